From an optimization exercise on the open Yosys and OpenROAD flow, aimed at small area, a short achievable clock period and few clock cycles per item; shortcuts taken in it are not production practice.
Where RTL was checked, it was by simulation tests only, not by an equivalence proof against the original.
The runs stand in the order in which they began. Some may have run side by side, so a run need not build on the results above it, and the first need not be the original design.
The series may have gaps, and a smaller design here may also do less where the tests do not look.
Only the layout flow was run in runs 2 to 5, 9 to 14, 27, 28 and 32; the RTL was not checked for function there.
Power and IR drop assume default switching activity.

==> flow/config.mk <==
export PLATFORM = sky130hd
export DESIGN_NAME = csa_multiplier
export DESIGN_NICKNAME = csa_multiplier
export VERILOG_FILES = /design/flow/design.v
export SDC_FILE = /design/flow/constraint.sdc
export NUM_CORES = 4
export LEC_CHECK = 0
export CAP_MARGIN = 20
export CORE_MARGIN = 2
export CORE_UTILIZATION = 40
export SLEW_MARGIN = 20
==> flow/constraint.sdc <==
create_clock -name core_clock -period 6.5 [get_ports {clk}]
set_input_delay 1.3000 -clock core_clock [delete_from_list [all_inputs] [get_ports {clk}]]
set_output_delay 1.3000 -clock core_clock [all_outputs]
set_load 0.01 [all_outputs]
==> flow/design.v <==
package mult_pkg;
    typedef logic [16-1:0]   operand_t;    
    typedef logic [32-1:0] product_t;    
    function automatic [32-1:0] pp_row(
        input [16-1:0] x,
        input                  y_bit,
        input integer          shift
    );
        pp_row = {{(32-16){1'b0}}, x & {16{y_bit}}} << shift;
    endfunction
endpackage
module pp_generator (
    input  logic                    clk,
    input  logic                    rst_n,
    input  logic                    in_valid,
    input  logic [16-1:0]   x,
    input  logic [16-1:0]   y,
    output logic                    slot_valid,
    output logic [16-1:0]   slot_x_op,
    output logic [16-1:0]   slot_y_op,
    output logic [32-1:0] slot_sum_vec,
    output logic [32-1:0] slot_carry_vec
);
    logic [32-1:0] row0;
    logic [32-1:0] row1;
    assign row0 = mult_pkg::pp_row(x, y[0], 0);
    assign row1 = mult_pkg::pp_row(x, y[1], 1);
    always_ff @(posedge clk) begin
        if (!rst_n) begin
            slot_valid <= 1'b0;
        end else begin
            slot_valid <= in_valid;
        end
    end
    always_ff @(posedge clk) begin
        if (in_valid) begin
            slot_x_op      <= x;
            slot_y_op      <= y;
            slot_sum_vec   <= row0;
            slot_carry_vec <= row1;
        end
    end
endmodule
module csa_reduce_stage #(
    parameter int FIRST_ROW = 2
) (
    input  logic                    clk,
    input  logic                    rst_n,
    input  logic                    up_valid,
    input  logic [16-1:0]   up_x_op,
    input  logic [16-1:0]   up_y_op,
    input  logic [32-1:0] up_sum_vec,
    input  logic [32-1:0] up_carry_vec,
    output logic                    down_valid,
    output logic [16-1:0]   down_x_op,
    output logic [16-1:0]   down_y_op,
    output logic [32-1:0] down_sum_vec,
    output logic [32-1:0] down_carry_vec
);
    localparam int ROWS = 7;
    logic [32-1:0] sum_chain   [ROWS+1];
    logic [32-1:0] carry_chain [ROWS+1];
    logic [32-1:0] pp          [ROWS];
    logic [32-1:0] maj         [ROWS];
    assign sum_chain[0]   = up_sum_vec;
    assign carry_chain[0] = up_carry_vec;
    for (genvar r = 0; r < ROWS; r++) begin : g_row
        assign pp[r] = mult_pkg::pp_row(up_x_op, up_y_op[FIRST_ROW + r], FIRST_ROW + r);
        assign maj[r] = (sum_chain[r] & carry_chain[r])
                      | (sum_chain[r] & pp[r])
                      | (carry_chain[r] & pp[r]);    
        assign sum_chain[r+1]   = sum_chain[r] ^ carry_chain[r] ^ pp[r];
        assign carry_chain[r+1] = maj[r] << 1;       
    end
    always_ff @(posedge clk) begin
        if (!rst_n) begin
            down_valid <= 1'b0;
        end else begin
            down_valid <= up_valid;
        end
    end
    always_ff @(posedge clk) begin
        if (up_valid) begin
            down_x_op      <= up_x_op;
            down_y_op      <= up_y_op;
            down_sum_vec   <= sum_chain[ROWS];
            down_carry_vec <= carry_chain[ROWS];
        end
    end
endmodule
module carry_prop_adder (
    input  logic                    clk,
    input  logic                    rst_n,
    input  logic                    slot_valid,
    input  logic [32-1:0] slot_sum_vec,
    input  logic [32-1:0] slot_carry_vec,
    output logic                    out_valid,
    output logic [32-1:0] product
);
    localparam int W = 32;
    logic [W:0]   ripple;
    logic [W-1:0] half_sum;
    logic [W-1:0] sum_bits;
    always_comb begin
        ripple[0] = 1'b0;
        for (int i = 0; i < W; i++) begin
            half_sum[i]  = slot_sum_vec[i] ^ slot_carry_vec[i];
            sum_bits[i]  = half_sum[i] ^ ripple[i];
            ripple[i+1]  = (slot_sum_vec[i] & slot_carry_vec[i]) | (half_sum[i] & ripple[i]);
        end
    end
    always_ff @(posedge clk) begin
        if (!rst_n) begin
            out_valid <= 1'b0;
            product   <= '0;
        end else begin
            out_valid <= slot_valid;
            if (slot_valid) begin
                product <= sum_bits;    
            end
        end
    end
endmodule
module csa_multiplier (
    input  logic                    clk,
    input  logic                    rst_n,
    input  logic                    in_valid,
    input  logic [16-1:0]   x,
    input  logic [16-1:0]   y,
    output logic                    out_valid,
    output logic [32-1:0] product
);
    localparam int NUM_STAGES = ((16 - 2) / 7);
    logic                    slot_valid     [NUM_STAGES+1];
    logic [16-1:0]   slot_x_op      [NUM_STAGES+1];
    logic [16-1:0]   slot_y_op      [NUM_STAGES+1];
    logic [32-1:0] slot_sum_vec   [NUM_STAGES+1];
    logic [32-1:0] slot_carry_vec [NUM_STAGES+1];
    pp_generator u_pp_gen (
        .clk            (clk),
        .rst_n          (rst_n),
        .in_valid       (in_valid),
        .x              (x),
        .y              (y),
        .slot_valid     (slot_valid[0]),
        .slot_x_op      (slot_x_op[0]),
        .slot_y_op      (slot_y_op[0]),
        .slot_sum_vec   (slot_sum_vec[0]),
        .slot_carry_vec (slot_carry_vec[0])
    );
    for (genvar s = 0; s < NUM_STAGES; s++) begin : g_stage
        csa_reduce_stage #(
            .FIRST_ROW (2 + s * 7)
        ) u_stage (
            .clk            (clk),
            .rst_n          (rst_n),
            .up_valid       (slot_valid[s]),
            .up_x_op        (slot_x_op[s]),
            .up_y_op        (slot_y_op[s]),
            .up_sum_vec     (slot_sum_vec[s]),
            .up_carry_vec   (slot_carry_vec[s]),
            .down_valid     (slot_valid[s+1]),
            .down_x_op      (slot_x_op[s+1]),
            .down_y_op      (slot_y_op[s+1]),
            .down_sum_vec   (slot_sum_vec[s+1]),
            .down_carry_vec (slot_carry_vec[s+1])
        );
    end
    carry_prop_adder u_cpa (
        .clk            (clk),
        .rst_n          (rst_n),
        .slot_valid     (slot_valid[NUM_STAGES]),
        .slot_sum_vec   (slot_sum_vec[NUM_STAGES]),
        .slot_carry_vec (slot_carry_vec[NUM_STAGES]),
        .out_valid      (out_valid),
        .product        (product)
    );
endmodule
==> flow/run.sh <==
#!/bin/bash
# synth_recipe.tcl (not shown) runs the flow's synth.tcl, then flattens the netlist and writes it again
# the make line also repeats each setting of config.mk as NAME=value (left out here)
make -C /OpenROAD-flow-scripts/flow DESIGN_CONFIG=/design/flow/config.mk WORK_HOME=/design/flow/orfs CLKGATE_MAP_FILE= SYNTH_SCRIPT=/design/flow/synth_recipe.tcl finish
==> results.ini, run 1 <==
[finish]
final_cell_mix=fa_1 (211), edfxtp_1 (172), inv_1 (160)
multiInputGateArea_sq_mm=0.00649
fillers=2947
area_growth_pct=14.1
final_nets=1301
layout_commonest_cell=fa_1
drive_above_1_share_pct=5.09
finish.instance_area_sq_mm=0.0150
diodes=0
regArea_sq_mm=0.00589

[pwr]
powerDensity_mw_per_mm2=511
switching_power_mw=2.84
peakVddDrop_mv=0.271
p_clk_share_pct=16.6
p_int_mw=4.80
p_comb_share_pct=53.3
swShare_pct=37.2
p_leak_nw=5.86
pwr-share-seq_pct=30.2

[synthesis]
ys_types=14
mappedNetlistArea_sq_mm=0.0131
yosysSeqAreaShare_pct=44.9
synth.top_cell.area_share_pct=39.4
synth_seq_cells=208
synth_top_area_cell=edfxtp_1
synthTopCellsByArea=edfxtp_1 (39%), fa_1 (34%), dfxtp_1 (5.5%)
syn_inst=955
synth.avg_cell_area_sq_um=13.7
syn-num-nets=1230
synth.yosys.warnings=18

[die]
start_util_pct=40.5
dieArea_sq_mm=0.0342
core_area_sq_mm=0.0324
pin_count=68
std_cell_rows=66
chipWidth_um=185
fp.dieH_um=185

[timing]
period_needed_ns=6.22
fin_skew_ns=0.0150
slew_violations=0
finalCritPeriodShare_pct=95.7
fmax_mhz=161
rsz0062_at_grt=no
finalSetupViolations=0
hold_viol=0
slew_headroom_pct=30.8
tightest_slew_ns=1.04
whs_ns=0.417

[route]
vias=6427
drt-total-wl_um=19200
antenna_left=0
remaining_drc_errors=0
dr.pass1.iters=6
wl_per_cell_um=12.9
first_iter_violations=217
vias_per_cell=4.33

[setup_path]
path_max_fanout=1
cpLargestDelayFamily=adder cells
crit_type=reg2reg
endpoint_kind=flip-flop
crit_path_start_kind=flip-flop
critPathMaxStageDelay_ns=0.40
slowest_stage=fa_1
required_ns=6.95
path_buf_inv=1
cp_common_cell=fa_2
path_cells=ha_1, fa_2, fa_2, fa_2, fa_2, fa_2, fa_2, fa_2, fa_2, fa_2, fa_2, fa_2, fa_2, fa_2, fa_1, inv_1, fa_1, nand2_1, o211a_1
worstPathArrival_ns=6.67

[global_routing]
grt_usage_pct=11.8
grt_first_pass_wirelength_um=33200
grt_pass1_vias=6822
antenna_found_initial=0
grt_max_degree=65
grt_overflow=0

[cts]
cts_buffers=23
clk-insertion-delay-late_ns=0.51
cts_sinks=208
htree_levels=1
cts.clk_slew.worst_paths_ns=0.06
cts_root_buffer=clkbuf_16
cts_tree=done
clockBufferDepth=3

[flow_run]
cap_violations=0

[placed_design]
place_congestion=0.704
place_area_sq_mm=0.0142
port_buffers=67
dpl.hpwl_um=15500

[hold_path]
hold_path.class=reg2reg

[outcome]
status=timing/DRC/antenna clean

## final cells by class
cell class / count / share of cell area [%]
Sequential cell: 208 / 39.4
Timing Repair Buffer: 69 / 4.52
Inverter: 160 / 4.01
Clock buffer: 31 / 4.26
Clock inverter: 10 / 0.719
Multi-Input combinational cell: 564 / 43.4
Tap cell: 442 / 3.70
## cell usage after synthesis
library cell and instances:
clkbuf_1 7, buf_6 1, ha_1 16, mux2i_1 30, inv_1 160, edfxtp_1 172
o211a_1 2, dfxtp_1 36, nor2b_1 30, buf_12 3, buf_2 12, nand2_1 148
fa_1 224, and2_1 114
## metrics by stage
stage                     instances  TNS, ns  util [%]  total power, mW  setup WS, ns
after floorplan                 955        0         -             5.40        0.0401
after global placement         1443   -0.225      43.8             6.38        -0.218
after detailed placement       1443   -0.291      43.8             6.52        -0.247
after CTS                      1484        0      46.2             7.82        0.0274
after global routing           1484        0      46.2             8.65        0.0406
final                          1484        0      46.2             7.65         0.282
## cells by family (layout without fill, tap and decap cells)
logic type                 after synthesis  in the layout  share of synthesized area [%]
AOI/OAI and AO/OA                        2              2                          0.153
adders and majority gates              240            240                           35.7
muxes                                   30             30                           2.29
buffers and inverters                  183            270                           5.79
and+or+nand+nor                        292            292                           11.1
DFF                                    208            208                           44.9
## final timing paths
path / startpoint / endpoint / slack [ns] / depth (start not counted)
worst min register to register: u_pp_gen.slot_y_op[15] / g_stage[0].u_stage.down_y_op[15] / 0.42 / 0
worst max-delay path: g_stage[1].u_stage.down_carry_vec[15] / u_cpa.product[30] / 0.28 / 19
worst min-delay path: u_pp_gen.slot_y_op[15] / g_stage[0].u_stage.down_y_op[15] / 0.42 / 0
worst max register to register: g_stage[1].u_stage.down_carry_vec[15] / u_cpa.product[30] / 0.28 / 19
## sequential cells by signal, summed over array words and instances, names as in the netlist, 7 cells and up
signal and flops:
g_stage.u_stage.down_carry_vec 32, g_stage.u_stage.down_sum_vec 55, g_stage.u_stage.down_x_op 16, g_stage.u_stage.down_y_op 7
u_cpa.product 32, u_pp_gen.slot_carry_vec 16, u_pp_gen.slot_sum_vec 16, u_pp_gen.slot_x_op 16
u_pp_gen.slot_y_op 14
## layer usage
metal  up-vias  track usage, %  part of all wire [%]  wire length (um)
li1       3071               -                     -                 -
met1      3241            16.4                    48              9200
met2        90            19.3                    46              8850
met3        25            1.75                   3.3               634
met4         0            3.21                   2.5               488
met5         -               0                     0                 0
## power by group through the flow
stage / combinational (mW) / sequential (mW) / clock (mW)
after floorplan: 3.12 / 2.29 / 0
after global placement: 4.05 / 2.33 / 0
after detailed placement: 4.19 / 2.34 / 0
after CTS: 4.19 / 2.31 / 1.31
after global routing: 4.94 / 2.34 / 1.36
final: 4.07 / 2.31 / 1.27
## repair_timing
action                     in CTS  in global routing
setup endpoints to repair       2                  1
resized for setup               6                  5
hold buffers                    0                  0
setup buffers                   0                  0
Testbench counts, summed over its fixed seeds: cycles 12,024, items 12,000.
==> inputs of run 2 (changes only) <==
==> flow/design.v (replaced) <==
module csa_multiplier (
    input  logic        clk,
    input  logic        rst_n,
    input  logic        in_valid,
    input  logic [15:0] x,
    input  logic [15:0] y,
    output logic        out_valid,
    output logic [31:0] product
);
    logic        v1, v2;
    logic [15:0] xr;
    logic [15:0] yr;
    logic [31:0] sa, sb;        
    logic [31:0] ta, tb;        
    logic pp1;
    logic pp2;
    logic pp3;
    logic pp4;
    logic pp5;
    logic pp6;
    logic pp7;
    logic pp8;
    logic pp9;
    logic pp10;
    logic pp11;
    logic pp12;
    logic pp13;
    logic pp14;
    logic pp15;
    logic pp16;
    logic pp17;
    logic pp18;
    logic pp19;
    logic pp20;
    logic pp21;
    logic pp22;
    logic pp23;
    logic pp24;
    logic pp25;
    logic pp26;
    logic pp27;
    logic pp28;
    logic pp29;
    logic pp30;
    logic pp31;
    logic pp32;
    logic pp33;
    logic pp34;
    logic pp35;
    logic pp36;
    logic pp37;
    logic pp38;
    logic pp39;
    logic pp40;
    logic pp41;
    logic pp42;
    logic pp43;
    logic pp44;
    logic pp45;
    logic pp46;
    logic pp47;
    logic pp48;
    logic pp49;
    logic pp50;
    logic pp51;
    logic pp52;
    logic pp53;
    logic pp54;
    logic pp55;
    logic pp56;
    logic pp57;
    logic pp58;
    logic pp59;
    logic pp60;
    logic pp61;
    logic pp62;
    logic pp63;
    logic pp64;
    logic pp65;
    logic pp66;
    logic pp67;
    logic pp68;
    logic pp69;
    logic pp70;
    logic pp71;
    logic pp72;
    logic pp73;
    logic pp74;
    logic pp75;
    logic pp76;
    logic pp77;
    logic pp78;
    logic pp79;
    logic pp80;
    logic pp81;
    logic pp82;
    logic pp83;
    logic pp84;
    logic pp85;
    logic pp86;
    logic pp87;
    logic pp88;
    logic pp89;
    logic pp90;
    logic pp91;
    logic pp92;
    logic pp93;
    logic pp94;
    logic pp95;
    logic pp96;
    logic pp97;
    logic pp98;
    logic pp99;
    logic pp100;
    logic pp101;
    logic pp102;
    logic pp103;
    logic pp104;
    logic pp105;
    logic pp106;
    logic pp107;
    logic pp108;
    logic pp109;
    logic pp110;
    logic pp111;
    logic pp112;
    logic pp113;
    logic pp114;
    logic pp115;
    logic pp116;
    logic pp117;
    logic pp118;
    logic pp119;
    logic pp120;
    logic pp121;
    logic pp122;
    logic pp123;
    logic pp124;
    logic pp125;
    logic pp126;
    logic pp127;
    logic pp128;
    logic pp129;
    logic pp130;
    logic pp131;
    logic pp132;
    logic pp133;
    logic pp134;
    logic pp135;
    logic pp136;
    logic pp137;
    logic pp138;
    logic pp139;
    logic pp140;
    logic pp141;
    logic pp142;
    logic pp143;
    logic pp144;
    logic pp145;
    logic pp146;
    logic pp147;
    logic pp148;
    logic pp149;
    logic pp150;
    logic pp151;
    logic pp152;
    logic pp153;
    logic pp154;
    logic pp155;
    logic pp156;
    logic pp157;
    logic pp158;
    logic pp159;
    logic pp160;
    logic pp161;
    logic pp162;
    logic pp163;
    logic pp164;
    logic pp165;
    logic pp166;
    logic pp167;
    logic pp168;
    logic pp169;
    logic pp170;
    logic pp171;
    logic pp172;
    logic pp173;
    logic pp174;
    logic pp175;
    logic pp176;
    logic pp177;
    logic pp178;
    logic pp179;
    logic pp180;
    logic pp181;
    logic pp182;
    logic pp183;
    logic pp184;
    logic pp185;
    logic pp186;
    logic pp187;
    logic pp188;
    logic pp189;
    logic pp190;
    logic pp191;
    logic pp192;
    logic pp193;
    logic pp194;
    logic pp195;
    logic pp196;
    logic pp197;
    logic pp198;
    logic pp199;
    logic pp200;
    logic pp201;
    logic pp202;
    logic pp203;
    logic pp204;
    logic pp205;
    logic pp206;
    logic pp207;
    logic pp208;
    logic pp209;
    logic pp210;
    logic pp211;
    logic pp212;
    logic pp213;
    logic pp214;
    logic pp215;
    logic pp216;
    logic pp217;
    logic pp218;
    logic pp219;
    logic pp220;
    logic pp221;
    logic pp222;
    logic pp223;
    logic pp224;
    logic pp225;
    logic pp226;
    logic pp227;
    logic pp228;
    logic pp229;
    logic pp230;
    logic pp231;
    logic pp232;
    logic pp233;
    logic pp234;
    logic pp235;
    logic pp236;
    logic pp237;
    logic pp238;
    logic pp239;
    logic pp240;
    logic pp241;
    logic pp242;
    logic pp243;
    logic pp244;
    logic pp245;
    logic pp246;
    logic pp247;
    logic pp248;
    logic pp249;
    logic pp250;
    logic pp251;
    logic pp252;
    logic pp253;
    logic pp254;
    logic pp255;
    logic pp256;
    logic s257;
    logic c258;
    logic s259;
    logic c260;
    logic s261;
    logic c262;
    logic s263;
    logic c264;
    logic s265;
    logic c266;
    logic s267;
    logic c268;
    logic s269;
    logic c270;
    logic s271;
    logic c272;
    logic s273;
    logic c274;
    logic s275;
    logic c276;
    logic s277;
    logic c278;
    logic s279;
    logic c280;
    logic s281;
    logic c282;
    logic s283;
    logic c284;
    logic s285;
    logic c286;
    logic s287;
    logic c288;
    logic s289;
    logic c290;
    logic s291;
    logic c292;
    logic s293;
    logic c294;
    logic s295;
    logic c296;
    logic s297;
    logic c298;
    logic s299;
    logic c300;
    logic s301;
    logic c302;
    logic s303;
    logic c304;
    logic s305;
    logic c306;
    logic s307;
    logic c308;
    logic s309;
    logic c310;
    logic s311;
    logic c312;
    logic s313;
    logic c314;
    logic s315;
    logic c316;
    logic s317;
    logic c318;
    logic s319;
    logic c320;
    logic s321;
    logic c322;
    logic s323;
    logic c324;
    logic s325;
    logic c326;
    logic s327;
    logic c328;
    logic s329;
    logic c330;
    logic s331;
    logic c332;
    logic s333;
    logic c334;
    logic s335;
    logic c336;
    logic s337;
    logic c338;
    logic s339;
    logic c340;
    logic s341;
    logic c342;
    logic s343;
    logic c344;
    logic s345;
    logic c346;
    logic s347;
    logic c348;
    logic s349;
    logic c350;
    logic s351;
    logic c352;
    logic s353;
    logic c354;
    logic s355;
    logic c356;
    logic s357;
    logic c358;
    logic s359;
    logic c360;
    logic s361;
    logic c362;
    logic s363;
    logic c364;
    logic s365;
    logic c366;
    logic s367;
    logic c368;
    logic s369;
    logic c370;
    logic s371;
    logic c372;
    logic s373;
    logic c374;
    logic s375;
    logic c376;
    logic s377;
    logic c378;
    logic s379;
    logic c380;
    logic s381;
    logic c382;
    logic s383;
    logic c384;
    logic s385;
    logic c386;
    logic s387;
    logic c388;
    logic s389;
    logic c390;
    logic s391;
    logic c392;
    logic s393;
    logic c394;
    logic s395;
    logic c396;
    logic s397;
    logic c398;
    logic s399;
    logic c400;
    logic s401;
    logic c402;
    logic s403;
    logic c404;
    logic s405;
    logic c406;
    logic s407;
    logic c408;
    logic s409;
    logic c410;
    logic s411;
    logic c412;
    logic s413;
    logic c414;
    logic s415;
    logic c416;
    logic s417;
    logic c418;
    logic s419;
    logic c420;
    logic s421;
    logic c422;
    logic s423;
    logic c424;
    logic s425;
    logic c426;
    logic s427;
    logic c428;
    logic s429;
    logic c430;
    logic s431;
    logic c432;
    logic s433;
    logic c434;
    logic s435;
    logic c436;
    logic s437;
    logic c438;
    logic s439;
    logic c440;
    logic s441;
    logic c442;
    logic s443;
    logic c444;
    logic s445;
    logic c446;
    logic s447;
    logic c448;
    logic s449;
    logic c450;
    logic s451;
    logic c452;
    logic s453;
    logic c454;
    logic s455;
    logic c456;
    logic s457;
    logic c458;
    logic s459;
    logic c460;
    logic s461;
    logic c462;
    logic s463;
    logic c464;
    logic s465;
    logic c466;
    logic s467;
    logic c468;
    logic s469;
    logic c470;
    logic s471;
    logic c472;
    logic s473;
    logic c474;
    logic s475;
    logic c476;
    logic s477;
    logic c478;
    logic s479;
    logic c480;
    logic s481;
    logic c482;
    logic s483;
    logic c484;
    logic s485;
    logic c486;
    logic s487;
    logic c488;
    logic s489;
    logic c490;
    logic s491;
    logic c492;
    logic s493;
    logic c494;
    logic s495;
    logic c496;
    logic s497;
    logic c498;
    logic s499;
    logic c500;
    logic s501;
    logic c502;
    logic s503;
    logic c504;
    logic s505;
    logic c506;
    logic s507;
    logic c508;
    logic s509;
    logic c510;
    logic s511;
    logic c512;
    logic s513;
    logic c514;
    logic s515;
    logic c516;
    logic s517;
    logic c518;
    logic s519;
    logic c520;
    logic s521;
    logic c522;
    logic s523;
    logic c524;
    logic s525;
    logic c526;
    logic s527;
    logic c528;
    logic s529;
    logic c530;
    logic s531;
    logic c532;
    logic s533;
    logic c534;
    logic s535;
    logic c536;
    logic s537;
    logic c538;
    logic s539;
    logic c540;
    logic s541;
    logic c542;
    logic s543;
    logic c544;
    logic s545;
    logic c546;
    logic s547;
    logic c548;
    logic s549;
    logic c550;
    logic s551;
    logic c552;
    logic s553;
    logic c554;
    logic s555;
    logic c556;
    logic s557;
    logic c558;
    logic s559;
    logic c560;
    logic s561;
    logic c562;
    logic s563;
    logic c564;
    logic s565;
    logic c566;
    logic s567;
    logic c568;
    logic s569;
    logic c570;
    logic s571;
    logic c572;
    logic s573;
    logic c574;
    logic s575;
    logic c576;
    logic s577;
    logic c578;
    logic s579;
    logic c580;
    logic s581;
    logic c582;
    logic s583;
    logic c584;
    logic s585;
    logic c586;
    logic s587;
    logic c588;
    logic s589;
    logic c590;
    logic s591;
    logic c592;
    logic s593;
    logic c594;
    logic s595;
    logic c596;
    logic s597;
    logic c598;
    logic s599;
    logic c600;
    logic s601;
    logic c602;
    logic s603;
    logic c604;
    logic s605;
    logic c606;
    logic s607;
    logic c608;
    logic s609;
    logic c610;
    logic s611;
    logic c612;
    logic s613;
    logic c614;
    logic s615;
    logic c616;
    logic s617;
    logic c618;
    logic s619;
    logic c620;
    logic s621;
    logic c622;
    logic s623;
    logic c624;
    logic s625;
    logic c626;
    logic s627;
    logic c628;
    logic s629;
    logic c630;
    logic s631;
    logic c632;
    logic s633;
    logic c634;
    logic s635;
    logic c636;
    logic s637;
    logic c638;
    logic s639;
    logic c640;
    logic s641;
    logic c642;
    logic s643;
    logic c644;
    logic s645;
    logic c646;
    logic s647;
    logic c648;
    logic s649;
    logic c650;
    logic s651;
    logic c652;
    logic s653;
    logic c654;
    logic s655;
    logic c656;
    logic s657;
    logic c658;
    logic s659;
    logic c660;
    logic s661;
    logic c662;
    logic s663;
    logic c664;
    logic s665;
    logic c666;
    logic s667;
    logic c668;
    logic s669;
    logic c670;
    logic s671;
    logic c672;
    logic s673;
    logic c674;
    logic s675;
    logic c676;
    always_ff @(posedge clk) begin
        if (!rst_n) v1 <= 1'b0;
        else        v1 <= in_valid;
    end
    always_ff @(posedge clk) begin
        xr <= x;
        yr <= y;
    end
    assign pp1 = xr[0] & yr[0];
    assign pp2 = xr[1] & yr[0];
    assign pp3 = xr[2] & yr[0];
    assign pp4 = xr[3] & yr[0];
    assign pp5 = xr[4] & yr[0];
    assign pp6 = xr[5] & yr[0];
    assign pp7 = xr[6] & yr[0];
    assign pp8 = xr[7] & yr[0];
    assign pp9 = xr[8] & yr[0];
    assign pp10 = xr[9] & yr[0];
    assign pp11 = xr[10] & yr[0];
    assign pp12 = xr[11] & yr[0];
    assign pp13 = xr[12] & yr[0];
    assign pp14 = xr[13] & yr[0];
    assign pp15 = xr[14] & yr[0];
    assign pp16 = xr[15] & yr[0];
    assign pp17 = xr[0] & yr[1];
    assign pp18 = xr[1] & yr[1];
    assign pp19 = xr[2] & yr[1];
    assign pp20 = xr[3] & yr[1];
    assign pp21 = xr[4] & yr[1];
    assign pp22 = xr[5] & yr[1];
    assign pp23 = xr[6] & yr[1];
    assign pp24 = xr[7] & yr[1];
    assign pp25 = xr[8] & yr[1];
    assign pp26 = xr[9] & yr[1];
    assign pp27 = xr[10] & yr[1];
    assign pp28 = xr[11] & yr[1];
    assign pp29 = xr[12] & yr[1];
    assign pp30 = xr[13] & yr[1];
    assign pp31 = xr[14] & yr[1];
    assign pp32 = xr[15] & yr[1];
    assign pp33 = xr[0] & yr[2];
    assign pp34 = xr[1] & yr[2];
    assign pp35 = xr[2] & yr[2];
    assign pp36 = xr[3] & yr[2];
    assign pp37 = xr[4] & yr[2];
    assign pp38 = xr[5] & yr[2];
    assign pp39 = xr[6] & yr[2];
    assign pp40 = xr[7] & yr[2];
    assign pp41 = xr[8] & yr[2];
    assign pp42 = xr[9] & yr[2];
    assign pp43 = xr[10] & yr[2];
    assign pp44 = xr[11] & yr[2];
    assign pp45 = xr[12] & yr[2];
    assign pp46 = xr[13] & yr[2];
    assign pp47 = xr[14] & yr[2];
    assign pp48 = xr[15] & yr[2];
    assign pp49 = xr[0] & yr[3];
    assign pp50 = xr[1] & yr[3];
    assign pp51 = xr[2] & yr[3];
    assign pp52 = xr[3] & yr[3];
    assign pp53 = xr[4] & yr[3];
    assign pp54 = xr[5] & yr[3];
    assign pp55 = xr[6] & yr[3];
    assign pp56 = xr[7] & yr[3];
    assign pp57 = xr[8] & yr[3];
    assign pp58 = xr[9] & yr[3];
    assign pp59 = xr[10] & yr[3];
    assign pp60 = xr[11] & yr[3];
    assign pp61 = xr[12] & yr[3];
    assign pp62 = xr[13] & yr[3];
    assign pp63 = xr[14] & yr[3];
    assign pp64 = xr[15] & yr[3];
    assign pp65 = xr[0] & yr[4];
    assign pp66 = xr[1] & yr[4];
    assign pp67 = xr[2] & yr[4];
    assign pp68 = xr[3] & yr[4];
    assign pp69 = xr[4] & yr[4];
    assign pp70 = xr[5] & yr[4];
    assign pp71 = xr[6] & yr[4];
    assign pp72 = xr[7] & yr[4];
    assign pp73 = xr[8] & yr[4];
    assign pp74 = xr[9] & yr[4];
    assign pp75 = xr[10] & yr[4];
    assign pp76 = xr[11] & yr[4];
    assign pp77 = xr[12] & yr[4];
    assign pp78 = xr[13] & yr[4];
    assign pp79 = xr[14] & yr[4];
    assign pp80 = xr[15] & yr[4];
    assign pp81 = xr[0] & yr[5];
    assign pp82 = xr[1] & yr[5];
    assign pp83 = xr[2] & yr[5];
    assign pp84 = xr[3] & yr[5];
    assign pp85 = xr[4] & yr[5];
    assign pp86 = xr[5] & yr[5];
    assign pp87 = xr[6] & yr[5];
    assign pp88 = xr[7] & yr[5];
    assign pp89 = xr[8] & yr[5];
    assign pp90 = xr[9] & yr[5];
    assign pp91 = xr[10] & yr[5];
    assign pp92 = xr[11] & yr[5];
    assign pp93 = xr[12] & yr[5];
    assign pp94 = xr[13] & yr[5];
    assign pp95 = xr[14] & yr[5];
    assign pp96 = xr[15] & yr[5];
    assign pp97 = xr[0] & yr[6];
    assign pp98 = xr[1] & yr[6];
    assign pp99 = xr[2] & yr[6];
    assign pp100 = xr[3] & yr[6];
    assign pp101 = xr[4] & yr[6];
    assign pp102 = xr[5] & yr[6];
    assign pp103 = xr[6] & yr[6];
    assign pp104 = xr[7] & yr[6];
    assign pp105 = xr[8] & yr[6];
    assign pp106 = xr[9] & yr[6];
    assign pp107 = xr[10] & yr[6];
    assign pp108 = xr[11] & yr[6];
    assign pp109 = xr[12] & yr[6];
    assign pp110 = xr[13] & yr[6];
    assign pp111 = xr[14] & yr[6];
    assign pp112 = xr[15] & yr[6];
    assign pp113 = xr[0] & yr[7];
    assign pp114 = xr[1] & yr[7];
    assign pp115 = xr[2] & yr[7];
    assign pp116 = xr[3] & yr[7];
    assign pp117 = xr[4] & yr[7];
    assign pp118 = xr[5] & yr[7];
    assign pp119 = xr[6] & yr[7];
    assign pp120 = xr[7] & yr[7];
    assign pp121 = xr[8] & yr[7];
    assign pp122 = xr[9] & yr[7];
    assign pp123 = xr[10] & yr[7];
    assign pp124 = xr[11] & yr[7];
    assign pp125 = xr[12] & yr[7];
    assign pp126 = xr[13] & yr[7];
    assign pp127 = xr[14] & yr[7];
    assign pp128 = xr[15] & yr[7];
    assign pp129 = xr[0] & yr[8];
    assign pp130 = xr[1] & yr[8];
    assign pp131 = xr[2] & yr[8];
    assign pp132 = xr[3] & yr[8];
    assign pp133 = xr[4] & yr[8];
    assign pp134 = xr[5] & yr[8];
    assign pp135 = xr[6] & yr[8];
    assign pp136 = xr[7] & yr[8];
    assign pp137 = xr[8] & yr[8];
    assign pp138 = xr[9] & yr[8];
    assign pp139 = xr[10] & yr[8];
    assign pp140 = xr[11] & yr[8];
    assign pp141 = xr[12] & yr[8];
    assign pp142 = xr[13] & yr[8];
    assign pp143 = xr[14] & yr[8];
    assign pp144 = xr[15] & yr[8];
    assign pp145 = xr[0] & yr[9];
    assign pp146 = xr[1] & yr[9];
    assign pp147 = xr[2] & yr[9];
    assign pp148 = xr[3] & yr[9];
    assign pp149 = xr[4] & yr[9];
    assign pp150 = xr[5] & yr[9];
    assign pp151 = xr[6] & yr[9];
    assign pp152 = xr[7] & yr[9];
    assign pp153 = xr[8] & yr[9];
    assign pp154 = xr[9] & yr[9];
    assign pp155 = xr[10] & yr[9];
    assign pp156 = xr[11] & yr[9];
    assign pp157 = xr[12] & yr[9];
    assign pp158 = xr[13] & yr[9];
    assign pp159 = xr[14] & yr[9];
    assign pp160 = xr[15] & yr[9];
    assign pp161 = xr[0] & yr[10];
    assign pp162 = xr[1] & yr[10];
    assign pp163 = xr[2] & yr[10];
    assign pp164 = xr[3] & yr[10];
    assign pp165 = xr[4] & yr[10];
    assign pp166 = xr[5] & yr[10];
    assign pp167 = xr[6] & yr[10];
    assign pp168 = xr[7] & yr[10];
    assign pp169 = xr[8] & yr[10];
    assign pp170 = xr[9] & yr[10];
    assign pp171 = xr[10] & yr[10];
    assign pp172 = xr[11] & yr[10];
    assign pp173 = xr[12] & yr[10];
    assign pp174 = xr[13] & yr[10];
    assign pp175 = xr[14] & yr[10];
    assign pp176 = xr[15] & yr[10];
    assign pp177 = xr[0] & yr[11];
    assign pp178 = xr[1] & yr[11];
    assign pp179 = xr[2] & yr[11];
    assign pp180 = xr[3] & yr[11];
    assign pp181 = xr[4] & yr[11];
    assign pp182 = xr[5] & yr[11];
    assign pp183 = xr[6] & yr[11];
    assign pp184 = xr[7] & yr[11];
    assign pp185 = xr[8] & yr[11];
    assign pp186 = xr[9] & yr[11];
    assign pp187 = xr[10] & yr[11];
    assign pp188 = xr[11] & yr[11];
    assign pp189 = xr[12] & yr[11];
    assign pp190 = xr[13] & yr[11];
    assign pp191 = xr[14] & yr[11];
    assign pp192 = xr[15] & yr[11];
    assign pp193 = xr[0] & yr[12];
    assign pp194 = xr[1] & yr[12];
    assign pp195 = xr[2] & yr[12];
    assign pp196 = xr[3] & yr[12];
    assign pp197 = xr[4] & yr[12];
    assign pp198 = xr[5] & yr[12];
    assign pp199 = xr[6] & yr[12];
    assign pp200 = xr[7] & yr[12];
    assign pp201 = xr[8] & yr[12];
    assign pp202 = xr[9] & yr[12];
    assign pp203 = xr[10] & yr[12];
    assign pp204 = xr[11] & yr[12];
    assign pp205 = xr[12] & yr[12];
    assign pp206 = xr[13] & yr[12];
    assign pp207 = xr[14] & yr[12];
    assign pp208 = xr[15] & yr[12];
    assign pp209 = xr[0] & yr[13];
    assign pp210 = xr[1] & yr[13];
    assign pp211 = xr[2] & yr[13];
    assign pp212 = xr[3] & yr[13];
    assign pp213 = xr[4] & yr[13];
    assign pp214 = xr[5] & yr[13];
    assign pp215 = xr[6] & yr[13];
    assign pp216 = xr[7] & yr[13];
    assign pp217 = xr[8] & yr[13];
    assign pp218 = xr[9] & yr[13];
    assign pp219 = xr[10] & yr[13];
    assign pp220 = xr[11] & yr[13];
    assign pp221 = xr[12] & yr[13];
    assign pp222 = xr[13] & yr[13];
    assign pp223 = xr[14] & yr[13];
    assign pp224 = xr[15] & yr[13];
    assign pp225 = xr[0] & yr[14];
    assign pp226 = xr[1] & yr[14];
    assign pp227 = xr[2] & yr[14];
    assign pp228 = xr[3] & yr[14];
    assign pp229 = xr[4] & yr[14];
    assign pp230 = xr[5] & yr[14];
    assign pp231 = xr[6] & yr[14];
    assign pp232 = xr[7] & yr[14];
    assign pp233 = xr[8] & yr[14];
    assign pp234 = xr[9] & yr[14];
    assign pp235 = xr[10] & yr[14];
    assign pp236 = xr[11] & yr[14];
    assign pp237 = xr[12] & yr[14];
    assign pp238 = xr[13] & yr[14];
    assign pp239 = xr[14] & yr[14];
    assign pp240 = xr[15] & yr[14];
    assign pp241 = xr[0] & yr[15];
    assign pp242 = xr[1] & yr[15];
    assign pp243 = xr[2] & yr[15];
    assign pp244 = xr[3] & yr[15];
    assign pp245 = xr[4] & yr[15];
    assign pp246 = xr[5] & yr[15];
    assign pp247 = xr[6] & yr[15];
    assign pp248 = xr[7] & yr[15];
    assign pp249 = xr[8] & yr[15];
    assign pp250 = xr[9] & yr[15];
    assign pp251 = xr[10] & yr[15];
    assign pp252 = xr[11] & yr[15];
    assign pp253 = xr[12] & yr[15];
    assign pp254 = xr[13] & yr[15];
    assign pp255 = xr[14] & yr[15];
    assign pp256 = xr[15] & yr[15];
    assign s257 = pp18 ^ pp3;
    assign c258 = pp18 & pp3;
    assign s259 = pp19 ^ pp34 ^ pp4;
    assign c260 = (pp19 & pp34) | (pp19 & pp4) | (pp34 & pp4);
    assign s261 = pp49 ^ c258;
    assign c262 = pp49 & c258;
    assign s263 = pp20 ^ pp35 ^ pp5;
    assign c264 = (pp20 & pp35) | (pp20 & pp5) | (pp35 & pp5);
    assign s265 = pp50 ^ pp65 ^ c262;
    assign c266 = (pp50 & pp65) | (pp50 & c262) | (pp65 & c262);
    assign s267 = c260 ^ s263;
    assign c268 = c260 & s263;
    assign s269 = pp21 ^ pp36 ^ pp51;
    assign c270 = (pp21 & pp36) | (pp21 & pp51) | (pp36 & pp51);
    assign s271 = pp6 ^ pp66 ^ pp81;
    assign c272 = (pp6 & pp66) | (pp6 & pp81) | (pp66 & pp81);
    assign s273 = c264 ^ s269 ^ s271;
    assign c274 = (c264 & s269) | (c264 & s271) | (s269 & s271);
    assign s275 = c268 ^ c266;
    assign c276 = c268 & c266;
    assign s277 = pp22 ^ pp37 ^ pp52;
    assign c278 = (pp22 & pp37) | (pp22 & pp52) | (pp37 & pp52);
    assign s279 = pp67 ^ pp7 ^ pp82;
    assign c280 = (pp67 & pp7) | (pp67 & pp82) | (pp7 & pp82);
    assign s281 = pp97 ^ c270 ^ c272;
    assign c282 = (pp97 & c270) | (pp97 & c272) | (c270 & c272);
    assign s283 = s277 ^ s279 ^ c274;
    assign c284 = (s277 & s279) | (s277 & c274) | (s279 & c274);
    assign s285 = s281 ^ c276;
    assign c286 = s281 & c276;
    assign s287 = pp113 ^ pp23 ^ pp38;
    assign c288 = (pp113 & pp23) | (pp113 & pp38) | (pp23 & pp38);
    assign s289 = pp53 ^ pp68 ^ pp8;
    assign c290 = (pp53 & pp68) | (pp53 & pp8) | (pp68 & pp8);
    assign s291 = pp83 ^ pp98 ^ c278;
    assign c292 = (pp83 & pp98) | (pp83 & c278) | (pp98 & c278);
    assign s293 = c280 ^ s287 ^ s289;
    assign c294 = (c280 & s287) | (c280 & s289) | (s287 & s289);
    assign s295 = c282 ^ s291 ^ s293;
    assign c296 = (c282 & s291) | (c282 & s293) | (s291 & s293);
    assign s297 = c286 ^ c284;
    assign c298 = c286 & c284;
    assign s299 = pp114 ^ pp129 ^ pp24;
    assign c300 = (pp114 & pp129) | (pp114 & pp24) | (pp129 & pp24);
    assign s301 = pp39 ^ pp54 ^ pp69;
    assign c302 = (pp39 & pp54) | (pp39 & pp69) | (pp54 & pp69);
    assign s303 = pp84 ^ pp9 ^ pp99;
    assign c304 = (pp84 & pp9) | (pp84 & pp99) | (pp9 & pp99);
    assign s305 = c288 ^ c290 ^ s299;
    assign c306 = (c288 & c290) | (c288 & s299) | (c290 & s299);
    assign s307 = s301 ^ s303 ^ c292;
    assign c308 = (s301 & s303) | (s301 & c292) | (s303 & c292);
    assign s309 = c294 ^ s305 ^ s307;
    assign c310 = (c294 & s305) | (c294 & s307) | (s305 & s307);
    assign s311 = c296 ^ c298;
    assign c312 = c296 & c298;
    assign s313 = pp10 ^ pp100 ^ pp115;
    assign c314 = (pp10 & pp100) | (pp10 & pp115) | (pp100 & pp115);
    assign s315 = pp130 ^ pp145 ^ pp25;
    assign c316 = (pp130 & pp145) | (pp130 & pp25) | (pp145 & pp25);
    assign s317 = pp40 ^ pp55 ^ pp70;
    assign c318 = (pp40 & pp55) | (pp40 & pp70) | (pp55 & pp70);
    assign s319 = pp85 ^ c300 ^ c302;
    assign c320 = (pp85 & c300) | (pp85 & c302) | (c300 & c302);
    assign s321 = c304 ^ s313 ^ s315;
    assign c322 = (c304 & s313) | (c304 & s315) | (s313 & s315);
    assign s323 = s317 ^ c306 ^ s319;
    assign c324 = (s317 & c306) | (s317 & s319) | (c306 & s319);
    assign s325 = s321 ^ c308 ^ s323;
    assign c326 = (s321 & c308) | (s321 & s323) | (c308 & s323);
    assign s327 = c312 ^ c310;
    assign c328 = c312 & c310;
    assign s329 = pp101 ^ pp11 ^ pp116;
    assign c330 = (pp101 & pp11) | (pp101 & pp116) | (pp11 & pp116);
    assign s331 = pp131 ^ pp146 ^ pp161;
    assign c332 = (pp131 & pp146) | (pp131 & pp161) | (pp146 & pp161);
    assign s333 = pp26 ^ pp41 ^ pp56;
    assign c334 = (pp26 & pp41) | (pp26 & pp56) | (pp41 & pp56);
    assign s335 = pp71 ^ pp86 ^ c314;
    assign c336 = (pp71 & pp86) | (pp71 & c314) | (pp86 & c314);
    assign s337 = c316 ^ c318 ^ s329;
    assign c338 = (c316 & c318) | (c316 & s329) | (c318 & s329);
    assign s339 = s331 ^ s333 ^ c320;
    assign c340 = (s331 & s333) | (s331 & c320) | (s333 & c320);
    assign s341 = c322 ^ s335 ^ s337;
    assign c342 = (c322 & s335) | (c322 & s337) | (s335 & s337);
    assign s343 = c324 ^ s339 ^ s341;
    assign c344 = (c324 & s339) | (c324 & s341) | (s339 & s341);
    assign s345 = c326 ^ c328;
    assign c346 = c326 & c328;
    assign s347 = pp102 ^ pp117 ^ pp12;
    assign c348 = (pp102 & pp117) | (pp102 & pp12) | (pp117 & pp12);
    assign s349 = pp132 ^ pp147 ^ pp162;
    assign c350 = (pp132 & pp147) | (pp132 & pp162) | (pp147 & pp162);
    assign s351 = pp177 ^ pp27 ^ pp42;
    assign c352 = (pp177 & pp27) | (pp177 & pp42) | (pp27 & pp42);
    assign s353 = pp57 ^ pp72 ^ pp87;
    assign c354 = (pp57 & pp72) | (pp57 & pp87) | (pp72 & pp87);
    assign s355 = c330 ^ c332 ^ c334;
    assign c356 = (c330 & c332) | (c330 & c334) | (c332 & c334);
    assign s357 = s347 ^ s349 ^ s351;
    assign c358 = (s347 & s349) | (s347 & s351) | (s349 & s351);
    assign s359 = s353 ^ c336 ^ c338;
    assign c360 = (s353 & c336) | (s353 & c338) | (c336 & c338);
    assign s361 = s355 ^ s357 ^ c340;
    assign c362 = (s355 & s357) | (s355 & c340) | (s357 & c340);
    assign s363 = c342 ^ s359 ^ s361;
    assign c364 = (c342 & s359) | (c342 & s361) | (s359 & s361);
    assign s365 = c344 ^ c346;
    assign c366 = c344 & c346;
    assign s367 = pp103 ^ pp118 ^ pp13;
    assign c368 = (pp103 & pp118) | (pp103 & pp13) | (pp118 & pp13);
    assign s369 = pp133 ^ pp148 ^ pp163;
    assign c370 = (pp133 & pp148) | (pp133 & pp163) | (pp148 & pp163);
    assign s371 = pp178 ^ pp193 ^ pp28;
    assign c372 = (pp178 & pp193) | (pp178 & pp28) | (pp193 & pp28);
    assign s373 = pp43 ^ pp58 ^ pp73;
    assign c374 = (pp43 & pp58) | (pp43 & pp73) | (pp58 & pp73);
    assign s375 = pp88 ^ c348 ^ c350;
    assign c376 = (pp88 & c348) | (pp88 & c350) | (c348 & c350);
    assign s377 = c352 ^ c354 ^ s367;
    assign c378 = (c352 & c354) | (c352 & s367) | (c354 & s367);
    assign s379 = s369 ^ s371 ^ s373;
    assign c380 = (s369 & s371) | (s369 & s373) | (s371 & s373);
    assign s381 = c356 ^ c358 ^ s375;
    assign c382 = (c356 & c358) | (c356 & s375) | (c358 & s375);
    assign s383 = s377 ^ s379 ^ c360;
    assign c384 = (s377 & s379) | (s377 & c360) | (s379 & c360);
    assign s385 = s381 ^ c362 ^ s383;
    assign c386 = (s381 & c362) | (s381 & s383) | (c362 & s383);
    assign s387 = c364 ^ c366;
    assign c388 = c364 & c366;
    assign s389 = pp104 ^ pp119 ^ pp134;
    assign c390 = (pp104 & pp119) | (pp104 & pp134) | (pp119 & pp134);
    assign s391 = pp14 ^ pp149 ^ pp164;
    assign c392 = (pp14 & pp149) | (pp14 & pp164) | (pp149 & pp164);
    assign s393 = pp179 ^ pp194 ^ pp209;
    assign c394 = (pp179 & pp194) | (pp179 & pp209) | (pp194 & pp209);
    assign s395 = pp29 ^ pp44 ^ pp59;
    assign c396 = (pp29 & pp44) | (pp29 & pp59) | (pp44 & pp59);
    assign s397 = pp74 ^ pp89 ^ c368;
    assign c398 = (pp74 & pp89) | (pp74 & c368) | (pp89 & c368);
    assign s399 = c370 ^ c372 ^ c374;
    assign c400 = (c370 & c372) | (c370 & c374) | (c372 & c374);
    assign s401 = s389 ^ s391 ^ s393;
    assign c402 = (s389 & s391) | (s389 & s393) | (s391 & s393);
    assign s403 = s395 ^ c376 ^ c378;
    assign c404 = (s395 & c376) | (s395 & c378) | (c376 & c378);
    assign s405 = c380 ^ s397 ^ s399;
    assign c406 = (c380 & s397) | (c380 & s399) | (s397 & s399);
    assign s407 = s401 ^ c382 ^ s403;
    assign c408 = (s401 & c382) | (s401 & s403) | (c382 & s403);
    assign s409 = s405 ^ c384 ^ s407;
    assign c410 = (s405 & c384) | (s405 & s407) | (c384 & s407);
    assign s411 = c386 ^ s409;
    assign c412 = c386 & s409;
    assign s413 = pp105 ^ pp120 ^ pp135;
    assign c414 = (pp105 & pp120) | (pp105 & pp135) | (pp120 & pp135);
    assign s415 = pp15 ^ pp150 ^ pp165;
    assign c416 = (pp15 & pp150) | (pp15 & pp165) | (pp150 & pp165);
    assign s417 = pp180 ^ pp195 ^ pp210;
    assign c418 = (pp180 & pp195) | (pp180 & pp210) | (pp195 & pp210);
    assign s419 = pp225 ^ pp30 ^ pp45;
    assign c420 = (pp225 & pp30) | (pp225 & pp45) | (pp30 & pp45);
    assign s421 = pp60 ^ pp75 ^ pp90;
    assign c422 = (pp60 & pp75) | (pp60 & pp90) | (pp75 & pp90);
    assign s423 = c390 ^ c392 ^ c394;
    assign c424 = (c390 & c392) | (c390 & c394) | (c392 & c394);
    assign s425 = c396 ^ s413 ^ s415;
    assign c426 = (c396 & s413) | (c396 & s415) | (s413 & s415);
    assign s427 = s417 ^ s419 ^ s421;
    assign c428 = (s417 & s419) | (s417 & s421) | (s419 & s421);
    assign s429 = c398 ^ c400 ^ c402;
    assign c430 = (c398 & c400) | (c398 & c402) | (c400 & c402);
    assign s431 = s423 ^ s425 ^ s427;
    assign c432 = (s423 & s425) | (s423 & s427) | (s425 & s427);
    assign s433 = c404 ^ c406 ^ s429;
    assign c434 = (c404 & c406) | (c404 & s429) | (c406 & s429);
    assign s435 = s431 ^ c408 ^ s433;
    assign c436 = (s431 & c408) | (s431 & s433) | (c408 & s433);
    assign s437 = c410 ^ s435;
    assign c438 = c410 & s435;
    assign s439 = pp106 ^ pp121 ^ pp136;
    assign c440 = (pp106 & pp121) | (pp106 & pp136) | (pp121 & pp136);
    assign s441 = pp151 ^ pp16 ^ pp166;
    assign c442 = (pp151 & pp16) | (pp151 & pp166) | (pp16 & pp166);
    assign s443 = pp181 ^ pp196 ^ pp211;
    assign c444 = (pp181 & pp196) | (pp181 & pp211) | (pp196 & pp211);
    assign s445 = pp226 ^ pp241 ^ pp31;
    assign c446 = (pp226 & pp241) | (pp226 & pp31) | (pp241 & pp31);
    assign s447 = pp46 ^ pp61 ^ pp76;
    assign c448 = (pp46 & pp61) | (pp46 & pp76) | (pp61 & pp76);
    assign s449 = pp91 ^ c414 ^ c416;
    assign c450 = (pp91 & c414) | (pp91 & c416) | (c414 & c416);
    assign s451 = c418 ^ c420 ^ c422;
    assign c452 = (c418 & c420) | (c418 & c422) | (c420 & c422);
    assign s453 = s439 ^ s441 ^ s443;
    assign c454 = (s439 & s441) | (s439 & s443) | (s441 & s443);
    assign s455 = s445 ^ s447 ^ c424;
    assign c456 = (s445 & s447) | (s445 & c424) | (s447 & c424);
    assign s457 = c426 ^ c428 ^ s449;
    assign c458 = (c426 & c428) | (c426 & s449) | (c428 & s449);
    assign s459 = s451 ^ s453 ^ c430;
    assign c460 = (s451 & s453) | (s451 & c430) | (s453 & c430);
    assign s461 = s455 ^ c432 ^ s457;
    assign c462 = (s455 & c432) | (s455 & s457) | (c432 & s457);
    assign s463 = c434 ^ s459 ^ s461;
    assign c464 = (c434 & s459) | (c434 & s461) | (s459 & s461);
    assign s465 = c436 ^ s463;
    assign c466 = c436 & s463;
    assign s467 = pp107 ^ pp122 ^ pp137;
    assign c468 = (pp107 & pp122) | (pp107 & pp137) | (pp122 & pp137);
    assign s469 = pp152 ^ pp167 ^ pp182;
    assign c470 = (pp152 & pp167) | (pp152 & pp182) | (pp167 & pp182);
    assign s471 = pp197 ^ pp212 ^ pp227;
    assign c472 = (pp197 & pp212) | (pp197 & pp227) | (pp212 & pp227);
    assign s473 = pp242 ^ pp32 ^ pp47;
    assign c474 = (pp242 & pp32) | (pp242 & pp47) | (pp32 & pp47);
    assign s475 = pp62 ^ pp77 ^ pp92;
    assign c476 = (pp62 & pp77) | (pp62 & pp92) | (pp77 & pp92);
    assign s477 = c440 ^ c442 ^ c444;
    assign c478 = (c440 & c442) | (c440 & c444) | (c442 & c444);
    assign s479 = c446 ^ c448 ^ s467;
    assign c480 = (c446 & c448) | (c446 & s467) | (c448 & s467);
    assign s481 = s469 ^ s471 ^ s473;
    assign c482 = (s469 & s471) | (s469 & s473) | (s471 & s473);
    assign s483 = s475 ^ c450 ^ c452;
    assign c484 = (s475 & c450) | (s475 & c452) | (c450 & c452);
    assign s485 = c454 ^ s477 ^ s479;
    assign c486 = (c454 & s477) | (c454 & s479) | (s477 & s479);
    assign s487 = s481 ^ c456 ^ c458;
    assign c488 = (s481 & c456) | (s481 & c458) | (c456 & c458);
    assign s489 = s483 ^ s485 ^ c460;
    assign c490 = (s483 & s485) | (s483 & c460) | (s485 & c460);
    assign s491 = c462 ^ s487 ^ s489;
    assign c492 = (c462 & s487) | (c462 & s489) | (s487 & s489);
    assign s493 = c464 ^ c466;
    assign c494 = c464 & c466;
    assign s495 = pp108 ^ pp123 ^ pp138;
    assign c496 = (pp108 & pp123) | (pp108 & pp138) | (pp123 & pp138);
    assign s497 = pp153 ^ pp168 ^ pp183;
    assign c498 = (pp153 & pp168) | (pp153 & pp183) | (pp168 & pp183);
    assign s499 = pp198 ^ pp213 ^ pp228;
    assign c500 = (pp198 & pp213) | (pp198 & pp228) | (pp213 & pp228);
    assign s501 = pp243 ^ pp48 ^ pp63;
    assign c502 = (pp243 & pp48) | (pp243 & pp63) | (pp48 & pp63);
    assign s503 = pp78 ^ pp93 ^ c468;
    assign c504 = (pp78 & pp93) | (pp78 & c468) | (pp93 & c468);
    assign s505 = c470 ^ c472 ^ c474;
    assign c506 = (c470 & c472) | (c470 & c474) | (c472 & c474);
    assign s507 = c476 ^ s495 ^ s497;
    assign c508 = (c476 & s495) | (c476 & s497) | (s495 & s497);
    assign s509 = s499 ^ s501 ^ c478;
    assign c510 = (s499 & s501) | (s499 & c478) | (s501 & c478);
    assign s511 = c480 ^ c482 ^ s503;
    assign c512 = (c480 & c482) | (c480 & s503) | (c482 & s503);
    assign s513 = s505 ^ s507 ^ c484;
    assign c514 = (s505 & s507) | (s505 & c484) | (s507 & c484);
    assign s515 = s509 ^ c486 ^ s511;
    assign c516 = (s509 & c486) | (s509 & s511) | (c486 & s511);
    assign s517 = c488 ^ s513 ^ s515;
    assign c518 = (c488 & s513) | (c488 & s515) | (s513 & s515);
    assign s519 = c490 ^ s517 ^ c492;
    assign c520 = (c490 & s517) | (c490 & c492) | (s517 & c492);
    assign s521 = pp109 ^ pp124 ^ pp139;
    assign c522 = (pp109 & pp124) | (pp109 & pp139) | (pp124 & pp139);
    assign s523 = pp154 ^ pp169 ^ pp184;
    assign c524 = (pp154 & pp169) | (pp154 & pp184) | (pp169 & pp184);
    assign s525 = pp199 ^ pp214 ^ pp229;
    assign c526 = (pp199 & pp214) | (pp199 & pp229) | (pp214 & pp229);
    assign s527 = pp244 ^ pp64 ^ pp79;
    assign c528 = (pp244 & pp64) | (pp244 & pp79) | (pp64 & pp79);
    assign s529 = pp94 ^ c496 ^ c498;
    assign c530 = (pp94 & c496) | (pp94 & c498) | (c496 & c498);
    assign s531 = c500 ^ c502 ^ s521;
    assign c532 = (c500 & c502) | (c500 & s521) | (c502 & s521);
    assign s533 = s523 ^ s525 ^ s527;
    assign c534 = (s523 & s525) | (s523 & s527) | (s525 & s527);
    assign s535 = c504 ^ c506 ^ c508;
    assign c536 = (c504 & c506) | (c504 & c508) | (c506 & c508);
    assign s537 = s529 ^ s531 ^ s533;
    assign c538 = (s529 & s531) | (s529 & s533) | (s531 & s533);
    assign s539 = c510 ^ c512 ^ s535;
    assign c540 = (c510 & c512) | (c510 & s535) | (c512 & s535);
    assign s541 = s537 ^ c514 ^ c516;
    assign c542 = (s537 & c514) | (s537 & c516) | (c514 & c516);
    assign s543 = s539 ^ c518 ^ s541;
    assign c544 = (s539 & c518) | (s539 & s541) | (c518 & s541);
    assign s545 = pp110 ^ pp125 ^ pp140;
    assign c546 = (pp110 & pp125) | (pp110 & pp140) | (pp125 & pp140);
    assign s547 = pp155 ^ pp170 ^ pp185;
    assign c548 = (pp155 & pp170) | (pp155 & pp185) | (pp170 & pp185);
    assign s549 = pp200 ^ pp215 ^ pp230;
    assign c550 = (pp200 & pp215) | (pp200 & pp230) | (pp215 & pp230);
    assign s551 = pp245 ^ pp80 ^ pp95;
    assign c552 = (pp245 & pp80) | (pp245 & pp95) | (pp80 & pp95);
    assign s553 = c522 ^ c524 ^ c526;
    assign c554 = (c522 & c524) | (c522 & c526) | (c524 & c526);
    assign s555 = c528 ^ s545 ^ s547;
    assign c556 = (c528 & s545) | (c528 & s547) | (s545 & s547);
    assign s557 = s549 ^ s551 ^ c530;
    assign c558 = (s549 & s551) | (s549 & c530) | (s551 & c530);
    assign s559 = c532 ^ c534 ^ s553;
    assign c560 = (c532 & c534) | (c532 & s553) | (c534 & s553);
    assign s561 = s555 ^ c536 ^ s557;
    assign c562 = (s555 & c536) | (s555 & s557) | (c536 & s557);
    assign s563 = c538 ^ s559 ^ c540;
    assign c564 = (c538 & s559) | (c538 & c540) | (s559 & c540);
    assign s565 = s561 ^ c542 ^ s563;
    assign c566 = (s561 & c542) | (s561 & s563) | (c542 & s563);
    assign s567 = pp111 ^ pp126 ^ pp141;
    assign c568 = (pp111 & pp126) | (pp111 & pp141) | (pp126 & pp141);
    assign s569 = pp156 ^ pp171 ^ pp186;
    assign c570 = (pp156 & pp171) | (pp156 & pp186) | (pp171 & pp186);
    assign s571 = pp201 ^ pp216 ^ pp231;
    assign c572 = (pp201 & pp216) | (pp201 & pp231) | (pp216 & pp231);
    assign s573 = pp246 ^ pp96 ^ c546;
    assign c574 = (pp246 & pp96) | (pp246 & c546) | (pp96 & c546);
    assign s575 = c548 ^ c550 ^ c552;
    assign c576 = (c548 & c550) | (c548 & c552) | (c550 & c552);
    assign s577 = s567 ^ s569 ^ s571;
    assign c578 = (s567 & s569) | (s567 & s571) | (s569 & s571);
    assign s579 = c554 ^ c556 ^ s573;
    assign c580 = (c554 & c556) | (c554 & s573) | (c556 & s573);
    assign s581 = s575 ^ s577 ^ c558;
    assign c582 = (s575 & s577) | (s575 & c558) | (s577 & c558);
    assign s583 = c560 ^ s579 ^ c562;
    assign c584 = (c560 & s579) | (c560 & c562) | (s579 & c562);
    assign s585 = s581 ^ s583 ^ c564;
    assign c586 = (s581 & s583) | (s581 & c564) | (s583 & c564);
    assign s587 = pp112 ^ pp127 ^ pp142;
    assign c588 = (pp112 & pp127) | (pp112 & pp142) | (pp127 & pp142);
    assign s589 = pp157 ^ pp172 ^ pp187;
    assign c590 = (pp157 & pp172) | (pp157 & pp187) | (pp172 & pp187);
    assign s591 = pp202 ^ pp217 ^ pp232;
    assign c592 = (pp202 & pp217) | (pp202 & pp232) | (pp217 & pp232);
    assign s593 = pp247 ^ c568 ^ c570;
    assign c594 = (pp247 & c568) | (pp247 & c570) | (c568 & c570);
    assign s595 = c572 ^ s587 ^ s589;
    assign c596 = (c572 & s587) | (c572 & s589) | (s587 & s589);
    assign s597 = s591 ^ c574 ^ c576;
    assign c598 = (s591 & c574) | (s591 & c576) | (c574 & c576);
    assign s599 = c578 ^ s593 ^ s595;
    assign c600 = (c578 & s593) | (c578 & s595) | (s593 & s595);
    assign s601 = c580 ^ s597 ^ s599;
    assign c602 = (c580 & s597) | (c580 & s599) | (s597 & s599);
    assign s603 = c582 ^ s601 ^ c584;
    assign c604 = (c582 & s601) | (c582 & c584) | (s601 & c584);
    assign s605 = pp128 ^ pp143 ^ pp158;
    assign c606 = (pp128 & pp143) | (pp128 & pp158) | (pp143 & pp158);
    assign s607 = pp173 ^ pp188 ^ pp203;
    assign c608 = (pp173 & pp188) | (pp173 & pp203) | (pp188 & pp203);
    assign s609 = pp218 ^ pp233 ^ pp248;
    assign c610 = (pp218 & pp233) | (pp218 & pp248) | (pp233 & pp248);
    assign s611 = c588 ^ c590 ^ c592;
    assign c612 = (c588 & c590) | (c588 & c592) | (c590 & c592);
    assign s613 = s605 ^ s607 ^ s609;
    assign c614 = (s605 & s607) | (s605 & s609) | (s607 & s609);
    assign s615 = c594 ^ c596 ^ s611;
    assign c616 = (c594 & c596) | (c594 & s611) | (c596 & s611);
    assign s617 = s613 ^ c598 ^ c600;
    assign c618 = (s613 & c598) | (s613 & c600) | (c598 & c600);
    assign s619 = s615 ^ c602 ^ s617;
    assign c620 = (s615 & c602) | (s615 & s617) | (c602 & s617);
    assign s621 = pp144 ^ pp159 ^ pp174;
    assign c622 = (pp144 & pp159) | (pp144 & pp174) | (pp159 & pp174);
    assign s623 = pp189 ^ pp204 ^ pp219;
    assign c624 = (pp189 & pp204) | (pp189 & pp219) | (pp204 & pp219);
    assign s625 = pp234 ^ pp249 ^ c606;
    assign c626 = (pp234 & pp249) | (pp234 & c606) | (pp249 & c606);
    assign s627 = c608 ^ c610 ^ s621;
    assign c628 = (c608 & c610) | (c608 & s621) | (c610 & s621);
    assign s629 = s623 ^ c612 ^ c614;
    assign c630 = (s623 & c612) | (s623 & c614) | (c612 & c614);
    assign s631 = s625 ^ s627 ^ c616;
    assign c632 = (s625 & s627) | (s625 & c616) | (s627 & c616);
    assign s633 = s629 ^ c618 ^ s631;
    assign c634 = (s629 & c618) | (s629 & s631) | (c618 & s631);
    assign s635 = pp160 ^ pp175 ^ pp190;
    assign c636 = (pp160 & pp175) | (pp160 & pp190) | (pp175 & pp190);
    assign s637 = pp205 ^ pp220 ^ pp235;
    assign c638 = (pp205 & pp220) | (pp205 & pp235) | (pp220 & pp235);
    assign s639 = pp250 ^ c622 ^ c624;
    assign c640 = (pp250 & c622) | (pp250 & c624) | (c622 & c624);
    assign s641 = s635 ^ s637 ^ c626;
    assign c642 = (s635 & s637) | (s635 & c626) | (s637 & c626);
    assign s643 = c628 ^ s639 ^ c630;
    assign c644 = (c628 & s639) | (c628 & c630) | (s639 & c630);
    assign s645 = s641 ^ c632 ^ s643;
    assign c646 = (s641 & c632) | (s641 & s643) | (c632 & s643);
    assign s647 = pp176 ^ pp191 ^ pp206;
    assign c648 = (pp176 & pp191) | (pp176 & pp206) | (pp191 & pp206);
    assign s649 = pp221 ^ pp236 ^ pp251;
    assign c650 = (pp221 & pp236) | (pp221 & pp251) | (pp236 & pp251);
    assign s651 = c636 ^ c638 ^ s647;
    assign c652 = (c636 & c638) | (c636 & s647) | (c638 & s647);
    assign s653 = s649 ^ c640 ^ s651;
    assign c654 = (s649 & c640) | (s649 & s651) | (c640 & s651);
    assign s655 = c642 ^ s653 ^ c644;
    assign c656 = (c642 & s653) | (c642 & c644) | (s653 & c644);
    assign s657 = pp192 ^ pp207 ^ pp222;
    assign c658 = (pp192 & pp207) | (pp192 & pp222) | (pp207 & pp222);
    assign s659 = pp237 ^ pp252 ^ c648;
    assign c660 = (pp237 & pp252) | (pp237 & c648) | (pp252 & c648);
    assign s661 = c650 ^ s657 ^ c652;
    assign c662 = (c650 & s657) | (c650 & c652) | (s657 & c652);
    assign s663 = s659 ^ c654 ^ s661;
    assign c664 = (s659 & c654) | (s659 & s661) | (c654 & s661);
    assign s665 = pp208 ^ pp223 ^ pp238;
    assign c666 = (pp208 & pp223) | (pp208 & pp238) | (pp223 & pp238);
    assign s667 = pp253 ^ c658 ^ s665;
    assign c668 = (pp253 & c658) | (pp253 & s665) | (c658 & s665);
    assign s669 = c660 ^ s667 ^ c662;
    assign c670 = (c660 & s667) | (c660 & c662) | (s667 & c662);
    assign s671 = pp224 ^ pp239 ^ pp254;
    assign c672 = (pp224 & pp239) | (pp224 & pp254) | (pp239 & pp254);
    assign s673 = c666 ^ s671 ^ c668;
    assign c674 = (c666 & s671) | (c666 & c668) | (s671 & c668);
    assign s675 = pp240 ^ pp255 ^ c672;
    assign c676 = (pp240 & pp255) | (pp240 & c672) | (pp255 & c672);
    assign ta[0] = pp1;
    assign tb[0] = 1'b0;
    assign ta[1] = pp2;
    assign tb[1] = pp17;
    assign ta[2] = pp33;
    assign tb[2] = s257;
    assign ta[3] = s259;
    assign tb[3] = s261;
    assign ta[4] = s265;
    assign tb[4] = s267;
    assign ta[5] = s273;
    assign tb[5] = s275;
    assign ta[6] = s283;
    assign tb[6] = s285;
    assign ta[7] = s295;
    assign tb[7] = s297;
    assign ta[8] = s309;
    assign tb[8] = s311;
    assign ta[9] = s325;
    assign tb[9] = s327;
    assign ta[10] = s343;
    assign tb[10] = s345;
    assign ta[11] = s363;
    assign tb[11] = s365;
    assign ta[12] = s385;
    assign tb[12] = s387;
    assign ta[13] = c388;
    assign tb[13] = s411;
    assign ta[14] = c412;
    assign tb[14] = s437;
    assign ta[15] = c438;
    assign tb[15] = s465;
    assign ta[16] = s491;
    assign tb[16] = s493;
    assign ta[17] = c494;
    assign tb[17] = s519;
    assign ta[18] = c520;
    assign tb[18] = s543;
    assign ta[19] = c544;
    assign tb[19] = s565;
    assign ta[20] = c566;
    assign tb[20] = s585;
    assign ta[21] = c586;
    assign tb[21] = s603;
    assign ta[22] = c604;
    assign tb[22] = s619;
    assign ta[23] = c620;
    assign tb[23] = s633;
    assign ta[24] = c634;
    assign tb[24] = s645;
    assign ta[25] = c646;
    assign tb[25] = s655;
    assign ta[26] = c656;
    assign tb[26] = s663;
    assign ta[27] = c664;
    assign tb[27] = s669;
    assign ta[28] = c670;
    assign tb[28] = s673;
    assign ta[29] = c674;
    assign tb[29] = s675;
    assign ta[30] = pp256;
    assign tb[30] = c676;
    assign ta[31] = 1'b0;
    assign tb[31] = 1'b0;
    always_ff @(posedge clk) begin
        if (!rst_n) v2 <= 1'b0;
        else        v2 <= v1;
    end
    always_ff @(posedge clk) begin
        sa <= ta;
        sb <= tb;
    end
    assign out_valid = v2;
    assign product   = sa + sb;
endmodule
==> results.ini, run 2 <==
[timing]
fmax_mhz=218  ; +36%
setup_tns_ns=0  ; unchanged
period_needed_ns=4.59  ; -1.63 ns
tightest_slew_ns=0.778  ; -0.259 ns
fin_skew_ns=0.0103  ; -0.00472 ns
slew_violations=0  ; unchanged
whs_ns=0.449  ; +0.0320 ns
finalSetupViolations=0  ; unchanged
rsz0062_at_grt=no
hold_viol=0  ; unchanged
slew_headroom_pct=48.1  ; +17 points
finalCritPeriodShare_pct=70.6  ; -25 points

[route]
first_iter_violations=373  ; +72%
dr.pass1.iters=5  ; -1
wl_per_cell_um=16.8  ; +30%
vias_per_cell=4.72  ; +9.0%
vias=6423  ; -0.062%
antenna_left=0  ; unchanged
remaining_drc_errors=0  ; unchanged
drt-total-wl_um=22800  ; +19%

[finish]
layout_commonest_cell=inv_1
final_nets=1309  ; +0.61%
final_cell_mix=inv_1 (204), fa_1 (196), and2_1 (150)
largestRegisters=sa: 31 flops, sb: 30 flops
largest_register_ff_count=31  ; -44%
diodes=0  ; unchanged
fillers=2322  ; -21%
largest_register=sa
area_growth_pct=13.1
final_util_pct=45.6  ; -0.61 points
drive_above_1_share_pct=3.57  ; -1.5 points

[die]
std_cell_rows=57  ; -14%
dieArea_sq_mm=0.0256  ; -25%
fp.dieH_um=160  ; -14%
pin_count=68  ; unchanged
chipWidth_um=160  ; -14%
core_area_sq_mm=0.0241  ; -26%
start_util_pct=40.3  ; -0.16 points

[synthesis]
synthTopCellsByArea=fa_1 (40%), dfxtp_1 (20%), and2_1 (9.7%)
ys.flop_type=dfxtp_1
syn-num-nets=1264  ; +2.8%
synth_most_common_cell=inv_1
synth_top_area_cell=fa_1
synth_seq_cells=95  ; -54%
synth.yosys.warnings=1  ; -17
mappedNetlistArea_sq_mm=0.00972  ; -26%
yosysSeqAreaShare_pct=19.6  ; -25 points
yosys-top-cells-count=inv_1 (204), fa_1 (196), and2_1 (150)
async_flop_share_pct=0  ; unchanged
synth.avg_cell_area_sq_um=9.84  ; -28%
ys_types=49  ; +35
synth_edf_count=0  ; -100%
synth.top_cell.area_share_pct=40.4  ; +0.96 points
syn_inst=988  ; +3.5%

[setup_path]
slowest_stage=clkdlybuf4s50_1
required_ns=5.20  ; -1.75 ns
endpoint_kind=output pin
path_max_fanout=4  ; +3
rr_worst_depth=9  ; -10
critPathMaxStageDelay_ns=0.55  ; +0.15 ns
reg2reg_to=sb[17]
crit_path_end=product[29]
r2r_start=yr[13]
crit_type=reg2out
path_cells=ha_1, inv_1, fa_1, nand2b_1, a21oi_4, o21ai_4, a32oi_2, a21oi_4, o311a_1, nor2_1, clkdlybuf4s50_1
crit_path_start_kind=flip-flop
critPathLaunch=sa[1]
rrSetupSlack_ns=2.19  ; +1.91 ns
cp_common_cell=a21oi_4
worstPathArrival_ns=3.29  ; -3.38 ns

[global_routing]
grt_pass1_vias=6980  ; +2.3%
grt_first_pass_wirelength_um=37900  ; +14%
grt_max_degree=17  ; -74%
antenna_found_initial=0  ; unchanged
grt_overflow=0  ; unchanged
grt_usage_pct=19.2  ; +7.4 points

[cts]
cts_buffers=9  ; -61%
cts_sinks=95  ; -54%
cts.clk_slew.worst_paths_ns=0.07  ; about the same
htree_levels=3  ; +2
clk-insertion-delay-late_ns=0.36  ; -0.15 ns
ctsHoldBuffers=0  ; unchanged
ctsResizeCount=0  ; -6
cts_root_buffer=clkbuf_16
clockBufferDepth=2  ; -1
cts_tree=done
postCtsSetupBuffers=0  ; unchanged

[hold_path]
hold_path.class=reg2reg

[outcome]
status=timing/DRC/antenna clean

[placed_design]
port_buffers=67  ; unchanged
dpl.hpwl_um=17500  ; +13%
place_congestion=0.875  ; +24%

[pwr]
power_mw=4.30  ; -44%
peakVddDrop_mv=0.242  ; -10%
p_leak_nw=5.17  ; -12%
powerDensity_mw_per_mm2=391  ; -24%

[flow_run]
cap_violations=0  ; unchanged

run 2: cell types whose count changed in the layout (fill, tap and decap cells not counted), moves of 24 or more:
cell,change
a21oi_1,+24
and2_1,+36
dfxtp_1,+62
edfxtp_1,-172
ha_1,+29
inv_1,+44
mux2i_1,-30
nor2b_1,-30
run 2: logic make-up after synthesis:
logic type / share of synthesized area [%]
fa+ha+maj: 46.2
compound gates: 6.63
simple gates: 15.9
xor+xnor: 2.43
buf+inv: 9.27
flops: 19.6
run 2: cell type report:
cell class / instances / area (sq um) / share of cell area, %
tap: 324 / 405 / 3.69
clock buffer: 9 / 225 / 2.05
sequential: 95 / 1900 / 17.3
multi-input combinational: 654 / 6920 / 62.9
clock inverter: 6 / 91.3 / 0.831
inverter: 204 / 766 / 6.97
timing repair buffer: 69 / 686 / 6.24
run 2: layer usage:
layer	track usage (%)	share of wire, %
met1	28.0	47
met3	3.56	6.7
met2	29.8	45
met5	0	0
met4	4.50	1.6
run 2: per-stage QoR:
| step | cell area [sq um] | setup slack (ns) | std cells |
|---|---|---|---|
| 2_1_floorplan | 9720 | 2.55 | 988 |
| 3_3_place_gp | 10700 | 2.29 | 1346 |
| 3_5_place_dp | 10700 | 2.21 | 1346 |
| 4_1_cts | 11000 | 1.88 | 1361 |
| 5_1_grt | 11000 | 1.72 | 1361 |
| 6_report | 11000 | 1.91 | 1361 |
run 2: worst max-delay path: cells and delay by family (launching register included):
kind	cells	cell delay (ns)
AO/OA/AOI/OAI	5	1.10
buffers and inverters	2	0.62
adder cells (fa/ha/maj)	2	0.60
flip-flops	1	0.31
AND/OR/NAND/NOR	2	0.30
run 2: power by group:
part	total (mW)	switching [mW]	leakage [nW]	internal [mW]
clock network	0.574	0.236	0.156	0.338
logic	2.86	1.47	4.21	1.39
registers	0.859	0.0984	0.798	0.761
run 2: worst min-delay path by stage:
stage          startpoint  cells after the start  slack [ns]  endpoint
5_1_grt                v1                      1        0.46        v2
3_3_place_gp           v1                      1        0.43        v2
4_1_cts                v1                      1        0.45        v2
3_5_place_dp           v1                      1        0.44        v2
2_1_floorplan          v1                      1        0.41        v2
6_report               v1                      1        0.45        v2
==> inputs of run 3 (changes only) <==
--- a/flow/config.mk
+++ b/flow/config.mk
@@ -8,4 +8,5 @@
 export CAP_MARGIN = 20
 export CORE_MARGIN = 2
 export CORE_UTILIZATION = 40
+export SETUP_SLACK_MARGIN = 3.0
 export SLEW_MARGIN = 20
==> results.ini, run 3 <==
[outcome]
status=timing/DRC/antenna clean

[finish]
final_cells=1483  ; +9.0%
final_cell_mix=inv_1 (169), fa_1 (134), and2_1 (133)
finish.instance_area_sq_mm=0.0126  ; +15%
layout_commonest_cell=inv_1
largestRegisters=sa: 31 flops, sb: 30 flops
largest_register=sa
final_util_pct=52.4  ; +6.9 points
final_nets=1431  ; +9.3%
area_growth_pct=30.1
largest_register_ff_count=31  ; unchanged
diodes=0  ; unchanged
drive_above_1_share_pct=33.0  ; +29 points

[die]
fp.dieH_um=160  ; unchanged
start_util_pct=40.3  ; unchanged
dieArea_sq_mm=0.0256  ; unchanged
chipWidth_um=160  ; unchanged
pin_count=68  ; unchanged
std_cell_rows=57  ; unchanged
core_area_sq_mm=0.0241  ; unchanged

[placed_design]
place_congestion=0.822  ; -6.1%
place_inst=1344  ; -0.15%
place_area_sq_mm=0.0108  ; +0.79%
dpl.hpwl_um=16900  ; -3.2%
port_buffers=67  ; unchanged

[timing]
fmax_mhz=254  ; +16%
slew_violations=0  ; unchanged
period_needed_ns=3.94  ; -0.645 ns
slew_headroom_pct=63.2  ; +15 points
rsz0062_at_grt=yes
tightest_slew_ns=0.552  ; -0.227 ns
fin_skew_ns=0.00945  ; -0.000816 ns
finalCritPeriodShare_pct=60.7  ; -9.9 points
hold_viol=0  ; unchanged
setup_tns_ns=0  ; unchanged
finalSetupViolations=0  ; unchanged

[global_routing]
grt_pass1_vias=7669  ; +9.9%
antenna_found_initial=0  ; unchanged
grt_overflow=0  ; unchanged
grt_usage_pct=21.1  ; +1.9 points
grt_first_pass_wirelength_um=41400  ; +9.2%
grt_max_degree=17  ; unchanged

[cts]
cts_tree=done
cts_sinks=95  ; unchanged
clockBufferDepth=2  ; unchanged
htree_levels=3  ; unchanged
cts_buffers=9  ; unchanged
cts.clk_slew.worst_paths_ns=0.07  ; about the same
cts_root_buffer=clkbuf_16
clk-insertion-delay-late_ns=0.36  ; about the same
ctsHoldBuffers=0  ; unchanged

[setup_path]
worstPathArrival_ns=2.64  ; -0.65 ns
required_ns=5.20  ; about the same
crit_path_start_kind=flip-flop
crit_type=reg2out
path_max_fanout=4  ; unchanged
endpoint_kind=output pin

[synthesis]
synth.avg_cell_area_sq_um=9.84  ; unchanged
ys_types=49  ; unchanged
mappedNetlistArea_sq_mm=0.00972  ; unchanged
synth.top_cell.area_share_pct=40.4  ; unchanged
synth_top_area_cell=fa_1
syn-num-nets=1264  ; unchanged
syn_inst=988  ; unchanged
synth_seq_cells=95  ; unchanged
ys.flop_type=dfxtp_1
synth.yosys.warnings=1  ; unchanged
yosysSeqAreaShare_pct=19.6  ; unchanged
async_flop_share_pct=0  ; unchanged
synthTopCellsByArea=fa_1 (40%), dfxtp_1 (20%), and2_1 (9.7%)
synth_edf_count=0  ; unchanged
yosys-top-cells-count=inv_1 (204), fa_1 (196), and2_1 (150)
synth_most_common_cell=inv_1

[hold_path]
hold_path.class=reg2reg

[route]
dr.pass1.iters=4  ; -1
vias=7043  ; +9.7%
remaining_drc_errors=0  ; unchanged
antenna_left=0  ; unchanged
vias_per_cell=4.75  ; +0.63%
drt-total-wl_um=25800  ; +13%
wl_per_cell_um=17.4  ; +3.6%
first_iter_violations=376  ; +0.80%

[flow_run]
cap_violations=0  ; unchanged

[pwr]
peakVddDrop_mv=0.199  ; -18%
p_leak_nw=5.81  ; +12%
powerDensity_mw_per_mm2=364  ; -6.8%

-- run 3: cell counts after synthesis --
No cell type changed its count.
-- run 3: where the power goes --
group          switching [mW]  internal [mW]
clock                   0.232          0.309
combinational            1.71           1.51
sequential             0.0834          0.758
-- run 3: path summary, 6_finish.rpt --
path	slack (ns)	start	cells past startpoint	endpoint
worst max register to register	2.82	yr[9]	12	sb[17]
worst min-delay path	0.45	v1	1	v2
worst min register to register	0.45	v1	1	v2
worst max-delay path	2.56	sa[1]	11	product[29]
-- run 3: area by class of cell --
type	count	area, sq um
Timing Repair Buffer	191	1670
Inverter	204	768
Clock inverter	4	55.1
Clock buffer	11	243
Sequential cell	95	2030
Multi-Input combinational cell	654	7480
Fill cell	2228	11500
Tap cell	324	405
-- run 3: kinds of logic (layout without fill, tap and decap cells) --
group	after synthesis	count (layout)	share of synthesized area (%)
DFF	95	95	19.6
xor gates and xnor gates	27	27	2.43
AOI/OAI and AO/OA	85	85	6.63
and+or+nand+nor	301	301	15.9
adders and majority gates	241	241	46.2
buffers and inverters	239	410	9.27
-- run 3: what timing repair did --
item	in CTS	in global routing
setup buffers	106	18
pin swaps	64	72
hold endpoints to repair	0	0
gates resized for setup	215	109
setup endpoints to repair	50	44
-- run 3: worst max-delay path, stage by stage (launching register included) --
cell      delay (ns)
dfxtp_2         0.34
ha_4            0.14
inv_2           0.04
fa_2            0.33
nand2b_4        0.16
a21oi_4         0.20
o21ai_4         0.11
a32oi_4         0.29
a21oi_4         0.11
o311a_1         0.37
nor2_2          0.07
buf_2           0.13
-- run 3: metrics by stage --
stage                     worst slack, ns  total power, mW  hold WS, ns
after CTS                            2.57             4.43        0.447
after global placement               2.37             3.75        0.417
after floorplan                      2.93             2.70        0.412
after global routing                 2.45             5.08        0.484
final                                2.56             4.60        0.446
after detailed placement             2.34             3.79        0.430
-- run 3: per-layer routing --
metal  up-vias  part of all wire (%)  track usage (%)  wire, um
li1       3249                     -                -         -
met2       228                    45             32.8     11700
met5         -                     0                0         0
met3        23                   7.7             5.66      1970
met4         0                   1.4             4.79       352
met1      3543                    46             29.6     11800
==> inputs of run 4 (changes only) <==
--- a/flow/config.mk
+++ b/flow/config.mk
@@ -5,6 +5,7 @@
 export SDC_FILE = /design/flow/constraint.sdc
 export NUM_CORES = 4
 export LEC_CHECK = 0
+export ABC_CLOCK_PERIOD_IN_PS = 3500
 export CAP_MARGIN = 20
 export CORE_MARGIN = 2
 export CORE_UTILIZATION = 40
==> results.ini, run 4 <==
[outcome]
status=timing/DRC/antenna clean

[finish]
drive_above_1_share_pct=33.0  ; unchanged
layout_commonest_cell=inv_1
final_util_pct=52.4  ; unchanged
largest_register_ff_count=31  ; unchanged
area_growth_pct=30.1  ; unchanged
largest_register=sa
final_nets=1431  ; unchanged
final_cells=1483  ; unchanged
largestRegisters=sa: 31 flops, sb: 30 flops
diodes=0  ; unchanged
final_cell_mix=inv_1 (169), fa_1 (134), and2_1 (133)

[synthesis]
synth_mux_area_share_pct=0  ; unchanged
synth-simple-area-share_pct=15.9  ; unchanged
synthTopCellsByArea=fa_1 (40%), dfxtp_1 (20%), and2_1 (9.7%)
synth_compound_area_share_pct=6.63  ; unchanged
synth.avg_cell_area_sq_um=9.84  ; unchanged
synth_comb_area_leader=adder cells
syn_inst=988  ; unchanged
synth_xor_area_share_pct=2.43  ; unchanged
synth.top_cell.area_share_pct=40.4  ; unchanged
yosys-top-cells-count=inv_1 (204), fa_1 (196), and2_1 (150)
synthAdderAreaFrac_pct=46.2  ; unchanged
ys.flop_type=dfxtp_1
synth_seq_cells=95  ; unchanged
synth_edf_count=0  ; unchanged
synth.yosys.warnings=1  ; unchanged
syn-num-nets=1264  ; unchanged
mappedNetlistArea_sq_mm=0.00972  ; unchanged
yosysSeqAreaShare_pct=19.6  ; unchanged
synth_top_area_cell=fa_1
ys_types=49  ; unchanged
async_flop_share_pct=0  ; unchanged
synth_most_common_cell=inv_1

[placed_design]
place_inst=1344  ; unchanged
port_buffers=67  ; unchanged
dpl.hpwl_um=16900  ; unchanged
place_congestion=0.822  ; unchanged

[die]
std_cell_rows=57  ; unchanged
start_util_pct=40.3  ; unchanged
core_area_sq_mm=0.0241  ; unchanged
dieArea_sq_mm=0.0256  ; unchanged
chipWidth_um=160  ; unchanged
fp.dieH_um=160  ; unchanged
pin_count=68  ; unchanged

[route]
antenna_left=0  ; unchanged
remaining_drc_errors=0  ; unchanged
vias=7043  ; unchanged
vias_per_cell=4.75  ; unchanged
wl_per_cell_um=17.4  ; unchanged
drt-total-wl_um=25800  ; unchanged
first_iter_violations=376  ; unchanged
dr.pass1.iters=4  ; unchanged

[timing]
rsz0062_at_grt=yes
fin_skew_ns=0.00945  ; unchanged
fmax_mhz=254  ; unchanged
finalCritPeriodShare_pct=60.7  ; unchanged
tightest_slew_ns=0.552  ; unchanged
finalSetupViolations=0  ; unchanged
setup_tns_ns=0  ; unchanged
hold_viol=0  ; unchanged
slew_violations=0  ; unchanged
whs_ns=0.446  ; unchanged
period_needed_ns=3.94  ; unchanged
slew_headroom_pct=63.2  ; unchanged

[flow_run]
cap_violations=0  ; unchanged

[cts]
cts_sinks=95  ; unchanged
cts_buffers=9  ; unchanged
ctsHoldBuffers=0  ; unchanged
clk-insertion-delay-late_ns=0.36  ; about the same
cts_root_buffer=clkbuf_16
clockBufferDepth=2  ; unchanged
cts_tree=done
cts.clk_slew.worst_paths_ns=0.07  ; about the same
htree_levels=3  ; unchanged

[global_routing]
antenna_found_initial=0  ; unchanged
grt_overflow=0  ; unchanged
grt_max_degree=17  ; unchanged
grt_usage_pct=21.1  ; unchanged
grt_first_pass_wirelength_um=41400  ; unchanged
grt_pass1_vias=7669  ; unchanged

[hold_path]
hold_path_depth=1  ; unchanged
hold_path.class=reg2reg

[setup_path]
slowest_stage=o311a_1
critPathMaxStageDelay_ns=0.37  ; about the same
path_cells=ha_4, inv_2, fa_2, nand2b_4, a21oi_4, o21ai_4, a32oi_4, a21oi_4, o311a_1, nor2_2, buf_2
endpoint_kind=output pin
cp_common_cell=a21oi_4
required_ns=5.20  ; about the same
rr_worst_depth=12  ; unchanged
crit_path_start_kind=flip-flop
worstPathArrival_ns=2.64  ; about the same
crit_type=reg2out
path_max_fanout=4  ; unchanged

[pwr]
powerDensity_mw_per_mm2=364  ; unchanged
peakVddDrop_mv=0.199  ; unchanged
p_leak_nw=5.81  ; unchanged

[run 4: kinds of logic (layout without fill, tap and decap cells)]
family	Yosys count	count (layout)
and+or+nand+nor	301	301
adders and majority gates	241	241
DFF	95	95
AOI/OAI and AO/OA	85	85
buffers and inverters	239	410
xor gates and xnor gates	27	27
[run 4: worst paths after layout]
| kind | slack (ns) | startpoint | endpoint |
|---|---|---|---|
| max reg2reg | 2.82 | yr[9] | sb[17] |
| min | 0.45 | v1 | v2 |
| min reg2reg | 0.45 | v1 | v2 |
| max | 2.56 | sa[1] | product[29] |
[run 4: area by class of cell]
type | count | area (sq um)
clock buffer | 11 | 243
clock inverter | 4 | 55.1
fill | 2228 | 11500
inverter | 204 | 768
multi-input combinational | 654 | 7480
sequential | 95 | 2030
tap | 324 | 405
timing repair buffer | 191 | 1670
[run 4: stage by stage]
stage          area, sq um  power (mW)  setup slack (ns)
2_1_floorplan        10100        2.70              2.93
3_3_place_gp         10800        3.75              2.37
3_5_place_dp         10800        3.79              2.34
4_1_cts              12200        4.43              2.57
5_1_grt              12600        5.08              2.45
6_report             12600        4.60              2.56
[run 4: metal layers]
layer  wire length [um]  vias up  global-route usage [%]
met1              11800     3543                    29.6
met3               1970       23                    5.66
met4                352        0                    4.79
li1                   -     3249                       -
met2              11700      228                    32.8
met5                  0        -                       0
[run 4: timing repair]
action,4_1_cts,5_1_grt
gates resized for setup,215,109
gates cloned,0,0
setup endpoints to repair,50,44
setup buffers,106,18
pin swaps,64,72
endpoints found under the hold margin,0,0
[run 4: power by group]
| group | internal (mW) | switching [mW] | total, mW |
|---|---|---|---|
| logic | 1.51 | 1.71 | 3.22 |
| clock network | 0.309 | 0.232 | 0.541 |
| registers | 0.758 | 0.0834 | 0.841 |
| total | 2.58 | 2.02 | 4.60 |
[run 4: critical path: cells and delay by family (launching register included)]
family,cells,cell delay [ns]
AO/OA/AOI/OAI,5,1.08
adder cells (fa/ha/maj),2,0.47
buffers and inverters,2,0.17
flip-flops,1,0.34
AND/OR/NAND/NOR,2,0.23
==> run 5: too many edits to list; what changed since run 4 <==
flow/design.v: 1449 -> 1536 lines; modules unchanged: 0
  csa_multiplier: edited, 1449 -> 1536 lines, shown in part
==> module csa_multiplier, changes in run 5, first 31 of 1107 lines <==
@@ -7,11 +7,87 @@
     output logic        out_valid,
     output logic [31:0] product
 );
-    logic        v1, v2;
-    logic [15:0] xr;
-    logic [15:0] yr;
-    logic [31:0] sa, sb;        
-    logic [31:0] ta, tb;        
+    logic [3:1] vld;    
+    logic [15:0] xr, yr;
+    logic t1_c0_0;
+    logic t1_c1_0;
+    logic t1_c1_1;
+    logic t1_c2_0;
+    logic t1_c3_0;
+    logic t1_c4_0;
+    logic t1_c5_0;
+    logic t1_c6_0;
+    logic t1_c6_1;
+    logic t1_c6_2;
+    logic t1_c7_0;
+    logic t1_c7_1;
+    logic t1_c8_0;
+    logic t1_c8_1;
+    logic t1_c9_0;
+    logic t1_c9_1;
+    logic t1_c10_0;
+    logic t1_c10_1;
+    logic t1_c11_0;
+    logic t1_c11_1;
--- a/flow/config.mk
+++ b/flow/config.mk
@@ -5,9 +5,7 @@
 export SDC_FILE = /design/flow/constraint.sdc
 export NUM_CORES = 4
 export LEC_CHECK = 0
-export ABC_CLOCK_PERIOD_IN_PS = 3500
 export CAP_MARGIN = 20
 export CORE_MARGIN = 2
 export CORE_UTILIZATION = 40
-export SETUP_SLACK_MARGIN = 3.0
 export SLEW_MARGIN = 20
==> results.ini, run 5 <==
[synthesis]
synth_seq_cells=144  ; +52%
synthAdderAreaFrac_pct=40.6  ; -5.6 points
synth_most_common_cell=inv_1
synth.yosys.warnings=1  ; unchanged
synth_top_area_cell=fa_1
yosysSeqAreaShare_pct=26.3  ; +6.7 points
synth.avg_cell_area_sq_um=10.2  ; +3.4%
synth-simple-area-share_pct=17.3  ; +1.4 points
synth_xor_area_share_pct=1.44  ; -0.99 points
syn_inst=1077  ; +9.0%
syn-num-nets=1347  ; +6.6%
mappedNetlistArea_sq_mm=0.0110  ; +13%
async_flop_share_pct=0  ; unchanged
synth_mux_area_share_pct=0  ; unchanged
ys.flop_type=dfxtp_1
yosys-top-cells-count=inv_1 (221), and2_1 (214), fa_1 (201)
synth_edf_count=0  ; unchanged
synthTopCellsByArea=fa_1 (37%), dfxtp_1 (26%), and2_1 (12%)
synth_compound_area_share_pct=5.20  ; -1.4 points
ys_types=50  ; +2.0%
synth_comb_area_leader=adder cells
synth.top_cell.area_share_pct=36.7  ; -3.6 points

[timing]
rsz0062_at_grt=no
setup_tns_ns=0  ; unchanged
finalSetupViolations=0  ; unchanged
fin_skew_ns=0.0148  ; +0.00531 ns
slew_violations=0  ; unchanged
tightest_slew_ns=0.752  ; +0.200 ns
fmax_mhz=297  ; +17%
hold_viol=0  ; unchanged
period_needed_ns=3.37  ; -0.572 ns
finalCritPeriodShare_pct=51.9  ; -8.8 points
slew_headroom_pct=49.8  ; -13 points

[finish]
largest_register=pr
final_cells=1479  ; -0.27%
final_cell_mix=inv_1 (221), and2_1 (214), fa_1 (201)
largest_register_ff_count=32  ; +3.2%
final_nets=1395  ; -2.5%
layout_commonest_cell=inv_1
largestRegisters=pr: 32 flops, xr: 16 flops, yr: 16 flops
drive_above_1_share_pct=3.43  ; -30 points
diodes=0  ; unchanged
area_growth_pct=14.1

[setup_path]
endpoint_kind=flip-flop
path_max_fanout=10  ; +6
required_ns=6.84  ; +1.64 ns
crit_type=reg2reg
critPathMaxStageDelay_ns=0.52  ; +0.15 ns
cpLargestDelayFamily=adder cells
worstPathArrival_ns=3.71  ; +1.07 ns
rr_worst_depth=11  ; -1
slowest_stage=fa_1
cp.depth=11  ; unchanged
crit_path_start_kind=flip-flop
path_buf_inv=2  ; unchanged
path_cells=inv_1, fa_1, inv_1, ha_1, ha_1, a21oi_1, o211ai_1, or2_2, o31ai_1, nand2_1, a221oi_1

[die]
std_cell_rows=60  ; +5.3%
chipWidth_um=170  ; +6.0%
core_area_sq_mm=0.0270  ; +12%
start_util_pct=40.7  ; +0.33 points
pin_count=68  ; unchanged
dieArea_sq_mm=0.0287  ; +12%
fp.dieH_um=170  ; +6.0%

[cts]
cts_root_buffer=clkbuf_16
ctsResizeCount=0  ; -100%
cts_sinks=144  ; +52%
cts_tree=done
postCtsSetupBuffers=0  ; -100%
cts_buffers=17  ; +8
cts.clk_slew.worst_paths_ns=0.07  ; about the same
clockBufferDepth=2  ; unchanged
clk-insertion-delay-late_ns=0.43  ; +0.07 ns
ctsHoldBuffers=0  ; unchanged
htree_levels=4  ; +1

[route]
wl_per_cell_um=16.9  ; -2.7%
antenna_left=0  ; unchanged
drt-total-wl_um=25000  ; -2.9%
vias_per_cell=4.80  ; +1.1%
vias=7099  ; +0.80%
remaining_drc_errors=0  ; unchanged
first_iter_violations=376  ; unchanged
dr.pass1.iters=5  ; +1

[global_routing]
grt_first_pass_wirelength_um=41800  ; +0.87%
met2_usage_pct=29.4  ; -3.4 points
antenna_found_initial=0  ; unchanged
grt_usage_pct=19.1  ; -2.0 points
grt_util_met1_pct=26.5  ; -3.1 points
grt_overflow=0  ; unchanged
use_met3_pct=5.08  ; -0.58 points
grt_max_degree=17  ; unchanged
grt.busiest_layer=met2
grt_pass1_vias=7812  ; +1.9%

[outcome]
status=timing/DRC/antenna clean

[pwr]
peakVddDrop_mv=0.248  ; +24%
p_comb_share_pct=59.5  ; -10 points
switching_power_mw=2.63  ; +30%
pwr-share-seq_pct=23.1  ; +4.8 points
powerDensity_mw_per_mm2=479  ; +31%
p_clk_share_pct=17.4  ; +5.6 points
swShare_pct=44.0  ; +0.054 points
p_int_mw=3.35  ; +30%
p_leak_nw=5.84  ; +0.40%

[placed_design]
dpl.hpwl_um=18200  ; +7.3%
place_congestion=0.819  ; -0.30%
port_buffers=67  ; unchanged
place_inst=1447  ; +7.7%

[hold_path]
hold_path.class=reg2reg
hold_path_depth=0  ; -1

[flow_run]
cap_violations=0  ; unchanged

-- run 5: changes by cell type after synthesis, moves of 9 or more --
cell	before	now
ha_1	45	34
and2_1	150	214
dfxtp_1	95	144
inv_1	204	221
nor2_1	6	15
nand2_1	127	69
-- run 5: worst paths after layout --
path | end | slack, ns | start
worst max-delay path | pr[30] | 3.13 | t1_c12_0
worst min-delay path | pr[0] | 0.33 | t1_c0_0
worst max register to register | pr[30] | 3.13 | t1_c12_0
worst min register to register | pr[0] | 0.33 | t1_c0_0
-- run 5: cell families (layout without fill, tap and decap cells) --
family | Yosys count | in the layout
adders and majority gates | 235 | 235
and+or+nand+nor | 335 | 335
xor gates and xnor gates | 18 | 18
buffers and inverters | 259 | 320
AOI/OAI and AO/OA | 86 | 86
DFF | 144 | 144
-- run 5: worst register-to-register path, cell delays in order, from the launching register on --
cell	delay [ns]
dfxtp_1	0.31
inv_1	0.05
fa_1	0.52
inv_1	0.04
ha_1	0.27
ha_1	0.42
a21oi_1	0.21
o211ai_1	0.13
or2_2	0.33
o31ai_1	0.52
nand2_1	0.19
a221oi_1	0.29
-- run 5: power groups by stage --
| stage | registers (mW) | clock network, mW | logic (mW) |
|---|---|---|---|
| 4_1_cts | 1.39 | 1.07 | 3.59 |
| 3_3_place_gp | 1.41 | 0 | 3.52 |
| 5_1_grt | 1.42 | 1.10 | 4.08 |
| 2_1_floorplan | 1.38 | 0 | 2.65 |
| 6_report | 1.38 | 1.04 | 3.56 |
| 3_5_place_dp | 1.41 | 0 | 3.56 |
-- run 5: metrics by stage --
step	worst slack [ns]	utilization (%)	hold slack [ns]	instance area (sq um)	power, mW
after floorplan	3.57	-	0.310	11000	4.03
after global placement	3.20	44.1	0.313	11900	4.93
after detailed placement	3.19	44.1	0.313	11900	4.97
after CTS	3.16	46.4	0.330	12500	6.04
after global routing	2.96	46.4	0.345	12500	6.60
final	3.13	46.4	0.330	12500	5.99
-- run 5: per-layer routing --
layer,vias to the layer above,wire length (um)
met1,3527,11800
met5,-,0
li1,3291,-
met3,33,1920
met2,248,10900
met4,0,408
-- run 5: layout make-up --
cell class                 count  area [sq um]
timing repair buffer          67           671
tap                          341           427
fill                        2506         14400
clock buffer                  17           425
sequential                   144          2880
multi-input combinational    674          7070
inverter                     221           830
clock inverter                15           200
==> inputs of run 6 (changes only) <==
--- a/flow/design.v
+++ b/flow/design.v
@@ -7,7 +7,7 @@
     output logic        out_valid,
     output logic [31:0] product
 );
-    logic [3:1] vld;    
+    logic [4:1] vld;    
     logic [15:0] xr, yr;
     logic t1_c0_0;
     logic t1_c1_0;
@@ -16,41 +16,56 @@
     logic t1_c3_0;
     logic t1_c4_0;
     logic t1_c5_0;
+    logic t1_c5_1;
+    logic t1_c5_2;
     logic t1_c6_0;
     logic t1_c6_1;
-    logic t1_c6_2;
     logic t1_c7_0;
     logic t1_c7_1;
     logic t1_c8_0;
     logic t1_c8_1;
+    logic t1_c8_2;
+    logic t1_c8_3;
     logic t1_c9_0;
     logic t1_c9_1;
+    logic t1_c9_2;
     logic t1_c10_0;
     logic t1_c10_1;
+    logic t1_c10_2;
     logic t1_c11_0;
     logic t1_c11_1;
     logic t1_c11_2;
     logic t1_c11_3;
+    logic t1_c11_4;
     logic t1_c12_0;
     logic t1_c12_1;
     logic t1_c12_2;
+    logic t1_c12_3;
     logic t1_c13_0;
     logic t1_c13_1;
     logic t1_c13_2;
+    logic t1_c13_3;
     logic t1_c14_0;
     logic t1_c14_1;
     logic t1_c14_2;
+    logic t1_c14_3;
     logic t1_c15_0;
     logic t1_c15_1;
     logic t1_c15_2;
+    logic t1_c15_3;
+    logic t1_c15_4;
+    logic t1_c15_5;
     logic t1_c16_0;
     logic t1_c16_1;
     logic t1_c16_2;
     logic t1_c16_3;
+    logic t1_c16_4;
     logic t1_c17_0;
     logic t1_c17_1;
     logic t1_c17_2;
     logic t1_c17_3;
+    logic t1_c17_4;
+    logic t1_c17_5;
     logic t1_c18_0;
     logic t1_c18_1;
     logic t1_c18_2;
@@ -59,33 +74,95 @@
     logic t1_c19_1;
     logic t1_c19_2;
     logic t1_c19_3;
+    logic t1_c19_4;
     logic t1_c20_0;
     logic t1_c20_1;
     logic t1_c20_2;
     logic t1_c20_3;
+    logic t1_c20_4;
     logic t1_c21_0;
     logic t1_c21_1;
+    logic t1_c21_2;
     logic t1_c22_0;
     logic t1_c22_1;
     logic t1_c22_2;
+    logic t1_c22_3;
     logic t1_c23_0;
     logic t1_c23_1;
     logic t1_c23_2;
+    logic t1_c23_3;
     logic t1_c24_0;
     logic t1_c24_1;
     logic t1_c24_2;
+    logic t1_c24_3;
     logic t1_c25_0;
     logic t1_c25_1;
-    logic t1_c25_2;
     logic t1_c26_0;
+    logic t1_c26_1;
+    logic t1_c26_2;
     logic t1_c27_0;
     logic t1_c27_1;
+    logic t1_c27_2;
     logic t1_c28_0;
-    logic t1_c28_1;
     logic t1_c29_0;
     logic t1_c29_1;
     logic t1_c30_0;
     logic t1_c30_1;
+    logic t2_c0_0;
+    logic t2_c1_0;
+    logic t2_c1_1;
+    logic t2_c2_0;
+    logic t2_c3_0;
+    logic t2_c4_0;
+    logic t2_c5_0;
+    logic t2_c6_0;
+    logic t2_c7_0;
+    logic t2_c8_0;
+    logic t2_c8_1;
+    logic t2_c9_0;
+    logic t2_c9_1;
+    logic t2_c10_0;
+    logic t2_c10_1;
+    logic t2_c11_0;
+    logic t2_c11_1;
+    logic t2_c12_0;
+    logic t2_c12_1;
+    logic t2_c13_0;
+    logic t2_c13_1;
+    logic t2_c14_0;
+    logic t2_c14_1;
+    logic t2_c15_0;
+    logic t2_c15_1;
+    logic t2_c16_0;
+    logic t2_c16_1;
+    logic t2_c17_0;
+    logic t2_c17_1;
+    logic t2_c18_0;
+    logic t2_c18_1;
+    logic t2_c19_0;
+    logic t2_c19_1;
+    logic t2_c20_0;
+    logic t2_c20_1;
+    logic t2_c21_0;
+    logic t2_c21_1;
+    logic t2_c22_0;
+    logic t2_c22_1;
+    logic t2_c23_0;
+    logic t2_c23_1;
+    logic t2_c24_0;
+    logic t2_c24_1;
+    logic t2_c25_0;
+    logic t2_c25_1;
+    logic t2_c26_0;
+    logic t2_c26_1;
+    logic t2_c27_0;
+    logic t2_c27_1;
+    logic t2_c28_0;
+    logic t2_c28_1;
+    logic t2_c29_0;
+    logic t2_c29_1;
+    logic t2_c30_0;
+    logic t2_c30_1;
     logic [31:0] fa_a, fa_b, sum;
     logic [31:0] pr;
     logic pp1;
@@ -766,9 +843,9 @@
     logic c676;
     always_ff @(posedge clk) begin
         if (!rst_n) vld <= '0;
-        else        vld <= {vld[2:1], in_valid};
+        else        vld <= {vld[3:1], in_valid};
     end
-    assign out_valid = vld[3];
+    assign out_valid = vld[4];
     always_ff @(posedge clk) begin
         xr <= x;
         yr <= y;
@@ -1343,92 +1420,92 @@
     assign c568 = (s501 & c398) | (s501 & c400) | (c398 & c400);
     assign s569 = s405 ^ c404 ^ c504;
     assign c570 = (s405 & c404) | (s405 & c504) | (c404 & c504);
-    assign s571 = s411 ^ c410 ^ c508;
-    assign c572 = (s411 & c410) | (s411 & c508) | (c410 & c508);
-    assign s573 = s513 ^ c416 ^ c418;
-    assign c574 = (s513 & c416) | (s513 & c418) | (c416 & c418);
-    assign s575 = s515 ^ c420 ^ c514;
-    assign c576 = (s515 & c420) | (s515 & c514) | (c420 & c514);
-    assign s577 = s517 ^ s519 ^ c516;
-    assign c578 = (s517 & s519) | (s517 & c516) | (s519 & c516);
-    assign s579 = s521 ^ c426 ^ c428;
-    assign c580 = (s521 & c426) | (s521 & c428) | (c426 & c428);
-    assign s581 = s523 ^ c430 ^ c432;
-    assign c582 = (s523 & c430) | (s523 & c432) | (c430 & c432);
-    assign s583 = s525 ^ s527 ^ c438;
-    assign c584 = (s525 & s527) | (s525 & c438) | (s527 & c438);
-    assign s585 = s529 ^ s531 ^ c526;
-    assign c586 = (s529 & s531) | (s529 & c526) | (s531 & c526);
-    assign s587 = s533 ^ s535 ^ c448;
-    assign c588 = (s533 & s535) | (s533 & c448) | (s535 & c448);
-    assign s589 = c450 ^ c530 ^ c532;
-    assign c590 = (c450 & c530) | (c450 & c532) | (c530 & c532);
-    assign s591 = s537 ^ s539 ^ c456;
-    assign c592 = (s537 & s539) | (s537 & c456) | (s539 & c456);
-    assign s593 = c534 ^ c536;
-    assign c594 = c534 & c536;
-    assign s595 = s541 ^ s543 ^ c460;
-    assign c596 = (s541 & s543) | (s541 & c460) | (s543 & c460);
-    assign s597 = c462 ^ c538 ^ c540;
-    assign c598 = (c462 & c538) | (c462 & c540) | (c538 & c540);
-    assign s599 = s545 ^ s547 ^ c542;
-    assign c600 = (s545 & s547) | (s545 & c542) | (s547 & c542);
-    assign s601 = s549 ^ s551 ^ c474;
-    assign c602 = (s549 & s551) | (s549 & c474) | (s551 & c474);
-    assign s603 = s553 ^ c476 ^ c478;
-    assign c604 = (s553 & c476) | (s553 & c478) | (c476 & c478);
-    assign s605 = s555 ^ s557 ^ c554;
-    assign c606 = (s555 & s557) | (s555 & c554) | (s557 & c554);
-    assign s607 = s559 ^ c488 ^ c556;
-    assign c608 = (s559 & c488) | (s559 & c556) | (c488 & c556);
-    assign s609 = s561 ^ c490 ^ c492;
-    assign c610 = (s561 & c490) | (s561 & c492) | (c490 & c492);
-    assign s611 = s563 ^ c494 ^ c496;
-    assign c612 = (s563 & c494) | (s563 & c496) | (c494 & c496);
-    assign s613 = s567 ^ c500 ^ c566;
-    assign c614 = (s567 & c500) | (s567 & c566) | (c500 & c566);
-    assign s615 = s503 ^ c502 ^ c568;
-    assign c616 = (s503 & c502) | (s503 & c568) | (c502 & c568);
-    assign s617 = t1_c6_0 ^ t1_c6_1 ^ t1_c6_2;
-    assign c618 = (t1_c6_0 & t1_c6_1) | (t1_c6_0 & t1_c6_2) | (t1_c6_1 & t1_c6_2);
-    assign s619 = t1_c11_0 ^ t1_c11_1 ^ t1_c11_2;
-    assign c620 = (t1_c11_0 & t1_c11_1) | (t1_c11_0 & t1_c11_2) | (t1_c11_1 & t1_c11_2);
-    assign s621 = t1_c12_0 ^ t1_c12_1 ^ t1_c12_2;
-    assign c622 = (t1_c12_0 & t1_c12_1) | (t1_c12_0 & t1_c12_2) | (t1_c12_1 & t1_c12_2);
-    assign s623 = t1_c13_0 ^ t1_c13_1 ^ t1_c13_2;
-    assign c624 = (t1_c13_0 & t1_c13_1) | (t1_c13_0 & t1_c13_2) | (t1_c13_1 & t1_c13_2);
-    assign s625 = t1_c14_0 ^ t1_c14_1 ^ t1_c14_2;
-    assign c626 = (t1_c14_0 & t1_c14_1) | (t1_c14_0 & t1_c14_2) | (t1_c14_1 & t1_c14_2);
-    assign s627 = t1_c15_0 ^ t1_c15_1 ^ t1_c15_2;
-    assign c628 = (t1_c15_0 & t1_c15_1) | (t1_c15_0 & t1_c15_2) | (t1_c15_1 & t1_c15_2);
-    assign s629 = t1_c16_0 ^ t1_c16_1 ^ t1_c16_2;
-    assign c630 = (t1_c16_0 & t1_c16_1) | (t1_c16_0 & t1_c16_2) | (t1_c16_1 & t1_c16_2);
-    assign s631 = t1_c17_0 ^ t1_c17_1 ^ t1_c17_2;
-    assign c632 = (t1_c17_0 & t1_c17_1) | (t1_c17_0 & t1_c17_2) | (t1_c17_1 & t1_c17_2);
-    assign s633 = t1_c18_0 ^ t1_c18_1 ^ t1_c18_2;
-    assign c634 = (t1_c18_0 & t1_c18_1) | (t1_c18_0 & t1_c18_2) | (t1_c18_1 & t1_c18_2);
-    assign s635 = t1_c19_0 ^ t1_c19_1 ^ t1_c19_2;
-    assign c636 = (t1_c19_0 & t1_c19_1) | (t1_c19_0 & t1_c19_2) | (t1_c19_1 & t1_c19_2);
-    assign s637 = t1_c20_0 ^ t1_c20_1 ^ t1_c20_2;
-    assign c638 = (t1_c20_0 & t1_c20_1) | (t1_c20_0 & t1_c20_2) | (t1_c20_1 & t1_c20_2);
-    assign s639 = t1_c22_0 ^ t1_c22_1 ^ t1_c22_2;
-    assign c640 = (t1_c22_0 & t1_c22_1) | (t1_c22_0 & t1_c22_2) | (t1_c22_1 & t1_c22_2);
-    assign s641 = t1_c23_0 ^ t1_c23_1 ^ t1_c23_2;
-    assign c642 = (t1_c23_0 & t1_c23_1) | (t1_c23_0 & t1_c23_2) | (t1_c23_1 & t1_c23_2);
-    assign s643 = t1_c24_0 ^ t1_c24_1 ^ t1_c24_2;
-    assign c644 = (t1_c24_0 & t1_c24_1) | (t1_c24_0 & t1_c24_2) | (t1_c24_1 & t1_c24_2);
-    assign s645 = t1_c25_0 ^ t1_c25_1 ^ t1_c25_2;
-    assign c646 = (t1_c25_0 & t1_c25_1) | (t1_c25_0 & t1_c25_2) | (t1_c25_1 & t1_c25_2);
+    assign s571 = t1_c5_0 ^ t1_c5_1 ^ t1_c5_2;
+    assign c572 = (t1_c5_0 & t1_c5_1) | (t1_c5_0 & t1_c5_2) | (t1_c5_1 & t1_c5_2);
+    assign s573 = t1_c8_0 ^ t1_c8_1 ^ t1_c8_2;
+    assign c574 = (t1_c8_0 & t1_c8_1) | (t1_c8_0 & t1_c8_2) | (t1_c8_1 & t1_c8_2);
+    assign s575 = t1_c9_0 ^ t1_c9_1 ^ t1_c9_2;
+    assign c576 = (t1_c9_0 & t1_c9_1) | (t1_c9_0 & t1_c9_2) | (t1_c9_1 & t1_c9_2);
+    assign s577 = t1_c10_0 ^ t1_c10_1 ^ t1_c10_2;
+    assign c578 = (t1_c10_0 & t1_c10_1) | (t1_c10_0 & t1_c10_2) | (t1_c10_1 & t1_c10_2);
+    assign s579 = t1_c11_0 ^ t1_c11_1 ^ t1_c11_2;
+    assign c580 = (t1_c11_0 & t1_c11_1) | (t1_c11_0 & t1_c11_2) | (t1_c11_1 & t1_c11_2);
+    assign s581 = t1_c12_0 ^ t1_c12_1 ^ t1_c12_2;
+    assign c582 = (t1_c12_0 & t1_c12_1) | (t1_c12_0 & t1_c12_2) | (t1_c12_1 & t1_c12_2);
+    assign s583 = t1_c13_0 ^ t1_c13_1 ^ t1_c13_2;
+    assign c584 = (t1_c13_0 & t1_c13_1) | (t1_c13_0 & t1_c13_2) | (t1_c13_1 & t1_c13_2);
+    assign s585 = t1_c14_0 ^ t1_c14_1 ^ t1_c14_2;
+    assign c586 = (t1_c14_0 & t1_c14_1) | (t1_c14_0 & t1_c14_2) | (t1_c14_1 & t1_c14_2);
+    assign s587 = t1_c15_0 ^ t1_c15_1 ^ t1_c15_2;
+    assign c588 = (t1_c15_0 & t1_c15_1) | (t1_c15_0 & t1_c15_2) | (t1_c15_1 & t1_c15_2);
+    assign s589 = t1_c15_3 ^ t1_c15_4 ^ t1_c15_5;
+    assign c590 = (t1_c15_3 & t1_c15_4) | (t1_c15_3 & t1_c15_5) | (t1_c15_4 & t1_c15_5);
+    assign s591 = t1_c16_0 ^ t1_c16_1 ^ t1_c16_2;
+    assign c592 = (t1_c16_0 & t1_c16_1) | (t1_c16_0 & t1_c16_2) | (t1_c16_1 & t1_c16_2);
+    assign s593 = t1_c16_3 ^ t1_c16_4;
+    assign c594 = t1_c16_3 & t1_c16_4;
+    assign s595 = t1_c17_0 ^ t1_c17_1 ^ t1_c17_2;
+    assign c596 = (t1_c17_0 & t1_c17_1) | (t1_c17_0 & t1_c17_2) | (t1_c17_1 & t1_c17_2);
+    assign s597 = t1_c17_3 ^ t1_c17_4 ^ t1_c17_5;
+    assign c598 = (t1_c17_3 & t1_c17_4) | (t1_c17_3 & t1_c17_5) | (t1_c17_4 & t1_c17_5);
+    assign s599 = t1_c18_0 ^ t1_c18_1 ^ t1_c18_2;
+    assign c600 = (t1_c18_0 & t1_c18_1) | (t1_c18_0 & t1_c18_2) | (t1_c18_1 & t1_c18_2);
+    assign s601 = t1_c19_0 ^ t1_c19_1 ^ t1_c19_2;
+    assign c602 = (t1_c19_0 & t1_c19_1) | (t1_c19_0 & t1_c19_2) | (t1_c19_1 & t1_c19_2);
+    assign s603 = t1_c20_0 ^ t1_c20_1 ^ t1_c20_2;
+    assign c604 = (t1_c20_0 & t1_c20_1) | (t1_c20_0 & t1_c20_2) | (t1_c20_1 & t1_c20_2);
+    assign s605 = t1_c21_0 ^ t1_c21_1 ^ t1_c21_2;
+    assign c606 = (t1_c21_0 & t1_c21_1) | (t1_c21_0 & t1_c21_2) | (t1_c21_1 & t1_c21_2);
+    assign s607 = t1_c22_0 ^ t1_c22_1 ^ t1_c22_2;
+    assign c608 = (t1_c22_0 & t1_c22_1) | (t1_c22_0 & t1_c22_2) | (t1_c22_1 & t1_c22_2);
+    assign s609 = t1_c23_0 ^ t1_c23_1 ^ t1_c23_2;
+    assign c610 = (t1_c23_0 & t1_c23_1) | (t1_c23_0 & t1_c23_2) | (t1_c23_1 & t1_c23_2);
+    assign s611 = t1_c24_0 ^ t1_c24_1 ^ t1_c24_2;
+    assign c612 = (t1_c24_0 & t1_c24_1) | (t1_c24_0 & t1_c24_2) | (t1_c24_1 & t1_c24_2);
+    assign s613 = t1_c26_0 ^ t1_c26_1 ^ t1_c26_2;
+    assign c614 = (t1_c26_0 & t1_c26_1) | (t1_c26_0 & t1_c26_2) | (t1_c26_1 & t1_c26_2);
+    assign s615 = t1_c27_0 ^ t1_c27_1 ^ t1_c27_2;
+    assign c616 = (t1_c27_0 & t1_c27_1) | (t1_c27_0 & t1_c27_2) | (t1_c27_1 & t1_c27_2);
+    assign s617 = t1_c6_0 ^ t1_c6_1 ^ c572;
+    assign c618 = (t1_c6_0 & t1_c6_1) | (t1_c6_0 & c572) | (t1_c6_1 & c572);
+    assign s619 = s579 ^ t1_c11_3 ^ t1_c11_4;
+    assign c620 = (s579 & t1_c11_3) | (s579 & t1_c11_4) | (t1_c11_3 & t1_c11_4);
+    assign s621 = s581 ^ t1_c12_3 ^ c580;
+    assign c622 = (s581 & t1_c12_3) | (s581 & c580) | (t1_c12_3 & c580);
+    assign s623 = s583 ^ t1_c13_3 ^ c582;
+    assign c624 = (s583 & t1_c13_3) | (s583 & c582) | (t1_c13_3 & c582);
+    assign s625 = s585 ^ t1_c14_3 ^ c584;
+    assign c626 = (s585 & t1_c14_3) | (s585 & c584) | (t1_c14_3 & c584);
+    assign s627 = s587 ^ s589 ^ c586;
+    assign c628 = (s587 & s589) | (s587 & c586) | (s589 & c586);
+    assign s629 = s591 ^ s593 ^ c588;
+    assign c630 = (s591 & s593) | (s591 & c588) | (s593 & c588);
+    assign s631 = s595 ^ s597 ^ c592;
+    assign c632 = (s595 & s597) | (s595 & c592) | (s597 & c592);
+    assign s633 = s599 ^ t1_c18_3 ^ c596;
+    assign c634 = (s599 & t1_c18_3) | (s599 & c596) | (t1_c18_3 & c596);
+    assign s635 = s601 ^ t1_c19_3 ^ t1_c19_4;
+    assign c636 = (s601 & t1_c19_3) | (s601 & t1_c19_4) | (t1_c19_3 & t1_c19_4);
+    assign s637 = s603 ^ t1_c20_3 ^ t1_c20_4;
+    assign c638 = (s603 & t1_c20_3) | (s603 & t1_c20_4) | (t1_c20_3 & t1_c20_4);
+    assign s639 = s607 ^ t1_c22_3 ^ c606;
+    assign c640 = (s607 & t1_c22_3) | (s607 & c606) | (t1_c22_3 & c606);
+    assign s641 = s609 ^ t1_c23_3 ^ c608;
+    assign c642 = (s609 & t1_c23_3) | (s609 & c608) | (t1_c23_3 & c608);
+    assign s643 = s611 ^ t1_c24_3 ^ c610;
+    assign c644 = (s611 & t1_c24_3) | (s611 & c610) | (t1_c24_3 & c610);
+    assign s645 = t1_c25_0 ^ t1_c25_1 ^ c612;
+    assign c646 = (t1_c25_0 & t1_c25_1) | (t1_c25_0 & c612) | (t1_c25_1 & c612);
     assign s647 = t1_c7_0 ^ t1_c7_1 ^ c618;
     assign c648 = (t1_c7_0 & t1_c7_1) | (t1_c7_0 & c618) | (t1_c7_1 & c618);
-    assign s649 = t1_c8_0 ^ t1_c8_1;
-    assign c650 = t1_c8_0 & t1_c8_1;
-    assign s651 = t1_c9_0 ^ t1_c9_1;
-    assign c652 = t1_c9_0 & t1_c9_1;
-    assign s653 = t1_c10_0 ^ t1_c10_1;
-    assign c654 = t1_c10_0 & t1_c10_1;
-    assign s655 = s619 ^ t1_c11_3;
-    assign c656 = s619 & t1_c11_3;
+    assign s649 = s573 ^ t1_c8_3;
+    assign c650 = s573 & t1_c8_3;
+    assign s651 = s575 ^ c574;
+    assign c652 = s575 & c574;
+    assign s653 = s577 ^ c576;
+    assign c654 = s577 & c576;
+    assign s655 = s619 ^ c578;
+    assign c656 = s619 & c578;
     assign s657 = s621 ^ c620;
     assign c658 = s621 & c620;
     assign s659 = s623 ^ c622;
@@ -1437,18 +1514,18 @@
     assign c662 = s625 & c624;
     assign s663 = s627 ^ c626;
     assign c664 = s627 & c626;
-    assign s665 = s629 ^ t1_c16_3 ^ c628;
-    assign c666 = (s629 & t1_c16_3) | (s629 & c628) | (t1_c16_3 & c628);
-    assign s667 = s631 ^ t1_c17_3 ^ c630;
-    assign c668 = (s631 & t1_c17_3) | (s631 & c630) | (t1_c17_3 & c630);
-    assign s669 = s633 ^ t1_c18_3 ^ c632;
-    assign c670 = (s633 & t1_c18_3) | (s633 & c632) | (t1_c18_3 & c632);
-    assign s671 = s635 ^ t1_c19_3 ^ c634;
-    assign c672 = (s635 & t1_c19_3) | (s635 & c634) | (t1_c19_3 & c634);
-    assign s673 = s637 ^ t1_c20_3 ^ c636;
-    assign c674 = (s637 & t1_c20_3) | (s637 & c636) | (t1_c20_3 & c636);
-    assign s675 = t1_c21_0 ^ t1_c21_1 ^ c638;
-    assign c676 = (t1_c21_0 & t1_c21_1) | (t1_c21_0 & c638) | (t1_c21_1 & c638);
+    assign s665 = s629 ^ c590 ^ c628;
+    assign c666 = (s629 & c590) | (s629 & c628) | (c590 & c628);
+    assign s667 = s631 ^ c594 ^ c630;
+    assign c668 = (s631 & c594) | (s631 & c630) | (c594 & c630);
+    assign s669 = s633 ^ c598 ^ c632;
+    assign c670 = (s633 & c598) | (s633 & c632) | (c598 & c632);
+    assign s671 = s635 ^ c600 ^ c634;
+    assign c672 = (s635 & c600) | (s635 & c634) | (c600 & c634);
+    assign s673 = s637 ^ c602 ^ c636;
+    assign c674 = (s637 & c602) | (s637 & c636) | (c602 & c636);
+    assign s675 = s605 ^ c604 ^ c638;
+    assign c676 = (s605 & c604) | (s605 & c638) | (c604 & c638);
     always_ff @(posedge clk) begin
         t1_c0_0 <= pp1;
         t1_c1_0 <= pp2;
@@ -1456,80 +1533,159 @@
         t1_c2_0 <= s257;
         t1_c3_0 <= s407;
         t1_c4_0 <= s507;
-        t1_c5_0 <= s571;
+        t1_c5_0 <= s411;
+        t1_c5_1 <= c410;
+        t1_c5_2 <= c508;
         t1_c6_0 <= s509;
         t1_c6_1 <= c412;
-        t1_c6_2 <= c572;
         t1_c7_0 <= s511;
         t1_c7_1 <= c510;
-        t1_c8_0 <= s573;
-        t1_c8_1 <= c512;
-        t1_c9_0 <= s575;
-        t1_c9_1 <= c574;
-        t1_c10_0 <= s577;
-        t1_c10_1 <= c576;
-        t1_c11_0 <= s579;
-        t1_c11_1 <= c518;
-        t1_c11_2 <= c520;
-        t1_c11_3 <= c578;
-        t1_c12_0 <= s581;
-        t1_c12_1 <= c522;
-        t1_c12_2 <= c580;
-        t1_c13_0 <= s583;
-        t1_c13_1 <= c524;
-        t1_c13_2 <= c582;
-        t1_c14_0 <= s585;
-        t1_c14_1 <= c528;
-        t1_c14_2 <= c584;
-        t1_c15_0 <= s587;
-        t1_c15_1 <= s589;
-        t1_c15_2 <= c586;
-        t1_c16_0 <= s591;
-        t1_c16_1 <= s593;
-        t1_c16_2 <= c588;
-        t1_c16_3 <= c590;
-        t1_c17_0 <= s595;
-        t1_c17_1 <= s597;
-        t1_c17_2 <= c592;
-        t1_c17_3 <= c594;
-        t1_c18_0 <= s599;
-        t1_c18_1 <= c544;
-        t1_c18_2 <= c596;
-        t1_c18_3 <= c598;
-        t1_c19_0 <= s601;
-        t1_c19_1 <= c546;
-        t1_c19_2 <= c548;
-        t1_c19_3 <= c600;
-        t1_c20_0 <= s603;
-        t1_c20_1 <= c550;
-        t1_c20_2 <= c552;
-        t1_c20_3 <= c602;
-        t1_c21_0 <= s605;
-        t1_c21_1 <= c604;
-        t1_c22_0 <= s607;
-        t1_c22_1 <= c558;
-        t1_c22_2 <= c606;
-        t1_c23_0 <= s609;
-        t1_c23_1 <= c560;
-        t1_c23_2 <= c608;
-        t1_c24_0 <= s611;
-        t1_c24_1 <= c562;
-        t1_c24_2 <= c610;
+        t1_c8_0 <= s513;
+        t1_c8_1 <= c416;
+        t1_c8_2 <= c418;
+        t1_c8_3 <= c512;
+        t1_c9_0 <= s515;
+        t1_c9_1 <= c420;
+        t1_c9_2 <= c514;
+        t1_c10_0 <= s517;
+        t1_c10_1 <= s519;
+        t1_c10_2 <= c516;
+        t1_c11_0 <= s521;
+        t1_c11_1 <= c426;
+        t1_c11_2 <= c428;
+        t1_c11_3 <= c518;
+        t1_c11_4 <= c520;
+        t1_c12_0 <= s523;
+        t1_c12_1 <= c430;
+        t1_c12_2 <= c432;
+        t1_c12_3 <= c522;
+        t1_c13_0 <= s525;
+        t1_c13_1 <= s527;
+        t1_c13_2 <= c438;
+        t1_c13_3 <= c524;
+        t1_c14_0 <= s529;
+        t1_c14_1 <= s531;
+        t1_c14_2 <= c526;
+        t1_c14_3 <= c528;
+        t1_c15_0 <= s533;
+        t1_c15_1 <= s535;
+        t1_c15_2 <= c448;
+        t1_c15_3 <= c450;
+        t1_c15_4 <= c530;
+        t1_c15_5 <= c532;
+        t1_c16_0 <= s537;
+        t1_c16_1 <= s539;
+        t1_c16_2 <= c456;
+        t1_c16_3 <= c534;
+        t1_c16_4 <= c536;
+        t1_c17_0 <= s541;
+        t1_c17_1 <= s543;
+        t1_c17_2 <= c460;
+        t1_c17_3 <= c462;
+        t1_c17_4 <= c538;
+        t1_c17_5 <= c540;
+        t1_c18_0 <= s545;
+        t1_c18_1 <= s547;
+        t1_c18_2 <= c542;
+        t1_c18_3 <= c544;
+        t1_c19_0 <= s549;
+        t1_c19_1 <= s551;
+        t1_c19_2 <= c474;
+        t1_c19_3 <= c546;
+        t1_c19_4 <= c548;
+        t1_c20_0 <= s553;
+        t1_c20_1 <= c476;
+        t1_c20_2 <= c478;
+        t1_c20_3 <= c550;
+        t1_c20_4 <= c552;
+        t1_c21_0 <= s555;
+        t1_c21_1 <= s557;
+        t1_c21_2 <= c554;
+        t1_c22_0 <= s559;
+        t1_c22_1 <= c488;
+        t1_c22_2 <= c556;
+        t1_c22_3 <= c558;
+        t1_c23_0 <= s561;
+        t1_c23_1 <= c490;
+        t1_c23_2 <= c492;
+        t1_c23_3 <= c560;
+        t1_c24_0 <= s563;
+        t1_c24_1 <= c494;
+        t1_c24_2 <= c496;
+        t1_c24_3 <= c562;
         t1_c25_0 <= s565;
         t1_c25_1 <= c564;
-        t1_c25_2 <= c612;
-        t1_c26_0 <= s613;
-        t1_c27_0 <= s615;
-        t1_c27_1 <= c614;
+        t1_c26_0 <= s567;
+        t1_c26_1 <= c500;
+        t1_c26_2 <= c566;
+        t1_c27_0 <= s503;
+        t1_c27_1 <= c502;
+        t1_c27_2 <= c568;
         t1_c28_0 <= s569;
-        t1_c28_1 <= c616;
         t1_c29_0 <= s505;
         t1_c29_1 <= c570;
         t1_c30_0 <= pp256;
         t1_c30_1 <= c506;
     end
-    assign fa_a = {1'b0, t1_c30_0, t1_c29_0, t1_c28_0, t1_c27_0, t1_c26_0, s645, s643, s641, s639, s675, s673, s671, s669, s667, s665, s663, s661, s659, s657, s655, s653, s651, s649, s647, s617, t1_c5_0, t1_c4_0, t1_c3_0, t1_c2_0, t1_c1_0, t1_c0_0};
-    assign fa_b = {1'b0, t1_c30_1, t1_c29_1, t1_c28_1, t1_c27_1, c646, c644, c642, c640, c676, c674, c672, c670, c668, c666, c664, c662, c660, c658, c656, c654, c652, c650, c648, 1'b0, 1'b0, 1'b0, 1'b0, 1'b0, 1'b0, t1_c1_1, 1'b0};
+    always_ff @(posedge clk) begin
+        t2_c0_0 <= t1_c0_0;
+        t2_c1_0 <= t1_c1_0;
+        t2_c1_1 <= t1_c1_1;
+        t2_c2_0 <= t1_c2_0;
+        t2_c3_0 <= t1_c3_0;
+        t2_c4_0 <= t1_c4_0;
+        t2_c5_0 <= s571;
+        t2_c6_0 <= s617;
+        t2_c7_0 <= s647;
+        t2_c8_0 <= s649;
+        t2_c8_1 <= c648;
+        t2_c9_0 <= s651;
+        t2_c9_1 <= c650;
+        t2_c10_0 <= s653;
+        t2_c10_1 <= c652;
+        t2_c11_0 <= s655;
+        t2_c11_1 <= c654;
+        t2_c12_0 <= s657;
+        t2_c12_1 <= c656;
+        t2_c13_0 <= s659;
+        t2_c13_1 <= c658;
+        t2_c14_0 <= s661;
+        t2_c14_1 <= c660;
+        t2_c15_0 <= s663;
+        t2_c15_1 <= c662;
+        t2_c16_0 <= s665;
+        t2_c16_1 <= c664;
+        t2_c17_0 <= s667;
+        t2_c17_1 <= c666;
+        t2_c18_0 <= s669;
+        t2_c18_1 <= c668;
+        t2_c19_0 <= s671;
+        t2_c19_1 <= c670;
+        t2_c20_0 <= s673;
+        t2_c20_1 <= c672;
+        t2_c21_0 <= s675;
+        t2_c21_1 <= c674;
+        t2_c22_0 <= s639;
+        t2_c22_1 <= c676;
+        t2_c23_0 <= s641;
+        t2_c23_1 <= c640;
+        t2_c24_0 <= s643;
+        t2_c24_1 <= c642;
+        t2_c25_0 <= s645;
+        t2_c25_1 <= c644;
+        t2_c26_0 <= s613;
+        t2_c26_1 <= c646;
+        t2_c27_0 <= s615;
+        t2_c27_1 <= c614;
+        t2_c28_0 <= t1_c28_0;
+        t2_c28_1 <= c616;
+        t2_c29_0 <= t1_c29_0;
+        t2_c29_1 <= t1_c29_1;
+        t2_c30_0 <= t1_c30_0;
+        t2_c30_1 <= t1_c30_1;
+    end
+    assign fa_a = {1'b0, t2_c30_0, t2_c29_0, t2_c28_0, t2_c27_0, t2_c26_0, t2_c25_0, t2_c24_0, t2_c23_0, t2_c22_0, t2_c21_0, t2_c20_0, t2_c19_0, t2_c18_0, t2_c17_0, t2_c16_0, t2_c15_0, t2_c14_0, t2_c13_0, t2_c12_0, t2_c11_0, t2_c10_0, t2_c9_0, t2_c8_0, t2_c7_0, t2_c6_0, t2_c5_0, t2_c4_0, t2_c3_0, t2_c2_0, t2_c1_0, t2_c0_0};
+    assign fa_b = {1'b0, t2_c30_1, t2_c29_1, t2_c28_1, t2_c27_1, t2_c26_1, t2_c25_1, t2_c24_1, t2_c23_1, t2_c22_1, t2_c21_1, t2_c20_1, t2_c19_1, t2_c18_1, t2_c17_1, t2_c16_1, t2_c15_1, t2_c14_1, t2_c13_1, t2_c12_1, t2_c11_1, t2_c10_1, t2_c9_1, t2_c8_1, 1'b0, 1'b0, 1'b0, 1'b0, 1'b0, 1'b0, t2_c1_1, 1'b0};
     assign sum  = fa_a + fa_b;
     always_ff @(posedge clk) pr <= sum;
     assign product = pr;
==> results.ini, run 6 <==
[die]
std_cell_rows=64  ; +6.7%
start_util_pct=40.4  ; -0.26 points
fp.dieH_um=179  ; +5.8%
chipWidth_um=179  ; +5.8%
core_area_sq_mm=0.0304  ; +13%
pin_count=68  ; unchanged
dieArea_sq_mm=0.0322  ; +12%

[timing]
period_needed_ns=2.78  ; -0.591 ns
slew_headroom_pct=45.4  ; -4.5 points
slew_violations=0  ; unchanged
finalSetupViolations=0  ; unchanged
rsz0062_at_grt=no
whs_ns=0.325  ; -0.00436 ns
finalCritPeriodShare_pct=42.8  ; -9.1 points
tightest_slew_ns=0.818  ; +0.0669 ns
fmax_mhz=360  ; +21%
fin_skew_ns=0.0214  ; +0.00662 ns
hold_viol=0  ; unchanged
setup_tns_ns=0  ; unchanged

[finish]
final_cell_mix=dfxtp_1 (222), fa_1 (201), inv_1 (190)
drive_above_1_share_pct=4.23  ; +0.81 points
largest_register=pr
largestRegisters=pr: 32 flops, xr: 16 flops, yr: 16 flops
area_growth_pct=14.3
diodes=0  ; unchanged
largest_register_ff_count=32  ; unchanged
layout_commonest_cell=dfxtp_1
final_nets=1457  ; +4.4%
finish.instance_area_sq_mm=0.0141  ; +12%

[global_routing]
grt_usage_pct=16.9  ; -2.1 points
grt_max_degree=17  ; unchanged
grt_util_met1_pct=24.7  ; -1.8 points
grt_pass1_vias=7929  ; +1.5%
met2_usage_pct=25.8  ; -3.6 points
grt.busiest_layer=met2
grt_first_pass_wirelength_um=42200  ; +0.91%
use_met3_pct=3.33  ; -1.8 points
antenna_found_initial=0  ; unchanged
grt_overflow=0  ; unchanged

[route]
remaining_drc_errors=0  ; unchanged
antenna_left=0  ; unchanged
wl_per_cell_um=16.1  ; -5.1%
vias=7458  ; +5.1%
first_iter_violations=471  ; +25%
dr.pass1.iters=5  ; unchanged
drt-total-wl_um=25700  ; +2.8%
vias_per_cell=4.66  ; -2.9%

[flow_run]
cap_violations=0  ; unchanged

[placed_design]
port_buffers=67  ; unchanged
dpl.hpwl_um=18800  ; +3.2%
place_area_sq_mm=0.0133  ; +12%
place_congestion=0.840  ; +2.5%

[setup_path]
crit_type=reg2reg
path_max_fanout=16  ; +6
endpoint_kind=flip-flop
crit_path_start_kind=flip-flop
required_ns=6.88  ; +0.04 ns
worstPathArrival_ns=3.16  ; -0.55 ns
rrSetupSlack_ns=3.72  ; +0.59 ns

[pwr]
powerDensity_mw_per_mm2=409  ; -15%
p_leak_nw=6.47  ; +11%
peakVddDrop_mv=0.191  ; -23%

[cts]
clk-insertion-delay-late_ns=0.52  ; +0.09 ns
cts_buffers=24  ; +7
postCtsSetupBuffers=0  ; unchanged
cts_sinks=222  ; +54%
cts_root_buffer=clkbuf_16
htree_levels=1  ; -3
cts.clk_slew.worst_paths_ns=0.06  ; about the same
ctsHoldBuffers=0  ; unchanged
clockBufferDepth=3  ; +1
cts_tree=done
ctsResizeCount=0  ; unchanged

[hold_path]
hold_path.class=reg2reg

[synthesis]
synth_edf_count=0  ; unchanged
yosys-top-cells-count=dfxtp_1 (222), fa_1 (201), inv_1 (190)
synthTopCellsByArea=dfxtp_1 (36%), fa_1 (33%), and2_1 (6.7%)
synth.top_cell.area_share_pct=36.2  ; -0.57 points
synth_top_area_cell=dfxtp_1
synth_most_common_cell=dfxtp_1
ys_types=50  ; unchanged
syn-num-nets=1404  ; +4.2%
ys.flop_type=dfxtp_1
async_flop_share_pct=0  ; unchanged
synth.avg_cell_area_sq_um=10.8  ; +6.6%
syn_inst=1134  ; +5.3%
mappedNetlistArea_sq_mm=0.0123  ; +12%
yosysSeqAreaShare_pct=36.2  ; +9.8 points
synth.yosys.warnings=1  ; unchanged
synth_seq_cells=222  ; +54%

[outcome]
status=timing/DRC/antenna clean

==> run 6: path summary, 6_finish.rpt <==
check	to	depth (start not counted)	start
worst max register to register	t1_c15_0	4	yr[10]
worst min register to register	pr[0]	0	t2_c0_0
worst max-delay path	t1_c15_0	4	yr[10]
worst min-delay path	pr[0]	0	t2_c0_0
==> run 6: layer usage <==
layer,wire length [um],share of wire [%]
met5,0,0
met4,554,2.2
met3,2030,7.9
met2,10900,42
met1,12300,48
==> run 6: layout make-up <==
type	instances	area, sq um
timing repair buffer	67	671
sequential	222	4440
tap	396	495
inverter	190	713
clock inverter	12	101
fill	2787	16400
multi-input combinational	682	6930
clock buffer	32	702
==> run 6: critical path, stage by stage (launching register included) <==
cell and delay [ns]:
dfxtp_1 0.84, and2_1 0.26, fa_1 0.52, fa_1 0.60
fa_1 0.41
==> run 6: report_power, final <==
part           switching, mW  internal (mW)  leakage (nW)  total (mW)
combinational           1.31           1.06          4.21        2.37
clock                  0.535          0.800         0.397        1.34
sequential             0.220           1.83          1.86        2.05
total                   2.06           3.69          6.47        5.75
==> run 6: metrics by stage <==
stage | worst slack, ns | utilization, % | cells | total power, mW
after floorplan | 4.06 | - | 1134 | 3.73
after detailed placement | 3.72 | 43.5 | 1557 | 4.46
after global routing | 3.61 | 46.2 | 1601 | 6.25
after CTS | 3.74 | 46.2 | 1601 | 5.83
after global placement | 3.75 | 43.5 | 1557 | 4.41
final | 3.72 | 46.2 | 1601 | 5.75
==> run 6: cell families after synthesis <==
family | Yosys count | synth area share, %
XOR/XNOR | 23 | 1.70
AND/OR/NAND/NOR | 342 | 13.9
buffers and inverters | 230 | 7.50
AO/OA/AOI/OAI | 79 | 4.26
multiplexers | 3 | 0.244
flip-flops | 222 | 36.2
adder cells (fa/ha/maj) | 235 | 36.2
Testbench counts for the RTL of run 6, summed over its fixed seeds: cycles 12,024, items 12,000.
==> inputs of run 7 (changes only) <==
--- a/flow/config.mk
+++ b/flow/config.mk
@@ -8,4 +8,5 @@
 export CAP_MARGIN = 20
 export CORE_MARGIN = 2
 export CORE_UTILIZATION = 40
+export SETUP_SLACK_MARGIN = 4.0
 export SLEW_MARGIN = 20
==> results.ini, run 7 <==
[hold_path]
hold_path.class=reg2reg
hold_path_depth=0  ; unchanged
hold_path.startpoint=t1_c1_1
whs_endpoint=t2_c1_1

[timing]
slew_violations=0  ; unchanged
fin_skew_ns=0.0222  ; +0.000848 ns
finalSetupViolations=0  ; unchanged
whs_ns=0.325  ; +0.000107 ns
period_needed_ns=2.44  ; -0.345 ns
fmax_mhz=410  ; +14%
hold_viol=0  ; unchanged
slew_headroom_pct=60.3  ; +15 points
setup_tns_ns=0  ; unchanged
rsz0062_at_grt=yes
finalCritPeriodShare_pct=37.5  ; -5.3 points
tightest_slew_ns=0.589  ; -0.229 ns

[cts]
clockBufferDepth=3  ; unchanged
ctsHoldBuffers=0  ; unchanged
htree_levels=1  ; unchanged
clk-insertion-delay-late_ns=0.52  ; about the same
cts_buffers=24  ; unchanged
postCtsSetupBuffers=0  ; unchanged
cts_tree=done
cts.clk_slew.worst_paths_ns=0.06  ; about the same
cts_sinks=222  ; unchanged
cts_root_buffer=clkbuf_16

[route]
vias_per_cell=4.65  ; -0.11%
first_iter_violations=493  ; +4.7%
remaining_drc_errors=0  ; unchanged
dr.pass1.iters=5  ; unchanged
vias=7450  ; -0.11%
drt-total-wl_um=25800  ; +0.45%
antenna_left=0  ; unchanged
wl_per_cell_um=16.1  ; +0.45%

[pwr]
p_leak_nw=6.53  ; +1.0%
powerDensity_mw_per_mm2=403  ; -1.5%
peakVddDrop_mv=0.191  ; -0.26%

[synthesis]
synth.avg_cell_area_sq_um=10.8  ; unchanged
syn-num-nets=1404  ; unchanged
yosysSeqAreaShare_pct=36.2  ; unchanged
async_flop_share_pct=0  ; unchanged
synth_edf_count=0  ; unchanged
synth.top_cell.area_share_pct=36.2  ; unchanged
ys_types=50  ; unchanged
synth_most_common_cell=dfxtp_1
ys.flop_type=dfxtp_1
yosys-top-cells-count=dfxtp_1 (222), fa_1 (201), inv_1 (190)
synth_top_area_cell=dfxtp_1
mappedNetlistArea_sq_mm=0.0123  ; unchanged
syn_inst=1134  ; unchanged
synth.yosys.warnings=1  ; unchanged
synthTopCellsByArea=dfxtp_1 (36%), fa_1 (33%), and2_1 (6.7%)
synth_seq_cells=222  ; unchanged

[setup_path]
path_cells=and2_1, fa_1, inv_1, fa_1, inv_1, fa_1
path_buf_inv=2  ; +2
critPathMaxStageDelay_ns=0.53  ; -0.31 ns
required_ns=6.88  ; about the same
crit_path_start_kind=flip-flop
path_max_fanout=16  ; unchanged
r2r_start=yr[3]
endpoint_kind=flip-flop
slowest_stage=fa_1
rr_worst_depth=6  ; +2
reg2reg_to=t1_c12_0
worstPathArrival_ns=2.82  ; -0.34 ns
rrSetupSlack_ns=4.06  ; +0.34 ns
cp_common_cell=fa_1
critPathLaunch=yr[3]
crit_type=reg2reg
cpLargestDelayFamily=adder cells

[finish]
largest_register=pr
largest_register_ff_count=32  ; unchanged
drive_above_1_share_pct=6.89  ; +2.7 points
diodes=0  ; unchanged
layout_commonest_cell=fa_1
final_nets=1457  ; unchanged
largestRegisters=pr: 32 flops, xr: 16 flops, yr: 16 flops
area_growth_pct=14.7
final_cell_mix=fa_1 (201), inv_1 (190), dfxtp_1 (190)

[global_routing]
grt_overflow=0  ; unchanged
grt_first_pass_wirelength_um=42200  ; +0.11%
grt_usage_pct=17.0  ; +0.037 points
antenna_found_initial=0  ; unchanged
grt_max_degree=17  ; unchanged
grt_pass1_vias=7927  ; -0.025%

[die]
std_cell_rows=64  ; unchanged
fp.dieH_um=179  ; unchanged
start_util_pct=40.4  ; unchanged
dieArea_sq_mm=0.0322  ; unchanged
core_area_sq_mm=0.0304  ; unchanged
pin_count=68  ; unchanged
chipWidth_um=179  ; unchanged

[placed_design]
dpl.hpwl_um=18800  ; unchanged
place_congestion=0.840  ; unchanged
port_buffers=67  ; unchanged

[flow_run]
cap_violations=0  ; unchanged

[outcome]
status=timing/DRC/antenna clean

run 7: kinds of logic after synthesis:
group	synth area share, %
flip-flops	36.2
multiplexers	0.244
XOR/XNOR	1.70
AND/OR/NAND/NOR	13.9
AO/OA/AOI/OAI	4.26
adder cells (fa/ha/maj)	36.2
buffers and inverters	7.50
run 7: final cells by class:
type                       instances  area, sq um
timing repair buffer              67          629
multi-input combinational        682         6930
tap                              396          495
inverter                         190          713
clock buffer                      32          702
sequential                       222         4530
clock inverter                    12          101
fill                            2778        16300
run 7: worst max-delay path by stage:
stage | end | depth (start not counted)
3_3_place_gp | t1_c24_0 | 5
5_1_grt | t1_c12_0 | 6
6_report | t1_c12_0 | 6
2_1_floorplan | t1_c15_0 | 6
3_5_place_dp | t1_c24_0 | 5
4_1_cts | t1_c14_0 | 5
run 7: repair_timing:
action                                  CTS  global route
endpoints found under the setup margin   91            24
gates resized for setup                  65            18
cloned                                    0             0
run 7: power by group:
| group | internal (mW) | switching (mW) | total, mW |
|---|---|---|---|
| Sequential | 1.83 | 0.216 | 2.04 |
| Clock | 0.800 | 0.537 | 1.34 |
| Combinational | 0.997 | 1.31 | 2.30 |
run 7: metal layers:
layer | GRT usage, % | share of wire [%] | vias to the layer above
li1 | - | - | 3504
met1 | 24.8 | 48 | 3649
met2 | 25.9 | 42 | 251
met3 | 3.27 | 7.5 | 46
met4 | 4.47 | 2.4 | 0
met5 | 0 | 0 | -
run 7: worst reg2reg max path, cell delays in order, from the launching register on:
cell	delay, ns
dfxtp_2	0.43
and2_1	0.23
fa_1	0.53
inv_1	0.06
fa_1	0.53
inv_1	0.07
fa_1	0.46
run 7: per-stage QoR:
stage | utilization [%] | setup WS [ns] | area (sq um) | power, mW | instances
after floorplan | - | 4.06 | 12300 | 3.73 | 1134
after global placement | 43.5 | 3.75 | 13300 | 4.41 | 1557
after detailed placement | 43.5 | 3.72 | 13300 | 4.46 | 1557
after CTS | 46.2 | 4.01 | 14100 | 5.76 | 1601
after global routing | 46.3 | 3.97 | 14100 | 6.19 | 1601
final | 46.3 | 4.06 | 14100 | 5.68 | 1601
==> inputs of run 8 (changes only) <==
==> flow/flow/run.sh (new file) <==
#!/bin/bash
# Own layout flow: the standard layout, with one change in synthesis:
# Yosys's synth runs with -noabc, so its early "abc -fast" pass does not
# re-map the hand-written full/half adders before extract_fa maps them to
# the library's fa/ha cells. Everything else (the ORFS make targets, the
# final abc mapping, floorplan, placement, CTS, routing) is the standard flow.
set -euo pipefail
here=$(pwd)
sed 's/yosys synth -nofsm -noshare /yosys synth -nofsm -noshare -noabc /' synth_recipe.tcl > noabc_synth.tcl
grep -q -- "-noabc" noabc_synth.tcl
bash standard.sh SYNTH_SCRIPT="$here/noabc_synth.tcl" finish > "$here/flow_make.log" 2>&1
==> flow/standard.sh (new file) <==
#!/bin/bash
# synth_recipe.tcl (not shown) runs the flow's synth.tcl, then flattens the netlist and writes it again
# the make line also repeats each setting of config.mk as NAME=value (left out here)
make -C /OpenROAD-flow-scripts/flow DESIGN_CONFIG=/design/flow/config.mk WORK_HOME=/design/flow/orfs CLKGATE_MAP_FILE= SYNTH_SCRIPT=/design/flow/synth_recipe.tcl "${@:-finish}"
removed: flow/run.sh
==> results.ini, run 8 <==
[outcome]
status=timing/DRC/antenna clean

[setup_path]
cpLargestDelayFamily=flip-flops
rr_worst_depth=4  ; -2
endpoint_kind=output pin
critPathLaunch=pr[31]
cp.depth=1  ; -5
path_buf_inv=1  ; -1
r2r_start=yr[10]
worstPathArrival_ns=1.12  ; -1.70 ns
path_max_fanout=1  ; -15
slowest_stage=dfxtp_1
critPathMaxStageDelay_ns=0.32  ; -0.21 ns
crit_path_end=product[31]
crit_path_start_kind=flip-flop
required_ns=5.20  ; -1.68 ns
path_cells=dlygate4sd2_1
crit_type=reg2out
reg2reg_to=t1_c15_0
rrSetupSlack_ns=4.09  ; +0.03 ns

[timing]
fin_skew_ns=0.0166  ; -0.00566 ns
finalCritPeriodShare_pct=37.2  ; -0.29 points
slew_violations=0  ; unchanged
period_needed_ns=2.42  ; -0.0187 ns
finalSetupViolations=0  ; unchanged
hold_viol=0  ; unchanged
rsz0062_at_grt=no
fmax_mhz=414  ; +0.78%
setup_tns_ns=0  ; unchanged
tightest_slew_ns=0.520  ; -0.0689 ns
slew_headroom_pct=65.0  ; +4.7 points

[synthesis]
synth.yosys.warnings=1  ; unchanged
synthTopCellsByArea=dfxtp_1 (38%), fa_1 (34%), and2_1 (14%)
synth_most_common_cell=and2_1
synth_edf_count=0  ; unchanged
syn_inst=916  ; -19%
ys_types=44  ; -12%
ys.flop_type=dfxtp_1
async_flop_share_pct=0  ; unchanged
synth_seq_cells=222  ; unchanged
syn-num-nets=1186  ; -16%
yosys-top-cells-count=and2_1 (260), dfxtp_1 (222), fa_1 (201)
synth.avg_cell_area_sq_um=12.8  ; +18%
synth.top_cell.area_share_pct=38.0  ; +1.9 points
synth_top_area_cell=dfxtp_1
yosysSeqAreaShare_pct=38.0  ; +1.9 points
mappedNetlistArea_sq_mm=0.0117  ; -4.9%

[pwr]
p_leak_nw=5.79  ; -11%
peakVddDrop_mv=0.182  ; -4.5%
powerDensity_mw_per_mm2=416  ; +3.3%

[placed_design]
port_buffers=67  ; unchanged
place_area_sq_mm=0.0127  ; -4.1%
place_congestion=0.754  ; -10%
dpl.hpwl_um=17400  ; -7.5%

[hold_path]
hold_path.startpoint=t2_c0_0
hold_path.class=reg2reg

[global_routing]
grt_max_degree=17  ; unchanged
use_met3_pct=3.20  ; -0.067 points
grt.busiest_layer=met2
grt_pass1_vias=7468  ; -5.8%
grt_usage_pct=17.5  ; +0.54 points
grt_overflow=0  ; unchanged
antenna_found_initial=0  ; unchanged
met2_usage_pct=27.3  ; +1.3 points
grt_util_met1_pct=25.3  ; +0.51 points
grt_first_pass_wirelength_um=41400  ; -2.0%

[finish]
finish.instance_area_sq_mm=0.0136  ; -3.7%
final_nets=1245  ; -15%
diodes=0  ; unchanged
layout_commonest_cell=and2_1
drive_above_1_share_pct=8.06  ; +1.2 points
largestRegisters=pr: 32 flops, xr: 16 flops, yr: 16 flops
final_cell_mix=and2_1 (260), fa_1 (201), dfxtp_1 (190)
area_growth_pct=16.2
largest_register=pr
largest_register_ff_count=32  ; unchanged

[flow_run]
cap_violations=0  ; unchanged

[die]
chipWidth_um=175  ; -2.4%
std_cell_rows=62  ; -3.1%
fp.dieH_um=175  ; -2.4%
core_area_sq_mm=0.0287  ; -5.7%
dieArea_sq_mm=0.0306  ; -4.8%
pin_count=68  ; unchanged
start_util_pct=40.7  ; +0.32 points

[route]
first_iter_violations=331  ; -33%
antenna_left=0  ; unchanged
drt-total-wl_um=25300  ; -2.1%
wl_per_cell_um=18.4  ; +14%
vias=6604  ; -11%
vias_per_cell=4.80  ; +3.1%
dr.pass1.iters=4  ; -1
remaining_drc_errors=0  ; unchanged

[cts]
cts_tree=done
cts_root_buffer=clkbuf_16
cts_sinks=222  ; unchanged
clk-insertion-delay-late_ns=0.54  ; +0.02 ns
htree_levels=1  ; unchanged
cts_buffers=25  ; +4.2%
clockBufferDepth=3  ; unchanged
cts.clk_slew.worst_paths_ns=0.06  ; about the same
ctsHoldBuffers=0  ; unchanged

==> run 8: cell count changes in the layout (fill, tap and decap cells not counted), moves of 4 or more <==
cell,before,now
nor3_1,7,3
a21oi_1,29,19
nand3_1,10,5
clkbuf_1,2,6
and2_1,132,260
nand2_1,155,20
a21o_1,9,4
dfxtp_2,14,32
a31oi_1,2,6
inv_1,190,6
dfxtp_4,18,0
==> run 8: final cells by class <==
cell class / count / area, sq um
clock inverters: 8 / 133
fillers: 2596 / 15100
multi-input cells: 652 / 7110
clock buffers: 36 / 717
repair buffers: 68 / 637
well taps: 384 / 480
inverters: 6 / 22.5
flip-flops and latches: 222 / 4480
==> run 8: layer usage <==
metal	wire [um]	up-vias	share of wire [%]
li1	-	3024	-
met1	11800	3344	47
met2	11200	192	44
met3	1600	44	6.3
met4	631	0	2.5
met5	0	-	0
==> run 8: metrics by stage <==
| stage | utilization [%] | setup slack [ns] | power [mW] | hold slack, ns | cells |
|---|---|---|---|---|---|
| 4_1_cts | 47.2 | 4.04 | 5.71 | 0.326 | 1375 |
| 2_1_floorplan | - | 4.23 | 3.48 | 0.310 | 916 |
| 6_report | 47.3 | 4.08 | 5.66 | 0.325 | 1376 |
| 5_1_grt | 47.3 | 4.02 | 6.12 | 0.334 | 1376 |
| 3_5_place_dp | 44.3 | 3.81 | 4.30 | 0.312 | 1331 |
| 3_3_place_gp | 44.3 | 3.81 | 4.26 | 0.311 | 1331 |
==> run 8: worst min-delay path by stage <==
stage / end / slack, ns / depth (start not counted)
floorplan: pr[0] / 0.31 / 0
detailed placement: t2_c4_0 / 0.31 / 0
global placement: t2_c1_0 / 0.31 / 0
CTS: t2_c4_0 / 0.33 / 0
finish: pr[0] / 0.33 / 0
global route: pr[0] / 0.33 / 0
==> run 8: timing repair <==
item / in CTS / in global routing
resized for setup: 63 / 7
pin swaps: 0 / 1
setup buffers: 0 / 1
endpoints found under the setup margin: 89 / 13
endpoints found under the hold margin: 0 / 0
==> run 8: cell families (layout without fill, tap and decap cells) <==
kind of cell | Yosys count | after routing | share of synthesized area [%]
adders and majority gates | 235 | 235 | 38.1
xor gates and xnor gates | 26 | 26 | 1.95
AOI/OAI and AO/OA | 70 | 70 | 4.27
DFF | 222 | 222 | 38.0
and+or+nand+nor | 321 | 321 | 16.3
buffers and inverters | 42 | 118 | 1.36
==> run 8: power by group <==
| part | internal, mW | switching [mW] |
|---|---|---|
| clock | 0.885 | 0.554 |
| combinational | 1.00 | 1.15 |
| sequential | 1.83 | 0.236 |
==> run 8: worst register-to-register path, delay by kind of cell, from the launching register on <==
| kind | cells | cell delay (ns) |
|---|---|---|
| simple gates | 1 | 0.24 |
| flops | 1 | 0.61 |
| fa+ha+maj | 3 | 1.43 |
==> run 9: too many edits to list; what changed since run 8 <==
flow/design.v: 1692 -> 1539 lines; modules unchanged: 0
  csa_multiplier: edited, 1692 -> 1539 lines, shown in part
==> module csa_multiplier, changes in run 9, first 34 of 2642 lines <==
@@ -8,43 +8,45 @@
     output logic [31:0] product
 );
     logic [4:1] vld;    
-    logic [15:0] xr, yr;
+    logic [15:0] xr;
+    logic [7:0]  b_one, b_two, b_neg;    
+    logic        yr15;
+    logic [7:0]  e_one, e_two, e_neg;
+    logic [16:0] ye;
     logic t1_c0_0;
+    logic t1_c0_1;
     logic t1_c1_0;
-    logic t1_c1_1;
     logic t1_c2_0;
     logic t1_c3_0;
     logic t1_c4_0;
+    logic t1_c4_1;
+    logic t1_c4_2;
     logic t1_c5_0;
     logic t1_c5_1;
-    logic t1_c5_2;
     logic t1_c6_0;
     logic t1_c6_1;
     logic t1_c7_0;
     logic t1_c7_1;
     logic t1_c8_0;
     logic t1_c8_1;
-    logic t1_c8_2;
-    logic t1_c8_3;
     logic t1_c9_0;
     logic t1_c9_1;
     logic t1_c9_2;
+    logic t1_c9_3;
--- a/flow/config.mk
+++ b/flow/config.mk
@@ -8,5 +8,7 @@
 export CAP_MARGIN = 20
 export CORE_MARGIN = 2
 export CORE_UTILIZATION = 40
+export CTS_CLUSTER_DIAMETER = 100
+export CTS_CLUSTER_SIZE = 30
 export SETUP_SLACK_MARGIN = 4.0
 export SLEW_MARGIN = 20
==> results.ini, run 9 <==
[timing]
period_needed_ns=2.60  ; +0.183 ns
slew_headroom_pct=44.6  ; -20 points
setup_tns_ns=0  ; unchanged
tightest_slew_ns=0.830  ; +0.310 ns
finalSetupViolations=0  ; unchanged
rsz0062_at_grt=yes
hold_viol=0  ; unchanged
fin_skew_ns=0.0198  ; +0.00325 ns
finalCritPeriodShare_pct=40.0  ; +2.8 points
slew_violations=0  ; unchanged
fmax_mhz=385  ; -7.0%

[die]
chipWidth_um=170  ; -2.5%
core_area_sq_mm=0.0271  ; -5.6%
dieArea_sq_mm=0.0291  ; -5.0%
fp.dieH_um=170  ; -2.5%
std_cell_rows=60  ; -3.2%
start_util_pct=40.9  ; +0.19 points
pin_count=68  ; unchanged

[synthesis]
synth.top_cell.area_share_pct=41.5  ; +3.5 points
ys_types=35  ; -20%
synthTopCellsByArea=dfxtp_1 (42%), fa_1 (20%), xnor2_1 (10%)
mappedNetlistArea_sq_mm=0.0111  ; -5.1%
synth_top_area_cell=dfxtp_1
syn-num-nets=1143  ; -3.6%
yosysSeqAreaShare_pct=41.5  ; +3.5 points
synth_edf_count=0  ; unchanged
ys.flop_type=dfxtp_1
yosys-top-cells-count=dfxtp_1 (230), xnor2_1 (132), a22oi_1 (120)
synth.yosys.warnings=1  ; unchanged
synth.avg_cell_area_sq_um=11.8  ; -7.5%
synth_most_common_cell=dfxtp_1
syn_inst=939  ; +2.5%
async_flop_share_pct=0  ; unchanged
synth_seq_cells=230  ; +3.6%

[placed_design]
place_congestion=0.820  ; +8.8%
place_inst=1303  ; -2.1%
dpl.hpwl_um=15300  ; -12%
port_buffers=67  ; unchanged

[cts]
cts_root_buffer=clkbuf_16
cts.clk_slew.worst_paths_ns=0.10  ; +0.04 ns
cts_sinks=230  ; +3.6%
clk-insertion-delay-late_ns=0.49  ; -0.05 ns
cts_tree=done
clockBufferDepth=3  ; unchanged
ctsHoldBuffers=0  ; unchanged
cts_buffers=12  ; -52%
htree_levels=1  ; unchanged

[finish]
diodes=0  ; unchanged
largest_register=pr
final_util_pct=45.8  ; -1.5 points
final_nets=1156  ; -7.1%
drive_above_1_share_pct=6.28  ; -1.8 points
largestRegisters=pr: 32 flops, xr: 16 flops
area_growth_pct=12.0
final_cell_mix=dfxtp_1 (218), xnor2_1 (131), a22oi_1 (120)
largest_register_ff_count=32  ; unchanged
layout_commonest_cell=dfxtp_1
final_cells=1327  ; -3.6%

[global_routing]
grt_pass1_vias=6814  ; -8.8%
grt_first_pass_wirelength_um=36300  ; -12%
grt_overflow=0  ; unchanged
grt_max_degree=31  ; +14
antenna_found_initial=0  ; unchanged
grt_usage_pct=15.7  ; -1.8 points

[setup_path]
path_cells=ha_4, fa_2, a211oi_4, nor3_2, nor3_2, o211ai_2, a41oi_4, o221ai_4, a211oi_4, o21bai_2, xor2_1
required_ns=6.88  ; +1.68 ns
worstPathArrival_ns=2.98  ; +1.86 ns
path_max_fanout=4  ; +3
cpLargestDelayFamily=compound AO/OA/AOI/OAI gates
crit_path_start_kind=flip-flop
path_buf_inv=0  ; -1
slowest_stage=fa_2
r2r_start=t2_c3_1
critPathLaunch=t2_c3_1
crit_type=reg2reg
endpoint_kind=flip-flop
critPathMaxStageDelay_ns=0.37  ; +0.05 ns

[pwr]
peakVddDrop_mv=0.168  ; -7.7%
p_leak_nw=5.02  ; -13%
powerDensity_mw_per_mm2=432  ; +3.7%

[route]
drt-total-wl_um=21900  ; -13%
vias=6562  ; -0.64%
dr.pass1.iters=5  ; +1
remaining_drc_errors=0  ; unchanged
wl_per_cell_um=16.5  ; -10%
vias_per_cell=4.94  ; +3.0%
antenna_left=0  ; unchanged
first_iter_violations=408  ; +23%

[flow_run]
cap_violations=0  ; unchanged

[outcome]
status=timing/DRC/antenna clean

[hold_path]
hold_path.startpoint=t1_c31_0
hold_path.class=reg2reg

[run 9: changes by cell type in the layout (fill, tap and decap cells not counted), moves of 26 or more]
cell	before	now
nand2_1	20	50
ha_1	32	58
a22oi_1	0	120
dfxtp_1	190	218
xnor2_1	14	131
fa_1	201	109
and2_1	260	6
inv_1	6	39
[run 9: power breakdown]
part | switching, mW | internal (mW) | total, mW
logic | 1.12 | 1.12 | 2.24
registers | 0.284 | 1.99 | 2.28
clock network | 0.466 | 0.378 | 0.844
total | 1.87 | 3.49 | 5.36
[run 9: layout make-up]
| class | instances | area (sq um) |
|---|---|---|
| clock buffer | 13 | 325 |
| sequential | 230 | 4620 |
| multi-input combinational | 588 | 6070 |
| tap | 372 | 465 |
| timing repair buffer | 81 | 738 |
| clock inverter | 4 | 48.8 |
| fill | 2486 | 14700 |
| inverter | 39 | 146 |
[run 9: layer usage]
metal,part of all wire (%),up-vias,global-route usage [%]
li1,-,3102,-
met1,49,3241,22.8
met2,44,190,24.8
met3,5.7,29,2.40
met4,1.6,0,3.79
met5,0,-,0
[run 9: what timing repair did]
action	in CTS	in global routing
resized for setup	42	11
pin swaps	11	6
setup endpoints to repair	46	21
setup buffers	4	3
[run 9: worst register-to-register path, stage by stage, from the launching register on]
cell,delay (ns)
dfxtp_2,0.35
ha_4,0.15
fa_2,0.37
a211oi_4,0.25
nor3_2,0.09
nor3_2,0.14
o211ai_2,0.19
a41oi_4,0.27
o221ai_4,0.19
a211oi_4,0.26
o21bai_2,0.10
xor2_1,0.14
[run 9: path summary, 6_finish.rpt]
check / end / cells past startpoint / slack, ns
worst min-delay path: t2_c31_0 / 0 / 0.34
worst max register to register: pr[30] / 11 / 3.90
worst min register to register: t2_c31_0 / 0 / 0.34
worst max-delay path: pr[30] / 11 / 3.90
[run 9: cell families (layout without fill, tap and decap cells)]
logic type	after synthesis	count (layout)	synth area share (%)
xor gates and xnor gates	164	164	13.0
AOI/OAI and AO/OA	164	164	11.2
buffers and inverters	121	137	4.10
DFF	230	230	41.5
and+or+nand+nor	91	91	3.69
adders and majority gates	169	169	26.5
[run 9: metrics by stage]
step / setup slack [ns] / power, mW / cell area, sq um / hold slack (ns)
2_1_floorplan: 4.02 / 3.82 / 11100 / 0.310
3_3_place_gp: 3.67 / 4.53 / 12000 / 0.310
3_5_place_dp: 3.65 / 4.58 / 12000 / 0.313
4_1_cts: 3.66 / 5.43 / 12400 / 0.338
5_1_grt: 3.75 / 5.90 / 12400 / 0.344
6_report: 3.90 / 5.36 / 12400 / 0.337
## Run 10: large edit since run 9, in outline
flow/design.v: 1539 -> 1725 lines; modules unchanged: 0
  csa_multiplier: edited, 1539 -> 1725 lines, not shown
==> flow/flow/run.sh (replaced) <==
#!/bin/bash
# Own layout flow: the standard layout with two changes.
# 1. Synthesis: Yosys's synth runs with -noabc, so its early "abc -fast" pass
#    does not re-map the hand-written full/half adders before extract_fa maps
#    them to the library's fa/ha cells (no inverters between adders).
# 2. Port buffers: buffer_ports still gives every input and output port a
#    buffer, but uses the plain buffer named below instead of the delay cell
#    it picks by default.
# Everything else is the standard flow (standard.sh, ORFS make targets).
set -euo pipefail
here=$(pwd)
sed 's/yosys synth -nofsm -noshare /yosys synth -nofsm -noshare -noabc /' synth_recipe.tcl > noabc_synth.tcl
grep -q -- "-noabc" noabc_synth.tcl
export BUFFER_PORTS_ARGS="-buffer_cell sky130_fd_sc_hd__buf_1"
bash standard.sh SYNTH_SCRIPT="$here/noabc_synth.tcl" finish > "$here/flow_make.log" 2>&1
--- a/flow/config.mk
+++ b/flow/config.mk
@@ -8,7 +8,7 @@
 export CAP_MARGIN = 20
 export CORE_MARGIN = 2
 export CORE_UTILIZATION = 40
-export CTS_CLUSTER_DIAMETER = 100
-export CTS_CLUSTER_SIZE = 30
+export CTS_CLUSTER_DIAMETER = 80
+export CTS_CLUSTER_SIZE = 24
 export SETUP_SLACK_MARGIN = 4.0
 export SLEW_MARGIN = 20
==> results.ini, run 10 <==
[die]
fp.dieH_um=173  ; +1.6%
chipWidth_um=173  ; +1.6%
pin_count=68  ; unchanged
start_util_pct=40.9  ; about the same
dieArea_sq_mm=0.0300  ; +3.3%
std_cell_rows=61  ; +1.7%
core_area_sq_mm=0.0280  ; +3.4%

[cts]
htree_levels=1  ; unchanged
cts_sinks=230  ; unchanged
ctsHoldBuffers=0  ; unchanged
cts_tree=done
clk-insertion-delay-late_ns=0.49  ; about the same
clockBufferDepth=3  ; unchanged
cts.clk_slew.worst_paths_ns=0.09  ; about the same
cts_buffers=15  ; +3
cts_root_buffer=clkbuf_16

[placed_design]
port_buffers=67  ; unchanged
dpl.hpwl_um=16900  ; +10%
place_congestion=0.883  ; +7.6%
place_area_sq_mm=0.0119  ; -0.56%

[pwr]
peakVddDrop_mv=0.151  ; -9.9%
swShare_pct=37.8  ; +2.9 points
p_leak_nw=4.97  ; -0.83%
p_comb_share_pct=44.5  ; +2.7 points
pwr-share-seq_pct=39.3  ; -3.2 points
switching_power_mw=2.20  ; +17%
powerDensity_mw_per_mm2=469  ; +8.5%
p_clk_share_pct=16.2  ; +0.4 points
p_int_mw=3.62  ; +3.7%
power_mw=5.82  ; +8.5%

[route]
wl_per_cell_um=17.0  ; +3.3%
vias=7120  ; +8.5%
dr.pass1.iters=7  ; +2
first_iter_violations=533  ; +31%
antenna_left=0  ; unchanged
vias_per_cell=5.07  ; +2.6%
remaining_drc_errors=0  ; unchanged
drt-total-wl_um=23900  ; +9.3%

[setup_path]
reg2reg_to=t1_c7_1
path_cells=a22oi_1, xnor2_1, fa_1, fa_1
rrSetupSlack_ns=4.09  ; +0.19 ns
cp_common_cell=fa_1
required_ns=6.87  ; about the same
slowest_stage=dfxtp_1
crit_type=reg2reg
endpoint_kind=flip-flop
path_buf_inv=0  ; unchanged
path_max_fanout=17  ; +13
crit_path_start_kind=flip-flop
cpLargestDelayFamily=adder cells
critPathMaxStageDelay_ns=0.89  ; +0.52 ns
worstPathArrival_ns=2.78  ; -0.20 ns
r2r_start=xr[6]
cp.depth=4  ; -7
rr_worst_depth=4  ; -7

[global_routing]
grt_max_degree=35  ; +13%
antenna_found_initial=1  ; +1
grt_first_pass_wirelength_um=40000  ; +10%
grt_usage_pct=16.3  ; +0.57 points
grt_overflow=0  ; unchanged
grt_pass1_vias=7378  ; +8.3%

[finish]
largestRegisters=pr: 32 flops, xr: 16 flops
diodes=0  ; unchanged
final_cell_mix=dfxtp_1 (222), xnor2_1 (136), a22oi_1 (121)
area_growth_pct=8.31
finish.instance_area_sq_mm=0.0124  ; about the same
drive_above_1_share_pct=4.97  ; -1.3 points
largest_register=pr
final_nets=1221  ; +5.6%
largest_register_ff_count=32  ; unchanged
layout_commonest_cell=dfxtp_1

[synthesis]
synthTopCellsByArea=dfxtp_1 (40%), fa_1 (19%), xnor2_1 (10%)
syn-num-nets=1212  ; +6.0%
synth.top_cell.area_share_pct=40.2  ; -1.4 points
yosysSeqAreaShare_pct=40.2  ; -1.4 points
syn_inst=1011  ; +7.7%
async_flop_share_pct=0  ; unchanged
synth_most_common_cell=dfxtp_1
mappedNetlistArea_sq_mm=0.0115  ; +3.4%
synth_seq_cells=230  ; unchanged
ys.flop_type=dfxtp_1
synth.avg_cell_area_sq_um=11.3  ; -4.0%
synth.yosys.warnings=1  ; unchanged
ys_types=46  ; +31%
synth_edf_count=0  ; unchanged
synth_top_area_cell=dfxtp_1
yosys-top-cells-count=dfxtp_1 (230), xnor2_1 (136), a22oi_1 (121)

[timing]
fin_skew_ns=0.0120  ; -0.00785 ns
period_needed_ns=2.41  ; -0.186 ns
rsz0062_at_grt=no
setup_tns_ns=0  ; unchanged
whs_ns=0.331  ; -0.00624 ns
fmax_mhz=414  ; +7.7%
finalCritPeriodShare_pct=37.1  ; -2.9 points
slew_violations=0  ; unchanged
finalSetupViolations=0  ; unchanged
hold_viol=0  ; unchanged
tightest_slew_ns=0.866  ; +0.0362 ns
slew_headroom_pct=42.2  ; -2.4 points

[hold_path]
hold_path_depth=0  ; unchanged
whs_endpoint=pr[1]
hold_path.class=reg2reg
hold_path.startpoint=t2_p1

[outcome]
status=timing/DRC/antenna clean

[flow_run]
cap_violations=0  ; unchanged

[run 10: changes by cell type after synthesis, sizes merged, moves of 5 or more]
cell and delta:
a21o +7, a21oi +12, a31oi +5, buf +7, clkbuf -5, nand2 +9
nor2 +6, o21ai +9
[run 10: through the flow]
stage	setup slack [ns]	util (%)	instances
finish	4.09	44.3	1404
global route	4.01	44.3	1404
CTS	4.00	44.2	1400
detailed placement	3.88	42.5	1377
global placement	3.90	42.5	1377
floorplan	4.07	-	1011
[run 10: what timing repair did]
action,CTS,global route
setup buffers,0,4
pin swaps,1,7
endpoints found under the setup margin,7,16
resized for setup,5,6
[run 10: layout make-up]
cell class | instances | area (sq um)
repair buffers | 76 | 319
multi-input cells | 661 | 6420
fillers | 2603 | 15600
well taps | 378 | 473
clock inverters | 7 | 73.8
inverters | 36 | 135
clock buffers | 16 | 379
flip-flops and latches | 230 | 4610
[run 10: power groups by stage]
stage | sequential (mW) | combinational, mW | clock, mW
finish | 2.29 | 2.59 | 0.942
global route | 2.35 | 2.99 | 1.03
CTS | 2.29 | 2.60 | 0.980
detailed placement | 2.33 | 2.55 | 0
global placement | 2.32 | 2.51 | 0
floorplan | 2.24 | 1.89 | 0
[run 10: routing by layer]
layer	vias to the layer above	wire length (um)	track usage (%)
met2	212	10200	25.0
met4	0	454	4.59
met5	-	0	0
met3	35	1540	3.42
met1	3475	11700	23.3
li1	3398	-	-
[run 10: kinds of logic after synthesis]
kind of cell             count (synthesis)  share of synthesized area (%)
AND/OR/NAND/NOR                        114                           4.46
flip-flops                             230                           40.2
multiplexers                             1                         0.0873
XOR/XNOR                               170                           13.0
buffers and inverters                  120                           4.01
adder cells (fa/ha/maj)                166                           25.1
AO/OA/AOI/OAI                          210                           13.2
[run 10: worst max-delay path by stage]
stage / slack [ns] / from / endpoint
2_1_floorplan: 4.07 / b_neg[1] / t1_c11_2
3_3_place_gp: 3.90 / b_neg[5] / t1_c26_1
3_5_place_dp: 3.88 / b_neg[5] / t1_c26_1
4_1_cts: 4.00 / b_neg[1] / t1_c15_3
5_1_grt: 4.01 / xr[12] / t1_c14_3
6_report: 4.09 / xr[6] / t1_c7_1
==> inputs of run 11 (changes only) <==
--- a/flow/design.v
+++ b/flow/design.v
@@ -1304,422 +1304,275 @@
     logic pg0_1_g, pg0_1_p;
     assign pg0_1_g = 1'b0;
     assign pg0_1_p = t2_p1 & t2_p0;
-    logic pg0_2_g, pg0_2_p;
-    assign pg0_2_g = 1'b0;
-    assign pg0_2_p = t2_p2 & t2_p1;
     logic pg0_3_g, pg0_3_p;
     assign pg0_3_g = ag3;
     assign pg0_3_p = ap3 & t2_p2;
-    logic pg0_4_g, pg0_4_p;
-    assign pg0_4_g = ag4 | (ap4 & ag3);
-    assign pg0_4_p = ap4 & ap3;
     logic pg0_5_g, pg0_5_p;
     assign pg0_5_g = ag5 | (ap5 & ag4);
     assign pg0_5_p = ap5 & ap4;
-    logic pg0_6_g, pg0_6_p;
-    assign pg0_6_g = ag6 | (ap6 & ag5);
-    assign pg0_6_p = ap6 & ap5;
     logic pg0_7_g, pg0_7_p;
     assign pg0_7_g = ag7 | (ap7 & ag6);
     assign pg0_7_p = ap7 & ap6;
-    logic pg0_8_g, pg0_8_p;
-    assign pg0_8_g = ag8 | (ap8 & ag7);
-    assign pg0_8_p = ap8 & ap7;
     logic pg0_9_g, pg0_9_p;
     assign pg0_9_g = ag9 | (ap9 & ag8);
     assign pg0_9_p = ap9 & ap8;
-    logic pg0_10_g, pg0_10_p;
-    assign pg0_10_g = ag10 | (ap10 & ag9);
-    assign pg0_10_p = ap10 & ap9;
     logic pg0_11_g, pg0_11_p;
     assign pg0_11_g = ag11 | (ap11 & ag10);
     assign pg0_11_p = ap11 & ap10;
-    logic pg0_12_g, pg0_12_p;
-    assign pg0_12_g = ag12 | (ap12 & ag11);
-    assign pg0_12_p = ap12 & ap11;
     logic pg0_13_g, pg0_13_p;
     assign pg0_13_g = ag13 | (ap13 & ag12);
     assign pg0_13_p = ap13 & ap12;
-    logic pg0_14_g, pg0_14_p;
-    assign pg0_14_g = ag14 | (ap14 & ag13);
-    assign pg0_14_p = ap14 & ap13;
     logic pg0_15_g, pg0_15_p;
     assign pg0_15_g = ag15 | (ap15 & ag14);
     assign pg0_15_p = ap15 & ap14;
-    logic pg0_16_g, pg0_16_p;
-    assign pg0_16_g = ag16 | (ap16 & ag15);
-    assign pg0_16_p = ap16 & ap15;
     logic pg0_17_g, pg0_17_p;
     assign pg0_17_g = ag17 | (ap17 & ag16);
     assign pg0_17_p = ap17 & ap16;
-    logic pg0_18_g, pg0_18_p;
-    assign pg0_18_g = ag18 | (ap18 & ag17);
-    assign pg0_18_p = ap18 & ap17;
     logic pg0_19_g, pg0_19_p;
     assign pg0_19_g = ag19 | (ap19 & ag18);
     assign pg0_19_p = ap19 & ap18;
-    logic pg0_20_g, pg0_20_p;
-    assign pg0_20_g = ag20 | (ap20 & ag19);
-    assign pg0_20_p = ap20 & ap19;
     logic pg0_21_g, pg0_21_p;
     assign pg0_21_g = ag21 | (ap21 & ag20);
     assign pg0_21_p = ap21 & ap20;
-    logic pg0_22_g, pg0_22_p;
-    assign pg0_22_g = ag22 | (ap22 & ag21);
-    assign pg0_22_p = ap22 & ap21;
     logic pg0_23_g, pg0_23_p;
     assign pg0_23_g = ag23 | (ap23 & ag22);
     assign pg0_23_p = ap23 & ap22;
-    logic pg0_24_g, pg0_24_p;
-    assign pg0_24_g = ag24 | (ap24 & ag23);
-    assign pg0_24_p = ap24 & ap23;
     logic pg0_25_g, pg0_25_p;
     assign pg0_25_g = ag25 | (ap25 & ag24);
     assign pg0_25_p = ap25 & ap24;
-    logic pg0_26_g, pg0_26_p;
-    assign pg0_26_g = ag26 | (ap26 & ag25);
-    assign pg0_26_p = ap26 & ap25;
     logic pg0_27_g, pg0_27_p;
     assign pg0_27_g = ag27 | (ap27 & ag26);
     assign pg0_27_p = ap27 & ap26;
-    logic pg0_28_g, pg0_28_p;
-    assign pg0_28_g = ag28 | (ap28 & ag27);
-    assign pg0_28_p = ap28 & ap27;
     logic pg0_29_g, pg0_29_p;
     assign pg0_29_g = ag29 | (ap29 & ag28);
     assign pg0_29_p = ap29 & ap28;
-    logic pg0_30_g, pg0_30_p;
-    assign pg0_30_g = ag30 | (ap30 & ag29);
-    assign pg0_30_p = ap30 & ap29;
     logic pg0_31_g, pg0_31_p;
     assign pg0_31_g = ag31 | (ap31 & ag30);
     assign pg0_31_p = ap31 & ap30;
-    logic pg1_2_g, pg1_2_p;
-    assign pg1_2_g = pg0_2_g;
-    assign pg1_2_p = pg0_2_p & t2_p0;
     logic pg1_3_g, pg1_3_p;
     assign pg1_3_g = pg0_3_g | (pg0_3_p & pg0_1_g);
     assign pg1_3_p = pg0_3_p & pg0_1_p;
-    logic pg1_4_g, pg1_4_p;
-    assign pg1_4_g = pg0_4_g | (pg0_4_p & pg0_2_g);
-    assign pg1_4_p = pg0_4_p & pg0_2_p;
     logic pg1_5_g, pg1_5_p;
     assign pg1_5_g = pg0_5_g | (pg0_5_p & pg0_3_g);
     assign pg1_5_p = pg0_5_p & pg0_3_p;
-    logic pg1_6_g, pg1_6_p;
-    assign pg1_6_g = pg0_6_g | (pg0_6_p & pg0_4_g);
-    assign pg1_6_p = pg0_6_p & pg0_4_p;
     logic pg1_7_g, pg1_7_p;
     assign pg1_7_g = pg0_7_g | (pg0_7_p & pg0_5_g);
     assign pg1_7_p = pg0_7_p & pg0_5_p;
-    logic pg1_8_g, pg1_8_p;
-    assign pg1_8_g = pg0_8_g | (pg0_8_p & pg0_6_g);
-    assign pg1_8_p = pg0_8_p & pg0_6_p;
     logic pg1_9_g, pg1_9_p;
     assign pg1_9_g = pg0_9_g | (pg0_9_p & pg0_7_g);
     assign pg1_9_p = pg0_9_p & pg0_7_p;
-    logic pg1_10_g, pg1_10_p;
-    assign pg1_10_g = pg0_10_g | (pg0_10_p & pg0_8_g);
-    assign pg1_10_p = pg0_10_p & pg0_8_p;
     logic pg1_11_g, pg1_11_p;
     assign pg1_11_g = pg0_11_g | (pg0_11_p & pg0_9_g);
     assign pg1_11_p = pg0_11_p & pg0_9_p;
-    logic pg1_12_g, pg1_12_p;
-    assign pg1_12_g = pg0_12_g | (pg0_12_p & pg0_10_g);
-    assign pg1_12_p = pg0_12_p & pg0_10_p;
     logic pg1_13_g, pg1_13_p;
     assign pg1_13_g = pg0_13_g | (pg0_13_p & pg0_11_g);
     assign pg1_13_p = pg0_13_p & pg0_11_p;
-    logic pg1_14_g, pg1_14_p;
-    assign pg1_14_g = pg0_14_g | (pg0_14_p & pg0_12_g);
-    assign pg1_14_p = pg0_14_p & pg0_12_p;
     logic pg1_15_g, pg1_15_p;
     assign pg1_15_g = pg0_15_g | (pg0_15_p & pg0_13_g);
     assign pg1_15_p = pg0_15_p & pg0_13_p;
-    logic pg1_16_g, pg1_16_p;
-    assign pg1_16_g = pg0_16_g | (pg0_16_p & pg0_14_g);
-    assign pg1_16_p = pg0_16_p & pg0_14_p;
     logic pg1_17_g, pg1_17_p;
     assign pg1_17_g = pg0_17_g | (pg0_17_p & pg0_15_g);
     assign pg1_17_p = pg0_17_p & pg0_15_p;
-    logic pg1_18_g, pg1_18_p;
-    assign pg1_18_g = pg0_18_g | (pg0_18_p & pg0_16_g);
-    assign pg1_18_p = pg0_18_p & pg0_16_p;
     logic pg1_19_g, pg1_19_p;
     assign pg1_19_g = pg0_19_g | (pg0_19_p & pg0_17_g);
     assign pg1_19_p = pg0_19_p & pg0_17_p;
-    logic pg1_20_g, pg1_20_p;
-    assign pg1_20_g = pg0_20_g | (pg0_20_p & pg0_18_g);
-    assign pg1_20_p = pg0_20_p & pg0_18_p;
     logic pg1_21_g, pg1_21_p;
     assign pg1_21_g = pg0_21_g | (pg0_21_p & pg0_19_g);
     assign pg1_21_p = pg0_21_p & pg0_19_p;
-    logic pg1_22_g, pg1_22_p;
-    assign pg1_22_g = pg0_22_g | (pg0_22_p & pg0_20_g);
-    assign pg1_22_p = pg0_22_p & pg0_20_p;
     logic pg1_23_g, pg1_23_p;
     assign pg1_23_g = pg0_23_g | (pg0_23_p & pg0_21_g);
     assign pg1_23_p = pg0_23_p & pg0_21_p;
-    logic pg1_24_g, pg1_24_p;
-    assign pg1_24_g = pg0_24_g | (pg0_24_p & pg0_22_g);
-    assign pg1_24_p = pg0_24_p & pg0_22_p;
     logic pg1_25_g, pg1_25_p;
     assign pg1_25_g = pg0_25_g | (pg0_25_p & pg0_23_g);
     assign pg1_25_p = pg0_25_p & pg0_23_p;
-    logic pg1_26_g, pg1_26_p;
-    assign pg1_26_g = pg0_26_g | (pg0_26_p & pg0_24_g);
-    assign pg1_26_p = pg0_26_p & pg0_24_p;
     logic pg1_27_g, pg1_27_p;
     assign pg1_27_g = pg0_27_g | (pg0_27_p & pg0_25_g);
     assign pg1_27_p = pg0_27_p & pg0_25_p;
-    logic pg1_28_g, pg1_28_p;
-    assign pg1_28_g = pg0_28_g | (pg0_28_p & pg0_26_g);
-    assign pg1_28_p = pg0_28_p & pg0_26_p;
     logic pg1_29_g, pg1_29_p;
     assign pg1_29_g = pg0_29_g | (pg0_29_p & pg0_27_g);
     assign pg1_29_p = pg0_29_p & pg0_27_p;
-    logic pg1_30_g, pg1_30_p;
-    assign pg1_30_g = pg0_30_g | (pg0_30_p & pg0_28_g);
-    assign pg1_30_p = pg0_30_p & pg0_28_p;
     logic pg1_31_g, pg1_31_p;
     assign pg1_31_g = pg0_31_g | (pg0_31_p & pg0_29_g);
     assign pg1_31_p = pg0_31_p & pg0_29_p;
-    logic pg2_4_g, pg2_4_p;
-    assign pg2_4_g = pg1_4_g;
-    assign pg2_4_p = pg1_4_p & t2_p0;
     logic pg2_5_g, pg2_5_p;
     assign pg2_5_g = pg1_5_g | (pg1_5_p & pg0_1_g);
     assign pg2_5_p = pg1_5_p & pg0_1_p;
-    logic pg2_6_g, pg2_6_p;
-    assign pg2_6_g = pg1_6_g | (pg1_6_p & pg1_2_g);
-    assign pg2_6_p = pg1_6_p & pg1_2_p;
     logic pg2_7_g, pg2_7_p;
     assign pg2_7_g = pg1_7_g | (pg1_7_p & pg1_3_g);
     assign pg2_7_p = pg1_7_p & pg1_3_p;
-    logic pg2_8_g, pg2_8_p;
-    assign pg2_8_g = pg1_8_g | (pg1_8_p & pg1_4_g);
-    assign pg2_8_p = pg1_8_p & pg1_4_p;
     logic pg2_9_g, pg2_9_p;
     assign pg2_9_g = pg1_9_g | (pg1_9_p & pg1_5_g);
     assign pg2_9_p = pg1_9_p & pg1_5_p;
-    logic pg2_10_g, pg2_10_p;
-    assign pg2_10_g = pg1_10_g | (pg1_10_p & pg1_6_g);
-    assign pg2_10_p = pg1_10_p & pg1_6_p;
     logic pg2_11_g, pg2_11_p;
     assign pg2_11_g = pg1_11_g | (pg1_11_p & pg1_7_g);
     assign pg2_11_p = pg1_11_p & pg1_7_p;
-    logic pg2_12_g, pg2_12_p;
-    assign pg2_12_g = pg1_12_g | (pg1_12_p & pg1_8_g);
-    assign pg2_12_p = pg1_12_p & pg1_8_p;
     logic pg2_13_g, pg2_13_p;
     assign pg2_13_g = pg1_13_g | (pg1_13_p & pg1_9_g);
     assign pg2_13_p = pg1_13_p & pg1_9_p;
-    logic pg2_14_g, pg2_14_p;
-    assign pg2_14_g = pg1_14_g | (pg1_14_p & pg1_10_g);
-    assign pg2_14_p = pg1_14_p & pg1_10_p;
     logic pg2_15_g, pg2_15_p;
     assign pg2_15_g = pg1_15_g | (pg1_15_p & pg1_11_g);
     assign pg2_15_p = pg1_15_p & pg1_11_p;
-    logic pg2_16_g, pg2_16_p;
-    assign pg2_16_g = pg1_16_g | (pg1_16_p & pg1_12_g);
-    assign pg2_16_p = pg1_16_p & pg1_12_p;
     logic pg2_17_g, pg2_17_p;
     assign pg2_17_g = pg1_17_g | (pg1_17_p & pg1_13_g);
     assign pg2_17_p = pg1_17_p & pg1_13_p;
-    logic pg2_18_g, pg2_18_p;
-    assign pg2_18_g = pg1_18_g | (pg1_18_p & pg1_14_g);
-    assign pg2_18_p = pg1_18_p & pg1_14_p;
     logic pg2_19_g, pg2_19_p;
     assign pg2_19_g = pg1_19_g | (pg1_19_p & pg1_15_g);
     assign pg2_19_p = pg1_19_p & pg1_15_p;
-    logic pg2_20_g, pg2_20_p;
-    assign pg2_20_g = pg1_20_g | (pg1_20_p & pg1_16_g);
-    assign pg2_20_p = pg1_20_p & pg1_16_p;
     logic pg2_21_g, pg2_21_p;
     assign pg2_21_g = pg1_21_g | (pg1_21_p & pg1_17_g);
     assign pg2_21_p = pg1_21_p & pg1_17_p;
-    logic pg2_22_g, pg2_22_p;
-    assign pg2_22_g = pg1_22_g | (pg1_22_p & pg1_18_g);
-    assign pg2_22_p = pg1_22_p & pg1_18_p;
     logic pg2_23_g, pg2_23_p;
     assign pg2_23_g = pg1_23_g | (pg1_23_p & pg1_19_g);
     assign pg2_23_p = pg1_23_p & pg1_19_p;
-    logic pg2_24_g, pg2_24_p;
-    assign pg2_24_g = pg1_24_g | (pg1_24_p & pg1_20_g);
-    assign pg2_24_p = pg1_24_p & pg1_20_p;
     logic pg2_25_g, pg2_25_p;
     assign pg2_25_g = pg1_25_g | (pg1_25_p & pg1_21_g);
     assign pg2_25_p = pg1_25_p & pg1_21_p;
-    logic pg2_26_g, pg2_26_p;
-    assign pg2_26_g = pg1_26_g | (pg1_26_p & pg1_22_g);
-    assign pg2_26_p = pg1_26_p & pg1_22_p;
     logic pg2_27_g, pg2_27_p;
     assign pg2_27_g = pg1_27_g | (pg1_27_p & pg1_23_g);
     assign pg2_27_p = pg1_27_p & pg1_23_p;
-    logic pg2_28_g, pg2_28_p;
-    assign pg2_28_g = pg1_28_g | (pg1_28_p & pg1_24_g);
-    assign pg2_28_p = pg1_28_p & pg1_24_p;
     logic pg2_29_g, pg2_29_p;
     assign pg2_29_g = pg1_29_g | (pg1_29_p & pg1_25_g);
     assign pg2_29_p = pg1_29_p & pg1_25_p;
-    logic pg2_30_g, pg2_30_p;
-    assign pg2_30_g = pg1_30_g | (pg1_30_p & pg1_26_g);
-    assign pg2_30_p = pg1_30_p & pg1_26_p;
     logic pg2_31_g, pg2_31_p;
     assign pg2_31_g = pg1_31_g | (pg1_31_p & pg1_27_g);
     assign pg2_31_p = pg1_31_p & pg1_27_p;
-    logic pg3_8_g, pg3_8_p;
-    assign pg3_8_g = pg2_8_g;
-    assign pg3_8_p = pg2_8_p & t2_p0;
     logic pg3_9_g, pg3_9_p;
     assign pg3_9_g = pg2_9_g | (pg2_9_p & pg0_1_g);
     assign pg3_9_p = pg2_9_p & pg0_1_p;
-    logic pg3_10_g, pg3_10_p;
-    assign pg3_10_g = pg2_10_g | (pg2_10_p & pg1_2_g);
-    assign pg3_10_p = pg2_10_p & pg1_2_p;
     logic pg3_11_g, pg3_11_p;
     assign pg3_11_g = pg2_11_g | (pg2_11_p & pg1_3_g);
     assign pg3_11_p = pg2_11_p & pg1_3_p;
-    logic pg3_12_g, pg3_12_p;
-    assign pg3_12_g = pg2_12_g | (pg2_12_p & pg2_4_g);
-    assign pg3_12_p = pg2_12_p & pg2_4_p;
     logic pg3_13_g, pg3_13_p;
     assign pg3_13_g = pg2_13_g | (pg2_13_p & pg2_5_g);
     assign pg3_13_p = pg2_13_p & pg2_5_p;
-    logic pg3_14_g, pg3_14_p;
-    assign pg3_14_g = pg2_14_g | (pg2_14_p & pg2_6_g);
-    assign pg3_14_p = pg2_14_p & pg2_6_p;
     logic pg3_15_g, pg3_15_p;
     assign pg3_15_g = pg2_15_g | (pg2_15_p & pg2_7_g);
     assign pg3_15_p = pg2_15_p & pg2_7_p;
-    logic pg3_16_g, pg3_16_p;
-    assign pg3_16_g = pg2_16_g | (pg2_16_p & pg2_8_g);
-    assign pg3_16_p = pg2_16_p & pg2_8_p;
     logic pg3_17_g, pg3_17_p;
     assign pg3_17_g = pg2_17_g | (pg2_17_p & pg2_9_g);
     assign pg3_17_p = pg2_17_p & pg2_9_p;
-    logic pg3_18_g, pg3_18_p;
-    assign pg3_18_g = pg2_18_g | (pg2_18_p & pg2_10_g);
-    assign pg3_18_p = pg2_18_p & pg2_10_p;
     logic pg3_19_g, pg3_19_p;
     assign pg3_19_g = pg2_19_g | (pg2_19_p & pg2_11_g);
     assign pg3_19_p = pg2_19_p & pg2_11_p;
-    logic pg3_20_g, pg3_20_p;
-    assign pg3_20_g = pg2_20_g | (pg2_20_p & pg2_12_g);
-    assign pg3_20_p = pg2_20_p & pg2_12_p;
     logic pg3_21_g, pg3_21_p;
     assign pg3_21_g = pg2_21_g | (pg2_21_p & pg2_13_g);
     assign pg3_21_p = pg2_21_p & pg2_13_p;
-    logic pg3_22_g, pg3_22_p;
-    assign pg3_22_g = pg2_22_g | (pg2_22_p & pg2_14_g);
-    assign pg3_22_p = pg2_22_p & pg2_14_p;
     logic pg3_23_g, pg3_23_p;
     assign pg3_23_g = pg2_23_g | (pg2_23_p & pg2_15_g);
     assign pg3_23_p = pg2_23_p & pg2_15_p;
-    logic pg3_24_g, pg3_24_p;
-    assign pg3_24_g = pg2_24_g | (pg2_24_p & pg2_16_g);
-    assign pg3_24_p = pg2_24_p & pg2_16_p;
     logic pg3_25_g, pg3_25_p;
     assign pg3_25_g = pg2_25_g | (pg2_25_p & pg2_17_g);
     assign pg3_25_p = pg2_25_p & pg2_17_p;
-    logic pg3_26_g, pg3_26_p;
-    assign pg3_26_g = pg2_26_g | (pg2_26_p & pg2_18_g);
-    assign pg3_26_p = pg2_26_p & pg2_18_p;
     logic pg3_27_g, pg3_27_p;
     assign pg3_27_g = pg2_27_g | (pg2_27_p & pg2_19_g);
     assign pg3_27_p = pg2_27_p & pg2_19_p;
-    logic pg3_28_g, pg3_28_p;
-    assign pg3_28_g = pg2_28_g | (pg2_28_p & pg2_20_g);
-    assign pg3_28_p = pg2_28_p & pg2_20_p;
     logic pg3_29_g, pg3_29_p;
     assign pg3_29_g = pg2_29_g | (pg2_29_p & pg2_21_g);
     assign pg3_29_p = pg2_29_p & pg2_21_p;
-    logic pg3_30_g, pg3_30_p;
-    assign pg3_30_g = pg2_30_g | (pg2_30_p & pg2_22_g);
-    assign pg3_30_p = pg2_30_p & pg2_22_p;
     logic pg3_31_g, pg3_31_p;
     assign pg3_31_g = pg2_31_g | (pg2_31_p & pg2_23_g);
     assign pg3_31_p = pg2_31_p & pg2_23_p;
-    logic pg4_16_g, pg4_16_p;
-    assign pg4_16_g = pg3_16_g;
-    assign pg4_16_p = pg3_16_p & t2_p0;
     logic pg4_17_g, pg4_17_p;
     assign pg4_17_g = pg3_17_g | (pg3_17_p & pg0_1_g);
     assign pg4_17_p = pg3_17_p & pg0_1_p;
-    logic pg4_18_g, pg4_18_p;
-    assign pg4_18_g = pg3_18_g | (pg3_18_p & pg1_2_g);
-    assign pg4_18_p = pg3_18_p & pg1_2_p;
     logic pg4_19_g, pg4_19_p;
     assign pg4_19_g = pg3_19_g | (pg3_19_p & pg1_3_g);
     assign pg4_19_p = pg3_19_p & pg1_3_p;
-    logic pg4_20_g, pg4_20_p;
-    assign pg4_20_g = pg3_20_g | (pg3_20_p & pg2_4_g);
-    assign pg4_20_p = pg3_20_p & pg2_4_p;
     logic pg4_21_g, pg4_21_p;
     assign pg4_21_g = pg3_21_g | (pg3_21_p & pg2_5_g);
     assign pg4_21_p = pg3_21_p & pg2_5_p;
-    logic pg4_22_g, pg4_22_p;
-    assign pg4_22_g = pg3_22_g | (pg3_22_p & pg2_6_g);
-    assign pg4_22_p = pg3_22_p & pg2_6_p;
     logic pg4_23_g, pg4_23_p;
     assign pg4_23_g = pg3_23_g | (pg3_23_p & pg2_7_g);
     assign pg4_23_p = pg3_23_p & pg2_7_p;
-    logic pg4_24_g, pg4_24_p;
-    assign pg4_24_g = pg3_24_g | (pg3_24_p & pg3_8_g);
-    assign pg4_24_p = pg3_24_p & pg3_8_p;
     logic pg4_25_g, pg4_25_p;
     assign pg4_25_g = pg3_25_g | (pg3_25_p & pg3_9_g);
     assign pg4_25_p = pg3_25_p & pg3_9_p;
-    logic pg4_26_g, pg4_26_p;
-    assign pg4_26_g = pg3_26_g | (pg3_26_p & pg3_10_g);
-    assign pg4_26_p = pg3_26_p & pg3_10_p;
     logic pg4_27_g, pg4_27_p;
     assign pg4_27_g = pg3_27_g | (pg3_27_p & pg3_11_g);
     assign pg4_27_p = pg3_27_p & pg3_11_p;
-    logic pg4_28_g, pg4_28_p;
-    assign pg4_28_g = pg3_28_g | (pg3_28_p & pg3_12_g);
-    assign pg4_28_p = pg3_28_p & pg3_12_p;
     logic pg4_29_g, pg4_29_p;
     assign pg4_29_g = pg3_29_g | (pg3_29_p & pg3_13_g);
     assign pg4_29_p = pg3_29_p & pg3_13_p;
-    logic pg4_30_g, pg4_30_p;
-    assign pg4_30_g = pg3_30_g | (pg3_30_p & pg3_14_g);
-    assign pg4_30_p = pg3_30_p & pg3_14_p;
     logic pg4_31_g, pg4_31_p;
     assign pg4_31_g = pg3_31_g | (pg3_31_p & pg3_15_g);
     assign pg4_31_p = pg3_31_p & pg3_15_p;
+    logic pg5_2_g, pg5_2_p;
+    assign pg5_2_g = t2_p2 & pg0_1_g;
+    assign pg5_2_p = t2_p2 & pg0_1_p;
+    logic pg5_4_g, pg5_4_p;
+    assign pg5_4_g = ag4 | (ap4 & pg1_3_g);
+    assign pg5_4_p = ap4 & pg1_3_p;
+    logic pg5_6_g, pg5_6_p;
+    assign pg5_6_g = ag6 | (ap6 & pg2_5_g);
+    assign pg5_6_p = ap6 & pg2_5_p;
+    logic pg5_8_g, pg5_8_p;
+    assign pg5_8_g = ag8 | (ap8 & pg2_7_g);
+    assign pg5_8_p = ap8 & pg2_7_p;
+    logic pg5_10_g, pg5_10_p;
+    assign pg5_10_g = ag10 | (ap10 & pg3_9_g);
+    assign pg5_10_p = ap10 & pg3_9_p;
+    logic pg5_12_g, pg5_12_p;
+    assign pg5_12_g = ag12 | (ap12 & pg3_11_g);
+    assign pg5_12_p = ap12 & pg3_11_p;
+    logic pg5_14_g, pg5_14_p;
+    assign pg5_14_g = ag14 | (ap14 & pg3_13_g);
+    assign pg5_14_p = ap14 & pg3_13_p;
+    logic pg5_16_g, pg5_16_p;
+    assign pg5_16_g = ag16 | (ap16 & pg3_15_g);
+    assign pg5_16_p = ap16 & pg3_15_p;
+    logic pg5_18_g, pg5_18_p;
+    assign pg5_18_g = ag18 | (ap18 & pg4_17_g);
+    assign pg5_18_p = ap18 & pg4_17_p;
+    logic pg5_20_g, pg5_20_p;
+    assign pg5_20_g = ag20 | (ap20 & pg4_19_g);
+    assign pg5_20_p = ap20 & pg4_19_p;
+    logic pg5_22_g, pg5_22_p;
+    assign pg5_22_g = ag22 | (ap22 & pg4_21_g);
+    assign pg5_22_p = ap22 & pg4_21_p;
+    logic pg5_24_g, pg5_24_p;
+    assign pg5_24_g = ag24 | (ap24 & pg4_23_g);
+    assign pg5_24_p = ap24 & pg4_23_p;
+    logic pg5_26_g, pg5_26_p;
+    assign pg5_26_g = ag26 | (ap26 & pg4_25_g);
+    assign pg5_26_p = ap26 & pg4_25_p;
+    logic pg5_28_g, pg5_28_p;
+    assign pg5_28_g = ag28 | (ap28 & pg4_27_g);
+    assign pg5_28_p = ap28 & pg4_27_p;
+    logic pg5_30_g, pg5_30_p;
+    assign pg5_30_g = ag30 | (ap30 & pg4_29_g);
+    assign pg5_30_p = ap30 & pg4_29_p;
     assign sum[0] = t2_p0;
     assign sum[1] = t2_p1 ^ 1'b0;
     assign sum[2] = t2_p2 ^ pg0_1_g;
-    assign sum[3] = ap3 ^ pg1_2_g;
+    assign sum[3] = ap3 ^ pg5_2_g;
     assign sum[4] = ap4 ^ pg1_3_g;
-    assign sum[5] = ap5 ^ pg2_4_g;
+    assign sum[5] = ap5 ^ pg5_4_g;
     assign sum[6] = ap6 ^ pg2_5_g;
-    assign sum[7] = ap7 ^ pg2_6_g;
+    assign sum[7] = ap7 ^ pg5_6_g;
     assign sum[8] = ap8 ^ pg2_7_g;
-    assign sum[9] = ap9 ^ pg3_8_g;
+    assign sum[9] = ap9 ^ pg5_8_g;
     assign sum[10] = ap10 ^ pg3_9_g;
-    assign sum[11] = ap11 ^ pg3_10_g;
+    assign sum[11] = ap11 ^ pg5_10_g;
     assign sum[12] = ap12 ^ pg3_11_g;
-    assign sum[13] = ap13 ^ pg3_12_g;
+    assign sum[13] = ap13 ^ pg5_12_g;
     assign sum[14] = ap14 ^ pg3_13_g;
-    assign sum[15] = ap15 ^ pg3_14_g;
+    assign sum[15] = ap15 ^ pg5_14_g;
     assign sum[16] = ap16 ^ pg3_15_g;
-    assign sum[17] = ap17 ^ pg4_16_g;
+    assign sum[17] = ap17 ^ pg5_16_g;
     assign sum[18] = ap18 ^ pg4_17_g;
-    assign sum[19] = ap19 ^ pg4_18_g;
+    assign sum[19] = ap19 ^ pg5_18_g;
     assign sum[20] = ap20 ^ pg4_19_g;
-    assign sum[21] = ap21 ^ pg4_20_g;
+    assign sum[21] = ap21 ^ pg5_20_g;
     assign sum[22] = ap22 ^ pg4_21_g;
-    assign sum[23] = ap23 ^ pg4_22_g;
+    assign sum[23] = ap23 ^ pg5_22_g;
     assign sum[24] = ap24 ^ pg4_23_g;
-    assign sum[25] = ap25 ^ pg4_24_g;
+    assign sum[25] = ap25 ^ pg5_24_g;
     assign sum[26] = ap26 ^ pg4_25_g;
-    assign sum[27] = ap27 ^ pg4_26_g;
+    assign sum[27] = ap27 ^ pg5_26_g;
     assign sum[28] = ap28 ^ pg4_27_g;
-    assign sum[29] = ap29 ^ pg4_28_g;
+    assign sum[29] = ap29 ^ pg5_28_g;
     assign sum[30] = ap30 ^ pg4_29_g;
-    assign sum[31] = ap31 ^ pg4_30_g;
+    assign sum[31] = ap31 ^ pg5_30_g;
     always_ff @(posedge clk) pr <= sum;
     assign product = pr;
 endmodule
==> results.ini, run 11 <==
[outcome]
status=timing/DRC/antenna clean

[synthesis]
ys.flop_type=dfxtp_1
synth.avg_cell_area_sq_um=12.0  ; +5.5%
async_flop_share_pct=0  ; unchanged
syn-num-nets=1150  ; -5.1%
mappedNetlistArea_sq_mm=0.0112  ; -2.2%
synth.yosys.warnings=1  ; unchanged
ys_types=38  ; -17%
yosys-top-cells-count=dfxtp_1 (230), xnor2_1 (122), a22oi_1 (120)
synth.top_cell.area_share_pct=41.1  ; +0.91 points
synthTopCellsByArea=dfxtp_1 (41%), fa_1 (21%), xnor2_1 (9.5%)
synth_seq_cells=230  ; unchanged
syn_inst=937  ; -7.3%
synth_edf_count=0  ; unchanged
yosysSeqAreaShare_pct=41.1  ; +0.91 points
synth_top_area_cell=dfxtp_1
synth_most_common_cell=dfxtp_1

[timing]
slew_headroom_pct=45.4  ; +3.2 points
fmax_mhz=404  ; -2.4%
fin_skew_ns=0.0179  ; +0.00594 ns
tightest_slew_ns=0.818  ; -0.0480 ns
worst_slack_ns=4.03  ; -0.0584 ns
finalSetupViolations=0  ; unchanged
finalCritPeriodShare_pct=38.0  ; +0.90 points
rsz0062_at_grt=yes
period_needed_ns=2.47  ; +0.0584 ns
slew_violations=0  ; unchanged
setup_tns_ns=0  ; unchanged
hold_viol=0  ; unchanged

[die]
fp.dieH_um=171  ; -1.1%
chipWidth_um=171  ; -1.1%
start_util_pct=40.5  ; -0.46 points
dieArea_sq_mm=0.0294  ; -2.2%
std_cell_rows=61  ; unchanged
core_area_sq_mm=0.0277  ; -1.1%
pin_count=68  ; unchanged

[finish]
diodes=0  ; unchanged
layout_commonest_cell=dfxtp_1
fillers=2574  ; -1.1%
area_growth_pct=9.08
largest_register=pr
largestRegisters=pr: 32 flops, xr: 16 flops
largest_register_ff_count=32  ; unchanged
final_nets=1158  ; -5.2%
final_cell_mix=dfxtp_1 (216), xnor2_1 (121), a22oi_1 (120)
drive_above_1_share_pct=6.62  ; +1.7 points

[cts]
htree_levels=1  ; unchanged
cts_sinks=230  ; unchanged
cts.clk_slew.worst_paths_ns=0.08  ; about the same
cts_root_buffer=clkbuf_16
cts_tree=done
cts_buffers=15  ; unchanged
clockBufferDepth=3  ; unchanged
clk-insertion-delay-late_ns=0.48  ; about the same
postCtsSetupBuffers=0  ; unchanged
ctsHoldBuffers=0  ; unchanged

[global_routing]
grt_pass1_vias=6894  ; -6.6%
grt_max_degree=35  ; unchanged
grt_usage_pct=16.6  ; +0.24 points
antenna_found_initial=0  ; -1
grt_overflow=0  ; unchanged
grt_first_pass_wirelength_um=38100  ; -4.6%

[route]
wl_per_cell_um=17.5  ; +2.7%
first_iter_violations=482  ; -9.6%
dr.pass1.iters=8  ; +1
drt-total-wl_um=23200  ; -2.8%
remaining_drc_errors=0  ; unchanged
vias_per_cell=4.88  ; -3.7%
antenna_left=0  ; unchanged
vias=6487  ; -8.9%

[setup_path]
worstPathArrival_ns=2.81  ; +0.03 ns
crit_type=reg2reg
required_ns=6.84  ; -0.03 ns
path_max_fanout=16  ; -1
crit_path_start_kind=flip-flop
endpoint_kind=flip-flop

[placed_design]
port_buffers=67  ; unchanged
dpl.hpwl_um=16300  ; -3.5%
place_congestion=0.841  ; -4.8%
post-place-ws_ns=3.90  ; +0.0224 ns

[flow_run]
cap_violations=0  ; unchanged

[pwr]
powerDensity_mw_per_mm2=453  ; -3.3%
p_leak_nw=4.83  ; -2.8%
peakVddDrop_mv=0.162  ; +7.1%

[hold_path]
hold_path.class=reg2reg

## run 11: changes by cell type after synthesis, moves of 3 or more
cell	before	now
a21oi_1	27	9
xnor2_1	136	122
fa_1	106	119
o21ai_0	18	8
a21o_1	14	6
nor2_1	20	12
nand2_1	59	54
a31oi_1	5	1
and2_1	9	5
and3_1	4	0
a21oi_2	0	3
clkbuf_1	76	73
nor2b_1	4	1
## run 11: cell type report
type | count | area (sq um) | area share [%]
Clock buffer | 16 | 379 | 3.10
Clock inverter | 7 | 104 | 0.849
Inverter | 35 | 131 | 1.07
Multi-Input combinational cell | 590 | 6220 | 50.9
Sequential cell | 230 | 4620 | 37.8
Tap cell | 378 | 473 | 3.87
Timing Repair Buffer | 73 | 297 | 2.43
## run 11: critical path, stage by stage, from the launching register on
cell	delay [ns]
dfxtp_1	0.83
a22oi_1	0.23
xnor2_1	0.20
fa_1	0.60
fa_1	0.48
## run 11: worst paths after layout
path         slack (ns)       end  startpoint  cells past startpoint
max                4.03  t1_c20_3    b_two[3]                      4
min                0.33  t2_c31_0    t1_c31_0                      0
max reg2reg        4.03  t1_c20_3    b_two[3]                      4
min reg2reg        0.33  t2_c31_0    t1_c31_0                      0
## run 11: layer usage
metal	share of wire, %	track usage (%)
met1	48	24.8
met2	44	25.4
met3	6.4	2.35
met4	1.3	3.72
met5	0	0
## run 11: cell families after synthesis
family	share of synthesized area [%]
xor gates and xnor gates	12.3
adders and majority gates	27.8
DFF	41.1
buffers and inverters	4.02
AOI/OAI and AO/OA	11.1
and+or+nand+nor	3.64
## run 11: stage by stage
stage / instances / util [%] / area [sq um] / hold slack, ns / total power [mW]
6_report: 1329 / 44.1 / 12200 / 0.331 / 5.54
5_1_grt: 1329 / 44.1 / 12200 / 0.342 / 6.09
4_1_cts: 1329 / 44.0 / 12200 / 0.336 / 5.61
3_5_place_dp: 1306 / 42.1 / 11700 / 0.315 / 4.56
3_3_place_gp: 1306 / 42.1 / 11700 / 0.311 / 4.48
2_1_floorplan: 937 / - / 11200 / 0.310 / 3.82
## run 11: what timing repair did
item | in CTS | in global routing
cloned | 0 | 0
setup endpoints to repair | 3 | 30
resized for setup | 8 | 17
pin swaps | 6 | 2
## run 11: power breakdown
group          switching [mW]  total (mW)  internal [mW]
registers               0.337        2.33           2.00
logic                    1.21        2.23           1.02
clock network           0.492       0.973          0.480
total                    2.04        5.54           3.50
==> inputs of run 12 (changes only) <==
==> flow/design.v: back to that of run 10 <==
--- a/flow/config.mk
+++ b/flow/config.mk
@@ -10,5 +10,5 @@
 export CORE_UTILIZATION = 40
 export CTS_CLUSTER_DIAMETER = 80
 export CTS_CLUSTER_SIZE = 24
-export SETUP_SLACK_MARGIN = 4.0
+export SETUP_SLACK_MARGIN = 4.3
 export SLEW_MARGIN = 20
==> results.ini, run 12 <==
[global_routing]
grt_max_degree=35  ; unchanged
grt_usage_pct=16.2  ; -0.35 points
antenna_found_initial=0  ; unchanged
grt_overflow=0  ; unchanged
grt_first_pass_wirelength_um=39700  ; +4.2%
grt_pass1_vias=7265  ; +5.4%

[route]
wl_per_cell_um=17.3  ; -1.3%
vias_per_cell=5.06  ; +3.6%
vias=7131  ; +9.9%
dr.pass1.iters=5  ; -3
remaining_drc_errors=0  ; unchanged
first_iter_violations=517  ; +7.3%
drt-total-wl_um=24300  ; +4.7%
antenna_left=0  ; unchanged

[synthesis]
async_flop_share_pct=0  ; unchanged
ys.flop_type=dfxtp_1
syn-num-nets=1212  ; +5.4%
yosys-top-cells-count=dfxtp_1 (230), xnor2_1 (136), a22oi_1 (121)
synth_top_area_cell=dfxtp_1
syn_inst=1011  ; +7.9%
mappedNetlistArea_sq_mm=0.0115  ; +2.3%
synth_edf_count=0  ; unchanged
yosysSeqAreaShare_pct=40.2  ; -0.91 points
synthTopCellsByArea=dfxtp_1 (40%), fa_1 (19%), xnor2_1 (10%)
synth_seq_cells=230  ; unchanged
synth.top_cell.area_share_pct=40.2  ; -0.91 points
synth_most_common_cell=dfxtp_1
synth.yosys.warnings=1  ; unchanged
synth.avg_cell_area_sq_um=11.3  ; -5.2%
ys_types=46  ; +21%

[finish]
final_nets=1226  ; +5.9%
finish.instance_area_sq_mm=0.0128  ; +5.0%
final_cells=1410  ; +6.1%
largest_register=pr
largest_register_ff_count=32  ; unchanged
drive_above_1_share_pct=15.0  ; +8.4 points
final_cell_mix=dfxtp_1 (174), xnor2_1 (136), a22oi_1 (121)
multiInputGateArea_sq_mm=0.00653  ; +5.0%
largestRegisters=pr: 32 flops, xr: 16 flops
diodes=0  ; unchanged
fillers=2539  ; -1.4%
regArea_sq_mm=0.00469  ; +1.5%
area_growth_pct=12.0
layout_commonest_cell=dfxtp_1

[die]
pin_count=68  ; unchanged
start_util_pct=40.9  ; +0.46 points
std_cell_rows=61  ; unchanged
chipWidth_um=173  ; +1.1%
fp.dieH_um=173  ; +1.1%
core_area_sq_mm=0.0280  ; +1.1%
dieArea_sq_mm=0.0300  ; +2.2%

[timing]
slew_headroom_pct=59.8  ; +14 points
period_needed_ns=2.24  ; -0.230 ns
setup_tns_ns=0  ; unchanged
slew_violations=0  ; unchanged
fmax_mhz=446  ; +10%
finalCritPeriodShare_pct=34.5  ; -3.5 points
whs_ns=0.329  ; -0.00180 ns
finalSetupViolations=0  ; unchanged
fin_skew_ns=0.0340  ; +0.0161 ns
rsz0062_at_grt=yes
tightest_slew_ns=0.603  ; -0.215 ns
hold_viol=0  ; unchanged

[hold_path]
hold_path_depth=0  ; unchanged
whs_endpoint=pr[0]
hold_path.class=reg2reg
hold_path.startpoint=t2_p0

[pwr]
swShare_pct=37.1  ; +0.34 points
p_clk_share_pct=16.0  ; -1.6 points
power_mw=6.07  ; +9.6%
powerDensity_mw_per_mm2=473  ; +4.5%
p_int_mw=3.82  ; +9.1%
switching_power_mw=2.25  ; +11%
pwr-share-seq_pct=38.2  ; -3.9 points
peakVddDrop_mv=0.181  ; +12%
p_comb_share_pct=45.8  ; +5.5 points
p_leak_nw=5.15  ; +6.5%

[setup_path]
crit_path_start_kind=flip-flop
cpLargestDelayFamily=flip-flops
path_max_fanout=1  ; -15
path_buf_inv=1  ; +1
path_cells=buf_2
rrSetupSlack_ns=4.28  ; +0.25 ns
required_ns=5.20  ; -1.64 ns
worstPathArrival_ns=0.94  ; -1.87 ns
r2r_start=t2_c3_1
rr_worst_depth=9  ; +5
slowest_stage=dfxtp_1
crit_type=reg2out
critPathMaxStageDelay_ns=0.31  ; -0.52 ns
endpoint_kind=output pin
reg2reg_to=pr[29]

[placed_design]
dpl.hpwl_um=17100  ; +4.9%
place_inst=1378  ; +5.5%
place_area_sq_mm=0.0119  ; +2.1%
port_buffers=67  ; unchanged
place_congestion=0.844  ; +0.32%

[cts]
htree_levels=1  ; unchanged
cts_root_buffer=clkbuf_16
clk-insertion-delay-late_ns=0.51  ; +0.03 ns
cts_tree=done
cts_sinks=230  ; unchanged
cts_buffers=15  ; unchanged
clockBufferDepth=3  ; unchanged
cts.clk_slew.worst_paths_ns=0.09  ; about the same
ctsHoldBuffers=0  ; unchanged

[outcome]
status=timing/DRC/antenna clean

[flow_run]
cap_violations=0  ; unchanged

[run 12: cell count changes after synthesis, moves of 3 or more]
cell / change
a21o_1: +8
a21oi_1: +18
a21oi_2: -3
a31oi_1: +4
and2_1: +4
and3_1: +4
clkbuf_1: +3
fa_1: -13
nand2_1: +5
nor2_1: +8
nor2b_1: +3
o21ai_0: +10
xnor2_1: +14
[run 12: stage by stage]
stage	utilization (%)	worst slack, ns
global placement	42.5	3.92
CTS	45.1	4.22
finish	45.8	4.26
detailed placement	42.5	3.89
floorplan	-	4.30
global route	45.8	4.17
[run 12: cell families after synthesis]
kind of cell               Yosys count  synth area share [%]
muxes                                1                0.0873
adders and majority gates          166                  25.1
DFF                                230                  40.2
buffers and inverters              120                  4.01
and+or+nand+nor                    114                  4.46
AOI/OAI and AO/OA                  210                  13.2
xor gates and xnor gates           170                  13.0
[run 12: area by class of cell]
type,count,area share (%)
clock inverter,7,0.595
clock buffer,17,3.14
multi-input combinational,661,50.9
inverter,36,1.05
sequential,230,36.5
timing repair buffer,81,4.09
tap,378,3.69
[run 12: timing repair]
item / in CTS / in global routing
resized for setup: 93 / 44
setup buffers: 3 / 5
pin swaps: 14 / 11
setup endpoints to repair: 102 / 50
[run 12: layer usage]
layer	vias up	track usage, %	part of all wire [%]
li1	3413	-	-
met1	3470	23.8	49
met2	219	24.5	43
met3	29	3.18	6.0
met4	0	4.10	1.8
met5	-	0	0
[run 12: power by group through the flow]
stage	clock [mW]	combinational (mW)	sequential (mW)
after floorplan	0	1.90	2.24
after global placement	0	2.52	2.31
after detailed placement	0	2.57	2.32
after CTS	1.01	2.71	2.30
after global routing	1.06	3.20	2.38
final	0.971	2.78	2.32
[run 12: worst reg2reg max path, stage by stage (launching register included)]
cell and delay (ns):
dfxtp_2 0.33, ha_4 0.16, fa_2 0.38, a211oi_2 0.22, o21bai_2 0.13, o211ai_4 0.26
a21oi_2 0.12, nor3b_2 0.24, o31ai_1 0.11, xor2_1 0.14
[run 12: how the worst max path moves through the flow]
stage	slack, ns	depth (start not counted)	start	to
2_1_floorplan	4.30	5	b_neg[0]	t1_c7_1
3_3_place_gp	3.92	5	b_neg[5]	t1_c26_1
3_5_place_dp	3.89	5	b_neg[5]	t1_c26_1
4_1_cts	4.22	9	t2_c3_1	pr[31]
5_1_grt	4.17	9	t2_c3_1	pr[31]
6_report	4.26	1	pr[3]	product[3]
==> inputs of run 13 (changes only) <==
==> flow/design.v: back to that of run 11 <==
==> results.ini, run 13 <==
[timing]
hold_viol=0  ; unchanged
whs_ns=0.332  ; +0.00279 ns
slew_violations=0  ; unchanged
setup_tns_ns=0  ; unchanged
slew_headroom_pct=59.0  ; -0.77 points
rsz0062_at_grt=yes
finalSetupViolations=0  ; unchanged
period_needed_ns=2.30  ; +0.0623 ns
tightest_slew_ns=0.614  ; +0.0116 ns
finalCritPeriodShare_pct=35.5  ; +0.96 points
fmax_mhz=434  ; -2.7%
fin_skew_ns=0.0219  ; -0.0121 ns

[pwr]
peakVddDrop_mv=0.164  ; -9.7%
power_mw=5.93  ; -2.3%
powerDensity_mw_per_mm2=463  ; -2.2%
p_leak_nw=5.04  ; -2.0%

[cts]
clk-insertion-delay-late_ns=0.48  ; -0.03 ns
cts_root_buffer=clkbuf_16
clockBufferDepth=3  ; unchanged
cts_tree=done
cts_buffers=14  ; -1
cts_sinks=230  ; unchanged
htree_levels=1  ; unchanged
cts.clk_slew.worst_paths_ns=0.09  ; about the same
ctsHoldBuffers=0  ; unchanged

[synthesis]
synth_most_common_cell=dfxtp_1
synth.avg_cell_area_sq_um=12.0  ; +5.5%
synth.top_cell.area_share_pct=41.1  ; +0.91 points
synthTopCellsByArea=dfxtp_1 (41%), fa_1 (21%), xnor2_1 (9.5%)
ys_types=38  ; -17%
async_flop_share_pct=0  ; unchanged
yosys-top-cells-count=dfxtp_1 (230), xnor2_1 (122), a22oi_1 (120)
synth_edf_count=0  ; unchanged
syn_inst=937  ; -7.3%
syn-num-nets=1150  ; -5.1%
yosysSeqAreaShare_pct=41.1  ; +0.91 points
synth_seq_cells=230  ; unchanged
ys.flop_type=dfxtp_1
synth.yosys.warnings=1  ; unchanged
synth_top_area_cell=dfxtp_1
mappedNetlistArea_sq_mm=0.0112  ; -2.2%

[setup_path]
cpLargestDelayFamily=compound AO/OA/AOI/OAI gates
slowest_stage=fa_2
worstPathArrival_ns=2.69  ; +1.75 ns
path_max_fanout=3  ; +2
path_cells=ha_4, a21oi_2, nand2_2, a211oi_4, o31ai_4, a21oi_4, o31ai_4, fa_2, xnor2_2, xnor2_1
path_buf_inv=0  ; -1
crit_path_start_kind=flip-flop
crit_type=reg2reg
required_ns=6.88  ; +1.68 ns
cp_common_cell=o31ai_4
critPathMaxStageDelay_ns=0.37  ; +0.06 ns
endpoint_kind=flip-flop

[die]
start_util_pct=40.5  ; -0.46 points
dieArea_sq_mm=0.0294  ; -2.2%
pin_count=68  ; unchanged
core_area_sq_mm=0.0277  ; -1.1%
fp.dieH_um=171  ; -1.1%
std_cell_rows=61  ; unchanged
chipWidth_um=171  ; -1.1%

[route]
remaining_drc_errors=0  ; unchanged
antenna_left=0  ; unchanged
first_iter_violations=538  ; +4.1%
vias_per_cell=4.91  ; -2.9%
wl_per_cell_um=17.2  ; -0.61%
drt-total-wl_um=23100  ; -5.2%
dr.pass1.iters=5  ; unchanged
vias=6606  ; -7.4%

[global_routing]
grt_overflow=0  ; unchanged
antenna_found_initial=0  ; unchanged
grt_first_pass_wirelength_um=37600  ; -5.5%
grt_max_degree=35  ; unchanged
grt_usage_pct=16.3  ; +0.084 points
grt_pass1_vias=6817  ; -6.2%

[finish]
largestRegisters=pr: 32 flops, xr: 16 flops
largest_register_ff_count=32  ; unchanged
final_nets=1175  ; -4.2%
fillers=2507  ; -1.3%
diodes=0  ; unchanged
drive_above_1_share_pct=20.9  ; +5.9 points
layout_commonest_cell=dfxtp_1
final_cells=1345  ; -4.6%
area_growth_pct=14.4
largest_register=pr
final_cell_mix=dfxtp_1 (166), xnor2_1 (121), a22oi_1 (120)

[placed_design]
place_inst=1306  ; -5.2%
port_buffers=67  ; unchanged
place_congestion=0.831  ; -1.5%
dpl.hpwl_um=16000  ; -6.3%

[outcome]
status=timing/DRC/antenna clean

[hold_path]
hold_path.class=reg2reg

[flow_run]
cap_violations=0  ; unchanged

run 13: cell types whose count changed after synthesis, moves of 5 or more:
cell     change
o21ai_0     -10
a21oi_1     -18
a21o_1       -8
nor2_1       -8
xnor2_1     -14
fa_1        +13
nand2_1      -5
run 13: layer usage:
layer	track usage, %	up-vias	wire length, um
met5	0	-	0
met4	3.46	0	318
met3	2.81	23	1520
met2	25.5	200	10200
met1	23.7	3259	11000
li1	-	3124	-
run 13: what timing repair did:
item                                    4_1_cts  5_1_grt
gates resized for setup                     107       62
endpoints found under the hold margin         0        0
pin swaps                                    20       11
endpoints found under the setup margin      103       57
setup buffers                                 9        9
run 13: cell type report:
cell class / instances / area (sq um) / area share (%)
clock buffer: 16 / 389 / 3.03
multi-input combinational: 590 / 6510 / 50.7
clock inverter: 5 / 42.5 / 0.332
timing repair buffer: 91 / 576 / 4.49
tap: 378 / 473 / 3.69
sequential: 230 / 4700 / 36.7
inverter: 35 / 131 / 1.02
run 13: where the power goes:
group / total [mW] / switching, mW / internal (mW)
Clock: 0.908 / 0.469 / 0.439
Combinational: 2.63 / 1.30 / 1.33
Sequential: 2.39 / 0.374 / 2.02
Total: 5.93 / 2.14 / 3.79
run 13: worst reg2reg max path: stages, from the launching register on:
cell,delay (ns)
dfxtp_4,0.36
ha_4,0.26
a21oi_2,0.13
nand2_2,0.08
a211oi_4,0.30
o31ai_4,0.15
a21oi_4,0.22
o31ai_4,0.09
fa_2,0.37
xnor2_2,0.15
xnor2_1,0.11
run 13: worst paths after layout:
| kind | from | end | slack [ns] | depth (start not counted) |
|---|---|---|---|---|
| worst max-delay path | t2_c12_1 | pr[31] | 4.20 | 10 |
| worst min-delay path | t1_c3_0 | t2_c3_0 | 0.33 | 0 |
| worst max register to register | t2_c12_1 | pr[31] | 4.20 | 10 |
| worst min register to register | t1_c3_0 | t2_c3_0 | 0.33 | 0 |
run 13: metrics by stage:
stage / setup WS [ns] / area, sq um / util [%]
6_report: 4.20 / 12800 / 46.3
5_1_grt: 4.11 / 12800 / 46.3
4_1_cts: 4.18 / 12500 / 45.2
3_5_place_dp: 3.90 / 11700 / 42.4
3_3_place_gp: 3.91 / 11700 / 42.4
2_1_floorplan: 4.28 / 11300 / -
run 13: logic make-up (layout without fill, tap and decap cells):
kind of cell               after synthesis  after routing  share of synthesized area [%]
xor gates and xnor gates               158            158                           12.3
DFF                                    230            230                           41.1
AOI/OAI and AO/OA                      162            162                           11.1
buffers and inverters                  117            147                           4.02
and+or+nand+nor                         92             92                           3.64
adders and majority gates              178            178                           27.8
--- run 14: outline of the changes from run 13 ---
flow/design.v: 1578 -> 1847 lines; modules unchanged: 0
  csa_multiplier: edited, 1578 -> 1847 lines, shown in part
==> module csa_multiplier, changes in run 14, first 48 of 1225 lines <==
@@ -106,67 +106,67 @@
     logic t1_c30_0;
     logic t1_c30_1;
     logic t1_c31_0;
-    logic t2_c3_0;
-    logic t2_c3_1;
-    logic t2_c4_0;
-    logic t2_c4_1;
-    logic t2_c5_0;
-    logic t2_c5_1;
-    logic t2_c6_0;
-    logic t2_c6_1;
-    logic t2_c7_0;
-    logic t2_c7_1;
-    logic t2_c8_0;
-    logic t2_c8_1;
-    logic t2_c9_0;
-    logic t2_c9_1;
-    logic t2_c10_0;
-    logic t2_c10_1;
-    logic t2_c11_0;
-    logic t2_c11_1;
-    logic t2_c12_0;
-    logic t2_c12_1;
-    logic t2_c13_0;
-    logic t2_c13_1;
-    logic t2_c14_0;
-    logic t2_c14_1;
-    logic t2_c15_0;
-    logic t2_c15_1;
-    logic t2_c16_0;
-    logic t2_c16_1;
-    logic t2_c17_0;
-    logic t2_c17_1;
-    logic t2_c18_0;
-    logic t2_c18_1;
-    logic t2_c19_0;
-    logic t2_c19_1;
-    logic t2_c20_0;
-    logic t2_c20_1;
-    logic t2_c21_0;
-    logic t2_c21_1;
-    logic t2_c22_0;
-    logic t2_c22_1;
-    logic t2_c23_0;
-    logic t2_c23_1;
-    logic t2_c24_0;
-    logic t2_c24_1;
==> results.ini, run 14 <==
[synthesis]
yosys-top-cells-count=dfxtp_1 (230), xnor2_1 (139), a22oi_1 (120)
synth.top_cell.area_share_pct=40.2  ; -0.91 points
synth_top_area_cell=dfxtp_1
synth_most_common_cell=dfxtp_1
synth_edf_count=0  ; unchanged
mappedNetlistArea_sq_mm=0.0115  ; +2.3%
synth_seq_cells=230  ; unchanged
ys.flop_type=dfxtp_1
ys_types=43  ; +13%
async_flop_share_pct=0  ; unchanged
yosysSeqAreaShare_pct=40.2  ; -0.91 points
syn-num-nets=1196  ; +4.0%
syn_inst=999  ; +6.6%
synth.yosys.warnings=1  ; unchanged
synth.avg_cell_area_sq_um=11.5  ; -4.1%
synthTopCellsByArea=dfxtp_1 (40%), fa_1 (18%), xnor2_1 (11%)

[finish]
diodes=0  ; unchanged
drive_above_1_share_pct=13.6  ; -7.3 points
final_nets=1202  ; +2.3%
fillers=2626  ; +4.7%
largestRegisters=pr: 32 flops, xr: 16 flops
layout_commonest_cell=dfxtp_1
largest_register=pr
final_cell_mix=dfxtp_1 (186), xnor2_1 (139), a22oi_1 (120)
area_growth_pct=10.4
largest_register_ff_count=32  ; unchanged

[die]
pin_count=68  ; unchanged
fp.dieH_um=173  ; +1.1%
std_cell_rows=61  ; unchanged
chipWidth_um=173  ; +1.1%
core_area_sq_mm=0.0280  ; +1.1%
dieArea_sq_mm=0.0300  ; +2.2%
start_util_pct=40.9  ; +0.46 points

[setup_path]
crit_path_start_kind=flip-flop
cp_common_cell=fa_1
required_ns=6.89  ; about the same
path_buf_inv=0  ; unchanged
worstPathArrival_ns=2.65  ; -0.04 ns
slowest_stage=fa_1
critPathMaxStageDelay_ns=0.58  ; +0.21 ns
path_max_fanout=2  ; -1
endpoint_kind=flip-flop
crit_type=reg2reg
cp.depth=5  ; -5
path_cells=fa_2, fa_1, fa_1, ha_4, a21o_1
cpLargestDelayFamily=adder cells
rr_worst_depth=5  ; -5

[placed_design]
port_buffers=67  ; unchanged
dpl.hpwl_um=17200  ; +7.6%
place_congestion=0.854  ; +2.8%

[cts]
cts_sinks=230  ; unchanged
cts_root_buffer=clkbuf_16
ctsHoldBuffers=0  ; unchanged
cts.clk_slew.worst_paths_ns=0.09  ; about the same
cts_tree=done
cts_buffers=15  ; +1
htree_levels=1  ; unchanged
clk-insertion-delay-late_ns=0.49  ; about the same
clockBufferDepth=3  ; unchanged

[timing]
fmax_mhz=443  ; +2.1%
rsz0062_at_grt=yes
finalSetupViolations=0  ; unchanged
hold_viol=0  ; unchanged
setup_tns_ns=0  ; unchanged
finalCritPeriodShare_pct=34.7  ; -0.72 points
whs_ns=0.332  ; +0.000529 ns
fin_skew_ns=0.0133  ; -0.00856 ns
tightest_slew_ns=0.605  ; -0.00970 ns
slew_violations=0  ; unchanged
period_needed_ns=2.26  ; -0.0466 ns
slew_headroom_pct=59.7  ; +0.65 points

[route]
vias=7016  ; +6.2%
dr.pass1.iters=5  ; unchanged
remaining_drc_errors=0  ; unchanged
drt-total-wl_um=24600  ; +6.5%
first_iter_violations=458  ; -15%
wl_per_cell_um=17.7  ; +3.3%
antenna_left=0  ; unchanged
vias_per_cell=5.06  ; +3.0%

[hold_path]
hold_path_depth=0  ; unchanged
hold_path.class=reg2reg

[pwr]
peakVddDrop_mv=0.262  ; +60%
power_mw=6.39  ; +7.7%
p_leak_nw=5.07  ; +0.51%
powerDensity_mw_per_mm2=505  ; +9.2%

[flow_run]
cap_violations=0  ; unchanged

[global_routing]
grt_overflow=0  ; unchanged
grt_max_degree=35  ; unchanged
grt_first_pass_wirelength_um=39900  ; +6.3%
grt_pass1_vias=7187  ; +5.4%
grt_usage_pct=16.5  ; +0.22 points
antenna_found_initial=1  ; +1

[outcome]
status=timing/DRC/antenna clean

run 14: cell count changes after synthesis, moves of 5 or more:
cell and delta:
nand2_1 +6, a21oi_1 -5, a21o_1 +20, a31oi_1 +17
nor2_1 +10, xnor2_1 +17, fa_1 -14, nand4_1 +5
run 14: worst register-to-register path, delay by kind of cell (launching register included):
kind                     cells  cell delay, ns
AO/OA/AOI/OAI                1            0.17
adder cells (fa/ha/maj)      4            1.67
flip-flops                   1            0.33
run 14: path summary, 6_finish.rpt:
kind             to      from  slack [ns]
max reg2reg  t2_g16  t1_c15_0        4.24
max          t2_g16  t1_c15_0        4.24
min           pr[0]     t2_p0        0.33
min reg2reg   pr[0]     t2_p0        0.33
run 14: layout make-up:
type	count	area, sq um	area share, %
clock buffers	15	375	2.97
clock inverters	6	100	0.791
inverters	35	131	1.04
multi-input cells	650	6500	51.4
flip-flops and latches	230	4670	36.9
well taps	378	473	3.74
repair buffers	73	398	3.15
run 14: what timing repair did:
| item | in CTS | in global routing |
|---|---|---|
| hold endpoints to repair | 0 | 0 |
| cloned | 0 | 0 |
| resized for setup | 71 | 35 |
| setup buffers | 0 | 0 |
| pin swaps | 0 | 6 |
| setup endpoints to repair | 97 | 50 |
run 14: cells by family after synthesis:
logic type | after synthesis | synth area share, %
AO/OA/AOI/OAI | 202 | 13.6
XOR/XNOR | 175 | 13.4
adder cells (fa/ha/maj) | 162 | 24.6
buffers and inverters | 119 | 3.97
flip-flops | 230 | 40.2
AND/OR/NAND/NOR | 111 | 4.29
run 14: report_power, final:
group	internal, mW	switching (mW)	total [mW]
clock network	0.480	0.508	0.988
registers	2.02	0.435	2.45
logic	1.52	1.42	2.94
run 14: per-stage QoR:
step / instance area, sq um / instances / utilization (%) / setup slack, ns
final: 12600 / 1387 / 45.2 / 4.24
after floorplan: 11500 / 999 / - / 4.28
after global routing: 12600 / 1387 / 45.2 / 4.20
after detailed placement: 11900 / 1366 / 42.5 / 3.87
after global placement: 11900 / 1366 / 42.5 / 3.91
after CTS: 12500 / 1387 / 44.5 / 4.24
run 14: metal layers:
layer / GRT usage [%] / share of wire, % / vias to the layer above
met5: 0 / 0 / -
met4: 4.20 / 1.9 / 0
met3: 2.70 / 6.2 / 35
met2: 25.4 / 43 / 224
met1: 24.2 / 49 / 3401
li1: - / - / 3356
==> inputs of run 15 (changes only) <==
--- a/flow/design.v
+++ b/flow/design.v
@@ -1438,410 +1438,276 @@
     assign P2_30 = t2_p30 & t2_p29;
     logic P2_31;
     assign P2_31 = t2_p31 & t2_p30;
-    logic pg1_2_g;
-    assign pg1_2_g = P2_2 & t2_g0;
-    logic pg1_2_p;
-    assign pg1_2_p = P2_2 & t2_p0;
     logic pg1_3_g;
     assign pg1_3_g = P2_3 & t2_g1;
     logic pg1_3_p;
     assign pg1_3_p = P2_3 & P2_1;
-    logic pg1_4_p;
-    assign pg1_4_p = P2_4 & P2_2;
     logic pg1_5_p;
     assign pg1_5_p = P2_5 & P2_3;
-    logic pg1_6_g;
-    assign pg1_6_g = t2_g6 | (P2_6 & t2_g4);
-    logic pg1_6_p;
-    assign pg1_6_p = P2_6 & P2_4;
     logic pg1_7_g;
     assign pg1_7_g = t2_g7 | (P2_7 & t2_g5);
     logic pg1_7_p;
     assign pg1_7_p = P2_7 & P2_5;
-    logic pg1_8_g;
-    assign pg1_8_g = t2_g8 | (P2_8 & t2_g6);
-    logic pg1_8_p;
-    assign pg1_8_p = P2_8 & P2_6;
     logic pg1_9_g;
     assign pg1_9_g = t2_g9 | (P2_9 & t2_g7);
     logic pg1_9_p;
     assign pg1_9_p = P2_9 & P2_7;
-    logic pg1_10_g;
-    assign pg1_10_g = t2_g10 | (P2_10 & t2_g8);
-    logic pg1_10_p;
-    assign pg1_10_p = P2_10 & P2_8;
     logic pg1_11_g;
     assign pg1_11_g = t2_g11 | (P2_11 & t2_g9);
     logic pg1_11_p;
     assign pg1_11_p = P2_11 & P2_9;
-    logic pg1_12_g;
-    assign pg1_12_g = t2_g12 | (P2_12 & t2_g10);
-    logic pg1_12_p;
-    assign pg1_12_p = P2_12 & P2_10;
     logic pg1_13_g;
     assign pg1_13_g = t2_g13 | (P2_13 & t2_g11);
     logic pg1_13_p;
     assign pg1_13_p = P2_13 & P2_11;
-    logic pg1_14_g;
-    assign pg1_14_g = t2_g14 | (P2_14 & t2_g12);
-    logic pg1_14_p;
-    assign pg1_14_p = P2_14 & P2_12;
     logic pg1_15_g;
     assign pg1_15_g = t2_g15 | (P2_15 & t2_g13);
     logic pg1_15_p;
     assign pg1_15_p = P2_15 & P2_13;
-    logic pg1_16_g;
-    assign pg1_16_g = t2_g16 | (P2_16 & t2_g14);
-    logic pg1_16_p;
-    assign pg1_16_p = P2_16 & P2_14;
     logic pg1_17_g;
     assign pg1_17_g = t2_g17 | (P2_17 & t2_g15);
     logic pg1_17_p;
     assign pg1_17_p = P2_17 & P2_15;
-    logic pg1_18_g;
-    assign pg1_18_g = t2_g18 | (P2_18 & t2_g16);
-    logic pg1_18_p;
-    assign pg1_18_p = P2_18 & P2_16;
     logic pg1_19_g;
     assign pg1_19_g = t2_g19 | (P2_19 & t2_g17);
     logic pg1_19_p;
     assign pg1_19_p = P2_19 & P2_17;
-    logic pg1_20_g;
-    assign pg1_20_g = t2_g20 | (P2_20 & t2_g18);
-    logic pg1_20_p;
-    assign pg1_20_p = P2_20 & P2_18;
     logic pg1_21_g;
     assign pg1_21_g = t2_g21 | (P2_21 & t2_g19);
     logic pg1_21_p;
     assign pg1_21_p = P2_21 & P2_19;
-    logic pg1_22_g;
-    assign pg1_22_g = t2_g22 | (P2_22 & t2_g20);
-    logic pg1_22_p;
-    assign pg1_22_p = P2_22 & P2_20;
     logic pg1_23_g;
     assign pg1_23_g = t2_g23 | (P2_23 & t2_g21);
     logic pg1_23_p;
     assign pg1_23_p = P2_23 & P2_21;
-    logic pg1_24_g;
-    assign pg1_24_g = t2_g24 | (P2_24 & t2_g22);
-    logic pg1_24_p;
-    assign pg1_24_p = P2_24 & P2_22;
     logic pg1_25_g;
     assign pg1_25_g = t2_g25 | (P2_25 & t2_g23);
     logic pg1_25_p;
     assign pg1_25_p = P2_25 & P2_23;
-    logic pg1_26_g;
-    assign pg1_26_g = t2_g26 | (P2_26 & t2_g24);
-    logic pg1_26_p;
-    assign pg1_26_p = P2_26 & P2_24;
     logic pg1_27_g;
     assign pg1_27_g = t2_g27 | (P2_27 & t2_g25);
     logic pg1_27_p;
     assign pg1_27_p = P2_27 & P2_25;
-    logic pg1_28_g;
-    assign pg1_28_g = t2_g28 | (P2_28 & t2_g26);
-    logic pg1_28_p;
-    assign pg1_28_p = P2_28 & P2_26;
     logic pg1_29_g;
     assign pg1_29_g = t2_g29 | (P2_29 & t2_g27);
     logic pg1_29_p;
     assign pg1_29_p = P2_29 & P2_27;
-    logic pg1_30_g;
-    assign pg1_30_g = t2_g30 | (P2_30 & t2_g28);
-    logic pg1_30_p;
-    assign pg1_30_p = P2_30 & P2_28;
-    logic pg2_4_g;
-    assign pg2_4_g = t2_g4 | (pg1_4_p & t2_g0);
-    logic pg2_4_p;
-    assign pg2_4_p = pg1_4_p & t2_p0;
     logic pg2_5_g;
     assign pg2_5_g = t2_g5 | (pg1_5_p & t2_g1);
     logic pg2_5_p;
     assign pg2_5_p = pg1_5_p & P2_1;
-    logic pg2_6_g;
-    assign pg2_6_g = pg1_6_g | (pg1_6_p & pg1_2_g);
-    logic pg2_6_p;
-    assign pg2_6_p = pg1_6_p & pg1_2_p;
     logic pg2_7_g;
     assign pg2_7_g = pg1_7_g | (pg1_7_p & pg1_3_g);
     logic pg2_7_p;
     assign pg2_7_p = pg1_7_p & pg1_3_p;
-    logic pg2_8_g;
-    assign pg2_8_g = pg1_8_g | (pg1_8_p & t2_g4);
-    logic pg2_8_p;
-    assign pg2_8_p = pg1_8_p & pg1_4_p;
     logic pg2_9_g;
     assign pg2_9_g = pg1_9_g | (pg1_9_p & t2_g5);
     logic pg2_9_p;
     assign pg2_9_p = pg1_9_p & pg1_5_p;
-    logic pg2_10_g;
-    assign pg2_10_g = pg1_10_g | (pg1_10_p & pg1_6_g);
-    logic pg2_10_p;
-    assign pg2_10_p = pg1_10_p & pg1_6_p;
     logic pg2_11_g;
     assign pg2_11_g = pg1_11_g | (pg1_11_p & pg1_7_g);
     logic pg2_11_p;
     assign pg2_11_p = pg1_11_p & pg1_7_p;
-    logic pg2_12_g;
-    assign pg2_12_g = pg1_12_g | (pg1_12_p & pg1_8_g);
-    logic pg2_12_p;
-    assign pg2_12_p = pg1_12_p & pg1_8_p;
     logic pg2_13_g;
     assign pg2_13_g = pg1_13_g | (pg1_13_p & pg1_9_g);
     logic pg2_13_p;
     assign pg2_13_p = pg1_13_p & pg1_9_p;
-    logic pg2_14_g;
-    assign pg2_14_g = pg1_14_g | (pg1_14_p & pg1_10_g);
-    logic pg2_14_p;
-    assign pg2_14_p = pg1_14_p & pg1_10_p;
     logic pg2_15_g;
     assign pg2_15_g = pg1_15_g | (pg1_15_p & pg1_11_g);
     logic pg2_15_p;
     assign pg2_15_p = pg1_15_p & pg1_11_p;
-    logic pg2_16_g;
-    assign pg2_16_g = pg1_16_g | (pg1_16_p & pg1_12_g);
-    logic pg2_16_p;
-    assign pg2_16_p = pg1_16_p & pg1_12_p;
     logic pg2_17_g;
     assign pg2_17_g = pg1_17_g | (pg1_17_p & pg1_13_g);
     logic pg2_17_p;
     assign pg2_17_p = pg1_17_p & pg1_13_p;
-    logic pg2_18_g;
-    assign pg2_18_g = pg1_18_g | (pg1_18_p & pg1_14_g);
-    logic pg2_18_p;
-    assign pg2_18_p = pg1_18_p & pg1_14_p;
     logic pg2_19_g;
     assign pg2_19_g = pg1_19_g | (pg1_19_p & pg1_15_g);
     logic pg2_19_p;
     assign pg2_19_p = pg1_19_p & pg1_15_p;
-    logic pg2_20_g;
-    assign pg2_20_g = pg1_20_g | (pg1_20_p & pg1_16_g);
-    logic pg2_20_p;
-    assign pg2_20_p = pg1_20_p & pg1_16_p;
     logic pg2_21_g;
     assign pg2_21_g = pg1_21_g | (pg1_21_p & pg1_17_g);
     logic pg2_21_p;
     assign pg2_21_p = pg1_21_p & pg1_17_p;
-    logic pg2_22_g;
-    assign pg2_22_g = pg1_22_g | (pg1_22_p & pg1_18_g);
-    logic pg2_22_p;
-    assign pg2_22_p = pg1_22_p & pg1_18_p;
     logic pg2_23_g;
     assign pg2_23_g = pg1_23_g | (pg1_23_p & pg1_19_g);
     logic pg2_23_p;
     assign pg2_23_p = pg1_23_p & pg1_19_p;
-    logic pg2_24_g;
-    assign pg2_24_g = pg1_24_g | (pg1_24_p & pg1_20_g);
-    logic pg2_24_p;
-    assign pg2_24_p = pg1_24_p & pg1_20_p;
     logic pg2_25_g;
     assign pg2_25_g = pg1_25_g | (pg1_25_p & pg1_21_g);
     logic pg2_25_p;
     assign pg2_25_p = pg1_25_p & pg1_21_p;
-    logic pg2_26_g;
-    assign pg2_26_g = pg1_26_g | (pg1_26_p & pg1_22_g);
-    logic pg2_26_p;
-    assign pg2_26_p = pg1_26_p & pg1_22_p;
     logic pg2_27_g;
     assign pg2_27_g = pg1_27_g | (pg1_27_p & pg1_23_g);
     logic pg2_27_p;
     assign pg2_27_p = pg1_27_p & pg1_23_p;
-    logic pg2_28_g;
-    assign pg2_28_g = pg1_28_g | (pg1_28_p & pg1_24_g);
-    logic pg2_28_p;
-    assign pg2_28_p = pg1_28_p & pg1_24_p;
     logic pg2_29_g;
     assign pg2_29_g = pg1_29_g | (pg1_29_p & pg1_25_g);
     logic pg2_29_p;
     assign pg2_29_p = pg1_29_p & pg1_25_p;
-    logic pg2_30_g;
-    assign pg2_30_g = pg1_30_g | (pg1_30_p & pg1_26_g);
-    logic pg2_30_p;
-    assign pg2_30_p = pg1_30_p & pg1_26_p;
-    logic pg3_8_g;
-    assign pg3_8_g = pg2_8_g | (pg2_8_p & t2_g0);
-    logic pg3_8_p;
-    assign pg3_8_p = pg2_8_p & t2_p0;
     logic pg3_9_g;
     assign pg3_9_g = pg2_9_g | (pg2_9_p & t2_g1);
     logic pg3_9_p;
     assign pg3_9_p = pg2_9_p & P2_1;
-    logic pg3_10_g;
-    assign pg3_10_g = pg2_10_g | (pg2_10_p & pg1_2_g);
-    logic pg3_10_p;
-    assign pg3_10_p = pg2_10_p & pg1_2_p;
     logic pg3_11_g;
     assign pg3_11_g = pg2_11_g | (pg2_11_p & pg1_3_g);
     logic pg3_11_p;
     assign pg3_11_p = pg2_11_p & pg1_3_p;
-    logic pg3_12_g;
-    assign pg3_12_g = pg2_12_g | (pg2_12_p & pg2_4_g);
-    logic pg3_12_p;
-    assign pg3_12_p = pg2_12_p & pg2_4_p;
     logic pg3_13_g;
     assign pg3_13_g = pg2_13_g | (pg2_13_p & pg2_5_g);
     logic pg3_13_p;
     assign pg3_13_p = pg2_13_p & pg2_5_p;
-    logic pg3_14_g;
-    assign pg3_14_g = pg2_14_g | (pg2_14_p & pg2_6_g);
-    logic pg3_14_p;
-    assign pg3_14_p = pg2_14_p & pg2_6_p;
     logic pg3_15_g;
     assign pg3_15_g = pg2_15_g | (pg2_15_p & pg2_7_g);
     logic pg3_15_p;
     assign pg3_15_p = pg2_15_p & pg2_7_p;
-    logic pg3_16_g;
-    assign pg3_16_g = pg2_16_g | (pg2_16_p & pg2_8_g);
-    logic pg3_16_p;
-    assign pg3_16_p = pg2_16_p & pg2_8_p;
     logic pg3_17_g;
     assign pg3_17_g = pg2_17_g | (pg2_17_p & pg2_9_g);
     logic pg3_17_p;
     assign pg3_17_p = pg2_17_p & pg2_9_p;
-    logic pg3_18_g;
-    assign pg3_18_g = pg2_18_g | (pg2_18_p & pg2_10_g);
-    logic pg3_18_p;
-    assign pg3_18_p = pg2_18_p & pg2_10_p;
     logic pg3_19_g;
     assign pg3_19_g = pg2_19_g | (pg2_19_p & pg2_11_g);
     logic pg3_19_p;
     assign pg3_19_p = pg2_19_p & pg2_11_p;
-    logic pg3_20_g;
-    assign pg3_20_g = pg2_20_g | (pg2_20_p & pg2_12_g);
-    logic pg3_20_p;
-    assign pg3_20_p = pg2_20_p & pg2_12_p;
     logic pg3_21_g;
     assign pg3_21_g = pg2_21_g | (pg2_21_p & pg2_13_g);
     logic pg3_21_p;
     assign pg3_21_p = pg2_21_p & pg2_13_p;
-    logic pg3_22_g;
-    assign pg3_22_g = pg2_22_g | (pg2_22_p & pg2_14_g);
-    logic pg3_22_p;
-    assign pg3_22_p = pg2_22_p & pg2_14_p;
     logic pg3_23_g;
     assign pg3_23_g = pg2_23_g | (pg2_23_p & pg2_15_g);
     logic pg3_23_p;
     assign pg3_23_p = pg2_23_p & pg2_15_p;
-    logic pg3_24_g;
-    assign pg3_24_g = pg2_24_g | (pg2_24_p & pg2_16_g);
-    logic pg3_24_p;
-    assign pg3_24_p = pg2_24_p & pg2_16_p;
     logic pg3_25_g;
     assign pg3_25_g = pg2_25_g | (pg2_25_p & pg2_17_g);
     logic pg3_25_p;
     assign pg3_25_p = pg2_25_p & pg2_17_p;
-    logic pg3_26_g;
-    assign pg3_26_g = pg2_26_g | (pg2_26_p & pg2_18_g);
-    logic pg3_26_p;
-    assign pg3_26_p = pg2_26_p & pg2_18_p;
     logic pg3_27_g;
     assign pg3_27_g = pg2_27_g | (pg2_27_p & pg2_19_g);
     logic pg3_27_p;
     assign pg3_27_p = pg2_27_p & pg2_19_p;
-    logic pg3_28_g;
-    assign pg3_28_g = pg2_28_g | (pg2_28_p & pg2_20_g);
-    logic pg3_28_p;
-    assign pg3_28_p = pg2_28_p & pg2_20_p;
     logic pg3_29_g;
     assign pg3_29_g = pg2_29_g | (pg2_29_p & pg2_21_g);
     logic pg3_29_p;
     assign pg3_29_p = pg2_29_p & pg2_21_p;
-    logic pg3_30_g;
-    assign pg3_30_g = pg2_30_g | (pg2_30_p & pg2_22_g);
-    logic pg3_30_p;
-    assign pg3_30_p = pg2_30_p & pg2_22_p;
-    logic pg4_16_g;
-    assign pg4_16_g = pg3_16_g | (pg3_16_p & t2_g0);
-    logic pg4_16_p;
-    assign pg4_16_p = pg3_16_p & t2_p0;
     logic pg4_17_g;
     assign pg4_17_g = pg3_17_g | (pg3_17_p & t2_g1);
     logic pg4_17_p;
     assign pg4_17_p = pg3_17_p & P2_1;
-    logic pg4_18_g;
-    assign pg4_18_g = pg3_18_g | (pg3_18_p & pg1_2_g);
-    logic pg4_18_p;
-    assign pg4_18_p = pg3_18_p & pg1_2_p;
     logic pg4_19_g;
     assign pg4_19_g = pg3_19_g | (pg3_19_p & pg1_3_g);
     logic pg4_19_p;
     assign pg4_19_p = pg3_19_p & pg1_3_p;
-    logic pg4_20_g;
-    assign pg4_20_g = pg3_20_g | (pg3_20_p & pg2_4_g);
-    logic pg4_20_p;
-    assign pg4_20_p = pg3_20_p & pg2_4_p;
     logic pg4_21_g;
     assign pg4_21_g = pg3_21_g | (pg3_21_p & pg2_5_g);
     logic pg4_21_p;
     assign pg4_21_p = pg3_21_p & pg2_5_p;
-    logic pg4_22_g;
-    assign pg4_22_g = pg3_22_g | (pg3_22_p & pg2_6_g);
-    logic pg4_22_p;
-    assign pg4_22_p = pg3_22_p & pg2_6_p;
     logic pg4_23_g;
     assign pg4_23_g = pg3_23_g | (pg3_23_p & pg2_7_g);
     logic pg4_23_p;
     assign pg4_23_p = pg3_23_p & pg2_7_p;
-    logic pg4_24_g;
-    assign pg4_24_g = pg3_24_g | (pg3_24_p & pg3_8_g);
-    logic pg4_24_p;
-    assign pg4_24_p = pg3_24_p & pg3_8_p;
     logic pg4_25_g;
     assign pg4_25_g = pg3_25_g | (pg3_25_p & pg3_9_g);
     logic pg4_25_p;
     assign pg4_25_p = pg3_25_p & pg3_9_p;
-    logic pg4_26_g;
-    assign pg4_26_g = pg3_26_g | (pg3_26_p & pg3_10_g);
-    logic pg4_26_p;
-    assign pg4_26_p = pg3_26_p & pg3_10_p;
     logic pg4_27_g;
     assign pg4_27_g = pg3_27_g | (pg3_27_p & pg3_11_g);
     logic pg4_27_p;
     assign pg4_27_p = pg3_27_p & pg3_11_p;
-    logic pg4_28_g;
-    assign pg4_28_g = pg3_28_g | (pg3_28_p & pg3_12_g);
-    logic pg4_28_p;
-    assign pg4_28_p = pg3_28_p & pg3_12_p;
     logic pg4_29_g;
     assign pg4_29_g = pg3_29_g | (pg3_29_p & pg3_13_g);
     logic pg4_29_p;
     assign pg4_29_p = pg3_29_p & pg3_13_p;
-    logic pg4_30_g;
-    assign pg4_30_g = pg3_30_g | (pg3_30_p & pg3_14_g);
-    logic pg4_30_p;
-    assign pg4_30_p = pg3_30_p & pg3_14_p;
+    logic pg5_2_g;
+    assign pg5_2_g = P2_2 & t2_g1;
+    logic pg5_2_p;
+    assign pg5_2_p = P2_2 & P2_1;
+    logic pg5_4_g;
+    assign pg5_4_g = t2_g4 | (P2_4 & pg1_3_g);
+    logic pg5_4_p;
+    assign pg5_4_p = P2_4 & pg1_3_p;
+    logic pg5_6_g;
+    assign pg5_6_g = t2_g6 | (P2_6 & pg2_5_g);
+    logic pg5_6_p;
+    assign pg5_6_p = P2_6 & pg2_5_p;
+    logic pg5_8_g;
+    assign pg5_8_g = t2_g8 | (P2_8 & pg2_7_g);
+    logic pg5_8_p;
+    assign pg5_8_p = P2_8 & pg2_7_p;
+    logic pg5_10_g;
+    assign pg5_10_g = t2_g10 | (P2_10 & pg3_9_g);
+    logic pg5_10_p;
+    assign pg5_10_p = P2_10 & pg3_9_p;
+    logic pg5_12_g;
+    assign pg5_12_g = t2_g12 | (P2_12 & pg3_11_g);
+    logic pg5_12_p;
+    assign pg5_12_p = P2_12 & pg3_11_p;
+    logic pg5_14_g;
+    assign pg5_14_g = t2_g14 | (P2_14 & pg3_13_g);
+    logic pg5_14_p;
+    assign pg5_14_p = P2_14 & pg3_13_p;
+    logic pg5_16_g;
+    assign pg5_16_g = t2_g16 | (P2_16 & pg3_15_g);
+    logic pg5_16_p;
+    assign pg5_16_p = P2_16 & pg3_15_p;
+    logic pg5_18_g;
+    assign pg5_18_g = t2_g18 | (P2_18 & pg4_17_g);
+    logic pg5_18_p;
+    assign pg5_18_p = P2_18 & pg4_17_p;
+    logic pg5_20_g;
+    assign pg5_20_g = t2_g20 | (P2_20 & pg4_19_g);
+    logic pg5_20_p;
+    assign pg5_20_p = P2_20 & pg4_19_p;
+    logic pg5_22_g;
+    assign pg5_22_g = t2_g22 | (P2_22 & pg4_21_g);
+    logic pg5_22_p;
+    assign pg5_22_p = P2_22 & pg4_21_p;
+    logic pg5_24_g;
+    assign pg5_24_g = t2_g24 | (P2_24 & pg4_23_g);
+    logic pg5_24_p;
+    assign pg5_24_p = P2_24 & pg4_23_p;
+    logic pg5_26_g;
+    assign pg5_26_g = t2_g26 | (P2_26 & pg4_25_g);
+    logic pg5_26_p;
+    assign pg5_26_p = P2_26 & pg4_25_p;
+    logic pg5_28_g;
+    assign pg5_28_g = t2_g28 | (P2_28 & pg4_27_g);
+    logic pg5_28_p;
+    assign pg5_28_p = P2_28 & pg4_27_p;
+    logic pg5_30_g;
+    assign pg5_30_g = t2_g30 | (P2_30 & pg4_29_g);
+    logic pg5_30_p;
+    assign pg5_30_p = P2_30 & pg4_29_p;
     assign sum[0] = t2_p0;
     assign sum[1] = t2_p1 ^ t2_g0;
     assign sum[2] = t2_p2 ^ t2_g1;
-    assign sum[3] = t2_p3 ^ pg1_2_g;
+    assign sum[3] = t2_p3 ^ pg5_2_g;
     assign sum[4] = t2_p4 ^ pg1_3_g;
-    assign sum[5] = t2_p5 ^ pg2_4_g;
+    assign sum[5] = t2_p5 ^ pg5_4_g;
     assign sum[6] = t2_p6 ^ pg2_5_g;
-    assign sum[7] = t2_p7 ^ pg2_6_g;
+    assign sum[7] = t2_p7 ^ pg5_6_g;
     assign sum[8] = t2_p8 ^ pg2_7_g;
-    assign sum[9] = t2_p9 ^ pg3_8_g;
+    assign sum[9] = t2_p9 ^ pg5_8_g;
     assign sum[10] = t2_p10 ^ pg3_9_g;
-    assign sum[11] = t2_p11 ^ pg3_10_g;
+    assign sum[11] = t2_p11 ^ pg5_10_g;
     assign sum[12] = t2_p12 ^ pg3_11_g;
-    assign sum[13] = t2_p13 ^ pg3_12_g;
+    assign sum[13] = t2_p13 ^ pg5_12_g;
     assign sum[14] = t2_p14 ^ pg3_13_g;
-    assign sum[15] = t2_p15 ^ pg3_14_g;
+    assign sum[15] = t2_p15 ^ pg5_14_g;
     assign sum[16] = t2_p16 ^ pg3_15_g;
-    assign sum[17] = t2_p17 ^ pg4_16_g;
+    assign sum[17] = t2_p17 ^ pg5_16_g;
     assign sum[18] = t2_p18 ^ pg4_17_g;
-    assign sum[19] = t2_p19 ^ pg4_18_g;
+    assign sum[19] = t2_p19 ^ pg5_18_g;
     assign sum[20] = t2_p20 ^ pg4_19_g;
-    assign sum[21] = t2_p21 ^ pg4_20_g;
+    assign sum[21] = t2_p21 ^ pg5_20_g;
     assign sum[22] = t2_p22 ^ pg4_21_g;
-    assign sum[23] = t2_p23 ^ pg4_22_g;
+    assign sum[23] = t2_p23 ^ pg5_22_g;
     assign sum[24] = t2_p24 ^ pg4_23_g;
-    assign sum[25] = t2_p25 ^ pg4_24_g;
+    assign sum[25] = t2_p25 ^ pg5_24_g;
     assign sum[26] = t2_p26 ^ pg4_25_g;
-    assign sum[27] = t2_p27 ^ pg4_26_g;
+    assign sum[27] = t2_p27 ^ pg5_26_g;
     assign sum[28] = t2_p28 ^ pg4_27_g;
-    assign sum[29] = t2_p29 ^ pg4_28_g;
+    assign sum[29] = t2_p29 ^ pg5_28_g;
     assign sum[30] = t2_p30 ^ pg4_29_g;
-    assign sum[31] = t2_p31 ^ pg4_30_g;
+    assign sum[31] = t2_p31 ^ pg5_30_g;
     always_ff @(posedge clk) pr <= sum;
     assign product = pr;
 endmodule
==> results.ini, run 15 <==
[outcome]
status=timing/DRC/antenna clean

[timing]
period_needed_ns=2.23  ; -0.0287 ns
setup_tns_ns=0  ; unchanged
worst_slack_ns=4.27  ; +0.0287 ns
whs_ns=0.332  ; +0.000184 ns
slew_headroom_pct=58.4  ; -1.3 points
rsz0062_at_grt=yes
finalCritPeriodShare_pct=34.3  ; -0.44 points
fin_skew_ns=0.0164  ; +0.00306 ns
fmax_mhz=449  ; +1.3%
tightest_slew_ns=0.624  ; +0.0197 ns
finalSetupViolations=0  ; unchanged
hold_viol=0  ; unchanged
slew_violations=0  ; unchanged

[cts]
cts_tree=done
clockBufferDepth=3  ; unchanged
htree_levels=1  ; unchanged
cts_sinks=230  ; unchanged
cts_root_buffer=clkbuf_16
clk-insertion-delay-late_ns=0.49  ; about the same
cts.clk_slew.worst_paths_ns=0.09  ; about the same
cts_buffers=15  ; unchanged
postCtsSetupBuffers=0  ; unchanged

[synthesis]
synth_compound_area_share_pct=13.4  ; -0.20 points
ys_types=48  ; +12%
synthTopCellsByArea=dfxtp_1 (40%), fa_1 (18%), xnor2_1 (11%)
synth_top_area_cell=dfxtp_1
yosysSeqAreaShare_pct=40.5  ; +0.32 points
ys.flop_type=dfxtp_1
synth_seq_cells=230  ; unchanged
synth_edf_count=0  ; unchanged
yosys-top-cells-count=dfxtp_1 (230), xnor2_1 (138), a22oi_1 (120)
synth_xor_area_share_pct=13.2  ; -0.13 points
syn_inst=992  ; -0.70%
synth.top_cell.area_share_pct=40.5  ; +0.32 points
synth-simple-area-share_pct=4.08  ; -0.21 points
synthAdderAreaFrac_pct=24.8  ; +0.19 points
synth_comb_area_leader=adder cells
synth.yosys.warnings=1  ; unchanged
synth_mux_area_share_pct=0  ; unchanged
synth_most_common_cell=dfxtp_1
async_flop_share_pct=0  ; unchanged
synth.avg_cell_area_sq_um=11.5  ; about the same
syn-num-nets=1189  ; -0.59%
mappedNetlistArea_sq_mm=0.0114  ; -0.79%

[finish]
drive_above_1_share_pct=13.9  ; +0.28 points
largestRegisters=pr: 32 flops, xr: 16 flops
layout_commonest_cell=dfxtp_1
fillers=2639  ; +0.50%
final_nets=1195  ; -0.58%
largest_register_ff_count=32  ; unchanged
final_cells=1381  ; -0.43%
area_growth_pct=10.8
final_cell_mix=dfxtp_1 (177), xnor2_1 (138), a22oi_1 (120)
diodes=0  ; unchanged
largest_register=pr

[pwr]
powerDensity_mw_per_mm2=496  ; -1.8%
p_clk_share_pct=15.7  ; +0.2 points
pwr-share-seq_pct=39.3  ; +0.9 points
p_leak_nw=5.08  ; +0.30%
switching_power_mw=2.26  ; -4.5%
power_mw=6.25  ; -2.1%
p_comb_share_pct=45.1  ; -1.0 points
peakVddDrop_mv=0.197  ; -25%
swShare_pct=36.1  ; -0.88 points
p_int_mw=3.99  ; -0.77%

[route]
remaining_drc_errors=0  ; unchanged
antenna_left=0  ; unchanged
vias=7002  ; -0.20%
drt-total-wl_um=23400  ; -4.9%
wl_per_cell_um=16.9  ; -4.5%
first_iter_violations=467  ; +2.0%
vias_per_cell=5.07  ; +0.23%
dr.pass1.iters=5  ; unchanged

[global_routing]
antenna_found_initial=0  ; -1
grt_pass1_vias=7092  ; -1.3%
grt_first_pass_wirelength_um=38300  ; -4.1%
grt_overflow=0  ; unchanged
grt_max_degree=35  ; unchanged
grt_usage_pct=15.8  ; -0.76 points

[setup_path]
crit_path_start_kind=flip-flop
path_buf_inv=0  ; unchanged
slowest_stage=fa_1
critPathMaxStageDelay_ns=0.50  ; -0.08 ns
cp_common_cell=fa_1
path_max_fanout=2  ; unchanged
path_cells=fa_2, fa_1, fa_1, ha_1, a21o_1
crit_type=reg2reg
cpLargestDelayFamily=adder cells
endpoint_kind=flip-flop
required_ns=6.88  ; about the same
worstPathArrival_ns=2.61  ; -0.04 ns

[die]
core_area_sq_mm=0.0279  ; -0.54%
std_cell_rows=61  ; unchanged
pin_count=68  ; unchanged
dieArea_sq_mm=0.0298  ; -0.77%
start_util_pct=40.8  ; -0.099 points
chipWidth_um=173  ; -0.38%
fp.dieH_um=173  ; -0.38%

[placed_design]
place_inst=1359  ; -0.51%
post-place-ws_ns=3.86  ; -0.0148 ns
place_congestion=0.843  ; -1.3%
port_buffers=67  ; unchanged
dpl.hpwl_um=16600  ; -3.5%

[hold_path]
hold_path.class=reg2reg

[flow_run]
cap_violations=0  ; unchanged

run 15: cell type report:
| cell class | instances | area (sq um) | share of cell area [%] |
|---|---|---|---|
| flip-flops and latches | 230 | 4680 | 37.1 |
| multi-input cells | 643 | 6400 | 50.8 |
| clock buffers | 16 | 389 | 3.09 |
| repair buffers | 72 | 425 | 3.38 |
| well taps | 378 | 473 | 3.75 |
| inverters | 36 | 135 | 1.07 |
| clock inverters | 6 | 96.3 | 0.764 |
run 15: power by group through the flow:
stage | registers (mW) | clock network (mW) | logic [mW]
floorplan | 2.34 | 0 | 1.90
global placement | 2.45 | 0 | 2.51
detailed placement | 2.46 | 0 | 2.53
CTS | 2.43 | 1.02 | 2.61
global route | 2.52 | 1.07 | 3.28
finish | 2.45 | 0.980 | 2.82
run 15: repair_timing:
item	in CTS	in global routing
pin swaps	2	3
endpoints found under the setup margin	99	54
hold buffers	0	0
resized for setup	76	45
run 15: kinds of logic after synthesis:
kind of cell	count (synthesis)
compound gates	205
xor+xnor	172
fa+ha+maj	162
buf+inv	119
flops	230
simple gates	104
run 15: final timing paths:
path | from | endpoint | slack, ns | depth (start not counted)
max | t1_c15_0 | t2_g16 | 4.27 | 5
min | t1_c2_0 | t2_p2 | 0.33 | 0
max reg2reg | t1_c15_0 | t2_g16 | 4.27 | 5
min reg2reg | t1_c2_0 | t2_p2 | 0.33 | 0
run 15: metal layers:
metal / GRT usage, % / vias to the layer above / routed length (um)
li1: - / 3341 / -
met1: 23.3 / 3395 / 11500
met2: 23.7 / 229 / 9920
met3: 2.75 / 37 / 1460
met4: 4.38 / 0 / 457
met5: 0 / - / 0
run 15: metrics by stage:
stage / cell area, sq um / utilization (%)
CTS: 12400 / 44.5
global placement: 11800 / 42.4
detailed placement: 11800 / 42.4
finish: 12600 / 45.2
floorplan: 11400 / -
global route: 12600 / 45.2
Testbench counts for the RTL of run 15, summed over its fixed seeds: cycles 12,024, items 12,000.
==> inputs of run 16 (changes only) <==
--- a/flow/config.mk
+++ b/flow/config.mk
@@ -7,7 +7,7 @@
 export LEC_CHECK = 0
 export CAP_MARGIN = 20
 export CORE_MARGIN = 2
-export CORE_UTILIZATION = 40
+export CORE_UTILIZATION = 60
 export CTS_CLUSTER_DIAMETER = 80
 export CTS_CLUSTER_SIZE = 24
 export SETUP_SLACK_MARGIN = 4.3
==> results.ini, run 16 <==
[synthesis]
synth_edf_count=0  ; unchanged
ys.flop_type=dfxtp_1
syn_inst=992  ; unchanged
synthTopCellsByArea=dfxtp_1 (40%), fa_1 (18%), xnor2_1 (11%)
synth.yosys.warnings=1  ; unchanged
synth_seq_cells=230  ; unchanged
synth_most_common_cell=dfxtp_1
yosys-top-cells-count=dfxtp_1 (230), xnor2_1 (138), a22oi_1 (120)
synth.avg_cell_area_sq_um=11.5  ; unchanged
ys_types=48  ; unchanged
yosysSeqAreaShare_pct=40.5  ; unchanged
synth_top_area_cell=dfxtp_1
synth.top_cell.area_share_pct=40.5  ; unchanged
syn-num-nets=1189  ; unchanged
async_flop_share_pct=0  ; unchanged
mappedNetlistArea_sq_mm=0.0114  ; unchanged

[setup_path]
crit_path_start_kind=flip-flop
path_max_fanout=2  ; unchanged
rrSetupSlack_ns=4.25  ; -0.03 ns
worstPathArrival_ns=2.62  ; about the same
endpoint_kind=flip-flop
crit_type=reg2reg
r2r_start=t1_c15_0
rr_worst_depth=5  ; unchanged
reg2reg_to=t2_g16
required_ns=6.87  ; about the same

[hold_path]
hold_path.startpoint=t2_p0
hold_path.class=reg2reg
whs_endpoint=pr[0]
hold_path_depth=0  ; unchanged

[die]
chipWidth_um=142  ; -18%
dieArea_sq_mm=0.0201  ; -33%
pin_count=68  ; unchanged
core_area_sq_mm=0.0186  ; -33%
std_cell_rows=50  ; -18%
start_util_pct=61.0  ; +20 points
fp.dieH_um=142  ; -18%

[pwr]
pwr-share-seq_pct=39.0  ; -0.3 points
powerDensity_mw_per_mm2=507  ; +2.2%
peakVddDrop_mv=0.246  ; +25%
p_int_mw=3.98  ; -0.32%
swShare_pct=36.2  ; +0.13 points
switching_power_mw=2.26  ; +0.22%
p_clk_share_pct=14.7  ; -1.0 points
p_leak_nw=5.03  ; -0.97%
p_comb_share_pct=46.3  ; +1.2 points
power_mw=6.24  ; -0.13%

[global_routing]
met2_usage_pct=36.2  ; +13 points
grt_overflow=0  ; unchanged
use_met3_pct=4.32  ; +1.6 points
grt.busiest_layer=met2
grt_pass1_vias=7283  ; +2.7%
grt_max_degree=35  ; unchanged
grt_first_pass_wirelength_um=38300  ; about the same
grt_usage_pct=23.9  ; +8.2 points
antenna_found_initial=0  ; unchanged
grt_util_met1_pct=35.6  ; +12 points

[timing]
rsz0062_at_grt=yes
finalSetupViolations=0  ; unchanged
setup_tns_ns=0  ; unchanged
slew_violations=0  ; unchanged
worst_slack_ns=4.25  ; -0.0254 ns
finalCritPeriodShare_pct=34.7  ; +0.39 points
slew_headroom_pct=54.3  ; -4.1 points
hold_viol=0  ; unchanged
period_needed_ns=2.25  ; +0.0254 ns
tightest_slew_ns=0.686  ; +0.0614 ns
fin_skew_ns=0.0178  ; +0.00143 ns
fmax_mhz=443  ; -1.1%

[outcome]
status=timing/DRC/antenna clean

[route]
drt-total-wl_um=23400  ; +0.10%
dr.pass1.iters=6  ; +1
first_iter_violations=610  ; +31%
wl_per_cell_um=19.0  ; +12%
vias=7162  ; +2.3%
remaining_drc_errors=0  ; unchanged
antenna_left=0  ; unchanged
vias_per_cell=5.81  ; +15%

[finish]
largest_register=pr
drive_above_1_share_pct=12.3  ; -1.5 points
largest_register_ff_count=32  ; unchanged
layout_commonest_cell=dfxtp_1
diodes=0  ; unchanged
largestRegisters=pr: 32 flops, xr: 16 flops
final_util_pct=66.1  ; +21 points
fillers=1435  ; -46%
area_growth_pct=8.33
final_cell_mix=dfxtp_1 (186), xnor2_1 (138), a22oi_1 (120)
final_nets=1192  ; -0.25%
finish.instance_area_sq_mm=0.0123  ; -2.3%

[cts]
postCtsSetupBuffers=0  ; unchanged
clk-insertion-delay-late_ns=0.48  ; about the same
cts.clk_slew.worst_paths_ns=0.09  ; about the same
clockBufferDepth=3  ; unchanged
cts_sinks=230  ; unchanged
htree_levels=1  ; unchanged
cts_buffers=14  ; -1
ctsHoldBuffers=0  ; unchanged
cts_root_buffer=clkbuf_16
cts_tree=done

[placed_design]
place_area_sq_mm=0.0116  ; -1.6%
port_buffers=67  ; unchanged
place_congestion=0.921  ; +9.3%
dpl.hpwl_um=16600  ; -0.46%
post-place-ws_ns=3.84  ; -0.0193 ns

[flow_run]
cap_violations=0  ; unchanged

[run 16: cell types whose count changed in the layout (fill, tap and decap cells not counted), sizes merged]
cell    previous run  this run
clkinv             4         2
buf               72        70
[run 16: cell type report]
class,instances,area (sq um),share of cell area (%)
inverter,36,135,1.10
sequential,230,4670,37.9
timing repair buffer,70,357,2.89
clock inverter,4,62.6,0.508
multi-input combinational,643,6420,52.1
clock buffer,16,379,3.08
tap,234,293,2.38
[run 16: worst max path at each step]
| stage | startpoint | to | slack (ns) | depth (start not counted) |
|---|---|---|---|---|
| final | t1_c15_0 | t2_g16 | 4.25 | 5 |
| after global routing | t1_c15_0 | t2_g16 | 4.18 | 5 |
| after CTS | t1_c15_0 | t2_g16 | 4.21 | 5 |
| after detailed placement | b_neg[5] | t1_c26_1 | 3.84 | 5 |
| after global placement | b_neg[5] | t1_c26_1 | 3.93 | 5 |
| after floorplan | b_neg[7] | t1_c26_1 | 4.30 | 7 |
[run 16: through the flow]
| stage | hold WS [ns] | std cells |
|---|---|---|
| 4_1_cts | 0.339 | 1233 |
| 3_5_place_dp | 0.316 | 1213 |
| 6_report | 0.333 | 1233 |
| 2_1_floorplan | 0.310 | 992 |
| 5_1_grt | 0.346 | 1233 |
| 3_3_place_gp | 0.317 | 1213 |
[run 16: worst max-delay path, cell delays in order, from the launching register on]
cell and delay (ns):
dfxtp_2 0.34, fa_2 0.39, fa_1 0.57, fa_1 0.45, ha_4 0.23, a21o_1 0.17
[run 16: logic make-up (layout without fill, tap and decap cells)]
group,after synthesis,after routing,synth area share (%)
DFF,230,230,40.5
AOI/OAI and AO/OA,205,205,13.4
adders and majority gates,162,162,24.8
xor gates and xnor gates,172,172,13.2
and+or+nand+nor,104,104,4.08
buffers and inverters,119,126,3.99
[run 16: power by group through the flow]
stage	logic (mW)	registers [mW]	clock network, mW
final	2.89	2.44	0.919
after detailed placement	2.54	2.46	0
after CTS	2.63	2.42	0.943
after global routing	3.34	2.50	0.993
after floorplan	1.90	2.34	0
after global placement	2.51	2.44	0
[run 16: routing by layer]
metal	wire length, um	vias to the layer above	share of wire, %
met3	1910	48	8.2
met4	540	0	2.3
met2	10100	340	43
met5	0	-	0
li1	-	3327	-
met1	10800	3447	46
[run 16: what timing repair did]
action	CTS	global route
hold endpoints to repair	0	0
setup endpoints to repair	98	72
resized for setup	74	30
cloned	0	0
pin swaps	1	7
==> inputs of run 17 (changes only) <==
--- a/flow/config.mk
+++ b/flow/config.mk
@@ -7,8 +7,9 @@
 export LEC_CHECK = 0
 export CAP_MARGIN = 20
 export CORE_MARGIN = 2
-export CORE_UTILIZATION = 60
+export CORE_UTILIZATION = 40
 export CTS_CLUSTER_DIAMETER = 80
 export CTS_CLUSTER_SIZE = 24
 export SETUP_SLACK_MARGIN = 4.3
 export SLEW_MARGIN = 20
+export TNS_END_PERCENT = 0
==> results.ini, run 17 <==
[outcome]
status=timing/DRC/antenna clean

[placed_design]
place_inst=1360  ; +12%
port_buffers=67  ; unchanged
place_congestion=0.853  ; -7.3%
dpl.hpwl_um=16800  ; +1.4%
post-place-ws_ns=3.84  ; +0.00262 ns

[die]
std_cell_rows=61  ; +22%
dieArea_sq_mm=0.0298  ; +48%
start_util_pct=40.8  ; -20 points
pin_count=68  ; unchanged
chipWidth_um=173  ; +22%
core_area_sq_mm=0.0279  ; +49%
fp.dieH_um=173  ; +22%

[synthesis]
synth_edf_count=0  ; unchanged
synth.yosys.warnings=1  ; unchanged
ys.flop_type=dfxtp_1
yosysSeqAreaShare_pct=40.5  ; unchanged
yosys-top-cells-count=dfxtp_1 (230), xnor2_1 (138), a22oi_1 (120)
synth.avg_cell_area_sq_um=11.5  ; unchanged
syn_inst=992  ; unchanged
async_flop_share_pct=0  ; unchanged
ys_types=48  ; unchanged
synth_top_area_cell=dfxtp_1
syn-num-nets=1189  ; unchanged
synth_seq_cells=230  ; unchanged
synth_most_common_cell=dfxtp_1
synthTopCellsByArea=dfxtp_1 (40%), fa_1 (18%), xnor2_1 (11%)
synth.top_cell.area_share_pct=40.5  ; unchanged
mappedNetlistArea_sq_mm=0.0114  ; unchanged

[setup_path]
cp_common_cell=fa_1
rrSetupSlack_ns=4.20  ; -0.04 ns
cpLargestDelayFamily=adder cells
critPathMaxStageDelay_ns=0.78  ; +0.21 ns
slowest_stage=dfxtp_1
cp.depth=5  ; unchanged
path_cells=a22oi_1, xor2_1, fa_1, inv_1, fa_1
worstPathArrival_ns=2.66  ; +0.04 ns
path_max_fanout=16  ; +14
rr_worst_depth=5  ; unchanged
endpoint_kind=flip-flop
required_ns=6.86  ; about the same
crit_path_start_kind=flip-flop
crit_type=reg2reg
path_buf_inv=1  ; +1

[hold_path]
hold_path_depth=0  ; unchanged
hold_path.class=reg2reg

[finish]
fillers=2638  ; +84%
largestRegisters=pr: 32 flops, xr: 16 flops
diodes=0  ; unchanged
layout_commonest_cell=dfxtp_1
final_nets=1196  ; +0.34%
area_growth_pct=8.59
final_cells=1382  ; +12%
largest_register=pr
final_cell_mix=dfxtp_1 (199), xnor2_1 (138), a22oi_1 (120)
drive_above_1_share_pct=8.57  ; -3.7 points
largest_register_ff_count=32  ; unchanged

[global_routing]
grt_overflow=0  ; unchanged
grt_max_degree=35  ; unchanged
antenna_found_initial=1  ; +1
grt_first_pass_wirelength_um=39100  ; +2.2%
grt_pass1_vias=7191  ; -1.3%
grt_usage_pct=16.1  ; -7.8 points

[timing]
period_needed_ns=2.30  ; +0.0444 ns
tightest_slew_ns=0.766  ; +0.0801 ns
slew_headroom_pct=48.9  ; -5.4 points
rsz0062_at_grt=yes
whs_ns=0.331  ; -0.00117 ns
finalCritPeriodShare_pct=35.4  ; +0.68 points
fin_skew_ns=0.0195  ; +0.00174 ns
hold_viol=0  ; unchanged
fmax_mhz=435  ; -1.9%
slew_violations=0  ; unchanged
finalSetupViolations=0  ; unchanged
worst_slack_ns=4.20  ; -0.0444 ns
setup_tns_ns=0  ; unchanged

[cts]
cts_sinks=230  ; unchanged
cts_tree=done
cts_buffers=15  ; +1
cts.clk_slew.worst_paths_ns=0.09  ; about the same
ctsHoldBuffers=0  ; unchanged
cts_root_buffer=clkbuf_16
htree_levels=1  ; unchanged
clk-insertion-delay-late_ns=0.50  ; +0.02 ns
clockBufferDepth=3  ; unchanged

[route]
route.met3.wl_um=1620  ; -15%
vias_per_cell=5.01  ; -14%
drt-met1-wl_um=11500  ; +6.6%
antenna_left=0  ; unchanged
drt-total-wl_um=23500  ; +0.56%
first_iter_violations=538  ; -12%
wl_per_cell_um=17.0  ; -10%
dr.pass1.iters=5  ; -1
dr_wl_met2_um=9900  ; -2.3%
remaining_drc_errors=0  ; unchanged
highest_layer=met4
vias=6928  ; -3.3%

[pwr]
peakVddDrop_mv=0.191  ; -22%
p_leak_nw=5.00  ; -0.73%
powerDensity_mw_per_mm2=478  ; -5.7%
power_mw=5.90  ; -5.5%

[flow_run]
cap_violations=0  ; unchanged

==> run 17: changes by cell type in the layout (fill, tap and decap cells not counted), moves of 7 or more <==
cell,previous run,this run
ha_4,7,0
dfxtp_1,186,199
dfxtp_2,38,30
ha_1,50,57
buf_2,29,15
buf_1,34,52
==> run 17: cell families (layout without fill, tap and decap cells) <==
group,count (synthesis),in the layout,share of synthesized area (%)
adder cells (fa/ha/maj),162,162,24.8
AND/OR/NAND/NOR,104,104,4.08
XOR/XNOR,172,172,13.2
buffers and inverters,119,131,3.99
AO/OA/AOI/OAI,205,205,13.4
flip-flops,230,230,40.5
==> run 17: path summary, 6_finish.rpt <==
kind	from	to
worst max-delay path	b_one[6]	t1_c27_1
worst min-delay path	t2_p0	pr[0]
worst max register to register	b_one[6]	t1_c27_1
worst min register to register	t2_p0	pr[0]
==> run 17: routing by layer <==
layer	vias to the layer above	global-route usage [%]
met3	34	3.25
met1	3330	23.8
li1	3339	-
met4	0	5.09
met2	225	23.8
met5	-	0
==> run 17: final cells by class <==
| cell class | count | area, sq um | share of cell area (%) |
|---|---|---|---|
| Clock buffer | 15 | 375 | 3.04 |
| Multi-Input combinational cell | 643 | 6320 | 51.2 |
| Tap cell | 378 | 473 | 3.83 |
| Inverter | 36 | 135 | 1.09 |
| Clock inverter | 7 | 86.3 | 0.699 |
| Sequential cell | 230 | 4650 | 37.6 |
| Timing Repair Buffer | 73 | 315 | 2.55 |
==> run 17: worst reg2reg max path, delay by kind of cell, from the launching register on <==
| kind | cells | cell delay (ns) |
|---|---|---|
| xor gates and xnor gates | 1 | 0.20 |
| AOI/OAI and AO/OA | 1 | 0.17 |
| buffers and inverters | 1 | 0.05 |
| adders and majority gates | 2 | 0.97 |
| DFF | 1 | 0.78 |
==> run 17: power breakdown <==
group          internal, mW  switching [mW]
logic                  1.27            1.27
clock network         0.442           0.496
registers              2.01           0.407
==> run 17: repair_timing <==
action / CTS / global route
setup buffers: 0 / 0
endpoints found under the setup margin: 97 / 96
pin swaps: 0 / 0
resized for setup: 41 / 7
==> run 17: through the flow <==
| stage | util (%) | area [sq um] |
|---|---|---|
| after floorplan | - | 11400 |
| final | 44.3 | 12300 |
| after global placement | 42.4 | 11800 |
| after detailed placement | 42.4 | 11800 |
| after CTS | 44.3 | 12300 |
| after global routing | 44.3 | 12300 |
==> inputs of run 18 (changes only) <==
--- a/flow/config.mk
+++ b/flow/config.mk
@@ -10,6 +10,5 @@
 export CORE_UTILIZATION = 40
 export CTS_CLUSTER_DIAMETER = 80
 export CTS_CLUSTER_SIZE = 24
-export SETUP_SLACK_MARGIN = 4.3
+export SETUP_SLACK_MARGIN = 4.35
 export SLEW_MARGIN = 20
-export TNS_END_PERCENT = 0
==> results.ini, run 18 <==
[setup_path]
cpLargestDelayFamily=adder cells
required_ns=6.88  ; +0.02 ns
slowest_stage=fa_1
crit_type=reg2reg
path_max_fanout=2  ; -14
worstPathArrival_ns=2.62  ; -0.04 ns
crit_path_start_kind=flip-flop
path_buf_inv=0  ; -1
cp_common_cell=fa_2
endpoint_kind=flip-flop
critPathMaxStageDelay_ns=0.58  ; -0.20 ns
path_cells=fa_2, fa_2, fa_1, ha_4, a21o_1

[cts]
ctsHoldBuffers=0  ; unchanged
cts_buffers=15  ; unchanged
cts.clk_slew.worst_paths_ns=0.09  ; about the same
cts_tree=done
cts_root_buffer=clkbuf_16
clk-insertion-delay-late_ns=0.48  ; -0.02 ns
htree_levels=1  ; unchanged
cts_sinks=230  ; unchanged
clockBufferDepth=3  ; unchanged

[timing]
slew_violations=0  ; unchanged
fin_skew_ns=0.0147  ; -0.00483 ns
hold_viol=0  ; unchanged
finalSetupViolations=0  ; unchanged
slew_headroom_pct=65.8  ; +17 points
finalCritPeriodShare_pct=34.4  ; -1.0 points
rsz0062_at_grt=yes
tightest_slew_ns=0.509  ; -0.257 ns
fmax_mhz=448  ; +2.9%
setup_tns_ns=0  ; unchanged
period_needed_ns=2.23  ; -0.0649 ns

[route]
dr.pass1.iters=5  ; unchanged
drt-met1-wl_um=11500  ; -0.43%
vias=7058  ; +1.9%
dr_wl_met2_um=10300  ; +3.9%
antenna_left=0  ; unchanged
vias_per_cell=5.10  ; +1.7%
route.met3.wl_um=1660  ; +2.5%
drt-total-wl_um=24000  ; +2.1%
highest_layer=met4
remaining_drc_errors=0  ; unchanged
wl_per_cell_um=17.3  ; +1.9%
first_iter_violations=585  ; +8.7%

[global_routing]
grt_pass1_vias=7305  ; +1.6%
grt_usage_pct=16.2  ; +0.030 points
grt_overflow=0  ; unchanged
grt_first_pass_wirelength_um=39100  ; -0.19%
grt_max_degree=35  ; unchanged
antenna_found_initial=0  ; -1

[die]
pin_count=68  ; unchanged
chipWidth_um=173  ; unchanged
start_util_pct=40.8  ; unchanged
dieArea_sq_mm=0.0298  ; unchanged
std_cell_rows=61  ; unchanged
core_area_sq_mm=0.0279  ; unchanged
fp.dieH_um=173  ; unchanged

[finish]
largest_register=pr
finish.instance_area_sq_mm=0.0128  ; +3.4%
final_nets=1197  ; +0.084%
diodes=0  ; unchanged
largestRegisters=pr: 32 flops, xr: 16 flops
largest_register_ff_count=32  ; unchanged
fillers=2594  ; -1.7%
regArea_sq_mm=0.00472  ; +1.6%
layout_commonest_cell=dfxtp_1
multiInputGateArea_sq_mm=0.00647  ; +2.4%
final_cell_mix=dfxtp_1 (170), xnor2_1 (138), a22oi_1 (120)
drive_above_1_share_pct=15.2  ; +6.6 points
area_growth_pct=12.3

[pwr]
switching_power_mw=2.38  ; +9.2%
swShare_pct=36.0  ; -0.92 points
p_int_mw=4.23  ; +14%
peakVddDrop_mv=0.281  ; +47%
powerDensity_mw_per_mm2=517  ; +8.2%
p_leak_nw=5.11  ; +2.3%
pwr-share-seq_pct=37.1  ; -3.9 points
p_comb_share_pct=47.5  ; +4.4 points
p_clk_share_pct=15.4  ; -0.5 points

[synthesis]
synth_top_area_cell=dfxtp_1
synth.avg_cell_area_sq_um=11.5  ; unchanged
synthTopCellsByArea=dfxtp_1 (40%), fa_1 (18%), xnor2_1 (11%)
syn-num-nets=1189  ; unchanged
mappedNetlistArea_sq_mm=0.0114  ; unchanged
synth_edf_count=0  ; unchanged
async_flop_share_pct=0  ; unchanged
synth_most_common_cell=dfxtp_1
ys.flop_type=dfxtp_1
yosysSeqAreaShare_pct=40.5  ; unchanged
syn_inst=992  ; unchanged
synth.yosys.warnings=1  ; unchanged
yosys-top-cells-count=dfxtp_1 (230), xnor2_1 (138), a22oi_1 (120)
ys_types=48  ; unchanged
synth_seq_cells=230  ; unchanged
synth.top_cell.area_share_pct=40.5  ; unchanged

[placed_design]
dpl.hpwl_um=16600  ; -1.0%
place_congestion=0.850  ; -0.35%
place_area_sq_mm=0.0118  ; about the same
port_buffers=67  ; unchanged

[outcome]
status=timing/DRC/antenna clean

[flow_run]
cap_violations=0  ; unchanged

[hold_path]
hold_path.class=reg2reg

[run 18: cell counts after synthesis]
No cell type changed its count.
[run 18: stage by stage]
step	util (%)	power, mW	cells	setup slack [ns]	hold WS (ns)
floorplan	-	4.25	992	4.33	0.310
global placement	42.5	4.97	1359	3.91	0.311
detailed placement	42.5	5.01	1359	3.90	0.315
CTS	44.9	6.31	1383	4.23	0.335
global route	45.8	7.21	1385	4.21	0.337
finish	45.8	6.61	1385	4.27	0.333
[run 18: power groups by stage]
stage          Clock [mW]  Sequential [mW]  Combinational, mW
2_1_floorplan           0             2.34               1.91
3_3_place_gp            0             2.45               2.52
3_5_place_dp            0             2.46               2.55
4_1_cts              1.05             2.43               2.83
5_1_grt              1.10             2.53               3.59
6_report             1.02             2.45               3.14
[run 18: area by class of cell]
cell class,instances,area share (%)
multi-input combinational,643,50.6
sequential,230,37.0
timing repair buffer,74,3.73
tap,378,3.70
clock buffer,17,3.00
inverter,36,1.06
clock inverter,7,0.921
[run 18: layer usage]
metal / up-vias / track usage [%]
met5: - / 0
met4: 0 / 4.91
li1: 3348 / -
met1: 3425 / 23.7
met2: 242 / 24.8
met3: 43 / 2.37
[run 18: cell families after synthesis]
kind of cell	Yosys count	share of synthesized area [%]
AOI/OAI and AO/OA	205	13.4
adders and majority gates	162	24.8
buffers and inverters	119	3.99
xor gates and xnor gates	172	13.2
DFF	230	40.5
and+or+nand+nor	104	4.08
[run 18: timing repair]
action / in CTS / in global routing
setup buffers: 0 / 2
cloned: 0 / 0
resized for setup: 90 / 59
setup endpoints to repair: 101 / 62
pin swaps: 6 / 5
[run 18: path summary, 6_finish.rpt]
path                 start      to  slack, ns  depth (start not counted)
setup / recovery  t1_c15_0  t2_g16       4.27                          5
hold / removal     t1_c2_0   t2_p2       0.33                          0
setup reg to reg  t1_c15_0  t2_g16       4.27                          5
hold reg to reg    t1_c2_0   t2_p2       0.33                          0
==> inputs of run 19 (changes only) <==
--- a/flow/config.mk
+++ b/flow/config.mk
@@ -10,5 +10,5 @@
 export CORE_UTILIZATION = 40
 export CTS_CLUSTER_DIAMETER = 80
 export CTS_CLUSTER_SIZE = 24
-export SETUP_SLACK_MARGIN = 4.35
+export SETUP_SLACK_MARGIN = 4.25
 export SLEW_MARGIN = 20
==> results.ini, run 19 <==
[die]
core_area_sq_mm=0.0279  ; unchanged
chipWidth_um=173  ; unchanged
std_cell_rows=61  ; unchanged
fp.dieH_um=173  ; unchanged
start_util_pct=40.8  ; unchanged
dieArea_sq_mm=0.0298  ; unchanged
pin_count=68  ; unchanged

[finish]
largest_register_ff_count=32  ; unchanged
area_growth_pct=10.2
largest_register=pr
fillers=2591  ; -0.12%
diodes=0  ; unchanged
final_util_pct=45.0  ; -0.86 points
layout_commonest_cell=dfxtp_1
largestRegisters=pr: 32 flops, xr: 16 flops
final_nets=1196  ; -0.084%
drive_above_1_share_pct=12.8  ; -2.4 points
final_cell_mix=dfxtp_1 (182), xnor2_1 (138), a22oi_1 (120)

[cts]
clockBufferDepth=3  ; unchanged
cts.clk_slew.worst_paths_ns=0.10  ; about the same
htree_levels=1  ; unchanged
clk-insertion-delay-late_ns=0.49  ; about the same
cts_root_buffer=clkbuf_16
cts_sinks=230  ; unchanged
cts_buffers=15  ; unchanged
postCtsSetupBuffers=0  ; unchanged
cts_tree=done

[synthesis]
synth.yosys.warnings=1  ; unchanged
syn-num-nets=1189  ; unchanged
synth.avg_cell_area_sq_um=11.5  ; unchanged
yosys-top-cells-count=dfxtp_1 (230), xnor2_1 (138), a22oi_1 (120)
syn_inst=992  ; unchanged
synth.top_cell.area_share_pct=40.5  ; unchanged
synth_most_common_cell=dfxtp_1
synth_seq_cells=230  ; unchanged
synthTopCellsByArea=dfxtp_1 (40%), fa_1 (18%), xnor2_1 (11%)
ys.flop_type=dfxtp_1
synth_top_area_cell=dfxtp_1
yosysSeqAreaShare_pct=40.5  ; unchanged
ys_types=48  ; unchanged
async_flop_share_pct=0  ; unchanged
synth_edf_count=0  ; unchanged
mappedNetlistArea_sq_mm=0.0114  ; unchanged

[setup_path]
worstPathArrival_ns=2.63  ; about the same
required_ns=6.89  ; about the same
crit_path_start_kind=flip-flop
path_max_fanout=2  ; unchanged
slowest_stage=fa_1
cpLargestDelayFamily=adder cells
path_buf_inv=0  ; unchanged
crit_type=reg2reg
cp_common_cell=fa_1
endpoint_kind=flip-flop
critPathMaxStageDelay_ns=0.52  ; -0.06 ns
path_cells=fa_2, fa_1, fa_1, ha_1, a21o_1

[placed_design]
dpl.hpwl_um=16800  ; +0.97%
port_buffers=67  ; unchanged
place_congestion=0.861  ; +1.3%

[pwr]
p_comb_share_pct=43.6  ; -3.9 points
switching_power_mw=2.21  ; -7.1%
pwr-share-seq_pct=40.5  ; +3.4 points
powerDensity_mw_per_mm2=483  ; -6.7%
p_int_mw=3.84  ; -9.2%
peakVddDrop_mv=0.176  ; -37%
p_clk_share_pct=15.9  ; +0.5 points
swShare_pct=36.5  ; +0.53 points
p_leak_nw=5.08  ; -0.62%

[outcome]
status=timing/DRC/antenna clean

[timing]
hold_viol=0  ; unchanged
rsz0062_at_grt=yes
finalCritPeriodShare_pct=34.5  ; +0.15 points
period_needed_ns=2.24  ; +0.00958 ns
slew_violations=0  ; unchanged
fin_skew_ns=0.0214  ; +0.00667 ns
slew_headroom_pct=59.4  ; -6.5 points
finalSetupViolations=0  ; unchanged
setup_tns_ns=0  ; unchanged
fmax_mhz=446  ; -0.43%
tightest_slew_ns=0.610  ; +0.101 ns

[route]
dr.pass1.iters=5  ; unchanged
wl_per_cell_um=17.4  ; +0.23%
drt-total-wl_um=24000  ; +0.15%
first_iter_violations=453  ; -23%
remaining_drc_errors=0  ; unchanged
vias_per_cell=5.00  ; -1.8%
vias=6925  ; -1.9%
antenna_left=0  ; unchanged

[global_routing]
grt_usage_pct=16.2  ; about the same
grt_max_degree=35  ; unchanged
antenna_found_initial=0  ; unchanged
grt_overflow=0  ; unchanged
grt_pass1_vias=7062  ; -3.3%
grt_first_pass_wirelength_um=39000  ; -0.12%

[hold_path]
hold_path.class=reg2reg

[flow_run]
cap_violations=0  ; unchanged

-- run 19: kinds of logic after synthesis --
kind of cell / count (synthesis) / synth area share (%)
flip-flops: 230 / 40.5
AO/OA/AOI/OAI: 205 / 13.4
XOR/XNOR: 172 / 13.2
adder cells (fa/ha/maj): 162 / 24.8
buffers and inverters: 119 / 3.99
AND/OR/NAND/NOR: 104 / 4.08
-- run 19: final cells by class --
cell class                 count  area (sq um)  share of cell area [%]
multi-input combinational    643          6340                    50.6
tap                          378           473                    3.77
clock buffer                  18           407                    3.24
timing repair buffer          73           442                    3.52
inverter                      36           135                    1.08
clock inverter                 6          65.1                   0.519
sequential                   230          4670                    37.3
-- run 19: stage by stage --
stage          hold WS [ns]  area [sq um]  power [mW]  instances  setup slack (ns)
2_1_floorplan         0.310         11400        4.24        992              4.25
3_3_place_gp          0.314         11800        4.95       1360              3.87
3_5_place_dp          0.314         11800        5.00       1360              3.89
4_1_cts               0.334         12400        6.06       1384              4.24
5_1_grt               0.339         12500        6.66       1384              4.20
6_report              0.332         12500        6.05       1384              4.26
-- run 19: worst paths after layout --
check,startpoint,end,slack [ns],cells after the start
worst max-delay path,t1_c15_0,t2_g16,4.26,5
worst min-delay path,t2_p0,pr[0],0.33,0
worst max register to register,t1_c15_0,t2_g16,4.26,5
worst min register to register,t2_p0,pr[0],0.33,0
-- run 19: what timing repair did --
item,4_1_cts,5_1_grt
setup endpoints to repair,83,67
hold buffers,0,0
pin swaps,0,1
gates resized for setup,69,41
-- run 19: power groups by stage --
stage | sequential, mW | clock [mW] | combinational, mW
floorplan | 2.34 | 0 | 1.90
global placement | 2.45 | 0 | 2.51
detailed placement | 2.46 | 0 | 2.54
CTS | 2.43 | 1.01 | 2.63
global route | 2.52 | 1.05 | 3.08
finish | 2.45 | 0.963 | 2.64
-- run 19: worst reg2reg max path: cells and delay by family, from the launching register on --
family,cells,cell delay (ns)
AOI/OAI and AO/OA,1,0.19
adders and majority gates,4,1.62
DFF,1,0.34
-- run 19: per-layer routing --
metal	routed length, um	share of wire (%)	vias to the layer above	global-route usage (%)
met4	597	2.5	0	5.84
li1	-	-	3350	-
met3	1460	6.1	45	2.37
met2	10300	43	240	24.1
met5	0	0	-	0
met1	11700	49	3290	23.8
==> inputs of run 20 (changes only) <==
--- a/flow/config.mk
+++ b/flow/config.mk
@@ -10,5 +10,5 @@
 export CORE_UTILIZATION = 40
 export CTS_CLUSTER_DIAMETER = 80
 export CTS_CLUSTER_SIZE = 24
-export SETUP_SLACK_MARGIN = 4.25
+export SETUP_SLACK_MARGIN = 4.2
 export SLEW_MARGIN = 20
==> results.ini, run 20 <==
[route]
dr.pass1.iters=5  ; unchanged
vias=6936  ; +0.16%
first_iter_violations=526  ; +16%
antenna_left=0  ; unchanged
drt-total-wl_um=23600  ; -1.9%
vias_per_cell=5.02  ; +0.38%
wl_per_cell_um=17.1  ; -1.7%
remaining_drc_errors=0  ; unchanged

[die]
fp.dieH_um=173  ; unchanged
dieArea_sq_mm=0.0298  ; unchanged
chipWidth_um=173  ; unchanged
start_util_pct=40.8  ; unchanged
core_area_sq_mm=0.0279  ; unchanged
pin_count=68  ; unchanged
std_cell_rows=61  ; unchanged

[placed_design]
place_congestion=0.850  ; -1.3%
post-place-ws_ns=3.85  ; -0.0371 ns
dpl.hpwl_um=16700  ; -0.35%
port_buffers=67  ; unchanged

[global_routing]
grt_max_degree=35  ; unchanged
grt_usage_pct=16.1  ; -0.053 points
antenna_found_initial=0  ; unchanged
grt_pass1_vias=7156  ; +1.3%
grt_overflow=0  ; unchanged
grt_first_pass_wirelength_um=39100  ; +0.16%

[finish]
regArea_sq_mm=0.00465  ; -0.46%
largest_register_ff_count=32  ; unchanged
drive_above_1_share_pct=9.77  ; -3.1 points
layout_commonest_cell=dfxtp_1
area_growth_pct=8.73
fillers=2621  ; +1.2%
diodes=0  ; unchanged
largestRegisters=pr: 32 flops, xr: 16 flops
multiInputGateArea_sq_mm=0.00632  ; -0.22%
largest_register=pr
final_nets=1195  ; -0.084%
final_cell_mix=dfxtp_1 (195), xnor2_1 (138), a22oi_1 (120)

[synthesis]
synthTopCellsByArea=dfxtp_1 (40%), fa_1 (18%), xnor2_1 (11%)
synth_comb_area_leader=adder cells
ys_types=48  ; unchanged
synth_mux_area_share_pct=0  ; unchanged
yosysSeqAreaShare_pct=40.5  ; unchanged
synth_xor_area_share_pct=13.2  ; unchanged
synth-simple-area-share_pct=4.08  ; unchanged
synth_compound_area_share_pct=13.4  ; unchanged
synth_seq_cells=230  ; unchanged
synth_edf_count=0  ; unchanged
syn_inst=992  ; unchanged
synth_top_area_cell=dfxtp_1
syn-num-nets=1189  ; unchanged
yosys-top-cells-count=dfxtp_1 (230), xnor2_1 (138), a22oi_1 (120)
synthAdderAreaFrac_pct=24.8  ; unchanged
synth_most_common_cell=dfxtp_1
mappedNetlistArea_sq_mm=0.0114  ; unchanged
async_flop_share_pct=0  ; unchanged
synth.avg_cell_area_sq_um=11.5  ; unchanged
synth.yosys.warnings=1  ; unchanged
ys.flop_type=dfxtp_1
synth.top_cell.area_share_pct=40.5  ; unchanged

[setup_path]
rr_worst_depth=5  ; unchanged
worstPathArrival_ns=2.68  ; +0.05 ns
critPathLaunch=t1_c15_0
reg2reg_to=t2_g16
crit_type=reg2reg
crit_path_start_kind=flip-flop
endpoint_kind=flip-flop
required_ns=6.88  ; about the same
r2r_start=t1_c15_0
path_max_fanout=2  ; unchanged
rrSetupSlack_ns=4.20  ; -0.06 ns

[timing]
finalSetupViolations=0  ; unchanged
tightest_slew_ns=0.629  ; +0.0190 ns
period_needed_ns=2.30  ; +0.0561 ns
hold_viol=0  ; unchanged
worst_slack_ns=4.20  ; -0.0561 ns
setup_tns_ns=0  ; unchanged
fmax_mhz=435  ; -2.4%
rsz0062_at_grt=yes
slew_violations=0  ; unchanged
fin_skew_ns=0.0221  ; +0.000689 ns
whs_ns=0.331  ; -0.00128 ns
slew_headroom_pct=58.1  ; -1.3 points
finalCritPeriodShare_pct=35.4  ; +0.86 points

[pwr]
powerDensity_mw_per_mm2=479  ; -0.87%
peakVddDrop_mv=0.153  ; -13%
p_leak_nw=5.01  ; -1.4%
power_mw=5.92  ; -2.2%

[cts]
cts_root_buffer=clkbuf_16
cts_sinks=230  ; unchanged
ctsHoldBuffers=0  ; unchanged
htree_levels=1  ; unchanged
cts.clk_slew.worst_paths_ns=0.09  ; about the same
cts_buffers=15  ; unchanged
clockBufferDepth=3  ; unchanged
clk-insertion-delay-late_ns=0.49  ; about the same
cts_tree=done

[hold_path]
whs_endpoint=pr[0]
hold_path_depth=0  ; unchanged
hold_path.class=reg2reg
hold_path.startpoint=t2_p0

[flow_run]
cap_violations=0  ; unchanged

[outcome]
status=timing/DRC/antenna clean

[run 20: changes by cell type in the layout (fill, tap and decap cells not counted), moves of 11 or more]
| cell | delta |
|---|---|
| dfxtp_1 | +13 |
| clkbuf_2 | +22 |
| buf_6 | -17 |
| dfxtp_2 | -11 |
| buf_1 | +11 |
| buf_2 | -17 |
[run 20: stage by stage]
stage | cell area, sq um | std cells | utilization [%]
4_1_cts | 12300 | 1381 | 44.2
6_report | 12400 | 1381 | 44.4
3_3_place_gp | 11800 | 1359 | 42.4
2_1_floorplan | 11400 | 992 | -
5_1_grt | 12400 | 1381 | 44.4
3_5_place_dp | 11800 | 1359 | 42.4
[run 20: how the worst max path moves through the flow]
stage                    end  slack (ns)  depth (start not counted)
finish                t2_g16        4.20                          5
global route          t2_g16        4.13                          5
CTS                   t2_g16        4.19                          5
detailed placement  t1_c26_1        3.85                          5
global placement    t1_c26_1        3.91                          5
floorplan           t1_c12_2        4.23                          5
[run 20: critical path: stages (launching register included)]
cell,delay [ns]
dfxtp_2,0.34
fa_1,0.44
fa_1,0.51
fa_1,0.42
ha_1,0.30
a21o_1,0.19
[run 20: final cells by class]
cell class              count  area share [%]
flip-flops and latches    230            37.6
repair buffers             72            2.56
inverters                  36            1.09
multi-input cells         643            51.1
clock buffers              16            3.15
well taps                 378            3.83
clock inverters             6           0.597
[run 20: power by group]
part / internal, mW / leakage, nW / switching, mW
clock network: 0.451 / 0.219 / 0.493
registers: 2.01 / 1.94 / 0.421
logic: 1.28 / 2.85 / 1.26
total: 3.74 / 5.01 / 2.17
[run 20: timing repair]
item / CTS / global route
resized for setup: 28 / 35
setup buffers: 0 / 0
endpoints found under the setup margin: 53 / 59
gates cloned: 0 / 0
[run 20: logic make-up (layout without fill, tap and decap cells)]
family          count (synthesis)  after routing
fa+ha+maj                     162            162
xor+xnor                      172            172
compound gates                205            205
simple gates                  104            104
buf+inv                       119            130
flops                         230            230
[run 20: per-layer routing]
layer | up-vias | wire length, um | global-route usage [%]
li1 | 3336 | - | -
met1 | 3346 | 11700 | 23.8
met2 | 224 | 9980 | 24.4
met3 | 30 | 1580 | 2.90
met4 | 0 | 349 | 3.92
met5 | - | 0 | 0
==> inputs of run 21 (changes only) <==
--- a/flow/config.mk
+++ b/flow/config.mk
@@ -8,7 +8,5 @@
 export CAP_MARGIN = 20
 export CORE_MARGIN = 2
 export CORE_UTILIZATION = 40
-export CTS_CLUSTER_DIAMETER = 80
-export CTS_CLUSTER_SIZE = 24
-export SETUP_SLACK_MARGIN = 4.2
+export SETUP_SLACK_MARGIN = 4.3
 export SLEW_MARGIN = 20
==> results.ini, run 21 <==
[outcome]
status=timing/DRC/antenna clean

[hold_path]
hold_path_depth=0  ; unchanged
hold_path.class=reg2reg
hold_path.startpoint=t1_c2_0
whs_endpoint=t2_p2

[setup_path]
cpLargestDelayFamily=adder cells
path_cells=fa_2, fa_2, fa_2, ha_1, a21o_1
crit_type=reg2reg
crit_path_start_kind=flip-flop
r2r_start=t1_c18_1
rr_worst_depth=5  ; unchanged
critPathMaxStageDelay_ns=0.58  ; +0.07 ns
cp_common_cell=fa_2
worstPathArrival_ns=2.65  ; -0.03 ns
required_ns=6.91  ; +0.03 ns
rrSetupSlack_ns=4.26  ; +0.06 ns
path_buf_inv=0  ; unchanged
path_max_fanout=2  ; unchanged
slowest_stage=fa_2
reg2reg_to=t2_g19
endpoint_kind=flip-flop

[cts]
cts_buffers=25  ; +10
cts_sinks=230  ; unchanged
cts_root_buffer=clkbuf_16
cts.clk_slew.worst_paths_ns=0.06  ; -0.03 ns
clockBufferDepth=3  ; unchanged
clk-insertion-delay-late_ns=0.52  ; +0.03 ns
htree_levels=1  ; unchanged
cts_tree=done

[global_routing]
grt_pass1_vias=7195  ; +0.54%
grt_overflow=0  ; unchanged
antenna_found_initial=0  ; unchanged
grt_usage_pct=16.0  ; -0.15 points
grt_max_degree=35  ; unchanged
grt_first_pass_wirelength_um=38700  ; -0.88%

[finish]
largest_register_ff_count=32  ; unchanged
final_cells=1405  ; +1.7%
layout_commonest_cell=dfxtp_1
largest_register=pr
final_cell_mix=dfxtp_1 (179), xnor2_1 (138), a22oi_1 (120)
diodes=0  ; unchanged
drive_above_1_share_pct=15.1  ; +5.3 points
final_nets=1206  ; +0.92%
area_growth_pct=13.8
largestRegisters=pr: 32 flops, xr: 16 flops

[timing]
hold_viol=0  ; unchanged
setup_tns_ns=0  ; unchanged
period_needed_ns=2.24  ; -0.0554 ns
tightest_slew_ns=0.626  ; -0.00304 ns
finalSetupViolations=0  ; unchanged
slew_headroom_pct=58.3  ; +0.20 points
fmax_mhz=445  ; +2.5%
fin_skew_ns=0.00933  ; -0.0127 ns
worst_slack_ns=4.26  ; +0.0554 ns
rsz0062_at_grt=yes
finalCritPeriodShare_pct=34.5  ; -0.85 points
slew_violations=0  ; unchanged

[die]
pin_count=68  ; unchanged
core_area_sq_mm=0.0279  ; unchanged
std_cell_rows=61  ; unchanged
fp.dieH_um=173  ; unchanged
dieArea_sq_mm=0.0298  ; unchanged
chipWidth_um=173  ; unchanged
start_util_pct=40.8  ; unchanged

[route]
first_iter_violations=496  ; -5.7%
wl_per_cell_um=16.9  ; -1.2%
antenna_left=0  ; unchanged
dr.pass1.iters=5  ; unchanged
drt-total-wl_um=23700  ; +0.47%
remaining_drc_errors=0  ; unchanged
vias=7057  ; +1.7%
vias_per_cell=5.02  ; about the same

[synthesis]
synthTopCellsByArea=dfxtp_1 (40%), fa_1 (18%), xnor2_1 (11%)
mappedNetlistArea_sq_mm=0.0114  ; unchanged
ys_types=48  ; unchanged
synth_top_area_cell=dfxtp_1
synth.avg_cell_area_sq_um=11.5  ; unchanged
syn-num-nets=1189  ; unchanged
synth_most_common_cell=dfxtp_1
synth.yosys.warnings=1  ; unchanged
synth_edf_count=0  ; unchanged
yosys-top-cells-count=dfxtp_1 (230), xnor2_1 (138), a22oi_1 (120)
ys.flop_type=dfxtp_1
async_flop_share_pct=0  ; unchanged
yosysSeqAreaShare_pct=40.5  ; unchanged
syn_inst=992  ; unchanged
synth_seq_cells=230  ; unchanged
synth.top_cell.area_share_pct=40.5  ; unchanged

[pwr]
powerDensity_mw_per_mm2=515  ; +7.6%
p_leak_nw=5.24  ; +4.7%
peakVddDrop_mv=0.214  ; +40%

[placed_design]
place_inst=1359  ; unchanged
post-place-ws_ns=3.86  ; +0.00797 ns
port_buffers=67  ; unchanged
dpl.hpwl_um=16600  ; -0.46%
place_congestion=0.843  ; -0.89%

[flow_run]
cap_violations=0  ; unchanged

-- run 21: cell counts after synthesis --
Identical to the previous run, type by type.
-- run 21: routing by layer --
layer | wire, um | GRT usage (%) | vias to the layer above | part of all wire (%)
li1 | - | - | 3385 | -
met1 | 11500 | 22.9 | 3416 | 49
met2 | 10100 | 24.1 | 215 | 43
met3 | 1570 | 3.47 | 41 | 6.6
met4 | 487 | 4.84 | 0 | 2.1
met5 | 0 | 0 | - | 0
-- run 21: area by class of cell --
cell class	count	area, sq um
clock inverter	9	114
sequential	230	4680
timing repair buffer	73	427
inverter	36	135
fill	2612	14900
multi-input combinational	643	6390
clock buffer	36	717
tap	378	473
-- run 21: worst register-to-register path, delay by kind of cell, from the launching register on --
kind,cells,cell delay [ns]
AO/OA/AOI/OAI,1,0.16
adder cells (fa/ha/maj),4,1.64
flip-flops,1,0.34
-- run 21: kinds of logic (layout without fill, tap and decap cells) --
logic type / count (synthesis) / count (layout) / synth area share (%)
AO/OA/AOI/OAI: 205 / 205 / 13.4
XOR/XNOR: 172 / 172 / 13.2
adder cells (fa/ha/maj): 162 / 162 / 24.8
buffers and inverters: 119 / 154 / 3.99
flip-flops: 230 / 230 / 40.5
AND/OR/NAND/NOR: 104 / 104 / 4.08
-- run 21: per-stage QoR --
stage / power [mW] / cell area (sq um) / hold WS, ns / util, %
floorplan: 4.24 / 11400 / 0.310 / -
global placement: 4.97 / 11800 / 0.311 / 42.4
detailed placement: 4.99 / 11800 / 0.315 / 42.4
CTS: 6.50 / 12800 / 0.327 / 45.8
global route: 7.31 / 12900 / 0.335 / 46.4
finish: 6.66 / 12900 / 0.326 / 46.4
-- run 21: worst max path at each step --
stage,from,end,slack [ns],depth (start not counted)
after detailed placement,b_neg[5],t1_c26_1,3.86,5
after floorplan,b_neg[7],t1_c26_1,4.30,7
after CTS,pr[28],product[28],4.22,1
final,t1_c18_1,t2_g19,4.26,5
after global routing,t1_c18_1,t2_g19,4.19,5
after global placement,b_neg[5],t1_c26_1,3.90,5
-- run 21: power breakdown --
group / internal [mW] / leakage (nW) / total (mW) / switching (mW)
Combinational: 1.48 / 2.91 / 2.81 / 1.33
Clock: 0.847 / 0.396 / 1.39 / 0.547
Sequential: 2.03 / 1.94 / 2.46 / 0.429
Total: 4.36 / 5.24 / 6.66 / 2.31
-- run 21: repair_timing --
| item | in CTS | in global routing |
|---|---|---|
| pin swaps | 2 | 4 |
| hold buffers | 0 | 0 |
| endpoints found under the setup margin | 98 | 52 |
| setup buffers | 0 | 1 |
| gates resized for setup | 77 | 43 |
==> inputs of run 22 (changes only) <==
--- a/flow/config.mk
+++ b/flow/config.mk
@@ -8,5 +8,8 @@
 export CAP_MARGIN = 20
 export CORE_MARGIN = 2
 export CORE_UTILIZATION = 40
+export CTS_CLUSTER_DIAMETER = 80
+export CTS_CLUSTER_SIZE = 24
+export PLACE_DENSITY = 0.8
 export SETUP_SLACK_MARGIN = 4.3
 export SLEW_MARGIN = 20
==> results.ini, run 22 <==
[setup_path]
rr_worst_depth=5  ; unchanged
critPathMaxStageDelay_ns=0.34  ; -0.24 ns
slowest_stage=dfxtp_2
rrSetupSlack_ns=4.28  ; +0.02 ns
crit_type=reg2out
path_buf_inv=1  ; +1
r2r_start=t1_c15_2
worstPathArrival_ns=0.95  ; -1.70 ns
required_ns=5.20  ; -1.71 ns
path_cells=buf_6
reg2reg_to=t2_g16
path_max_fanout=1  ; -1
endpoint_kind=output pin
crit_path_start_kind=flip-flop
cpLargestDelayFamily=flip-flops

[route]
wl_per_cell_um=17.7  ; +5.2%
dr.pass1.iters=6  ; +1
vias_per_cell=5.20  ; +3.6%
remaining_drc_errors=0  ; unchanged
vias=7168  ; +1.6%
first_iter_violations=596  ; +20%
antenna_left=0  ; unchanged
drt-total-wl_um=24400  ; +3.1%

[timing]
slew_headroom_pct=56.3  ; -2.0 points
worst_slack_ns=4.25  ; -0.000490 ns
rsz0062_at_grt=yes
fmax_mhz=445  ; about the same
tightest_slew_ns=0.656  ; +0.0303 ns
finalCritPeriodShare_pct=34.5  ; about the same
fin_skew_ns=0.0140  ; +0.00463 ns
period_needed_ns=2.25  ; +0.000490 ns
setup_tns_ns=0  ; unchanged
slew_violations=0  ; unchanged
finalSetupViolations=0  ; unchanged
hold_viol=0  ; unchanged

[synthesis]
ys_types=48  ; unchanged
syn_inst=992  ; unchanged
synth_edf_count=0  ; unchanged
ys.flop_type=dfxtp_1
async_flop_share_pct=0  ; unchanged
syn-num-nets=1189  ; unchanged
yosys-top-cells-count=dfxtp_1 (230), xnor2_1 (138), a22oi_1 (120)
synth.top_cell.area_share_pct=40.5  ; unchanged
synth_top_area_cell=dfxtp_1
synthTopCellsByArea=dfxtp_1 (40%), fa_1 (18%), xnor2_1 (11%)
synth.yosys.warnings=1  ; unchanged
synth_seq_cells=230  ; unchanged
yosysSeqAreaShare_pct=40.5  ; unchanged
synth_most_common_cell=dfxtp_1
synth.avg_cell_area_sq_um=11.5  ; unchanged
mappedNetlistArea_sq_mm=0.0114  ; unchanged

[finish]
drive_above_1_share_pct=14.9  ; -0.19 points
final_cell_mix=dfxtp_1 (164), xnor2_1 (138), a22oi_1 (120)
area_growth_pct=11.1
largestRegisters=pr: 32 flops, xr: 16 flops
largest_register_ff_count=32  ; unchanged
finish.instance_area_sq_mm=0.0126  ; -2.3%
diodes=0  ; unchanged
final_nets=1194  ; -1.0%
layout_commonest_cell=dfxtp_1
fillers=2510  ; -3.9%
largest_register=pr

[hold_path]
hold_path_depth=0  ; unchanged
whs_endpoint=t2_p2
hold_path.startpoint=t1_c2_0
hold_path.class=reg2reg

[pwr]
p_leak_nw=5.07  ; -3.3%
peakVddDrop_mv=0.237  ; +10%
powerDensity_mw_per_mm2=502  ; -2.6%

[global_routing]
grt_pass1_vias=7284  ; +1.2%
grt_max_degree=35  ; unchanged
grt_usage_pct=16.3  ; +0.30 points
antenna_found_initial=0  ; unchanged
grt_first_pass_wirelength_um=39300  ; +1.5%
grt_overflow=0  ; unchanged

[cts]
cts_sinks=230  ; unchanged
cts_root_buffer=clkbuf_16
htree_levels=1  ; unchanged
ctsHoldBuffers=0  ; unchanged
cts_tree=done
postCtsSetupBuffers=0  ; unchanged
clk-insertion-delay-late_ns=0.49  ; -0.03 ns
cts_buffers=14  ; -44%
clockBufferDepth=3  ; unchanged
cts.clk_slew.worst_paths_ns=0.09  ; +0.03 ns

[placed_design]
post-place-ws_ns=3.82  ; -0.0407 ns
place_area_sq_mm=0.0118  ; about the same
port_buffers=67  ; unchanged
dpl.hpwl_um=16900  ; +1.7%
place_congestion=0.865  ; +2.6%

[flow_run]
cap_violations=0  ; unchanged

[die]
std_cell_rows=61  ; unchanged
chipWidth_um=173  ; unchanged
start_util_pct=40.8  ; unchanged
core_area_sq_mm=0.0279  ; unchanged
pin_count=68  ; unchanged
dieArea_sq_mm=0.0298  ; unchanged
fp.dieH_um=173  ; unchanged

[outcome]
status=timing/DRC/antenna clean

==> run 22: worst max path at each step <==
stage,start,endpoint,slack (ns),cells past startpoint
3_3_place_gp,b_neg[5],t1_c26_1,3.90,5
5_1_grt,pr[17],product[17],4.22,1
6_report,pr[1],product[1],4.25,1
3_5_place_dp,b_neg[5],t1_c26_1,3.82,5
4_1_cts,pr[12],product[12],4.23,1
2_1_floorplan,b_neg[7],t1_c26_1,4.30,7
==> run 22: worst register-to-register path: stages (launching register included) <==
cell	delay [ns]
dfxtp_2	0.34
fa_2	0.39
fa_1	0.47
fa_2	0.57
ha_4	0.20
a21o_1	0.17
==> run 22: cell families (layout without fill, tap and decap cells) <==
family | Yosys count | after routing | share of synthesized area (%)
AND/OR/NAND/NOR | 104 | 104 | 4.08
XOR/XNOR | 172 | 172 | 13.2
adder cells (fa/ha/maj) | 162 | 162 | 24.8
flip-flops | 230 | 230 | 40.5
buffers and inverters | 119 | 127 | 3.99
AO/OA/AOI/OAI | 205 | 205 | 13.4
==> run 22: per-layer routing <==
metal / track usage [%] / part of all wire (%)
met5: 0 / 0
met4: 5.20 / 2.0
met3: 2.00 / 6.5
met2: 26.8 / 47
met1: 22.4 / 45
==> run 22: cell type report <==
type                            instances  area, sq um  share of cell area [%]
Sequential cell                       230         4700                    37.2
Clock buffer                           15          375                    2.97
Tap cell                              378          473                    3.74
Inverter                               36          135                    1.07
Timing Repair Buffer                   72          492                    3.89
Clock inverter                          4         45.0                   0.356
Multi-Input combinational cell        643         6410                    50.7
==> run 22: per-stage QoR <==
step                power (mW)  utilization (%)  hold slack [ns]  cells
floorplan                 4.24                -            0.310    992
global placement          4.87             42.4            0.311   1359
detailed placement        4.99             42.4            0.323   1359
CTS                       6.05             44.6            0.332   1378
global route              6.91             45.4            0.329   1378
finish                    6.34             45.4            0.322   1378
==> run 22: report_power, final <==
group | switching (mW) | internal (mW)
Clock | 0.478 | 0.428
Combinational | 1.39 | 1.56
Sequential | 0.448 | 2.03
==> run 22: what timing repair did <==
item / CTS / global route
resized for setup: 99 / 48
hold endpoints to repair: 0 / 0
pin swaps: 3 / 7
endpoints found under the setup margin: 96 / 62
==> inputs of run 23 (changes only) <==
--- a/flow/config.mk
+++ b/flow/config.mk
@@ -8,8 +8,7 @@
 export CAP_MARGIN = 20
 export CORE_MARGIN = 2
 export CORE_UTILIZATION = 40
-export CTS_CLUSTER_DIAMETER = 80
-export CTS_CLUSTER_SIZE = 24
-export PLACE_DENSITY = 0.8
+export CTS_CLUSTER_DIAMETER = 100
+export CTS_CLUSTER_SIZE = 30
 export SETUP_SLACK_MARGIN = 4.3
 export SLEW_MARGIN = 20
==> results.ini, run 23 <==
[die]
pin_count=68  ; unchanged
core_area_sq_mm=0.0279  ; unchanged
fp.dieH_um=173  ; unchanged
std_cell_rows=61  ; unchanged
dieArea_sq_mm=0.0298  ; unchanged
start_util_pct=40.8  ; unchanged
chipWidth_um=173  ; unchanged

[hold_path]
hold_path.class=reg2reg
hold_path_depth=0  ; unchanged
hold_path.startpoint=t1_c2_0
whs_endpoint=t2_p2

[finish]
largestRegisters=pr: 32 flops, xr: 16 flops
layout_commonest_cell=dfxtp_1
final_nets=1193  ; -0.084%
drive_above_1_share_pct=13.9  ; -0.99 points
final_cells=1377  ; -0.073%
fillers=2628  ; +4.7%
final_util_pct=45.0  ; -0.39 points
largest_register=pr
largest_register_ff_count=32  ; unchanged
finish.instance_area_sq_mm=0.0125  ; -0.85%
area_growth_pct=10.2
diodes=0  ; unchanged
final_cell_mix=dfxtp_1 (176), xnor2_1 (138), a22oi_1 (120)

[timing]
hold_viol=0  ; unchanged
setup_tns_ns=0  ; unchanged
slew_headroom_pct=58.6  ; +2.3 points
period_needed_ns=2.25  ; +0.00227 ns
fmax_mhz=445  ; -0.10%
tightest_slew_ns=0.621  ; -0.0350 ns
slew_violations=0  ; unchanged
fin_skew_ns=0.0316  ; +0.0177 ns
finalSetupViolations=0  ; unchanged
rsz0062_at_grt=yes
finalCritPeriodShare_pct=34.6  ; +0.035 points

[global_routing]
grt_max_degree=35  ; unchanged
grt_pass1_vias=7064  ; -3.0%
grt_first_pass_wirelength_um=38400  ; -2.4%
grt_usage_pct=15.8  ; -0.44 points
grt_overflow=0  ; unchanged
antenna_found_initial=0  ; unchanged

[setup_path]
r2r_start=t1_c15_0
crit_type=reg2reg
worstPathArrival_ns=2.64  ; +1.69 ns
endpoint_kind=flip-flop
rrSetupSlack_ns=4.25  ; -0.03 ns
reg2reg_to=t2_g16
path_max_fanout=2  ; +1
rr_worst_depth=5  ; unchanged
required_ns=6.90  ; +1.70 ns
crit_path_start_kind=flip-flop

[synthesis]
mappedNetlistArea_sq_mm=0.0114  ; unchanged
synth_top_area_cell=dfxtp_1
synth.top_cell.area_share_pct=40.5  ; unchanged
syn-num-nets=1189  ; unchanged
synth_edf_count=0  ; unchanged
ys_types=48  ; unchanged
yosys-top-cells-count=dfxtp_1 (230), xnor2_1 (138), a22oi_1 (120)
synthTopCellsByArea=dfxtp_1 (40%), fa_1 (18%), xnor2_1 (11%)
yosysSeqAreaShare_pct=40.5  ; unchanged
synth.yosys.warnings=1  ; unchanged
async_flop_share_pct=0  ; unchanged
syn_inst=992  ; unchanged
synth_most_common_cell=dfxtp_1
synth_seq_cells=230  ; unchanged
synth.avg_cell_area_sq_um=11.5  ; unchanged
ys.flop_type=dfxtp_1

[pwr]
p_leak_nw=5.03  ; -0.77%
power_mw=6.24  ; -1.5%
powerDensity_mw_per_mm2=498  ; -0.65%
peakVddDrop_mv=0.201  ; -15%

[cts]
htree_levels=1  ; unchanged
cts.clk_slew.worst_paths_ns=0.11  ; +0.02 ns
cts_buffers=12  ; -2
cts_sinks=230  ; unchanged
ctsHoldBuffers=0  ; unchanged
clk-insertion-delay-late_ns=0.50  ; about the same
cts_tree=done
clockBufferDepth=3  ; unchanged
cts_root_buffer=clkbuf_16

[placed_design]
place_inst=1359  ; unchanged
place_congestion=0.843  ; -2.6%
port_buffers=67  ; unchanged
place_area_sq_mm=0.0118  ; about the same
dpl.hpwl_um=16600  ; -1.6%

[route]
vias_per_cell=5.05  ; -2.9%
first_iter_violations=491  ; -18%
drt-total-wl_um=23600  ; -3.5%
remaining_drc_errors=0  ; unchanged
wl_per_cell_um=17.1  ; -3.4%
dr.pass1.iters=5  ; -1
antenna_left=0  ; unchanged
vias=6954  ; -3.0%

[flow_run]
cap_violations=0  ; unchanged

[outcome]
status=timing/DRC/antenna clean

run 23: report_power, final:
part | total, mW | leakage [nW] | internal, mW | switching [mW]
registers | 2.45 | 1.94 | 2.02 | 0.430
logic | 2.94 | 2.91 | 1.57 | 1.36
clock network | 0.854 | 0.185 | 0.380 | 0.474
run 23: per-stage QoR:
stage	hold slack [ns]	setup WS, ns
detailed placement	0.315	3.86
floorplan	0.310	4.30
global placement	0.311	3.90
finish	0.317	4.25
CTS	0.322	4.22
global route	0.324	4.19
run 23: what timing repair did:
item	4_1_cts	5_1_grt
setup buffers	0	1
pin swaps	2	5
setup endpoints to repair	100	54
cloned	0	0
endpoints found under the hold margin	0	0
resized for setup	80	46
run 23: logic make-up after synthesis:
| family | Yosys count | synth area share [%] |
|---|---|---|
| and+or+nand+nor | 104 | 4.08 |
| xor gates and xnor gates | 172 | 13.2 |
| DFF | 230 | 40.5 |
| AOI/OAI and AO/OA | 205 | 13.4 |
| adders and majority gates | 162 | 24.8 |
| buffers and inverters | 119 | 3.99 |
run 23: final cells by class:
cell class	count	area, sq um	share of cell area, %
repair buffers	73	433	3.46
clock inverters	4	50.0	0.399
inverters	36	135	1.08
multi-input cells	643	6430	51.3
flip-flops and latches	230	4680	37.4
clock buffers	13	325	2.60
well taps	378	473	3.77
run 23: worst max path at each step:
stage | slack, ns | cells after the start | from | end
finish | 4.25 | 5 | t1_c15_0 | t2_g16
detailed placement | 3.86 | 5 | b_neg[5] | t1_c26_1
global route | 4.19 | 5 | t1_c15_0 | t2_g16
floorplan | 4.30 | 7 | b_neg[7] | t1_c26_1
global placement | 3.90 | 5 | b_neg[5] | t1_c26_1
CTS | 4.22 | 5 | t1_c18_1 | t2_g19
run 23: critical path: stages, from the launching register on:
cell,delay [ns]
dfxtp_2,0.34
fa_2,0.38
fa_1,0.51
fa_2,0.43
ha_1,0.31
a21o_1,0.18
run 23: per-layer routing:
metal  track usage [%]  vias up  wire, um
met5                 0        -         0
met2              24.0      233     10100
met4              4.45        0       463
li1                  -     3334         -
met3              2.79       31      1400
met1              23.2     3356     11600
==> inputs of run 24 (changes only) <==
--- a/flow/flow/run.sh
+++ b/flow/flow/run.sh
@@ -11,5 +11,5 @@
 here=$(pwd)
 sed 's/yosys synth -nofsm -noshare /yosys synth -nofsm -noshare -noabc /' synth_recipe.tcl > noabc_synth.tcl
 grep -q -- "-noabc" noabc_synth.tcl
-export BUFFER_PORTS_ARGS="-buffer_cell sky130_fd_sc_hd__buf_1"
+export BUFFER_PORTS_ARGS="-buffer_cell sky130_fd_sc_hd__buf_2"
 bash standard.sh SYNTH_SCRIPT="$here/noabc_synth.tcl" finish > "$here/flow_make.log" 2>&1
--- a/flow/config.mk
+++ b/flow/config.mk
@@ -8,7 +8,7 @@
 export CAP_MARGIN = 20
 export CORE_MARGIN = 2
 export CORE_UTILIZATION = 40
-export CTS_CLUSTER_DIAMETER = 100
-export CTS_CLUSTER_SIZE = 30
+export CTS_CLUSTER_DIAMETER = 80
+export CTS_CLUSTER_SIZE = 24
 export SETUP_SLACK_MARGIN = 4.3
 export SLEW_MARGIN = 20
==> results.ini, run 24 <==
[outcome]
status=timing/DRC/antenna clean

[cts]
cts_root_buffer=clkbuf_16
cts_tree=done
postCtsSetupBuffers=0  ; unchanged
cts_sinks=230  ; unchanged
clockBufferDepth=3  ; unchanged
cts.clk_slew.worst_paths_ns=0.10  ; about the same
htree_levels=1  ; unchanged
ctsHoldBuffers=0  ; unchanged
cts_buffers=14  ; +2
clk-insertion-delay-late_ns=0.50  ; about the same

[finish]
diodes=0  ; unchanged
final_cell_mix=dfxtp_1 (178), xnor2_1 (138), a22oi_1 (120)
area_growth_pct=10.8
fillers=2589  ; -1.5%
final_util_pct=45.2  ; +0.26 points
largestRegisters=pr: 32 flops, xr: 16 flops
largest_register_ff_count=32  ; unchanged
layout_commonest_cell=dfxtp_1
largest_register=pr
drive_above_1_share_pct=16.8  ; +2.9 points
final_nets=1195  ; +0.17%

[setup_path]
worstPathArrival_ns=2.63  ; about the same
path_max_fanout=2  ; unchanged
crit_type=reg2reg
required_ns=6.89  ; about the same
crit_path_start_kind=flip-flop
endpoint_kind=flip-flop
slowest_stage=fa_1
path_cells=fa_2, fa_2, fa_1, ha_1, a21o_1
critPathMaxStageDelay_ns=0.48  ; -0.03 ns
cp_common_cell=fa_2

[synthesis]
ys_types=48  ; unchanged
mappedNetlistArea_sq_mm=0.0114  ; unchanged
synth_top_area_cell=dfxtp_1
syn_inst=992  ; unchanged
synth.top_cell.area_share_pct=40.5  ; unchanged
ys.flop_type=dfxtp_1
synth_seq_cells=230  ; unchanged
syn-num-nets=1189  ; unchanged
synth_most_common_cell=dfxtp_1
synthTopCellsByArea=dfxtp_1 (40%), fa_1 (18%), xnor2_1 (11%)
yosys-top-cells-count=dfxtp_1 (230), xnor2_1 (138), a22oi_1 (120)
synth.yosys.warnings=1  ; unchanged
yosysSeqAreaShare_pct=40.5  ; unchanged
async_flop_share_pct=0  ; unchanged
synth.avg_cell_area_sq_um=11.5  ; unchanged
synth_edf_count=0  ; unchanged

[placed_design]
port_buffers=67  ; unchanged
post-place-ws_ns=3.89  ; +0.0290 ns
place_congestion=0.869  ; +3.1%
dpl.hpwl_um=16700  ; +0.21%

[global_routing]
grt_max_degree=35  ; unchanged
grt_first_pass_wirelength_um=38600  ; +0.56%
grt_pass1_vias=7277  ; +3.0%
grt_overflow=0  ; unchanged
grt_usage_pct=15.9  ; +0.052 points
antenna_found_initial=0  ; unchanged

[route]
antenna_left=0  ; unchanged
wl_per_cell_um=17.0  ; -0.55%
vias_per_cell=5.02  ; -0.51%
drt-total-wl_um=23600  ; -0.11%
first_iter_violations=543  ; +11%
vias=6949  ; -0.072%
dr.pass1.iters=6  ; +1
remaining_drc_errors=0  ; unchanged

[timing]
slew_violations=0  ; unchanged
whs_ns=0.334  ; +0.0172 ns
fin_skew_ns=0.0349  ; +0.00331 ns
period_needed_ns=2.24  ; -0.00565 ns
setup_tns_ns=0  ; unchanged
finalCritPeriodShare_pct=34.5  ; -0.087 points
worst_slack_ns=4.26  ; +0.00565 ns
hold_viol=0  ; unchanged
rsz0062_at_grt=yes
fmax_mhz=446  ; +0.25%
slew_headroom_pct=58.2  ; -0.36 points
tightest_slew_ns=0.626  ; +0.00542 ns
finalSetupViolations=0  ; unchanged

[die]
std_cell_rows=61  ; unchanged
dieArea_sq_mm=0.0298  ; unchanged
pin_count=68  ; unchanged
chipWidth_um=173  ; unchanged
core_area_sq_mm=0.0279  ; unchanged
start_util_pct=40.8  ; unchanged
fp.dieH_um=173  ; unchanged

[hold_path]
hold_path.class=reg2reg

[pwr]
peakVddDrop_mv=0.188  ; -6.3%
powerDensity_mw_per_mm2=488  ; -2.1%
p_leak_nw=5.17  ; +2.6%

[flow_run]
cap_violations=0  ; unchanged

run 24: cell counts after synthesis:
Identical to the previous run, type by type.
run 24: area by class of cell:
| class | count | area, sq um | share of cell area, % |
|---|---|---|---|
| Multi-Input combinational cell | 643 | 6390 | 50.7 |
| Timing Repair Buffer | 73 | 485 | 3.85 |
| Tap cell | 378 | 473 | 3.75 |
| Sequential cell | 230 | 4690 | 37.2 |
| Clock buffer | 18 | 397 | 3.15 |
| Clock inverter | 5 | 38.8 | 0.308 |
| Inverter | 36 | 135 | 1.07 |
run 24: cells by family (layout without fill, tap and decap cells):
group                    Yosys count  in the layout  share of synthesized area (%)
AND/OR/NAND/NOR                  104            104                           4.08
AO/OA/AOI/OAI                    205            205                           13.4
flip-flops                       230            230                           40.5
adder cells (fa/ha/maj)          162            162                           24.8
buffers and inverters            119            132                           3.99
XOR/XNOR                         172            172                           13.2
run 24: path summary, 6_finish.rpt:
kind	endpoint	slack [ns]	startpoint	depth (start not counted)
worst max-delay path	t2_g16	4.26	t1_c15_1	5
worst min-delay path	t2_p2	0.33	t1_c2_0	0
worst max register to register	t2_g16	4.26	t1_c15_1	5
worst min register to register	t2_p2	0.33	t1_c2_0	0
run 24: stage by stage:
step	total power [mW]	std cells	instance area, sq um
detailed placement	5.02	1360	11900
global placement	4.97	1360	11900
global route	6.75	1383	12600
finish	6.15	1383	12600
floorplan	4.24	992	11400
CTS	6.04	1383	12400
run 24: repair_timing:
action | CTS | global route
hold endpoints to repair | 0 | 0
setup endpoints to repair | 97 | 58
cloned | 0 | 0
gates resized for setup | 39 | 50
pin swaps | 1 | 2
run 24: power breakdown:
part           total (mW)  internal [mW]  switching [mW]
combinational        2.79           1.45            1.33
sequential           2.44           2.02           0.422
clock               0.917          0.443           0.474
total                6.15           3.92            2.23
run 24: worst max-delay path, delay by kind of cell, from the launching register on:
kind	cells	cell delay (ns)
AO/OA/AOI/OAI	1	0.18
adder cells (fa/ha/maj)	4	1.59
flip-flops	1	0.37
run 24: layer usage:
layer,vias to the layer above,part of all wire [%],global-route usage [%]
met5,-,0,0
met4,0,2.9,6.13
met3,48,5.9,2.51
met2,217,43,24.4
met1,3345,48,22.5
li1,3339,-,-
==> inputs of run 25 (changes only) <==
--- a/flow/flow/run.sh
+++ b/flow/flow/run.sh
@@ -11,5 +11,5 @@
 here=$(pwd)
 sed 's/yosys synth -nofsm -noshare /yosys synth -nofsm -noshare -noabc /' synth_recipe.tcl > noabc_synth.tcl
 grep -q -- "-noabc" noabc_synth.tcl
-export BUFFER_PORTS_ARGS="-buffer_cell sky130_fd_sc_hd__buf_2"
+export BUFFER_PORTS_ARGS="-buffer_cell sky130_fd_sc_hd__buf_1"
 bash standard.sh SYNTH_SCRIPT="$here/noabc_synth.tcl" finish > "$here/flow_make.log" 2>&1
--- a/flow/config.mk
+++ b/flow/config.mk
@@ -10,5 +10,6 @@
 export CORE_UTILIZATION = 40
 export CTS_CLUSTER_DIAMETER = 80
 export CTS_CLUSTER_SIZE = 24
+export GPL_TIMING_DRIVEN = 0
 export SETUP_SLACK_MARGIN = 4.3
 export SLEW_MARGIN = 20
==> results.ini, run 25 <==
[timing]
whs_ns=0.331  ; -0.00271 ns
setup_tns_ns=0  ; unchanged
finalCritPeriodShare_pct=34.4  ; -0.10 points
slew_violations=0  ; unchanged
fmax_mhz=447  ; +0.29%
period_needed_ns=2.24  ; -0.00658 ns
fin_skew_ns=0.0293  ; -0.00561 ns
tightest_slew_ns=0.537  ; -0.0893 ns
hold_viol=0  ; unchanged
finalSetupViolations=0  ; unchanged
rsz0062_at_grt=yes
slew_headroom_pct=63.9  ; +5.7 points

[synthesis]
mappedNetlistArea_sq_mm=0.0114  ; unchanged
synth_top_area_cell=dfxtp_1
synthTopCellsByArea=dfxtp_1 (40%), fa_1 (18%), xnor2_1 (11%)
yosysSeqAreaShare_pct=40.5  ; unchanged
yosys-top-cells-count=dfxtp_1 (230), xnor2_1 (138), a22oi_1 (120)
synth_edf_count=0  ; unchanged
synth.avg_cell_area_sq_um=11.5  ; unchanged
synth.yosys.warnings=1  ; unchanged
synth_seq_cells=230  ; unchanged
async_flop_share_pct=0  ; unchanged
synth.top_cell.area_share_pct=40.5  ; unchanged
ys.flop_type=dfxtp_1
ys_types=48  ; unchanged
syn_inst=992  ; unchanged
synth_most_common_cell=dfxtp_1
syn-num-nets=1189  ; unchanged

[flow_run]
cap_violations=0  ; unchanged

[setup_path]
path_cells=fa_2, fa_1, fa_1, ha_4, a21o_1
crit_type=reg2reg
cp_common_cell=fa_1
cpLargestDelayFamily=adder cells
r2r_start=t1_c15_0
required_ns=6.90  ; about the same
path_buf_inv=0  ; unchanged
slowest_stage=fa_1
reg2reg_to=t2_g16
critPathLaunch=t1_c15_0
rrSetupSlack_ns=4.26  ; about the same
endpoint_kind=flip-flop
worstPathArrival_ns=2.64  ; about the same
rr_worst_depth=5  ; unchanged
crit_path_start_kind=flip-flop
path_max_fanout=2  ; unchanged
critPathMaxStageDelay_ns=0.55  ; +0.07 ns

[global_routing]
grt_usage_pct=17.8  ; +1.9 points
antenna_found_initial=0  ; unchanged
grt_pass1_vias=7429  ; +2.1%
grt_first_pass_wirelength_um=42000  ; +8.9%
grt_overflow=0  ; unchanged
grt_max_degree=25  ; -29%

[route]
remaining_drc_errors=0  ; unchanged
dr.pass1.iters=5  ; -1
first_iter_violations=606  ; +12%
vias=7358  ; +5.9%
drt-total-wl_um=27000  ; +14%
vias_per_cell=5.00  ; -0.45%
antenna_left=0  ; unchanged
wl_per_cell_um=18.3  ; +7.6%

[placed_design]
port_buffers=67  ; unchanged
dpl.hpwl_um=20400  ; +22%
place_congestion=0.924  ; +6.3%

[cts]
cts.clk_slew.worst_paths_ns=0.09  ; about the same
cts_sinks=230  ; unchanged
htree_levels=1  ; unchanged
cts_buffers=15  ; +1
cts_tree=done
clockBufferDepth=3  ; unchanged
ctsHoldBuffers=0  ; unchanged
cts_root_buffer=clkbuf_16
clk-insertion-delay-late_ns=0.50  ; about the same

[finish]
area_growth_pct=19.5
largest_register=pr
diodes=0  ; unchanged
final_util_pct=48.8  ; +3.5 points
regArea_sq_mm=0.00464  ; -1.0%
drive_above_1_share_pct=21.4  ; +4.6 points
multiInputGateArea_sq_mm=0.00660  ; +3.4%
fillers=2554  ; -1.4%
layout_commonest_cell=dfxtp_1
final_nets=1286  ; +7.6%
final_cell_mix=dfxtp_1 (208), xnor2_1 (134), a22oi_1 (98)
largest_register_ff_count=32  ; unchanged
largestRegisters=pr: 32 flops, xr: 16 flops

[die]
dieArea_sq_mm=0.0298  ; unchanged
std_cell_rows=61  ; unchanged
start_util_pct=40.8  ; unchanged
chipWidth_um=173  ; unchanged
fp.dieH_um=173  ; unchanged
core_area_sq_mm=0.0279  ; unchanged
pin_count=68  ; unchanged

[hold_path]
hold_path.class=reg2reg
hold_path.startpoint=t2_p0
hold_path_depth=0  ; unchanged
whs_endpoint=pr[0]

[outcome]
status=timing/DRC/antenna clean

[pwr]
peakVddDrop_mv=0.227  ; +21%
power_mw=6.40  ; +4.2%
p_leak_nw=5.60  ; +8.5%
powerDensity_mw_per_mm2=471  ; -3.4%

[run 25: changes by cell type in the layout (fill, tap and decap cells not counted), sizes merged]
cell    delta
clkbuf    +39
clkinv     -3
buf       +49
inv        +3
[run 25: through the flow]
stage / worst slack, ns / area (sq um) / std cells
3_5_place_dp: 3.48 / 12100 / 1437
6_report: 4.26 / 13600 / 1471
2_1_floorplan: 4.30 / 11400 / 992
3_3_place_gp: 3.48 / 12100 / 1437
5_1_grt: 4.21 / 13600 / 1471
4_1_cts: 4.23 / 13100 / 1462
[run 25: layout make-up]
cell class                      instances  area share [%]
Inverter                               36           0.995
Timing Repair Buffer                   80            3.29
Multi-Input combinational cell        643            48.6
Clock inverter                          5           0.534
Buffer                                 83            6.11
Sequential cell                       230            34.2
Clock buffer                           16            2.86
Tap cell                              378            3.48
[run 25: cells by family after synthesis]
logic type	Yosys count	share of synthesized area, %
AO/OA/AOI/OAI	205	13.4
XOR/XNOR	172	13.2
adder cells (fa/ha/maj)	162	24.8
buffers and inverters	119	3.99
flip-flops	230	40.5
AND/OR/NAND/NOR	104	4.08
[run 25: worst max path at each step]
stage | endpoint | slack [ns] | cells past startpoint
global placement | t1_c8_1 | 3.48 | 6
floorplan | t1_c26_1 | 4.30 | 7
global route | product[12] | 4.21 | 1
detailed placement | t1_c8_1 | 3.48 | 6
CTS | t2_g16 | 4.23 | 5
finish | t2_g16 | 4.26 | 5
[run 25: metal layers]
metal	global-route usage [%]	vias to the layer above	wire, um
li1	-	3520	-
met1	25.3	3525	12800
met2	27.6	253	11700
met3	3.10	60	1520
met4	5.88	0	959
met5	0	-	0
[run 25: power breakdown]
group,switching [mW],internal [mW]
sequential,0.317,2.02
combinational,1.53,1.59
clock,0.496,0.456
[run 25: timing repair]
item                       4_1_cts  5_1_grt
resized for setup              189      143
setup buffers                    4        9
pin swaps                        3       37
cloned                           0        0
setup endpoints to repair      123       82
[run 25: worst register-to-register path: cells and delay by family, from the launching register on]
kind | cells | cell delay, ns
compound gates | 1 | 0.17
flops | 1 | 0.33
fa+ha+maj | 4 | 1.63
==> inputs of run 26 (changes only) <==
--- a/flow/config.mk
+++ b/flow/config.mk
@@ -7,9 +7,8 @@
 export LEC_CHECK = 0
 export CAP_MARGIN = 20
 export CORE_MARGIN = 2
-export CORE_UTILIZATION = 40
+export CORE_UTILIZATION = 50
 export CTS_CLUSTER_DIAMETER = 80
 export CTS_CLUSTER_SIZE = 24
-export GPL_TIMING_DRIVEN = 0
 export SETUP_SLACK_MARGIN = 4.3
 export SLEW_MARGIN = 20
==> results.ini, run 26 <==
[global_routing]
grt_max_degree=35  ; +40%
grt_first_pass_wirelength_um=38800  ; -7.6%
grt_pass1_vias=7114  ; -4.2%
antenna_found_initial=0  ; unchanged
grt_overflow=0  ; unchanged
grt_usage_pct=20.5  ; +2.7 points

[pwr]
p_comb_share_pct=45.6  ; -3.1 points
switching_power_mw=2.27  ; -3.2%
p_clk_share_pct=15.3  ; +0.4 points
p_int_mw=3.97  ; -2.2%
peakVddDrop_mv=0.202  ; -11%
swShare_pct=36.3  ; -0.23 points
powerDensity_mw_per_mm2=502  ; +6.5%
p_leak_nw=5.06  ; -9.7%
pwr-share-seq_pct=39.1  ; +2.7 points

[flow_run]
cap_violations=0  ; unchanged

[synthesis]
synth.yosys.warnings=1  ; unchanged
synth_top_area_cell=dfxtp_1
synth_compound_area_share_pct=13.4  ; unchanged
async_flop_share_pct=0  ; unchanged
synth_xor_area_share_pct=13.2  ; unchanged
mappedNetlistArea_sq_mm=0.0114  ; unchanged
synth_most_common_cell=dfxtp_1
ys.flop_type=dfxtp_1
synth_mux_area_share_pct=0  ; unchanged
yosys-top-cells-count=dfxtp_1 (230), xnor2_1 (138), a22oi_1 (120)
synth_comb_area_leader=adder cells
syn-num-nets=1189  ; unchanged
synthAdderAreaFrac_pct=24.8  ; unchanged
synthTopCellsByArea=dfxtp_1 (40%), fa_1 (18%), xnor2_1 (11%)
synth_edf_count=0  ; unchanged
synth.avg_cell_area_sq_um=11.5  ; unchanged
synth-simple-area-share_pct=4.08  ; unchanged
yosysSeqAreaShare_pct=40.5  ; unchanged
synth_seq_cells=230  ; unchanged
synth.top_cell.area_share_pct=40.5  ; unchanged
syn_inst=992  ; unchanged
ys_types=48  ; unchanged

[setup_path]
reg2reg_to=t2_g16
critPathLaunch=t1_c15_0
rr_worst_depth=5  ; unchanged
r2r_start=t1_c15_0
crit_path_start_kind=flip-flop
worstPathArrival_ns=2.67  ; +0.03 ns
cp_common_cell=fa_2
path_buf_inv=0  ; unchanged
path_max_fanout=2  ; unchanged
path_cells=fa_2, fa_2, fa_2, ha_1, a21o_1
cpLargestDelayFamily=adder cells
rrSetupSlack_ns=4.21  ; -0.05 ns
slowest_stage=fa_2
required_ns=6.88  ; -0.02 ns
critPathMaxStageDelay_ns=0.57  ; +0.02 ns
crit_type=reg2reg
endpoint_kind=flip-flop

[cts]
cts.clk_slew.worst_paths_ns=0.09  ; about the same
cts_sinks=230  ; unchanged
cts_root_buffer=clkbuf_16
cts_buffers=14  ; -1
clockBufferDepth=3  ; unchanged
clk-insertion-delay-late_ns=0.48  ; -0.02 ns
htree_levels=1  ; unchanged
postCtsSetupBuffers=0  ; -4
cts_tree=done

[route]
vias_per_cell=5.44  ; +8.8%
antenna_left=0  ; unchanged
drt-total-wl_um=24000  ; -11%
wl_per_cell_um=18.6  ; +1.4%
remaining_drc_errors=0  ; unchanged
first_iter_violations=416  ; -31%
vias=7018  ; -4.6%
dr.pass1.iters=5  ; unchanged

[timing]
fmax_mhz=437  ; -2.4%
rsz0062_at_grt=yes
finalCritPeriodShare_pct=35.2  ; +0.83 points
tightest_slew_ns=0.667  ; +0.130 ns
slew_violations=0  ; unchanged
whs_ns=0.333  ; +0.00146 ns
finalSetupViolations=0  ; unchanged
slew_headroom_pct=55.6  ; -8.4 points
fin_skew_ns=0.0104  ; -0.0190 ns
hold_viol=0  ; unchanged
setup_tns_ns=0  ; unchanged
period_needed_ns=2.29  ; +0.0540 ns

[finish]
largest_register=pr
final_nets=1195  ; -7.1%
largestRegisters=pr: 32 flops, xr: 16 flops
final_cell_mix=dfxtp_1 (182), xnor2_1 (138), a22oi_1 (120)
regArea_sq_mm=0.00468  ; +0.86%
multiInputGateArea_sq_mm=0.00640  ; -3.1%
drive_above_1_share_pct=13.5  ; -7.9 points
diodes=0  ; unchanged
layout_commonest_cell=dfxtp_1
largest_register_ff_count=32  ; unchanged
fillers=2005  ; -21%
area_growth_pct=9.32

[outcome]
status=timing/DRC/antenna clean

[die]
fp.dieH_um=155  ; -10%
start_util_pct=50.5  ; +9.7 points
std_cell_rows=55  ; -9.8%
dieArea_sq_mm=0.0240  ; -20%
pin_count=68  ; unchanged
core_area_sq_mm=0.0225  ; -19%
chipWidth_um=155  ; -10%

[hold_path]
hold_path.startpoint=t1_c2_0
hold_path.class=reg2reg
hold_path_depth=0  ; unchanged
whs_endpoint=t2_p2

[placed_design]
port_buffers=67  ; unchanged
dpl.hpwl_um=16400  ; -19%
place_congestion=0.840  ; -9.1%

## run 26: cell counts after synthesis
No cell type changed its count.
## run 26: per-stage QoR
step	utilization, %	instance area (sq um)	cells	setup slack (ns)	power (mW)
after floorplan	-	11400	992	4.30	4.24
after global placement	52.0	11700	1267	3.93	4.96
after detailed placement	52.0	11700	1267	3.90	5.00
after CTS	54.5	12300	1289	4.20	6.05
after global routing	55.2	12400	1289	4.18	6.83
final	55.2	12400	1289	4.21	6.24
## run 26: power groups by stage
| stage | sequential [mW] | clock [mW] | combinational [mW] |
|---|---|---|---|
| CTS | 2.42 | 0.985 | 2.64 |
| floorplan | 2.34 | 0 | 1.90 |
| detailed placement | 2.46 | 0 | 2.55 |
| global placement | 2.45 | 0 | 2.51 |
| finish | 2.44 | 0.954 | 2.85 |
| global route | 2.51 | 1.03 | 3.29 |
## run 26: cell families after synthesis
family          count (synthesis)
simple gates                  104
buf+inv                       119
xor+xnor                      172
flops                         230
fa+ha+maj                     162
compound gates                205
## run 26: area by class of cell
type | count | area share (%)
Multi-Input combinational cell | 643 | 51.5
Timing Repair Buffer | 73 | 3.21
Clock buffer | 17 | 3.16
Clock inverter | 5 | 0.554
Sequential cell | 230 | 37.6
Tap cell | 285 | 2.87
Inverter | 36 | 1.09
## run 26: routing by layer
metal,up-vias,global-route usage (%),wire length (um)
li1,3344,-,-
met1,3394,31.3,11800
met2,249,30.4,10200
met3,31,3.17,1530
met4,0,5.25,405
met5,-,0,0
## run 26: worst max-delay path by stage
stage          endpoint  slack [ns]  cells past startpoint
2_1_floorplan  t1_c26_1        4.30                      7
3_3_place_gp   t1_c26_1        3.93                      5
3_5_place_dp   t1_c26_1        3.90                      5
4_1_cts          t2_g16        4.20                      5
5_1_grt          t2_g19        4.18                      5
6_report         t2_g16        4.21                      5
## run 26: timing repair
action,CTS,global route
gates cloned,0,0
setup endpoints to repair,98,49
resized for setup,74,42
hold buffers,0,0
pin swaps,2,7
==> inputs of run 27 (changes only) <==
--- a/flow/design.v
+++ b/flow/design.v
@@ -106,67 +106,52 @@
     logic t1_c30_0;
     logic t1_c30_1;
     logic t1_c31_0;
-    logic t2_p0;
-    logic t2_g0;
-    logic t2_p1;
-    logic t2_g1;
-    logic t2_p2;
-    logic t2_p3;
-    logic t2_p4;
-    logic t2_g4;
-    logic t2_p5;
-    logic t2_g5;
-    logic t2_p6;
-    logic t2_g6;
-    logic t2_p7;
-    logic t2_g7;
-    logic t2_p8;
-    logic t2_g8;
-    logic t2_p9;
-    logic t2_g9;
-    logic t2_p10;
-    logic t2_g10;
-    logic t2_p11;
-    logic t2_g11;
-    logic t2_p12;
-    logic t2_g12;
-    logic t2_p13;
-    logic t2_g13;
-    logic t2_p14;
-    logic t2_g14;
-    logic t2_p15;
-    logic t2_g15;
-    logic t2_p16;
-    logic t2_g16;
-    logic t2_p17;
-    logic t2_g17;
-    logic t2_p18;
-    logic t2_g18;
-    logic t2_p19;
-    logic t2_g19;
-    logic t2_p20;
-    logic t2_g20;
-    logic t2_p21;
-    logic t2_g21;
-    logic t2_p22;
-    logic t2_g22;
-    logic t2_p23;
-    logic t2_g23;
-    logic t2_p24;
-    logic t2_g24;
-    logic t2_p25;
-    logic t2_g25;
-    logic t2_p26;
-    logic t2_g26;
-    logic t2_p27;
-    logic t2_g27;
-    logic t2_p28;
-    logic t2_g28;
-    logic t2_p29;
-    logic t2_g29;
-    logic t2_p30;
-    logic t2_g30;
-    logic t2_p31;
+    logic t2_s0;
+    logic t2_s1;
+    logic t2_gb0;
+    logic t2_s2;
+    logic t2_s3;
+    logic t2_s4;
+    logic t2_s5;
+    logic t2_gb2;
+    logic t2_s6;
+    logic t2_s7;
+    logic t2_gb3;
+    logic t2_s8;
+    logic t2_s9;
+    logic t2_gb4;
+    logic t2_s10;
+    logic t2_s11;
+    logic t2_gb5;
+    logic t2_s12;
+    logic t2_s13;
+    logic t2_gb6;
+    logic t2_s14;
+    logic t2_s15;
+    logic t2_gb7;
+    logic t2_s16;
+    logic t2_s17;
+    logic t2_gb8;
+    logic t2_s18;
+    logic t2_s19;
+    logic t2_gb9;
+    logic t2_s20;
+    logic t2_s21;
+    logic t2_gb10;
+    logic t2_s22;
+    logic t2_s23;
+    logic t2_gb11;
+    logic t2_s24;
+    logic t2_s25;
+    logic t2_gb12;
+    logic t2_s26;
+    logic t2_s27;
+    logic t2_gb13;
+    logic t2_s28;
+    logic t2_s29;
+    logic t2_gb14;
+    logic t2_s30;
+    logic t2_s31;
     logic [31:0] sum, pr;
     logic bp1;
     logic bp2;
@@ -654,35 +639,35 @@
     logic g484;
     logic p485;
     logic g486;
-    logic G2_487;
-    logic G2_488;
-    logic G2_489;
-    logic G2_490;
-    logic G2_491;
-    logic G2_492;
-    logic G2_493;
-    logic G2_494;
-    logic G2_495;
-    logic G2_496;
-    logic G2_497;
-    logic G2_498;
-    logic G2_499;
-    logic G2_500;
-    logic G2_501;
-    logic G2_502;
-    logic G2_503;
-    logic G2_504;
-    logic G2_505;
-    logic G2_506;
-    logic G2_507;
-    logic G2_508;
-    logic G2_509;
-    logic G2_510;
-    logic G2_511;
-    logic G2_512;
-    logic G2_513;
-    logic G2_514;
-    logic G2_515;
+    logic w487;
+    logic w488;
+    logic w489;
+    logic w490;
+    logic w491;
+    logic w492;
+    logic w493;
+    logic w494;
+    logic w495;
+    logic w496;
+    logic w497;
+    logic w498;
+    logic w499;
+    logic w500;
+    logic w501;
+    logic w502;
+    logic w503;
+    logic w504;
+    logic w505;
+    logic w506;
+    logic w507;
+    logic w508;
+    logic w509;
+    logic w510;
+    logic w511;
+    logic w512;
+    logic w513;
+    logic w514;
+    logic w515;
     always_ff @(posedge clk) begin
         if (!rst_n) vld <= '0;
         else        vld <= {vld[3:1], in_valid};
@@ -1189,35 +1174,35 @@
     assign g484 = c426 & s427;
     assign p485 = t1_c31_0 ^ c428;
     assign g486 = t1_c31_0 & c428;
-    assign G2_487 = g430;
-    assign G2_488 = (t1_c1_0 & g430);
-    assign G2_489 = g432;
-    assign G2_490 = g434 | (p433 & g432);
-    assign G2_491 = g436 | (p435 & g434);
-    assign G2_492 = g438 | (p437 & g436);
-    assign G2_493 = g440 | (p439 & g438);
-    assign G2_494 = g442 | (p441 & g440);
-    assign G2_495 = g444 | (p443 & g442);
-    assign G2_496 = g446 | (p445 & g444);
-    assign G2_497 = g448 | (p447 & g446);
-    assign G2_498 = g450 | (p449 & g448);
-    assign G2_499 = g452 | (p451 & g450);
-    assign G2_500 = g454 | (p453 & g452);
-    assign G2_501 = g456 | (p455 & g454);
-    assign G2_502 = g458 | (p457 & g456);
-    assign G2_503 = g460 | (p459 & g458);
-    assign G2_504 = g462 | (p461 & g460);
-    assign G2_505 = g464 | (p463 & g462);
-    assign G2_506 = g466 | (p465 & g464);
-    assign G2_507 = g468 | (p467 & g466);
-    assign G2_508 = g470 | (p469 & g468);
-    assign G2_509 = g472 | (p471 & g470);
-    assign G2_510 = g474 | (p473 & g472);
-    assign G2_511 = g476 | (p475 & g474);
-    assign G2_512 = g478 | (p477 & g476);
-    assign G2_513 = g480 | (p479 & g478);
-    assign G2_514 = g482 | (p481 & g480);
-    assign G2_515 = g484 | (p483 & g482);
+    assign w487 = t1_c1_0 ^ g430;
+    assign w488 = (t1_c1_0 & g430);
+    assign w489 = p433 ^ g432;
+    assign w490 = g434 | (p433 & g432);
+    assign w491 = p437 ^ g436;
+    assign w492 = g438 | (p437 & g436);
+    assign w493 = p441 ^ g440;
+    assign w494 = g442 | (p441 & g440);
+    assign w495 = p445 ^ g444;
+    assign w496 = g446 | (p445 & g444);
+    assign w497 = p449 ^ g448;
+    assign w498 = g450 | (p449 & g448);
+    assign w499 = p453 ^ g452;
+    assign w500 = g454 | (p453 & g452);
+    assign w501 = p457 ^ g456;
+    assign w502 = g458 | (p457 & g456);
+    assign w503 = p461 ^ g460;
+    assign w504 = g462 | (p461 & g460);
+    assign w505 = p465 ^ g464;
+    assign w506 = g466 | (p465 & g464);
+    assign w507 = p469 ^ g468;
+    assign w508 = g470 | (p469 & g468);
+    assign w509 = p473 ^ g472;
+    assign w510 = g474 | (p473 & g472);
+    assign w511 = p477 ^ g476;
+    assign w512 = g478 | (p477 & g476);
+    assign w513 = p481 ^ g480;
+    assign w514 = g482 | (p481 & g480);
+    assign w515 = p485 ^ g484;
     always_ff @(posedge clk) begin
         t1_c0_0 <= bp1;
         t1_c0_1 <= b_neg[0];
@@ -1314,400 +1299,293 @@
         t1_c31_0 <= s323;
     end
     always_ff @(posedge clk) begin
-        t2_p0 <= p429;
-        t2_g0 <= G2_487;
-        t2_p1 <= t1_c1_0;
-        t2_g1 <= G2_488;
-        t2_p2 <= t1_c2_0;
-        t2_p3 <= t1_c3_0;
-        t2_p4 <= p431;
-        t2_g4 <= G2_489;
-        t2_p5 <= p433;
-        t2_g5 <= G2_490;
-        t2_p6 <= p435;
-        t2_g6 <= G2_491;
-        t2_p7 <= p437;
-        t2_g7 <= G2_492;
-        t2_p8 <= p439;
-        t2_g8 <= G2_493;
-        t2_p9 <= p441;
-        t2_g9 <= G2_494;
-        t2_p10 <= p443;
-        t2_g10 <= G2_495;
-        t2_p11 <= p445;
-        t2_g11 <= G2_496;
-        t2_p12 <= p447;
-        t2_g12 <= G2_497;
-        t2_p13 <= p449;
-        t2_g13 <= G2_498;
-        t2_p14 <= p451;
-        t2_g14 <= G2_499;
-        t2_p15 <= p453;
-        t2_g15 <= G2_500;
-        t2_p16 <= p455;
-        t2_g16 <= G2_501;
-        t2_p17 <= p457;
-        t2_g17 <= G2_502;
-        t2_p18 <= p459;
-        t2_g18 <= G2_503;
-        t2_p19 <= p461;
-        t2_g19 <= G2_504;
-        t2_p20 <= p463;
-        t2_g20 <= G2_505;
-        t2_p21 <= p465;
-        t2_g21 <= G2_506;
-        t2_p22 <= p467;
-        t2_g22 <= G2_507;
-        t2_p23 <= p469;
-        t2_g23 <= G2_508;
-        t2_p24 <= p471;
-        t2_g24 <= G2_509;
-        t2_p25 <= p473;
-        t2_g25 <= G2_510;
-        t2_p26 <= p475;
-        t2_g26 <= G2_511;
-        t2_p27 <= p477;
-        t2_g27 <= G2_512;
-        t2_p28 <= p479;
-        t2_g28 <= G2_513;
-        t2_p29 <= p481;
-        t2_g29 <= G2_514;
-        t2_p30 <= p483;
-        t2_g30 <= G2_515;
-        t2_p31 <= p485;
+        t2_s0 <= p429;
+        t2_s1 <= w487;
+        t2_gb0 <= w488;
+        t2_s2 <= t1_c2_0;
+        t2_s3 <= t1_c3_0;
+        t2_s4 <= p431;
+        t2_s5 <= w489;
+        t2_gb2 <= w490;
+        t2_s6 <= p435;
+        t2_s7 <= w491;
+        t2_gb3 <= w492;
+        t2_s8 <= p439;
+        t2_s9 <= w493;
+        t2_gb4 <= w494;
+        t2_s10 <= p443;
+        t2_s11 <= w495;
+        t2_gb5 <= w496;
+        t2_s12 <= p447;
+        t2_s13 <= w497;
+        t2_gb6 <= w498;
+        t2_s14 <= p451;
+        t2_s15 <= w499;
+        t2_gb7 <= w500;
+        t2_s16 <= p455;
+        t2_s17 <= w501;
+        t2_gb8 <= w502;
+        t2_s18 <= p459;
+        t2_s19 <= w503;
+        t2_gb9 <= w504;
+        t2_s20 <= p463;
+        t2_s21 <= w505;
+        t2_gb10 <= w506;
+        t2_s22 <= p467;
+        t2_s23 <= w507;
+        t2_gb11 <= w508;
+        t2_s24 <= p471;
+        t2_s25 <= w509;
+        t2_gb12 <= w510;
+        t2_s26 <= p475;
+        t2_s27 <= w511;
+        t2_gb13 <= w512;
+        t2_s28 <= p479;
+        t2_s29 <= w513;
+        t2_gb14 <= w514;
+        t2_s30 <= p483;
+        t2_s31 <= w515;
     end
-    logic P2_1;
-    assign P2_1 = t2_p1 & t2_p0;
-    logic P2_2;
-    assign P2_2 = t2_p2 & t2_p1;
-    logic P2_3;
-    assign P2_3 = t2_p3 & t2_p2;
-    logic P2_4;
-    assign P2_4 = t2_p4 & t2_p3;
-    logic P2_5;
-    assign P2_5 = t2_p5 & t2_p4;
-    logic P2_6;
-    assign P2_6 = t2_p6 & t2_p5;
-    logic P2_7;
-    assign P2_7 = t2_p7 & t2_p6;
-    logic P2_8;
-    assign P2_8 = t2_p8 & t2_p7;
-    logic P2_9;
-    assign P2_9 = t2_p9 & t2_p8;
-    logic P2_10;
-    assign P2_10 = t2_p10 & t2_p9;
-    logic P2_11;
-    assign P2_11 = t2_p11 & t2_p10;
-    logic P2_12;
-    assign P2_12 = t2_p12 & t2_p11;
-    logic P2_13;
-    assign P2_13 = t2_p13 & t2_p12;
-    logic P2_14;
-    assign P2_14 = t2_p14 & t2_p13;
-    logic P2_15;
-    assign P2_15 = t2_p15 & t2_p14;
-    logic P2_16;
-    assign P2_16 = t2_p16 & t2_p15;
-    logic P2_17;
-    assign P2_17 = t2_p17 & t2_p16;
-    logic P2_18;
-    assign P2_18 = t2_p18 & t2_p17;
-    logic P2_19;
-    assign P2_19 = t2_p19 & t2_p18;
-    logic P2_20;
-    assign P2_20 = t2_p20 & t2_p19;
-    logic P2_21;
-    assign P2_21 = t2_p21 & t2_p20;
-    logic P2_22;
-    assign P2_22 = t2_p22 & t2_p21;
-    logic P2_23;
-    assign P2_23 = t2_p23 & t2_p22;
-    logic P2_24;
-    assign P2_24 = t2_p24 & t2_p23;
-    logic P2_25;
-    assign P2_25 = t2_p25 & t2_p24;
-    logic P2_26;
-    assign P2_26 = t2_p26 & t2_p25;
-    logic P2_27;
-    assign P2_27 = t2_p27 & t2_p26;
-    logic P2_28;
-    assign P2_28 = t2_p28 & t2_p27;
-    logic P2_29;
-    assign P2_29 = t2_p29 & t2_p28;
-    logic P2_30;
-    assign P2_30 = t2_p30 & t2_p29;
-    logic P2_31;
-    assign P2_31 = t2_p31 & t2_p30;
-    logic pg1_3_g;
-    assign pg1_3_g = P2_3 & t2_g1;
-    logic pg1_3_p;
-    assign pg1_3_p = P2_3 & P2_1;
-    logic pg1_5_p;
-    assign pg1_5_p = P2_5 & P2_3;
-    logic pg1_7_g;
-    assign pg1_7_g = t2_g7 | (P2_7 & t2_g5);
-    logic pg1_7_p;
-    assign pg1_7_p = P2_7 & P2_5;
-    logic pg1_9_g;
-    assign pg1_9_g = t2_g9 | (P2_9 & t2_g7);
-    logic pg1_9_p;
-    assign pg1_9_p = P2_9 & P2_7;
-    logic pg1_11_g;
-    assign pg1_11_g = t2_g11 | (P2_11 & t2_g9);
-    logic pg1_11_p;
-    assign pg1_11_p = P2_11 & P2_9;
-    logic pg1_13_g;
-    assign pg1_13_g = t2_g13 | (P2_13 & t2_g11);
-    logic pg1_13_p;
-    assign pg1_13_p = P2_13 & P2_11;
-    logic pg1_15_g;
-    assign pg1_15_g = t2_g15 | (P2_15 & t2_g13);
-    logic pg1_15_p;
-    assign pg1_15_p = P2_15 & P2_13;
-    logic pg1_17_g;
-    assign pg1_17_g = t2_g17 | (P2_17 & t2_g15);
-    logic pg1_17_p;
-    assign pg1_17_p = P2_17 & P2_15;
-    logic pg1_19_g;
-    assign pg1_19_g = t2_g19 | (P2_19 & t2_g17);
-    logic pg1_19_p;
-    assign pg1_19_p = P2_19 & P2_17;
-    logic pg1_21_g;
-    assign pg1_21_g = t2_g21 | (P2_21 & t2_g19);
-    logic pg1_21_p;
-    assign pg1_21_p = P2_21 & P2_19;
-    logic pg1_23_g;
-    assign pg1_23_g = t2_g23 | (P2_23 & t2_g21);
-    logic pg1_23_p;
-    assign pg1_23_p = P2_23 & P2_21;
-    logic pg1_25_g;
-    assign pg1_25_g = t2_g25 | (P2_25 & t2_g23);
-    logic pg1_25_p;
-    assign pg1_25_p = P2_25 & P2_23;
-    logic pg1_27_g;
-    assign pg1_27_g = t2_g27 | (P2_27 & t2_g25);
-    logic pg1_27_p;
-    assign pg1_27_p = P2_27 & P2_25;
-    logic pg1_29_g;
-    assign pg1_29_g = t2_g29 | (P2_29 & t2_g27);
-    logic pg1_29_p;
-    assign pg1_29_p = P2_29 & P2_27;
-    logic pg2_5_g;
-    assign pg2_5_g = t2_g5 | (pg1_5_p & t2_g1);
-    logic pg2_5_p;
-    assign pg2_5_p = pg1_5_p & P2_1;
-    logic pg2_7_g;
-    assign pg2_7_g = pg1_7_g | (pg1_7_p & pg1_3_g);
-    logic pg2_7_p;
-    assign pg2_7_p = pg1_7_p & pg1_3_p;
-    logic pg2_9_g;
-    assign pg2_9_g = pg1_9_g | (pg1_9_p & t2_g5);
-    logic pg2_9_p;
-    assign pg2_9_p = pg1_9_p & pg1_5_p;
-    logic pg2_11_g;
-    assign pg2_11_g = pg1_11_g | (pg1_11_p & pg1_7_g);
-    logic pg2_11_p;
-    assign pg2_11_p = pg1_11_p & pg1_7_p;
-    logic pg2_13_g;
-    assign pg2_13_g = pg1_13_g | (pg1_13_p & pg1_9_g);
-    logic pg2_13_p;
-    assign pg2_13_p = pg1_13_p & pg1_9_p;
-    logic pg2_15_g;
-    assign pg2_15_g = pg1_15_g | (pg1_15_p & pg1_11_g);
-    logic pg2_15_p;
-    assign pg2_15_p = pg1_15_p & pg1_11_p;
-    logic pg2_17_g;
-    assign pg2_17_g = pg1_17_g | (pg1_17_p & pg1_13_g);
-    logic pg2_17_p;
-    assign pg2_17_p = pg1_17_p & pg1_13_p;
-    logic pg2_19_g;
-    assign pg2_19_g = pg1_19_g | (pg1_19_p & pg1_15_g);
-    logic pg2_19_p;
-    assign pg2_19_p = pg1_19_p & pg1_15_p;
-    logic pg2_21_g;
-    assign pg2_21_g = pg1_21_g | (pg1_21_p & pg1_17_g);
-    logic pg2_21_p;
-    assign pg2_21_p = pg1_21_p & pg1_17_p;
-    logic pg2_23_g;
-    assign pg2_23_g = pg1_23_g | (pg1_23_p & pg1_19_g);
-    logic pg2_23_p;
-    assign pg2_23_p = pg1_23_p & pg1_19_p;
-    logic pg2_25_g;
-    assign pg2_25_g = pg1_25_g | (pg1_25_p & pg1_21_g);
-    logic pg2_25_p;
-    assign pg2_25_p = pg1_25_p & pg1_21_p;
-    logic pg2_27_g;
-    assign pg2_27_g = pg1_27_g | (pg1_27_p & pg1_23_g);
-    logic pg2_27_p;
-    assign pg2_27_p = pg1_27_p & pg1_23_p;
-    logic pg2_29_g;
-    assign pg2_29_g = pg1_29_g | (pg1_29_p & pg1_25_g);
-    logic pg2_29_p;
-    assign pg2_29_p = pg1_29_p & pg1_25_p;
-    logic pg3_9_g;
-    assign pg3_9_g = pg2_9_g | (pg2_9_p & t2_g1);
-    logic pg3_9_p;
-    assign pg3_9_p = pg2_9_p & P2_1;
-    logic pg3_11_g;
-    assign pg3_11_g = pg2_11_g | (pg2_11_p & pg1_3_g);
-    logic pg3_11_p;
-    assign pg3_11_p = pg2_11_p & pg1_3_p;
-    logic pg3_13_g;
-    assign pg3_13_g = pg2_13_g | (pg2_13_p & pg2_5_g);
-    logic pg3_13_p;
-    assign pg3_13_p = pg2_13_p & pg2_5_p;
-    logic pg3_15_g;
-    assign pg3_15_g = pg2_15_g | (pg2_15_p & pg2_7_g);
-    logic pg3_15_p;
-    assign pg3_15_p = pg2_15_p & pg2_7_p;
-    logic pg3_17_g;
-    assign pg3_17_g = pg2_17_g | (pg2_17_p & pg2_9_g);
-    logic pg3_17_p;
-    assign pg3_17_p = pg2_17_p & pg2_9_p;
-    logic pg3_19_g;
-    assign pg3_19_g = pg2_19_g | (pg2_19_p & pg2_11_g);
-    logic pg3_19_p;
-    assign pg3_19_p = pg2_19_p & pg2_11_p;
-    logic pg3_21_g;
-    assign pg3_21_g = pg2_21_g | (pg2_21_p & pg2_13_g);
-    logic pg3_21_p;
-    assign pg3_21_p = pg2_21_p & pg2_13_p;
-    logic pg3_23_g;
-    assign pg3_23_g = pg2_23_g | (pg2_23_p & pg2_15_g);
-    logic pg3_23_p;
-    assign pg3_23_p = pg2_23_p & pg2_15_p;
-    logic pg3_25_g;
-    assign pg3_25_g = pg2_25_g | (pg2_25_p & pg2_17_g);
-    logic pg3_25_p;
-    assign pg3_25_p = pg2_25_p & pg2_17_p;
-    logic pg3_27_g;
-    assign pg3_27_g = pg2_27_g | (pg2_27_p & pg2_19_g);
-    logic pg3_27_p;
-    assign pg3_27_p = pg2_27_p & pg2_19_p;
-    logic pg3_29_g;
-    assign pg3_29_g = pg2_29_g | (pg2_29_p & pg2_21_g);
-    logic pg3_29_p;
-    assign pg3_29_p = pg2_29_p & pg2_21_p;
-    logic pg4_17_g;
-    assign pg4_17_g = pg3_17_g | (pg3_17_p & t2_g1);
-    logic pg4_17_p;
-    assign pg4_17_p = pg3_17_p & P2_1;
-    logic pg4_19_g;
-    assign pg4_19_g = pg3_19_g | (pg3_19_p & pg1_3_g);
-    logic pg4_19_p;
-    assign pg4_19_p = pg3_19_p & pg1_3_p;
-    logic pg4_21_g;
-    assign pg4_21_g = pg3_21_g | (pg3_21_p & pg2_5_g);
-    logic pg4_21_p;
-    assign pg4_21_p = pg3_21_p & pg2_5_p;
-    logic pg4_23_g;
-    assign pg4_23_g = pg3_23_g | (pg3_23_p & pg2_7_g);
-    logic pg4_23_p;
-    assign pg4_23_p = pg3_23_p & pg2_7_p;
-    logic pg4_25_g;
-    assign pg4_25_g = pg3_25_g | (pg3_25_p & pg3_9_g);
-    logic pg4_25_p;
-    assign pg4_25_p = pg3_25_p & pg3_9_p;
-    logic pg4_27_g;
-    assign pg4_27_g = pg3_27_g | (pg3_27_p & pg3_11_g);
-    logic pg4_27_p;
-    assign pg4_27_p = pg3_27_p & pg3_11_p;
-    logic pg4_29_g;
-    assign pg4_29_g = pg3_29_g | (pg3_29_p & pg3_13_g);
-    logic pg4_29_p;
-    assign pg4_29_p = pg3_29_p & pg3_13_p;
-    logic pg5_2_g;
-    assign pg5_2_g = P2_2 & t2_g1;
-    logic pg5_2_p;
-    assign pg5_2_p = P2_2 & P2_1;
-    logic pg5_4_g;
-    assign pg5_4_g = t2_g4 | (P2_4 & pg1_3_g);
-    logic pg5_4_p;
-    assign pg5_4_p = P2_4 & pg1_3_p;
-    logic pg5_6_g;
-    assign pg5_6_g = t2_g6 | (P2_6 & pg2_5_g);
-    logic pg5_6_p;
-    assign pg5_6_p = P2_6 & pg2_5_p;
-    logic pg5_8_g;
-    assign pg5_8_g = t2_g8 | (P2_8 & pg2_7_g);
-    logic pg5_8_p;
-    assign pg5_8_p = P2_8 & pg2_7_p;
-    logic pg5_10_g;
-    assign pg5_10_g = t2_g10 | (P2_10 & pg3_9_g);
-    logic pg5_10_p;
-    assign pg5_10_p = P2_10 & pg3_9_p;
-    logic pg5_12_g;
-    assign pg5_12_g = t2_g12 | (P2_12 & pg3_11_g);
-    logic pg5_12_p;
-    assign pg5_12_p = P2_12 & pg3_11_p;
-    logic pg5_14_g;
-    assign pg5_14_g = t2_g14 | (P2_14 & pg3_13_g);
-    logic pg5_14_p;
-    assign pg5_14_p = P2_14 & pg3_13_p;
-    logic pg5_16_g;
-    assign pg5_16_g = t2_g16 | (P2_16 & pg3_15_g);
-    logic pg5_16_p;
-    assign pg5_16_p = P2_16 & pg3_15_p;
-    logic pg5_18_g;
-    assign pg5_18_g = t2_g18 | (P2_18 & pg4_17_g);
-    logic pg5_18_p;
-    assign pg5_18_p = P2_18 & pg4_17_p;
-    logic pg5_20_g;
-    assign pg5_20_g = t2_g20 | (P2_20 & pg4_19_g);
-    logic pg5_20_p;
-    assign pg5_20_p = P2_20 & pg4_19_p;
-    logic pg5_22_g;
-    assign pg5_22_g = t2_g22 | (P2_22 & pg4_21_g);
-    logic pg5_22_p;
-    assign pg5_22_p = P2_22 & pg4_21_p;
-    logic pg5_24_g;
-    assign pg5_24_g = t2_g24 | (P2_24 & pg4_23_g);
-    logic pg5_24_p;
-    assign pg5_24_p = P2_24 & pg4_23_p;
-    logic pg5_26_g;
-    assign pg5_26_g = t2_g26 | (P2_26 & pg4_25_g);
-    logic pg5_26_p;
-    assign pg5_26_p = P2_26 & pg4_25_p;
-    logic pg5_28_g;
-    assign pg5_28_g = t2_g28 | (P2_28 & pg4_27_g);
-    logic pg5_28_p;
-    assign pg5_28_p = P2_28 & pg4_27_p;
-    logic pg5_30_g;
-    assign pg5_30_g = t2_g30 | (P2_30 & pg4_29_g);
-    logic pg5_30_p;
-    assign pg5_30_p = P2_30 & pg4_29_p;
-    assign sum[0] = t2_p0;
-    assign sum[1] = t2_p1 ^ t2_g0;
-    assign sum[2] = t2_p2 ^ t2_g1;
-    assign sum[3] = t2_p3 ^ pg5_2_g;
-    assign sum[4] = t2_p4 ^ pg1_3_g;
-    assign sum[5] = t2_p5 ^ pg5_4_g;
-    assign sum[6] = t2_p6 ^ pg2_5_g;
-    assign sum[7] = t2_p7 ^ pg5_6_g;
-    assign sum[8] = t2_p8 ^ pg2_7_g;
-    assign sum[9] = t2_p9 ^ pg5_8_g;
-    assign sum[10] = t2_p10 ^ pg3_9_g;
-    assign sum[11] = t2_p11 ^ pg5_10_g;
-    assign sum[12] = t2_p12 ^ pg3_11_g;
-    assign sum[13] = t2_p13 ^ pg5_12_g;
-    assign sum[14] = t2_p14 ^ pg3_13_g;
-    assign sum[15] = t2_p15 ^ pg5_14_g;
-    assign sum[16] = t2_p16 ^ pg3_15_g;
-    assign sum[17] = t2_p17 ^ pg5_16_g;
-    assign sum[18] = t2_p18 ^ pg4_17_g;
-    assign sum[19] = t2_p19 ^ pg5_18_g;
-    assign sum[20] = t2_p20 ^ pg4_19_g;
-    assign sum[21] = t2_p21 ^ pg5_20_g;
-    assign sum[22] = t2_p22 ^ pg4_21_g;
-    assign sum[23] = t2_p23 ^ pg5_22_g;
-    assign sum[24] = t2_p24 ^ pg4_23_g;
-    assign sum[25] = t2_p25 ^ pg5_24_g;
-    assign sum[26] = t2_p26 ^ pg4_25_g;
-    assign sum[27] = t2_p27 ^ pg5_26_g;
-    assign sum[28] = t2_p28 ^ pg4_27_g;
-    assign sum[29] = t2_p29 ^ pg5_28_g;
-    assign sum[30] = t2_p30 ^ pg4_29_g;
-    assign sum[31] = t2_p31 ^ pg5_30_g;
+    logic blkp0;
+    assign blkp0 = t2_s0 & t2_s1;
+    logic blkp1;
+    assign blkp1 = t2_s2 & t2_s3;
+    logic blkp2;
+    assign blkp2 = t2_s4 & t2_s5;
+    logic blkp3;
+    assign blkp3 = t2_s6 & t2_s7;
+    logic blkp4;
+    assign blkp4 = t2_s8 & t2_s9;
+    logic blkp5;
+    assign blkp5 = t2_s10 & t2_s11;
+    logic blkp6;
+    assign blkp6 = t2_s12 & t2_s13;
+    logic blkp7;
+    assign blkp7 = t2_s14 & t2_s15;
+    logic blkp8;
+    assign blkp8 = t2_s16 & t2_s17;
+    logic blkp9;
+    assign blkp9 = t2_s18 & t2_s19;
+    logic blkp10;
+    assign blkp10 = t2_s20 & t2_s21;
+    logic blkp11;
+    assign blkp11 = t2_s22 & t2_s23;
+    logic blkp12;
+    assign blkp12 = t2_s24 & t2_s25;
+    logic blkp13;
+    assign blkp13 = t2_s26 & t2_s27;
+    logic blkp14;
+    assign blkp14 = t2_s28 & t2_s29;
+    logic bk0_1_g;
+    assign bk0_1_g = blkp1 & t2_gb0;
+    logic bk0_1_p;
+    assign bk0_1_p = blkp1 & blkp0;
+    logic bk0_2_p;
+    assign bk0_2_p = blkp2 & blkp1;
+    logic bk0_3_g;
+    assign bk0_3_g = t2_gb3 | (blkp3 & t2_gb2);
+    logic bk0_3_p;
+    assign bk0_3_p = blkp3 & blkp2;
+    logic bk0_4_g;
+    assign bk0_4_g = t2_gb4 | (blkp4 & t2_gb3);
+    logic bk0_4_p;
+    assign bk0_4_p = blkp4 & blkp3;
+    logic bk0_5_g;
+    assign bk0_5_g = t2_gb5 | (blkp5 & t2_gb4);
+    logic bk0_5_p;
+    assign bk0_5_p = blkp5 & blkp4;
+    logic bk0_6_g;
+    assign bk0_6_g = t2_gb6 | (blkp6 & t2_gb5);
+    logic bk0_6_p;
+    assign bk0_6_p = blkp6 & blkp5;
+    logic bk0_7_g;
+    assign bk0_7_g = t2_gb7 | (blkp7 & t2_gb6);
+    logic bk0_7_p;
+    assign bk0_7_p = blkp7 & blkp6;
+    logic bk0_8_g;
+    assign bk0_8_g = t2_gb8 | (blkp8 & t2_gb7);
+    logic bk0_8_p;
+    assign bk0_8_p = blkp8 & blkp7;
+    logic bk0_9_g;
+    assign bk0_9_g = t2_gb9 | (blkp9 & t2_gb8);
+    logic bk0_9_p;
+    assign bk0_9_p = blkp9 & blkp8;
+    logic bk0_10_g;
+    assign bk0_10_g = t2_gb10 | (blkp10 & t2_gb9);
+    logic bk0_10_p;
+    assign bk0_10_p = blkp10 & blkp9;
+    logic bk0_11_g;
+    assign bk0_11_g = t2_gb11 | (blkp11 & t2_gb10);
+    logic bk0_11_p;
+    assign bk0_11_p = blkp11 & blkp10;
+    logic bk0_12_g;
+    assign bk0_12_g = t2_gb12 | (blkp12 & t2_gb11);
+    logic bk0_12_p;
+    assign bk0_12_p = blkp12 & blkp11;
+    logic bk0_13_g;
+    assign bk0_13_g = t2_gb13 | (blkp13 & t2_gb12);
+    logic bk0_13_p;
+    assign bk0_13_p = blkp13 & blkp12;
+    logic bk0_14_g;
+    assign bk0_14_g = t2_gb14 | (blkp14 & t2_gb13);
+    logic bk0_14_p;
+    assign bk0_14_p = blkp14 & blkp13;
+    logic bk1_2_g;
+    assign bk1_2_g = t2_gb2 | (bk0_2_p & t2_gb0);
+    logic bk1_2_p;
+    assign bk1_2_p = bk0_2_p & blkp0;
+    logic bk1_3_g;
+    assign bk1_3_g = bk0_3_g | (bk0_3_p & bk0_1_g);
+    logic bk1_3_p;
+    assign bk1_3_p = bk0_3_p & bk0_1_p;
+    logic bk1_4_g;
+    assign bk1_4_g = bk0_4_g | (bk0_4_p & t2_gb2);
+    logic bk1_4_p;
+    assign bk1_4_p = bk0_4_p & bk0_2_p;
+    logic bk1_5_g;
+    assign bk1_5_g = bk0_5_g | (bk0_5_p & bk0_3_g);
+    logic bk1_5_p;
+    assign bk1_5_p = bk0_5_p & bk0_3_p;
+    logic bk1_6_g;
+    assign bk1_6_g = bk0_6_g | (bk0_6_p & bk0_4_g);
+    logic bk1_6_p;
+    assign bk1_6_p = bk0_6_p & bk0_4_p;
+    logic bk1_7_g;
+    assign bk1_7_g = bk0_7_g | (bk0_7_p & bk0_5_g);
+    logic bk1_7_p;
+    assign bk1_7_p = bk0_7_p & bk0_5_p;
+    logic bk1_8_g;
+    assign bk1_8_g = bk0_8_g | (bk0_8_p & bk0_6_g);
+    logic bk1_8_p;
+    assign bk1_8_p = bk0_8_p & bk0_6_p;
+    logic bk1_9_g;
+    assign bk1_9_g = bk0_9_g | (bk0_9_p & bk0_7_g);
+    logic bk1_9_p;
+    assign bk1_9_p = bk0_9_p & bk0_7_p;
+    logic bk1_10_g;
+    assign bk1_10_g = bk0_10_g | (bk0_10_p & bk0_8_g);
+    logic bk1_10_p;
+    assign bk1_10_p = bk0_10_p & bk0_8_p;
+    logic bk1_11_g;
+    assign bk1_11_g = bk0_11_g | (bk0_11_p & bk0_9_g);
+    logic bk1_11_p;
+    assign bk1_11_p = bk0_11_p & bk0_9_p;
+    logic bk1_12_g;
+    assign bk1_12_g = bk0_12_g | (bk0_12_p & bk0_10_g);
+    logic bk1_12_p;
+    assign bk1_12_p = bk0_12_p & bk0_10_p;
+    logic bk1_13_g;
+    assign bk1_13_g = bk0_13_g | (bk0_13_p & bk0_11_g);
+    logic bk1_13_p;
+    assign bk1_13_p = bk0_13_p & bk0_11_p;
+    logic bk1_14_g;
+    assign bk1_14_g = bk0_14_g | (bk0_14_p & bk0_12_g);
+    logic bk1_14_p;
+    assign bk1_14_p = bk0_14_p & bk0_12_p;
+    logic bk2_4_g;
+    assign bk2_4_g = bk1_4_g | (bk1_4_p & t2_gb0);
+    logic bk2_4_p;
+    assign bk2_4_p = bk1_4_p & blkp0;
+    logic bk2_5_g;
+    assign bk2_5_g = bk1_5_g | (bk1_5_p & bk0_1_g);
+    logic bk2_5_p;
+    assign bk2_5_p = bk1_5_p & bk0_1_p;
+    logic bk2_6_g;
+    assign bk2_6_g = bk1_6_g | (bk1_6_p & bk1_2_g);
+    logic bk2_6_p;
+    assign bk2_6_p = bk1_6_p & bk1_2_p;
+    logic bk2_7_g;
+    assign bk2_7_g = bk1_7_g | (bk1_7_p & bk1_3_g);
+    logic bk2_7_p;
+    assign bk2_7_p = bk1_7_p & bk1_3_p;
+    logic bk2_8_g;
+    assign bk2_8_g = bk1_8_g | (bk1_8_p & bk1_4_g);
+    logic bk2_8_p;
+    assign bk2_8_p = bk1_8_p & bk1_4_p;
+    logic bk2_9_g;
+    assign bk2_9_g = bk1_9_g | (bk1_9_p & bk1_5_g);
+    logic bk2_9_p;
+    assign bk2_9_p = bk1_9_p & bk1_5_p;
+    logic bk2_10_g;
+    assign bk2_10_g = bk1_10_g | (bk1_10_p & bk1_6_g);
+    logic bk2_10_p;
+    assign bk2_10_p = bk1_10_p & bk1_6_p;
+    logic bk2_11_g;
+    assign bk2_11_g = bk1_11_g | (bk1_11_p & bk1_7_g);
+    logic bk2_11_p;
+    assign bk2_11_p = bk1_11_p & bk1_7_p;
+    logic bk2_12_g;
+    assign bk2_12_g = bk1_12_g | (bk1_12_p & bk1_8_g);
+    logic bk2_12_p;
+    assign bk2_12_p = bk1_12_p & bk1_8_p;
+    logic bk2_13_g;
+    assign bk2_13_g = bk1_13_g | (bk1_13_p & bk1_9_g);
+    logic bk2_13_p;
+    assign bk2_13_p = bk1_13_p & bk1_9_p;
+    logic bk2_14_g;
+    assign bk2_14_g = bk1_14_g | (bk1_14_p & bk1_10_g);
+    logic bk2_14_p;
+    assign bk2_14_p = bk1_14_p & bk1_10_p;
+    logic bk3_8_g;
+    assign bk3_8_g = bk2_8_g | (bk2_8_p & t2_gb0);
+    logic bk3_8_p;
+    assign bk3_8_p = bk2_8_p & blkp0;
+    logic bk3_9_g;
+    assign bk3_9_g = bk2_9_g | (bk2_9_p & bk0_1_g);
+    logic bk3_9_p;
+    assign bk3_9_p = bk2_9_p & bk0_1_p;
+    logic bk3_10_g;
+    assign bk3_10_g = bk2_10_g | (bk2_10_p & bk1_2_g);
+    logic bk3_10_p;
+    assign bk3_10_p = bk2_10_p & bk1_2_p;
+    logic bk3_11_g;
+    assign bk3_11_g = bk2_11_g | (bk2_11_p & bk1_3_g);
+    logic bk3_11_p;
+    assign bk3_11_p = bk2_11_p & bk1_3_p;
+    logic bk3_12_g;
+    assign bk3_12_g = bk2_12_g | (bk2_12_p & bk2_4_g);
+    logic bk3_12_p;
+    assign bk3_12_p = bk2_12_p & bk2_4_p;
+    logic bk3_13_g;
+    assign bk3_13_g = bk2_13_g | (bk2_13_p & bk2_5_g);
+    logic bk3_13_p;
+    assign bk3_13_p = bk2_13_p & bk2_5_p;
+    logic bk3_14_g;
+    assign bk3_14_g = bk2_14_g | (bk2_14_p & bk2_6_g);
+    logic bk3_14_p;
+    assign bk3_14_p = bk2_14_p & bk2_6_p;
+    assign sum[0] = t2_s0;
+    assign sum[1] = t2_s1;
+    assign sum[2] = t2_s2 ^ t2_gb0;
+    assign sum[3] = t2_s3 ^ (t2_gb0 & t2_s2);
+    assign sum[4] = t2_s4 ^ bk0_1_g;
+    assign sum[5] = t2_s5 ^ (bk0_1_g & t2_s4);
+    assign sum[6] = t2_s6 ^ bk1_2_g;
+    assign sum[7] = t2_s7 ^ (bk1_2_g & t2_s6);
+    assign sum[8] = t2_s8 ^ bk1_3_g;
+    assign sum[9] = t2_s9 ^ (bk1_3_g & t2_s8);
+    assign sum[10] = t2_s10 ^ bk2_4_g;
+    assign sum[11] = t2_s11 ^ (bk2_4_g & t2_s10);
+    assign sum[12] = t2_s12 ^ bk2_5_g;
+    assign sum[13] = t2_s13 ^ (bk2_5_g & t2_s12);
+    assign sum[14] = t2_s14 ^ bk2_6_g;
+    assign sum[15] = t2_s15 ^ (bk2_6_g & t2_s14);
+    assign sum[16] = t2_s16 ^ bk2_7_g;
+    assign sum[17] = t2_s17 ^ (bk2_7_g & t2_s16);
+    assign sum[18] = t2_s18 ^ bk3_8_g;
+    assign sum[19] = t2_s19 ^ (bk3_8_g & t2_s18);
+    assign sum[20] = t2_s20 ^ bk3_9_g;
+    assign sum[21] = t2_s21 ^ (bk3_9_g & t2_s20);
+    assign sum[22] = t2_s22 ^ bk3_10_g;
+    assign sum[23] = t2_s23 ^ (bk3_10_g & t2_s22);
+    assign sum[24] = t2_s24 ^ bk3_11_g;
+    assign sum[25] = t2_s25 ^ (bk3_11_g & t2_s24);
+    assign sum[26] = t2_s26 ^ bk3_12_g;
+    assign sum[27] = t2_s27 ^ (bk3_12_g & t2_s26);
+    assign sum[28] = t2_s28 ^ bk3_13_g;
+    assign sum[29] = t2_s29 ^ (bk3_13_g & t2_s28);
+    assign sum[30] = t2_s30 ^ bk3_14_g;
+    assign sum[31] = t2_s31 ^ (bk3_14_g & t2_s30);
     always_ff @(posedge clk) pr <= sum;
     assign product = pr;
 endmodule
--- a/flow/config.mk
+++ b/flow/config.mk
@@ -7,8 +7,8 @@
 export LEC_CHECK = 0
 export CAP_MARGIN = 20
 export CORE_MARGIN = 2
-export CORE_UTILIZATION = 50
+export CORE_UTILIZATION = 40
 export CTS_CLUSTER_DIAMETER = 80
 export CTS_CLUSTER_SIZE = 24
-export SETUP_SLACK_MARGIN = 4.3
+export SETUP_SLACK_MARGIN = 4.25
 export SLEW_MARGIN = 20
==> results.ini, run 27 <==
[outcome]
status=timing/DRC/antenna clean

[synthesis]
ys_types=31  ; -35%
synth_edf_count=0  ; unchanged
synth_top_area_cell=dfxtp_1
mappedNetlistArea_sq_mm=0.0107  ; -5.9%
synth_most_common_cell=dfxtp_1
yosys-top-cells-count=dfxtp_1 (215), xnor2_1 (122), a22oi_1 (120)
synth_seq_cells=215  ; -6.5%
async_flop_share_pct=0  ; unchanged
synth.avg_cell_area_sq_um=12.0  ; +4.7%
syn_inst=891  ; -10%
synth.yosys.warnings=1  ; unchanged
yosysSeqAreaShare_pct=40.2  ; -0.25 points
synth.top_cell.area_share_pct=40.2  ; -0.25 points
syn-num-nets=1104  ; -7.1%
ys.flop_type=dfxtp_1
synthTopCellsByArea=dfxtp_1 (40%), fa_1 (22%), xnor2_1 (10%)

[route]
wl_per_cell_um=17.9  ; -3.9%
first_iter_violations=429  ; +3.1%
dr.pass1.iters=16  ; +11
vias_per_cell=5.02  ; -7.9%
antenna_left=0  ; unchanged
drt-total-wl_um=22100  ; -7.6%
remaining_drc_errors=0  ; unchanged
vias=6214  ; -11%

[cts]
cts.clk_slew.worst_paths_ns=0.09  ; about the same
clk-insertion-delay-late_ns=0.49  ; about the same
cts_root_buffer=clkbuf_16
cts_tree=done
cts_sinks=215  ; -6.5%
cts_buffers=15  ; +1
htree_levels=1  ; unchanged
clockBufferDepth=3  ; unchanged

[timing]
rsz0062_at_grt=yes
period_needed_ns=2.39  ; +0.103 ns
tightest_slew_ns=0.609  ; -0.0574 ns
finalCritPeriodShare_pct=36.8  ; +1.6 points
slew_headroom_pct=59.4  ; +3.8 points
fin_skew_ns=0.0181  ; +0.00778 ns
setup_tns_ns=0  ; unchanged
fmax_mhz=418  ; -4.3%
hold_viol=0  ; unchanged
finalSetupViolations=0  ; unchanged
slew_violations=0  ; unchanged

[setup_path]
worstPathArrival_ns=2.75  ; +0.08 ns
required_ns=6.86  ; -0.02 ns
endpoint_kind=flip-flop
crit_type=reg2reg
crit_path_start_kind=flip-flop
path_max_fanout=1  ; -1

[placed_design]
dpl.hpwl_um=15300  ; -7.0%
place_congestion=0.805  ; -4.1%
port_buffers=67  ; unchanged
place_inst=1216  ; -4.0%

[hold_path]
hold_path.class=reg2reg

[finish]
final_nets=1111  ; -7.0%
area_growth_pct=9.94
drive_above_1_share_pct=15.8  ; +2.3 points
diodes=0  ; unchanged
largest_register=pr
largestRegisters=pr: 32 flops, xr: 16 flops
final_cell_mix=dfxtp_1 (166), xnor2_1 (122), a22oi_1 (120)
final_cells=1239  ; -3.9%
largest_register_ff_count=32  ; unchanged
layout_commonest_cell=dfxtp_1

[die]
pin_count=68  ; unchanged
start_util_pct=40.9  ; -9.6 points
chipWidth_um=168  ; +8.2%
fp.dieH_um=168  ; +8.2%
dieArea_sq_mm=0.0281  ; +17%
core_area_sq_mm=0.0261  ; +16%
std_cell_rows=59  ; +7.3%

[global_routing]
grt_pass1_vias=6613  ; -7.0%
grt_first_pass_wirelength_um=36300  ; -6.5%
antenna_found_initial=0  ; unchanged
grt_max_degree=35  ; unchanged
grt_usage_pct=16.3  ; -4.1 points
grt_overflow=0  ; unchanged

[pwr]
powerDensity_mw_per_mm2=463  ; -7.7%
power_mw=5.45  ; -13%
p_leak_nw=4.67  ; -7.7%
peakVddDrop_mv=0.262  ; +30%

[flow_run]
cap_violations=0  ; unchanged

-- run 27: cell count changes after synthesis, moves of 4 or more --
cell and delta:
buf_2 +11, clkbuf_1 -10, xor2_1 +4, fa_1 +13, a31oi_1 -12, nor3_1 -4
a21oi_1 -6, a21o_1 -27, xnor2_1 -16, nand2_1 -11, o21bai_1 -4, dfxtp_1 -15
-- run 27: worst max-delay path, stage by stage (launching register included) --
cell and delay, ns:
dfxtp_2 0.33, fa_2 0.46, fa_2 0.36, fa_1 0.54, ha_2 0.17, fa_1 0.40
-- run 27: kinds of logic after synthesis --
group / after synthesis / synth area share, %
xor+xnor: 160 / 13.1
buf+inv: 117 / 4.30
flops: 215 / 40.2
simple gates: 74 / 2.88
compound gates: 147 / 10.4
fa+ha+maj: 178 / 29.1
-- run 27: power breakdown --
group	internal, mW	total [mW]	switching [mW]
logic	1.16	2.30	1.14
clock network	0.448	0.917	0.469
registers	1.89	2.23	0.337
total	3.50	5.45	1.95
-- run 27: final timing paths --
kind / slack, ns / start / cells past startpoint / to
min: 0.32 / t2_s0 / 0 / pr[0]
min reg2reg: 0.32 / t2_s0 / 0 / pr[0]
max reg2reg: 4.11 / t1_c15_0 / 5 / t2_s17
max: 4.11 / t1_c15_0 / 5 / t2_s17
-- run 27: area by class of cell --
type                    count  area (sq um)
fillers                  2469         14400
multi-input cells         559          6030
flip-flops and latches    215          4380
well taps                 335           419
clock buffers              18           397
repair buffers             72           359
inverters                  35           131
clock inverters             5          46.3
-- run 27: routing by layer --
layer	vias up	GRT usage, %	wire, um
li1	2935	-	-
met1	3065	23.0	10300
met2	187	25.8	9900
met3	27	3.66	1570
met4	0	3.74	347
met5	-	0	0
-- run 27: timing repair --
item	4_1_cts	5_1_grt
cloned	0	0
endpoints found under the setup margin	94	73
hold buffers	0	0
hold endpoints to repair	0	0
pin swaps	11	3
setup buffers	0	0
resized for setup	77	27
-- run 27: per-stage QoR --
stage / hold WS, ns / setup WS [ns] / utilization, % / instance area, sq um
2_1_floorplan: 0.310 / 4.17 / - / 10700
3_3_place_gp: 0.314 / 3.85 / 42.5 / 11100
3_5_place_dp: 0.315 / 3.79 / 42.5 / 11100
4_1_cts: 0.325 / 4.08 / 44.7 / 11700
5_1_grt: 0.327 / 4.03 / 45.0 / 11800
6_report: 0.324 / 4.11 / 45.0 / 11800
==> inputs of run 28 (changes only) <==
--- a/flow/config.mk
+++ b/flow/config.mk
@@ -10,5 +10,5 @@
 export CORE_UTILIZATION = 40
 export CTS_CLUSTER_DIAMETER = 80
 export CTS_CLUSTER_SIZE = 24
-export SETUP_SLACK_MARGIN = 4.25
+export SETUP_SLACK_MARGIN = 4.3
 export SLEW_MARGIN = 20
==> results.ini, run 28 <==
[outcome]
status=timing/DRC/antenna clean

[hold_path]
hold_path.startpoint=t2_s1
hold_path.class=reg2reg
whs_endpoint=pr[1]
hold_path_depth=0  ; unchanged

[route]
antenna_left=0  ; unchanged
drt-total-wl_um=21500  ; -3.1%
wl_per_cell_um=17.3  ; -3.2%
remaining_drc_errors=0  ; unchanged
first_iter_violations=400  ; -6.8%
dr.pass1.iters=16  ; unchanged
vias_per_cell=5.04  ; +0.42%
vias=6245  ; +0.50%

[finish]
largestRegisters=pr: 32 flops, xr: 16 flops
area_growth_pct=11.6
final_nets=1111  ; unchanged
final_cell_mix=dfxtp_1 (157), xnor2_1 (122), a22oi_1 (120)
drive_above_1_share_pct=17.5  ; +1.6 points
fillers=2402  ; -2.7%
diodes=0  ; unchanged
largest_register_ff_count=32  ; unchanged
largest_register=pr
multiInputGateArea_sq_mm=0.00606  ; +0.46%
layout_commonest_cell=dfxtp_1
regArea_sq_mm=0.00440  ; +0.49%

[die]
pin_count=68  ; unchanged
start_util_pct=40.9  ; unchanged
core_area_sq_mm=0.0261  ; unchanged
dieArea_sq_mm=0.0281  ; unchanged
chipWidth_um=168  ; unchanged
fp.dieH_um=168  ; unchanged
std_cell_rows=59  ; unchanged

[placed_design]
port_buffers=67  ; unchanged
place_congestion=0.820  ; +1.8%
dpl.hpwl_um=15200  ; -0.87%

[cts]
htree_levels=1  ; unchanged
clk-insertion-delay-late_ns=0.50  ; about the same
cts.clk_slew.worst_paths_ns=0.09  ; about the same
cts_tree=done
cts_buffers=15  ; unchanged
clockBufferDepth=3  ; unchanged
cts_root_buffer=clkbuf_16
cts_sinks=215  ; unchanged

[synthesis]
ys_types=31  ; unchanged
synth_edf_count=0  ; unchanged
yosys-top-cells-count=dfxtp_1 (215), xnor2_1 (122), a22oi_1 (120)
yosysSeqAreaShare_pct=40.2  ; unchanged
syn-num-nets=1104  ; unchanged
ys.flop_type=dfxtp_1
synthTopCellsByArea=dfxtp_1 (40%), fa_1 (22%), xnor2_1 (10%)
synth.avg_cell_area_sq_um=12.0  ; unchanged
syn_inst=891  ; unchanged
synth_most_common_cell=dfxtp_1
synth.top_cell.area_share_pct=40.2  ; unchanged
mappedNetlistArea_sq_mm=0.0107  ; unchanged
synth_top_area_cell=dfxtp_1
synth_seq_cells=215  ; unchanged
synth.yosys.warnings=1  ; unchanged
async_flop_share_pct=0  ; unchanged

[flow_run]
cap_violations=0  ; unchanged

[global_routing]
grt_usage_pct=15.8  ; -0.51 points
grt_max_degree=35  ; unchanged
grt_overflow=0  ; unchanged
antenna_found_initial=0  ; unchanged
grt_first_pass_wirelength_um=35400  ; -2.4%
grt_pass1_vias=6629  ; +0.24%

[setup_path]
path_buf_inv=0  ; unchanged
rrSetupSlack_ns=4.11  ; about the same
crit_type=reg2reg
cpLargestDelayFamily=adder cells
required_ns=6.87  ; about the same
worstPathArrival_ns=2.76  ; about the same
rr_worst_depth=5  ; unchanged
path_cells=fa_2, fa_2, fa_1, ha_2, fa_1
slowest_stage=fa_1
endpoint_kind=flip-flop
critPathMaxStageDelay_ns=0.54  ; about the same
r2r_start=t1_c15_0
crit_path_start_kind=flip-flop
path_max_fanout=1  ; unchanged
reg2reg_to=t2_s17

[timing]
hold_viol=0  ; unchanged
period_needed_ns=2.39  ; -0.00223 ns
fin_skew_ns=0.0309  ; +0.0128 ns
finalCritPeriodShare_pct=36.8  ; about the same
fmax_mhz=418  ; about the same
slew_headroom_pct=59.2  ; -0.18 points
rsz0062_at_grt=yes
setup_tns_ns=0  ; unchanged
whs_ns=0.329  ; +0.00573 ns
slew_violations=0  ; unchanged
tightest_slew_ns=0.612  ; +0.00267 ns
finalSetupViolations=0  ; unchanged

[pwr]
peakVddDrop_mv=0.233  ; -11%
power_mw=5.61  ; +2.9%
p_leak_nw=4.72  ; +1.0%
powerDensity_mw_per_mm2=470  ; +1.4%

[run 28: cell types whose count changed in the layout (fill, tap and decap cells not counted), moves of 2 or more]
cell	previous run	this run
dfxtp_2	45	50
ha_4	4	6
dfxtp_4	4	8
buf_2	27	19
clkbuf_2	2	0
ha_1	51	48
clkbuf_1	2	0
dfxtp_1	166	157
clkinv_8	0	2
buf_6	5	16
[run 28: layer usage]
metal	global-route usage [%]	share of wire, %	vias up
met2	24.8	44	204
met1	22.1	47	3077
li1	-	-	2937
met3	3.88	7.4	27
met4	3.93	1.7	0
met5	0	0	-
[run 28: report_power, final]
group	leakage (nW)	total [mW]	switching (mW)	internal, mW
logic	2.66	2.38	1.15	1.23
registers	1.82	2.24	0.344	1.90
clock network	0.244	0.990	0.501	0.489
[run 28: cell families after synthesis]
family	after synthesis	synth area share (%)
compound gates	147	10.4
simple gates	74	2.88
flops	215	40.2
buf+inv	117	4.30
xor+xnor	160	13.1
fa+ha+maj	178	29.1
[run 28: worst max-delay path by stage]
stage          startpoint  cells after the start  endpoint  slack, ns
4_1_cts          t1_c15_0                      5    t2_s17       4.09
3_3_place_gp     b_neg[5]                      5  t1_c26_1       3.83
5_1_grt          t1_c15_0                      5    t2_s17       4.03
6_report         t1_c15_0                      5    t2_s17       4.11
3_5_place_dp       xr[15]                      6  t1_c21_2       4.02
2_1_floorplan    t1_c15_0                      5    t2_s17       4.17
[run 28: area by class of cell]
| class | count | area share, % |
|---|---|---|
| clock inverters | 9 | 1.05 |
| repair buffers | 72 | 3.57 |
| clock buffers | 15 | 3.15 |
| well taps | 335 | 3.51 |
| flip-flops and latches | 215 | 36.8 |
| inverters | 35 | 1.10 |
| multi-input cells | 559 | 50.8 |
[run 28: stage by stage]
step | util [%] | setup WS (ns) | std cells | area (sq um)
after CTS | 45.2 | 4.09 | 1240 | 11800
after global placement | 42.6 | 3.83 | 1216 | 11100
final | 45.7 | 4.11 | 1240 | 11900
after detailed placement | 42.6 | 4.02 | 1216 | 11100
after floorplan | - | 4.17 | 891 | 10800
after global routing | 45.7 | 4.03 | 1240 | 11900
[run 28: timing repair]
action                     in CTS  in global routing
hold buffers                    0                  0
setup endpoints to repair     101                 68
pin swaps                       8                  8
setup buffers                   0                  0
gates resized for setup        92                 35
cloned                          0                  0
[run 28: worst register-to-register path, cell delays in order (launching register included)]
cell and delay [ns]:
dfxtp_2 0.33, fa_2 0.47, fa_2 0.36, fa_1 0.54, ha_2 0.17, fa_1 0.39
==> inputs of run 29 (changes only) <==
--- a/flow/design.v
+++ b/flow/design.v
@@ -1177,31 +1177,31 @@
     assign w487 = t1_c1_0 ^ g430;
     assign w488 = (t1_c1_0 & g430);
     assign w489 = p433 ^ g432;
-    assign w490 = g434 | (p433 & g432);
+    assign w490 = g434 | (p433 & t1_c4_2 & s325);
     assign w491 = p437 ^ g436;
-    assign w492 = g438 | (p437 & g436);
+    assign w492 = g438 | (p437 & c328 & s329);
     assign w493 = p441 ^ g440;
-    assign w494 = g442 | (p441 & g440);
+    assign w494 = g442 | (p441 & c332 & s333);
     assign w495 = p445 ^ g444;
-    assign w496 = g446 | (p445 & g444);
+    assign w496 = g446 | (p445 & s339 & s341);
     assign w497 = p449 ^ g448;
-    assign w498 = g450 | (p449 & g448);
+    assign w498 = g450 | (p449 & c346 & s349);
     assign w499 = p453 ^ g452;
-    assign w500 = g454 | (p453 & g452);
+    assign w500 = g454 | (p453 & s359 & s361);
     assign w501 = p457 ^ g456;
-    assign w502 = g458 | (p457 & g456);
+    assign w502 = g458 | (p457 & c368 & s373);
     assign w503 = p461 ^ g460;
-    assign w504 = g462 | (p461 & g460);
+    assign w504 = g462 | (p461 & c380 & s385);
     assign w505 = p465 ^ g464;
-    assign w506 = g466 | (p465 & g464);
+    assign w506 = g466 | (p465 & c392 & s397);
     assign w507 = p469 ^ g468;
-    assign w508 = g470 | (p469 & g468);
+    assign w508 = g470 | (p469 & c402 & s407);
     assign w509 = p473 ^ g472;
-    assign w510 = g474 | (p473 & g472);
+    assign w510 = g474 | (p473 & c412 & s415);
     assign w511 = p477 ^ g476;
-    assign w512 = g478 | (p477 & g476);
+    assign w512 = g478 | (p477 & c418 & s419);
     assign w513 = p481 ^ g480;
-    assign w514 = g482 | (p481 & g480);
+    assign w514 = g482 | (p481 & c422 & s423);
     assign w515 = p485 ^ g484;
     always_ff @(posedge clk) begin
         t1_c0_0 <= bp1;
==> results.ini, run 29 <==
[pwr]
power_mw=6.12  ; +9.2%
switching_power_mw=2.19  ; +10%
powerDensity_mw_per_mm2=504  ; +7.3%
p_int_mw=3.94  ; +8.7%
pwr-share-seq_pct=37.0  ; -3.0 points
peakVddDrop_mv=0.230  ; -1.1%
p_comb_share_pct=47.2  ; +4.8 points
p_clk_share_pct=15.8  ; -1.9 points
swShare_pct=35.7  ; +0.26 points
p_leak_nw=4.87  ; +3.2%

[timing]
worst_slack_ns=4.24  ; +0.134 ns
period_needed_ns=2.26  ; -0.134 ns
slew_violations=0  ; unchanged
setup_tns_ns=0  ; unchanged
fin_skew_ns=0.0170  ; -0.0139 ns
slew_headroom_pct=56.8  ; -2.4 points
whs_ns=0.332  ; +0.00306 ns
hold_viol=0  ; unchanged
fmax_mhz=443  ; +6.0%
finalCritPeriodShare_pct=34.7  ; -2.1 points
finalSetupViolations=0  ; unchanged
tightest_slew_ns=0.648  ; +0.0362 ns
rsz0062_at_grt=yes

[cts]
cts_tree=done
cts_buffers=14  ; -1
postCtsSetupBuffers=0  ; unchanged
cts.clk_slew.worst_paths_ns=0.09  ; about the same
clockBufferDepth=3  ; unchanged
clk-insertion-delay-late_ns=0.49  ; about the same
htree_levels=1  ; unchanged
cts_root_buffer=clkbuf_16
cts_sinks=215  ; unchanged

[finish]
drive_above_1_share_pct=16.7  ; -0.77 points
largest_register_ff_count=32  ; unchanged
area_growth_pct=11.3
largest_register=pr
final_cells=1288  ; +3.9%
final_cell_mix=dfxtp_1 (158), xnor2_1 (122), a22oi_1 (120)
largestRegisters=pr: 32 flops, xr: 16 flops
final_nets=1153  ; +3.8%
diodes=0  ; unchanged
layout_commonest_cell=dfxtp_1

[synthesis]
synth_most_common_cell=dfxtp_1
syn_inst=934  ; +4.8%
synth_edf_count=0  ; unchanged
async_flop_share_pct=0  ; unchanged
synth.avg_cell_area_sq_um=11.7  ; -2.7%
synth_seq_cells=215  ; unchanged
ys_types=36  ; +16%
yosys-top-cells-count=dfxtp_1 (215), xnor2_1 (122), a22oi_1 (120)
synth_top_area_cell=dfxtp_1
syn-num-nets=1147  ; +3.9%
synth.yosys.warnings=1  ; unchanged
mappedNetlistArea_sq_mm=0.0109  ; +2.0%
ys.flop_type=dfxtp_1
yosysSeqAreaShare_pct=39.5  ; -0.79 points
synth.top_cell.area_share_pct=39.5  ; -0.79 points
synthTopCellsByArea=dfxtp_1 (39%), fa_1 (19%), xnor2_1 (9.8%)

[global_routing]
antenna_found_initial=0  ; unchanged
grt_pass1_vias=6731  ; +1.5%
grt_usage_pct=16.3  ; +0.49 points
grt_overflow=0  ; unchanged
grt_first_pass_wirelength_um=36900  ; +4.1%
grt_max_degree=35  ; unchanged

[setup_path]
slowest_stage=fa_1
r2r_start=t1_c18_1
critPathLaunch=t1_c18_1
cp_common_cell=fa_2
critPathMaxStageDelay_ns=0.59  ; +0.05 ns
rrSetupSlack_ns=4.24  ; +0.13 ns
crit_type=reg2reg
required_ns=6.88  ; about the same
crit_path_end=t2_gb9
path_cells=fa_2, fa_2, fa_1, ha_4, a31o_2
reg2reg_to=t2_gb9
crit_path_start_kind=flip-flop
path_max_fanout=2  ; +1
endpoint_kind=flip-flop
rr_worst_depth=5  ; unchanged
worstPathArrival_ns=2.64  ; -0.12 ns

[route]
first_iter_violations=433  ; +8.3%
remaining_drc_errors=0  ; unchanged
antenna_left=0  ; unchanged
vias_per_cell=5.11  ; +1.5%
wl_per_cell_um=17.7  ; +2.1%
drt-total-wl_um=22800  ; +6.1%
dr.pass1.iters=5  ; -11
vias=6581  ; +5.4%

[die]
pin_count=68  ; unchanged
core_area_sq_mm=0.0269  ; +2.8%
fp.dieH_um=169  ; +0.97%
dieArea_sq_mm=0.0286  ; +1.9%
chipWidth_um=169  ; +0.97%
start_util_pct=40.6  ; -0.34 points
std_cell_rows=60  ; +1.7%

[flow_run]
cap_violations=0  ; unchanged

[hold_path]
hold_path.class=reg2reg

[placed_design]
port_buffers=67  ; unchanged
post-place-ws_ns=3.85  ; -0.168 ns
place_inst=1265  ; +4.0%
dpl.hpwl_um=15700  ; +3.4%
place_congestion=0.861  ; +5.0%

[outcome]
status=timing/DRC/antenna clean

==> run 29: through the flow <==
stage	area [sq um]	util (%)
CTS	12000	44.5
finish	12100	45.2
detailed placement	11300	42.1
global route	12100	45.2
floorplan	10900	-
global placement	11300	42.1
==> run 29: cell families (layout without fill, tap and decap cells) <==
kind of cell	after synthesis	after routing	share of synthesized area [%]
AO/OA/AOI/OAI	166	166	11.4
XOR/XNOR	173	173	13.9
adder cells (fa/ha/maj)	178	178	27.6
buffers and inverters	115	128	4.05
flip-flops	215	215	39.5
AND/OR/NAND/NOR	87	87	3.53
==> run 29: metal layers <==
| layer | part of all wire [%] | global-route usage [%] | up-vias |
|---|---|---|---|
| met5 | 0 | 0 | - |
| met4 | 1.9 | 4.38 | 0 |
| met3 | 7.4 | 3.38 | 39 |
| met2 | 43 | 24.7 | 243 |
| met1 | 48 | 23.8 | 3179 |
| li1 | - | - | 3120 |
==> run 29: worst min path at each step <==
stage,start,end,slack (ns),cells past startpoint
floorplan,t2_s0,pr[0],0.31,0
global placement,t2_s0,pr[0],0.31,0
detailed placement,t2_s1,pr[1],0.31,0
CTS,t2_s1,pr[1],0.33,0
global route,t2_s1,pr[1],0.34,0
finish,t2_s0,pr[0],0.33,0
==> run 29: worst max-delay path: cells and delay by family (launching register included) <==
kind            cells  cell delay, ns
compound gates      1            0.19
fa+ha+maj           4            1.60
flops               1            0.35
==> run 29: power by group through the flow <==
| stage | Sequential, mW | Clock [mW] | Combinational (mW) |
|---|---|---|---|
| after floorplan | 2.17 | 0 | 1.93 |
| after global placement | 2.27 | 0 | 2.48 |
| after detailed placement | 2.27 | 0 | 2.52 |
| after CTS | 2.25 | 1.00 | 2.72 |
| after global routing | 2.32 | 1.05 | 3.38 |
| final | 2.27 | 0.970 | 2.89 |
==> run 29: area by class of cell <==
type,instances,area [sq um]
fillers,2500,14700
multi-input cells,604,6290
flip-flops and latches,215,4390
well taps,341,427
repair buffers,72,419
clock buffers,18,407
inverters,33,124
clock inverters,5,80.1
==> run 29: what timing repair did <==
| item | in CTS | in global routing |
|---|---|---|
| resized for setup | 85 | 43 |
| pin swaps | 9 | 3 |
| hold buffers | 0 | 0 |
| setup endpoints to repair | 102 | 58 |
Testbench counts for the RTL of run 29, summed over its fixed seeds: cycles 12,024, items 12,000.
==> inputs of run 30 (changes only) <==
--- a/flow/config.mk
+++ b/flow/config.mk
@@ -10,5 +10,5 @@
 export CORE_UTILIZATION = 40
 export CTS_CLUSTER_DIAMETER = 80
 export CTS_CLUSTER_SIZE = 24
-export SETUP_SLACK_MARGIN = 4.3
+export SETUP_SLACK_MARGIN = 4.25
 export SLEW_MARGIN = 20
==> results.ini, run 30 <==
[cts]
clk-insertion-delay-late_ns=0.49  ; about the same
htree_levels=1  ; unchanged
cts_buffers=14  ; unchanged
cts_tree=done
postCtsSetupBuffers=0  ; unchanged
cts.clk_slew.worst_paths_ns=0.09  ; about the same
clockBufferDepth=3  ; unchanged
cts_root_buffer=clkbuf_16
ctsHoldBuffers=0  ; unchanged
cts_sinks=215  ; unchanged

[synthesis]
synth.avg_cell_area_sq_um=11.7  ; unchanged
ys_types=36  ; unchanged
synth.top_cell.area_share_pct=39.5  ; unchanged
yosys-top-cells-count=dfxtp_1 (215), xnor2_1 (122), a22oi_1 (120)
async_flop_share_pct=0  ; unchanged
synthTopCellsByArea=dfxtp_1 (39%), fa_1 (19%), xnor2_1 (9.8%)
synth_most_common_cell=dfxtp_1
synth_edf_count=0  ; unchanged
synth_seq_cells=215  ; unchanged
ys.flop_type=dfxtp_1
syn_inst=934  ; unchanged
synth.yosys.warnings=1  ; unchanged
mappedNetlistArea_sq_mm=0.0109  ; unchanged
yosysSeqAreaShare_pct=39.5  ; unchanged
synth_top_area_cell=dfxtp_1
syn-num-nets=1147  ; unchanged

[route]
vias_per_cell=5.14  ; +0.52%
vias=6610  ; +0.44%
wl_per_cell_um=18.0  ; +1.9%
first_iter_violations=492  ; +14%
remaining_drc_errors=0  ; unchanged
dr.pass1.iters=5  ; unchanged
antenna_left=0  ; unchanged
drt-total-wl_um=23200  ; +1.8%

[timing]
tightest_slew_ns=0.631  ; -0.0168 ns
slew_headroom_pct=57.9  ; +1.1 points
finalSetupViolations=0  ; unchanged
hold_viol=0  ; unchanged
slew_violations=0  ; unchanged
rsz0062_at_grt=yes
fin_skew_ns=0.0123  ; -0.00469 ns
worst_slack_ns=4.25  ; +0.00737 ns
finalCritPeriodShare_pct=34.6  ; -0.11 points
period_needed_ns=2.25  ; -0.00737 ns
setup_tns_ns=0  ; unchanged
fmax_mhz=445  ; +0.33%

[finish]
diodes=0  ; unchanged
final_cell_mix=dfxtp_1 (167), xnor2_1 (122), a22oi_1 (120)
area_growth_pct=10.3
final_nets=1153  ; unchanged
layout_commonest_cell=dfxtp_1
drive_above_1_share_pct=15.2  ; -1.5 points
largestRegisters=pr: 32 flops, xr: 16 flops
largest_register=pr
final_cells=1287  ; -0.078%
largest_register_ff_count=32  ; unchanged

[die]
core_area_sq_mm=0.0269  ; unchanged
std_cell_rows=60  ; unchanged
dieArea_sq_mm=0.0286  ; unchanged
pin_count=68  ; unchanged
fp.dieH_um=169  ; unchanged
start_util_pct=40.6  ; unchanged
chipWidth_um=169  ; unchanged

[pwr]
powerDensity_mw_per_mm2=499  ; -1.0%
peakVddDrop_mv=0.192  ; -16%
power_mw=6.01  ; -1.9%
p_leak_nw=4.85  ; -0.52%

[setup_path]
path_max_fanout=2  ; unchanged
crit_path_start_kind=flip-flop
crit_type=reg2reg
worstPathArrival_ns=2.63  ; about the same
required_ns=6.88  ; about the same
endpoint_kind=flip-flop

[placed_design]
place_inst=1265  ; unchanged
post-place-ws_ns=3.81  ; -0.0463 ns
port_buffers=67  ; unchanged
dpl.hpwl_um=15700  ; +0.18%
place_congestion=0.854  ; -0.74%

[global_routing]
antenna_found_initial=0  ; unchanged
grt_max_degree=35  ; unchanged
grt_first_pass_wirelength_um=37900  ; +2.6%
grt_pass1_vias=6923  ; +2.9%
grt_overflow=0  ; unchanged
grt_usage_pct=16.6  ; +0.24 points

[hold_path]
hold_path.class=reg2reg

[outcome]
status=timing/DRC/antenna clean

[flow_run]
cap_violations=0  ; unchanged

[run 30: cell counts after synthesis]
No cell type changed its count.
[run 30: area by class of cell]
| type | count | area (sq um) |
|---|---|---|
| multi-input combinational | 604 | 6260 |
| inverter | 33 | 124 |
| clock buffer | 16 | 379 |
| sequential | 215 | 4370 |
| timing repair buffer | 72 | 387 |
| fill | 2486 | 14800 |
| tap | 341 | 427 |
| clock inverter | 6 | 82.6 |
[run 30: critical path, stage by stage (launching register included)]
cell and delay [ns]:
dfxtp_2 0.34, fa_2 0.39, fa_1 0.48, fa_1 0.54
ha_4 0.21, a31o_2 0.19
[run 30: stage by stage]
stage	util [%]	cell area [sq um]	hold WS, ns
final	44.8	12000	0.330
after floorplan	-	10900	0.310
after global placement	42.1	11300	0.314
after global routing	44.8	12000	0.346
after CTS	44.4	11900	0.334
after detailed placement	42.1	11300	0.314
[run 30: power by group]
part	leakage, nW	internal (mW)	switching (mW)
Clock	0.222	0.475	0.469
Sequential	1.81	1.89	0.364
Combinational	2.81	1.48	1.33
Total	4.85	3.85	2.16
[run 30: final timing paths]
check             startpoint     end  slack, ns  cells past startpoint
setup / recovery    t1_c18_2  t2_gb9       4.25                      5
hold / removal         t2_s1   pr[1]       0.33                      0
setup reg to reg    t1_c18_2  t2_gb9       4.25                      5
hold reg to reg        t2_s1   pr[1]       0.33                      0
[run 30: cell families (layout without fill, tap and decap cells)]
logic type	Yosys count	count (layout)	share of synthesized area, %
AOI/OAI and AO/OA	166	166	11.4
and+or+nand+nor	87	87	3.53
DFF	215	215	39.5
buffers and inverters	115	127	4.05
xor gates and xnor gates	173	173	13.9
adders and majority gates	178	178	27.6
[run 30: routing by layer]
layer	track usage (%)	share of wire, %	up-vias
met2	25.6	43	240
met3	2.52	7.2	29
li1	-	-	3124
met5	0	0	-
met4	4.98	2.1	0
met1	24.0	48	3217
[run 30: timing repair]
item	4_1_cts	5_1_grt
setup endpoints to repair	95	54
gates cloned	0	0
pin swaps	5	3
resized for setup	78	29
==> inputs of run 31 (changes only) <==
--- a/flow/config.mk
+++ b/flow/config.mk
@@ -10,5 +10,5 @@
 export CORE_UTILIZATION = 40
 export CTS_CLUSTER_DIAMETER = 80
 export CTS_CLUSTER_SIZE = 24
-export SETUP_SLACK_MARGIN = 4.25
+export SETUP_SLACK_MARGIN = 4.2
 export SLEW_MARGIN = 20
==> results.ini, run 31 <==
[pwr]
power_mw=5.87  ; -2.3%
peakVddDrop_mv=0.199  ; +3.7%
powerDensity_mw_per_mm2=491  ; -1.6%
p_leak_nw=4.82  ; -0.53%

[hold_path]
hold_path_depth=0  ; unchanged
whs_endpoint=pr[0]
hold_path.class=reg2reg
hold_path.startpoint=t2_s0

[synthesis]
ys.flop_type=dfxtp_1
synth.top_cell.area_share_pct=39.5  ; unchanged
synth_seq_cells=215  ; unchanged
syn_inst=934  ; unchanged
synthTopCellsByArea=dfxtp_1 (39%), fa_1 (19%), xnor2_1 (9.8%)
synth.avg_cell_area_sq_um=11.7  ; unchanged
ys_types=36  ; unchanged
mappedNetlistArea_sq_mm=0.0109  ; unchanged
syn-num-nets=1147  ; unchanged
synth_xor_area_share_pct=13.9  ; unchanged
synthAdderAreaFrac_pct=27.6  ; unchanged
synth_compound_area_share_pct=11.4  ; unchanged
synth_top_area_cell=dfxtp_1
synth-simple-area-share_pct=3.53  ; unchanged
synth_comb_area_leader=adder cells
synth.yosys.warnings=1  ; unchanged
yosys-top-cells-count=dfxtp_1 (215), xnor2_1 (122), a22oi_1 (120)
synth_mux_area_share_pct=0  ; unchanged
yosysSeqAreaShare_pct=39.5  ; unchanged
synth_most_common_cell=dfxtp_1
synth_edf_count=0  ; unchanged
async_flop_share_pct=0  ; unchanged

[die]
core_area_sq_mm=0.0269  ; unchanged
chipWidth_um=169  ; unchanged
fp.dieH_um=169  ; unchanged
std_cell_rows=60  ; unchanged
start_util_pct=40.6  ; unchanged
pin_count=68  ; unchanged
dieArea_sq_mm=0.0286  ; unchanged

[route]
wl_per_cell_um=17.6  ; -2.1%
dr.pass1.iters=5  ; unchanged
remaining_drc_errors=0  ; unchanged
vias=6582  ; -0.42%
antenna_left=0  ; unchanged
first_iter_violations=563  ; +14%
vias_per_cell=5.11  ; -0.58%
drt-total-wl_um=22700  ; -2.0%

[timing]
tightest_slew_ns=0.463  ; -0.169 ns
worst_slack_ns=4.16  ; -0.0882 ns
setup_tns_ns=0  ; unchanged
period_needed_ns=2.34  ; +0.0882 ns
finalCritPeriodShare_pct=35.9  ; +1.4 points
fmax_mhz=428  ; -3.8%
fin_skew_ns=0.0255  ; +0.0132 ns
slew_headroom_pct=69.2  ; +11 points
rsz0062_at_grt=yes
slew_violations=0  ; unchanged
finalSetupViolations=0  ; unchanged
hold_viol=0  ; unchanged

[placed_design]
place_congestion=0.854  ; about the same
place_area_sq_mm=0.0113  ; about the same
dpl.hpwl_um=15800  ; +0.90%
post-place-ws_ns=3.83  ; +0.0168 ns
port_buffers=67  ; unchanged

[setup_path]
cpLargestDelayFamily=adder cells
rr_worst_depth=5  ; unchanged
required_ns=6.88  ; about the same
path_cells=fa_2, fa_2, fa_1, ha_4, a31o_2
critPathMaxStageDelay_ns=0.59  ; +0.05 ns
path_max_fanout=2  ; unchanged
cp_common_cell=fa_2
slowest_stage=fa_1
endpoint_kind=flip-flop
r2r_start=t1_c18_1
rrSetupSlack_ns=4.16  ; -0.09 ns
worstPathArrival_ns=2.72  ; +0.09 ns
crit_type=reg2reg
reg2reg_to=t2_gb9
crit_path_start_kind=flip-flop
path_buf_inv=0  ; unchanged

[global_routing]
grt_pass1_vias=6791  ; -1.9%
grt_max_degree=35  ; unchanged
grt_usage_pct=16.4  ; -0.19 points
antenna_found_initial=0  ; unchanged
grt_first_pass_wirelength_um=37300  ; -1.4%
grt_overflow=0  ; unchanged

[cts]
cts_sinks=215  ; unchanged
htree_levels=1  ; unchanged
cts_tree=done
cts_buffers=15  ; +1
clk-insertion-delay-late_ns=0.49  ; about the same
postCtsSetupBuffers=0  ; unchanged
cts.clk_slew.worst_paths_ns=0.09  ; about the same
cts_root_buffer=clkbuf_16
clockBufferDepth=3  ; unchanged

[finish]
layout_commonest_cell=dfxtp_1
final_cell_mix=dfxtp_1 (178), xnor2_1 (122), a22oi_1 (120)
area_growth_pct=9.57
final_util_pct=44.5  ; -0.31 points
drive_above_1_share_pct=12.0  ; -3.2 points
finish.instance_area_sq_mm=0.0120  ; -0.70%
diodes=0  ; unchanged
largest_register_ff_count=32  ; unchanged
final_nets=1155  ; +0.17%
largestRegisters=pr: 32 flops, xr: 16 flops
largest_register=pr

[outcome]
status=timing/DRC/antenna clean

[flow_run]
cap_violations=0  ; unchanged

[run 31: cell count changes in the layout (fill, tap and decap cells not counted), sizes merged]
cell / previous run / this run
clkbuf: 17 / 32
clkinvlp: 1 / 0
inv: 36 / 39
buf: 71 / 56
[run 31: through the flow]
step,cells,hold slack [ns]
2_1_floorplan,934,0.310
3_3_place_gp,1266,0.312
3_5_place_dp,1266,0.312
4_1_cts,1289,0.333
5_1_grt,1289,0.339
6_report,1289,0.332
[run 31: final cells by class]
cell class	instances	area [sq um]
clock buffer	15	375
clock inverter	8	119
fill	2508	14900
inverter	33	124
multi-input combinational	604	6220
sequential	215	4360
tap	341	427
timing repair buffer	73	322
[run 31: cell families (layout without fill, tap and decap cells)]
group | count (synthesis) | count (layout)
AOI/OAI and AO/OA | 166 | 166
xor gates and xnor gates | 173 | 173
adders and majority gates | 178 | 178
buffers and inverters | 115 | 129
DFF | 215 | 215
and+or+nand+nor | 87 | 87
[run 31: worst max path at each step]
stage / from / to / cells after the start
6_report: t1_c18_1 / t2_gb9 / 5
5_1_grt: t1_c18_1 / t2_gb9 / 5
4_1_cts: t1_c18_1 / t2_gb9 / 5
3_5_place_dp: b_neg[5] / t1_c26_1 / 5
3_3_place_gp: b_neg[2] / t1_c21_2 / 5
2_1_floorplan: t1_c18_0 / t2_gb9 / 5
[run 31: worst reg2reg max path: stages (launching register included)]
cell and delay [ns]:
dfxtp_4 0.38, fa_2 0.45, fa_2 0.38, fa_1 0.59
ha_4 0.21, a31o_2 0.22
[run 31: layer usage]
metal	GRT usage (%)	vias to the layer above	share of wire, %
li1	-	3124	-
met1	23.9	3196	48
met2	25.2	235	44
met3	3.15	27	7.4
met4	3.79	0	1.3
met5	0	-	0
[run 31: power breakdown]
part           leakage (nW)  total [mW]  internal [mW]  switching (mW)
clock network         0.244       0.989          0.490           0.499
logic                  2.76        2.64           1.35            1.29
registers              1.81        2.24           1.89           0.356
total                  4.82        5.87           3.73            2.15
[run 31: what timing repair did]
action                                  in CTS  in global routing
endpoints found under the setup margin      49                 60
pin swaps                                    1                  4
hold buffers                                 0                  0
resized for setup                           31                 39
==> run 32: too many edits to list; what changed since run 31 <==
flow/design.v: 1591 -> 1593 lines; modules unchanged: 0
  csa_multiplier: edited, 1591 -> 1593 lines, shown in part
==> module csa_multiplier, changes in run 32, first 36 of 696 lines <==
@@ -63,49 +63,50 @@
     logic t1_c17_0;
     logic t1_c17_1;
     logic t1_c17_2;
-    logic t1_c17_3;
     logic t1_c18_0;
     logic t1_c18_1;
     logic t1_c18_2;
     logic t1_c18_3;
+    logic t1_c18_4;
     logic t1_c19_0;
     logic t1_c19_1;
     logic t1_c19_2;
     logic t1_c19_3;
-    logic t1_c19_4;
     logic t1_c20_0;
     logic t1_c20_1;
     logic t1_c20_2;
     logic t1_c20_3;
+    logic t1_c20_4;
     logic t1_c21_0;
     logic t1_c21_1;
     logic t1_c21_2;
+    logic t1_c21_3;
     logic t1_c22_0;
     logic t1_c22_1;
     logic t1_c22_2;
-    logic t1_c22_3;
-    logic t1_c22_4;
     logic t1_c23_0;
     logic t1_c23_1;
     logic t1_c23_2;
     logic t1_c24_0;
     logic t1_c24_1;
     logic t1_c24_2;
+    logic t1_c24_3;
--- a/flow/config.mk
+++ b/flow/config.mk
@@ -10,5 +10,5 @@
 export CORE_UTILIZATION = 40
 export CTS_CLUSTER_DIAMETER = 80
 export CTS_CLUSTER_SIZE = 24
-export SETUP_SLACK_MARGIN = 4.2
+export SETUP_SLACK_MARGIN = 4.25
 export SLEW_MARGIN = 20
==> results.ini, run 32 <==
[outcome]
status=timing/DRC/antenna clean

[placed_design]
port_buffers=67  ; unchanged
dpl.hpwl_um=15300  ; -3.3%
place_congestion=0.814  ; -4.7%
place_inst=1273  ; +0.55%

[global_routing]
grt_overflow=0  ; unchanged
grt_max_degree=35  ; unchanged
grt_pass1_vias=6950  ; +2.3%
grt_usage_pct=16.5  ; +0.12 points
grt_first_pass_wirelength_um=37300  ; about the same
antenna_found_initial=0  ; unchanged

[timing]
period_needed_ns=2.32  ; -0.0119 ns
slew_violations=0  ; unchanged
finalSetupViolations=0  ; unchanged
hold_viol=0  ; unchanged
tightest_slew_ns=0.659  ; +0.197 ns
setup_tns_ns=0  ; unchanged
rsz0062_at_grt=yes
slew_headroom_pct=56.1  ; -13 points
fmax_mhz=430  ; +0.51%
fin_skew_ns=0.0229  ; -0.00252 ns
finalCritPeriodShare_pct=35.8  ; -0.18 points

[setup_path]
path_max_fanout=2  ; unchanged
crit_type=reg2reg
required_ns=6.89  ; about the same
crit_path_start_kind=flip-flop
r2r_start=t1_c20_2
path_cells=fa_1, inv_2, fa_2, inv_2, fa_1, ha_4, a31o_2
path_buf_inv=2  ; +2
slowest_stage=fa_1
rrSetupSlack_ns=4.18  ; about the same
cpLargestDelayFamily=adder cells
critPathMaxStageDelay_ns=0.54  ; -0.05 ns
worstPathArrival_ns=2.71  ; about the same
reg2reg_to=t2_gb10
rr_worst_depth=7  ; +2
endpoint_kind=flip-flop

[finish]
final_cells=1297  ; +0.62%
largest_register=pr
largest_register_ff_count=32  ; unchanged
final_cell_mix=dfxtp_1 (164), xnor2_1 (133), a22oi_1 (120)
layout_commonest_cell=dfxtp_1
drive_above_1_share_pct=15.9  ; +3.9 points
final_util_pct=45.1  ; +0.59 points
diodes=0  ; unchanged
largestRegisters=pr: 32 flops, xr: 16 flops
area_growth_pct=10.8
final_nets=1161  ; +0.52%

[synthesis]
mappedNetlistArea_sq_mm=0.0109  ; +0.19%
synth_mux_area_share_pct=0  ; unchanged
ys_types=29  ; -19%
synth_comb_area_leader=adder cells
synthTopCellsByArea=dfxtp_1 (40%), fa_1 (19%), xnor2_1 (11%)
syn-num-nets=1154  ; +0.61%
synthAdderAreaFrac_pct=27.5  ; -0.10 points
synth_edf_count=0  ; unchanged
synth.top_cell.area_share_pct=39.6  ; +0.11 points
synth_xor_area_share_pct=13.9  ; +0.053 points
synth-simple-area-share_pct=3.06  ; -0.48 points
syn_inst=942  ; +0.86%
ys.flop_type=dfxtp_1
yosys-top-cells-count=dfxtp_1 (216), xnor2_1 (133), a22oi_1 (120)
synth_seq_cells=216  ; +0.47%
synth_top_area_cell=dfxtp_1
async_flop_share_pct=0  ; unchanged
yosysSeqAreaShare_pct=39.6  ; +0.11 points
synth_compound_area_share_pct=11.0  ; -0.39 points
synth.avg_cell_area_sq_um=11.6  ; -0.66%
synth_most_common_cell=dfxtp_1
synth.yosys.warnings=1  ; unchanged

[cts]
cts_buffers=14  ; -1
clockBufferDepth=3  ; unchanged
clk-insertion-delay-late_ns=0.50  ; about the same
cts.clk_slew.worst_paths_ns=0.10  ; about the same
ctsHoldBuffers=0  ; unchanged
cts_sinks=216  ; +0.47%
cts_root_buffer=clkbuf_16
htree_levels=1  ; unchanged
cts_tree=done

[pwr]
p_comb_share_pct=47.2  ; +2.2 points
peakVddDrop_mv=0.240  ; +21%
pwr-share-seq_pct=36.4  ; -1.8 points
p_leak_nw=4.96  ; +2.8%
switching_power_mw=2.23  ; +4.0%
powerDensity_mw_per_mm2=510  ; +3.8%
p_int_mw=3.94  ; +5.8%
p_clk_share_pct=16.5  ; -0.3 points
swShare_pct=36.1  ; -0.39 points

[die]
std_cell_rows=60  ; unchanged
chipWidth_um=169  ; about the same
start_util_pct=40.7  ; +0.079 points
core_area_sq_mm=0.0269  ; unchanged
fp.dieH_um=169  ; about the same
pin_count=68  ; unchanged
dieArea_sq_mm=0.0287  ; +0.19%

[hold_path]
hold_path.class=reg2reg
hold_path_depth=0  ; unchanged
whs_endpoint=pr[0]
hold_path.startpoint=t2_s0

[route]
first_iter_violations=474  ; -16%
vias=6628  ; +0.70%
wl_per_cell_um=17.8  ; +0.96%
dr.pass1.iters=5  ; unchanged
drt-total-wl_um=23100  ; +1.6%
remaining_drc_errors=0  ; unchanged
antenna_left=0  ; unchanged
vias_per_cell=5.11  ; about the same

[flow_run]
cap_violations=0  ; unchanged

-- run 32: changes by cell type in the layout (fill, tap and decap cells not counted), sizes merged, moves of 5 or more --
cell    before  now
nand2       51   43
clkbuf      32   16
buf         56   73
xor2        51   41
a21oi        6    1
xnor2      122  133
inv         39   59
and2         5   13
-- run 32: final cells by class --
type	count	area, sq um
clock inverters	7	111
inverters	57	214
repair buffers	73	388
well taps	341	427
clock buffers	16	389
flip-flops and latches	216	4390
fillers	2460	14800
multi-input cells	587	6190
-- run 32: how the worst max path moves through the flow --
stage / cells past startpoint / start / end / slack (ns)
2_1_floorplan: 7 / t1_c18_2 / t2_gb9 / 4.21
3_3_place_gp: 3 / b_neg[2] / t1_c17_2 / 3.95
3_5_place_dp: 4 / b_neg[1] / t1_c17_2 / 3.95
4_1_cts: 7 / t1_c18_2 / t2_gb9 / 4.18
5_1_grt: 7 / t1_c20_2 / t2_gb10 / 4.10
6_report: 7 / t1_c20_2 / t2_gb10 / 4.18
-- run 32: worst register-to-register path, stage by stage (launching register included) --
cell     delay [ns]
dfxtp_2        0.33
fa_1           0.54
inv_2          0.04
fa_2           0.34
inv_2          0.06
fa_1           0.44
ha_4           0.25
a31o_2         0.20
-- run 32: kinds of logic after synthesis --
group                      count (synthesis)
AOI/OAI and AO/OA                        161
xor gates and xnor gates                 174
adders and majority gates                177
buffers and inverters                    139
DFF                                      216
and+or+nand+nor                           75
-- run 32: what timing repair did --
| action | 4_1_cts | 5_1_grt |
|---|---|---|
| setup buffers | 1 | 0 |
| pin swaps | 7 | 6 |
| setup endpoints to repair | 92 | 69 |
| resized for setup | 75 | 33 |
| hold endpoints to repair | 0 | 0 |
-- run 32: metrics by stage --
stage / setup WS (ns) / total power, mW / cell area, sq um / hold WS (ns)
final: 4.18 / 6.17 / 12100 / 0.331
after global routing: 4.10 / 6.79 / 12100 / 0.338
after CTS: 4.18 / 6.17 / 12000 / 0.334
after detailed placement: 3.95 / 4.92 / 11300 / 0.314
after global placement: 3.95 / 4.87 / 11300 / 0.311
after floorplan: 4.21 / 4.19 / 10900 / 0.310
-- run 32: power groups by stage --
stage	Clock, mW	Sequential [mW]	Combinational (mW)
after global routing	1.09	2.30	3.40
after floorplan	0	2.16	2.03
after global placement	0	2.25	2.62
after detailed placement	0	2.25	2.67
final	1.02	2.25	2.91
after CTS	1.06	2.23	2.89
-- run 32: per-layer routing --
metal	vias up	part of all wire [%]	global-route usage (%)
met5	-	0	0
met4	0	2.2	5.02
met3	45	5.7	2.66
met2	211	46	26.7
met1	3259	46	22.8
li1	3113	-	-
==> inputs of run 33 (changes only) <==
==> flow/design.v: back to that of run 29 <==
--- a/flow/config.mk
+++ b/flow/config.mk
@@ -9,6 +9,6 @@
 export CORE_MARGIN = 2
 export CORE_UTILIZATION = 40
 export CTS_CLUSTER_DIAMETER = 80
-export CTS_CLUSTER_SIZE = 24
+export CTS_CLUSTER_SIZE = 30
 export SETUP_SLACK_MARGIN = 4.25
 export SLEW_MARGIN = 20
==> results.ini, run 33 <==
[outcome]
status=timing/DRC/antenna clean

[cts]
cts_tree=done
ctsHoldBuffers=0  ; unchanged
postCtsSetupBuffers=0  ; -1
clockBufferDepth=3  ; unchanged
cts.clk_slew.worst_paths_ns=0.10  ; about the same
cts_root_buffer=clkbuf_16
htree_levels=1  ; unchanged
cts_buffers=14  ; unchanged
cts_sinks=215  ; -0.46%
clk-insertion-delay-late_ns=0.50  ; about the same

[synthesis]
mappedNetlistArea_sq_mm=0.0109  ; -0.19%
syn-num-nets=1147  ; -0.61%
yosys-top-cells-count=dfxtp_1 (215), xnor2_1 (122), a22oi_1 (120)
synth.yosys.warnings=1  ; unchanged
synth.top_cell.area_share_pct=39.5  ; -0.11 points
synth_edf_count=0  ; unchanged
synth_top_area_cell=dfxtp_1
synth.avg_cell_area_sq_um=11.7  ; +0.66%
ys_types=36  ; +24%
synth_most_common_cell=dfxtp_1
async_flop_share_pct=0  ; unchanged
yosysSeqAreaShare_pct=39.5  ; -0.11 points
synthTopCellsByArea=dfxtp_1 (39%), fa_1 (19%), xnor2_1 (9.8%)
synth_seq_cells=215  ; -0.46%
ys.flop_type=dfxtp_1
syn_inst=934  ; -0.85%

[setup_path]
critPathLaunch=t1_c18_2
rr_worst_depth=5  ; -2
endpoint_kind=flip-flop
crit_path_end=t2_gb9
r2r_start=t1_c18_2
reg2reg_to=t2_gb9
worstPathArrival_ns=2.64  ; -0.07 ns
path_max_fanout=2  ; unchanged
crit_path_start_kind=flip-flop
rrSetupSlack_ns=4.24  ; +0.06 ns
required_ns=6.88  ; about the same
crit_type=reg2reg

[route]
vias=6605  ; -0.35%
route.met3.wl_um=1690  ; +28%
drt-met1-wl_um=11100  ; +4.5%
drt-total-wl_um=23200  ; +0.65%
vias_per_cell=5.12  ; +0.27%
antenna_left=0  ; unchanged
wl_per_cell_um=18.0  ; +1.3%
dr_wl_met2_um=9980  ; -5.9%
dr.pass1.iters=5  ; unchanged
remaining_drc_errors=0  ; unchanged
highest_layer=met4
first_iter_violations=432  ; -8.9%

[timing]
hold_viol=0  ; unchanged
tightest_slew_ns=0.615  ; -0.0438 ns
fmax_mhz=442  ; +2.8%
rsz0062_at_grt=yes
slew_violations=0  ; unchanged
slew_headroom_pct=59.0  ; +2.9 points
setup_tns_ns=0  ; unchanged
finalCritPeriodShare_pct=34.8  ; -0.96 points
finalSetupViolations=0  ; unchanged
fin_skew_ns=0.0272  ; +0.00428 ns
period_needed_ns=2.26  ; -0.0624 ns

[die]
start_util_pct=40.6  ; -0.079 points
fp.dieH_um=169  ; about the same
std_cell_rows=60  ; unchanged
chipWidth_um=169  ; about the same
pin_count=68  ; unchanged
dieArea_sq_mm=0.0286  ; -0.19%
core_area_sq_mm=0.0269  ; unchanged

[finish]
fillers=2480  ; +0.81%
drive_above_1_share_pct=15.9  ; +0.029 points
final_cell_mix=dfxtp_1 (166), xnor2_1 (122), a22oi_1 (120)
largest_register=pr
finish.instance_area_sq_mm=0.0121  ; unchanged
layout_commonest_cell=dfxtp_1
diodes=0  ; unchanged
largest_register_ff_count=32  ; unchanged
largestRegisters=pr: 32 flops, xr: 16 flops
area_growth_pct=11.0
final_nets=1153  ; -0.69%

[hold_path]
hold_path_depth=0  ; unchanged
hold_path.class=reg2reg

[pwr]
peakVddDrop_mv=0.207  ; -14%
power_mw=6.15  ; -0.34%
p_leak_nw=4.86  ; -1.9%
powerDensity_mw_per_mm2=508  ; -0.34%

[placed_design]
place_congestion=0.854  ; +5.0%
port_buffers=67  ; unchanged
dpl.hpwl_um=15700  ; +2.5%
place_area_sq_mm=0.0113  ; -0.22%

[global_routing]
grt_usage_pct=16.5  ; about the same
grt_overflow=0  ; unchanged
antenna_found_initial=0  ; unchanged
grt_first_pass_wirelength_um=37800  ; +1.2%
grt_max_degree=35  ; unchanged
grt_pass1_vias=6916  ; -0.49%

[flow_run]
cap_violations=0  ; unchanged

## run 33: changes by cell type after synthesis, moves of 3 or more
cell	previous run	this run
a21oi_1	1	6
and2_1	13	5
nor2_1	10	13
xnor2_1	133	122
xor2_1	41	51
nand2_1	43	51
inv_1	57	33
## run 33: what timing repair did
item                                    in CTS  in global routing
pin swaps                                    5                  5
gates resized for setup                     82                 33
gates cloned                                 0                  0
endpoints found under the setup margin      98                 68
## run 33: area by class of cell
cell class,instances,area [sq um],area share [%]
clock buffer,15,375,3.10
tap,341,427,3.52
multi-input combinational,604,6290,51.9
clock inverter,9,123,1.01
sequential,215,4380,36.2
inverter,33,124,1.02
timing repair buffer,72,390,3.22
## run 33: kinds of logic (layout without fill, tap and decap cells)
logic type,count (synthesis),count (layout),share of synthesized area [%]
xor gates and xnor gates,173,173,13.9
adders and majority gates,178,178,27.6
and+or+nand+nor,87,87,3.53
buffers and inverters,115,129,4.05
AOI/OAI and AO/OA,166,166,11.4
DFF,215,215,39.5
## run 33: through the flow
step	hold slack (ns)	setup slack (ns)	util [%]	cells
global route	0.350	4.19	45.1	1289
global placement	0.314	3.86	42.1	1265
CTS	0.337	4.22	44.6	1289
floorplan	0.310	4.24	-	934
detailed placement	0.314	3.81	42.1	1265
finish	0.335	4.24	45.1	1289
## run 33: worst min path at each step
stage,endpoint,from,slack [ns]
global route,pr[1],t2_s1,0.35
floorplan,pr[0],t2_s0,0.31
finish,pr[1],t2_s1,0.34
detailed placement,t2_s2,t1_c2_0,0.31
CTS,t2_s2,t1_c2_0,0.34
global placement,pr[0],t2_s0,0.31
## run 33: critical path, stage by stage (launching register included)
cell and delay, ns:
dfxtp_2 0.34, fa_2 0.39, fa_1 0.48, fa_1 0.54, ha_4 0.21, a31o_2 0.19
## run 33: per-layer routing
layer | GRT usage [%] | up-vias
li1 | - | 3126
met1 | 23.8 | 3218
met2 | 25.4 | 230
met3 | 3.29 | 31
met4 | 4.38 | 0
met5 | 0 | -
## run 33: power by group
part | switching [mW] | internal [mW]
Combinational | 1.37 | 1.55
Clock | 0.518 | 0.457
Sequential | 0.363 | 1.89
Total | 2.25 | 3.90
Testbench counts for the RTL of run 33, summed over its fixed seeds: cycles 12,024, items 12,000.
==> inputs of run 34 (changes only) <==
--- a/flow/config.mk
+++ b/flow/config.mk
@@ -8,7 +8,7 @@
 export CAP_MARGIN = 20
 export CORE_MARGIN = 2
 export CORE_UTILIZATION = 40
-export CTS_CLUSTER_DIAMETER = 80
+export CTS_CLUSTER_DIAMETER = 100
 export CTS_CLUSTER_SIZE = 30
 export SETUP_SLACK_MARGIN = 4.25
 export SLEW_MARGIN = 20
==> results.ini, run 34 <==
[outcome]
status=timing/DRC/antenna clean

[die]
chipWidth_um=169  ; unchanged
core_area_sq_mm=0.0269  ; unchanged
pin_count=68  ; unchanged
dieArea_sq_mm=0.0286  ; unchanged
start_util_pct=40.6  ; unchanged
std_cell_rows=60  ; unchanged
fp.dieH_um=169  ; unchanged

[cts]
ctsHoldBuffers=0  ; unchanged
htree_levels=1  ; unchanged
cts_sinks=215  ; unchanged
clk-insertion-delay-late_ns=0.48  ; -0.02 ns
cts_buffers=11  ; -3
clockBufferDepth=3  ; unchanged
cts_root_buffer=clkbuf_16
cts.clk_slew.worst_paths_ns=0.11  ; about the same
cts_tree=done

[synthesis]
synth_top_area_cell=dfxtp_1
syn-num-nets=1147  ; unchanged
ys.flop_type=dfxtp_1
async_flop_share_pct=0  ; unchanged
mappedNetlistArea_sq_mm=0.0109  ; unchanged
synth.top_cell.area_share_pct=39.5  ; unchanged
syn_inst=934  ; unchanged
synthTopCellsByArea=dfxtp_1 (39%), fa_1 (19%), xnor2_1 (9.8%)
yosys-top-cells-count=dfxtp_1 (215), xnor2_1 (122), a22oi_1 (120)
yosysSeqAreaShare_pct=39.5  ; unchanged
synth.yosys.warnings=1  ; unchanged
synth_most_common_cell=dfxtp_1
synth.avg_cell_area_sq_um=11.7  ; unchanged
synth_edf_count=0  ; unchanged
synth_seq_cells=215  ; unchanged
ys_types=36  ; unchanged

[setup_path]
critPathLaunch=t1_c18_1
crit_path_end=t2_gb9
cp_common_cell=fa_2
rr_worst_depth=5  ; unchanged
worstPathArrival_ns=2.63  ; about the same
required_ns=6.88  ; about the same
path_max_fanout=2  ; unchanged
crit_type=reg2reg
path_cells=fa_2, fa_2, fa_1, ha_4, a31o_2
r2r_start=t1_c18_1
slowest_stage=fa_1
reg2reg_to=t2_gb9
cpLargestDelayFamily=adder cells
rrSetupSlack_ns=4.25  ; about the same
endpoint_kind=flip-flop
path_buf_inv=0  ; unchanged
cp.depth=5  ; unchanged
critPathMaxStageDelay_ns=0.55  ; about the same
crit_path_start_kind=flip-flop

[placed_design]
post-place-ws_ns=3.81  ; unchanged
place_area_sq_mm=0.0113  ; unchanged
port_buffers=67  ; unchanged
place_inst=1265  ; unchanged
place_congestion=0.854  ; unchanged
dpl.hpwl_um=15700  ; unchanged

[timing]
period_needed_ns=2.25  ; -0.00858 ns
tightest_slew_ns=0.605  ; -0.0103 ns
slew_violations=0  ; unchanged
rsz0062_at_grt=yes
finalCritPeriodShare_pct=34.7  ; -0.13 points
slew_headroom_pct=59.7  ; +0.69 points
finalSetupViolations=0  ; unchanged
hold_viol=0  ; unchanged
fmax_mhz=444  ; +0.38%
fin_skew_ns=0.0149  ; -0.0123 ns
setup_tns_ns=0  ; unchanged
worst_slack_ns=4.25  ; +0.00858 ns

[pwr]
p_leak_nw=4.78  ; -1.7%
powerDensity_mw_per_mm2=492  ; -3.2%
peakVddDrop_mv=0.184  ; -11%

[route]
drt-total-wl_um=23000  ; -0.91%
dr.pass1.iters=5  ; unchanged
remaining_drc_errors=0  ; unchanged
wl_per_cell_um=18.0  ; -0.29%
vias_per_cell=5.12  ; -0.14%
antenna_left=0  ; unchanged
first_iter_violations=449  ; +3.9%
vias=6555  ; -0.76%

[finish]
final_cell_mix=dfxtp_1 (169), xnor2_1 (122), a22oi_1 (120)
finish.instance_area_sq_mm=0.0119  ; -1.8%
final_nets=1150  ; -0.26%
diodes=0  ; unchanged
final_cells=1281  ; -0.62%
largest_register_ff_count=32  ; unchanged
area_growth_pct=9.02
largest_register=pr
largestRegisters=pr: 32 flops, xr: 16 flops
layout_commonest_cell=dfxtp_1
fillers=2514  ; +1.4%
drive_above_1_share_pct=14.5  ; -1.5 points

[global_routing]
antenna_found_initial=0  ; unchanged
grt_max_degree=35  ; unchanged
grt_usage_pct=16.4  ; -0.064 points
grt_pass1_vias=6871  ; -0.65%
grt_first_pass_wirelength_um=37600  ; -0.47%
grt_overflow=0  ; unchanged

[hold_path]
hold_path.class=reg2reg

[flow_run]
cap_violations=0  ; unchanged

run 34: per-layer routing:
layer / wire (um) / global-route usage [%]
met3: 1660 / 3.19
met4: 466 / 4.46
met1: 11100 / 23.9
met5: 0 / 0
met2: 9800 / 25.0
run 34: worst min path at each step:
stage	start	endpoint	slack, ns	cells past startpoint
2_1_floorplan	t2_s0	pr[0]	0.31	0
3_3_place_gp	t2_s0	pr[0]	0.31	0
3_5_place_dp	t1_c2_0	t2_s2	0.31	0
4_1_cts	t1_c2_0	t2_s2	0.34	0
5_1_grt	t2_s1	pr[1]	0.35	0
6_report	t2_s1	pr[1]	0.34	0
run 34: metrics by stage:
step / power (mW) / hold WS, ns / utilization (%)
after floorplan: 4.09 / 0.310 / -
after global placement: 4.75 / 0.314 / 42.1
after detailed placement: 4.79 / 0.314 / 42.1
after CTS: 5.77 / 0.339 / 43.8
after global routing: 6.45 / 0.351 / 44.3
final: 5.85 / 0.336 / 44.3
run 34: layout make-up:
cell class                      count  area (sq um)  share of cell area [%]
Multi-Input combinational cell    604          6270                    52.7
Sequential cell                   215          4370                    36.8
Tap cell                          341           427                    3.59
Timing Repair Buffer               72           368                    3.09
Clock buffer                       14           307                    2.58
Inverter                           33           124                    1.04
Clock inverter                      2          25.0                   0.210
run 34: cells by family after synthesis:
| family | count (synthesis) | synth area share, % |
|---|---|---|
| buffers and inverters | 115 | 4.05 |
| DFF | 215 | 39.5 |
| adders and majority gates | 178 | 27.6 |
| xor gates and xnor gates | 173 | 13.9 |
| AOI/OAI and AO/OA | 166 | 11.4 |
| and+or+nand+nor | 87 | 3.53 |
run 34: report_power, final:
part           leakage, nW  switching [mW]  internal [mW]
combinational         2.80            1.34           1.49
sequential            1.81           0.361           1.89
clock                0.163           0.426          0.343
run 34: what timing repair did:
item | CTS | global route
endpoints found under the setup margin | 94 | 59
setup buffers | 0 | 0
gates resized for setup | 73 | 29
pin swaps | 5 | 3
==> inputs of run 35 (changes only) <==
--- a/flow/config.mk
+++ b/flow/config.mk
@@ -10,5 +10,5 @@
 export CORE_UTILIZATION = 40
 export CTS_CLUSTER_DIAMETER = 100
 export CTS_CLUSTER_SIZE = 30
-export SETUP_SLACK_MARGIN = 4.25
+export SETUP_SLACK_MARGIN = 4.3
 export SLEW_MARGIN = 20
==> results.ini, run 35 <==
[timing]
whs_ns=0.337  ; +0.00188 ns
finalCritPeriodShare_pct=34.7  ; about the same
hold_viol=0  ; unchanged
slew_violations=0  ; unchanged
tightest_slew_ns=0.652  ; +0.0468 ns
setup_tns_ns=0  ; unchanged
rsz0062_at_grt=yes
fin_skew_ns=0.0121  ; -0.00280 ns
slew_headroom_pct=56.6  ; -3.1 points
period_needed_ns=2.25  ; +0.000780 ns
finalSetupViolations=0  ; unchanged
fmax_mhz=444  ; about the same

[setup_path]
crit_type=reg2reg
required_ns=6.87  ; about the same
worstPathArrival_ns=2.63  ; about the same
path_max_fanout=2  ; unchanged
path_cells=fa_2, fa_2, fa_1, ha_4, a31o_2
slowest_stage=fa_1
crit_path_start_kind=flip-flop
critPathMaxStageDelay_ns=0.59  ; +0.04 ns
endpoint_kind=flip-flop
cp_common_cell=fa_2

[synthesis]
synthTopCellsByArea=dfxtp_1 (39%), fa_1 (19%), xnor2_1 (9.8%)
synth_top_area_cell=dfxtp_1
synthAdderAreaFrac_pct=27.6  ; unchanged
synth_most_common_cell=dfxtp_1
mappedNetlistArea_sq_mm=0.0109  ; unchanged
yosys-top-cells-count=dfxtp_1 (215), xnor2_1 (122), a22oi_1 (120)
synth_seq_cells=215  ; unchanged
ys_types=36  ; unchanged
synth.top_cell.area_share_pct=39.5  ; unchanged
yosysSeqAreaShare_pct=39.5  ; unchanged
synth_mux_area_share_pct=0  ; unchanged
async_flop_share_pct=0  ; unchanged
syn_inst=934  ; unchanged
synth-simple-area-share_pct=3.53  ; unchanged
syn-num-nets=1147  ; unchanged
synth_compound_area_share_pct=11.4  ; unchanged
ys.flop_type=dfxtp_1
synth.yosys.warnings=1  ; unchanged
synth_comb_area_leader=adder cells
synth.avg_cell_area_sq_um=11.7  ; unchanged
synth_xor_area_share_pct=13.9  ; unchanged
synth_edf_count=0  ; unchanged

[finish]
largest_register_ff_count=32  ; unchanged
finish.instance_area_sq_mm=0.0120  ; +0.63%
area_growth_pct=9.70
multiInputGateArea_sq_mm=0.00629  ; +0.36%
final_cell_mix=dfxtp_1 (157), xnor2_1 (122), a22oi_1 (120)
largestRegisters=pr: 32 flops, xr: 16 flops
layout_commonest_cell=dfxtp_1
final_cells=1279  ; -0.16%
drive_above_1_share_pct=16.1  ; +1.6 points
fillers=2502  ; -0.48%
final_util_pct=44.5  ; +0.28 points
final_nets=1150  ; unchanged
largest_register=pr
regArea_sq_mm=0.00439  ; +0.46%
diodes=0  ; unchanged

[cts]
cts_buffers=11  ; unchanged
htree_levels=1  ; unchanged
clk-insertion-delay-late_ns=0.47  ; about the same
cts_tree=done
cts.clk_slew.worst_paths_ns=0.11  ; about the same
clockBufferDepth=3  ; unchanged
ctsHoldBuffers=0  ; unchanged
cts_root_buffer=clkbuf_16
cts_sinks=215  ; unchanged

[outcome]
status=timing/DRC/antenna clean

[placed_design]
dpl.hpwl_um=15700  ; -0.18%
place_inst=1265  ; unchanged
place_congestion=0.861  ; +0.75%
port_buffers=67  ; unchanged
place_area_sq_mm=0.0113  ; about the same

[pwr]
peakVddDrop_mv=0.214  ; +16%
p_leak_nw=4.79  ; +0.14%
powerDensity_mw_per_mm2=491  ; -0.10%
pwr-share-seq_pct=38.5  ; about the same
swShare_pct=36.2  ; -0.14 points
p_int_mw=3.75  ; +0.76%
p_clk_share_pct=12.6  ; -0.6 points
switching_power_mw=2.13  ; +0.13%
p_comb_share_pct=48.9  ; +0.5 points

[route]
remaining_drc_errors=0  ; unchanged
vias=6517  ; -0.58%
antenna_left=0  ; unchanged
first_iter_violations=470  ; +4.7%
dr.pass1.iters=5  ; unchanged
vias_per_cell=5.10  ; -0.42%
wl_per_cell_um=17.7  ; -1.6%
drt-total-wl_um=22600  ; -1.8%

[die]
start_util_pct=40.6  ; unchanged
core_area_sq_mm=0.0269  ; unchanged
pin_count=68  ; unchanged
dieArea_sq_mm=0.0286  ; unchanged
chipWidth_um=169  ; unchanged
std_cell_rows=60  ; unchanged
fp.dieH_um=169  ; unchanged

[global_routing]
grt_pass1_vias=6673  ; -2.9%
antenna_found_initial=0  ; unchanged
grt_first_pass_wirelength_um=36600  ; -2.7%
grt_usage_pct=16.2  ; -0.24 points
grt_max_degree=35  ; unchanged
grt_overflow=0  ; unchanged

[hold_path]
hold_path.class=reg2reg

[flow_run]
cap_violations=0  ; unchanged

## run 35: cell types whose count changed in the layout (fill, tap and decap cells not counted), moves of 3 or more
cell      change
dfxtp_1      -12
dfxtp_2      +10
buf_6         +8
clkbuf_2      -4
buf_2         -3
## run 35: critical path: cells and delay by family, from the launching register on
family	cells	cell delay (ns)
DFF	1	0.36
adders and majority gates	4	1.60
AOI/OAI and AO/OA	1	0.19
## run 35: power groups by stage
stage               sequential [mW]  clock, mW  combinational [mW]
CTS                            2.25      0.774                2.71
finish                         2.27      0.739                2.88
global route                   2.32      0.820                3.37
global placement               2.27          0                2.48
detailed placement             2.27          0                2.52
floorplan                      2.17          0                1.93
## run 35: kinds of logic after synthesis
| kind of cell | Yosys count |
|---|---|
| buffers and inverters | 115 |
| adders and majority gates | 178 |
| and+or+nand+nor | 87 |
| DFF | 215 |
| AOI/OAI and AO/OA | 166 |
| xor gates and xnor gates | 173 |
## run 35: timing repair
action | 4_1_cts | 5_1_grt
setup buffers | 0 | 0
pin swaps | 9 | 3
setup endpoints to repair | 102 | 55
hold endpoints to repair | 0 | 0
gates cloned | 0 | 0
resized for setup | 86 | 43
## run 35: final cells by class
| cell class | count | share of cell area, % |
|---|---|---|
| Tap cell | 341 | 3.57 |
| Inverter | 33 | 1.04 |
| Clock buffer | 11 | 2.30 |
| Multi-Input combinational cell | 604 | 52.6 |
| Sequential cell | 215 | 36.7 |
| Timing Repair Buffer | 72 | 3.53 |
| Clock inverter | 3 | 0.282 |
## run 35: layer usage
layer	up-vias	wire length, um	global-route usage, %
met5	-	0	0
met4	0	535	4.68
met3	42	1600	2.92
met2	214	9550	24.6
met1	3153	10900	23.7
li1	3108	-	-
## run 35: path summary, 6_finish.rpt
| check | start | end | slack, ns | depth (start not counted) |
|---|---|---|---|---|
| max | t1_c18_1 | t2_gb9 | 4.25 | 5 |
| min | t2_s0 | pr[0] | 0.34 | 0 |
| max reg2reg | t1_c18_1 | t2_gb9 | 4.25 | 5 |
| min reg2reg | t2_s0 | pr[0] | 0.34 | 0 |
## run 35: metrics by stage
stage	setup WS, ns	power (mW)
5_1_grt	4.22	6.52
2_1_floorplan	4.24	4.10
4_1_cts	4.24	5.74
3_3_place_gp	3.87	4.75
3_5_place_dp	3.85	4.80
6_report	4.25	5.88
==> inputs of run 36 (changes only) <==
--- a/flow/config.mk
+++ b/flow/config.mk
@@ -10,5 +10,6 @@
 export CORE_UTILIZATION = 40
 export CTS_CLUSTER_DIAMETER = 100
 export CTS_CLUSTER_SIZE = 30
-export SETUP_SLACK_MARGIN = 4.3
+export PLACE_DENSITY = 0.7
+export SETUP_SLACK_MARGIN = 4.25
 export SLEW_MARGIN = 20
==> results.ini, run 36 <==
[outcome]
status=timing/DRC/antenna clean

[finish]
largest_register=pr
largest_register_ff_count=32  ; unchanged
layout_commonest_cell=dfxtp_1
finish.instance_area_sq_mm=0.0119  ; -0.55%
diodes=0  ; unchanged
drive_above_1_share_pct=14.7  ; -1.4 points
final_nets=1151  ; +0.087%
largestRegisters=pr: 32 flops, xr: 16 flops
regArea_sq_mm=0.00437  ; -0.40%
final_cell_mix=dfxtp_1 (165), xnor2_1 (122), a22oi_1 (120)
multiInputGateArea_sq_mm=0.00625  ; -0.72%
fillers=2510  ; +0.32%
area_growth_pct=9.09

[pwr]
pwr-share-seq_pct=38.3  ; -0.2 points
p_int_mw=3.74  ; -0.37%
powerDensity_mw_per_mm2=494  ; +0.50%
swShare_pct=36.4  ; +0.20 points
switching_power_mw=2.14  ; +0.49%
p_leak_nw=4.79  ; about the same
peakVddDrop_mv=0.182  ; -15%
p_clk_share_pct=12.6  ; about the same
p_comb_share_pct=49.1  ; +0.2 points
power_mw=5.88  ; about the same

[route]
vias=6608  ; +1.4%
dr.pass1.iters=6  ; +1
wl_per_cell_um=17.7  ; +0.47%
remaining_drc_errors=0  ; unchanged
vias_per_cell=5.16  ; +1.2%
antenna_left=0  ; unchanged
first_iter_violations=481  ; +2.3%
drt-total-wl_um=22700  ; +0.62%

[timing]
period_needed_ns=2.30  ; +0.0419 ns
fin_skew_ns=0.0218  ; +0.00963 ns
finalSetupViolations=0  ; unchanged
rsz0062_at_grt=yes
worst_slack_ns=4.20  ; -0.0419 ns
finalCritPeriodShare_pct=35.3  ; +0.65 points
fmax_mhz=435  ; -1.8%
hold_viol=0  ; unchanged
whs_ns=0.338  ; +0.000386 ns
slew_headroom_pct=58.4  ; +1.9 points
slew_violations=0  ; unchanged
setup_tns_ns=0  ; unchanged
tightest_slew_ns=0.624  ; -0.0279 ns

[setup_path]
cp_common_cell=fa_2
r2r_start=t1_c18_1
critPathMaxStageDelay_ns=0.57  ; -0.02 ns
path_max_fanout=2  ; unchanged
rr_worst_depth=5  ; unchanged
critPathLaunch=t1_c18_1
required_ns=6.86  ; about the same
endpoint_kind=flip-flop
worstPathArrival_ns=2.66  ; +0.03 ns
crit_type=reg2reg
crit_path_start_kind=flip-flop
path_cells=fa_2, fa_2, fa_1, ha_4, a31o_2
slowest_stage=fa_1

[hold_path]
hold_path.startpoint=t1_c3_0
hold_path.class=reg2reg
hold_path_depth=0  ; unchanged

[cts]
cts_tree=done
postCtsSetupBuffers=0  ; unchanged
cts_sinks=215  ; unchanged
cts.clk_slew.worst_paths_ns=0.10  ; about the same
cts_root_buffer=clkbuf_16
clk-insertion-delay-late_ns=0.47  ; about the same
ctsHoldBuffers=0  ; unchanged
cts_buffers=11  ; unchanged
clockBufferDepth=3  ; unchanged
htree_levels=1  ; unchanged

[global_routing]
grt_max_degree=35  ; unchanged
grt_usage_pct=16.3  ; +0.080 points
grt_pass1_vias=6863  ; +2.8%
antenna_found_initial=0  ; unchanged
grt_first_pass_wirelength_um=37100  ; +1.5%
grt_overflow=0  ; unchanged

[placed_design]
place_congestion=0.883  ; +2.6%
port_buffers=67  ; unchanged
post-place-ws_ns=3.91  ; +0.0579 ns
dpl.hpwl_um=15900  ; +1.1%
place_area_sq_mm=0.0113  ; about the same

[synthesis]
ys_types=36  ; unchanged
async_flop_share_pct=0  ; unchanged
synth.yosys.warnings=1  ; unchanged
synth_seq_cells=215  ; unchanged
synth_most_common_cell=dfxtp_1
syn-num-nets=1147  ; unchanged
synth.avg_cell_area_sq_um=11.7  ; unchanged
synthTopCellsByArea=dfxtp_1 (39%), fa_1 (19%), xnor2_1 (9.8%)
ys.flop_type=dfxtp_1
yosysSeqAreaShare_pct=39.5  ; unchanged
synth_top_area_cell=dfxtp_1
synth_edf_count=0  ; unchanged
mappedNetlistArea_sq_mm=0.0109  ; unchanged
synth.top_cell.area_share_pct=39.5  ; unchanged
yosys-top-cells-count=dfxtp_1 (215), xnor2_1 (122), a22oi_1 (120)
syn_inst=934  ; unchanged

[die]
fp.dieH_um=169  ; unchanged
dieArea_sq_mm=0.0286  ; unchanged
core_area_sq_mm=0.0269  ; unchanged
std_cell_rows=60  ; unchanged
pin_count=68  ; unchanged
start_util_pct=40.6  ; unchanged
chipWidth_um=169  ; unchanged

[flow_run]
cap_violations=0  ; unchanged

==> run 36: cell counts after synthesis <==
No cell type changed its count.
==> run 36: layout make-up <==
type                    instances  area share (%)
clock buffers                  13            2.46
clock inverters                 2           0.210
inverters                      33            1.04
multi-input cells             604            52.5
flip-flops and latches        215            36.8
well taps                     341            3.58
repair buffers                 73            3.45
==> run 36: path summary, 6_finish.rpt <==
kind	to	slack (ns)
hold reg to reg	t2_s3	0.34
hold / removal	t2_s3	0.34
setup reg to reg	t2_gb9	4.20
setup / recovery	t2_gb9	4.20
==> run 36: through the flow <==
step	instances	utilization, %
after floorplan	934	-
after global placement	1266	42.1
after detailed placement	1266	42.1
after CTS	1281	43.7
after global routing	1281	44.3
final	1281	44.3
==> run 36: cells by family (layout without fill, tap and decap cells) <==
kind of cell	count (synthesis)	after routing	synth area share, %
flip-flops	215	215	39.5
adder cells (fa/ha/maj)	178	178	27.6
XOR/XNOR	173	173	13.9
AO/OA/AOI/OAI	166	166	11.4
buffers and inverters	115	121	4.05
AND/OR/NAND/NOR	87	87	3.53
==> run 36: what timing repair did <==
item | 4_1_cts | 5_1_grt
cloned | 0 | 0
resized for setup | 62 | 49
endpoints found under the setup margin | 84 | 62
hold endpoints to repair | 0 | 0
pin swaps | 5 | 3
==> run 36: critical path, delay by kind of cell (launching register included) <==
family | cells | cell delay (ns)
flops | 1 | 0.38
fa+ha+maj | 4 | 1.61
compound gates | 1 | 0.19
==> run 36: power by group through the flow <==
stage	Sequential [mW]	Combinational [mW]	Clock [mW]
final	2.25	2.89	0.741
after floorplan	2.17	1.92	0
after detailed placement	2.26	2.57	0
after CTS	2.23	2.78	0.778
after global placement	2.26	2.45	0
after global routing	2.31	3.34	0.823
==> run 36: metal layers <==
| layer | part of all wire [%] | up-vias | global-route usage [%] | wire length, um |
|---|---|---|---|---|
| met3 | 8.0 | 30 | 2.92 | 1820 |
| met5 | 0 | - | 0 | 0 |
| met1 | 46 | 3208 | 22.9 | 10400 |
| met2 | 45 | 261 | 26.0 | 10100 |
| met4 | 1.8 | 0 | 4.16 | 413 |
| li1 | - | 3109 | - | - |
==> inputs of run 37 (changes only) <==
--- a/flow/config.mk
+++ b/flow/config.mk
@@ -7,9 +7,8 @@
 export LEC_CHECK = 0
 export CAP_MARGIN = 20
 export CORE_MARGIN = 2
-export CORE_UTILIZATION = 40
+export CORE_UTILIZATION = 35
 export CTS_CLUSTER_DIAMETER = 100
 export CTS_CLUSTER_SIZE = 30
-export PLACE_DENSITY = 0.7
 export SETUP_SLACK_MARGIN = 4.25
 export SLEW_MARGIN = 20
==> results.ini, run 37 <==
[global_routing]
grt_max_degree=35  ; unchanged
grt_first_pass_wirelength_um=38200  ; +3.0%
antenna_found_initial=0  ; unchanged
grt_usage_pct=14.6  ; -1.7 points
grt_overflow=0  ; unchanged
grt_pass1_vias=7021  ; +2.3%

[pwr]
p_comb_share_pct=48.8  ; -0.3 points
p_int_mw=3.74  ; +0.10%
p_leak_nw=4.80  ; +0.18%
swShare_pct=36.2  ; -0.19 points
powerDensity_mw_per_mm2=488  ; -1.2%
switching_power_mw=2.12  ; -0.71%
p_clk_share_pct=12.6  ; about the same
peakVddDrop_mv=0.182  ; -0.24%
pwr-share-seq_pct=38.6  ; +0.3 points

[finish]
area_growth_pct=10.2
largest_register=pr
largest_register_ff_count=32  ; unchanged
layout_commonest_cell=dfxtp_1
final_cell_mix=dfxtp_1 (161), xnor2_1 (122), a22oi_1 (120)
finish.instance_area_sq_mm=0.0120  ; +0.98%
largestRegisters=pr: 32 flops, xr: 16 flops
diodes=0  ; unchanged
drive_above_1_share_pct=15.0  ; +0.34 points
final_nets=1152  ; +0.087%

[synthesis]
ys.flop_type=dfxtp_1
synth_top_area_cell=dfxtp_1
async_flop_share_pct=0  ; unchanged
syn_inst=934  ; unchanged
mappedNetlistArea_sq_mm=0.0109  ; unchanged
synth.yosys.warnings=1  ; unchanged
synth_most_common_cell=dfxtp_1
synth.avg_cell_area_sq_um=11.7  ; unchanged
syn-num-nets=1147  ; unchanged
synth_seq_cells=215  ; unchanged
yosys-top-cells-count=dfxtp_1 (215), xnor2_1 (122), a22oi_1 (120)
synth.top_cell.area_share_pct=39.5  ; unchanged
yosysSeqAreaShare_pct=39.5  ; unchanged
ys_types=36  ; unchanged
synthTopCellsByArea=dfxtp_1 (39%), fa_1 (19%), xnor2_1 (9.8%)
synth_edf_count=0  ; unchanged

[cts]
cts.clk_slew.worst_paths_ns=0.11  ; about the same
clockBufferDepth=3  ; unchanged
cts_root_buffer=clkbuf_16
htree_levels=1  ; unchanged
clk-insertion-delay-late_ns=0.48  ; about the same
ctsHoldBuffers=0  ; unchanged
postCtsSetupBuffers=0  ; unchanged
cts_buffers=11  ; unchanged
cts_tree=done
cts_sinks=215  ; unchanged

[route]
vias_per_cell=4.94  ; -4.3%
antenna_left=0  ; unchanged
remaining_drc_errors=0  ; unchanged
first_iter_violations=486  ; +1.0%
wl_per_cell_um=17.6  ; -0.65%
dr.pass1.iters=5  ; -1
vias=6592  ; -0.24%
drt-total-wl_um=23500  ; +3.5%

[timing]
whs_ns=0.335  ; -0.00316 ns
finalSetupViolations=0  ; unchanged
finalCritPeriodShare_pct=34.8  ; -0.56 points
rsz0062_at_grt=yes
hold_viol=0  ; unchanged
tightest_slew_ns=0.614  ; -0.00989 ns
setup_tns_ns=0  ; unchanged
fin_skew_ns=0.0291  ; +0.00731 ns
period_needed_ns=2.26  ; -0.0361 ns
slew_violations=0  ; unchanged
fmax_mhz=442  ; +1.6%
slew_headroom_pct=59.1  ; +0.66 points

[setup_path]
worstPathArrival_ns=2.64  ; -0.02 ns
endpoint_kind=flip-flop
crit_type=reg2reg
rr_worst_depth=5  ; unchanged
required_ns=6.88  ; +0.02 ns
r2r_start=t1_c20_2
crit_path_end=t2_gb10
reg2reg_to=t2_gb10
path_max_fanout=2  ; unchanged
critPathLaunch=t1_c20_2
rrSetupSlack_ns=4.24  ; +0.04 ns
crit_path_start_kind=flip-flop

[hold_path]
hold_path.class=reg2reg

[placed_design]
place_congestion=0.864  ; -2.1%
dpl.hpwl_um=16200  ; +2.5%
port_buffers=67  ; unchanged
place_area_sq_mm=0.0114  ; +0.66%

[die]
core_area_sq_mm=0.0307  ; +14%
pin_count=68  ; unchanged
chipWidth_um=181  ; +6.7%
fp.dieH_um=181  ; +6.7%
std_cell_rows=64  ; +6.7%
start_util_pct=35.6  ; -5.0 points
dieArea_sq_mm=0.0326  ; +14%

[flow_run]
cap_violations=0  ; unchanged

[outcome]
status=timing/DRC/antenna clean

[run 37: timing repair]
item / in CTS / in global routing
setup endpoints to repair: 93 / 57
pin swaps: 6 / 3
resized for setup: 79 / 40
[run 37: logic make-up (layout without fill, tap and decap cells)]
family	Yosys count	after routing	synth area share, %
flops	215	215	39.5
fa+ha+maj	178	178	27.6
xor+xnor	173	173	13.9
compound gates	166	166	11.4
buf+inv	115	120	4.05
simple gates	87	87	3.53
[run 37: layout make-up]
type | instances | area, sq um
fillers | 2924 | 18700
multi-input cells | 604 | 6260
flip-flops and latches | 215 | 4380
well taps | 396 | 495
repair buffers | 74 | 454
clock buffers | 11 | 275
inverters | 33 | 124
clock inverters | 2 | 28.8
[run 37: routing by layer]
layer,up-vias,global-route usage (%),wire (um)
met5,-,0,0
met4,0,4.74,545
met3,44,2.22,1670
met2,268,22.7,10100
met1,3168,20.7,11200
li1,3112,-,-
[run 37: how the worst min path moves through the flow]
stage,end,start,cells past startpoint,slack [ns]
5_1_grt,t2_s3,t1_c3_0,0,0.34
3_5_place_dp,t2_s3,t1_c3_0,0,0.31
2_1_floorplan,pr[0],t2_s0,0,0.31
4_1_cts,pr[0],t2_s0,0,0.34
6_report,pr[0],t2_s0,0,0.33
3_3_place_gp,pr[0],t2_s0,0,0.31
[run 37: power by group through the flow]
stage	sequential (mW)	clock, mW	combinational, mW
after floorplan	2.17	0	1.92
after global placement	2.27	0	2.48
after detailed placement	2.27	0	2.55
after CTS	2.25	0.775	2.72
after global routing	2.32	0.818	3.34
final	2.26	0.740	2.86
[run 37: worst max-delay path: stages, from the launching register on]
cell and delay (ns):
dfxtp_2 0.38, fa_1 0.44, fa_2 0.35, fa_1 0.54, ha_4 0.22, a31o_2 0.22
[run 37: through the flow]
step                      power (mW)  util, %  cells  worst slack, ns
after global routing            6.48     39.2   1335             4.19
final                           5.87     39.2   1335             4.24
after global placement          4.75     37.2   1322             3.87
after CTS                       5.75     38.6   1335             4.21
after detailed placement        4.82     37.2   1322             3.83
after floorplan                 4.09        -    934             4.24

-- re-timing with driven ports --
No port has a modelled driver above. Below, the same layouts with a new extraction and two added sets of constraints.
Step 1 sets driving cells, clkbuf_16 on the clock port and buf_2 on the other inputs (assumed; they add their load-dependent delay and slew).
Step 2 also shifts input and output timing later by t, the mid clock arrival at the registers, as if the neighbouring blocks saw the same clock.
a / b / c = ideal / step 1 / step 2; a / b = the first two.
run	t (ns)	setup WS [ns]	hold slack, ns	worst setup path after step 2	worst data-port slew with drivers (ns)
run 1	0.548	0.282 / 0.282 / 0.282	0.417 / 0.417 / 0.417	register to register	0.04
run 2	0.392	1.911 / 1.872 / 2.189	0.449 / 0.449 / 0.449	register to register	0.04
run 3	0.399	2.556 / 2.509 / 2.816	0.446 / 0.446 / 0.446	register to register	0.03
run 4	0.399	2.556 / 2.509 / 2.816	0.446 / 0.446 / 0.446	register to register	0.03
run 5	0.474	3.128 / 3.128 / 3.128	0.330 / 0.330 / 0.330	register to register	0.04
run 6	0.557	3.719 / 3.719 / 3.719	0.325 / 0.325 / 0.325	register to register	0.03
run 7	0.557	4.063 / 4.063 / 4.063	0.325 / 0.325 / 0.325	register to register	0.03
run 8	0.581	4.082 / 4.034 / 4.089	0.325 / 0.325 / 0.325	register to register	0.03
run 9	0.526	3.899 / 3.899 / 3.899	0.337 / 0.337 / 0.337	register to register	0.05
run 10	0.526	4.086 / 4.086 / 4.086	0.331 / 0.331 / 0.331	register to register	0.04
run 11	0.517	4.028 / 4.028 / 4.028	0.331 / 0.331 / 0.331	register to register	0.03
run 12	0.536	4.258 / 4.212 / 4.278	0.329 / 0.329 / 0.329	register to register	0.03
run 13	0.515	4.195 / 4.195 / 4.195	0.332 / 0.332 / 0.332	register to register	0.03
run 14	0.528	4.242 / 4.229 / 4.242	0.332 / 0.332 / 0.332	register to register	0.04
run 15	0.518	4.271 / 4.241 / 4.271	0.332 / 0.332 / 0.332	register to register	0.04
run 16	0.514	4.245 / 4.236 / 4.245	0.333 / 0.333 / 0.333	register to register	0.03
run 17	0.536	4.201 / 4.198 / 4.201	0.331 / 0.331 / 0.331	register to register	0.04
run 18	0.522	4.266 / 4.232 / 4.266	0.333 / 0.333 / 0.333	register to register	0.04
run 19	0.522	4.256 / 4.233 / 4.256	0.332 / 0.332 / 0.332	register to register	0.03
run 20	0.520	4.200 / 4.200 / 4.200	0.331 / 0.331 / 0.331	register to register	0.04
run 21	0.556	4.255 / 4.215 / 4.255	0.326 / 0.326 / 0.326	register to register	0.04
run 22	0.528	4.255 / 4.208 / 4.277	0.322 / 0.322 / 0.322	register to register	0.04
run 23	0.526	4.253 / 4.222 / 4.253	0.317 / 0.317 / 0.317	register to register	0.04
run 24	0.526	4.258 / 4.224 / 4.258	0.334 / 0.334 / 0.334	register to register	0.03
run 25	0.534	4.265 / 4.219 / 4.265	0.331 / 0.331 / 0.331	register to register	0.04
run 26	0.525	4.211 / 4.211 / 4.211	0.333 / 0.333 / 0.333	register to register	0.03
run 27	0.526	4.108 / 4.108 / 4.108	0.324 / 0.324 / 0.324	register to register	0.04
run 28	0.533	4.110 / 4.110 / 4.110	0.329 / 0.329 / 0.329	register to register	0.04
run 29	0.520	4.244 / 4.238 / 4.244	0.332 / 0.332 / 0.332	register to register	0.03
run 30	0.526	4.252 / 4.228 / 4.252	0.330 / 0.330 / 0.330	register to register	0.03
run 31	0.530	4.164 / 4.164 / 4.164	0.332 / 0.332 / 0.332	register to register	0.03
run 32	0.538	4.175 / 4.175 / 4.175	0.331 / 0.331 / 0.331	register to register	0.04
run 33	0.536	4.238 / 4.204 / 4.238	0.335 / 0.335 / 0.335	register to register	0.03
run 34	0.514	4.246 / 4.232 / 4.246	0.336 / 0.336 / 0.336	register to register	0.03
run 35	0.507	4.246 / 4.245 / 4.246	0.337 / 0.337 / 0.337	register to register	0.03
run 36	0.504	4.204 / 4.204 / 4.204	0.338 / 0.338 / 0.338	register to register	0.04
run 37	0.512	4.240 / 4.231 / 4.240	0.335 / 0.335 / 0.335	register to register	0.04
After both steps setup and hold are still met in every run listed.
